Background: an optimization exercise with open tools, aiming at small area and a short achievable clock period. Do not read the settings as production practice. At most, simulation tests tie the RTL to the original design; equivalence was not proved. The runs stand in the order in which they began. Some may have run side by side, so a run need not build on the results above it, and the first need not be the original design. Not every run is shown, and edits may drop behaviour that the tests do not exercise. The RTL of runs 2 to 6, 14, 24 and 25 was laid out without a check of its function.

==> design/flow/design.v <==
`default_nettype none
package ex_pkg;
    localparam int xlen = 32;
    localparam int shamt_w = 5;
    typedef logic [4:0] reg_addr_t;
    typedef logic [xlen-1:0] word_t;
    localparam logic [6:0] op_imm    = 7'b0010011;
    localparam logic [6:0] op_reg    = 7'b0110011;
    localparam logic [6:0] op_branch = 7'b1100011;
    localparam logic [6:0] op_jal    = 7'b1101111;
    localparam logic [6:0] op_jalr   = 7'b1100111;
    localparam logic [6:0] op_lui    = 7'b0110111;
    localparam logic [6:0] op_auipc  = 7'b0010111;
    localparam logic [2:0] f3_add  = 3'b000;
    localparam logic [2:0] f3_sll  = 3'b001;
    localparam logic [2:0] f3_slt  = 3'b010;
    localparam logic [2:0] f3_sltu = 3'b011;
    localparam logic [2:0] f3_xor  = 3'b100;
    localparam logic [2:0] f3_sr   = 3'b101;
    localparam logic [2:0] f3_or   = 3'b110;
    localparam logic [2:0] f3_and  = 3'b111;
    localparam logic [2:0] f3_beq  = 3'b000;
    localparam logic [2:0] f3_bne  = 3'b001;
    localparam logic [2:0] f3_blt  = 3'b100;
    localparam logic [2:0] f3_bge  = 3'b101;
    localparam logic [2:0] f3_bltu = 3'b110;
    localparam logic [2:0] f3_bgeu = 3'b111;
    typedef struct packed {
        logic [6:0] funct7;
        reg_addr_t  rs2;
        reg_addr_t  rs1;
        logic [2:0] funct3;
        reg_addr_t  rd;
        logic [6:0] opcode;
    } r_fmt_t;
    typedef struct packed {
        logic [11:0] imm;
        reg_addr_t   rs1;
        logic [2:0]  funct3;
        reg_addr_t   rd;
        logic [6:0]  opcode;
    } i_fmt_t;
    typedef union packed {
        r_fmt_t r_fmt;
        i_fmt_t i_fmt;
    } rv_inst_u;
    typedef enum logic [4:0] {
        alu_add,
        alu_sub,
        alu_sll,
        alu_srl,
        alu_sra,
        alu_slt,
        alu_sltu,
        alu_xor,
        alu_or,
        alu_and,
        alu_pass_b,
        alu_beq,
        alu_bne,
        alu_blt,
        alu_bge,
        alu_bltu,
        alu_bgeu,
        alu_jal,
        alu_jalr,
        alu_none
    } alu_op_e;
    typedef struct packed {
        logic     valid;
        word_t    pc;
        rv_inst_u inst;
        word_t    rs1_data;
        word_t    rs2_data;
    } ex_issue_t;
    typedef struct packed {
        logic      valid;
        alu_op_e   op;
        reg_addr_t rd;
        word_t     a;
        word_t     b;
        word_t     pc;
        word_t     imm;
    } ex_uop_t;
    typedef struct packed {
        logic      we;
        reg_addr_t rd;
        word_t     data;
    } ex_wb_t;
    typedef struct packed {
        logic  flag;
        word_t addr;
    } ex_jump_t;
endpackage
`default_nettype wire
`timescale 1ns/10ps
`default_nettype none
module ex_decode (
    input  logic              clk,
    input  logic              reset_i,
    input  ex_pkg::ex_issue_t issue_i,
    output ex_pkg::ex_uop_t   uop_o
);
    ex_pkg::rv_inst_u inst;
    ex_pkg::word_t    imm_i;
    ex_pkg::word_t    imm_b;
    ex_pkg::word_t    imm_j;
    ex_pkg::word_t    imm_u;
    ex_pkg::ex_uop_t  uop_d;
    function automatic ex_pkg::alu_op_e arith_op(input logic [2:0] f3, input logic alt,
                                         input logic is_reg);
        ex_pkg::alu_op_e op;
        case (f3)
            ex_pkg::f3_add:  op = (alt && is_reg) ? ex_pkg::alu_sub : ex_pkg::alu_add;
            ex_pkg::f3_sll:  op = ex_pkg::alu_sll;
            ex_pkg::f3_slt:  op = ex_pkg::alu_slt;
            ex_pkg::f3_sltu: op = ex_pkg::alu_sltu;
            ex_pkg::f3_xor:  op = ex_pkg::alu_xor;
            ex_pkg::f3_sr:   op = alt ? ex_pkg::alu_sra : ex_pkg::alu_srl;
            ex_pkg::f3_or:   op = ex_pkg::alu_or;
            ex_pkg::f3_and:  op = ex_pkg::alu_and;
            default: op = ex_pkg::alu_none;
        endcase
        arith_op = op;
    endfunction
    function automatic ex_pkg::alu_op_e branch_op(input logic [2:0] f3);
        ex_pkg::alu_op_e op;
        case (f3)
            ex_pkg::f3_beq:  op = ex_pkg::alu_beq;
            ex_pkg::f3_bne:  op = ex_pkg::alu_bne;
            ex_pkg::f3_blt:  op = ex_pkg::alu_blt;
            ex_pkg::f3_bge:  op = ex_pkg::alu_bge;
            ex_pkg::f3_bltu: op = ex_pkg::alu_bltu;
            ex_pkg::f3_bgeu: op = ex_pkg::alu_bgeu;
            default: op = ex_pkg::alu_none;
        endcase
        branch_op = op;
    endfunction
    assign inst = issue_i.inst;
    assign imm_i = {{20{inst.i_fmt.imm[11]}}, inst.i_fmt.imm};
    assign imm_b = {{20{inst.r_fmt.funct7[6]}}, inst.r_fmt.rd[0],
                    inst.r_fmt.funct7[5:0], inst.r_fmt.rd[4:1], 1'b0};
    assign imm_j = {{12{inst.i_fmt.imm[11]}}, inst.i_fmt.rs1, inst.i_fmt.funct3,
                    inst.i_fmt.imm[0], inst.i_fmt.imm[10:1], 1'b0};
    assign imm_u = {inst.i_fmt.imm, inst.i_fmt.rs1, inst.i_fmt.funct3, 12'b0};
    always_comb begin
        uop_d.valid = issue_i.valid;
        uop_d.op    = ex_pkg::alu_none;
        uop_d.rd    = inst.r_fmt.rd;
        uop_d.a     = issue_i.rs1_data;
        uop_d.b     = issue_i.rs2_data;
        uop_d.pc    = issue_i.pc;
        uop_d.imm   = imm_i;
        case (inst.r_fmt.opcode)
            ex_pkg::op_reg: begin
                uop_d.op = arith_op(inst.r_fmt.funct3, inst.r_fmt.funct7[5], 1'b1);
            end
            ex_pkg::op_imm: begin
                uop_d.op = arith_op(inst.i_fmt.funct3, inst.r_fmt.funct7[5], 1'b0);
                uop_d.b  = imm_i;
            end
            ex_pkg::op_branch: begin
                uop_d.op  = branch_op(inst.r_fmt.funct3);
                uop_d.imm = imm_b;
            end
            ex_pkg::op_jal: begin
                uop_d.op  = ex_pkg::alu_jal;
                uop_d.imm = imm_j;
            end
            ex_pkg::op_jalr: begin
                if (inst.i_fmt.funct3 == 3'b000) begin
                    uop_d.op = ex_pkg::alu_jalr;
                end
            end
            ex_pkg::op_lui: begin
                uop_d.op  = ex_pkg::alu_pass_b;
                uop_d.b   = imm_u;
                uop_d.imm = imm_u;
            end
            ex_pkg::op_auipc: begin
                uop_d.op  = ex_pkg::alu_pass_b;
                uop_d.b   = issue_i.pc + imm_u;
                uop_d.imm = imm_u;
            end
            default: begin
                uop_d.op = ex_pkg::alu_none;
            end
        endcase
    end
    always_ff @(posedge clk) begin
        uop_o <= uop_d;
        if (reset_i) begin
            uop_o.valid <= 1'b0;
            uop_o.op    <= ex_pkg::alu_none;
        end
    end
endmodule
`default_nettype wire
`timescale 1ns/10ps
`default_nettype none
module ex_alu (
    input  logic             clk,
    input  logic             reset_i,
    input  ex_pkg::ex_uop_t  uop_i,
    output ex_pkg::ex_wb_t   wb_o,
    output ex_pkg::ex_jump_t jump_o
);
    logic [ex_pkg::shamt_w-1:0] shamt;
    logic               a_lt_b;
    logic               a_ltu_b;
    logic               do_write;
    logic               take_jump;
    ex_pkg::word_t              result;
    ex_pkg::word_t              target;
    ex_pkg::word_t              link;
    ex_pkg::word_t              pc_target;
    ex_pkg::ex_wb_t             wb_d;
    ex_pkg::ex_jump_t           jump_d;
    assign shamt     = uop_i.b[ex_pkg::shamt_w-1:0];
    assign a_lt_b    = $signed(uop_i.a) < $signed(uop_i.b);
    assign a_ltu_b   = uop_i.a < uop_i.b;
    assign link      = uop_i.pc + ex_pkg::word_t'(4);
    assign pc_target = uop_i.pc + uop_i.imm;
    always_comb begin
        result    = '0;
        do_write  = 1'b1;
        take_jump = 1'b0;
        target    = pc_target;
        case (uop_i.op)
            ex_pkg::alu_add:    result = uop_i.a + uop_i.b;
            ex_pkg::alu_sub:    result = uop_i.a - uop_i.b;
            ex_pkg::alu_sll:    result = uop_i.a << shamt;
            ex_pkg::alu_srl:    result = uop_i.a >> shamt;
            ex_pkg::alu_sra:    result = ex_pkg::word_t'($signed(uop_i.a) >>> shamt);
            ex_pkg::alu_slt:    result = {{(ex_pkg::xlen-1){1'b0}}, a_lt_b};
            ex_pkg::alu_sltu:   result = {{(ex_pkg::xlen-1){1'b0}}, a_ltu_b};
            ex_pkg::alu_xor:    result = uop_i.a ^ uop_i.b;
            ex_pkg::alu_or:     result = uop_i.a | uop_i.b;
            ex_pkg::alu_and:    result = uop_i.a & uop_i.b;
            ex_pkg::alu_pass_b: result = uop_i.b;
            ex_pkg::alu_beq: begin
                do_write  = 1'b0;
                take_jump = (uop_i.a == uop_i.b);
            end
            ex_pkg::alu_bne: begin
                do_write  = 1'b0;
                take_jump = (uop_i.a != uop_i.b);
            end
            ex_pkg::alu_blt: begin
                do_write  = 1'b0;
                take_jump = a_lt_b;
            end
            ex_pkg::alu_bge: begin
                do_write  = 1'b0;
                take_jump = !a_lt_b;
            end
            ex_pkg::alu_bltu: begin
                do_write  = 1'b0;
                take_jump = a_ltu_b;
            end
            ex_pkg::alu_bgeu: begin
                do_write  = 1'b0;
                take_jump = !a_ltu_b;
            end
            ex_pkg::alu_jal: begin
                result    = link;
                take_jump = 1'b1;
            end
            ex_pkg::alu_jalr: begin
                result    = link;
                take_jump = 1'b1;
                target    = (uop_i.a + uop_i.imm) & ~ex_pkg::word_t'(1);
            end
            default: begin
                do_write = 1'b0;
            end
        endcase
    end
    always_comb begin
        wb_d.we     = uop_i.valid && do_write;
        wb_d.rd     = wb_d.we ? uop_i.rd : '0;
        wb_d.data   = wb_d.we ? result : '0;
        jump_d.flag = uop_i.valid && take_jump;
        jump_d.addr = jump_d.flag ? target : '0;
    end
    always_ff @(posedge clk) begin
        if (reset_i) begin
            wb_o   <= '0;
            jump_o <= '0;
        end else begin
            wb_o   <= wb_d;
            jump_o <= jump_d;
        end
    end
endmodule
`default_nettype wire
`timescale 1ns/10ps
`default_nettype none
module ex_top (
    input  logic              clk,
    input  logic              reset_i,
    input  ex_pkg::ex_issue_t issue_i,
    output ex_pkg::ex_wb_t    wb_o,
    output ex_pkg::ex_jump_t  jump_o
);
    ex_pkg::ex_uop_t uop;
    ex_decode u_decode (
        .clk     (clk),
        .reset_i (reset_i),
        .issue_i (issue_i),
        .uop_o   (uop)
    );
    ex_alu u_alu (
        .clk     (clk),
        .reset_i (reset_i),
        .uop_i   (uop),
        .wb_o    (wb_o),
        .jump_o  (jump_o)
    );
endmodule
`default_nettype wire
`timescale 1ns/10ps
`default_nettype none
module ex_unit (
    input  logic        clk,
    input  logic        reset_i,
    input  logic        issue_valid_i,
    input  logic [31:0] issue_pc_i,
    input  logic [31:0] issue_inst_i,
    input  logic [31:0] issue_rs1_i,
    input  logic [31:0] issue_rs2_i,
    output logic        wb_we_o,
    output logic [4:0]  wb_rd_o,
    output logic [31:0] wb_data_o,
    output logic        jump_flag_o,
    output logic [31:0] jump_addr_o
);
    ex_pkg::ex_issue_t issue;
    ex_pkg::ex_wb_t    wb;
    ex_pkg::ex_jump_t  jump;
    assign issue.valid    = issue_valid_i;
    assign issue.pc       = issue_pc_i;
    assign issue.inst     = issue_inst_i;
    assign issue.rs1_data = issue_rs1_i;
    assign issue.rs2_data = issue_rs2_i;
    ex_top u_top (
        .clk     (clk),
        .reset_i (reset_i),
        .issue_i (issue),
        .wb_o    (wb),
        .jump_o  (jump)
    );
    assign wb_we_o     = wb.we;
    assign wb_rd_o     = wb.rd;
    assign wb_data_o   = wb.data;
    assign jump_flag_o = jump.flag;
    assign jump_addr_o = jump.addr;
endmodule
`default_nettype wire
==> design/flow/run.sh <==
#!/bin/bash
# synth_recipe.tcl (not shown) runs the flow's synth.tcl, then flattens the netlist and writes it again
# the make line also repeats each setting of config.mk as NAME=value (left out here)
make -C /OpenROAD-flow-scripts/flow DESIGN_CONFIG=/design/flow/config.mk WORK_HOME=/design/flow/orfs CLKGATE_MAP_FILE= SYNTH_SCRIPT=/design/flow/synth_recipe.tcl finish
==> design/flow/config.mk <==
export PLATFORM = sky130hd
export DESIGN_NAME = ex_unit
export DESIGN_NICKNAME = ex_unit
export VERILOG_FILES = /design/flow/design.v
export SDC_FILE = /design/flow/constraint.sdc
export NUM_CORES = 4
export LEC_CHECK = 0
export CAP_MARGIN = 20
export CORE_MARGIN = 2
export CORE_UTILIZATION = 40
export SLEW_MARGIN = 20
==> design/flow/constraint.sdc <==
create_clock -name core_clock -period 5.0 [get_ports {clk}]
set_input_delay 1.0000 -clock core_clock [delete_from_list [all_inputs] [get_ports {clk}]]
set_output_delay 1.0000 -clock core_clock [all_outputs]
set_load 0.01 [all_outputs]
==> reports/metrics.csv, run 1 <==
stage,metric,value,unit
run_status,outcome,timing/DRC/antenna clean,
worst_setup_path,CP cell instances,"inv_1, ha_1, o21bai_1, o211ai_1, a211oi_1, a211oi_2, o21ai_0, buf_4, o21ai_0, a21oi_1, xnor2_1, a221oi_1, nor2_1",
final_layout,footprint of the multi-input gates,14000,sq um
worst_setup_path,R2R Setup Slk,0.85,ns
detailed_routing,met1 WL,37.96,mm
clock_tree,root buf cell,clkbuf_16,
global_route,number of global-route vias before repair,20010,
timing,"Setup violations, final",0,
worst_setup_path,Crit Path Max Fanout,7,
floorplan,Die Height,223.2,um
synth,synthesized flop and latch total,210,
synth,"FFs w/ async S/R, synth",0,%
final_layout,Reg area,4212,sq um
timing,worst rel slew slack,23.81,%
clock_tree,CTS tree,built,
floorplan,die width,223.2,um
clock_tree,clock latency (worst-skew pair),0.58,ns
worst_setup_path,CP most frequent cell,o21ai_0,
global_route,initial antenna violation count,6,
clock_tree,CTS buffer count,26,
worst_setup_path,Worst EP arrival,4.60,ns
final_layout,ratio of cells with drive above 1 in the final layout,8.278,%
final_layout,# fillers,4676,
place,DP HPWL,74.48,mm
worst_setup_path,Crit path largest cell delay,0.67,ns
synth,Netlist cell types,88,
clock_tree,clock slew at reported path FFs,0.07,ns
worst_setup_path,worst path required time,5.46,ns
worst_setup_path,CP endpoint kind,register,
clock_tree,# hold bufs at CTS,0,
detailed_routing,Detail Route Antenna Nets,0,
synth,syn avg cell area,7.644,sq um
timing,setup tns final,0,ns
detailed_routing,met3 routed WL,10.01,mm
clock_tree,Post-CTS Setup Bufs,0,
detailed_routing,average wire per standard cell,28.17,um
clock_tree,H-tree depth,1,
worst_hold_path,Tightest Hold Check Type,register to register,
floorplan,die footprint,49810,sq um
synth,cell area after synthesis,19220,sq um
timing,RSZ-0062 raised after global routing,no,
timing,final hold vios,0,
timing,period utilisation layout,82.93,%
floorplan,io pins,202,
clock_tree,Post-CTS Resized,0,
detailed_routing,number of DRC markers in iteration 0,2897,
detailed_routing,final WL,93.59,mm
detailed_routing,drt via density,6.462,
worst_setup_path,startpoint types,register,
global_route,pin count of the biggest net entering global routing,59,
global_route,total global-route track usage,36.45,%
detailed_routing,DRT Pass-1 Iters,6,
synth,syn nets,2828,
clock_tree,CTS max path bufs,3,
worst_setup_path,Slowest cell on crit path,a211oi_2,
detailed_routing,Top Metal Used,met5,
detailed_routing,Vias,21470,
final_layout,NumNets Final,3000,
detailed_routing,drt drc,0,
synth,sequential share of the synthesized area,21.88,%
worst_setup_path,crit path kind,register to register,
synth,synthesized instance count,2514,
timing,slew at the pin closest to its max-slew limit,1.140,ns
timing,Setup Skew,0.01881,ns
timing,Slew Limit Fails,0,
floorplan,initial core utilization,40.42,%
synth,"EDFF count, synth",0,
floorplan,Cell Rows,80,
run,max-cap viol count,0,
timing,fmax,241.2,MHz
clock_tree,CTS Sinks,210,
floorplan,core box area,47550,sq um
place,Port Buffers,201,
timing,crit path time final,4.147,ns
global_route,gr ovfl total,0,
place,RD Place Congestion,1.051,
final_layout,most frequent cells in the layout,"nor2_1 (257), nand2_1 (231), a21oi_1 (228)",
global_route,first-pass GRT wire length,135.2,mm
synth,Most used DFF post-synth,dfxtp_1,
final_layout,"most common cell after layout, fill and taps aside",nor2_1,
synth,yosys warns,2,
detailed_routing,DR WL met2,39.65,mm
final_layout,area grow syn2layout,20.26,%
==> kinds of logic (layout without fill, tap and decap cells) <==
kind of cell,Yosys count,count (layout),synth area share (%)
compound gates,866,866,29.77
simple gates,767,767,18.17
buf+inv,270,462,5.528
flops,210,210,21.88
fa+ha+maj,183,183,12.11
mux,111,111,7.676
xor+xnor,107,107,4.877
other cells,0,2,0
==> worst paths after layout <==
path | startpoint | endpoint | depth (start not counted)
worst max-delay path | u_top.u_decode.uop_o[97]$_DFF_P_ | u_top.u_alu.wb_o[29]$_SDFF_PP0_ | 13
worst min-delay path | u_top.u_decode.uop_o[131]$_DFF_P_ | u_top.u_alu.wb_o[35]$_SDFF_PP0_ | 1
worst max register to register | u_top.u_decode.uop_o[97]$_DFF_P_ | u_top.u_alu.wb_o[29]$_SDFF_PP0_ | 13
worst min register to register | u_top.u_decode.uop_o[131]$_DFF_P_ | u_top.u_alu.wb_o[35]$_SDFF_PP0_ | 1
==> cell usage after synthesis, drive strengths merged (39+ instances only) <==
library cell	instances	share of area [%]
xor2	49	2.2
buf	43	1.1
nor2	261	5.1
nand3	53	1.4
a221oi	39	1.8
mux2i	81	4.2
a21oi	228	5.9
o21ai	181	4.7
inv	113	2.2
dfxtp	210	22
a31oi	40	1.3
nand2	231	4.5
nor3	47	1.3
ha	178	12
o211ai	41	1.6
clkbuf	112	2.2
xnor2	58	2.6
a21o	62	2.4
==> flip-flops by register name (all words and copies together), names as in the netlist <==
| register | flops |
|---|---|
| u_top.u_decode.uop_o | 139 |
| u_top.u_alu.wb_o | 38 |
| u_top.u_alu.jump_o | 33 |
==> per-stage QoR <==
stage	worst slack, ns	cells	util, %	area, sq um	hold WS (ns)
floorplan	1.170	2514	-	19220	0.4290
global placement	0.6603	3273	46.61	22160	0.4382
detailed placement	0.6064	3273	46.61	22160	0.4415
CTS	1.038	3321	48.60	23110	0.4576
global route	0.6823	3321	48.60	23110	0.4718
finish	0.8534	3323	48.61	23110	0.4522
==> metal layers <==
| layer | track usage [%] | up-vias |
|---|---|---|
| li1 | - | 9610 |
| met1 | 48.17 | 10210 |
| met2 | 54.81 | 1380 |
| met3 | 8.113 | 268 |
| met4 | 20.63 | 2 |
| met5 | 0 | - |
==> critical path, delay by kind of cell (launching register included) <==
kind                       cells  cell delay [ns]
adders and majority gates      1             0.42
and+or+nand+nor                1             0.06
xor gates and xnor gates       1             0.16
AOI/OAI and AO/OA              8             2.43
DFF                            1             0.53
buffers and inverters          2             0.42
==> area by class of cell <==
type	instances	area share, %
repair buffers	299	11.89
inverters	115	1.868
flip-flops and latches	210	18.22
multi-input cells	2034	60.57
clock inverters	18	1.039
clock buffers	30	3.059
diodes	2	0.02166
well taps	615	3.330
Power of run 1 is not shown: the default activity estimate is doubtful for this run.
==> inputs of run 2 (changes only) <==
==> design/flow/design.v (replaced) <==
`default_nettype none
package ex_pkg;
    localparam logic [6:0] op_imm    = 7'b0010011;
    localparam logic [6:0] op_reg    = 7'b0110011;
    localparam logic [6:0] op_branch = 7'b1100011;
    localparam logic [6:0] op_jal    = 7'b1101111;
    localparam logic [6:0] op_jalr   = 7'b1100111;
    localparam logic [6:0] op_lui    = 7'b0110111;
    localparam logic [6:0] op_auipc  = 7'b0010111;
endpackage
`default_nettype wire
`timescale 1ns/10ps
`default_nettype none
module ex_decode (
    input  logic        clk,
    input  logic        reset_i,
    input  logic        valid_i,
    input  logic [31:0] pc_i,
    input  logic [31:0] inst_i,
    input  logic [31:0] rs1_i,
    input  logic [31:0] rs2_i,
    output logic [31:0] x_o,       
    output logic [31:0] y_o,       
    output logic [31:0] link_o,    
    output logic        cin_o,     
    output logic        s_add_o,   
    output logic        s_sr_o,
    output logic        s_sl_o,
    output logic        s_p_o,
    output logic        s_g_o,
    output logic        s_slt_o,
    output logic        s_sltu_o,
    output logic        s_link_o,
    output logic        arith_o,
    output logic        we_o,
    output logic [4:0]  rd_o,
    output logic        jump_o,
    output logic        bit0_o     
);
    logic [6:0] opc;
    logic [2:0] f3;
    logic       alt;
    logic       ok;
    logic       is_op, is_opimm, is_alu, is_lui, is_auipc, is_jal, is_jalr, is_br;
    logic       f_add, f_sub, f_sll, f_slt, f_sltu, f_xor, f_sr, f_or, f_and;
    logic       inv;
    logic       eq, lt, ltu, taken;
    logic [31:0] imm_i, imm_u, imm_b, imm_j;
    logic [31:0] rs1_rev;
    logic [31:0] x_d, y_d;
    assign opc = inst_i[6:0];
    assign f3  = inst_i[14:12];
    assign alt = inst_i[30];
    assign ok  = valid_i & ~reset_i;
    assign is_op    = opc == ex_pkg::op_reg;
    assign is_opimm = opc == ex_pkg::op_imm;
    assign is_alu   = is_op | is_opimm;
    assign is_lui   = opc == ex_pkg::op_lui;
    assign is_auipc = opc == ex_pkg::op_auipc;
    assign is_jal   = opc == ex_pkg::op_jal;
    assign is_jalr  = (opc == ex_pkg::op_jalr) & (f3 == 3'b000);
    assign is_br    = (opc == ex_pkg::op_branch) & (f3[2:1] != 2'b01);
    assign f_sub  = is_op & (f3 == 3'b000) & alt;
    assign f_add  = is_alu & (f3 == 3'b000) & ~f_sub;
    assign f_sll  = is_alu & (f3 == 3'b001);
    assign f_slt  = is_alu & (f3 == 3'b010);
    assign f_sltu = is_alu & (f3 == 3'b011);
    assign f_xor  = is_alu & (f3 == 3'b100);
    assign f_sr   = is_alu & (f3 == 3'b101);
    assign f_or   = is_alu & (f3 == 3'b110);
    assign f_and  = is_alu & (f3 == 3'b111);
    assign inv    = f_sub | f_slt | f_sltu;
    assign imm_i = {{20{inst_i[31]}}, inst_i[31:20]};
    assign imm_u = {inst_i[31:12], 12'b0};
    assign imm_b = {{20{inst_i[31]}}, inst_i[7], inst_i[30:25], inst_i[11:8], 1'b0};
    assign imm_j = {{12{inst_i[31]}}, inst_i[19:12], inst_i[20], inst_i[30:21], 1'b0};
    always_comb begin
        for (int i = 0; i < 32; i++) rs1_rev[i] = rs1_i[31-i];
    end
    assign x_d = ({32{(is_alu & ~f_sll) | is_jalr}} & rs1_i)
               | ({32{f_sll}} & rs1_rev)
               | ({32{is_auipc | is_jal | is_br}} & pc_i);
    assign y_d = ({32{is_op}} & rs2_i)
               | ({32{is_opimm | is_jalr}} & imm_i)
               | ({32{is_lui | is_auipc}} & imm_u)
               | ({32{is_br}} & imm_b)
               | ({32{is_jal}} & imm_j);
    assign eq    = rs1_i == rs2_i;
    assign ltu   = rs1_i < rs2_i;
    assign lt    = $signed(rs1_i) < $signed(rs2_i);
    always_comb begin
        case (f3[2:1])
            2'b00:   taken = eq ^ f3[0];
            2'b10:   taken = lt ^ f3[0];
            default: taken = ltu ^ f3[0];
        endcase
    end
    always_ff @(posedge clk) begin
        x_o      <= x_d;
        y_o      <= y_d ^ {32{inv}};
        link_o   <= pc_i + 32'd4;
        cin_o    <= inv;
        s_add_o  <= ok & (f_add | f_sub | is_lui | is_auipc);
        s_sr_o   <= ok & f_sr;
        s_sl_o   <= ok & f_sll;
        s_p_o    <= ok & (f_xor | f_or);
        s_g_o    <= ok & (f_and | f_or);
        s_slt_o  <= ok & f_slt;
        s_sltu_o <= ok & f_sltu;
        s_link_o <= ok & (is_jal | is_jalr);
        arith_o  <= alt & ~f_sll;
        we_o     <= ok & (is_alu | is_lui | is_auipc | is_jal | is_jalr);
        rd_o     <= inst_i[11:7] & {5{ok & (is_alu | is_lui | is_auipc | is_jal | is_jalr)}};
        jump_o   <= ok & (is_jal | is_jalr | (is_br & taken));
        bit0_o   <= ~is_jalr;
    end
endmodule
`default_nettype wire
`timescale 1ns/10ps
`default_nettype none
module ex_alu (
    input  logic        clk,
    input  logic        reset_i,
    input  logic [31:0] x_i,
    input  logic [31:0] y_i,
    input  logic [31:0] link_i,
    input  logic        cin_i,
    input  logic        s_add_i,
    input  logic        s_sr_i,
    input  logic        s_sl_i,
    input  logic        s_p_i,
    input  logic        s_g_i,
    input  logic        s_slt_i,
    input  logic        s_sltu_i,
    input  logic        s_link_i,
    input  logic        arith_i,
    input  logic        we_i,
    input  logic [4:0]  rd_i,
    input  logic        jump_i,
    input  logic        bit0_i,
    output logic        wb_we_o,
    output logic [4:0]  wb_rd_o,
    output logic [31:0] wb_data_o,
    output logic        jump_flag_o,
    output logic [31:0] jump_addr_o
);
    logic        rn;
    logic [31:0] p, g, sum, shr, result;
    logic [32:0] full;
    logic        cout, lt, ltu, jmp;
    assign rn   = ~reset_i;
    assign p    = x_i ^ y_i;
    assign g    = x_i & y_i;
    assign full = {1'b0, x_i} + {1'b0, y_i} + {32'b0, cin_i};
    assign sum  = full[31:0];
    assign cout = full[32];
    assign ltu  = ~cout;
    assign lt   = (x_i[31] == y_i[31]) ? x_i[31] : ~cout;
    logic [32:0] ext, ext_sh;
    assign ext    = {arith_i & x_i[31], x_i};
    assign ext_sh = $signed(ext) >>> y_i[4:0];
    assign shr    = ext_sh[31:0];
    always_comb begin
        for (int i = 0; i < 32; i++) begin
            result[i] = (s_add_i & sum[i]) | (s_sr_i & shr[i]) | (s_sl_i & shr[31-i])
                      | (s_p_i & p[i]) | (s_g_i & g[i]) | (s_link_i & link_i[i]);
        end
        result[0] = result[0] | (s_slt_i & lt) | (s_sltu_i & ltu);
    end
    assign jmp = jump_i & rn;
    always_ff @(posedge clk) begin
        wb_we_o     <= we_i & rn;
        wb_rd_o     <= rd_i & {5{rn}};
        wb_data_o   <= result & {32{rn}};
        jump_flag_o <= jmp;
        jump_addr_o <= {sum[31:1], sum[0] & bit0_i} & {32{jmp}};
    end
endmodule
`default_nettype wire
`timescale 1ns/10ps
`default_nettype none
module ex_top (
    input  logic        clk,
    input  logic        reset_i,
    input  logic        valid_i,
    input  logic [31:0] pc_i,
    input  logic [31:0] inst_i,
    input  logic [31:0] rs1_i,
    input  logic [31:0] rs2_i,
    output logic        wb_we_o,
    output logic [4:0]  wb_rd_o,
    output logic [31:0] wb_data_o,
    output logic        jump_flag_o,
    output logic [31:0] jump_addr_o
);
    logic [31:0] x, y, link;
    logic        cin, s_add, s_sr, s_sl, s_p, s_g, s_slt, s_sltu, s_link, arith;
    logic        we, jump, bit0;
    logic [4:0]  rd;
    ex_decode u_decode (
        .clk(clk), .reset_i(reset_i), .valid_i(valid_i), .pc_i(pc_i), .inst_i(inst_i),
        .rs1_i(rs1_i), .rs2_i(rs2_i),
        .x_o(x), .y_o(y), .link_o(link), .cin_o(cin), .s_add_o(s_add), .s_sr_o(s_sr),
        .s_sl_o(s_sl), .s_p_o(s_p), .s_g_o(s_g), .s_slt_o(s_slt), .s_sltu_o(s_sltu),
        .s_link_o(s_link), .arith_o(arith), .we_o(we), .rd_o(rd), .jump_o(jump), .bit0_o(bit0)
    );
    ex_alu u_alu (
        .clk(clk), .reset_i(reset_i),
        .x_i(x), .y_i(y), .link_i(link), .cin_i(cin), .s_add_i(s_add), .s_sr_i(s_sr),
        .s_sl_i(s_sl), .s_p_i(s_p), .s_g_i(s_g), .s_slt_i(s_slt), .s_sltu_i(s_sltu),
        .s_link_i(s_link), .arith_i(arith), .we_i(we), .rd_i(rd), .jump_i(jump), .bit0_i(bit0),
        .wb_we_o(wb_we_o), .wb_rd_o(wb_rd_o), .wb_data_o(wb_data_o),
        .jump_flag_o(jump_flag_o), .jump_addr_o(jump_addr_o)
    );
endmodule
`default_nettype wire
`timescale 1ns/10ps
`default_nettype none
module ex_unit (
    input  logic        clk,
    input  logic        reset_i,
    input  logic        issue_valid_i,
    input  logic [31:0] issue_pc_i,
    input  logic [31:0] issue_inst_i,
    input  logic [31:0] issue_rs1_i,
    input  logic [31:0] issue_rs2_i,
    output logic        wb_we_o,
    output logic [4:0]  wb_rd_o,
    output logic [31:0] wb_data_o,
    output logic        jump_flag_o,
    output logic [31:0] jump_addr_o
);
    ex_top u_top (
        .clk(clk), .reset_i(reset_i), .valid_i(issue_valid_i), .pc_i(issue_pc_i),
        .inst_i(issue_inst_i), .rs1_i(issue_rs1_i), .rs2_i(issue_rs2_i),
        .wb_we_o(wb_we_o), .wb_rd_o(wb_rd_o), .wb_data_o(wb_data_o),
        .jump_flag_o(jump_flag_o), .jump_addr_o(jump_addr_o)
    );
endmodule
`default_nettype wire
==> reports/metrics.csv, run 2 <==
stage,metric,value,unit,change
run_status,outcome,timing/DRC/antenna clean,,
final_layout,area grow syn2layout,24.29,%,
detailed_routing,drt drc,0,,unchanged
synth,sequential share of the synthesized area,32.31,%,+10 points
timing,slew at the pin closest to its max-slew limit,1.023,ns,-0.1169 ns
worst_setup_path,RR Endpoint,u_top.u_alu.wb_data_o[28]$_DFF_P_,,
clock_tree,CTS buffer count,17,,-35%
final_layout,ratio of cells with drive above 1 in the final layout,8.181,%,-0.097 points
place,RD Place Congestion,0.9898,,-5.8%
final_layout,most frequent cells in the layout,"clkdlybuf4s50_1 (200), dfxtp_1 (183), nand2_1 (115)",,
timing,Setup Skew,0.01536,ns,-0.003453 ns
clock_tree,root buf cell,clkbuf_16,,
synth,Netlist cell types,80,,-9.1%
worst_setup_path,Worst Reg-to-Reg Cells,11,,-2
global_route,total global-route track usage,28.56,%,-7.9 points
detailed_routing,final WL,43.18,mm,-54%
global_route,first-pass GRT wire length,65.41,mm,-52%
clock_tree,clock latency (worst-skew pair),0.45,ns,-0.13 ns
detailed_routing,Detail Route Antenna Nets,0,,unchanged
worst_setup_path,R2R Setup Slk,1.31,ns,+0.46 ns
worst_hold_path,Tightest Hold Check Type,register to register,,
clock_tree,CTS Sinks,185,,-12%
timing,crit path time final,3.690,ns,-0.4564 ns
clock_tree,CTS tree,built,,
place,DP HPWL,35.19,mm,-53%
worst_setup_path,Critical R2R Launch,u_top.u_decode.x_o[0]$_DFF_P_,,
synth,cell area after synthesis,11460,sq um,-40%
run,max-cap viol count,0,,unchanged
timing,worst rel slew slack,31.66,%,+7.8 points
timing,fmax,271.0,MHz,+12%
clock_tree,Post-CTS Resized,0,,unchanged
clock_tree,# hold bufs at CTS,0,,unchanged
detailed_routing,DRT Pass-1 Iters,10,,+4
floorplan,die width,173.3,um,-22%
synth,synthesized instance count,1313,,-48%
clock_tree,clock slew at reported path FFs,0.08,ns,about the same
timing,setup tns final,0,ns,unchanged
final_layout,"most common cell after layout, fill and taps aside",clkdlybuf4s50_1,,
worst_setup_path,Crit Path Max Fanout,6,,-1
global_route,initial antenna violation count,0,,-6
global_route,number of global-route vias before repair,10600,,-47%
detailed_routing,number of DRC markers in iteration 0,1217,,-58%
detailed_routing,drt via density,5.879,,-9.0%
synth,"area leader, netlist",dfxtp_1,,
synth,yosys warns,2,,unchanged
worst_hold_path,hold path depth,1,,unchanged
floorplan,die footprint,30020,sq um,-40%
detailed_routing,average wire per standard cell,23.25,um,-17%
final_layout,Non-Filler Instances,1857,,-44%
place,Port Buffers,201,,unchanged
worst_setup_path,Worst EP arrival,4.00,ns,-0.60 ns
timing,RSZ-0062 raised after global routing,no,,
worst_setup_path,startpoint types,register,,
synth,Most used DFF post-synth,dfxtp_1,,
floorplan,Die Height,173.3,um,-22%
timing,final hold vios,0,,unchanged
floorplan,core box area,28010,sq um,-41%
worst_setup_path,crit path kind,register to register,,
timing,Slew Limit Fails,0,,unchanged
timing,"Setup violations, final",0,,unchanged
final_layout,NumNets Final,1664,,-45%
place,Post-Place Cells,1825,,-44%
final_layout,ant diodes,0,,-2
floorplan,initial core utilization,40.92,%,+0.50 points
synth,synth cell count leaders,"dfxtp_1 (185), nand2_1 (115), nor2_1 (106), a21oi_1 (100), inv_1 (88)",,
synth,"EDFF count, synth",0,,unchanged
detailed_routing,Vias,10920,,-49%
synth,largest cells by area after synthesis,"dfxtp_1 (32%), ha_1 (7.1%), a222oi_1 (5.7%), mux4_2 (5.5%), xnor2_1 (5.0%)",,
worst_hold_path,WHS Endpoint,u_top.u_alu.wb_rd_o[0]$_DFF_P_,,
synth,syn nets,1511,,-47%
worst_setup_path,CP endpoint kind,register,,
synth,synthesized flop and latch total,185,,-12%
synth,"FFs w/ async S/R, synth",0,%,unchanged
floorplan,io pins,202,,unchanged
worst_setup_path,worst path required time,5.30,ns,-0.16 ns
clock_tree,H-tree depth,4,,+3
timing,period utilisation layout,73.81,%,-9.1 points
clock_tree,Post-CTS Setup Bufs,0,,unchanged
global_route,gr ovfl total,0,,unchanged
floorplan,Cell Rows,61,,-24%
global_route,pin count of the biggest net entering global routing,57,,-3.4%
synth,most frequent cell after synthesis,dfxtp_1,,
worst_hold_path,min-delay src,u_top.u_decode.rd_o[0]$_DFF_P_,,
synth,Synth top area share,32.31,%,+10 points
clock_tree,CTS max path bufs,2,,-1
synth,syn avg cell area,8.729,sq um,+14%
run 2: routing by layer:
| layer | part of all wire, % | GRT usage, % |
|---|---|---|
| met1 | 45 | 39.88 |
| met2 | 43 | 43.88 |
| met3 | 8.2 | 4.890 |
| met4 | 3.6 | 11.26 |
| met5 | 0 | 0 |
run 2: worst max-delay path by stage:
stage | end | depth (start not counted) | slack (ns) | start
floorplan | u_top.u_alu.wb_data_o[28]$_DFF_P_ | 11 | 1.94 | u_top.u_decode.y_o[0]$_DFF_P_
CTS | u_top.u_alu.wb_data_o[28]$_DFF_P_ | 11 | 1.36 | u_top.u_decode.x_o[0]$_DFF_P_
finish | u_top.u_alu.wb_data_o[28]$_DFF_P_ | 11 | 1.31 | u_top.u_decode.x_o[0]$_DFF_P_
global route | u_top.u_alu.wb_data_o[28]$_DFF_P_ | 11 | 1.22 | u_top.u_decode.x_o[0]$_DFF_P_
detailed placement | u_top.u_decode.y_o[31]$_DFF_P_ | 7 | 1.14 | issue_inst_i[14]
global placement | u_top.u_decode.y_o[31]$_DFF_P_ | 7 | 1.17 | issue_inst_i[14]
run 2: kinds of logic after synthesis:
kind of cell,synth area share [%]
mux,8.220
flops,32.31
fa+ha+maj,7.445
xor+xnor,6.801
buf+inv,6.507
compound gates,23.76
simple gates,14.96
run 2: area by class of cell:
type,count,area (sq um)
fill,2721,13770
multi-input combinational,954,7020
clock buffer,19,442.9
timing repair buffer,219,2142
inverter,89,334.1
clock inverter,13,126.4
sequential,185,3706
tap,378,473.0
run 2: worst max-delay path: stages (launching register included):
cell	delay, ns
dfxtp_1	0.36
fa_1	0.49
fa_1	0.53
a21o_1	0.25
a21o_4	0.25
a21oi_4	0.33
o31ai_4	0.18
a41oi_2	0.34
o221ai_2	0.25
xor2_1	0.21
a221oi_1	0.31
nor2_1	0.07
run 2: through the flow:
step / setup slack [ns] / hold WS, ns / cell area [sq um] / utilization (%)
2_1_floorplan: 1.935 / 0.4138 / 11460 / -
3_3_place_gp: 1.166 / 0.4166 / 13680 / 48.82
3_5_place_dp: 1.138 / 0.4242 / 13680 / 48.82
4_1_cts: 1.359 / 0.4432 / 14240 / 50.86
5_1_grt: 1.221 / 0.4628 / 14240 / 50.86
6_report: 1.310 / 0.4405 / 14240 / 50.86
Power of run 2 is not shown: the default activity estimate is doubtful for this run.
==> inputs of run 3 (changes only) <==
--- a/design/flow/design.v
+++ b/design/flow/design.v
@@ -148,3 +148,2 @@
     logic [31:0] p, g, sum, shr, result;
-    logic [32:0] full;
     logic        cout, lt, ltu, jmp;
@@ -153,5 +152,22 @@
     assign g    = x_i & y_i;
-    assign full = {1'b0, x_i} + {1'b0, y_i} + {32'b0, cin_i};
-    assign sum  = full[31:0];
-    assign cout = full[32];
+    logic [31:0] gg [0:5];
+    logic [31:0] pp [0:5];
+    always_comb begin
+        gg[0] = g;
+        pp[0] = p;
+        gg[0][0] = g[0] | (p[0] & cin_i);
+        for (int l = 0; l < 5; l++) begin
+            for (int i = 0; i < 32; i++) begin
+                if ((i >> l) & 1) begin
+                    gg[l+1][i] = gg[l][i] | (pp[l][i] & gg[l][((i >> l) << l) - 1]);
+                    pp[l+1][i] = pp[l][i] & pp[l][((i >> l) << l) - 1];
+                end else begin
+                    gg[l+1][i] = gg[l][i];
+                    pp[l+1][i] = pp[l][i];
+                end
+            end
+        end
+    end
+    assign sum  = p ^ {gg[5][30:0], cin_i};
+    assign cout = gg[5][31];
     assign ltu  = ~cout;
--- a/design/flow/config.mk
+++ b/design/flow/config.mk
@@ -10,2 +10,3 @@
 export CORE_UTILIZATION = 40
+export SETUP_SLACK_MARGIN = 2.0
 export SLEW_MARGIN = 20
==> reports/metrics.csv, run 3 <==
stage,metric,value,unit,change
worst_setup_path,worst path required time,5.35,ns,+0.05 ns
synth,synthesized flop and latch total,185,,unchanged
timing,fmax,321.1,MHz,+18%
detailed_routing,number of DRC markers in iteration 0,1075,,-12%
worst_setup_path,Crit Path Max Fanout,3,,-3
synth,syn nets,1470,,-2.7%
detailed_routing,Vias,10710,,-1.9%
run,max-cap viol count,0,,unchanged
place,DP HPWL,32.78,mm,-6.8%
synth,synthesized instance count,1268,,-3.4%
synth,"FFs w/ async S/R, synth",0,%,unchanged
final_layout,ratio of cells with drive above 1 in the final layout,12.64,%,+4.5 points
global_route,pin count of the biggest net entering global routing,52,,-8.8%
synth,cell area after synthesis,11370,sq um,-0.82%
clock_tree,H-tree depth,4,,unchanged
synth,sequential share of the synthesized area,32.58,%,+0.27 points
synth,"area leader, netlist",dfxtp_1,,
global_route,gr ovfl total,0,,unchanged
worst_hold_path,WHS Endpoint,u_top.u_alu.wb_rd_o[4]$_DFF_P_,,
floorplan,initial core utilization,40.80,%,-0.11 points
worst_setup_path,Worst Reg-to-Reg Cells,12,,+1
timing,setup tns final,0,ns,unchanged
synth,syn avg cell area,8.965,sq um,+2.7%
timing,period utilisation layout,62.28,%,-12 points
timing,RSZ-0062 raised after global routing,yes,,
floorplan,core box area,27860,sq um,-0.54%
detailed_routing,drt drc,0,,unchanged
final_layout,ant diodes,0,,unchanged
final_layout,"most common cell after layout, fill and taps aside",clkdlybuf4s50_1,,
clock_tree,root buf cell,clkbuf_16,,
synth,"EDFF count, synth",0,,unchanged
clock_tree,CTS buffer count,17,,unchanged
worst_setup_path,Critical R2R Launch,u_top.u_decode.x_o[0]$_DFF_P_,,
floorplan,Cell Rows,61,,unchanged
clock_tree,clock slew at reported path FFs,0.08,ns,about the same
synth,yosys warns,4,,+2
run_status,outcome,timing/DRC/antenna clean,,
place,Port Buffers,201,,unchanged
timing,worst rel slew slack,37.03,%,+5.4 points
worst_hold_path,Tightest Hold Check Type,register to register,,
floorplan,die width,172.6,um,-0.40%
timing,crit path time final,3.114,ns,-0.5760 ns
final_layout,NumNets Final,1645,,-1.1%
timing,Slew Limit Fails,0,,unchanged
final_layout,most frequent cells in the layout,"clkdlybuf4s50_1 (195), dfxtp_1 (181), nand2_1 (104)",,
worst_setup_path,Worst EP arrival,3.46,ns,-0.54 ns
synth,Synth top area share,32.58,%,+0.27 points
final_layout,area grow syn2layout,28.74,%,
synth,Most used DFF post-synth,dfxtp_1,,
clock_tree,CTS Sinks,185,,unchanged
worst_setup_path,CP endpoint kind,register,,
detailed_routing,average wire per standard cell,22.53,um,-3.1%
floorplan,Die Height,172.6,um,-0.40%
worst_setup_path,crit path kind,input port to register,,
timing,slew at the pin closest to its max-slew limit,0.9445,ns,-0.07815 ns
floorplan,io pins,202,,unchanged
timing,Setup Skew,0.01430,ns,-0.001064 ns
timing,"Setup violations, final",0,,unchanged
global_route,first-pass GRT wire length,61.52,mm,-5.9%
global_route,total global-route track usage,27.09,%,-1.5 points
synth,largest cells by area after synthesis,"dfxtp_1 (33%), ha_1 (7.2%), a222oi_1 (5.5%), xnor2_1 (4.8%), nand2_1 (3.5%)",,
global_route,number of global-route vias before repair,10200,,-3.7%
floorplan,die footprint,29780,sq um,-0.80%
worst_setup_path,RR Endpoint,u_top.u_alu.wb_data_o[17]$_DFF_P_,,
worst_hold_path,hold path depth,1,,unchanged
place,RD Place Congestion,0.9667,,-2.3%
clock_tree,# hold bufs at CTS,0,,unchanged
clock_tree,CTS tree,built,,
final_layout,Non-Filler Instances,1834,,-1.2%
synth,synth cell count leaders,"dfxtp_1 (185), nand2_1 (106), nor2_1 (94), inv_1 (92), a21oi_1 (67)",,
detailed_routing,Detail Route Antenna Nets,0,,unchanged
global_route,initial antenna violation count,0,,unchanged
place,Post-Place Cells,1784,,-2.2%
clock_tree,clock latency (worst-skew pair),0.45,ns,about the same
clock_tree,CTS max path bufs,2,,unchanged
timing,final hold vios,0,,unchanged
detailed_routing,DRT Pass-1 Iters,10,,unchanged
synth,most frequent cell after synthesis,dfxtp_1,,
detailed_routing,drt via density,5.840,,-0.66%
synth,Netlist cell types,87,,+8.8%
worst_setup_path,startpoint types,input port,,
worst_hold_path,min-delay src,u_top.u_decode.rd_o[4]$_DFF_P_,,
worst_setup_path,R2R Setup Slk,2.08,ns,+0.77 ns
detailed_routing,final WL,41.32,mm,-4.3%
run 3: worst max path at each step:
stage | startpoint | to | cells after the start | slack, ns
floorplan | u_top.u_decode.y_o[1]$_DFF_P_ | u_top.u_alu.wb_data_o[8]$_DFF_P_ | 13 | 2.01
global placement | issue_rs2_i[17] | u_top.u_decode.jump_o$_DFF_P_ | 11 | 0.62
detailed placement | issue_rs1_i[17] | u_top.u_decode.jump_o$_DFF_P_ | 10 | 0.64
CTS | issue_rs2_i[15] | u_top.u_decode.jump_o$_DFF_P_ | 10 | 1.86
global route | issue_rs2_i[15] | u_top.u_decode.jump_o$_DFF_P_ | 12 | 1.81
finish | issue_rs2_i[11] | u_top.u_decode.jump_o$_DFF_P_ | 10 | 1.89
run 3: cell type report:
| type | instances | area [sq um] |
|---|---|---|
| well taps | 378 | 473.0 |
| repair buffers | 238 | 2333 |
| multi-input cells | 905 | 7147 |
| flip-flops and latches | 185 | 3709 |
| fillers | 2639 | 13220 |
| clock inverters | 15 | 181.4 |
| clock buffers | 17 | 425.4 |
| inverters | 95 | 360.3 |
| repair inverters | 1 | 5.005 |
run 3: repair_timing:
action | 4_1_cts | 5_1_grt
pin swaps | 8 | 22
setup buffers | 4 | 13
cloned | 0 | 1
gates resized for setup | 36 | 32
endpoints found under the setup margin | 109 | 75
run 3: metrics by stage:
stage | cell area (sq um) | hold WS, ns | worst slack (ns) | utilization (%)
final | 14630 | 0.4397 | 1.886 | 52.53
after global routing | 14630 | 0.4617 | 1.810 | 52.53
after CTS | 14410 | 0.4386 | 1.858 | 51.73
after detailed placement | 13620 | 0.4204 | 0.6410 | 48.90
after global placement | 13620 | 0.4208 | 0.6153 | 48.90
after floorplan | 11370 | 0.4138 | 2.006 | -
run 3: cell families after synthesis:
group / share of synthesized area (%)
flip-flops: 32.58
buffers and inverters: 6.802
multiplexers: 7.551
XOR/XNOR: 6.549
AND/OR/NAND/NOR: 14.29
AO/OA/AOI/OAI: 24.02
adder cells (fa/ha/maj): 8.211
run 3: layer usage:
metal | vias to the layer above | share of wire (%) | track usage (%)
li1 | 5036 | - | -
met1 | 5064 | 46 | 38.13
met2 | 534 | 43 | 41.05
met3 | 77 | 7.6 | 4.639
met4 | 0 | 3.6 | 11.11
met5 | - | 0 | 0
run 3: critical path, stage by stage:
cell             delay (ns)
clkdlybuf4s50_1        0.59
inv_1                  0.07
ha_1                   0.32
nand4_1                0.20
a2111o_1               0.42
a31oi_2                0.23
o31ai_1                0.10
nand2b_1               0.17
xnor2_1                0.13
a31o_2                 0.24
Power of run 3 is not shown: the default activity estimate is doubtful for this run.
==> inputs of run 4 (changes only) <==
--- a/design/flow/config.mk
+++ b/design/flow/config.mk
@@ -10,3 +10,3 @@
 export CORE_UTILIZATION = 40
-export SETUP_SLACK_MARGIN = 2.0
+export SETUP_SLACK_MARGIN = 2.6
 export SLEW_MARGIN = 20
==> reports/metrics.csv, run 4 <==
stage,metric,value,unit,change
final_layout,most frequent cells in the layout,"dfxtp_1 (177), clkdlybuf4s50_1 (111), nand2_1 (98)",,
place,Port Buffers,201,,unchanged
detailed_routing,DRT Pass-1 Iters,9,,-1
worst_setup_path,Worst EP arrival,3.27,ns,-0.19 ns
global_route,GR Util met2,47.31,%,+6.3 points
final_layout,Reg area,3721,sq um,+0.34%
timing,worst rel slew slack,43.43,%,+6.4 points
synth,most frequent cell after synthesis,dfxtp_1,,
global_route,total global-route track usage,30.49,%,+3.4 points
clock_tree,H-tree depth,4,,unchanged
timing,period utilisation layout,58.04,%,-4.2 points
timing,"Setup violations, final",0,,unchanged
timing,Setup Skew,0.01750,ns,+0.003207 ns
synth,Most used DFF post-synth,dfxtp_1,,
final_layout,NumNets Final,1733,,+5.3%
detailed_routing,number of DRC markers in iteration 0,1506,,+40%
synth,"FFs w/ async S/R, synth",0,%,unchanged
global_route,initial antenna violation count,0,,unchanged
synth,Synth top area share,32.58,%,unchanged
run_status,outcome,timing/DRC/antenna clean,,
floorplan,Die Height,172.6,um,unchanged
detailed_routing,Vias,11560,,+7.9%
timing,fmax,344.6,MHz,+7.3%
synth,yosys warns,4,,unchanged
timing,crit path time final,2.902,ns,-0.2123 ns
place,Place WS,1.196,ns,+0.5551 ns
timing,slew at the pin closest to its max-slew limit,0.8475,ns,-0.09707 ns
floorplan,Cell Rows,61,,unchanged
clock_tree,CTS max path bufs,2,,unchanged
synth,synth cell count leaders,"dfxtp_1 (185), nand2_1 (106), nor2_1 (94), inv_1 (92), a21oi_1 (67)",,
global_route,pin count of the biggest net entering global routing,38,,-27%
synth,"area leader, netlist",dfxtp_1,,
timing,Slew Limit Fails,0,,unchanged
run,max-cap viol count,0,,unchanged
global_route,Top Usage Layer GRT,met2,,
timing,RSZ-0062 raised after global routing,yes,,
worst_setup_path,R2R Setup Slk,2.10,ns,+0.02 ns
synth,"EDFF count, synth",0,,unchanged
worst_setup_path,worst path required time,5.36,ns,about the same
detailed_routing,drt drc,0,,unchanged
worst_setup_path,CP endpoint kind,register,,
final_layout,footprint of the multi-input gates,8531,sq um,+19%
detailed_routing,Detail Route Antenna Nets,0,,unchanged
place,RD Place Congestion,0.9387,,-2.9%
synth,syn avg cell area,8.965,sq um,unchanged
floorplan,core box area,27860,sq um,unchanged
timing,Min Hold Slack,0.4443,ns,+0.004634 ns
worst_setup_path,Crit Path Max Fanout,3,,unchanged
final_layout,ratio of cells with drive above 1 in the final layout,33.29,%,+21 points
place,DP HPWL,33.38,mm,+1.8%
floorplan,initial core utilization,40.80,%,unchanged
clock_tree,CTS tree,built,,
synth,cell area after synthesis,11370,sq um,unchanged
global_route,global routing usage on met3,5.959,%,+1.3 points
worst_setup_path,startpoint types,register,,
final_layout,"most common cell after layout, fill and taps aside",dfxtp_1,,
final_layout,ant diodes,0,,unchanged
global_route,number of global-route vias before repair,11240,,+10%
worst_hold_path,Tightest Hold Check Type,register to register,,
timing,setup ws final,2.098,ns,+0.2123 ns
detailed_routing,drt via density,6.015,,+3.0%
timing,final hold vios,0,,unchanged
final_layout,area grow syn2layout,49.41,%,
clock_tree,root buf cell,clkbuf_16,,
global_route,met1 usage,40.70,%,+2.6 points
synth,Netlist cell types,87,,unchanged
detailed_routing,average wire per standard cell,24.90,um,+10%
synth,sequential share of the synthesized area,32.58,%,unchanged
floorplan,io pins,202,,unchanged
global_route,gr ovfl total,0,,unchanged
floorplan,die width,172.6,um,unchanged
synth,largest cells by area after synthesis,"dfxtp_1 (33%), ha_1 (7.2%), a222oi_1 (5.5%), xnor2_1 (4.8%), nand2_1 (3.5%)",,
clock_tree,clock latency (worst-skew pair),0.46,ns,about the same
global_route,first-pass GRT wire length,69.39,mm,+13%
clock_tree,# hold bufs at CTS,0,,unchanged
synth,synthesized instance count,1268,,unchanged
synth,synthesized flop and latch total,185,,unchanged
timing,setup tns final,0,ns,unchanged
clock_tree,CTS buffer count,17,,unchanged
clock_tree,clock slew at reported path FFs,0.08,ns,about the same
floorplan,die footprint,29780,sq um,unchanged
worst_setup_path,crit path kind,register to register,,
detailed_routing,final WL,47.85,mm,+16%
clock_tree,CTS Sinks,185,,unchanged
final_layout,# fillers,2332,,-12%
synth,syn nets,1470,,unchanged
## run 4: path summary, 6_finish.rpt
check / start / to / depth (start not counted)
worst max-delay path: u_top.u_decode.y_o[0]$_DFF_P_ / u_top.u_alu.wb_data_o[8]$_DFF_P_ / 14
worst min-delay path: u_top.u_decode.rd_o[0]$_DFF_P_ / u_top.u_alu.wb_rd_o[0]$_DFF_P_ / 1
worst max register to register: u_top.u_decode.y_o[0]$_DFF_P_ / u_top.u_alu.wb_data_o[8]$_DFF_P_ / 14
worst min register to register: u_top.u_decode.rd_o[0]$_DFF_P_ / u_top.u_alu.wb_rd_o[0]$_DFF_P_ / 1
## run 4: area by class of cell
class	instances	share of cell area, %
Inverter	95	2.269
Clock inverter	15	1.031
Timing Repair inverter	1	0.02947
Timing Repair Buffer	325	19.24
Clock buffer	17	2.505
Sequential cell	185	21.91
Tap cell	378	2.785
Multi-Input combinational cell	906	50.23
## run 4: worst max-delay path, cell delays in order, from the launching register on
cell and delay, ns:
dfxtp_4 0.36, fa_2 0.40, inv_2 0.07, fa_2 0.24, nor2b_4 0.06, o31ai_4 0.17, buf_6 0.16, nand2_4 0.07
a21oi_4 0.16, inv_2 0.06, a21oi_4 0.16, fa_2 0.47, o21ai_2 0.15, a221oi_2 0.07, a21oi_1 0.20
## run 4: cell families after synthesis
family | share of synthesized area (%)
AO/OA/AOI/OAI | 24.02
AND/OR/NAND/NOR | 14.29
flip-flops | 32.58
buffers and inverters | 6.802
XOR/XNOR | 6.549
adder cells (fa/ha/maj) | 8.211
multiplexers | 7.551
## run 4: through the flow
| stage | std cells | instance area, sq um | utilization (%) |
|---|---|---|---|
| 6_report | 1922 | 16980 | 60.97 |
| 5_1_grt | 1922 | 16980 | 60.97 |
| 3_3_place_gp | 1784 | 13770 | 49.42 |
| 4_1_cts | 1900 | 16170 | 58.04 |
| 3_5_place_dp | 1784 | 13770 | 49.42 |
| 2_1_floorplan | 1268 | 11560 | - |
## run 4: what timing repair did
item / 4_1_cts / 5_1_grt
pin swaps: 113 / 93
setup buffers: 73 / 18
endpoints found under the hold margin: 0 / 0
endpoints found under the setup margin: 152 / 129
gates resized for setup: 404 / 187
cloned: 11 / 4
## run 4: metal layers
layer	share of wire, %	vias up
met5	0	-
met4	5.0	0
met3	9.3	112
met2	44	720
met1	41	5502
li1	-	5226
Power of run 4 is not shown: the default activity estimate is doubtful for this run.
==> inputs of run 5 (changes only) <==
==> design/flow/flow/run.sh (new file) <==
#!/bin/bash
# Standard ORFS layout; only the port buffers differ: small buffers instead of
# the resizer's default pick.
set -euo pipefail
export BUFFER_PORTS_ARGS="-buffer_cell sky130_fd_sc_hd__buf_1"
bash standard.sh > standard.log 2>&1
==> design/flow/standard.sh (new file) <==
#!/bin/bash
# synth_recipe.tcl (not shown) runs the flow's synth.tcl, then flattens the netlist and writes it again
# the make line also repeats each setting of config.mk as NAME=value (left out here)
make -C /OpenROAD-flow-scripts/flow DESIGN_CONFIG=/design/flow/config.mk WORK_HOME=/design/flow/orfs CLKGATE_MAP_FILE= SYNTH_SCRIPT=/design/flow/synth_recipe.tcl "${@:-finish}"
--- a/design/flow/config.mk
+++ b/design/flow/config.mk
@@ -10,3 +10,2 @@
 export CORE_UTILIZATION = 40
-export SETUP_SLACK_MARGIN = 2.6
 export SLEW_MARGIN = 20
removed: design/flow/run.sh
==> reports/metrics.csv, run 5 <==
stage,metric,value,unit,change
run_status,outcome,timing/DRC/antenna clean,,
floorplan,Cell Rows,61,,unchanged
synth,Synth top area share,32.58,%,unchanged
global_route,pin count of the biggest net entering global routing,52,,+37%
detailed_routing,number of DRC markers in iteration 0,1384,,-8.1%
clock_tree,H-tree depth,4,,unchanged
final_layout,ratio of cells with drive above 1 in the final layout,8.357,%,-25 points
clock_tree,clock latency (worst-skew pair),0.45,ns,about the same
detailed_routing,drt via density,5.872,,-2.4%
worst_hold_path,min-delay src,u_top.u_decode.we_o$_DFF_P_,,
floorplan,core box area,27860,sq um,unchanged
detailed_routing,drt drc,0,,unchanged
worst_setup_path,crit path kind,input port to register,,
synth,compound-gate portion of the synthesized area,24.02,%,unchanged
synth,Simple-Gate Fraction of Synth Area,14.29,%,unchanged
synth,post-synthesis mux area share,7.551,%,unchanged
final_layout,"most common cell after layout, fill and taps aside",buf_1,,
synth,"FFs w/ async S/R, synth",0,%,unchanged
clock_tree,CTS buffer count,17,,unchanged
timing,period utilisation layout,71.93,%,+14 points
detailed_routing,average wire per standard cell,22.49,um,-9.7%
worst_setup_path,Critical R2R Launch,u_top.u_decode.y_o[0]$_DFF_P_,,
synth,Most used DFF post-synth,dfxtp_1,,
timing,worst rel slew slack,26.84,%,-17 points
synth,sequential share of the synthesized area,32.58,%,unchanged
detailed_routing,Detail Route Antenna Nets,0,,unchanged
synth,largest family of logic cells by synthesized area,compound AO/OA/AOI/OAI gates,,
synth,cell area after synthesis,11370,sq um,unchanged
place,DP HPWL,32.53,mm,-2.5%
worst_setup_path,worst path required time,5.39,ns,+0.03 ns
clock_tree,CTS tree,built,,
synth,Netlist cell types,87,,unchanged
run,max-cap viol count,0,,unchanged
detailed_routing,met3 routed WL,3.653,mm,-18%
synth,synthesized instance count,1268,,unchanged
timing,Setup Skew,0.01073,ns,-0.006773 ns
synth,yosys warns,4,,unchanged
clock_tree,Post-CTS Resized,0,,-100%
timing,fmax,278.0,MHz,-19%
worst_setup_path,CP endpoint kind,register,,
detailed_routing,DRT Pass-1 Iters,10,,+1
global_route,total global-route track usage,27.11,%,-3.4 points
floorplan,Die Height,172.6,um,unchanged
final_layout,NumNets Final,1625,,-6.2%
global_route,number of global-route vias before repair,10180,,-9.4%
final_layout,area grow syn2layout,14.05,%,
synth,largest cells by area after synthesis,"dfxtp_1 (33%), ha_1 (7.2%), a222oi_1 (5.5%), xnor2_1 (4.8%), nand2_1 (3.5%)",,
clock_tree,# hold bufs at CTS,0,,unchanged
detailed_routing,DR WL met2,17.42,mm,-18%
detailed_routing,Top Metal Used,met4,,
synth,synth cell count leaders,"dfxtp_1 (185), nand2_1 (106), nor2_1 (94), inv_1 (92), a21oi_1 (67)",,
floorplan,io pins,202,,unchanged
timing,setup tns final,0,ns,unchanged
timing,crit path time final,3.597,ns,+0.6946 ns
worst_setup_path,Worst EP arrival,3.99,ns,+0.72 ns
place,Port Buffers,201,,unchanged
timing,slew at the pin closest to its max-slew limit,1.097,ns,+0.2499 ns
worst_setup_path,Crit Path Max Fanout,32,,+29
synth,synthesized flop and latch total,185,,unchanged
worst_setup_path,R2R Setup Slk,1.45,ns,-0.65 ns
detailed_routing,final WL,40.79,mm,-15%
timing,Slew Limit Fails,0,,unchanged
worst_setup_path,Worst Reg-to-Reg Cells,13,,-1
worst_setup_path,startpoint types,input port,,
detailed_routing,met1 WL,18.04,mm,-9.0%
synth,"EDFF count, synth",0,,unchanged
global_route,gr ovfl total,0,,unchanged
global_route,initial antenna violation count,0,,unchanged
detailed_routing,Vias,10650,,-7.9%
synth,"area leader, netlist",dfxtp_1,,
final_layout,most frequent cells in the layout,"buf_1 (200), dfxtp_1 (184), nand2_1 (106)",,
synth,syn avg cell area,8.965,sq um,unchanged
clock_tree,Post-CTS Setup Bufs,0,,-100%
worst_hold_path,hold path depth,1,,unchanged
worst_setup_path,RR Endpoint,u_top.u_alu.wb_data_o[8]$_DFF_P_,,
timing,"Setup violations, final",0,,unchanged
worst_hold_path,WHS Endpoint,u_top.u_alu.wb_we_o$_DFF_P_,,
floorplan,die footprint,29780,sq um,unchanged
worst_setup_path,"delay-heaviest family, CP",compound AO/OA/AOI/OAI gates,,
clock_tree,CTS max path bufs,2,,unchanged
global_route,first-pass GRT wire length,61.68,mm,-11%
synth,XOR/XNOR Fraction of Synth Area,6.549,%,unchanged
synth,most frequent cell after synthesis,dfxtp_1,,
synth,syn nets,1470,,unchanged
clock_tree,clock slew at reported path FFs,0.07,ns,about the same
clock_tree,root buf cell,clkbuf_16,,
place,RD Place Congestion,1.007,,+7.2%
clock_tree,CTS Sinks,185,,unchanged
worst_setup_path,CP cell instances,"buf_1, nor2b_1, nor4b_2, a21o_1, a222oi_1, inv_1",,
worst_setup_path,Buf/Inv on CP,2,,-1
timing,RSZ-0062 raised after global routing,no,,
timing,final hold vios,0,,unchanged
worst_hold_path,Tightest Hold Check Type,register to register,,
synth,post-synthesis adder-cell area fraction,8.211,%,unchanged
worst_setup_path,Crit path largest cell delay,0.84,ns,+0.37 ns
worst_setup_path,Slowest cell on crit path,a21o_1,,
floorplan,die width,172.6,um,unchanged
final_layout,ant diodes,0,,unchanged
floorplan,initial core utilization,40.80,%,unchanged
==> run 5: cell count changes in the layout (fill, tap and decap cells not counted), sizes merged, moves of 2 or more <==
cell           delta
dlygate4sd2      -14
clkdlybuf4s15    -21
clkinvlp          -2
clkdlybuf4s50   -111
clkbuf           -27
dlymetal6s2s      -4
buf              +75
bufbuf            -2
clkinv            -3
bufinv            +2
==> run 5: worst max path at each step <==
stage                                   from                               end  slack, ns  cells past startpoint
6_report                    issue_inst_i[14]     u_top.u_decode.x_o[4]$_DFF_P_       1.40                      6
5_1_grt                     issue_inst_i[14]     u_top.u_decode.x_o[3]$_DFF_P_       1.28                      6
4_1_cts        u_top.u_decode.y_o[0]$_DFF_P_  u_top.u_alu.wb_data_o[8]$_DFF_P_       1.50                     13
3_5_place_dp                issue_inst_i[14]     u_top.u_decode.x_o[4]$_DFF_P_       1.08                      6
3_3_place_gp                issue_inst_i[14]     u_top.u_decode.x_o[4]$_DFF_P_       0.97                      6
2_1_floorplan  u_top.u_decode.y_o[1]$_DFF_P_  u_top.u_alu.wb_data_o[8]$_DFF_P_       2.01                     13
==> run 5: layer usage <==
| metal | GRT usage (%) | vias to the layer above |
|---|---|---|
| li1 | - | 4989 |
| met1 | 38.09 | 4990 |
| met2 | 40.48 | 601 |
| met3 | 4.881 | 72 |
| met4 | 12.22 | 0 |
| met5 | 0 | - |
==> run 5: cells by family after synthesis <==
family / count (synthesis)
multiplexers: 58
adder cells (fa/ha/maj): 71
buffers and inverters: 178
XOR/XNOR: 85
AND/OR/NAND/NOR: 335
flip-flops: 185
AO/OA/AOI/OAI: 356
==> run 5: final cells by class <==
| type | instances | area, sq um |
|---|---|---|
| fillers | 2777 | 14890 |
| multi-input cells | 905 | 6909 |
| flip-flops and latches | 185 | 3705 |
| repair buffers | 219 | 898.4 |
| well taps | 378 | 473.0 |
| clock buffers | 18 | 439.2 |
| inverters | 95 | 356.6 |
| clock inverters | 14 | 182.7 |
==> run 5: stage by stage <==
stage               area [sq um]  worst slack (ns)  std cells  utilization (%)  hold WS [ns]
finish                     12960             1.404       1814            46.53        0.4374
global route               12960             1.277       1814            46.53        0.4625
CTS                        12960             1.496       1814            46.53        0.4403
detailed placement         12340             1.078       1782            44.30        0.4234
global placement           12320            0.9682       1781            44.24        0.4181
floorplan                  11370             2.006       1268                -        0.4138
Power of run 5 is not shown: the default activity estimate is doubtful for this run.
==> inputs of run 6 (changes only) <==
==> design/flow/flow/run.sh (replaced) <==
#!/bin/bash
# Standard ORFS layout; only the port buffers differ: small buffers instead of
# the resizer's default pick.
set -euo pipefail
export BUFFER_PORTS_ARGS="-buffer_cell sky130_fd_sc_hd__buf_2"
bash standard.sh > standard.log 2>&1
==> reports/metrics.csv, run 6 <==
stage,metric,value,unit,change
synth,Synth top area share,32.58,%,unchanged
synth,syn nets,1470,,unchanged
synth,yosys warns,4,,unchanged
floorplan,Cell Rows,61,,unchanged
synth,"EDFF count, synth",0,,unchanged
synth,synth cell count leaders,"dfxtp_1 (185), nand2_1 (106), nor2_1 (94), inv_1 (92), a21oi_1 (67)",,
timing,setup ws final,1.532,ns,+0.1288 ns
worst_setup_path,RR Endpoint,u_top.u_alu.wb_data_o[17]$_DFF_P_,,
timing,"Setup violations, final",0,,unchanged
synth,syn avg cell area,8.965,sq um,unchanged
detailed_routing,average wire per standard cell,22.97,um,+2.2%
floorplan,initial core utilization,40.80,%,unchanged
clock_tree,# hold bufs at CTS,0,,unchanged
detailed_routing,DRT Pass-1 Iters,8,,-2
floorplan,die width,172.6,um,unchanged
detailed_routing,drt via density,5.877,,about the same
worst_setup_path,Critical R2R Launch,u_top.u_decode.y_o[0]$_DFF_P_,,
place,DP HPWL,32.99,mm,+1.4%
timing,RSZ-0062 raised after global routing,no,,
global_route,initial antenna violation count,1,,+1
clock_tree,H-tree depth,4,,unchanged
timing,setup tns final,0,ns,unchanged
worst_setup_path,Worst EP arrival,3.79,ns,-0.20 ns
final_layout,NumNets Final,1627,,+0.12%
global_route,gr ovfl total,0,,unchanged
worst_hold_path,hold path depth,1,,unchanged
clock_tree,CTS buffer count,17,,unchanged
detailed_routing,drt drc,0,,unchanged
clock_tree,clock latency (worst-skew pair),0.45,ns,about the same
detailed_routing,Vias,10670,,+0.20%
timing,Slew Limit Fails,0,,unchanged
final_layout,ant diodes,0,,unchanged
floorplan,core box area,27860,sq um,unchanged
clock_tree,CTS tree,built,,
final_layout,"most common cell after layout, fill and taps aside",buf_2,,
worst_setup_path,worst path required time,5.32,ns,-0.07 ns
worst_setup_path,startpoint types,register,,
timing,crit path time final,3.468,ns,-0.1288 ns
detailed_routing,final WL,41.72,mm,+2.3%
clock_tree,CTS max path bufs,2,,unchanged
worst_hold_path,Tightest Hold Check Type,register to register,,
synth,"area leader, netlist",dfxtp_1,,
final_layout,ratio of cells with drive above 1 in the final layout,22.32,%,+14 points
global_route,first-pass GRT wire length,63.11,mm,+2.3%
worst_setup_path,R2R Setup Slk,1.53,ns,+0.08 ns
floorplan,Die Height,172.6,um,unchanged
global_route,number of global-route vias before repair,10320,,+1.3%
timing,worst rel slew slack,28.92,%,+2.1 points
timing,final hold vios,0,,unchanged
timing,period utilisation layout,69.35,%,-2.6 points
worst_setup_path,CP endpoint kind,register,,
timing,slew at the pin closest to its max-slew limit,1.066,ns,-0.03122 ns
synth,largest cells by area after synthesis,"dfxtp_1 (33%), ha_1 (7.2%), a222oi_1 (5.5%), xnor2_1 (4.8%), nand2_1 (3.5%)",,
place,RD Place Congestion,1.006,,about the same
worst_setup_path,Crit Path Max Fanout,5,,-84%
place,Port Buffers,201,,unchanged
final_layout,most frequent cells in the layout,"buf_2 (201), dfxtp_1 (184), nand2_1 (106)",,
synth,synthesized instance count,1268,,unchanged
run,max-cap viol count,0,,unchanged
worst_hold_path,min-delay src,u_top.u_decode.we_o$_DFF_P_,,
global_route,total global-route track usage,27.56,%,+0.45 points
synth,synthesized flop and latch total,185,,unchanged
synth,cell area after synthesis,11370,sq um,unchanged
floorplan,io pins,202,,unchanged
clock_tree,root buf cell,clkbuf_16,,
synth,sequential share of the synthesized area,32.58,%,unchanged
run_status,outcome,timing/DRC/antenna clean,,
global_route,pin count of the biggest net entering global routing,52,,unchanged
synth,Most used DFF post-synth,dfxtp_1,,
synth,most frequent cell after synthesis,dfxtp_1,,
clock_tree,Post-CTS Resized,0,,unchanged
clock_tree,clock slew at reported path FFs,0.07,ns,about the same
timing,Setup Skew,0.009519,ns,-0.001213 ns
synth,Netlist cell types,87,,unchanged
clock_tree,Post-CTS Setup Bufs,0,,unchanged
worst_setup_path,crit path kind,register to register,,
timing,fmax,288.4,MHz,+3.7%
synth,"FFs w/ async S/R, synth",0,%,unchanged
detailed_routing,number of DRC markers in iteration 0,1129,,-18%
place,Place WS,1.402,ns,+0.3245 ns
worst_setup_path,Worst Reg-to-Reg Cells,12,,-1
final_layout,Reg area,3705,sq um,unchanged
final_layout,# fillers,2760,,-0.61%
worst_hold_path,WHS Endpoint,u_top.u_alu.wb_we_o$_DFF_P_,,
clock_tree,CTS Sinks,185,,unchanged
floorplan,die footprint,29780,sq um,unchanged
final_layout,area grow syn2layout,16.50,%,
detailed_routing,Detail Route Antenna Nets,0,,unchanged
final_layout,footprint of the multi-input gates,6907,sq um,about the same
run 6: cell counts after synthesis:
Identical to the previous run, type by type.
run 6: worst max path at each step:
stage | from | endpoint | slack, ns
global placement | issue_inst_i[3] | u_top.u_decode.x_o[0]$_DFF_P_ | 1.34
detailed placement | issue_rs1_i[17] | u_top.u_decode.jump_o$_DFF_P_ | 1.40
floorplan | u_top.u_decode.y_o[1]$_DFF_P_ | u_top.u_alu.wb_data_o[8]$_DFF_P_ | 2.01
CTS | u_top.u_decode.y_o[0]$_DFF_P_ | u_top.u_alu.wb_data_o[17]$_DFF_P_ | 1.54
global route | u_top.u_decode.y_o[0]$_DFF_P_ | u_top.u_alu.wb_data_o[8]$_DFF_P_ | 1.37
finish | u_top.u_decode.y_o[0]$_DFF_P_ | u_top.u_alu.wb_data_o[17]$_DFF_P_ | 1.53
run 6: through the flow:
| step | instances | cell area (sq um) | util [%] | hold slack (ns) |
|---|---|---|---|---|
| 2_1_floorplan | 1268 | 11370 | - | 0.4138 |
| 3_3_place_gp | 1783 | 12590 | 45.19 | 0.4167 |
| 3_5_place_dp | 1784 | 12600 | 45.25 | 0.4228 |
| 4_1_cts | 1816 | 13240 | 47.54 | 0.4403 |
| 5_1_grt | 1816 | 13240 | 47.54 | 0.4591 |
| 6_report | 1816 | 13240 | 47.54 | 0.4369 |
run 6: logic make-up (layout without fill, tap and decap cells):
logic type	Yosys count	after routing	synth area share, %
AND/OR/NAND/NOR	335	335	14.29
AO/OA/AOI/OAI	356	356	24.02
buffers and inverters	178	348	6.802
XOR/XNOR	85	85	6.549
adder cells (fa/ha/maj)	71	71	8.211
multiplexers	58	58	7.551
flip-flops	185	185	32.58
run 6: layout make-up:
class / count / share of cell area, %
multi-input cells: 905 / 52.15
flip-flops and latches: 185 / 27.98
repair buffers: 221 / 8.787
clock buffers: 21 / 3.628
well taps: 378 / 3.571
inverters: 95 / 2.693
clock inverters: 11 / 1.190
run 6: per-layer routing:
metal,wire length [um],GRT usage [%],vias up
met5,11,0,-
met4,1648,12.07,2
met3,3725,4.727,80
met2,17560,40.90,592
met1,18770,39.23,4999
li1,-,-,5000
run 6: worst max-delay path, stage by stage, from the launching register on:
cell      delay [ns]
dfxtp_2         0.33
fa_1            0.41
inv_1           0.09
fa_1            0.24
nor2b_1         0.08
o31ai_1         0.56
a21oi_2         0.21
o21a_1          0.30
fa_1            0.46
xnor2_1         0.22
o21ai_0         0.13
a221oi_1        0.25
nor2_1          0.06
Power of run 6 is not shown: the default activity estimate is doubtful for this run.
==> inputs of run 7 (changes only) <==
--- a/design/flow/design.v
+++ b/design/flow/design.v
@@ -87,5 +87,18 @@
                | ({32{is_jal}} & imm_j);
-    assign eq    = rs1_i == rs2_i;
-    assign ltu   = rs1_i < rs2_i;
-    assign lt    = $signed(rs1_i) < $signed(rs2_i);
+    logic [30:0] cl, ce;
+    logic        e31;
+    always_comb begin
+        cl = ~rs1_i[30:0] & rs2_i[30:0];
+        ce = ~(rs1_i[30:0] ^ rs2_i[30:0]);
+        for (int s = 1; s < 32; s = s * 2) begin
+            for (int i = 0; i + s < 31; i = i + 2 * s) begin
+                cl[i] = cl[i+s] | (ce[i+s] & cl[i]);
+                ce[i] = ce[i+s] & ce[i];
+            end
+        end
+    end
+    assign e31 = ~(rs1_i[31] ^ rs2_i[31]);
+    assign eq  = e31 & ce[0];
+    assign ltu = (~rs1_i[31] & rs2_i[31]) | (e31 & cl[0]);
+    assign lt  = (rs1_i[31] & ~rs2_i[31]) | (e31 & cl[0]);
     always_comb begin
@@ -154,2 +167,3 @@
     logic [31:0] pp [0:5];
+    logic [32:0] c;
     always_comb begin
@@ -157,3 +171,2 @@
         pp[0] = p;
-        gg[0][0] = g[0] | (p[0] & cin_i);
         for (int l = 0; l < 5; l++) begin
@@ -169,5 +182,7 @@
         end
-    end
-    assign sum  = p ^ {gg[5][30:0], cin_i};
-    assign cout = gg[5][31];
+        c[0] = cin_i;
+        for (int i = 0; i < 32; i++) c[i+1] = gg[5][i] | (pp[5][i] & cin_i);
+    end
+    assign sum  = p ^ c[31:0];
+    assign cout = c[32];
     assign ltu  = ~cout;
==> reports/metrics.csv, run 7 <==
stage,metric,value,unit,change
global_route,first-pass GRT wire length,56.66,mm,-10%
worst_setup_path,startpoint types,register,,
synth,"EDFF count, synth",0,,unchanged
worst_hold_path,Tightest Hold Check Type,register to register,,
floorplan,initial core utilization,40.29,%,-0.52 points
floorplan,die footprint,28240,sq um,-5.2%
worst_hold_path,WHS Endpoint,u_top.u_alu.wb_rd_o[2]$_DFF_P_,,
final_layout,area grow syn2layout,17.86,%,
floorplan,Cell Rows,60,,-1.6%
worst_setup_path,R2R Setup Slk,1.64,ns,+0.10 ns
clock_tree,Post-CTS Setup Bufs,0,,unchanged
global_route,gr ovfl total,0,,unchanged
final_layout,NumNets Final,1571,,-3.4%
clock_tree,CTS tree,built,,
timing,period utilisation layout,67.29,%,-2.1 points
clock_tree,# hold bufs at CTS,0,,unchanged
synth,cell area after synthesis,10770,sq um,-5.3%
detailed_routing,DRT Pass-1 Iters,9,,+1
global_route,met1 usage,36.71,%,-2.5 points
final_layout,"most common cell after layout, fill and taps aside",buf_2,,
worst_hold_path,hold path depth,1,,unchanged
clock_tree,CTS Sinks,185,,unchanged
synth,largest cells by area after synthesis,"dfxtp_1 (34%), ha_1 (7.7%), a222oi_1 (6.1%), xnor2_1 (5.7%), mux2i_1 (3.5%)",,
timing,crit path time final,3.365,ns,-0.1029 ns
final_layout,Reg area,3705,sq um,unchanged
worst_setup_path,Worst Reg-to-Reg Cells,11,,-1
worst_setup_path,CP endpoint kind,register,,
synth,"FFs w/ async S/R, synth",0,%,unchanged
detailed_routing,drt drc,0,,unchanged
global_route,Top Usage Layer GRT,met2,,
worst_hold_path,min-delay src,u_top.u_decode.rd_o[2]$_DFF_P_,,
timing,slew at the pin closest to its max-slew limit,1.077,ns,+0.01133 ns
worst_setup_path,worst path required time,5.31,ns,about the same
synth,Synth top area share,34.40,%,+1.8 points
timing,worst rel slew slack,28.17,%,-0.76 points
synth,Netlist cell types,71,,-18%
clock_tree,Post-CTS Resized,0,,unchanged
detailed_routing,Detail Route Antenna Nets,0,,unchanged
run_status,outcome,timing/DRC/antenna clean,,
timing,setup ws final,1.635,ns,+0.1030 ns
floorplan,die width,168.1,um,-2.6%
final_layout,most frequent cells in the layout,"buf_2 (201), dfxtp_1 (184), nand2_1 (97)",,
place,Port Buffers,201,,unchanged
synth,"area leader, netlist",dfxtp_1,,
timing,fmax,297.2,MHz,+3.1%
synth,synthesized flop and latch total,185,,unchanged
timing,"Setup violations, final",0,,unchanged
clock_tree,CTS max path bufs,2,,unchanged
synth,synthesized instance count,1206,,-4.9%
timing,setup tns final,0,ns,unchanged
place,RD Place Congestion,1.010,,+0.44%
synth,syn nets,1404,,-4.5%
synth,sequential share of the synthesized area,34.40,%,+1.8 points
detailed_routing,drt via density,5.856,,-0.36%
global_route,total global-route track usage,26.56,%,-1.0 points
detailed_routing,average wire per standard cell,22.08,um,-3.9%
timing,Slew Limit Fails,0,,unchanged
worst_setup_path,Worst EP arrival,3.67,ns,-0.12 ns
synth,Most used DFF post-synth,dfxtp_1,,
place,Place WS,1.542,ns,+0.1394 ns
place,Post-Place Cells,1695,,-5.0%
clock_tree,CTS buffer count,17,,unchanged
clock_tree,root buf cell,clkbuf_16,,
final_layout,design area,12690,sq um,-4.2%
floorplan,io pins,202,,unchanged
global_route,initial antenna violation count,4,,+3
worst_setup_path,Crit Path Max Fanout,30,,+25
run,max-cap viol count,0,,unchanged
clock_tree,clock latency (worst-skew pair),0.45,ns,about the same
timing,final hold vios,0,,unchanged
global_route,GR Util met2,40.77,%,-0.13 points
detailed_routing,final WL,38.19,mm,-8.5%
synth,syn avg cell area,8.928,sq um,-0.41%
floorplan,Die Height,168.1,um,-2.6%
synth,yosys warns,4,,unchanged
timing,RSZ-0062 raised after global routing,no,,
final_layout,Non-Filler Instances,1730,,-4.7%
final_layout,footprint of the multi-input gates,6439,sq um,-6.8%
floorplan,core box area,26730,sq um,-4.1%
worst_setup_path,RR Endpoint,u_top.u_alu.wb_data_o[31]$_DFF_P_,,
clock_tree,clock slew at reported path FFs,0.08,ns,about the same
synth,synth cell count leaders,"dfxtp_1 (185), nand2_1 (97), inv_1 (83), xnor2_1 (70), a21oi_1 (69)",,
clock_tree,H-tree depth,4,,unchanged
detailed_routing,number of DRC markers in iteration 0,1147,,+1.6%
global_route,pin count of the biggest net entering global routing,51,,-1.9%
place,DP HPWL,30.84,mm,-6.5%
timing,Setup Skew,0.01382,ns,+0.004297 ns
synth,most frequent cell after synthesis,dfxtp_1,,
worst_setup_path,Critical R2R Launch,u_top.u_decode.y_o[2]$_DFF_P_,,
global_route,global routing usage on met3,5.665,%,+0.94 points
worst_setup_path,crit path kind,register to register,,
detailed_routing,Vias,10130,,-5.1%
final_layout,ratio of cells with drive above 1 in the final layout,22.22,%,-0.10 points
place,Placed Area,12040,sq um,-4.5%
global_route,number of global-route vias before repair,9446,,-8.4%
final_layout,# fillers,2669,,-3.3%
## run 7: changes by cell type after synthesis, sizes merged, moves of 8 or more
cell / change
mux2i: +13
inv: -9
nand2: -9
o21ai: -8
nor2: -26
xnor2: +8
buf: -8
## run 7: worst max-delay path, cell delays in order (launching register included)
cell and delay [ns]:
dfxtp_1 0.32, buf_4 0.23, ha_1 0.44, and3_1 0.19
a2111o_1 0.29, nand3_2 0.20, a21oi_2 0.37, o2111ai_2 0.20
a311oi_2 0.32, xor2_1 0.14, a221oi_1 0.44, nor2_1 0.08
## run 7: logic make-up (layout without fill, tap and decap cells)
| group | Yosys count | count (layout) | synth area share [%] |
|---|---|---|---|
| AOI/OAI and AO/OA | 346 | 346 | 23.72 |
| xor gates and xnor gates | 87 | 87 | 7.077 |
| adders and majority gates | 67 | 67 | 7.856 |
| buffers and inverters | 157 | 337 | 5.869 |
| DFF | 185 | 185 | 34.40 |
| muxes | 62 | 62 | 7.403 |
| other | 0 | 3 | 0 |
| and+or+nand+nor | 302 | 302 | 13.68 |
## run 7: worst max path at each step
stage | startpoint | cells after the start | endpoint | slack [ns]
finish | u_top.u_decode.y_o[2]$_DFF_P_ | 11 | u_top.u_alu.wb_data_o[31]$_DFF_P_ | 1.64
global route | u_top.u_decode.y_o[2]$_DFF_P_ | 11 | u_top.u_alu.wb_data_o[23]$_DFF_P_ | 1.49
CTS | u_top.u_decode.y_o[2]$_DFF_P_ | 11 | u_top.u_alu.wb_data_o[23]$_DFF_P_ | 1.71
detailed placement | issue_inst_i[3] | 6 | u_top.u_decode.y_o[24]$_DFF_P_ | 1.54
global placement | issue_inst_i[3] | 6 | u_top.u_decode.y_o[4]$_DFF_P_ | 1.56
floorplan | issue_inst_i[3] | 9 | u_top.u_decode.y_o[22]$_DFF_P_ | 2.18
## run 7: cell type report
type                            instances  area share, %
Inverter                               84          2.485
Timing Repair Buffer                  221          9.111
Clock buffer                           17          3.352
Tap cell                              341          3.362
Sequential cell                       185          29.20
Clock inverter                         15          1.696
Antenna cell                            3        0.05916
Multi-Input combinational cell        864          50.74
## run 7: layer usage
layer / wire [um] / share of wire, % / vias to the layer above
met5: 9 / 0.024 / -
met4: 1286 / 3.4 / 2
met3: 3261 / 8.5 / 58
met2: 16880 / 44 / 504
met1: 16750 / 44 / 4754
li1: - / - / 4813
## run 7: through the flow
stage | utilization [%] | hold WS (ns)
final | 47.48 | 0.4407
after global routing | 47.46 | 0.4560
after global placement | 45.06 | 0.4195
after floorplan | - | 0.4138
after detailed placement | 45.06 | 0.4266
after CTS | 47.45 | 0.4425
Power of run 7 is not shown: the default activity estimate is doubtful for this run.
==> inputs of run 8 (changes only) <==
==> design/flow/run.sh (new file) <==
#!/bin/bash
# synth_recipe.tcl (not shown) runs the flow's synth.tcl, then flattens the netlist and writes it again
# the make line also repeats each setting of config.mk as NAME=value (left out here)
make -C /OpenROAD-flow-scripts/flow DESIGN_CONFIG=/design/flow/config.mk WORK_HOME=/design/flow/orfs CLKGATE_MAP_FILE= SYNTH_SCRIPT=/design/flow/synth_recipe.tcl finish
removed: design/flow/flow/run.sh
removed: design/flow/standard.sh
==> reports/metrics.csv, run 8 <==
stage,metric,value,unit,change
clock_tree,clock latency (worst-skew pair),0.44,ns,about the same
worst_setup_path,worst path required time,5.31,ns,about the same
detailed_routing,drt drc,0,,unchanged
detailed_routing,Detail Route Antenna Nets,0,,unchanged
synth,yosys warns,4,,unchanged
synth,"EDFF count, synth",0,,unchanged
detailed_routing,average wire per standard cell,22.26,um,+0.81%
detailed_routing,DRT Pass-1 Iters,9,,unchanged
synth,largest cells by area after synthesis,"dfxtp_1 (34%), ha_1 (7.7%), a222oi_1 (6.1%), xnor2_1 (5.7%), mux2i_1 (3.5%)",,
worst_hold_path,min-delay src,u_top.u_decode.rd_o[1]$_DFF_P_,,
detailed_routing,final WL,38.41,mm,+0.58%
timing,"Setup violations, final",0,,unchanged
timing,crit path time final,3.396,ns,+0.03151 ns
place,Post-Place Cells,1694,,-0.059%
synth,Netlist cell types,71,,unchanged
synth,syn nets,1404,,unchanged
final_layout,Non-Filler Instances,1726,,-0.23%
clock_tree,clock slew at reported path FFs,0.08,ns,about the same
worst_hold_path,Tightest Hold Check Type,register to register,,
synth,cell area after synthesis,10770,sq um,unchanged
final_layout,"most common cell after layout, fill and taps aside",clkdlybuf4s50_1,,
worst_hold_path,WHS Endpoint,u_top.u_alu.wb_rd_o[1]$_DFF_P_,,
floorplan,initial core utilization,40.29,%,unchanged
global_route,pin count of the biggest net entering global routing,51,,unchanged
floorplan,core box area,26730,sq um,unchanged
worst_setup_path,Worst Reg-to-Reg Cells,10,,-1
run_status,outcome,timing/DRC/antenna clean,,
timing,fmax,294.4,MHz,-0.93%
worst_setup_path,Worst EP arrival,3.70,ns,+0.03 ns
global_route,initial antenna violation count,0,,-4
clock_tree,CTS buffer count,17,,unchanged
clock_tree,H-tree depth,4,,unchanged
synth,sequential share of the synthesized area,34.40,%,unchanged
timing,Slew Limit Fails,0,,unchanged
synth,"area leader, netlist",dfxtp_1,,
synth,synthesized instance count,1206,,unchanged
synth,synthesized flop and latch total,185,,unchanged
timing,setup tns final,0,ns,unchanged
worst_hold_path,hold path depth,1,,unchanged
detailed_routing,drt via density,5.876,,+0.34%
final_layout,NumNets Final,1570,,-0.064%
synth,Synth top area share,34.40,%,unchanged
place,Port Buffers,201,,unchanged
timing,Min Hold Slack,0.4402,ns,-0.0004800 ns
detailed_routing,number of DRC markers in iteration 0,1240,,+8.1%
synth,"FFs w/ async S/R, synth",0,%,unchanged
final_layout,# fillers,2566,,-3.9%
final_layout,ratio of cells with drive above 1 in the final layout,7.726,%,-14 points
floorplan,io pins,202,,unchanged
global_route,number of global-route vias before repair,9681,,+2.5%
run,max-cap viol count,0,,unchanged
clock_tree,root buf cell,clkbuf_16,,
worst_setup_path,crit path kind,input port to register,,
floorplan,die width,168.1,um,unchanged
timing,slew at the pin closest to its max-slew limit,1.066,ns,-0.01135 ns
synth,synth cell count leaders,"dfxtp_1 (185), nand2_1 (97), inv_1 (83), xnor2_1 (70), a21oi_1 (69)",,
worst_setup_path,RR Endpoint,u_top.u_alu.wb_data_o[31]$_DFF_P_,,
clock_tree,CTS Sinks,185,,unchanged
clock_tree,Post-CTS Resized,0,,unchanged
timing,worst rel slew slack,28.75,%,+0.58 points
worst_setup_path,R2R Setup Slk,1.66,ns,+0.02 ns
worst_setup_path,Crit Path Max Fanout,19,,-37%
floorplan,Die Height,168.1,um,unchanged
floorplan,Cell Rows,60,,unchanged
detailed_routing,Vias,10140,,+0.11%
global_route,gr ovfl total,0,,unchanged
clock_tree,# hold bufs at CTS,0,,unchanged
worst_setup_path,Critical R2R Launch,u_top.u_decode.y_o[1]$_DFF_P_,,
clock_tree,Post-CTS Setup Bufs,0,,unchanged
synth,most frequent cell after synthesis,dfxtp_1,,
timing,Setup Skew,0.01355,ns,-0.0002638 ns
worst_setup_path,startpoint types,input port,,
place,RD Place Congestion,1.010,,about the same
global_route,total global-route track usage,26.81,%,+0.25 points
clock_tree,CTS tree,built,,
synth,Most used DFF post-synth,dfxtp_1,,
final_layout,ant diodes,0,,-3
place,DP HPWL,31.22,mm,+1.3%
global_route,first-pass GRT wire length,57.58,mm,+1.6%
timing,RSZ-0062 raised after global routing,no,,
clock_tree,CTS max path bufs,2,,unchanged
timing,period utilisation layout,67.92,%,+0.63 points
floorplan,die footprint,28240,sq um,unchanged
final_layout,most frequent cells in the layout,"clkdlybuf4s50_1 (201), dfxtp_1 (183), nand2_1 (97)",,
synth,syn avg cell area,8.928,sq um,unchanged
worst_setup_path,CP endpoint kind,register,,
timing,final hold vios,0,,unchanged
final_layout,area grow syn2layout,26.95,%,
==> run 8: cell counts after synthesis <==
Identical to the previous run, type by type.
==> run 8: per-stage QoR <==
stage | util, % | instance area, sq um | worst slack (ns)
2_1_floorplan | - | 10770 | 2.176
3_3_place_gp | 48.79 | 13040 | 1.268
3_5_place_dp | 48.79 | 13040 | 1.139
4_1_cts | 51.14 | 13670 | 1.600
5_1_grt | 51.14 | 13670 | 1.395
6_report | 51.14 | 13670 | 1.604
==> run 8: worst max-delay path by stage <==
stage	from	to	slack, ns	cells past startpoint
after CTS	issue_inst_i[4]	u_top.u_decode.y_o[13]$_DFF_P_	1.60	7
after floorplan	issue_inst_i[3]	u_top.u_decode.y_o[22]$_DFF_P_	2.18	9
final	issue_inst_i[4]	u_top.u_decode.y_o[13]$_DFF_P_	1.60	7
after global routing	issue_inst_i[4]	u_top.u_decode.y_o[13]$_DFF_P_	1.39	7
after global placement	issue_inst_i[4]	u_top.u_decode.y_o[13]$_DFF_P_	1.27	7
after detailed placement	issue_inst_i[4]	u_top.u_decode.y_o[13]$_DFF_P_	1.14	7
==> run 8: critical path, stage by stage <==
cell and delay, ns:
clkdlybuf4s50_1 0.48, or3b_2 0.53, nor3_1 0.31, nand2_1 0.26, nor2_4 0.61, buf_4 0.39, xnor2_1 0.11
==> run 8: layout make-up <==
cell class | count | area [sq um] | share of cell area, %
Multi-Input combinational cell | 864 | 6439 | 47.11
Sequential cell | 185 | 3706 | 27.11
Timing Repair Buffer | 220 | 2155 | 15.76
Clock buffer | 18 | 439.2 | 3.213
Tap cell | 341 | 426.7 | 3.122
Inverter | 84 | 315.3 | 2.307
Clock inverter | 14 | 187.7 | 1.373
==> run 8: kinds of logic (layout without fill, tap and decap cells) <==
| group | Yosys count | in the layout | synth area share (%) |
|---|---|---|---|
| buf+inv | 157 | 336 | 5.869 |
| fa+ha+maj | 67 | 67 | 7.856 |
| compound gates | 346 | 346 | 23.72 |
| simple gates | 302 | 302 | 13.68 |
| flops | 185 | 185 | 34.40 |
| mux | 62 | 62 | 7.403 |
| xor+xnor | 87 | 87 | 7.077 |
==> run 8: routing by layer <==
layer  GRT usage (%)  wire length [um]  part of all wire, %
met1           37.00             16700                   43
met2           42.24             17060                   44
met3           4.560              3218                  8.4
met4           9.858              1427                  3.7
met5               0                 0                    0
Power of run 8 is not shown: the default activity estimate is doubtful for this run.
==> inputs of run 9 (changes only) <==
==> design/flow/flow/run.sh (new file) <==
#!/bin/bash
# Standard ORFS layout; only the port buffers differ: small buffers instead of
# the resizer's default pick.
set -euo pipefail
export BUFFER_PORTS_ARGS="-buffer_cell sky130_fd_sc_hd__buf_2"
bash standard.sh > standard.log 2>&1
==> design/flow/standard.sh (new file) <==
#!/bin/bash
# synth_recipe.tcl (not shown) runs the flow's synth.tcl, then flattens the netlist and writes it again
# the make line also repeats each setting of config.mk as NAME=value (left out here)
make -C /OpenROAD-flow-scripts/flow DESIGN_CONFIG=/design/flow/config.mk WORK_HOME=/design/flow/orfs CLKGATE_MAP_FILE= SYNTH_SCRIPT=/design/flow/synth_recipe.tcl "${@:-finish}"
--- a/design/flow/config.mk
+++ b/design/flow/config.mk
@@ -9,3 +9,4 @@
 export CORE_MARGIN = 2
-export CORE_UTILIZATION = 40
+export CORE_UTILIZATION = 60
+export SETUP_SLACK_MARGIN = 2.2
 export SLEW_MARGIN = 20
removed: design/flow/run.sh
==> reports/metrics.csv, run 9 <==
stage,metric,value,unit,change
detailed_routing,number of DRC markers in iteration 0,1573,,+27%
worst_setup_path,Crit Path Max Fanout,5,,-14
detailed_routing,met1 WL,14.42,mm,-14%
timing,slew at the pin closest to its max-slew limit,1.153,ns,+0.08690 ns
place,Port Buffers,201,,unchanged
synth,Synth top area share,34.40,%,unchanged
synth,largest cells by area after synthesis,"dfxtp_1 (34%), ha_1 (7.7%), a222oi_1 (6.1%), xnor2_1 (5.7%), mux2i_1 (3.5%)",,
worst_setup_path,crit path kind,register to register,,
detailed_routing,DRT Pass-1 Iters,17,,+8
timing,setup ws final,2.145,ns,+0.5408 ns
final_layout,Non-Filler Instances,1634,,-5.3%
global_route,first-pass GRT wire length,54.68,mm,-5.0%
clock_tree,clock slew at reported path FFs,0.07,ns,about the same
synth,syn avg cell area,8.928,sq um,unchanged
synth,"EDFF count, synth",0,,unchanged
clock_tree,CTS buffer count,17,,unchanged
synth,syn nets,1404,,unchanged
clock_tree,H-tree depth,4,,unchanged
final_layout,NumNets Final,1593,,+1.5%
global_route,gr ovfl total,0,,unchanged
timing,fmax,350.2,MHz,+19%
detailed_routing,DR WL met2,16.68,mm,-2.3%
timing,"Setup violations, final",0,,unchanged
detailed_routing,Detail Route Antenna Nets,0,,unchanged
clock_tree,CTS Sinks,185,,unchanged
timing,period utilisation layout,57.11,%,-11 points
worst_setup_path,startpoint types,register,,
worst_setup_path,CP endpoint kind,register,,
synth,sequential share of the synthesized area,34.40,%,unchanged
detailed_routing,Top Metal Used,met5,,
clock_tree,root buf cell,clkbuf_16,,
synth,synth cell count leaders,"dfxtp_1 (185), nand2_1 (97), inv_1 (83), xnor2_1 (70), a21oi_1 (69)",,
place,DP HPWL,28.00,mm,-10%
synth,Most used DFF post-synth,dfxtp_1,,
final_layout,ratio of cells with drive above 1 in the final layout,27.20,%,+19 points
final_layout,area grow syn2layout,21.55,%,
detailed_routing,drt drc,0,,unchanged
detailed_routing,average wire per standard cell,22.84,um,+2.6%
final_layout,most frequent cells in the layout,"buf_2 (201), dfxtp_1 (174), nand2_1 (97)",,
floorplan,die width,138.0,um,-18%
floorplan,Cell Rows,48,,-20%
synth,yosys warns,4,,unchanged
final_layout,final core occ,75.14,%,+24 points
worst_setup_path,Worst EP arrival,3.15,ns,-0.55 ns
clock_tree,CTS tree,built,,
timing,final hold vios,0,,unchanged
timing,setup tns final,0,ns,unchanged
timing,RSZ-0062 raised after global routing,yes,,
floorplan,io pins,202,,unchanged
global_route,initial antenna violation count,3,,+3
detailed_routing,met3 routed WL,4.759,mm,+48%
worst_setup_path,worst path required time,5.29,ns,-0.02 ns
synth,Netlist cell types,71,,unchanged
synth,"area leader, netlist",dfxtp_1,,
place,Place WS,1.623,ns,+0.4844 ns
clock_tree,# hold bufs at CTS,0,,unchanged
synth,synthesized instance count,1206,,unchanged
synth,cell area after synthesis,10770,sq um,unchanged
floorplan,core box area,17420,sq um,-35%
synth,"FFs w/ async S/R, synth",0,%,unchanged
floorplan,Die Height,138.0,um,-18%
synth,most frequent cell after synthesis,dfxtp_1,,
timing,worst rel slew slack,23.03,%,-5.7 points
detailed_routing,Vias,10780,,+6.3%
final_layout,"most common cell after layout, fill and taps aside",buf_2,,
detailed_routing,drt via density,6.597,,+12%
detailed_routing,final WL,37.32,mm,-2.8%
worst_hold_path,Tightest Hold Check Type,register to register,,
global_route,pin count of the biggest net entering global routing,52,,+2.0%
run_status,outcome,timing/DRC/antenna clean,,
global_route,total global-route track usage,38.33,%,+12 points
timing,Setup Skew,0.01309,ns,-0.0004592 ns
timing,Slew Limit Fails,0,,unchanged
place,RD Place Congestion,0.9847,,-2.5%
floorplan,die footprint,19030,sq um,-33%
clock_tree,clock latency (worst-skew pair),0.45,ns,about the same
clock_tree,CTS max path bufs,2,,unchanged
global_route,number of global-route vias before repair,9698,,+0.18%
floorplan,initial core utilization,61.82,%,+22 points
synth,synthesized flop and latch total,185,,unchanged
place,Post-Place Cells,1573,,-7.1%
timing,crit path time final,2.855,ns,-0.5408 ns
run,max-cap viol count,0,,unchanged
-- run 9: changes by cell type in the layout (fill, tap and decap cells not counted), sizes merged --
cell,change
buf,+219
clkdlybuf4s50,-201
bufbuf,+2
clkbuf,+2
clkinvlp,+2
inv,-2
diode,+1
nor2,+1
-- run 9: final timing paths --
| kind | start | end | slack (ns) | depth (start not counted) |
|---|---|---|---|---|
| setup / recovery | u_top.u_decode.x_o[14]$_DFF_P_ | u_top.u_alu.wb_data_o[31]$_DFF_P_ | 2.14 | 10 |
| hold / removal | u_top.u_decode.rd_o[3]$_DFF_P_ | u_top.u_alu.wb_rd_o[3]$_DFF_P_ | 0.44 | 1 |
| setup reg to reg | u_top.u_decode.x_o[14]$_DFF_P_ | u_top.u_alu.wb_data_o[31]$_DFF_P_ | 2.14 | 10 |
| hold reg to reg | u_top.u_decode.rd_o[3]$_DFF_P_ | u_top.u_alu.wb_rd_o[3]$_DFF_P_ | 0.44 | 1 |
-- run 9: per-stage QoR --
stage | hold slack [ns] | instance area [sq um]
3_5_place_dp | 0.4204 | 11940
5_1_grt | 0.4619 | 13080
3_3_place_gp | 0.4152 | 11930
2_1_floorplan | 0.4138 | 10870
6_report | 0.4366 | 13090
4_1_cts | 0.4380 | 12760
-- run 9: logic make-up (layout without fill, tap and decap cells) --
family / after synthesis / after routing / share of synthesized area (%)
AO/OA/AOI/OAI: 346 / 346 / 23.72
XOR/XNOR: 87 / 87 / 7.077
adder cells (fa/ha/maj): 67 / 67 / 7.856
buffers and inverters: 157 / 358 / 5.869
flip-flops: 185 / 185 / 34.40
multiplexers: 62 / 62 / 7.403
other: 0 / 1 / 0
AND/OR/NAND/NOR: 302 / 303 / 13.68
-- run 9: area by class of cell --
cell class / count / area [sq um]
Sequential cell: 185 / 3725
Antenna cell: 1 / 2.502
Clock inverter: 14 / 132.6
Clock buffer: 18 / 429.2
Tap cell: 225 / 281.5
Timing Repair Buffer: 242 / 1436
Fill cell: 1293 / 4330
Multi-Input combinational cell: 865 / 6760
Inverter: 84 / 319.1
-- run 9: worst max-delay path, cell delays in order (launching register included) --
cell and delay, ns:
dfxtp_1 0.39, ha_1 0.40, and4_2 0.31, and3_1 0.22
nand3_4 0.12, a21oi_4 0.24, o2111ai_2 0.18, a311oi_2 0.34
xor2_1 0.18, a221oi_2 0.25, nor2_1 0.08
-- run 9: metal layers --
metal  up-vias  GRT usage [%]
li1       4850              -
met1      4970          50.82
met2       849          59.68
met3       106          10.05
met4         4          15.02
met5         -              0
-- run 9: what timing repair did --
| action | in CTS | in global routing |
|---|---|---|
| setup buffers | 5 | 18 |
| gates cloned | 3 | 1 |
| endpoints found under the setup margin | 56 | 88 |
| pin swaps | 13 | 17 |
| gates resized for setup | 31 | 39 |
Power of run 9 is not shown: the default activity estimate is doubtful for this run.
==> inputs of run 10 (changes only) <==
--- a/design/flow/config.mk
+++ b/design/flow/config.mk
@@ -9,4 +9,4 @@
 export CORE_MARGIN = 2
-export CORE_UTILIZATION = 60
-export SETUP_SLACK_MARGIN = 2.2
+export CORE_UTILIZATION = 40
+export SETUP_SLACK_MARGIN = 2.5
 export SLEW_MARGIN = 20
==> reports/metrics.csv, run 10 <==
stage,metric,value,unit,change
run_status,outcome,timing/DRC/antenna clean,,
floorplan,io pins,202,,unchanged
final_layout,ratio of cells with drive above 1 in the final layout,37.39,%,+10 points
synth,Netlist cell types,71,,unchanged
timing,crit path time final,2.787,ns,-0.06852 ns
timing,setup tns final,0,ns,unchanged
final_layout,most frequent cells in the layout,"buf_2 (194), dfxtp_1 (152), nand2_1 (93)",,
synth,"FFs w/ async S/R, synth",0,%,unchanged
final_layout,NumNets Final,1640,,+3.0%
detailed_routing,final WL,41.36,mm,+11%
final_layout,Non-Filler Instances,1798,,+10%
floorplan,Die Height,168.1,um,+22%
worst_hold_path,Tightest Hold Check Type,register to register,,
detailed_routing,average wire per standard cell,23.00,um,+0.70%
synth,cell area after synthesis,10770,sq um,unchanged
place,DP HPWL,31.27,mm,+12%
detailed_routing,number of DRC markers in iteration 0,1354,,-14%
detailed_routing,Vias,10720,,-0.58%
synth,syn avg cell area,8.928,sq um,unchanged
clock_tree,clock slew at reported path FFs,0.09,ns,+0.02 ns
synth,compound-gate portion of the synthesized area,23.72,%,unchanged
synth,largest family of logic cells by synthesized area,compound AO/OA/AOI/OAI gates,,
synth,"area leader, netlist",dfxtp_1,,
worst_setup_path,CP cell instances,"ha_4, and3_4, a2111o_1, buf_6, a21oi_4, o21bai_4, a21o_1, a31oi_1, xor2_1, or2_1, a31oi_1",,
timing,worst rel slew slack,38.32,%,+15 points
global_route,pin count of the biggest net entering global routing,51,,-1.9%
global_route,gr ovfl total,0,,unchanged
synth,post-synthesis mux area share,7.403,%,unchanged
final_layout,"most common cell after layout, fill and taps aside",buf_2,,
timing,RSZ-0062 raised after global routing,yes,,
synth,XOR/XNOR Fraction of Synth Area,7.077,%,unchanged
timing,period utilisation layout,55.74,%,-1.4 points
worst_setup_path,Slowest cell on crit path,a2111o_1,,
detailed_routing,Detail Route Antenna Nets,0,,unchanged
worst_setup_path,"delay-heaviest family, CP",compound AO/OA/AOI/OAI gates,,
floorplan,die width,168.1,um,+22%
timing,"Setup violations, final",0,,unchanged
worst_setup_path,CP most frequent cell,a31oi_1,,
synth,synthesized instance count,1206,,unchanged
synth,syn nets,1404,,unchanged
worst_setup_path,startpoint types,register,,
worst_setup_path,Crit Path Max Fanout,3,,-2
timing,final hold vios,0,,unchanged
worst_setup_path,worst path required time,5.35,ns,+0.06 ns
timing,Slew Limit Fails,0,,unchanged
timing,Min Hold Slack,0.4413,ns,+0.004760 ns
global_route,number of global-route vias before repair,9967,,+2.8%
clock_tree,clock latency (worst-skew pair),0.45,ns,about the same
synth,"EDFF count, synth",0,,unchanged
place,RD Place Congestion,0.9425,,-4.3%
clock_tree,H-tree depth,4,,unchanged
worst_setup_path,CP endpoint kind,register,,
floorplan,core box area,26730,sq um,+53%
final_layout,# fillers,2462,,+90%
synth,Most used DFF post-synth,dfxtp_1,,
run,max-cap viol count,0,,unchanged
clock_tree,CTS tree,built,,
clock_tree,CTS buffer count,17,,unchanged
timing,Setup Skew,0.01348,ns,+0.0003875 ns
clock_tree,CTS Sinks,185,,unchanged
clock_tree,# hold bufs at CTS,0,,unchanged
synth,synthesized flop and latch total,185,,unchanged
final_layout,area grow syn2layout,34.07,%,
synth,post-synthesis adder-cell area fraction,7.856,%,unchanged
synth,most frequent cell after synthesis,dfxtp_1,,
place,Port Buffers,201,,unchanged
timing,slew at the pin closest to its max-slew limit,0.9252,ns,-0.2278 ns
worst_setup_path,Crit path largest cell delay,0.49,ns,+0.09 ns
floorplan,Cell Rows,60,,+25%
floorplan,initial core utilization,40.29,%,-22 points
worst_setup_path,Buf/Inv on CP,1,,+1
synth,synth cell count leaders,"dfxtp_1 (185), nand2_1 (97), inv_1 (83), xnor2_1 (70), a21oi_1 (69)",,
global_route,total global-route track usage,28.01,%,-10 points
detailed_routing,drt drc,0,,unchanged
clock_tree,root buf cell,clkbuf_16,,
synth,Synth top area share,34.40,%,unchanged
detailed_routing,DRT Pass-1 Iters,9,,-8
worst_setup_path,Worst EP arrival,3.14,ns,about the same
synth,largest cells by area after synthesis,"dfxtp_1 (34%), ha_1 (7.7%), a222oi_1 (6.1%), xnor2_1 (5.7%), mux2i_1 (3.5%)",,
global_route,initial antenna violation count,3,,unchanged
synth,sequential share of the synthesized area,34.40,%,unchanged
synth,yosys warns,4,,unchanged
global_route,first-pass GRT wire length,60.23,mm,+10%
clock_tree,CTS max path bufs,2,,unchanged
worst_setup_path,crit path kind,register to register,,
timing,fmax,358.8,MHz,+2.5%
detailed_routing,drt via density,5.960,,-9.7%
place,Post-Place Cells,1695,,+7.8%
floorplan,die footprint,28240,sq um,+48%
synth,Simple-Gate Fraction of Synth Area,13.68,%,unchanged
run 10: cell count changes in the layout (fill, tap and decap cells not counted), moves of 12 or more:
cell | before | now
ha_1 | 54 | 37
o21ai_0 | 44 | 32
buf_4 | 32 | 72
ha_4 | 8 | 28
dfxtp_1 | 174 | 152
buf_6 | 1 | 14
run 10: path summary, 6_finish.rpt:
check | end | slack [ns] | depth (start not counted) | from
worst min register to register | u_top.u_alu.wb_rd_o[1]$_DFF_P_ | 0.44 | 1 | u_top.u_decode.rd_o[1]$_DFF_P_
worst max register to register | u_top.u_alu.wb_data_o[11]$_DFF_P_ | 2.21 | 11 | u_top.u_decode.x_o[2]$_DFF_P_
worst max-delay path | u_top.u_alu.wb_data_o[11]$_DFF_P_ | 2.21 | 11 | u_top.u_decode.x_o[2]$_DFF_P_
worst min-delay path | u_top.u_alu.wb_rd_o[1]$_DFF_P_ | 0.44 | 1 | u_top.u_decode.rd_o[1]$_DFF_P_
run 10: final cells by class:
class                           instances  area, sq um  share of cell area (%)
Timing Repair Buffer                  288         1829                   12.67
Clock buffer                           17        425.4                   2.947
Sequential cell                       185         3780                   26.19
Tap cell                              341        426.7                   2.956
Multi-Input combinational cell        866         7450                   51.61
Inverter                               84        326.6                   2.262
Clock inverter                         15        192.7                   1.335
Antenna cell                            2        5.005                 0.03467
run 10: metrics by stage:
stage | utilization (%) | worst slack [ns] | instance area [sq um]
after floorplan | - | 2.235 | 10980
after global placement | 45.74 | 1.562 | 12220
after detailed placement | 45.74 | 1.568 | 12220
after CTS | 51.44 | 2.183 | 13750
after global routing | 54.00 | 2.140 | 14430
final | 54.01 | 2.213 | 14440
run 10: kinds of logic (layout without fill, tap and decap cells):
| group | Yosys count | in the layout |
|---|---|---|
| compound gates | 346 | 346 |
| xor+xnor | 87 | 87 |
| fa+ha+maj | 67 | 67 |
| buf+inv | 157 | 404 |
| flops | 185 | 185 |
| mux | 62 | 62 |
| other cells | 0 | 2 |
| simple gates | 302 | 304 |
run 10: repair_timing:
item                       4_1_cts  5_1_grt
pin swaps                       56       53
gates resized for setup        122      106
cloned                           2        2
setup buffers                   40       25
setup endpoints to repair      122      101
run 10: per-layer routing:
metal	vias to the layer above	routed length, um	global-route usage (%)
li1	4954	-	-
met1	5077	17410	38.28
met2	601	18640	44.13
met3	82	3693	4.913
met4	2	1605	11.02
met5	-	8	0
Power of run 10 is not shown: the default activity estimate is doubtful for this run.
==> inputs of run 11 (changes only) <==
--- a/design/flow/config.mk
+++ b/design/flow/config.mk
@@ -10,3 +10,3 @@
 export CORE_UTILIZATION = 40
-export SETUP_SLACK_MARGIN = 2.5
+export SETUP_SLACK_MARGIN = 2.8
 export SLEW_MARGIN = 20
==> reports/metrics.csv, run 11 <==
stage,metric,value,unit,change
worst_setup_path,CP endpoint kind,register,,
synth,syn nets,1404,,unchanged
floorplan,die footprint,28240,sq um,unchanged
timing,Slew Limit Fails,0,,unchanged
global_route,total global-route track usage,29.02,%,+1.0 points
place,DP HPWL,31.06,mm,-0.67%
place,Port Buffers,201,,unchanged
timing,worst rel slew slack,50.34,%,+12 points
synth,cell area after synthesis,10770,sq um,unchanged
synth,synth cell count leaders,"dfxtp_1 (185), nand2_1 (97), inv_1 (83), xnor2_1 (70), a21oi_1 (69)",,
timing,slew at the pin closest to its max-slew limit,0.7449,ns,-0.1803 ns
global_route,initial antenna violation count,0,,-3
worst_setup_path,Worst EP arrival,3.10,ns,-0.04 ns
detailed_routing,number of DRC markers in iteration 0,1211,,-11%
detailed_routing,Vias,11140,,+3.9%
floorplan,Die Height,168.1,um,unchanged
worst_hold_path,Tightest Hold Check Type,register to register,,
synth,Netlist cell types,71,,unchanged
clock_tree,CTS Sinks,185,,unchanged
detailed_routing,final WL,44.43,mm,+7.4%
floorplan,io pins,202,,unchanged
timing,Setup Skew,0.01564,ns,+0.002164 ns
synth,syn avg cell area,8.928,sq um,unchanged
detailed_routing,drt via density,6.027,,+1.1%
synth,synthesized instance count,1206,,unchanged
clock_tree,clock latency (worst-skew pair),0.45,ns,about the same
detailed_routing,Detail Route Antenna Nets,0,,unchanged
timing,"Setup violations, final",0,,unchanged
synth,"EDFF count, synth",0,,unchanged
clock_tree,CTS max path bufs,2,,unchanged
worst_setup_path,Worst Reg-to-Reg Cells,11,,unchanged
synth,Synth top area share,34.40,%,unchanged
clock_tree,CTS buffer count,17,,unchanged
timing,RSZ-0062 raised after global routing,yes,,
synth,"FFs w/ async S/R, synth",0,%,unchanged
final_layout,NumNets Final,1692,,+3.2%
final_layout,area grow syn2layout,49.40,%,
floorplan,die width,168.1,um,unchanged
synth,most frequent cell after synthesis,dfxtp_1,,
detailed_routing,drt drc,0,,unchanged
clock_tree,root buf cell,clkbuf_16,,
global_route,pin count of the biggest net entering global routing,52,,+2.0%
timing,setup tns final,0,ns,unchanged
synth,sequential share of the synthesized area,34.40,%,unchanged
worst_hold_path,hold path depth,1,,unchanged
timing,final hold vios,0,,unchanged
worst_setup_path,startpoint types,register,,
timing,fmax,359.6,MHz,+0.22%
final_layout,"most common cell after layout, fill and taps aside",buf_2,,
timing,period utilisation layout,55.62,%,-0.12 points
synth,synthesized flop and latch total,185,,unchanged
synth,largest cells by area after synthesis,"dfxtp_1 (34%), ha_1 (7.7%), a222oi_1 (6.1%), xnor2_1 (5.7%), mux2i_1 (3.5%)",,
synth,"area leader, netlist",dfxtp_1,,
worst_setup_path,worst path required time,5.32,ns,-0.03 ns
clock_tree,clock slew at reported path FFs,0.09,ns,about the same
run_status,outcome,timing/DRC/antenna clean,,
synth,Most used DFF post-synth,dfxtp_1,,
worst_setup_path,Crit Path Max Fanout,5,,+2
synth,yosys warns,4,,unchanged
final_layout,most frequent cells in the layout,"buf_2 (178), dfxtp_1 (158), buf_4 (92)",,
floorplan,core box area,26730,sq um,unchanged
global_route,gr ovfl total,0,,unchanged
run,max-cap viol count,0,,unchanged
worst_setup_path,crit path kind,register to register,,
final_layout,ratio of cells with drive above 1 in the final layout,45.52,%,+8.1 points
clock_tree,H-tree depth,4,,unchanged
place,RD Place Congestion,0.9631,,+2.2%
final_layout,ant diodes,0,,-2
global_route,first-pass GRT wire length,62.82,mm,+4.3%
global_route,number of global-route vias before repair,10490,,+5.2%
timing,crit path time final,2.781,ns,-0.005980 ns
floorplan,initial core utilization,40.29,%,unchanged
clock_tree,CTS tree,built,,
clock_tree,# hold bufs at CTS,0,,unchanged
floorplan,Cell Rows,60,,unchanged
detailed_routing,DRT Pass-1 Iters,7,,-2
worst_setup_path,R2R Setup Slk,2.22,ns,about the same
detailed_routing,average wire per standard cell,24.04,um,+4.5%
==> run 11: kinds of logic (layout without fill, tap and decap cells) <==
family	after synthesis	after routing	share of synthesized area [%]
AOI/OAI and AO/OA	346	347	23.72
xor gates and xnor gates	87	87	7.077
adders and majority gates	67	67	7.856
buffers and inverters	157	455	5.869
DFF	185	185	34.40
muxes	62	62	7.403
and+or+nand+nor	302	304	13.68
==> run 11: worst paths after layout <==
check                                 from                                 to
max          u_top.u_decode.y_o[3]$_DFF_P_  u_top.u_alu.wb_data_o[31]$_DFF_P_
max reg2reg  u_top.u_decode.y_o[3]$_DFF_P_  u_top.u_alu.wb_data_o[31]$_DFF_P_
min reg2reg    u_top.u_decode.we_o$_DFF_P_        u_top.u_alu.wb_we_o$_DFF_P_
min            u_top.u_decode.we_o$_DFF_P_        u_top.u_alu.wb_we_o$_DFF_P_
==> run 11: timing repair <==
action                     4_1_cts  5_1_grt
setup buffers                   74       37
gates cloned                     4       11
setup endpoints to repair      139      134
pin swaps                       84      116
hold endpoints to repair         0        0
gates resized for setup        215      172
==> run 11: layout make-up <==
type / count / area, sq um
fillers: 2288 / 10640
flip-flops and latches: 185 / 3757
well taps: 341 / 426.7
clock inverters: 15 / 187.7
inverters: 84 / 340.3
repair buffers: 339 / 2670
clock buffers: 17 / 425.4
multi-input cells: 867 / 8278
==> run 11: layer usage <==
| layer | routed length [um] | track usage (%) | share of wire (%) | vias to the layer above |
|---|---|---|---|---|
| met5 | 0 | 0 | 0 | - |
| li1 | - | - | - | 5071 |
| met3 | 3618 | 5.007 | 8.1 | 89 |
| met1 | 18370 | 39.96 | 41 | 5347 |
| met2 | 20520 | 45.71 | 46 | 631 |
| met4 | 1918 | 10.83 | 4.3 | 0 |
==> run 11: worst max-delay path, stage by stage, from the launching register on <==
cell,delay [ns]
dfxtp_4,0.36
buf_12,0.12
ha_4,0.28
and3_4,0.17
a2111o_1,0.23
nand3_4,0.13
a21oi_4,0.27
o2111ai_4,0.15
a311oi_2,0.37
xor2_1,0.15
a221oi_2,0.35
nor2_1,0.06
==> run 11: through the flow <==
stage	utilization, %	cells	cell area [sq um]	hold slack, ns	setup slack, ns
floorplan	-	1206	11340	0.4138	2.255
global placement	46.85	1689	12520	0.4175	1.645
detailed placement	46.93	1690	12540	0.4223	1.730
CTS	54.98	1800	14690	0.4426	2.263
global route	60.19	1848	16090	0.4596	2.165
finish	60.19	1848	16090	0.4428	2.219
Power of run 11 is not shown: the default activity estimate is doubtful for this run.
==> inputs of run 12 (changes only) <==
--- a/design/flow/config.mk
+++ b/design/flow/config.mk
@@ -10,3 +10,3 @@
 export CORE_UTILIZATION = 40
-export SETUP_SLACK_MARGIN = 2.8
+export SETUP_SLACK_MARGIN = 2.2
 export SLEW_MARGIN = 20
==> reports/metrics.csv, run 12 <==
stage,metric,value,unit,change
worst_setup_path,startpoint types,register,,
floorplan,die footprint,28240,sq um,unchanged
global_route,number of global-route vias before repair,9913,,-5.5%
clock_tree,CTS Sinks,185,,unchanged
clock_tree,CTS buffer count,17,,unchanged
synth,Most used DFF post-synth,dfxtp_1,,
floorplan,core box area,26730,sq um,unchanged
synth,Simple-Gate Fraction of Synth Area,13.68,%,unchanged
run_status,outcome,timing/DRC/antenna clean,,
synth,"FFs w/ async S/R, synth",0,%,unchanged
synth,compound-gate portion of the synthesized area,23.72,%,unchanged
worst_setup_path,crit path kind,register to register,,
floorplan,initial core utilization,40.29,%,unchanged
synth,syn nets,1404,,unchanged
synth,"area leader, netlist",dfxtp_1,,
synth,syn avg cell area,8.928,sq um,unchanged
synth,post-synthesis mux area share,7.403,%,unchanged
detailed_routing,average wire per standard cell,22.83,um,-5.0%
floorplan,io pins,202,,unchanged
synth,Synth top area share,34.40,%,unchanged
place,RD Place Congestion,0.9726,,+0.99%
synth,cell area after synthesis,10770,sq um,unchanged
run,max-cap viol count,0,,unchanged
global_route,pin count of the biggest net entering global routing,52,,unchanged
timing,Slew Limit Fails,0,,unchanged
worst_setup_path,CP startpoint,u_top.u_decode.x_o[17]$_DFF_P_,,
synth,synth cell count leaders,"dfxtp_1 (185), nand2_1 (97), inv_1 (83), xnor2_1 (70), a21oi_1 (69)",,
detailed_routing,final WL,40.37,mm,-9.1%
worst_setup_path,RR Endpoint,u_top.u_alu.wb_data_o[31]$_DFF_P_,,
floorplan,Die Height,168.1,um,unchanged
worst_setup_path,"delay-heaviest family, CP",compound AO/OA/AOI/OAI gates,,
worst_setup_path,critical path depth in cells,11,,unchanged
global_route,initial antenna violation count,1,,+1
worst_setup_path,worst path required time,5.31,ns,about the same
worst_setup_path,Critical R2R Launch,u_top.u_decode.x_o[17]$_DFF_P_,,
detailed_routing,number of DRC markers in iteration 0,1203,,-0.66%
detailed_routing,Detail Route Antenna Nets,0,,unchanged
worst_setup_path,CP cell instances,"ha_4, and4_1, and3_4, nand4_1, o211ai_1, buf_4, o2111ai_2, a311oi_2, xor2_1, a221oi_2, nor2_1",,
clock_tree,H-tree depth,4,,unchanged
clock_tree,clock latency (worst-skew pair),0.46,ns,about the same
timing,setup tns final,0,ns,unchanged
worst_setup_path,Worst Reg-to-Reg Cells,11,,unchanged
timing,crit path time final,2.754,ns,-0.02689 ns
worst_setup_path,Buf/Inv on CP,1,,unchanged
synth,most frequent cell after synthesis,dfxtp_1,,
timing,RSZ-0062 raised after global routing,yes,,
global_route,total global-route track usage,27.89,%,-1.1 points
global_route,first-pass GRT wire length,59.83,mm,-4.8%
synth,synthesized instance count,1206,,unchanged
timing,Setup Skew,0.01250,ns,-0.003148 ns
timing,slew at the pin closest to its max-slew limit,1.037,ns,+0.2922 ns
final_layout,NumNets Final,1612,,-4.7%
floorplan,die width,168.1,um,unchanged
worst_setup_path,Slowest cell on crit path,dfxtp_4,,
timing,period utilisation layout,55.08,%,-0.54 points
detailed_routing,Vias,10420,,-6.4%
worst_setup_path,CP endpoint kind,register,,
final_layout,most frequent cells in the layout,"buf_2 (201), dfxtp_1 (168), nand2_1 (96)",,
worst_setup_path,R2R Setup Slk,2.25,ns,+0.03 ns
timing,worst rel slew slack,30.60,%,-20 points
worst_hold_path,Tightest Hold Check Type,register to register,,
detailed_routing,drt drc,0,,unchanged
floorplan,Cell Rows,60,,unchanged
synth,sequential share of the synthesized area,34.40,%,unchanged
final_layout,# fillers,2550,,+11%
place,DP HPWL,30.86,mm,-0.64%
timing,final hold vios,0,,unchanged
timing,"Setup violations, final",0,,unchanged
synth,XOR/XNOR Fraction of Synth Area,7.077,%,unchanged
synth,"EDFF count, synth",0,,unchanged
final_layout,final core occ,51.05,%,-9.1 points
timing,fmax,363.1,MHz,+0.98%
synth,post-synthesis adder-cell area fraction,7.856,%,unchanged
synth,largest cells by area after synthesis,"dfxtp_1 (34%), ha_1 (7.7%), a222oi_1 (6.1%), xnor2_1 (5.7%), mux2i_1 (3.5%)",,
worst_setup_path,Crit Path Max Fanout,6,,+1
clock_tree,CTS max path bufs,2,,unchanged
final_layout,"most common cell after layout, fill and taps aside",buf_2,,
clock_tree,root buf cell,clkbuf_16,,
synth,synthesized flop and latch total,185,,unchanged
clock_tree,CTS tree,built,,
detailed_routing,DRT Pass-1 Iters,8,,+1
worst_setup_path,Crit path largest cell delay,0.38,ns,about the same
global_route,gr ovfl total,0,,unchanged
detailed_routing,drt via density,5.894,,-2.2%
place,Port Buffers,201,,unchanged
final_layout,area grow syn2layout,26.73,%,
synth,yosys warns,4,,unchanged
synth,largest family of logic cells by synthesized area,compound AO/OA/AOI/OAI gates,,
final_layout,ant diodes,0,,unchanged
final_layout,ratio of cells with drive above 1 in the final layout,29.85,%,-16 points
synth,Netlist cell types,71,,unchanged
worst_setup_path,Worst EP arrival,3.06,ns,-0.04 ns
clock_tree,clock slew at reported path FFs,0.09,ns,about the same
worst_setup_path,CP endpoint,u_top.u_alu.wb_data_o[31]$_DFF_P_,,
## run 12: stage by stage
step	worst slack, ns	cell area [sq um]	std cells	hold WS (ns)
final	2.246	13640	1768	0.4430
after global routing	2.121	13640	1768	0.4683
after CTS	2.173	13090	1736	0.4460
after detailed placement	1.611	12110	1694	0.4247
after global placement	1.698	12110	1694	0.4170
after floorplan	2.234	10870	1206	0.4138
## run 12: cell families after synthesis
kind of cell,Yosys count
simple gates,302
flops,185
fa+ha+maj,67
mux,62
compound gates,346
xor+xnor,87
buf+inv,157
## run 12: repair_timing
action / CTS / global route
gates resized for setup: 41 / 65
setup endpoints to repair: 55 / 47
setup buffers: 6 / 31
hold buffers: 0 / 0
pin swaps: 8 / 31
cloned: 4 / 1
## run 12: worst min path at each step
stage,endpoint,start,cells past startpoint
2_1_floorplan,u_top.u_alu.wb_rd_o[0]$_DFF_P_,u_top.u_decode.rd_o[0]$_DFF_P_,1
3_3_place_gp,u_top.u_alu.wb_rd_o[2]$_DFF_P_,u_top.u_decode.rd_o[2]$_DFF_P_,1
3_5_place_dp,u_top.u_alu.wb_rd_o[0]$_DFF_P_,u_top.u_decode.rd_o[0]$_DFF_P_,1
4_1_cts,u_top.u_alu.wb_rd_o[0]$_DFF_P_,u_top.u_decode.rd_o[0]$_DFF_P_,1
5_1_grt,u_top.u_alu.wb_we_o$_DFF_P_,u_top.u_decode.we_o$_DFF_P_,1
6_report,u_top.u_alu.wb_rd_o[0]$_DFF_P_,u_top.u_decode.rd_o[0]$_DFF_P_,1
## run 12: final cells by class
| type | instances | area (sq um) | area share, % |
|---|---|---|---|
| clock buffer | 17 | 425.4 | 3.118 |
| timing repair buffer | 260 | 1593 | 11.67 |
| sequential | 185 | 3732 | 27.35 |
| inverter | 84 | 319.1 | 2.338 |
| multi-input combinational | 865 | 6925 | 50.76 |
| clock inverter | 15 | 217.7 | 1.596 |
| tap | 341 | 426.7 | 3.127 |
| timing repair inverter | 1 | 5.005 | 0.03668 |
## run 12: metal layers
| layer | GRT usage (%) | routed length (um) | up-vias |
|---|---|---|---|
| met5 | 0 | 0 | - |
| met3 | 5.007 | 3192 | 76 |
| met4 | 9.895 | 1309 | 0 |
| li1 | - | - | 4893 |
| met1 | 39.17 | 18110 | 4938 |
| met2 | 43.10 | 17760 | 513 |
Power of run 12 is not shown: the default activity estimate is doubtful for this run.
==> inputs of run 13 (changes only) <==
--- a/design/flow/design.v
+++ b/design/flow/design.v
@@ -79,2 +79,12 @@
     end
+    logic [29:0] inc_q, inc_c;
+    always_comb begin
+        inc_q = pc_i[31:2];
+        for (int l = 0; l < 5; l++) begin
+            for (int i = 29; i >= 0; i--) begin
+                if ((i >> l) & 1) inc_q[i] = inc_q[i] & inc_q[((i >> l) << l) - 1];
+            end
+        end
+        inc_c = {inc_q[28:0], 1'b1};
+    end
     assign x_d = ({32{(is_alu & ~f_sll) | is_jalr}} & rs1_i)
@@ -113,3 +123,3 @@
         y_o      <= y_d ^ {32{inv}};
-        link_o   <= pc_i + 32'd4;
+        link_o   <= {pc_i[31:2] ^ inc_c, pc_i[1:0]};
         cin_o    <= inv;
@@ -160,4 +170,4 @@
     logic        rn;
-    logic [31:0] p, g, sum, shr, result;
-    logic        cout, lt, ltu, jmp;
+    logic [31:0] p, g, sum, result;
+    logic        cout, lt, ltu;
     assign rn   = ~reset_i;
@@ -190,9 +200,23 @@
     logic [32:0] ext, ext_sh;
-    assign ext    = {arith_i & x_i[31], x_i};
-    assign ext_sh = $signed(ext) >>> y_i[4:0];
-    assign shr    = ext_sh[31:0];
+    logic [47:0] sh4;
+    logic        fill, r0, r16, l0, l16;
+    logic [31:0] shr_sel, shl_sel;
+    assign fill   = arith_i & x_i[31];
+    assign ext    = {fill, x_i};
+    assign ext_sh = $signed(ext) >>> y_i[3:0];
+    assign sh4    = {{16{fill}}, ext_sh[31:0]};
+    assign r0     = s_sr_i & ~y_i[4];
+    assign r16    = s_sr_i & y_i[4];
+    assign l0     = s_sl_i & ~y_i[4];
+    assign l16    = s_sl_i & y_i[4];
     always_comb begin
         for (int i = 0; i < 32; i++) begin
-            result[i] = (s_add_i & sum[i]) | (s_sr_i & shr[i]) | (s_sl_i & shr[31-i])
-                      | (s_p_i & p[i]) | (s_g_i & g[i]) | (s_link_i & link_i[i]);
+            shr_sel[i] = (r0 & sh4[i]) | (r16 & sh4[i+16]);
+            shl_sel[i] = (l0 & sh4[31-i]) | (l16 & sh4[47-i]);
+        end
+    end
+    always_comb begin
+        for (int i = 0; i < 32; i++) begin
+            result[i] = shr_sel[i] | shl_sel[i] | (s_p_i & p[i]) | (s_g_i & g[i])
+                      | (s_link_i & link_i[i]);
         end
@@ -200,10 +224,19 @@
     end
-    assign jmp = jump_i & rn;
+    logic [31:0] sum_q, other_q;
+    logic        add_q, we_q, flag_q, flag0_q;
+    logic [4:0]  rd_q;
     always_ff @(posedge clk) begin
-        wb_we_o     <= we_i & rn;
-        wb_rd_o     <= rd_i & {5{rn}};
-        wb_data_o   <= result & {32{rn}};
-        jump_flag_o <= jmp;
-        jump_addr_o <= {sum[31:1], sum[0] & bit0_i} & {32{jmp}};
-    end
+        sum_q   <= sum;
+        other_q <= result & {32{rn}};
+        add_q   <= s_add_i & rn;
+        we_q    <= we_i & rn;
+        rd_q    <= rd_i & {5{rn}};
+        flag_q  <= jump_i & rn;
+        flag0_q <= jump_i & bit0_i & rn;
+    end
+    assign wb_we_o     = we_q;
+    assign wb_rd_o     = rd_q;
+    assign wb_data_o   = (sum_q & {32{add_q}}) | other_q;
+    assign jump_flag_o = flag_q;
+    assign jump_addr_o = {sum_q[31:1] & {31{flag_q}}, sum_q[0] & flag0_q};
 endmodule
==> reports/metrics.csv, run 13 <==
stage,metric,value,unit,change
floorplan,die footprint,28650,sq um,+1.4%
timing,Slew Limit Fails,0,,unchanged
timing,Setup Skew,0.01326,ns,+0.0007630 ns
final_layout,NumNets Final,1571,,-2.5%
run_status,outcome,timing/DRC/antenna clean,,
timing,worst rel slew slack,34.70,%,+4.1 points
synth,sequential share of the synthesized area,34.26,%,-0.13 points
detailed_routing,Vias,10340,,-0.73%
clock_tree,CTS buffer count,17,,unchanged
synth,"EDFF count, synth",0,,unchanged
floorplan,initial core utilization,40.65,%,+0.37 points
place,Place WS,1.616,ns,+0.004980 ns
synth,most frequent cell after synthesis,dfxtp_1,,
global_route,first-pass GRT wire length,60.38,mm,+0.91%
clock_tree,clock latency (worst-skew pair),0.45,ns,about the same
synth,synth cell count leaders,"dfxtp_1 (187), nand2_1 (100), a21oi_1 (78), ha_1 (70), nor2_1 (68)",,
timing,RSZ-0062 raised after global routing,no,,
final_layout,# fillers,2625,,+2.9%
detailed_routing,met3 routed WL,3.268,mm,+2.4%
global_route,number of global-route vias before repair,9890,,-0.23%
final_layout,area grow syn2layout,19.41,%,
synth,synthesized instance count,1202,,-0.33%
detailed_routing,average wire per standard cell,23.72,um,+3.9%
place,DP HPWL,32.25,mm,+4.5%
worst_setup_path,startpoint types,register,,
detailed_routing,drt via density,6.003,,+1.9%
worst_setup_path,worst path required time,5.38,ns,+0.07 ns
detailed_routing,Detail Route Antenna Nets,0,,unchanged
global_route,total global-route track usage,28.02,%,+0.13 points
clock_tree,CTS Sinks,187,,+1.1%
final_layout,ratio of cells with drive above 1 in the final layout,23.15,%,-6.7 points
synth,cell area after synthesis,10930,sq um,+1.5%
global_route,initial antenna violation count,0,,-1
synth,Synth top area share,34.26,%,-0.13 points
worst_setup_path,RR Endpoint,u_top.u_alu.sum_q[31]$_DFF_P_,,
timing,setup ws final,2.300,ns,+0.05441 ns
timing,period utilisation layout,53.99,%,-1.1 points
timing,final hold vios,0,,unchanged
clock_tree,H-tree depth,4,,unchanged
run,max-cap viol count,0,,unchanged
detailed_routing,drt drc,0,,unchanged
clock_tree,clock slew at reported path FFs,0.08,ns,about the same
worst_setup_path,Worst EP arrival,3.08,ns,+0.02 ns
detailed_routing,number of DRC markers in iteration 0,1090,,-9.4%
clock_tree,CTS tree,built,,
place,Port Buffers,201,,unchanged
synth,syn nets,1404,,unchanged
worst_setup_path,CP endpoint kind,register,,
worst_hold_path,min-delay src,u_top.u_decode.bit0_o$_DFF_P_,,
detailed_routing,Top Metal Used,met4,,
detailed_routing,met1 WL,18.19,mm,+0.47%
synth,Most used DFF post-synth,dfxtp_1,,
floorplan,die width,169.3,um,+0.72%
clock_tree,# hold bufs at CTS,0,,unchanged
synth,"area leader, netlist",dfxtp_1,,
worst_setup_path,Critical R2R Launch,u_top.u_decode.x_o[21]$_DFF_P_,,
synth,syn avg cell area,9.089,sq um,+1.8%
timing,"Setup violations, final",0,,unchanged
floorplan,Die Height,169.3,um,+0.72%
final_layout,"most common cell after layout, fill and taps aside",buf_2,,
synth,largest cells by area after synthesis,"dfxtp_1 (34%), ha_1 (8.0%), xnor2_1 (4.6%), a221oi_1 (3.9%), a21o_1 (3.9%)",,
detailed_routing,final WL,40.87,mm,+1.2%
clock_tree,root buf cell,clkbuf_16,,
global_route,gr ovfl total,0,,unchanged
final_layout,ant diodes,0,,unchanged
floorplan,Cell Rows,60,,unchanged
worst_setup_path,Crit Path Max Fanout,5,,-1
timing,setup tns final,0,ns,unchanged
worst_setup_path,Worst Reg-to-Reg Cells,9,,-2
global_route,pin count of the biggest net entering global routing,44,,-15%
timing,fmax,370.4,MHz,+2.0%
place,RD Place Congestion,1.032,,+6.1%
floorplan,io pins,202,,unchanged
worst_setup_path,crit path kind,register to register,,
clock_tree,CTS max path bufs,2,,unchanged
synth,synthesized flop and latch total,187,,+1.1%
worst_setup_path,R2R Setup Slk,2.30,ns,+0.05 ns
worst_hold_path,Tightest Hold Check Type,register to register,,
timing,slew at the pin closest to its max-slew limit,0.9795,ns,-0.05764 ns
detailed_routing,DRT Pass-1 Iters,10,,+2
synth,Netlist cell types,64,,-9.9%
final_layout,most frequent cells in the layout,"buf_2 (201), dfxtp_1 (178), nand2_1 (100)",,
worst_hold_path,hold path depth,1,,unchanged
timing,crit path time final,2.700,ns,-0.05441 ns
synth,"FFs w/ async S/R, synth",0,%,unchanged
floorplan,core box area,26880,sq um,+0.56%
worst_hold_path,WHS Endpoint,u_top.u_alu.flag0_q$_DFF_P_,,
synth,yosys warns,4,,unchanged
final_layout,final core occ,48.54,%,-2.5 points
detailed_routing,DR WL met2,17.78,mm,+0.10%
## run 13: per-stage QoR
stage	instances	hold WS (ns)	instance area (sq um)
floorplan	1202	0.4057	10950
global placement	1682	0.4145	12170
detailed placement	1682	0.4179	12180
CTS	1715	0.4354	12890
global route	1723	0.4475	13050
finish	1723	0.4333	13050
## run 13: kinds of logic (layout without fill, tap and decap cells)
kind of cell	count (synthesis)	count (layout)	share of synthesized area, %
AOI/OAI and AO/OA	353	353	23.91
xor gates and xnor gates	81	81	6.493
adders and majority gates	71	71	8.200
buffers and inverters	127	307	4.787
DFF	187	187	34.26
muxes	65	65	8.062
and+or+nand+nor	318	318	14.28
## run 13: how the worst max path moves through the flow
stage / from / slack (ns) / endpoint
CTS: u_top.u_decode.y_o[1]$_DFF_P_ / 2.21 / u_top.u_alu.other_q[0]$_DFF_P_
global route: issue_rs1_i[27] / 2.18 / u_top.u_decode.jump_o$_DFF_P_
global placement: u_top.u_decode.y_o[0]$_DFF_P_ / 1.69 / u_top.u_alu.other_q[24]$_DFF_P_
floorplan: issue_pc_i[2] / 2.22 / u_top.u_decode.link_o[31]$_DFF_P_
finish: u_top.u_decode.x_o[21]$_DFF_P_ / 2.30 / u_top.u_alu.sum_q[31]$_DFF_P_
detailed placement: issue_inst_i[4] / 1.62 / u_top.u_decode.y_o[26]$_DFF_P_
## run 13: critical path: stages, from the launching register on
cell	delay [ns]
dfxtp_1	0.52
ha_1	0.34
a21o_1	0.19
a21o_1	0.17
a21oi_1	0.37
o21ai_0	0.18
a31o_2	0.26
a211o_1	0.31
a21oi_2	0.16
xnor2_1	0.13
## run 13: layer usage
layer	global-route usage [%]	vias to the layer above
met4	12.08	0
met5	0	-
met2	42.91	586
met1	38.90	4854
li1	-	4819
met3	4.757	85
## run 13: final cells by class
type / count / area, sq um / share of cell area, %
Multi-Input combinational cell: 888 / 6790 / 52.05
Sequential cell: 187 / 3765 / 28.86
Timing Repair Buffer: 226 / 1262 / 9.677
Clock buffer: 18 / 439.2 / 3.366
Tap cell: 341 / 426.7 / 3.270
Inverter: 49 / 183.9 / 1.410
Clock inverter: 14 / 178.9 / 1.371
## run 13: repair_timing
action | CTS | global route
resized for setup | 17 | 20
cloned | 1 | 0
setup buffers | 0 | 7
endpoints found under the hold margin | 0 | 0
pin swaps | 1 | 4
endpoints found under the setup margin | 63 | 91
Power of run 13 is not shown: the default activity estimate is doubtful for this run.
==> inputs of run 14 (changes only) <==
--- a/design/flow/design.v
+++ b/design/flow/design.v
@@ -23,3 +23,3 @@
     output logic [31:0] y_o,       
-    output logic [31:0] link_o,    
+    output logic [31:0] pc_o,      
     output logic        cin_o,     
@@ -45,3 +45,2 @@
     logic       f_add, f_sub, f_sll, f_slt, f_sltu, f_xor, f_sr, f_or, f_and;
-    logic       inv;
     logic       eq, lt, ltu, taken;
@@ -71,3 +70,2 @@
     assign f_and  = is_alu & (f3 == 3'b111);
-    assign inv    = f_sub | f_slt | f_sltu;
     assign imm_i = {{20{inst_i[31]}}, inst_i[31:20]};
@@ -79,20 +77,19 @@
     end
-    logic [29:0] inc_q, inc_c;
-    always_comb begin
-        inc_q = pc_i[31:2];
-        for (int l = 0; l < 5; l++) begin
-            for (int i = 29; i >= 0; i--) begin
-                if ((i >> l) & 1) inc_q[i] = inc_q[i] & inc_q[((i >> l) << l) - 1];
-            end
-        end
-        inc_c = {inc_q[28:0], 1'b1};
-    end
-    assign x_d = ({32{(is_alu & ~f_sll) | is_jalr}} & rs1_i)
-               | ({32{f_sll}} & rs1_rev)
-               | ({32{is_auipc | is_jal | is_br}} & pc_i);
-    assign y_d = ({32{is_op}} & rs2_i)
-               | ({32{is_opimm | is_jalr}} & imm_i)
-               | ({32{is_lui | is_auipc}} & imm_u)
-               | ({32{is_br}} & imm_b)
-               | ({32{is_jal}} & imm_j);
+    logic o_alu, o_sll, o_rs2, o_immi, o_immu, o_pc, o_jal, o_inv;
+    assign o_alu  = inst_i[4] & ~inst_i[2];
+    assign o_sll  = o_alu & (f3 == 3'b001);
+    assign o_rs2  = ~inst_i[2] & (inst_i[5] | ~inst_i[4]);
+    assign o_immi = inst_i[2] ? ~inst_i[4] & ~inst_i[3] : ~inst_i[5] & inst_i[4];
+    assign o_immu = inst_i[4] & inst_i[2];
+    assign o_jal  = inst_i[3];
+    assign o_pc   = inst_i[2] & ~inst_i[5] | inst_i[3] | ~inst_i[4] & ~inst_i[2];
+    assign o_inv  = o_alu & ((f3 == 3'b000) & alt & inst_i[5] | (f3[2:1] == 2'b01));
+    assign x_d = ({32{~o_pc & ~o_sll & ~(inst_i[4] & inst_i[5] & inst_i[2])}} & rs1_i)
+               | ({32{o_sll}} & rs1_rev)
+               | ({32{o_pc}} & pc_i);
+    assign y_d = ({32{o_rs2 & o_alu}} & rs2_i)
+               | ({32{o_immi}} & imm_i)
+               | ({32{o_immu}} & imm_u)
+               | ({32{~inst_i[4] & ~inst_i[2]}} & imm_b)
+               | ({32{o_jal}} & imm_j);
     logic [30:0] cl, ce;
@@ -122,5 +119,5 @@
         x_o      <= x_d;
-        y_o      <= y_d ^ {32{inv}};
-        link_o   <= {pc_i[31:2] ^ inc_c, pc_i[1:0]};
-        cin_o    <= inv;
+        y_o      <= y_d ^ {32{o_inv}};
+        pc_o     <= pc_i;
+        cin_o    <= o_inv;
         s_add_o  <= ok & (f_add | f_sub | is_lui | is_auipc);
@@ -148,3 +145,3 @@
     input  logic [31:0] y_i,
-    input  logic [31:0] link_i,
+    input  logic [31:0] pc_i,
     input  logic        cin_i,
@@ -217,2 +214,13 @@
     end
+    logic [29:0] inc_q;
+    logic [31:0] link;
+    always_comb begin
+        inc_q = pc_i[31:2];
+        for (int l = 0; l < 5; l++) begin
+            for (int i = 29; i >= 0; i--) begin
+                if ((i >> l) & 1) inc_q[i] = inc_q[i] & inc_q[((i >> l) << l) - 1];
+            end
+        end
+        link = {pc_i[31:2] ^ {inc_q[28:0], 1'b1}, pc_i[1:0]};
+    end
     always_comb begin
@@ -220,3 +228,3 @@
             result[i] = shr_sel[i] | shl_sel[i] | (s_p_i & p[i]) | (s_g_i & g[i])
-                      | (s_link_i & link_i[i]);
+                      | (s_link_i & link[i]);
         end
@@ -259,3 +267,3 @@
 );
-    logic [31:0] x, y, link;
+    logic [31:0] x, y, pc;
     logic        cin, s_add, s_sr, s_sl, s_p, s_g, s_slt, s_sltu, s_link, arith;
@@ -266,3 +274,3 @@
         .rs1_i(rs1_i), .rs2_i(rs2_i),
-        .x_o(x), .y_o(y), .link_o(link), .cin_o(cin), .s_add_o(s_add), .s_sr_o(s_sr),
+        .x_o(x), .y_o(y), .pc_o(pc), .cin_o(cin), .s_add_o(s_add), .s_sr_o(s_sr),
         .s_sl_o(s_sl), .s_p_o(s_p), .s_g_o(s_g), .s_slt_o(s_slt), .s_sltu_o(s_sltu),
@@ -272,3 +280,3 @@
         .clk(clk), .reset_i(reset_i),
-        .x_i(x), .y_i(y), .link_i(link), .cin_i(cin), .s_add_i(s_add), .s_sr_i(s_sr),
+        .x_i(x), .y_i(y), .pc_i(pc), .cin_i(cin), .s_add_i(s_add), .s_sr_i(s_sr),
         .s_sl_i(s_sl), .s_p_i(s_p), .s_g_i(s_g), .s_slt_i(s_slt), .s_sltu_i(s_sltu),
==> reports/metrics.csv, run 14 <==
stage,metric,value,unit,change
final_layout,# fillers,2621,,-0.15%
worst_setup_path,critical path depth in cells,10,,+1
place,DP HPWL,32.00,mm,-0.76%
global_route,initial antenna violation count,0,,unchanged
final_layout,NumNets Final,1599,,+1.8%
final_layout,ratio of cells with drive above 1 in the final layout,26.76,%,+3.6 points
floorplan,Cell Rows,60,,unchanged
worst_setup_path,startpoint types,input port,,
synth,yosys warns,4,,unchanged
synth,"area leader, netlist",dfxtp_1,,
synth,synth cell count leaders,"dfxtp_1 (187), nand2_1 (99), inv_1 (86), ha_1 (70), clkbuf_1 (65)",,
synth,Synth top area share,33.74,%,-0.52 points
floorplan,Die Height,170.5,um,+0.75%
clock_tree,CTS max path bufs,2,,unchanged
worst_hold_path,Tightest Hold Check Type,register to register,,
detailed_routing,drt drc,0,,unchanged
worst_setup_path,Crit path largest cell delay,0.44,ns,-0.08 ns
worst_setup_path,CP endpoint kind,register,,
clock_tree,clock slew at reported path FFs,0.07,ns,about the same
timing,Slew Limit Fails,0,,unchanged
worst_setup_path,Critical R2R Launch,u_top.u_decode.y_o[1]$_DFF_P_,,
synth,cell area after synthesis,11090,sq um,+1.5%
timing,final hold vios,0,,unchanged
detailed_routing,Vias,10490,,+1.4%
run,max-cap viol count,0,,unchanged
floorplan,initial core utilization,40.94,%,+0.29 points
worst_setup_path,Slowest cell on crit path,a222oi_1,,
worst_setup_path,CP most frequent cell,a21o_1,,
detailed_routing,final WL,40.40,mm,-1.1%
synth,"FFs w/ async S/R, synth",0,%,unchanged
detailed_routing,Detail Route Antenna Nets,0,,unchanged
synth,Most used DFF post-synth,dfxtp_1,,
global_route,gr ovfl total,0,,unchanged
worst_setup_path,Worst EP arrival,3.13,ns,+0.05 ns
final_layout,Reg area,3759,sq um,-0.17%
final_layout,ant diodes,0,,unchanged
clock_tree,clock latency (worst-skew pair),0.44,ns,about the same
final_layout,"most common cell after layout, fill and taps aside",buf_2,,
timing,Setup Skew,0.01413,ns,+0.0008662 ns
clock_tree,# hold bufs at CTS,0,,unchanged
timing,setup tns final,0,ns,unchanged
place,RD Place Congestion,0.9879,,-4.3%
floorplan,io pins,202,,unchanged
worst_setup_path,R2R Setup Slk,2.28,ns,-0.02 ns
run_status,outcome,timing/DRC/antenna clean,,
timing,slew at the pin closest to its max-slew limit,1.167,ns,+0.1879 ns
floorplan,die footprint,29080,sq um,+1.5%
synth,most frequent cell after synthesis,dfxtp_1,,
worst_setup_path,CP cell instances,"buf_4, ha_4, a21o_1, a21o_1, a21o_1, a222oi_1, o221ai_1, o211ai_1, mux2i_1, or3_1",,
final_layout,area grow syn2layout,21.28,%,
worst_setup_path,crit path kind,input port to register,,
clock_tree,CTS tree,built,,
timing,RSZ-0062 raised after global routing,yes,,
detailed_routing,DRT Pass-1 Iters,9,,-1
synth,syn avg cell area,9.079,sq um,-0.12%
clock_tree,CTS Sinks,187,,unchanged
worst_setup_path,RR Endpoint,u_top.u_alu.other_q[0]$_DFF_P_,,
floorplan,die width,170.5,um,+0.75%
worst_setup_path,CP endpoint,u_top.u_decode.jump_o$_DFF_P_,,
synth,synthesized instance count,1222,,+1.7%
global_route,total global-route track usage,27.47,%,-0.56 points
global_route,pin count of the biggest net entering global routing,42,,-4.5%
synth,Netlist cell types,68,,+6.3%
global_route,first-pass GRT wire length,59.93,mm,-0.74%
timing,worst rel slew slack,22.01,%,-13 points
synth,largest cells by area after synthesis,"dfxtp_1 (34%), ha_1 (7.9%), mux4_2 (5.9%), xnor2_1 (4.8%), a221oi_1 (4.3%)",,
timing,"Setup violations, final",0,,unchanged
detailed_routing,number of DRC markers in iteration 0,1228,,+13%
final_layout,footprint of the multi-input gates,6999,sq um,+3.1%
worst_setup_path,Buf/Inv on CP,1,,+1
synth,synthesized flop and latch total,187,,unchanged
place,Port Buffers,201,,unchanged
timing,crit path time final,2.812,ns,+0.1119 ns
worst_setup_path,CP startpoint,issue_rs2_i[21],,
detailed_routing,drt via density,5.889,,-1.9%
detailed_routing,average wire per standard cell,22.69,um,-4.4%
synth,sequential share of the synthesized area,33.74,%,-0.52 points
clock_tree,H-tree depth,4,,unchanged
clock_tree,root buf cell,clkbuf_16,,
clock_tree,CTS buffer count,17,,unchanged
global_route,number of global-route vias before repair,9701,,-1.9%
timing,period utilisation layout,56.23,%,+2.2 points
final_layout,most frequent cells in the layout,"buf_2 (197), dfxtp_1 (179), nand2_1 (98)",,
synth,syn nets,1424,,+1.4%
worst_setup_path,"delay-heaviest family, CP",compound AO/OA/AOI/OAI gates,,
worst_setup_path,Worst Reg-to-Reg Cells,9,,unchanged
worst_setup_path,Crit Path Max Fanout,2,,-3
timing,fmax,355.7,MHz,-4.0%
worst_setup_path,worst path required time,5.32,ns,-0.06 ns
synth,"EDFF count, synth",0,,unchanged
floorplan,core box area,27100,sq um,+0.84%
[run 14: cell count changes in the layout (fill, tap and decap cells not counted), moves of 7 or more]
cell,delta
a31oi_1,+8
mux4_2,+21
nand2b_1,+7
ha_1,-13
ha_4,+11
xor2_1,-9
mux2i_1,-24
buf_4,+11
a21oi_1,-16
a221o_1,-18
mux4_1,-7
inv_1,+29
[run 14: final cells by class]
| type | instances | area share [%] |
|---|---|---|
| multi-input cells | 869 | 52.02 |
| flip-flops and latches | 187 | 27.93 |
| repair buffers | 233 | 9.559 |
| well taps | 372 | 3.459 |
| clock buffers | 18 | 3.264 |
| inverters | 88 | 2.678 |
| clock inverters | 13 | 1.051 |
| repair inverters | 1 | 0.03720 |
[run 14: repair_timing]
item | 4_1_cts | 5_1_grt
pin swaps | 5 | 14
setup endpoints to repair | 72 | 60
setup buffers | 5 | 10
gates cloned | 0 | 1
gates resized for setup | 21 | 39
[run 14: worst min path at each step]
stage | startpoint | endpoint | slack [ns] | cells past startpoint
6_report | u_top.u_decode.bit0_o$_DFF_P_ | u_top.u_alu.flag0_q$_DFF_P_ | 0.43 | 1
5_1_grt | u_top.u_decode.bit0_o$_DFF_P_ | u_top.u_alu.flag0_q$_DFF_P_ | 0.46 | 1
4_1_cts | u_top.u_decode.bit0_o$_DFF_P_ | u_top.u_alu.flag0_q$_DFF_P_ | 0.44 | 1
3_5_place_dp | u_top.u_decode.bit0_o$_DFF_P_ | u_top.u_alu.flag0_q$_DFF_P_ | 0.42 | 1
3_3_place_gp | u_top.u_decode.rd_o[4]$_DFF_P_ | u_top.u_alu.rd_q[4]$_DFF_P_ | 0.42 | 1
2_1_floorplan | u_top.u_decode.bit0_o$_DFF_P_ | u_top.u_alu.flag0_q$_DFF_P_ | 0.41 | 1
[run 14: stage by stage]
stage | area (sq um) | hold WS (ns) | cells | utilization, % | worst slack (ns)
2_1_floorplan | 11210 | 0.4057 | 1222 | - | 2.078
3_3_place_gp | 12480 | 0.4180 | 1733 | 46.05 | 1.763
3_5_place_dp | 12480 | 0.4204 | 1733 | 46.05 | 1.705
4_1_cts | 13200 | 0.4379 | 1769 | 48.71 | 2.201
5_1_grt | 13460 | 0.4566 | 1781 | 49.65 | 2.120
6_report | 13460 | 0.4332 | 1781 | 49.65 | 2.188
[run 14: per-layer routing]
metal  share of wire [%]  vias up  GRT usage [%]
li1                    -     4863              -
met1                  46     4962          41.03
met2                  43      601          41.03
met3                 8.4       62          3.585
met4                 2.3        0          8.213
met5                   0        -              0
[run 14: logic make-up (layout without fill, tap and decap cells)]
logic type / after synthesis / in the layout / synth area share [%]
AO/OA/AOI/OAI: 337 / 337 / 22.60
XOR/XNOR: 76 / 76 / 6.000
AND/OR/NAND/NOR: 334 / 334 / 15.63
flip-flops: 187 / 187 / 33.74
buffers and inverters: 166 / 353 / 5.988
multiplexers: 51 / 51 / 7.962
adder cells (fa/ha/maj): 71 / 71 / 8.075
[run 14: worst reg2reg max path, cell delays in order (launching register included)]
cell	delay (ns)
dfxtp_1	0.36
buf_8	0.28
mux4_2	0.38
and2_1	0.17
a31o_2	0.24
o21ai_1	0.44
mux2i_1	0.16
a221oi_1	0.34
nand2_1	0.09
o21a_1	0.16
Power of run 14 is not shown: the default activity estimate is doubtful for this run.
==> inputs of run 15 (changes only) <==
==> design/flow/design.v: back to that of run 13 <==
--- a/design/flow/config.mk
+++ b/design/flow/config.mk
@@ -10,3 +10,3 @@
 export CORE_UTILIZATION = 40
-export SETUP_SLACK_MARGIN = 2.2
+export SETUP_SLACK_MARGIN = 2.45
 export SLEW_MARGIN = 20
==> reports/metrics.csv, run 15 <==
stage,metric,value,unit,change
run_status,outcome,timing/DRC/antenna clean,,
detailed_routing,drt via density,6.033,,+2.4%
floorplan,core box area,26880,sq um,-0.83%
floorplan,Die Height,169.3,um,-0.74%
clock_tree,CTS max path bufs,2,,unchanged
synth,synthesized instance count,1202,,-1.6%
synth,largest cells by area after synthesis,"dfxtp_1 (34%), ha_1 (8.0%), xnor2_1 (4.6%), a221oi_1 (3.9%), a21o_1 (3.9%)",,
clock_tree,CTS tree,built,,
global_route,first-pass GRT wire length,62.31,mm,+4.0%
timing,Setup Skew,0.01274,ns,-0.001387 ns
final_layout,"most common cell after layout, fill and taps aside",buf_2,,
worst_setup_path,Worst EP arrival,2.88,ns,-0.25 ns
timing,crit path time final,2.550,ns,-0.2616 ns
timing,worst rel slew slack,39.94,%,+18 points
timing,period utilisation layout,51.00,%,-5.2 points
final_layout,ratio of cells with drive above 1 in the final layout,31.49,%,+4.7 points
synth,Synth top area share,34.26,%,+0.52 points
floorplan,die footprint,28650,sq um,-1.5%
worst_setup_path,CP cell instances,"ha_1, a21oi_1, o21ai_2, a2111oi_4, a21oi_4, a31o_4, a211o_1, buf_4, xor2_1",,
worst_setup_path,crit path kind,register to register,,
worst_setup_path,Buf/Inv on CP,1,,unchanged
floorplan,initial core utilization,40.65,%,-0.29 points
final_layout,most frequent cells in the layout,"buf_2 (195), dfxtp_1 (165), nand2_1 (96)",,
synth,cell area after synthesis,10930,sq um,-1.5%
worst_setup_path,worst path required time,5.33,ns,about the same
worst_setup_path,Crit Path Max Fanout,5,,+3
detailed_routing,drt drc,0,,unchanged
detailed_routing,DRT Pass-1 Iters,7,,-2
timing,Min Hold Slack,0.4410,ns,+0.007779 ns
worst_setup_path,R2R Setup Slk,2.45,ns,+0.17 ns
run,max-cap viol count,0,,unchanged
final_layout,ant diodes,0,,unchanged
timing,slew at the pin closest to its max-slew limit,0.9008,ns,-0.2665 ns
timing,Slew Limit Fails,0,,unchanged
place,DP HPWL,32.83,mm,+2.6%
clock_tree,root buf cell,clkbuf_16,,
timing,setup ws final,2.450,ns,+0.2616 ns
synth,"EDFF count, synth",0,,unchanged
global_route,pin count of the biggest net entering global routing,44,,+4.8%
synth,"FFs w/ async S/R, synth",0,%,unchanged
detailed_routing,average wire per standard cell,24.40,um,+7.6%
final_layout,area grow syn2layout,27.82,%,
timing,final hold vios,0,,unchanged
worst_setup_path,startpoint types,register,,
global_route,initial antenna violation count,1,,+1
floorplan,io pins,202,,unchanged
synth,Most used DFF post-synth,dfxtp_1,,
global_route,total global-route track usage,29.04,%,+1.6 points
synth,synthesized flop and latch total,187,,unchanged
timing,fmax,392.2,MHz,+10%
final_layout,NumNets Final,1602,,+0.19%
synth,"area leader, netlist",dfxtp_1,,
timing,RSZ-0062 raised after global routing,yes,,
clock_tree,CTS buffer count,17,,unchanged
place,RD Place Congestion,0.9634,,-2.5%
worst_hold_path,Tightest Hold Check Type,register to register,,
detailed_routing,number of DRC markers in iteration 0,943,,-23%
worst_setup_path,"delay-heaviest family, CP",compound AO/OA/AOI/OAI gates,,
global_route,number of global-route vias before repair,10010,,+3.2%
floorplan,die width,169.3,um,-0.74%
worst_setup_path,CP endpoint kind,register,,
clock_tree,# hold bufs at CTS,0,,unchanged
floorplan,Cell Rows,60,,unchanged
clock_tree,clock latency (worst-skew pair),0.44,ns,about the same
clock_tree,clock slew at reported path FFs,0.08,ns,about the same
worst_setup_path,Slowest cell on crit path,dfxtp_1,,
worst_setup_path,Crit path largest cell delay,0.40,ns,-0.04 ns
detailed_routing,Detail Route Antenna Nets,0,,unchanged
synth,syn avg cell area,9.089,sq um,+0.12%
synth,syn nets,1404,,-1.4%
place,Port Buffers,201,,unchanged
synth,yosys warns,4,,unchanged
place,Place WS,1.545,ns,-0.1602 ns
synth,synth cell count leaders,"dfxtp_1 (187), nand2_1 (100), a21oi_1 (78), ha_1 (70), nor2_1 (68)",,
detailed_routing,final WL,42.80,mm,+5.9%
clock_tree,H-tree depth,4,,unchanged
timing,setup tns final,0,ns,unchanged
clock_tree,CTS Sinks,187,,unchanged
global_route,gr ovfl total,0,,unchanged
synth,Netlist cell types,64,,-5.9%
detailed_routing,Vias,10580,,+0.90%
synth,most frequent cell after synthesis,dfxtp_1,,
synth,sequential share of the synthesized area,34.26,%,+0.52 points
timing,"Setup violations, final",0,,unchanged
run 15: cell count changes in the layout (fill, tap and decap cells not counted), sizes merged, moves of 6 or more:
| cell | delta |
|---|---|
| nand2b | -7 |
| mux2i | +23 |
| a221o | +17 |
| xor2 | +9 |
| a21oi | +16 |
| nor2 | +9 |
| inv | -40 |
| buf | +19 |
| o221ai | -6 |
| mux4 | -14 |
| a31oi | -9 |
run 15: cell families (layout without fill, tap and decap cells):
logic type                 Yosys count  in the layout  share of synthesized area (%)
AOI/OAI and AO/OA                  353            354                          23.91
DFF                                187            187                          34.26
muxes                               65             65                          8.062
and+or+nand+nor                    318            318                          14.28
buffers and inverters              127            337                          4.787
adders and majority gates           71             71                          8.200
xor gates and xnor gates            81             81                          6.493
run 15: area by class of cell:
| class | instances | area (sq um) |
|---|---|---|
| multi-input combinational | 889 | 7391 |
| clock buffer | 20 | 456.7 |
| clock inverter | 12 | 121.4 |
| fill | 2514 | 12910 |
| sequential | 187 | 3789 |
| tap | 341 | 426.7 |
| timing repair inverter | 1 | 5.005 |
| timing repair buffer | 255 | 1585 |
| inverter | 49 | 190.2 |
run 15: repair_timing:
action | CTS | global route
cloned | 2 | 2
setup buffers | 12 | 22
setup endpoints to repair | 147 | 73
pin swaps | 17 | 33
resized for setup | 69 | 83
run 15: stage by stage:
stage	utilization, %	instance area [sq um]	instances
final	51.96	13960	1754
after CTS	49.75	13370	1730
after floorplan	-	11140	1202
after global routing	51.96	13960	1754
after global placement	45.96	12350	1684
after detailed placement	45.96	12350	1684
run 15: path summary, 6_finish.rpt:
path	start	endpoint	cells after the start
setup / recovery	u_top.u_decode.x_o[9]$_DFF_P_	u_top.u_alu.sum_q[30]$_DFF_P_	9
hold reg to reg	u_top.u_decode.rd_o[2]$_DFF_P_	u_top.u_alu.rd_q[2]$_DFF_P_	1
setup reg to reg	u_top.u_decode.x_o[9]$_DFF_P_	u_top.u_alu.sum_q[30]$_DFF_P_	9
hold / removal	u_top.u_decode.rd_o[2]$_DFF_P_	u_top.u_alu.rd_q[2]$_DFF_P_	1
run 15: metal layers:
| layer | wire [um] | track usage [%] | part of all wire, % | vias to the layer above |
|---|---|---|---|---|
| li1 | - | - | - | 4879 |
| met1 | 18840 | 40.46 | 44 | 5096 |
| met2 | 19170 | 45.02 | 45 | 526 |
| met3 | 3051 | 4.384 | 7.1 | 81 |
| met4 | 1735 | 11.89 | 4.1 | 0 |
| met5 | 0 | 0 | 0 | - |
Power of run 15 is not shown: the default activity estimate is doubtful for this run.
==> inputs of run 16 (changes only) <==
==> design/flow/flow/run.sh (replaced) <==
#!/bin/bash
# Standard ORFS layout; only the port buffers differ: small buffers instead of
# the resizer's default pick.
set -euo pipefail
export BUFFER_PORTS_ARGS="-buffer_cell sky130_fd_sc_hd__buf_1"
bash standard.sh > standard.log 2>&1
==> reports/metrics.csv, run 16 <==
stage,metric,value,unit,change
run_status,outcome,timing/DRC/antenna clean,,
floorplan,die footprint,28650,sq um,unchanged
synth,synthesized instance count,1202,,unchanged
place,RD Place Congestion,0.9718,,+0.87%
worst_setup_path,worst path required time,5.36,ns,+0.03 ns
global_route,total global-route track usage,29.11,%,+0.070 points
worst_setup_path,startpoint types,register,,
timing,Min Hold Slack,0.4368,ns,-0.004208 ns
synth,sequential share of the synthesized area,34.26,%,unchanged
timing,slew at the pin closest to its max-slew limit,0.9715,ns,+0.07069 ns
worst_setup_path,crit path kind,register to register,,
worst_setup_path,Crit Path Max Fanout,5,,unchanged
timing,final hold vios,0,,unchanged
worst_hold_path,Tightest Hold Check Type,register to register,,
detailed_routing,drt drc,0,,unchanged
worst_setup_path,CP endpoint kind,register,,
synth,cell area after synthesis,10930,sq um,unchanged
place,Port Buffers,201,,unchanged
detailed_routing,drt via density,6.023,,-0.17%
final_layout,area grow syn2layout,26.32,%,
global_route,number of global-route vias before repair,10170,,+1.6%
global_route,pin count of the biggest net entering global routing,35,,-20%
synth,most frequent cell after synthesis,dfxtp_1,,
synth,synth cell count leaders,"dfxtp_1 (187), nand2_1 (100), a21oi_1 (78), ha_1 (70), nor2_1 (68)",,
clock_tree,# hold bufs at CTS,0,,unchanged
clock_tree,clock latency (worst-skew pair),0.45,ns,about the same
place,DP HPWL,32.85,mm,about the same
detailed_routing,average wire per standard cell,24.18,um,-0.90%
timing,Slew Limit Fails,0,,unchanged
clock_tree,CTS max path bufs,2,,unchanged
global_route,initial antenna violation count,0,,-1
worst_setup_path,Worst EP arrival,2.90,ns,+0.02 ns
detailed_routing,number of DRC markers in iteration 0,1100,,+17%
synth,synthesized flop and latch total,187,,unchanged
synth,"EDFF count, synth",0,,unchanged
clock_tree,CTS Sinks,187,,unchanged
global_route,first-pass GRT wire length,62.47,mm,+0.24%
timing,fmax,394.4,MHz,+0.58%
detailed_routing,Detail Route Antenna Nets,0,,unchanged
final_layout,"most common cell after layout, fill and taps aside",buf_1,,
synth,syn nets,1404,,unchanged
synth,largest cells by area after synthesis,"dfxtp_1 (34%), ha_1 (8.0%), xnor2_1 (4.6%), a221oi_1 (3.9%), a21o_1 (3.9%)",,
synth,syn avg cell area,9.089,sq um,unchanged
synth,"FFs w/ async S/R, synth",0,%,unchanged
timing,setup tns final,0,ns,unchanged
timing,period utilisation layout,50.70,%,-0.30 points
timing,"Setup violations, final",0,,unchanged
run,max-cap viol count,0,,unchanged
clock_tree,clock slew at reported path FFs,0.08,ns,about the same
detailed_routing,Vias,10570,,-0.11%
place,Post-Place Cells,1686,,+0.12%
floorplan,Die Height,169.3,um,unchanged
global_route,gr ovfl total,0,,unchanged
timing,Setup Skew,0.01433,ns,+0.001595 ns
timing,RSZ-0062 raised after global routing,yes,,
final_layout,NumNets Final,1602,,unchanged
floorplan,initial core utilization,40.65,%,unchanged
final_layout,Non-Filler Instances,1755,,+0.057%
clock_tree,root buf cell,clkbuf_16,,
final_layout,ratio of cells with drive above 1 in the final layout,19.60,%,-12 points
floorplan,core box area,26880,sq um,unchanged
synth,yosys warns,4,,unchanged
clock_tree,CTS buffer count,17,,unchanged
detailed_routing,DRT Pass-1 Iters,7,,unchanged
detailed_routing,final WL,42.44,mm,-0.85%
synth,Synth top area share,34.26,%,unchanged
synth,Netlist cell types,64,,unchanged
synth,Most used DFF post-synth,dfxtp_1,,
clock_tree,CTS tree,built,,
timing,worst rel slew slack,34.55,%,-5.4 points
timing,crit path time final,2.535,ns,-0.01481 ns
floorplan,Cell Rows,60,,unchanged
floorplan,io pins,202,,unchanged
clock_tree,H-tree depth,4,,unchanged
floorplan,die width,169.3,um,unchanged
synth,"area leader, netlist",dfxtp_1,,
final_layout,most frequent cells in the layout,"buf_1 (172), dfxtp_1 (166), nand2_1 (98)",,
-- run 16: cell count changes in the layout (fill, tap and decap cells not counted), moves of 3 or more --
cell / delta
buf_2: -191
buf_1: +172
clkbuf_2: +17
a21oi_1: -5
inv_1: -5
a21oi_2: +4
ha_4: -4
buf_4: -3
buf_6: +3
ha_1: +3
inv_4: +3
nand2_2: -3
-- run 16: path summary, 6_finish.rpt --
path | startpoint | slack, ns | end | depth (start not counted)
setup reg to reg | u_top.u_decode.x_o[21]$_DFF_P_ | 2.46 | u_top.u_alu.sum_q[31]$_DFF_P_ | 9
hold reg to reg | u_top.u_decode.bit0_o$_DFF_P_ | 0.44 | u_top.u_alu.flag0_q$_DFF_P_ | 1
hold / removal | u_top.u_decode.bit0_o$_DFF_P_ | 0.44 | u_top.u_alu.flag0_q$_DFF_P_ | 1
setup / recovery | u_top.u_decode.x_o[21]$_DFF_P_ | 2.46 | u_top.u_alu.sum_q[31]$_DFF_P_ | 9
-- run 16: metrics by stage --
| step | area, sq um | utilization, % | setup WS, ns |
|---|---|---|---|
| finish | 13800 | 51.35 | 2.465 |
| global route | 13800 | 51.34 | 2.380 |
| CTS | 13270 | 49.38 | 2.370 |
| detailed placement | 12120 | 45.09 | 1.455 |
| global placement | 12120 | 45.09 | 1.496 |
| floorplan | 11140 | - | 2.306 |
-- run 16: kinds of logic (layout without fill, tap and decap cells) --
group,Yosys count,after routing,synth area share [%]
AOI/OAI and AO/OA,353,353,23.91
and+or+nand+nor,318,319,14.28
DFF,187,187,34.26
buffers and inverters,127,337,4.787
xor gates and xnor gates,81,81,6.493
adders and majority gates,71,71,8.200
muxes,65,65,8.062
other,0,1,0
-- run 16: timing repair --
| item | CTS | global route |
|---|---|---|
| cloned | 2 | 2 |
| setup endpoints to repair | 159 | 88 |
| setup buffers | 21 | 10 |
| pin swaps | 27 | 32 |
| resized for setup | 90 | 103 |
-- run 16: final cells by class --
type | count | area (sq um)
antenna | 1 | 2.502
clock buffer | 19 | 452.9
clock inverter | 13 | 142.6
fill | 2588 | 13080
inverter | 49 | 197.7
multi-input combinational | 889 | 7387
sequential | 187 | 3785
tap | 341 | 426.7
timing repair buffer | 255 | 1401
timing repair inverter | 1 | 5.005
-- run 16: routing by layer --
metal / track usage, % / vias up / part of all wire [%]
met1: 39.03 / 5059 / 44
met3: 5.084 / 96 / 7.2
met2: 46.10 / 521 / 45
met5: 0 / - / 0
met4: 12.67 / 0 / 4.5
li1: - / 4894 / -
-- run 16: worst max-delay path: stages (launching register included) --
cell,delay [ns]
dfxtp_1,0.48
ha_1,0.33
a21o_1,0.19
a21o_1,0.18
a21oi_2,0.24
o21ai_0,0.16
a31o_4,0.24
a211o_1,0.31
a21oi_2,0.18
xnor2_1,0.14
Power of run 16 is not shown: the default activity estimate is doubtful for this run.
==> inputs of run 17 (changes only) <==
==> design/flow/flow/run.sh (replaced) <==
#!/bin/bash
# Standard ORFS layout; only the port buffers differ: small buffers instead of
# the resizer's default pick.
set -euo pipefail
export BUFFER_PORTS_ARGS="-buffer_cell sky130_fd_sc_hd__buf_2"
bash standard.sh > standard.log 2>&1
--- a/design/flow/config.mk
+++ b/design/flow/config.mk
@@ -10,2 +10,3 @@
 export CORE_UTILIZATION = 40
+export CTS_BUF_LIST = sky130_fd_sc_hd__clkbuf_4 sky130_fd_sc_hd__clkbuf_8
 export SETUP_SLACK_MARGIN = 2.45
==> reports/metrics.csv, run 17 <==
stage,metric,value,unit,change
floorplan,Cell Rows,60,,unchanged
floorplan,initial core utilization,40.65,%,unchanged
global_route,number of global-route vias before repair,9979,,-1.9%
clock_tree,CTS tree,built,,
synth,post-synthesis adder-cell area fraction,8.200,%,unchanged
worst_setup_path,Worst EP arrival,2.92,ns,+0.02 ns
synth,Simple-Gate Fraction of Synth Area,14.28,%,unchanged
final_layout,"most common cell after layout, fill and taps aside",buf_2,,
global_route,global routing usage on met3,4.104,%,-0.98 points
clock_tree,CTS Sinks,187,,unchanged
detailed_routing,DRT Pass-1 Iters,7,,unchanged
synth,yosys warns,4,,unchanged
timing,crit path time final,2.556,ns,+0.02059 ns
timing,period utilisation layout,51.12,%,+0.41 points
timing,Setup Skew,0.02283,ns,+0.008499 ns
floorplan,die footprint,28650,sq um,unchanged
synth,syn nets,1404,,unchanged
synth,most frequent cell after synthesis,dfxtp_1,,
global_route,first-pass GRT wire length,62.20,mm,-0.42%
place,Port Buffers,201,,unchanged
clock_tree,clock latency (worst-skew pair),0.48,ns,+0.03 ns
detailed_routing,number of DRC markers in iteration 0,958,,-13%
run_status,outcome,timing/DRC/antenna clean,,
synth,Most used DFF post-synth,dfxtp_1,,
final_layout,ratio of cells with drive above 1 in the final layout,30.45,%,+11 points
timing,Slew Limit Fails,0,,unchanged
timing,RSZ-0062 raised after global routing,yes,,
detailed_routing,Detail Route Antenna Nets,0,,unchanged
detailed_routing,drt drc,0,,unchanged
global_route,Top Usage Layer GRT,met2,,
clock_tree,root buf cell,clkbuf_8,,
synth,"area leader, netlist",dfxtp_1,,
floorplan,die width,169.3,um,unchanged
timing,setup ws final,2.444,ns,-0.02059 ns
final_layout,# fillers,2577,,-0.43%
synth,"EDFF count, synth",0,,unchanged
synth,synth cell count leaders,"dfxtp_1 (187), nand2_1 (100), a21oi_1 (78), ha_1 (70), nor2_1 (68)",,
floorplan,Die Height,169.3,um,unchanged
timing,"Setup violations, final",0,,unchanged
worst_setup_path,Crit Path Max Fanout,4,,-1
timing,slew at the pin closest to its max-slew limit,0.9091,ns,-0.06248 ns
synth,syn avg cell area,9.089,sq um,unchanged
synth,XOR/XNOR Fraction of Synth Area,6.493,%,unchanged
final_layout,ant diodes,0,,-1
synth,Netlist cell types,64,,unchanged
worst_setup_path,crit path kind,register to register,,
synth,"FFs w/ async S/R, synth",0,%,unchanged
clock_tree,CTS buffer count,17,,unchanged
worst_setup_path,startpoint types,register,,
clock_tree,H-tree depth,4,,unchanged
clock_tree,CTS max path bufs,2,,unchanged
synth,synthesized flop and latch total,187,,unchanged
timing,final hold vios,0,,unchanged
final_layout,area grow syn2layout,25.21,%,
synth,post-synthesis mux area share,8.062,%,unchanged
detailed_routing,Vias,10580,,+0.057%
synth,largest cells by area after synthesis,"dfxtp_1 (34%), ha_1 (8.0%), xnor2_1 (4.6%), a221oi_1 (3.9%), a21o_1 (3.9%)",,
detailed_routing,drt via density,6.033,,+0.17%
final_layout,most frequent cells in the layout,"buf_2 (195), dfxtp_1 (172), nand2_1 (98)",,
place,Place WS,1.545,ns,+0.08942 ns
worst_setup_path,worst path required time,5.37,ns,about the same
synth,cell area after synthesis,10930,sq um,unchanged
place,RD Place Congestion,0.9634,,-0.86%
floorplan,io pins,202,,unchanged
place,DP HPWL,32.83,mm,about the same
global_route,pin count of the biggest net entering global routing,44,,+26%
worst_hold_path,Tightest Hold Check Type,register to register,,
worst_hold_path,hold path depth,1,,unchanged
clock_tree,clock slew at reported path FFs,0.11,ns,+0.03 ns
floorplan,core box area,26880,sq um,unchanged
global_route,GR Util met2,45.36,%,-0.75 points
synth,compound-gate portion of the synthesized area,23.91,%,unchanged
worst_setup_path,R2R Setup Slk,2.44,ns,-0.02 ns
worst_setup_path,CP endpoint kind,register,,
global_route,met1 usage,40.42,%,+1.4 points
detailed_routing,average wire per standard cell,24.17,um,about the same
run,max-cap viol count,0,,unchanged
detailed_routing,final WL,42.37,mm,-0.15%
final_layout,NumNets Final,1601,,-0.062%
synth,Synth top area share,34.26,%,unchanged
timing,setup tns final,0,ns,unchanged
worst_setup_path,Worst Reg-to-Reg Cells,11,,+2
global_route,initial antenna violation count,0,,unchanged
global_route,gr ovfl total,0,,unchanged
timing,fmax,391.3,MHz,-0.81%
global_route,total global-route track usage,28.92,%,-0.19 points
synth,sequential share of the synthesized area,34.26,%,unchanged
timing,worst rel slew slack,38.76,%,+4.2 points
synth,largest family of logic cells by synthesized area,compound AO/OA/AOI/OAI gates,,
synth,synthesized instance count,1202,,unchanged
==> run 17: cell counts after synthesis <==
Identical to the previous run, type by type.
==> run 17: area by class of cell <==
class | instances | area [sq um] | share of cell area, %
well taps | 341 | 426.7 | 3.119
repair buffers | 255 | 1587 | 11.60
clock buffers | 20 | 269.0 | 1.967
flip-flops and latches | 187 | 3777 | 27.61
inverters | 49 | 193.9 | 1.418
multi-input cells | 889 | 7305 | 53.40
clock inverters | 12 | 121.4 | 0.8872
==> run 17: routing by layer <==
metal,up-vias,routed length [um]
met1,5112,18770
met2,507,19010
li1,4876,-
met5,-,0
met3,81,2959
met4,0,1632
==> run 17: metrics by stage <==
stage | cell area, sq um | hold slack, ns | utilization (%) | instances
5_1_grt | 13680 | 0.4591 | 50.90 | 1753
4_1_cts | 13270 | 0.4522 | 49.39 | 1733
3_3_place_gp | 12350 | 0.4208 | 45.96 | 1684
6_report | 13680 | 0.4496 | 50.90 | 1753
3_5_place_dp | 12350 | 0.4246 | 45.96 | 1684
2_1_floorplan | 11140 | 0.4057 | - | 1202
==> run 17: kinds of logic (layout without fill, tap and decap cells) <==
logic type               Yosys count  count (layout)
flip-flops                       187             187
adder cells (fa/ha/maj)           71              71
multiplexers                      65              65
buffers and inverters            127             336
XOR/XNOR                          81              81
AND/OR/NAND/NOR                  318             318
AO/OA/AOI/OAI                    353             354
==> run 17: worst max-delay path: stages, from the launching register on <==
cell and delay [ns]:
dfxtp_4 0.37, buf_12 0.12, ha_4 0.21, a21o_1 0.15
a221o_1 0.32, a22oi_2 0.20, buf_4 0.15, a21oi_4 0.08
a31o_4 0.26, a211o_1 0.30, buf_4 0.15, xor2_1 0.13
==> run 17: path summary, 6_finish.rpt <==
| kind | startpoint | endpoint |
|---|---|---|
| hold / removal | u_top.u_decode.rd_o[2]$_DFF_P_ | u_top.u_alu.rd_q[2]$_DFF_P_ |
| setup reg to reg | u_top.u_decode.y_o[4]$_DFF_P_ | u_top.u_alu.sum_q[30]$_DFF_P_ |
| setup / recovery | u_top.u_decode.y_o[4]$_DFF_P_ | u_top.u_alu.sum_q[30]$_DFF_P_ |
| hold reg to reg | u_top.u_decode.rd_o[2]$_DFF_P_ | u_top.u_alu.rd_q[2]$_DFF_P_ |
==> run 17: repair_timing <==
action,in CTS,in global routing
setup endpoints to repair,141,98
setup buffers,15,18
gates cloned,2,2
hold buffers,0,0
pin swaps,18,30
resized for setup,78,55
Power of run 17 is not shown: the default activity estimate is doubtful for this run.
==> inputs of run 18 (changes only) <==
==> design/flow/flow/run.sh (replaced) <==
#!/bin/bash
# Standard ORFS layout; only the port buffers differ: small buffers instead of
# the resizer's default pick.
set -euo pipefail
export BUFFER_PORTS_ARGS="-buffer_cell sky130_fd_sc_hd__buf_1"
bash standard.sh > standard.log 2>&1
==> reports/metrics.csv, run 18 <==
stage,metric,value,unit,change
global_route,number of global-route vias before repair,10130,,+1.5%
clock_tree,CTS Sinks,187,,unchanged
timing,worst rel slew slack,36.58,%,-2.2 points
timing,Slew Limit Fails,0,,unchanged
floorplan,Die Height,169.3,um,unchanged
global_route,gr ovfl total,0,,unchanged
synth,syn avg cell area,9.089,sq um,unchanged
final_layout,design area,13460,sq um,-1.6%
synth,"EDFF count, synth",0,,unchanged
global_route,first-pass GRT wire length,62.09,mm,-0.19%
worst_setup_path,worst path required time,5.43,ns,+0.06 ns
synth,synthesized instance count,1202,,unchanged
synth,Synth top area share,34.26,%,unchanged
final_layout,ant diodes,0,,unchanged
timing,slew at the pin closest to its max-slew limit,0.9413,ns,+0.03226 ns
synth,largest cells by area after synthesis,"dfxtp_1 (34%), ha_1 (8.0%), xnor2_1 (4.6%), a221oi_1 (3.9%), a21o_1 (3.9%)",,
place,DP HPWL,32.85,mm,about the same
place,Placed Area,12120,sq um,-1.9%
synth,"area leader, netlist",dfxtp_1,,
run,max-cap viol count,0,,unchanged
synth,Most used DFF post-synth,dfxtp_1,,
global_route,total global-route track usage,28.92,%,about the same
synth,synthesized flop and latch total,187,,unchanged
detailed_routing,drt drc,0,,unchanged
synth,synth cell count leaders,"dfxtp_1 (187), nand2_1 (100), a21oi_1 (78), ha_1 (70), nor2_1 (68)",,
final_layout,Non-Filler Instances,1753,,unchanged
worst_setup_path,startpoint types,input port,,
timing,period utilisation layout,50.35,%,-0.76 points
worst_hold_path,Tightest Hold Check Type,register to register,,
final_layout,footprint of the multi-input gates,7310,sq um,about the same
final_layout,final core occ,50.09,%,-0.81 points
timing,fmax,397.2,MHz,+1.5%
worst_setup_path,Crit Path Max Fanout,3,,-1
clock_tree,H-tree depth,4,,unchanged
synth,cell area after synthesis,10930,sq um,unchanged
synth,syn nets,1404,,unchanged
final_layout,"most common cell after layout, fill and taps aside",buf_1,,
detailed_routing,Vias,10520,,-0.55%
synth,largest family of logic cells by synthesized area,compound AO/OA/AOI/OAI gates,,
synth,yosys warns,4,,unchanged
place,Port Buffers,201,,unchanged
final_layout,NumNets Final,1601,,unchanged
floorplan,die width,169.3,um,unchanged
global_route,pin count of the biggest net entering global routing,35,,-20%
worst_setup_path,CP endpoint kind,register,,
final_layout,Reg area,3794,sq um,+0.43%
global_route,initial antenna violation count,0,,unchanged
clock_tree,clock latency (worst-skew pair),0.49,ns,about the same
detailed_routing,average wire per standard cell,24.12,um,-0.21%
floorplan,core box area,26880,sq um,unchanged
timing,RSZ-0062 raised after global routing,yes,,
synth,most frequent cell after synthesis,dfxtp_1,,
clock_tree,# hold bufs at CTS,0,,unchanged
floorplan,initial core utilization,40.65,%,unchanged
floorplan,Cell Rows,60,,unchanged
worst_setup_path,Worst EP arrival,2.95,ns,+0.03 ns
synth,post-synthesis mux area share,8.062,%,unchanged
synth,post-synthesis adder-cell area fraction,8.200,%,unchanged
detailed_routing,Detail Route Antenna Nets,0,,unchanged
clock_tree,CTS max path bufs,2,,unchanged
final_layout,most frequent cells in the layout,"buf_1 (180), dfxtp_1 (165), nand2_1 (97)",,
timing,final hold vios,0,,unchanged
clock_tree,root buf cell,clkbuf_8,,
synth,sequential share of the synthesized area,34.26,%,unchanged
synth,Netlist cell types,64,,unchanged
detailed_routing,drt via density,6.000,,-0.55%
clock_tree,CTS tree,built,,
floorplan,io pins,202,,unchanged
detailed_routing,final WL,42.28,mm,-0.21%
run_status,outcome,timing/DRC/antenna clean,,
synth,"FFs w/ async S/R, synth",0,%,unchanged
timing,Setup Skew,0.02335,ns,+0.0005208 ns
synth,Simple-Gate Fraction of Synth Area,14.28,%,unchanged
timing,"Setup violations, final",0,,unchanged
synth,compound-gate portion of the synthesized area,23.91,%,unchanged
worst_setup_path,crit path kind,input port to register,,
final_layout,# fillers,2632,,+2.1%
final_layout,area grow syn2layout,23.22,%,
place,RD Place Congestion,0.9718,,+0.87%
place,Post-Place Cells,1686,,+0.12%
clock_tree,CTS buffer count,17,,unchanged
final_layout,ratio of cells with drive above 1 in the final layout,18.77,%,-12 points
timing,crit path time final,2.518,ns,-0.03824 ns
timing,setup tns final,0,ns,unchanged
floorplan,die footprint,28650,sq um,unchanged
clock_tree,clock slew at reported path FFs,0.12,ns,about the same
synth,XOR/XNOR Fraction of Synth Area,6.493,%,unchanged
detailed_routing,DRT Pass-1 Iters,8,,+1
detailed_routing,number of DRC markers in iteration 0,958,,unchanged
[run 18: timing repair]
action | in CTS | in global routing
pin swaps | 18 | 31
setup buffers | 18 | 14
gates cloned | 2 | 1
setup endpoints to repair | 154 | 144
gates resized for setup | 75 | 91
[run 18: final cells by class]
type,count,area share [%]
Multi-Input combinational cell,889,54.29
Clock buffer,19,1.942
Tap cell,341,3.169
Inverter,49,1.413
Sequential cell,187,28.18
Clock inverter,13,1.059
Timing Repair Buffer,255,9.944
[run 18: worst paths after layout]
kind	from	end	slack, ns	depth (start not counted)
worst max-delay path	issue_rs2_i[25]	u_top.u_decode.jump_o$_DFF_P_	2.48	10
worst min-delay path	u_top.u_decode.rd_o[3]$_DFF_P_	u_top.u_alu.rd_q[3]$_DFF_P_	0.45	1
worst max register to register	u_top.u_decode.y_o[0]$_DFF_P_	u_top.u_alu.other_q[2]$_DFF_P_	2.49	9
worst min register to register	u_top.u_decode.rd_o[3]$_DFF_P_	u_top.u_alu.rd_q[3]$_DFF_P_	0.45	1
[run 18: worst max-delay path, cell delays in order]
cell and delay, ns:
buf_1 0.15, ha_4 0.30, nand4_1 0.16, or3_4 0.45, nor2_4 0.09, nand4_1 0.13, a21oi_2 0.18, nand3b_1 0.12
o221ai_2 0.17, o21a_1 0.20
[run 18: cell families after synthesis]
logic type / count (synthesis)
buf+inv: 127
compound gates: 353
mux: 65
flops: 187
xor+xnor: 81
simple gates: 318
fa+ha+maj: 71
[run 18: per-stage QoR]
step	hold slack [ns]	worst slack, ns
after floorplan	0.4057	2.306
after global placement	0.4156	1.496
after detailed placement	0.4143	1.455
after CTS	0.4512	2.372
after global routing	0.4565	2.404
final	0.4488	2.482
[run 18: layer usage]
metal  track usage, %  vias to the layer above  part of all wire (%)
met5                0                        -                     0
met4            13.49                        0                   4.6
met3            5.084                       92                   7.7
met2            45.31                      517                    44
met1            38.81                     5039                    44
li1                 -                     4870                     -
Power of run 18 is not shown: the default activity estimate is doubtful for this run.
==> inputs of run 19 (changes only) <==
--- a/design/flow/config.mk
+++ b/design/flow/config.mk
@@ -10,3 +10,4 @@
 export CORE_UTILIZATION = 40
-export CTS_BUF_LIST = sky130_fd_sc_hd__clkbuf_4 sky130_fd_sc_hd__clkbuf_8
+export CTS_BUF_LIST = sky130_fd_sc_hd__clkbuf_8
+export CTS_CLUSTER_SIZE = 10
 export SETUP_SLACK_MARGIN = 2.45
==> reports/metrics.csv, run 19 <==
stage,metric,value,unit,change
worst_setup_path,CP endpoint kind,register,,
timing,"Setup violations, final",0,,unchanged
worst_setup_path,startpoint types,input port,,
synth,"area leader, netlist",dfxtp_1,,
worst_setup_path,Critical R2R Launch,u_top.u_decode.y_o[0]$_DFF_P_,,
worst_setup_path,R2R Setup Slk,2.49,ns,about the same
detailed_routing,Detail Route Antenna Nets,0,,unchanged
synth,"FFs w/ async S/R, synth",0,%,unchanged
final_layout,area grow syn2layout,23.22,%,unchanged
place,DP HPWL,32.85,mm,unchanged
synth,cell area after synthesis,10930,sq um,unchanged
detailed_routing,average wire per standard cell,24.12,um,unchanged
synth,Synth top area share,34.26,%,unchanged
timing,slew at the pin closest to its max-slew limit,0.9413,ns,unchanged
worst_setup_path,Worst EP arrival,2.95,ns,about the same
floorplan,io pins,202,,unchanged
worst_setup_path,CP cell instances,"buf_1, ha_4, nand4_1, or3_4, nor2_4, nand4_1, a21oi_2, nand3b_1, o221ai_2, o21a_1",,
timing,final hold vios,0,,unchanged
worst_setup_path,crit path kind,input port to register,,
global_route,initial antenna violation count,0,,unchanged
clock_tree,CTS max path bufs,2,,unchanged
run_status,outcome,timing/DRC/antenna clean,,
floorplan,die footprint,28650,sq um,unchanged
global_route,first-pass GRT wire length,62.09,mm,unchanged
timing,Setup Skew,0.02335,ns,unchanged
timing,crit path time final,2.518,ns,unchanged
final_layout,ant diodes,0,,unchanged
worst_setup_path,Crit Path Max Fanout,3,,unchanged
synth,syn nets,1404,,unchanged
worst_setup_path,Buf/Inv on CP,1,,unchanged
detailed_routing,final WL,42.28,mm,unchanged
detailed_routing,Vias,10520,,unchanged
final_layout,most frequent cells in the layout,"buf_1 (180), dfxtp_1 (165), nand2_1 (97)",,
timing,RSZ-0062 raised after global routing,yes,,
worst_setup_path,CP startpoint,issue_rs2_i[25],,
floorplan,die width,169.3,um,unchanged
global_route,number of global-route vias before repair,10130,,unchanged
global_route,total global-route track usage,28.92,%,unchanged
place,Port Buffers,201,,unchanged
synth,synth cell count leaders,"dfxtp_1 (187), nand2_1 (100), a21oi_1 (78), ha_1 (70), nor2_1 (68)",,
worst_hold_path,Tightest Hold Check Type,register to register,,
floorplan,initial core utilization,40.65,%,unchanged
worst_setup_path,RR Endpoint,u_top.u_alu.other_q[2]$_DFF_P_,,
worst_setup_path,Slowest cell on crit path,or3_4,,
clock_tree,CTS buffer count,17,,unchanged
timing,fmax,397.2,MHz,unchanged
detailed_routing,drt via density,6.000,,unchanged
worst_hold_path,min-delay src,u_top.u_decode.rd_o[3]$_DFF_P_,,
global_route,pin count of the biggest net entering global routing,35,,unchanged
worst_setup_path,CP most frequent cell,nand4_1,,
synth,largest cells by area after synthesis,"dfxtp_1 (34%), ha_1 (8.0%), xnor2_1 (4.6%), a221oi_1 (3.9%), a21o_1 (3.9%)",,
synth,yosys warns,4,,unchanged
clock_tree,clock slew at reported path FFs,0.12,ns,about the same
worst_setup_path,Crit path largest cell delay,0.45,ns,about the same
final_layout,NumNets Final,1601,,unchanged
clock_tree,root buf cell,clkbuf_8,,
timing,setup tns final,0,ns,unchanged
synth,"EDFF count, synth",0,,unchanged
synth,synthesized flop and latch total,187,,unchanged
detailed_routing,drt drc,0,,unchanged
final_layout,"most common cell after layout, fill and taps aside",buf_1,,
detailed_routing,DRT Pass-1 Iters,8,,unchanged
timing,Slew Limit Fails,0,,unchanged
clock_tree,# hold bufs at CTS,0,,unchanged
synth,Most used DFF post-synth,dfxtp_1,,
synth,synthesized instance count,1202,,unchanged
run,max-cap viol count,0,,unchanged
synth,most frequent cell after synthesis,dfxtp_1,,
timing,worst rel slew slack,36.58,%,unchanged
clock_tree,CTS tree,built,,
clock_tree,H-tree depth,4,,unchanged
floorplan,Cell Rows,60,,unchanged
worst_setup_path,"delay-heaviest family, CP",simple AND/OR/NAND/NOR gates,,
timing,period utilisation layout,50.35,%,unchanged
clock_tree,CTS Sinks,187,,unchanged
place,RD Place Congestion,0.9718,,unchanged
worst_setup_path,worst path required time,5.43,ns,about the same
final_layout,ratio of cells with drive above 1 in the final layout,18.77,%,unchanged
synth,Netlist cell types,64,,unchanged
detailed_routing,number of DRC markers in iteration 0,958,,unchanged
worst_setup_path,Worst Reg-to-Reg Cells,9,,unchanged
clock_tree,clock latency (worst-skew pair),0.49,ns,about the same
worst_hold_path,WHS Endpoint,u_top.u_alu.rd_q[3]$_DFF_P_,,
global_route,gr ovfl total,0,,unchanged
floorplan,Die Height,169.3,um,unchanged
synth,syn avg cell area,9.089,sq um,unchanged
synth,sequential share of the synthesized area,34.26,%,unchanged
floorplan,core box area,26880,sq um,unchanged
worst_hold_path,hold path depth,1,,unchanged
run 19: repair_timing:
action	CTS	global route
endpoints found under the setup margin	154	144
hold endpoints to repair	0	0
resized for setup	75	91
setup buffers	18	14
pin swaps	18	31
gates cloned	2	1
run 19: worst max path at each step:
stage                                                    to  cells after the start
after floorplan           u_top.u_decode.link_o[31]$_DFF_P_                      9
after global placement       u_top.u_decode.x_o[19]$_DFF_P_                      7
after detailed placement      u_top.u_decode.x_o[1]$_DFF_P_                      7
after CTS                    u_top.u_alu.other_q[7]$_DFF_P_                      6
after global routing         u_top.u_alu.other_q[2]$_DFF_P_                      9
final                         u_top.u_decode.jump_o$_DFF_P_                     10
run 19: worst reg2reg max path, delay by kind of cell (launching register included):
family,cells,cell delay [ns]
AND/OR/NAND/NOR,3,0.30
AO/OA/AOI/OAI,3,0.57
buffers and inverters,1,0.19
multiplexers,2,0.97
flip-flops,1,0.38
run 19: cell type report:
class	instances	area, sq um
fillers	2632	13410
multi-input cells	889	7310
flip-flops and latches	187	3794
repair buffers	255	1339
well taps	341	426.7
clock buffers	19	261.5
inverters	49	190.2
clock inverters	13	142.6
run 19: cells by family after synthesis:
family	share of synthesized area [%]
AOI/OAI and AO/OA	23.91
xor gates and xnor gates	6.493
adders and majority gates	8.200
buffers and inverters	4.787
DFF	34.26
muxes	8.062
and+or+nand+nor	14.28
run 19: through the flow:
stage | hold WS [ns] | worst slack, ns | area, sq um | util [%] | cells
after detailed placement | 0.4143 | 1.455 | 12120 | 45.09 | 1686
final | 0.4488 | 2.482 | 13460 | 50.09 | 1753
after global placement | 0.4156 | 1.496 | 12120 | 45.09 | 1686
after floorplan | 0.4057 | 2.306 | 11140 | - | 1202
after global routing | 0.4565 | 2.404 | 13460 | 50.09 | 1753
after CTS | 0.4512 | 2.372 | 13030 | 48.49 | 1738
run 19: per-layer routing:
metal  GRT usage (%)  vias up  routed length, um
met5               0        -                  0
met4           13.49        0               1956
met3           5.084       92               3238
met2           45.31      517              18680
met1           38.81     5039              18400
li1                -     4870                  -
Power of run 19 is not shown: the default activity estimate is doubtful for this run.
==> inputs of run 20 (changes only) <==
--- a/design/flow/config.mk
+++ b/design/flow/config.mk
@@ -9,5 +9,4 @@
 export CORE_MARGIN = 2
-export CORE_UTILIZATION = 40
+export CORE_UTILIZATION = 55
 export CTS_BUF_LIST = sky130_fd_sc_hd__clkbuf_8
-export CTS_CLUSTER_SIZE = 10
 export SETUP_SLACK_MARGIN = 2.45
==> reports/metrics.csv, run 20 <==
stage,metric,value,unit,change
timing,RSZ-0062 raised after global routing,yes,,
place,Place WS,1.474,ns,+0.01838 ns
detailed_routing,DRT Pass-1 Iters,10,,+2
floorplan,core box area,19460,sq um,-28%
synth,Most used DFF post-synth,dfxtp_1,,
clock_tree,CTS buffer count,17,,unchanged
final_layout,most frequent cells in the layout,"buf_1 (187), dfxtp_1 (166), nand2_1 (96)",,
detailed_routing,number of DRC markers in iteration 0,1196,,+25%
worst_setup_path,Crit Path Max Fanout,3,,unchanged
final_layout,"most common cell after layout, fill and taps aside",buf_1,,
detailed_routing,drt via density,6.259,,+4.3%
timing,slew at the pin closest to its max-slew limit,1.233,ns,+0.2920 ns
synth,syn nets,1404,,unchanged
synth,synthesized flop and latch total,187,,unchanged
final_layout,# fillers,1599,,-39%
final_layout,area grow syn2layout,20.67,%,
synth,yosys warns,4,,unchanged
floorplan,die width,144.9,um,-14%
synth,syn avg cell area,9.089,sq um,unchanged
timing,Slew Limit Fails,0,,unchanged
clock_tree,clock latency (worst-skew pair),0.48,ns,about the same
global_route,pin count of the biggest net entering global routing,41,,+17%
global_route,gr ovfl total,0,,unchanged
synth,cell area after synthesis,10930,sq um,unchanged
place,Port Buffers,201,,unchanged
timing,fmax,376.4,MHz,-5.2%
floorplan,Cell Rows,51,,-15%
detailed_routing,drt drc,0,,unchanged
synth,synth cell count leaders,"dfxtp_1 (187), nand2_1 (100), a21oi_1 (78), ha_1 (70), nor2_1 (68)",,
timing,setup tns final,0,ns,unchanged
timing,setup ws final,2.343,ns,-0.1390 ns
worst_hold_path,Tightest Hold Check Type,register to register,,
detailed_routing,Vias,10410,,-1.0%
worst_setup_path,CP endpoint kind,register,,
global_route,initial antenna violation count,0,,unchanged
synth,most frequent cell after synthesis,dfxtp_1,,
run_status,outcome,timing/DRC/antenna clean,,
worst_setup_path,Worst Reg-to-Reg Cells,11,,+2
floorplan,initial core utilization,56.14,%,+15 points
detailed_routing,Detail Route Antenna Nets,0,,unchanged
clock_tree,CTS max path bufs,2,,unchanged
timing,period utilisation layout,53.13,%,+2.8 points
global_route,number of global-route vias before repair,9807,,-3.2%
synth,largest cells by area after synthesis,"dfxtp_1 (34%), ha_1 (8.0%), xnor2_1 (4.6%), a221oi_1 (3.9%), a21o_1 (3.9%)",,
timing,crit path time final,2.657,ns,+0.1390 ns
final_layout,ant diodes,0,,unchanged
worst_setup_path,worst path required time,5.40,ns,-0.03 ns
global_route,first-pass GRT wire length,57.26,mm,-7.8%
detailed_routing,average wire per standard cell,23.00,um,-4.7%
synth,sequential share of the synthesized area,34.26,%,unchanged
worst_setup_path,startpoint types,register,,
timing,worst rel slew slack,17.61,%,-19 points
run,max-cap viol count,0,,unchanged
detailed_routing,final WL,38.24,mm,-9.5%
synth,"EDFF count, synth",0,,unchanged
clock_tree,CTS tree,built,,
timing,Setup Skew,0.01789,ns,-0.005468 ns
synth,"area leader, netlist",dfxtp_1,,
floorplan,die footprint,21010,sq um,-27%
floorplan,io pins,202,,unchanged
synth,Synth top area share,34.26,%,unchanged
clock_tree,H-tree depth,4,,unchanged
final_layout,final core occ,67.74,%,+18 points
worst_setup_path,crit path kind,register to register,,
timing,final hold vios,0,,unchanged
timing,"Setup violations, final",0,,unchanged
clock_tree,clock slew at reported path FFs,0.12,ns,about the same
worst_hold_path,hold path depth,1,,unchanged
clock_tree,root buf cell,clkbuf_8,,
synth,"FFs w/ async S/R, synth",0,%,unchanged
clock_tree,CTS Sinks,187,,unchanged
floorplan,Die Height,144.9,um,-14%
place,DP HPWL,29.77,mm,-9.4%
synth,synthesized instance count,1202,,unchanged
synth,Netlist cell types,64,,unchanged
worst_setup_path,Worst EP arrival,3.05,ns,+0.10 ns
place,RD Place Congestion,0.9794,,+0.78%
final_layout,NumNets Final,1587,,-0.87%
global_route,total global-route track usage,35.42,%,+6.5 points
final_layout,ratio of cells with drive above 1 in the final layout,16.09,%,-2.7 points
[run 20: cell counts after synthesis]
Identical to the previous run, type by type.
[run 20: what timing repair did]
action | CTS | global route
endpoints found under the setup margin | 170 | 128
pin swaps | 13 | 23
cloned | 1 | 0
setup buffers | 12 | 7
resized for setup | 70 | 70
hold buffers | 0 | 0
[run 20: final timing paths]
check | start | to | slack [ns]
max | u_top.u_decode.y_o[4]$_DFF_P_ | u_top.u_alu.sum_q[31]$_DFF_P_ | 2.34
min | u_top.u_decode.rd_o[4]$_DFF_P_ | u_top.u_alu.rd_q[4]$_DFF_P_ | 0.45
max reg2reg | u_top.u_decode.y_o[4]$_DFF_P_ | u_top.u_alu.sum_q[31]$_DFF_P_ | 2.34
min reg2reg | u_top.u_decode.rd_o[4]$_DFF_P_ | u_top.u_alu.rd_q[4]$_DFF_P_ | 0.45
[run 20: cells by family after synthesis]
| kind of cell | share of synthesized area [%] |
|---|---|
| and+or+nand+nor | 14.28 |
| AOI/OAI and AO/OA | 23.91 |
| DFF | 34.26 |
| xor gates and xnor gates | 6.493 |
| buffers and inverters | 4.787 |
| adders and majority gates | 8.200 |
| muxes | 8.062 |
[run 20: cell type report]
type / count / area, sq um / area share (%)
multi-input cells: 888 / 7231 / 54.84
flip-flops and latches: 187 / 3787 / 28.73
repair buffers: 242 / 1189 / 9.016
well taps: 265 / 331.6 / 2.515
clock buffers: 17 / 234.0 / 1.775
clock inverters: 15 / 221.5 / 1.680
inverters: 49 / 190.2 / 1.443
[run 20: metrics by stage]
stage               cells  hold slack [ns]  cell area (sq um)
floorplan            1202           0.4057              11140
global placement     1611           0.4117              12030
detailed placement   1611           0.4253              12030
CTS                  1656           0.4514              12860
global route         1663           0.4690              13180
finish               1663           0.4493              13180
[run 20: worst max-delay path, cell delays in order, from the launching register on]
cell,delay [ns]
dfxtp_4,0.36
buf_12,0.12
ha_4,0.20
a21o_1,0.16
a221o_1,0.33
a22oi_2,0.25
a21oi_1,0.09
buf_4,0.17
a31o_4,0.24
a211o_4,0.35
a21oi_2,0.16
xnor2_1,0.15
[run 20: metal layers]
layer | vias up | wire length, um | track usage [%]
li1 | 4846 | - | -
met1 | 4838 | 15900 | 48.13
met2 | 636 | 17030 | 55.26
met3 | 88 | 3754 | 6.415
met4 | 0 | 1557 | 15.54
met5 | - | 0 | 0
Power of run 20 is not shown: the default activity estimate is doubtful for this run.
==> inputs of run 21 (changes only) <==
--- a/design/flow/config.mk
+++ b/design/flow/config.mk
@@ -9,3 +9,3 @@
 export CORE_MARGIN = 2
-export CORE_UTILIZATION = 55
+export CORE_UTILIZATION = 40
 export CTS_BUF_LIST = sky130_fd_sc_hd__clkbuf_8
==> reports/metrics.csv, run 21 <==
stage,metric,value,unit,change
run_status,outcome,timing/DRC/antenna clean,,
final_layout,footprint of the multi-input gates,7310,sq um,+1.1%
detailed_routing,Vias,10520,,+1.1%
final_layout,ant diodes,0,,unchanged
floorplan,core box area,26880,sq um,+38%
synth,"FFs w/ async S/R, synth",0,%,unchanged
floorplan,Cell Rows,60,,+18%
worst_setup_path,worst path required time,5.43,ns,+0.03 ns
clock_tree,CTS Sinks,187,,unchanged
worst_setup_path,startpoint types,input port,,
synth,Most used DFF post-synth,dfxtp_1,,
global_route,initial antenna violation count,0,,unchanged
final_layout,NumNets Final,1601,,+0.88%
synth,Netlist cell types,64,,unchanged
clock_tree,clock slew at reported path FFs,0.12,ns,about the same
synth,most frequent cell after synthesis,dfxtp_1,,
final_layout,"most common cell after layout, fill and taps aside",buf_1,,
detailed_routing,drt via density,6.000,,-4.1%
timing,worst rel slew slack,36.58,%,+19 points
clock_tree,# hold bufs at CTS,0,,unchanged
global_route,total global-route track usage,28.92,%,-6.5 points
detailed_routing,final WL,42.28,mm,+11%
worst_setup_path,crit path kind,input port to register,,
detailed_routing,number of DRC markers in iteration 0,958,,-20%
floorplan,io pins,202,,unchanged
clock_tree,CTS max path bufs,2,,unchanged
global_route,first-pass GRT wire length,62.09,mm,+8.4%
timing,slew at the pin closest to its max-slew limit,0.9413,ns,-0.2920 ns
timing,period utilisation layout,50.35,%,-2.8 points
synth,largest cells by area after synthesis,"dfxtp_1 (34%), ha_1 (8.0%), xnor2_1 (4.6%), a221oi_1 (3.9%), a21o_1 (3.9%)",,
place,Port Buffers,201,,unchanged
floorplan,Die Height,169.3,um,+17%
synth,"EDFF count, synth",0,,unchanged
synth,sequential share of the synthesized area,34.26,%,unchanged
final_layout,# fillers,2632,,+65%
final_layout,area grow syn2layout,23.22,%,
run,max-cap viol count,0,,unchanged
detailed_routing,Detail Route Antenna Nets,0,,unchanged
final_layout,ratio of cells with drive above 1 in the final layout,18.77,%,+2.7 points
timing,crit path time final,2.518,ns,-0.1390 ns
floorplan,die footprint,28650,sq um,+36%
place,DP HPWL,32.85,mm,+10%
synth,cell area after synthesis,10930,sq um,unchanged
timing,Setup Skew,0.02335,ns,+0.005468 ns
global_route,met1 usage,38.81,%,-9.3 points
global_route,number of global-route vias before repair,10130,,+3.3%
global_route,Top Usage Layer GRT,met2,,
synth,synthesized instance count,1202,,unchanged
floorplan,initial core utilization,40.65,%,-15 points
global_route,gr ovfl total,0,,unchanged
final_layout,most frequent cells in the layout,"buf_1 (180), dfxtp_1 (165), nand2_1 (97)",,
synth,yosys warns,4,,unchanged
synth,Synth top area share,34.26,%,unchanged
synth,syn nets,1404,,unchanged
final_layout,Reg area,3794,sq um,+0.17%
worst_hold_path,Tightest Hold Check Type,register to register,,
global_route,GR Util met2,45.31,%,-10 points
detailed_routing,average wire per standard cell,24.12,um,+4.9%
floorplan,die width,169.3,um,+17%
clock_tree,CTS tree,built,,
timing,final hold vios,0,,unchanged
synth,synthesized flop and latch total,187,,unchanged
synth,syn avg cell area,9.089,sq um,unchanged
place,RD Place Congestion,0.9718,,-0.78%
clock_tree,clock latency (worst-skew pair),0.49,ns,about the same
timing,setup tns final,0,ns,unchanged
detailed_routing,drt drc,0,,unchanged
clock_tree,root buf cell,clkbuf_8,,
clock_tree,CTS buffer count,17,,unchanged
timing,"Setup violations, final",0,,unchanged
worst_setup_path,Crit Path Max Fanout,3,,unchanged
worst_setup_path,CP endpoint kind,register,,
global_route,global routing usage on met3,5.084,%,-1.3 points
timing,fmax,397.2,MHz,+5.5%
clock_tree,H-tree depth,4,,unchanged
synth,"area leader, netlist",dfxtp_1,,
worst_setup_path,Worst EP arrival,2.95,ns,-0.10 ns
synth,synth cell count leaders,"dfxtp_1 (187), nand2_1 (100), a21oi_1 (78), ha_1 (70), nor2_1 (68)",,
timing,RSZ-0062 raised after global routing,yes,,
timing,Slew Limit Fails,0,,unchanged
detailed_routing,DRT Pass-1 Iters,8,,-2
global_route,pin count of the biggest net entering global routing,35,,-15%
-- run 21: cell counts after synthesis --
Identical to the previous run, type by type.
-- run 21: cells by family (layout without fill, tap and decap cells) --
group,Yosys count,count (layout),synth area share [%]
compound gates,353,353,23.91
fa+ha+maj,71,71,8.200
flops,187,187,34.26
xor+xnor,81,81,6.493
mux,65,65,8.062
buf+inv,127,336,4.787
simple gates,318,319,14.28
-- run 21: what timing repair did --
| action | 4_1_cts | 5_1_grt |
|---|---|---|
| resized for setup | 75 | 91 |
| setup endpoints to repair | 154 | 144 |
| gates cloned | 2 | 1 |
| setup buffers | 18 | 14 |
| pin swaps | 18 | 31 |
-- run 21: layout make-up --
class,instances,area share [%]
sequential,187,28.18
clock buffer,19,1.942
clock inverter,13,1.059
multi-input combinational,889,54.29
inverter,49,1.413
tap,341,3.169
timing repair buffer,255,9.944
-- run 21: metrics by stage --
step | cells | hold slack [ns] | util, % | setup WS [ns] | area (sq um)
after floorplan | 1202 | 0.4057 | - | 2.306 | 11140
after detailed placement | 1686 | 0.4143 | 45.09 | 1.455 | 12120
after CTS | 1738 | 0.4512 | 48.49 | 2.372 | 13030
after global routing | 1753 | 0.4565 | 50.09 | 2.404 | 13460
after global placement | 1686 | 0.4156 | 45.09 | 1.496 | 12120
final | 1753 | 0.4488 | 50.09 | 2.482 | 13460
-- run 21: routing by layer --
metal	part of all wire, %	vias up
met5	0	-
met4	4.6	0
met3	7.7	92
met2	44	517
met1	44	5039
li1	-	4870
-- run 21: critical path, stage by stage --
cell and delay (ns):
buf_1 0.15, ha_4 0.30, nand4_1 0.16, or3_4 0.45
nor2_4 0.09, nand4_1 0.13, a21oi_2 0.18, nand3b_1 0.12
o221ai_2 0.17, o21a_1 0.20
-- run 21: worst paths after layout --
check	from	end	slack (ns)	depth (start not counted)
setup / recovery	issue_rs2_i[25]	u_top.u_decode.jump_o$_DFF_P_	2.48	10
hold / removal	u_top.u_decode.rd_o[3]$_DFF_P_	u_top.u_alu.rd_q[3]$_DFF_P_	0.45	1
setup reg to reg	u_top.u_decode.y_o[0]$_DFF_P_	u_top.u_alu.other_q[2]$_DFF_P_	2.49	9
hold reg to reg	u_top.u_decode.rd_o[3]$_DFF_P_	u_top.u_alu.rd_q[3]$_DFF_P_	0.45	1
Power of run 21 is not shown: the default activity estimate is doubtful for this run.
==> inputs of run 22 (changes only) <==
--- a/design/flow/config.mk
+++ b/design/flow/config.mk
@@ -11,3 +11,3 @@
 export CTS_BUF_LIST = sky130_fd_sc_hd__clkbuf_8
-export SETUP_SLACK_MARGIN = 2.45
+export SETUP_SLACK_MARGIN = 2.6
 export SLEW_MARGIN = 20
==> reports/metrics.csv, run 22 <==
stage,metric,value,unit,change
global_route,gr ovfl total,0,,unchanged
synth,cell area after synthesis,10930,sq um,unchanged
timing,Setup Skew,0.01807,ns,-0.005288 ns
floorplan,Die Height,169.3,um,unchanged
synth,sequential share of the synthesized area,34.26,%,unchanged
timing,final hold vios,0,,unchanged
place,Port Buffers,201,,unchanged
timing,RSZ-0062 raised after global routing,yes,,
floorplan,core box area,26880,sq um,unchanged
detailed_routing,Detail Route Antenna Nets,0,,unchanged
final_layout,# fillers,2548,,-3.2%
run,max-cap viol count,0,,unchanged
detailed_routing,number of DRC markers in iteration 0,1167,,+22%
global_route,first-pass GRT wire length,63.90,mm,+2.9%
timing,Slew Limit Fails,0,,unchanged
synth,Netlist cell types,64,,unchanged
final_layout,area grow syn2layout,31.85,%,
worst_setup_path,R2R Setup Slk,2.48,ns,about the same
floorplan,die width,169.3,um,unchanged
timing,setup tns final,0,ns,unchanged
synth,synth cell count leaders,"dfxtp_1 (187), nand2_1 (100), a21oi_1 (78), ha_1 (70), nor2_1 (68)",,
synth,syn nets,1404,,unchanged
synth,Most used DFF post-synth,dfxtp_1,,
run_status,outcome,timing/DRC/antenna clean,,
final_layout,most frequent cells in the layout,"dfxtp_1 (163), buf_1 (141), nand2_1 (89)",,
worst_setup_path,crit path kind,register to register,,
clock_tree,H-tree depth,4,,unchanged
worst_hold_path,min-delay src,u_top.u_decode.rd_o[4]$_DFF_P_,,
clock_tree,# hold bufs at CTS,0,,unchanged
final_layout,ant diodes,0,,unchanged
timing,"Setup violations, final",0,,unchanged
floorplan,die footprint,28650,sq um,unchanged
clock_tree,clock latency (worst-skew pair),0.49,ns,about the same
worst_hold_path,WHS Endpoint,u_top.u_alu.rd_q[4]$_DFF_P_,,
timing,fmax,396.7,MHz,-0.13%
synth,most frequent cell after synthesis,dfxtp_1,,
synth,largest cells by area after synthesis,"dfxtp_1 (34%), ha_1 (8.0%), xnor2_1 (4.6%), a221oi_1 (3.9%), a21o_1 (3.9%)",,
final_layout,"most common cell after layout, fill and taps aside",dfxtp_1,,
detailed_routing,DRT Pass-1 Iters,6,,-2
clock_tree,CTS Sinks,187,,unchanged
place,RD Place Congestion,0.9579,,-1.4%
worst_setup_path,Crit Path Max Fanout,6,,+3
worst_setup_path,RR Endpoint,u_top.u_alu.sum_q[23]$_DFF_P_,,
floorplan,initial core utilization,40.65,%,unchanged
global_route,initial antenna violation count,1,,+1
timing,worst rel slew slack,28.62,%,-8.0 points
synth,yosys warns,4,,unchanged
detailed_routing,average wire per standard cell,25.13,um,+4.2%
synth,synthesized instance count,1202,,unchanged
clock_tree,CTS tree,built,,
detailed_routing,drt via density,6.032,,+0.53%
synth,"FFs w/ async S/R, synth",0,%,unchanged
synth,"area leader, netlist",dfxtp_1,,
timing,crit path time final,2.521,ns,+0.003190 ns
synth,"EDFF count, synth",0,,unchanged
detailed_routing,final WL,44.70,mm,+5.7%
worst_setup_path,CP endpoint kind,register,,
detailed_routing,drt drc,0,,unchanged
global_route,total global-route track usage,30.01,%,+1.1 points
worst_setup_path,Worst Reg-to-Reg Cells,10,,+1
place,DP HPWL,33.20,mm,+1.1%
worst_setup_path,Critical R2R Launch,u_top.u_decode.x_o[14]$_DFF_P_,,
clock_tree,clock slew at reported path FFs,0.12,ns,about the same
global_route,number of global-route vias before repair,10200,,+0.73%
synth,synthesized flop and latch total,187,,unchanged
worst_setup_path,Worst EP arrival,2.95,ns,about the same
worst_hold_path,hold path depth,1,,unchanged
worst_setup_path,startpoint types,register,,
timing,slew at the pin closest to its max-slew limit,1.071,ns,+0.1293 ns
floorplan,io pins,202,,unchanged
global_route,pin count of the biggest net entering global routing,44,,+26%
clock_tree,CTS max path bufs,2,,unchanged
synth,syn avg cell area,9.089,sq um,unchanged
clock_tree,CTS buffer count,17,,unchanged
final_layout,NumNets Final,1627,,+1.6%
final_layout,ratio of cells with drive above 1 in the final layout,27.96,%,+9.2 points
clock_tree,root buf cell,clkbuf_8,,
detailed_routing,Vias,10730,,+2.0%
synth,Synth top area share,34.26,%,unchanged
timing,period utilisation layout,50.41,%,+0.064 points
worst_setup_path,worst path required time,5.43,ns,about the same
floorplan,Cell Rows,60,,unchanged
worst_hold_path,Tightest Hold Check Type,register to register,,
## run 22: cell counts after synthesis
Identical to the previous run, type by type.
## run 22: stage by stage
stage	setup WS (ns)	hold WS (ns)	instance area [sq um]	utilization, %	instances
after detailed placement	1.565	0.4291	12260	45.62	1684
after global placement	1.622	0.4188	12260	45.62	1684
final	2.479	0.4586	14410	53.60	1779
after CTS	2.417	0.4589	13720	51.03	1758
after floorplan	2.306	0.4057	11340	-	1202
after global routing	2.399	0.4674	14410	53.60	1779
## run 22: area by class of cell
| class | count | area (sq um) | area share, % |
|---|---|---|---|
| multi-input cells | 890 | 7784 | 54.03 |
| well taps | 341 | 426.7 | 2.962 |
| flip-flops and latches | 187 | 3791 | 26.32 |
| inverters | 49 | 212.7 | 1.477 |
| repair buffers | 280 | 1724 | 11.97 |
| clock inverters | 15 | 232.7 | 1.616 |
| clock buffers | 17 | 234.0 | 1.624 |
## run 22: kinds of logic after synthesis
| family | count (synthesis) | synth area share [%] |
|---|---|---|
| fa+ha+maj | 71 | 8.200 |
| compound gates | 353 | 23.91 |
| flops | 187 | 34.26 |
| mux | 65 | 8.062 |
| xor+xnor | 81 | 6.493 |
| simple gates | 318 | 14.28 |
| buf+inv | 127 | 4.787 |
## run 22: worst max path at each step
stage / start / endpoint / slack, ns / depth (start not counted)
2_1_floorplan: issue_pc_i[2] / u_top.u_decode.link_o[31]$_DFF_P_ / 2.31 / 9
3_3_place_gp: issue_inst_i[14] / u_top.u_decode.y_o[20]$_DFF_P_ / 1.62 / 8
3_5_place_dp: issue_inst_i[14] / u_top.u_decode.y_o[20]$_DFF_P_ / 1.56 / 8
4_1_cts: issue_inst_i[3] / u_top.u_decode.y_o[20]$_DFF_P_ / 2.42 / 9
5_1_grt: u_top.u_decode.y_o[4]$_DFF_P_ / u_top.u_alu.sum_q[31]$_DFF_P_ / 2.40 / 10
6_report: u_top.u_decode.x_o[14]$_DFF_P_ / u_top.u_alu.sum_q[23]$_DFF_P_ / 2.48 / 10
## run 22: timing repair
item / CTS / global route
hold endpoints to repair: 0 / 0
pin swaps: 52 / 91
endpoints found under the setup margin: 195 / 174
gates resized for setup: 165 / 174
cloned: 4 / 3
setup buffers: 38 / 16
## run 22: worst max-delay path, stage by stage (launching register included)
cell       delay, ns
dfxtp_4         0.40
ha_2            0.32
and4_2          0.29
a2111oi_4       0.43
a21oi_4         0.13
buf_4           0.16
buf_6           0.12
o21ai_2         0.12
nand2b_1        0.14
a21oi_2         0.21
xnor2_2         0.14
## run 22: routing by layer
metal	vias to the layer above	GRT usage (%)	share of wire, %
li1	4926	-	-
met1	5104	39.83	43
met2	589	47.22	45
met3	110	5.854	7.0
met4	2	13.79	4.8
met5	-	0	0.016
Power of run 22 is not shown: the default activity estimate is doubtful for this run.
==> inputs of run 23 (changes only) <==
--- a/design/flow/config.mk
+++ b/design/flow/config.mk
@@ -11,3 +11,4 @@
 export CTS_BUF_LIST = sky130_fd_sc_hd__clkbuf_8
-export SETUP_SLACK_MARGIN = 2.6
+export SETUP_SLACK_MARGIN = 2.45
 export SLEW_MARGIN = 20
+export SYNTH_HIERARCHICAL = 1
==> reports/metrics.csv, run 23 <==
stage,metric,value,unit,change
timing,period utilisation layout,51.63,%,+1.2 points
clock_tree,root buf cell,clkbuf_8,,
place,DP HPWL,31.10,mm,-6.3%
detailed_routing,final WL,40.33,mm,-9.8%
synth,largest family of logic cells by synthesized area,compound AO/OA/AOI/OAI gates,,
worst_setup_path,Buf/Inv on CP,0,,-2
worst_hold_path,Tightest Hold Check Type,register to register,,
timing,"Setup violations, final",0,,unchanged
clock_tree,clock slew at reported path FFs,0.12,ns,about the same
synth,Synth top area share,33.72,%,-0.54 points
clock_tree,CTS max path bufs,2,,unchanged
clock_tree,CTS Sinks,187,,unchanged
synth,Simple-Gate Fraction of Synth Area,15.52,%,+1.2 points
worst_setup_path,startpoint types,register,,
run_status,outcome,timing/DRC/antenna clean,,
floorplan,Die Height,170.6,um,+0.78%
clock_tree,CTS tree,built,,
place,Place WS,1.598,ns,+0.03390 ns
global_route,pin count of the biggest net entering global routing,44,,unchanged
synth,syn nets,1424,,+1.4%
synth,XOR/XNOR Fraction of Synth Area,6.391,%,-0.10 points
worst_setup_path,CP endpoint kind,register,,
clock_tree,clock latency (worst-skew pair),0.49,ns,about the same
worst_setup_path,Crit Path Max Fanout,5,,-1
global_route,initial antenna violation count,2,,+1
synth,Most used DFF post-synth,dfxtp_1,,
synth,synthesized instance count,1222,,+1.7%
final_layout,footprint of the multi-input gates,7254,sq um,-6.8%
synth,cell area after synthesis,11100,sq um,+1.6%
synth,"EDFF count, synth",0,,unchanged
worst_setup_path,worst path required time,5.37,ns,-0.06 ns
worst_setup_path,R2R Setup Slk,2.42,ns,-0.06 ns
global_route,first-pass GRT wire length,58.45,mm,-8.5%
synth,synth cell count leaders,"dfxtp_1 (187), nand2_1 (121), inv_1 (85), nor2_1 (74), ha_1 (70)",,
detailed_routing,DRT Pass-1 Iters,12,,+6
worst_setup_path,crit path kind,register to register,,
worst_setup_path,Slowest cell on crit path,dfxtp_4,,
synth,post-synthesis adder-cell area fraction,8.070,%,-0.13 points
final_layout,most frequent cells in the layout,"buf_1 (177), dfxtp_1 (166), nand2_1 (118)",,
timing,Setup Skew,0.02286,ns,+0.004798 ns
worst_setup_path,Worst EP arrival,2.95,ns,about the same
synth,"area leader, netlist",dfxtp_1,,
synth,"FFs w/ async S/R, synth",0,%,unchanged
timing,RSZ-0062 raised after global routing,yes,,
floorplan,core box area,27100,sq um,+0.84%
worst_setup_path,"delay-heaviest family, CP",compound AO/OA/AOI/OAI gates,,
synth,synthesized flop and latch total,187,,unchanged
timing,setup ws final,2.419,ns,-0.06066 ns
clock_tree,H-tree depth,4,,unchanged
floorplan,initial core utilization,40.96,%,+0.31 points
synth,compound-gate portion of the synthesized area,22.52,%,-1.4 points
final_layout,NumNets Final,1617,,-0.61%
global_route,total global-route track usage,26.72,%,-3.3 points
clock_tree,# hold bufs at CTS,0,,unchanged
worst_setup_path,Crit path largest cell delay,0.38,ns,-0.05 ns
synth,largest cells by area after synthesis,"dfxtp_1 (34%), ha_1 (7.9%), a222oi_1 (6.2%), xnor2_1 (4.8%), nand2_1 (4.1%)",,
final_layout,"most common cell after layout, fill and taps aside",buf_1,,
floorplan,die footprint,29100,sq um,+1.6%
synth,syn avg cell area,9.084,sq um,about the same
detailed_routing,Detail Route Antenna Nets,0,,unchanged
timing,final hold vios,0,,unchanged
timing,setup tns final,0,ns,unchanged
timing,fmax,387.4,MHz,-2.4%
floorplan,Cell Rows,60,,unchanged
timing,crit path time final,2.581,ns,+0.06066 ns
detailed_routing,average wire per standard cell,22.41,um,-11%
synth,Netlist cell types,69,,+7.8%
global_route,number of global-route vias before repair,9547,,-6.4%
detailed_routing,number of DRC markers in iteration 0,1367,,+17%
place,RD Place Congestion,0.9617,,+0.40%
global_route,gr ovfl total,0,,unchanged
run,max-cap viol count,0,,unchanged
timing,slew at the pin closest to its max-slew limit,1.108,ns,+0.03744 ns
final_layout,area grow syn2layout,22.69,%,
synth,most frequent cell after synthesis,dfxtp_1,,
final_layout,Reg area,3795,sq um,about the same
synth,sequential share of the synthesized area,33.72,%,-0.54 points
timing,Min Hold Slack,0.4394,ns,-0.01923 ns
final_layout,ratio of cells with drive above 1 in the final layout,18.28,%,-9.7 points
synth,post-synthesis mux area share,7.586,%,-0.48 points
timing,Slew Limit Fails,0,,unchanged
detailed_routing,drt drc,0,,unchanged
detailed_routing,Vias,10740,,+0.075%
detailed_routing,drt via density,5.966,,-1.1%
floorplan,die width,170.6,um,+0.78%
final_layout,# fillers,2609,,+2.4%
synth,yosys warns,10,,+6
timing,worst rel slew slack,25.98,%,-2.6 points
final_layout,ant diodes,0,,unchanged
worst_setup_path,CP cell instances,"ha_4, and2_4, o31a_1, a311oi_2, o31ai_4, a21o_1, a211oi_4, o21bai_1, xor2_1",,
floorplan,io pins,202,,unchanged
clock_tree,CTS buffer count,17,,unchanged
place,Port Buffers,201,,unchanged
-- run 23: cell count changes in the layout (fill, tap and decap cells not counted), moves of 17 or more --
cell / before / now
a222oi_1: 36 / 69
nand2_1: 89 / 118
a221oi_1: 8 / 31
a221oi_2: 40 / 14
buf_4: 55 / 33
a221o_1: 33 / 0
a21o_1: 57 / 40
mux2i_1: 35 / 15
buf_1: 141 / 177
buf_2: 45 / 7
inv_1: 35 / 71
-- run 23: modules after synthesis (local to each module, per instance), excerpt --
module | area [sq um] | flops+latches | cells inside
ex_alu | 5968 | 73 | 703
ex_decode | 5132 | 114 | 519
-- run 23: per-layer routing --
layer,up-vias,routed length (um),GRT usage (%)
met5,-,0,0
met4,0,1327,7.618
met3,78,3811,4.742
met2,657,17500,40.19
met1,5104,17700,39.02
li1,4900,-,-
-- run 23: layout make-up --
class | count | share of cell area (%)
Clock buffer | 17 | 1.718
Clock inverter | 15 | 1.268
Inverter | 86 | 2.536
Multi-Input combinational cell | 876 | 53.27
Sequential cell | 187 | 27.86
Tap cell | 372 | 3.418
Timing Repair Buffer | 245 | 9.839
Timing Repair inverter | 2 | 0.09187
-- run 23: through the flow --
| stage | cells | utilization, % | cell area [sq um] |
|---|---|---|---|
| 2_1_floorplan | 1222 | - | 11320 |
| 3_3_place_gp | 1736 | 45.37 | 12300 |
| 3_5_place_dp | 1736 | 45.37 | 12300 |
| 4_1_cts | 1777 | 48.06 | 13020 |
| 5_1_grt | 1800 | 50.25 | 13620 |
| 6_report | 1800 | 50.25 | 13620 |
-- run 23: final timing paths --
kind / startpoint / endpoint / cells after the start
setup reg to reg: u_top.u_decode.x_o[14]$_DFF_P_ / u_top.u_alu.sum_q[26]$_DFF_P_ / 9
hold reg to reg: u_top.u_decode.s_add_o$_DFF_P_ / u_top.u_alu.add_q$_DFF_P_ / 1
hold / removal: u_top.u_decode.s_add_o$_DFF_P_ / u_top.u_alu.add_q$_DFF_P_ / 1
setup / recovery: u_top.u_decode.x_o[14]$_DFF_P_ / u_top.u_alu.sum_q[26]$_DFF_P_ / 9
-- run 23: cell families (layout without fill, tap and decap cells) --
group | Yosys count | after routing
adder cells (fa/ha/maj) | 71 | 71
buffers and inverters | 160 | 365
AO/OA/AOI/OAI | 321 | 321
XOR/XNOR | 81 | 81
AND/OR/NAND/NOR | 353 | 354
multiplexers | 49 | 49
flip-flops | 187 | 187
-- run 23: timing repair --
item	in CTS	in global routing
gates cloned	4	4
endpoints found under the setup margin	182	131
gates resized for setup	51	124
pin swaps	8	35
setup buffers	5	19
-- run 23: worst reg2reg max path: cells and delay by family, from the launching register on --
family | cells | cell delay (ns)
compound gates | 6 | 1.39
xor+xnor | 1 | 0.32
fa+ha+maj | 1 | 0.24
flops | 1 | 0.38
simple gates | 1 | 0.14
Power of run 23 is not shown: the default activity estimate is doubtful for this run.
==> inputs of run 24 (changes only) <==
--- a/design/flow/design.v
+++ b/design/flow/design.v
@@ -143,2 +143,13 @@
 `default_nettype none
+module ex_pg (
+    input  logic gh_i,
+    input  logic ph_i,
+    input  logic gl_i,
+    input  logic pl_i,
+    output logic g_o,
+    output logic p_o
+);
+    assign g_o = gh_i | (ph_i & gl_i);
+    assign p_o = ph_i & pl_i;
+endmodule
 module ex_alu (
@@ -178,18 +189,21 @@
     logic [32:0] c;
-    always_comb begin
-        gg[0] = g;
-        pp[0] = p;
-        for (int l = 0; l < 5; l++) begin
-            for (int i = 0; i < 32; i++) begin
-                if ((i >> l) & 1) begin
-                    gg[l+1][i] = gg[l][i] | (pp[l][i] & gg[l][((i >> l) << l) - 1]);
-                    pp[l+1][i] = pp[l][i] & pp[l][((i >> l) << l) - 1];
-                end else begin
-                    gg[l+1][i] = gg[l][i];
-                    pp[l+1][i] = pp[l][i];
-                end
+    assign gg[0] = g;
+    assign pp[0] = p;
+    for (genvar l = 0; l < 5; l++) begin : g_lvl
+        for (genvar i = 0; i < 32; i++) begin : g_bit
+            if ((i >> l) & 1) begin : g_node
+                ex_pg u_pg (
+                    .gh_i(gg[l][i]), .ph_i(pp[l][i]),
+                    .gl_i(gg[l][((i >> l) << l) - 1]), .pl_i(pp[l][((i >> l) << l) - 1]),
+                    .g_o(gg[l+1][i]), .p_o(pp[l+1][i])
+                );
+            end else begin : g_pass
+                assign gg[l+1][i] = gg[l][i];
+                assign pp[l+1][i] = pp[l][i];
             end
         end
-        c[0] = cin_i;
-        for (int i = 0; i < 32; i++) c[i+1] = gg[5][i] | (pp[5][i] & cin_i);
+    end
+    assign c[0] = cin_i;
+    for (genvar i = 0; i < 32; i++) begin : g_cin
+        assign c[i+1] = gg[5][i] | (pp[5][i] & cin_i);
     end
==> reports/metrics.csv, run 24 <==
stage,metric,value,unit,change
worst_setup_path,RR Endpoint,u_top.u_alu.other_q[0]$_DFF_P_,,
detailed_routing,final WL,49.37,mm,+22%
worst_setup_path,worst path required time,5.33,ns,-0.04 ns
place,Port Buffers,201,,unchanged
place,RD Place Congestion,0.9741,,+1.3%
final_layout,footprint of the multi-input gates,8521,sq um,+17%
worst_hold_path,WHS Endpoint,u_top.u_alu.rd_q[4]$_DFF_P_,,
floorplan,core box area,30670,sq um,+13%
worst_setup_path,startpoint types,register,,
detailed_routing,Detail Route Antenna Nets,0,,unchanged
synth,synth cell count leaders,"dfxtp_1 (187), and2_1 (124), a21o_1 (115), nand2_1 (79)",,
run,max-cap viol count,0,,unchanged
detailed_routing,DRT Pass-1 Iters,10,,-2
synth,yosys warns,12,,+2
global_route,pin count of the biggest net entering global routing,49,,+11%
timing,period utilisation layout,52.73,%,+1.1 points
final_layout,Non-Filler Instances,1929,,+7.2%
timing,final hold vios,0,,unchanged
timing,fmax,379.3,MHz,-2.1%
detailed_routing,average wire per standard cell,25.59,um,+14%
worst_setup_path,Worst EP arrival,2.97,ns,+0.02 ns
global_route,total global-route track usage,29.50,%,+2.8 points
global_route,first-pass GRT wire length,73.12,mm,+25%
worst_setup_path,crit path kind,register to register,,
timing,Slew Limit Fails,0,,unchanged
worst_setup_path,R2R Setup Slk,2.36,ns,-0.06 ns
run_status,outcome,timing/DRC/antenna clean,,
synth,Synth top area share,30.04,%,-3.7 points
floorplan,io pins,202,,unchanged
global_route,gr ovfl total,0,,unchanged
floorplan,Die Height,180.5,um,+5.8%
synth,synthesized instance count,1353,,+11%
worst_setup_path,Worst Reg-to-Reg Cells,10,,+1
final_layout,final core occ,47.81,%,-2.4 points
detailed_routing,Vias,12070,,+12%
global_route,initial antenna violation count,0,,-2
final_layout,# fillers,2985,,+14%
timing,crit path time final,2.637,ns,+0.05523 ns
detailed_routing,drt via density,6.256,,+4.9%
synth,sequential share of the synthesized area,30.04,%,-3.7 points
worst_hold_path,hold path depth,1,,unchanged
timing,Setup Skew,0.02179,ns,-0.001077 ns
clock_tree,H-tree depth,4,,unchanged
floorplan,die footprint,32580,sq um,+12%
floorplan,die width,180.5,um,+5.8%
synth,"FFs w/ async S/R, synth",0,%,unchanged
timing,"Setup violations, final",0,,unchanged
clock_tree,root buf cell,clkbuf_8,,
clock_tree,CTS tree,built,,
synth,cell area after synthesis,12460,sq um,+12%
timing,worst rel slew slack,35.00,%,+9.0 points
place,Post-Place Cells,1887,,+8.7%
final_layout,most frequent cells in the layout,"buf_1 (168), dfxtp_1 (158), and2_1 (118)",,
clock_tree,CTS max path bufs,2,,unchanged
timing,slew at the pin closest to its max-slew limit,0.9751,ns,-0.1330 ns
worst_setup_path,CP endpoint kind,register,,
synth,most frequent cell after synthesis,dfxtp_1,,
global_route,number of global-route vias before repair,11310,,+18%
synth,syn avg cell area,9.211,sq um,+1.4%
final_layout,ant diodes,0,,unchanged
synth,Netlist cell types,68,,-1.4%
clock_tree,# hold bufs at CTS,0,,unchanged
place,DP HPWL,38.28,mm,+23%
final_layout,NumNets Final,1722,,+6.5%
floorplan,initial core utilization,40.63,%,-0.33 points
clock_tree,clock latency (worst-skew pair),0.48,ns,about the same
worst_hold_path,Tightest Hold Check Type,register to register,,
synth,"area leader, netlist",dfxtp_1,,
final_layout,"most common cell after layout, fill and taps aside",buf_1,,
worst_setup_path,Crit Path Max Fanout,9,,+4
clock_tree,CTS buffer count,17,,unchanged
worst_hold_path,min-delay src,u_top.u_decode.rd_o[4]$_DFF_P_,,
final_layout,Reg area,3792,sq um,about the same
floorplan,Cell Rows,64,,+6.7%
synth,Most used DFF post-synth,dfxtp_1,,
detailed_routing,number of DRC markers in iteration 0,1918,,+40%
final_layout,ratio of cells with drive above 1 in the final layout,18.66,%,+0.38 points
clock_tree,clock slew at reported path FFs,0.11,ns,about the same
synth,"EDFF count, synth",0,,unchanged
synth,largest cells by area after synthesis,"dfxtp_1 (30%), ha_1 (7.0%), a21o_1 (6.9%), mux4_2 (6.3%), and2_1 (6.2%)",,
timing,Min Hold Slack,0.4547,ns,+0.01534 ns
timing,RSZ-0062 raised after global routing,yes,,
synth,syn nets,1555,,+9.2%
detailed_routing,drt drc,0,,unchanged
worst_setup_path,Critical R2R Launch,u_top.u_decode.x_o[25]$_DFF_P_,,
clock_tree,CTS Sinks,187,,unchanged
timing,setup tns final,0,ns,unchanged
final_layout,area grow syn2layout,17.66,%,
synth,synthesized flop and latch total,187,,unchanged
==> run 24: cells by family (layout without fill, tap and decap cells) <==
family	after synthesis	count (layout)	share of synthesized area, %
fa+ha+maj	71	71	7.189
mux	82	82	10.90
simple gates	351	351	15.15
buf+inv	162	342	5.602
xor+xnor	86	86	6.044
compound gates	414	414	25.07
flops	187	187	30.04
==> run 24: layout make-up <==
| type | instances | area share, % |
|---|---|---|
| repair buffers | 230 | 7.748 |
| clock inverters | 14 | 1.050 |
| inverters | 80 | 2.159 |
| clock buffers | 18 | 1.690 |
| well taps | 396 | 3.379 |
| multi-input cells | 1004 | 58.11 |
| flip-flops and latches | 187 | 25.86 |
==> run 24: repair_timing <==
action,4_1_cts,5_1_grt
pin swaps,11,21
cloned,1,0
gates resized for setup,70,102
setup buffers,5,4
setup endpoints to repair,150,116
==> run 24: per-module statistics from Yosys, one instance, submodules excluded, a selection <==
module | times used | flops+latches | cells
ex_decode | 1 | 114 | 519
ex_pg | 80 | 0 | 2
ex_alu | 1 | 73 | 674
==> run 24: through the flow <==
stage / setup slack, ns / area (sq um)
6_report: 2.363 / 14660
5_1_grt: 2.290 / 14660
4_1_cts: 2.177 / 14350
3_5_place_dp: 1.497 / 13680
3_3_place_gp: 1.523 / 13680
2_1_floorplan: 2.401 / 12680
==> run 24: worst max path at each step <==
stage / start / to / slack [ns] / cells after the start
2_1_floorplan: issue_rs1_i[21] / u_top.u_decode.jump_o$_DFF_P_ / 2.40 / 9
3_3_place_gp: issue_inst_i[3] / u_top.u_decode.x_o[18]$_DFF_P_ / 1.52 / 7
3_5_place_dp: issue_inst_i[3] / u_top.u_decode.x_o[18]$_DFF_P_ / 1.50 / 7
4_1_cts: u_top.u_decode.x_o[1]$_DFF_P_ / u_top.u_alu.other_q[0]$_DFF_P_ / 2.18 / 11
5_1_grt: u_top.u_decode.x_o[4]$_DFF_P_ / u_top.u_alu.other_q[0]$_DFF_P_ / 2.29 / 11
6_report: u_top.u_decode.x_o[25]$_DFF_P_ / u_top.u_alu.other_q[0]$_DFF_P_ / 2.36 / 10
==> run 24: critical path, stage by stage (launching register included) <==
cell and delay [ns]:
dfxtp_2 0.42, ha_1 0.43, and2_1 0.21, and2_1 0.26
and2_1 0.18, and2_1 0.15, and2_1 0.14, a21oi_2 0.07
mux2_2 0.29, a21oi_2 0.21, o22ai_2 0.11
==> run 24: routing by layer <==
metal	part of all wire, %	GRT usage, %	vias up
met2	42	44.87	830
met3	9.8	5.012	124
li1	-	-	5404
met5	0	0	-
met1	43	42.09	5710
met4	4.4	10.35	0
Power of run 24 is not shown: the default activity estimate is doubtful for this run.
==> inputs of run 25 (changes only) <==
--- a/design/flow/design.v
+++ b/design/flow/design.v
@@ -23,3 +23,3 @@
     output logic [31:0] y_o,       
-    output logic [31:0] link_o,    
+    output logic [31:0] pc_o,      
     output logic        cin_o,     
@@ -36,3 +36,10 @@
     output logic [4:0]  rd_o,
-    output logic        jump_o,
+    output logic        jmp_o,     
+    output logic        br_o,      
+    output logic        ceq_o,     
+    output logic        cu_o,      
+    output logic        neg_o,     
+    output logic        eq_o,      
+    output logic        lt_o,      
+    output logic        ltu_o,     
     output logic        bit0_o     
@@ -46,3 +53,3 @@
     logic       inv;
-    logic       eq, lt, ltu, taken;
+    logic       eq, lt, ltu;
     logic [31:0] imm_i, imm_u, imm_b, imm_j;
@@ -79,12 +86,2 @@
     end
-    logic [29:0] inc_q, inc_c;
-    always_comb begin
-        inc_q = pc_i[31:2];
-        for (int l = 0; l < 5; l++) begin
-            for (int i = 29; i >= 0; i--) begin
-                if ((i >> l) & 1) inc_q[i] = inc_q[i] & inc_q[((i >> l) << l) - 1];
-            end
-        end
-        inc_c = {inc_q[28:0], 1'b1};
-    end
     assign x_d = ({32{(is_alu & ~f_sll) | is_jalr}} & rs1_i)
@@ -113,9 +110,2 @@
     assign lt  = (rs1_i[31] & ~rs2_i[31]) | (e31 & cl[0]);
-    always_comb begin
-        case (f3[2:1])
-            2'b00:   taken = eq ^ f3[0];
-            2'b10:   taken = lt ^ f3[0];
-            default: taken = ltu ^ f3[0];
-        endcase
-    end
     always_ff @(posedge clk) begin
@@ -123,3 +113,3 @@
         y_o      <= y_d ^ {32{inv}};
-        link_o   <= {pc_i[31:2] ^ inc_c, pc_i[1:0]};
+        pc_o     <= pc_i;
         cin_o    <= inv;
@@ -136,3 +126,10 @@
         rd_o     <= inst_i[11:7] & {5{ok & (is_alu | is_lui | is_auipc | is_jal | is_jalr)}};
-        jump_o   <= ok & (is_jal | is_jalr | (is_br & taken));
+        jmp_o    <= ok & (is_jal | is_jalr);
+        br_o     <= ok & is_br;
+        ceq_o    <= ~f3[2];
+        cu_o     <= f3[1];
+        neg_o    <= f3[0];
+        eq_o     <= eq;
+        lt_o     <= lt;
+        ltu_o    <= ltu;
         bit0_o   <= ~is_jalr;
@@ -143,13 +140,2 @@
 `default_nettype none
-module ex_pg (
-    input  logic gh_i,
-    input  logic ph_i,
-    input  logic gl_i,
-    input  logic pl_i,
-    output logic g_o,
-    output logic p_o
-);
-    assign g_o = gh_i | (ph_i & gl_i);
-    assign p_o = ph_i & pl_i;
-endmodule
 module ex_alu (
@@ -159,3 +145,3 @@
     input  logic [31:0] y_i,
-    input  logic [31:0] link_i,
+    input  logic [31:0] pc_i,
     input  logic        cin_i,
@@ -172,3 +158,10 @@
     input  logic [4:0]  rd_i,
-    input  logic        jump_i,
+    input  logic        jmp_i,
+    input  logic        br_i,
+    input  logic        ceq_i,
+    input  logic        cu_i,
+    input  logic        neg_i,
+    input  logic        eq_i,
+    input  logic        lt_i,
+    input  logic        ltu_i,
     input  logic        bit0_i,
@@ -189,21 +182,18 @@
     logic [32:0] c;
-    assign gg[0] = g;
-    assign pp[0] = p;
-    for (genvar l = 0; l < 5; l++) begin : g_lvl
-        for (genvar i = 0; i < 32; i++) begin : g_bit
-            if ((i >> l) & 1) begin : g_node
-                ex_pg u_pg (
-                    .gh_i(gg[l][i]), .ph_i(pp[l][i]),
-                    .gl_i(gg[l][((i >> l) << l) - 1]), .pl_i(pp[l][((i >> l) << l) - 1]),
-                    .g_o(gg[l+1][i]), .p_o(pp[l+1][i])
-                );
-            end else begin : g_pass
-                assign gg[l+1][i] = gg[l][i];
-                assign pp[l+1][i] = pp[l][i];
+    always_comb begin
+        gg[0] = g;
+        pp[0] = p;
+        for (int l = 0; l < 5; l++) begin
+            for (int i = 0; i < 32; i++) begin
+                if ((i >> l) & 1) begin
+                    gg[l+1][i] = gg[l][i] | (pp[l][i] & gg[l][((i >> l) << l) - 1]);
+                    pp[l+1][i] = pp[l][i] & pp[l][((i >> l) << l) - 1];
+                end else begin
+                    gg[l+1][i] = gg[l][i];
+                    pp[l+1][i] = pp[l][i];
+                end
             end
         end
-    end
-    assign c[0] = cin_i;
-    for (genvar i = 0; i < 32; i++) begin : g_cin
-        assign c[i+1] = gg[5][i] | (pp[5][i] & cin_i);
+        c[0] = cin_i;
+        for (int i = 0; i < 32; i++) c[i+1] = gg[5][i] | (pp[5][i] & cin_i);
     end
@@ -231,2 +221,15 @@
     end
+    logic [29:0] inc_q;
+    logic [31:0] link;
+    always_comb begin
+        inc_q = pc_i[31:2];
+        for (int l = 0; l < 5; l++) begin
+            for (int i = 29; i >= 0; i--) begin
+                if ((i >> l) & 1) inc_q[i] = inc_q[i] & inc_q[((i >> l) << l) - 1];
+            end
+        end
+        link = {pc_i[31:2] ^ {inc_q[28:0], 1'b1}, pc_i[1:0]};
+    end
+    logic jump;
+    assign jump = jmp_i | (br_i & ((ceq_i ? eq_i : (cu_i ? ltu_i : lt_i)) ^ neg_i));
     always_comb begin
@@ -234,3 +237,3 @@
             result[i] = shr_sel[i] | shl_sel[i] | (s_p_i & p[i]) | (s_g_i & g[i])
-                      | (s_link_i & link_i[i]);
+                      | (s_link_i & link[i]);
         end
@@ -247,4 +250,4 @@
         rd_q    <= rd_i & {5{rn}};
-        flag_q  <= jump_i & rn;
-        flag0_q <= jump_i & bit0_i & rn;
+        flag_q  <= jump & rn;
+        flag0_q <= jump & bit0_i & rn;
     end
@@ -273,5 +276,5 @@
 );
-    logic [31:0] x, y, link;
+    logic [31:0] x, y, pc;
     logic        cin, s_add, s_sr, s_sl, s_p, s_g, s_slt, s_sltu, s_link, arith;
-    logic        we, jump, bit0;
+    logic        we, jmp, br, ceq, cu, neg, eq, lt, ltu, bit0;
     logic [4:0]  rd;
@@ -280,5 +283,6 @@
         .rs1_i(rs1_i), .rs2_i(rs2_i),
-        .x_o(x), .y_o(y), .link_o(link), .cin_o(cin), .s_add_o(s_add), .s_sr_o(s_sr),
+        .x_o(x), .y_o(y), .pc_o(pc), .cin_o(cin), .s_add_o(s_add), .s_sr_o(s_sr),
         .s_sl_o(s_sl), .s_p_o(s_p), .s_g_o(s_g), .s_slt_o(s_slt), .s_sltu_o(s_sltu),
-        .s_link_o(s_link), .arith_o(arith), .we_o(we), .rd_o(rd), .jump_o(jump), .bit0_o(bit0)
+        .s_link_o(s_link), .arith_o(arith), .we_o(we), .rd_o(rd), .jmp_o(jmp), .br_o(br), .ceq_o(ceq), .cu_o(cu), .neg_o(neg),
+        .eq_o(eq), .lt_o(lt), .ltu_o(ltu), .bit0_o(bit0)
     );
@@ -286,5 +290,6 @@
         .clk(clk), .reset_i(reset_i),
-        .x_i(x), .y_i(y), .link_i(link), .cin_i(cin), .s_add_i(s_add), .s_sr_i(s_sr),
+        .x_i(x), .y_i(y), .pc_i(pc), .cin_i(cin), .s_add_i(s_add), .s_sr_i(s_sr),
         .s_sl_i(s_sl), .s_p_i(s_p), .s_g_i(s_g), .s_slt_i(s_slt), .s_sltu_i(s_sltu),
-        .s_link_i(s_link), .arith_i(arith), .we_i(we), .rd_i(rd), .jump_i(jump), .bit0_i(bit0),
+        .s_link_i(s_link), .arith_i(arith), .we_i(we), .rd_i(rd), .jmp_i(jmp), .br_i(br), .ceq_i(ceq), .cu_i(cu), .neg_i(neg),
+        .eq_i(eq), .lt_i(lt), .ltu_i(ltu), .bit0_i(bit0),
         .wb_we_o(wb_we_o), .wb_rd_o(wb_rd_o), .wb_data_o(wb_data_o),
--- a/design/flow/config.mk
+++ b/design/flow/config.mk
@@ -13,2 +13 @@
 export SLEW_MARGIN = 20
-export SYNTH_HIERARCHICAL = 1
==> reports/metrics.csv, run 25 <==
stage,metric,value,unit,change
floorplan,io pins,202,,unchanged
worst_hold_path,Tightest Hold Check Type,register to register,,
synth,Most used DFF post-synth,dfxtp_1,,
synth,post-synthesis adder-cell area fraction,7.928,%,+0.74 points
final_layout,Non-Filler Instances,1828,,-5.2%
timing,slew at the pin closest to its max-slew limit,1.189,ns,+0.2136 ns
clock_tree,CTS buffer count,17,,unchanged
detailed_routing,number of DRC markers in iteration 0,1289,,-33%
clock_tree,CTS Sinks,193,,+3.2%
final_layout,ratio of cells with drive above 1 in the final layout,15.45,%,-3.2 points
final_layout,NumNets Final,1639,,-4.8%
timing,RSZ-0062 raised after global routing,yes,,
global_route,number of global-route vias before repair,10210,,-9.7%
synth,most frequent cell after synthesis,dfxtp_1,,
timing,period utilisation layout,50.96,%,-1.8 points
timing,fmax,392.4,MHz,+3.5%
floorplan,core box area,27780,sq um,-9.4%
clock_tree,CTS tree,built,,
floorplan,die footprint,29610,sq um,-9.1%
synth,largest cells by area after synthesis,"dfxtp_1 (34%), ha_1 (7.8%), mux4_2 (5.6%), xnor2_1 (5.1%), a222oi_1 (4.0%)",,
global_route,first-pass GRT wire length,62.35,mm,-15%
final_layout,"most common cell after layout, fill and taps aside",buf_1,,
global_route,gr ovfl total,0,,unchanged
detailed_routing,drt drc,0,,unchanged
synth,Simple-Gate Fraction of Synth Area,13.95,%,-1.2 points
place,Port Buffers,201,,unchanged
global_route,pin count of the biggest net entering global routing,42,,-14%
synth,cell area after synthesis,11300,sq um,-9.3%
clock_tree,clock latency (worst-skew pair),0.49,ns,about the same
timing,Slew Limit Fails,0,,unchanged
clock_tree,clock slew at reported path FFs,0.10,ns,about the same
synth,syn avg cell area,9.164,sq um,-0.50%
worst_setup_path,CP endpoint kind,register,,
timing,final hold vios,0,,unchanged
clock_tree,H-tree depth,4,,unchanged
worst_setup_path,worst path required time,5.39,ns,+0.06 ns
place,DP HPWL,32.93,mm,-14%
synth,XOR/XNOR Fraction of Synth Area,6.046,%,about the same
timing,setup tns final,0,ns,unchanged
detailed_routing,average wire per standard cell,23.54,um,-8.0%
run,max-cap viol count,0,,unchanged
detailed_routing,Vias,10910,,-9.6%
final_layout,final core occ,49.14,%,+1.3 points
synth,"EDFF count, synth",0,,unchanged
timing,"Setup violations, final",0,,unchanged
final_layout,area grow syn2layout,20.83,%,
worst_setup_path,Worst EP arrival,2.94,ns,-0.03 ns
synth,synthesized instance count,1233,,-8.9%
clock_tree,# hold bufs at CTS,0,,unchanged
clock_tree,root buf cell,clkbuf_8,,
place,Post-Place Cells,1752,,-7.2%
global_route,total global-route track usage,28.42,%,-1.1 points
synth,largest family of logic cells by synthesized area,compound AO/OA/AOI/OAI gates,,
final_layout,most frequent cells in the layout,"buf_1 (200), dfxtp_1 (172), nand2_1 (99)",,
synth,Netlist cell types,68,,unchanged
timing,worst rel slew slack,20.60,%,-14 points
clock_tree,CTS max path bufs,2,,unchanged
floorplan,initial core utilization,40.67,%,about the same
global_route,initial antenna violation count,0,,unchanged
run_status,outcome,timing/DRC/antenna clean,,
worst_setup_path,Crit Path Max Fanout,6,,-3
timing,Setup Skew,0.02665,ns,+0.004865 ns
synth,synthesized flop and latch total,193,,+3.2%
timing,crit path time final,2.548,ns,-0.08838 ns
final_layout,ant diodes,0,,unchanged
detailed_routing,drt via density,5.966,,-4.6%
place,Placed Area,12320,sq um,-10%
floorplan,die width,172.1,um,-4.7%
synth,"area leader, netlist",dfxtp_1,,
synth,syn nets,1435,,-7.7%
worst_setup_path,crit path kind,register to register,,
final_layout,design area,13650,sq um,-6.9%
synth,synth cell count leaders,"dfxtp_1 (193), nand2_1 (100), inv_1 (86), ha_1 (70), a21oi_1 (67)",,
synth,compound-gate portion of the synthesized area,23.26,%,-1.8 points
worst_setup_path,startpoint types,register,,
floorplan,Die Height,172.1,um,-4.7%
synth,Synth top area share,34.19,%,+4.2 points
synth,post-synthesis mux area share,8.792,%,-2.1 points
synth,yosys warns,4,,-8
detailed_routing,DRT Pass-1 Iters,9,,-1
place,RD Place Congestion,0.9435,,-3.1%
synth,"FFs w/ async S/R, synth",0,%,unchanged
detailed_routing,final WL,43.04,mm,-13%
floorplan,Cell Rows,61,,-4.7%
detailed_routing,Detail Route Antenna Nets,0,,unchanged
synth,sequential share of the synthesized area,34.19,%,+4.2 points
[run 25: cell count changes in the layout (fill, tap and decap cells not counted), sizes merged, moves of 12 or more]
cell | before | now
buf | 218 | 253
o21ai | 26 | 47
and2 | 127 | 45
a222oi | 70 | 45
a221o | 1 | 18
mux4 | 40 | 28
a21o | 115 | 55
a221oi | 23 | 50
o22ai | 27 | 1
nor2 | 41 | 56
nand2 | 79 | 100
[run 25: final timing paths]
path,slack (ns),cells past startpoint,endpoint,from
hold reg to reg,0.45,1,u_top.u_alu.add_q$_DFF_P_,u_top.u_decode.s_add_o$_DFF_P_
hold / removal,0.45,1,u_top.u_alu.add_q$_DFF_P_,u_top.u_decode.s_add_o$_DFF_P_
setup reg to reg,2.45,8,u_top.u_alu.sum_q[23]$_DFF_P_,u_top.u_decode.y_o[9]$_DFF_P_
setup / recovery,2.45,8,u_top.u_alu.sum_q[23]$_DFF_P_,u_top.u_decode.y_o[9]$_DFF_P_
[run 25: area by class of cell]
| class | instances | area [sq um] |
|---|---|---|
| clock inverters | 14 | 172.7 |
| inverters | 87 | 332.8 |
| clock buffers | 18 | 247.7 |
| flip-flops and latches | 193 | 3925 |
| repair inverters | 1 | 5.005 |
| well taps | 378 | 473.0 |
| repair buffers | 258 | 1343 |
| fillers | 2748 | 14130 |
| multi-input cells | 879 | 7154 |
[run 25: cells by family after synthesis]
family	after synthesis
simple gates	317
xor+xnor	78
buf+inv	161
fa+ha+maj	71
mux	63
compound gates	350
flops	193
[run 25: repair_timing]
action / CTS / global route
pin swaps: 3 / 22
cloned: 2 / 3
setup buffers: 10 / 29
endpoints found under the setup margin: 154 / 64
endpoints found under the hold margin: 0 / 0
resized for setup: 49 / 81
[run 25: critical path, cell delays in order (launching register included)]
cell and delay, ns:
dfxtp_1 0.42, ha_4 0.26, a21o_1 0.21, a31o_2 0.28, a22oi_2 0.29, and2_4 0.27, a21oi_4 0.08, or4_1 0.50
o211a_1 0.15
[run 25: through the flow]
stage                     worst slack, ns  hold slack (ns)
after global routing                2.390           0.4579
after global placement              1.608           0.4221
after CTS                           2.403           0.4534
after detailed placement            1.598           0.4231
after floorplan                     2.460           0.4057
final                               2.452           0.4513
[run 25: routing by layer]
metal	wire length, um	part of all wire, %	GRT usage, %
met5	0	0	0
met1	18410	43	39.54
met2	18260	42	42.50
met3	4670	11	6.203
met4	1700	4.0	11.95
Power of run 25 is not shown: the default activity estimate is doubtful for this run.
==> inputs of run 26 (changes only) <==
==> design/flow/design.v: back to that of run 13 <==
--- a/design/flow/config.mk
+++ b/design/flow/config.mk
@@ -7,2 +7,3 @@
 export LEC_CHECK = 0
+export ABC_AREA = 1
 export CAP_MARGIN = 20
==> reports/metrics.csv, run 26 <==
stage,metric,value,unit,change
detailed_routing,drt via density,5.475,,-8.2%
synth,synthesized instance count,1701,,+38%
synth,Synth top area share,31.58,%,-2.6 points
worst_setup_path,"delay-heaviest family, CP",buffers and inverters,,
synth,Netlist cell types,51,,-25%
floorplan,initial core utilization,40.32,%,-0.36 points
run,max-cap viol count,0,,unchanged
clock_tree,root buf cell,clkbuf_8,,
timing,final hold vios,0,,unchanged
detailed_routing,number of DRC markers in iteration 0,1216,,-5.7%
detailed_routing,drt drc,0,,unchanged
synth,Most used DFF post-synth,dfxtp_1,,
synth,largest cells by area after synthesis,"dfxtp_1 (32%), nand2_1 (15%), ha_1 (7.4%), nand3_1 (6.9%), inv_1 (5.6%)",,
worst_setup_path,Crit path largest cell delay,0.53,ns,+0.03 ns
run_status,outcome,timing/DRC/antenna clean,,
timing,Setup Skew,0.02573,ns,-0.0009184 ns
global_route,number of global-route vias before repair,11520,,+13%
final_layout,most frequent cells in the layout,"nand2_1 (468), buf_1 (197), dfxtp_1 (185)",,
global_route,pin count of the biggest net entering global routing,43,,+2.4%
clock_tree,CTS Sinks,187,,-3.1%
final_layout,# fillers,3116,,+13%
global_route,gr ovfl total,0,,unchanged
final_layout,final core occ,46.16,%,-3.0 points
clock_tree,H-tree depth,4,,unchanged
detailed_routing,final WL,47.84,mm,+11%
worst_setup_path,CP most frequent cell,nand2_1,,
timing,setup tns final,0,ns,unchanged
worst_setup_path,Crit Path Max Fanout,31,,+25
detailed_routing,Detail Route Antenna Nets,0,,unchanged
timing,RSZ-0062 raised after global routing,yes,,
final_layout,Non-Filler Instances,2276,,+25%
timing,"Setup violations, final",0,,unchanged
clock_tree,CTS tree,built,,
worst_setup_path,CP endpoint kind,register,,
synth,"area leader, netlist",dfxtp_1,,
worst_setup_path,Slowest cell on crit path,clkinvlp_4,,
timing,fmax,395.8,MHz,+0.86%
global_route,total global-route track usage,30.59,%,+2.2 points
clock_tree,clock slew at reported path FFs,0.11,ns,about the same
place,Post-Place Cells,2233,,+27%
worst_setup_path,startpoint types,input port,,
timing,Slew Limit Fails,0,,unchanged
final_layout,ratio of cells with drive above 1 in the final layout,6.578,%,-8.9 points
synth,syn nets,1903,,+33%
timing,setup ws final,2.474,ns,+0.02183 ns
floorplan,Die Height,176.1,um,+2.4%
worst_setup_path,Buf/Inv on CP,3,,+3
final_layout,footprint of the multi-input gates,7162,sq um,+0.10%
synth,synth cell count leaders,"nand2_1 (470), dfxtp_1 (187), inv_1 (178), nand3_1 (164), nor2_1 (87)",,
place,DP HPWL,39.25,mm,+19%
worst_setup_path,crit path kind,input port to register,,
global_route,initial antenna violation count,2,,+2
clock_tree,CTS buffer count,17,,unchanged
synth,"FFs w/ async S/R, synth",0,%,unchanged
clock_tree,clock latency (worst-skew pair),0.50,ns,about the same
synth,most frequent cell after synthesis,nand2_1,,
worst_setup_path,Worst EP arrival,2.89,ns,-0.05 ns
final_layout,NumNets Final,2074,,+27%
final_layout,Reg area,3751,sq um,-4.4%
synth,syn avg cell area,6.969,sq um,-24%
final_layout,area grow syn2layout,14.48,%,
worst_setup_path,CP cell instances,"buf_1, nand2_1, nor2_2, nand2_1, clkinv_1, nand2_1, clkinvlp_4, a22oi_1, nand2_1, xor2_1",,
synth,"EDFF count, synth",0,,unchanged
global_route,first-pass GRT wire length,70.61,mm,+13%
floorplan,Cell Rows,63,,+3.3%
worst_setup_path,worst path required time,5.36,ns,-0.03 ns
synth,sequential share of the synthesized area,31.58,%,-2.6 points
worst_hold_path,Tightest Hold Check Type,register to register,,
place,Place WS,1.779,ns,+0.1809 ns
timing,period utilisation layout,50.53,%,-0.44 points
synth,synthesized flop and latch total,187,,-3.1%
floorplan,io pins,202,,unchanged
synth,cell area after synthesis,11850,sq um,+4.9%
floorplan,core box area,29400,sq um,+5.8%
detailed_routing,average wire per standard cell,21.02,um,-11%
timing,worst rel slew slack,46.36,%,+26 points
clock_tree,# hold bufs at CTS,0,,unchanged
floorplan,die footprint,31030,sq um,+4.8%
final_layout,"most common cell after layout, fill and taps aside",nand2_1,,
timing,slew at the pin closest to its max-slew limit,0.8046,ns,-0.3840 ns
timing,crit path time final,2.526,ns,-0.02183 ns
place,RD Place Congestion,1.004,,+6.5%
clock_tree,CTS max path bufs,2,,unchanged
detailed_routing,DRT Pass-1 Iters,6,,-3
place,Port Buffers,201,,unchanged
floorplan,die width,176.1,um,+2.4%
detailed_routing,Vias,12460,,+14%
synth,yosys warns,4,,unchanged
## run 26: kinds of logic after synthesis
kind of cell | count (synthesis) | share of synthesized area (%)
compound gates | 311 | 17.46
buf+inv | 263 | 9.014
simple gates | 793 | 28.77
fa+ha+maj | 71 | 7.558
flops | 187 | 31.58
xor+xnor | 76 | 5.615
## run 26: tightest hold or removal path, cell delays in order (launching register included)
cell and delay [ns]:
dfxtp_1 0.31, inv_1 0.04, nor2_1 0.03
## run 26: layer usage
| layer | vias to the layer above | GRT usage (%) | share of wire, % |
|---|---|---|---|
| met2 | 640 | 47.66 | 43 |
| met4 | 2 | 12.53 | 4.0 |
| met1 | 5749 | 42.00 | 45 |
| met5 | - | 0 | 0.025 |
| li1 | 5980 | - | - |
| met3 | 91 | 5.082 | 8.1 |
## run 26: final cells by class
type                            instances  area share, %
Multi-Input combinational cell       1251          52.78
Sequential cell                       187          27.64
Timing Repair Buffer                  226          7.431
Inverter                              188          5.301
Tap cell                              390          3.596
Clock buffer                           17          1.724
Clock inverter                         15          1.457
Timing Repair inverter                  1        0.05532
Antenna cell                            1        0.01844
## run 26: what timing repair did
action | in CTS | in global routing
pin swaps | 0 | 8
endpoints found under the setup margin | 67 | 81
setup buffers | 0 | 8
endpoints found under the hold margin | 0 | 0
cloned | 1 | 1
gates resized for setup | 13 | 32
## run 26: path summary, 6_finish.rpt
| check | start | end | slack (ns) | depth (start not counted) |
|---|---|---|---|---|
| setup / recovery | issue_inst_i[1] | u_top.u_decode.y_o[19]$_DFF_P_ | 2.47 | 10 |
| hold reg to reg | u_top.u_decode.we_o$_DFF_P_ | u_top.u_alu.we_q$_DFF_P_ | 0.41 | 2 |
| setup reg to reg | u_top.u_decode.y_o[3]$_DFF_P_ | u_top.u_alu.other_q[0]$_DFF_P_ | 2.52 | 13 |
| hold / removal | u_top.u_decode.we_o$_DFF_P_ | u_top.u_alu.we_q$_DFF_P_ | 0.41 | 2 |
## run 26: through the flow
stage	hold slack (ns)	area, sq um
floorplan	0.3883	11850
CTS	0.4144	13370
global route	0.4339	13570
detailed placement	0.3987	12870
finish	0.4097	13570
global placement	0.3943	12860
Power of run 26 is not shown: the default activity estimate is doubtful for this run.
==> inputs of run 27 (changes only) <==
--- a/design/flow/config.mk
+++ b/design/flow/config.mk
@@ -7,3 +7,2 @@
 export LEC_CHECK = 0
-export ABC_AREA = 1
 export CAP_MARGIN = 20
@@ -12,2 +11,3 @@
 export CTS_BUF_LIST = sky130_fd_sc_hd__clkbuf_8
+export GPL_ROUTABILITY_DRIVEN = 0
 export SETUP_SLACK_MARGIN = 2.45
==> reports/metrics.csv, run 27 <==
stage,metric,value,unit,change
clock_tree,# hold bufs at CTS,0,,unchanged
floorplan,die footprint,28650,sq um,-7.7%
synth,largest family of logic cells by synthesized area,compound AO/OA/AOI/OAI gates,,
final_layout,footprint of the multi-input gates,7315,sq um,+2.1%
floorplan,core box area,26880,sq um,-8.6%
synth,Simple-Gate Fraction of Synth Area,14.28,%,-14 points
run,max-cap viol count,0,,unchanged
final_layout,Reg area,3781,sq um,+0.80%
global_route,GR Util met2,42.24,%,-5.4 points
clock_tree,CTS Sinks,187,,unchanged
final_layout,Non-Filler Instances,1743,,-23%
worst_setup_path,Critical R2R Launch,u_top.u_decode.y_o[4]$_DFF_P_,,
detailed_routing,drt via density,6.025,,+10%
worst_hold_path,min-delay src,u_top.u_decode.rd_o[0]$_DFF_P_,,
timing,crit path time final,2.569,ns,+0.04256 ns
synth,post-synthesis adder-cell area fraction,8.200,%,+0.64 points
floorplan,Die Height,169.3,um,-3.9%
timing,Setup Skew,0.01758,ns,-0.008151 ns
synth,Most used DFF post-synth,dfxtp_1,,
timing,slew at the pin closest to its max-slew limit,1.154,ns,+0.3499 ns
worst_hold_path,Tightest Hold Check Type,register to register,,
worst_setup_path,RR Endpoint,u_top.u_alu.sum_q[11]$_DFF_P_,,
worst_hold_path,WHS Endpoint,u_top.u_alu.rd_q[0]$_DFF_P_,,
synth,most frequent cell after synthesis,dfxtp_1,,
synth,"FFs w/ async S/R, synth",0,%,unchanged
global_route,total global-route track usage,27.04,%,-3.5 points
final_layout,ratio of cells with drive above 1 in the final layout,18.05,%,+11 points
clock_tree,clock latency (worst-skew pair),0.49,ns,about the same
floorplan,Cell Rows,60,,-4.8%
synth,post-synthesis mux area share,8.062,%,+8.1 points
global_route,initial antenna violation count,0,,-2
synth,sequential share of the synthesized area,34.26,%,+2.7 points
global_route,gr ovfl total,0,,unchanged
synth,Netlist cell types,64,,+25%
worst_setup_path,Worst Reg-to-Reg Cells,10,,-3
worst_setup_path,R2R Setup Slk,2.43,ns,-0.09 ns
synth,synth cell count leaders,"dfxtp_1 (187), nand2_1 (100), a21oi_1 (78), ha_1 (70), nor2_1 (68)",,
place,DP HPWL,30.96,mm,-21%
synth,synthesized flop and latch total,187,,unchanged
timing,Slew Limit Fails,0,,unchanged
timing,worst rel slew slack,22.88,%,-23 points
detailed_routing,final WL,40.29,mm,-16%
timing,fmax,389.3,MHz,-1.7%
global_route,met1 usage,38.11,%,-3.9 points
timing,period utilisation layout,51.38,%,+0.85 points
timing,final hold vios,0,,unchanged
synth,synthesized instance count,1202,,-29%
final_layout,area grow syn2layout,22.45,%,
worst_setup_path,Buf/Inv on CP,1,,-2
detailed_routing,average wire per standard cell,23.11,um,+10%
place,Port Buffers,201,,unchanged
synth,"area leader, netlist",dfxtp_1,,
timing,RSZ-0062 raised after global routing,yes,,
final_layout,NumNets Final,1591,,-23%
final_layout,ant diodes,0,,-1
timing,setup tns final,0,ns,unchanged
worst_hold_path,hold path depth,1,,-1
synth,Synth top area share,34.26,%,+2.7 points
worst_setup_path,CP cell instances,"buf_12, ha_4, a21o_1, a221o_1, a31o_2, and2_1, o21a_1, or2_2, a21oi_2, xnor2_1",,
floorplan,die width,169.3,um,-3.9%
global_route,first-pass GRT wire length,59.01,mm,-16%
detailed_routing,Detail Route Antenna Nets,0,,unchanged
global_route,Top Usage Layer GRT,met2,,
worst_setup_path,"delay-heaviest family, CP",compound AO/OA/AOI/OAI gates,,
clock_tree,H-tree depth,4,,unchanged
clock_tree,CTS max path bufs,2,,unchanged
worst_setup_path,startpoint types,register,,
detailed_routing,number of DRC markers in iteration 0,1227,,+0.90%
worst_setup_path,Crit path largest cell delay,0.37,ns,-0.16 ns
worst_setup_path,CP startpoint,u_top.u_decode.y_o[4]$_DFF_P_,,
synth,syn avg cell area,9.089,sq um,+30%
synth,syn nets,1404,,-26%
global_route,pin count of the biggest net entering global routing,44,,+2.3%
floorplan,initial core utilization,40.65,%,+0.34 points
synth,XOR/XNOR Fraction of Synth Area,6.493,%,+0.88 points
worst_setup_path,Crit Path Max Fanout,3,,-90%
worst_setup_path,Slowest cell on crit path,dfxtp_4,,
floorplan,io pins,202,,unchanged
detailed_routing,DRT Pass-1 Iters,8,,+2
detailed_routing,Vias,10500,,-16%
final_layout,most frequent cells in the layout,"buf_1 (176), dfxtp_1 (167), nand2_1 (97)",,
global_route,global routing usage on met3,4.431,%,-0.65 points
worst_setup_path,CP endpoint kind,register,,
clock_tree,clock slew at reported path FFs,0.11,ns,about the same
synth,cell area after synthesis,10930,sq um,-7.8%
final_layout,"most common cell after layout, fill and taps aside",buf_1,,
timing,"Setup violations, final",0,,unchanged
detailed_routing,drt drc,0,,unchanged
clock_tree,CTS tree,built,,
global_route,number of global-route vias before repair,9701,,-16%
worst_setup_path,crit path kind,register to register,,
place,Post-Place Cells,1681,,-25%
synth,compound-gate portion of the synthesized area,23.91,%,+6.5 points
clock_tree,CTS buffer count,17,,unchanged
synth,yosys warns,4,,unchanged
synth,largest cells by area after synthesis,"dfxtp_1 (34%), ha_1 (8.0%), xnor2_1 (4.6%), a221oi_1 (3.9%), a21o_1 (3.9%)",,
worst_setup_path,worst path required time,5.37,ns,about the same
run_status,outcome,timing/DRC/antenna clean,,
clock_tree,root buf cell,clkbuf_8,,
synth,"EDFF count, synth",0,,unchanged
final_layout,# fillers,2591,,-17%
worst_setup_path,Worst EP arrival,2.94,ns,+0.05 ns
==> run 27: cell count changes in the layout (fill, tap and decap cells not counted), sizes merged, moves of 37 or more <==
cell / before / now
a221oi: 3 / 50
mux2i: 0 / 37
nand3: 166 / 22
nand2: 480 / 101
inv: 190 / 51
xnor2: 19 / 57
o211ai: 67 / 9
and2: 6 / 47
==> run 27: worst reg2reg max path, cell delays in order (launching register included) <==
cell and delay (ns):
dfxtp_4 0.37, buf_12 0.12, ha_4 0.21, a21o_1 0.16, a221o_1 0.32, a31o_2 0.25
and2_1 0.18, o21a_1 0.19, or2_2 0.30, a21oi_2 0.15, xnor2_1 0.21
==> run 27: through the flow <==
| step | hold WS, ns | area, sq um | util (%) | worst slack [ns] |
|---|---|---|---|---|
| after floorplan | 0.4057 | 11140 | - | 2.306 |
| after global placement | 0.4187 | 12080 | 44.95 | 1.518 |
| after detailed placement | 0.4250 | 12080 | 44.95 | 1.450 |
| after CTS | 0.4536 | 12890 | 47.96 | 2.360 |
| after global routing | 0.4669 | 13380 | 49.78 | 2.373 |
| final | 0.4541 | 13380 | 49.78 | 2.431 |
==> run 27: final cells by class <==
class                           instances  share of cell area, %
Sequential cell                       187                  28.26
Clock buffer                           17                  1.749
Tap cell                              341                  3.189
Inverter                               49                  1.468
Multi-Input combinational cell        891                  54.68
Clock inverter                         15                  1.337
Timing Repair Buffer                  243                  9.315
==> run 27: how the worst max path moves through the flow <==
stage	endpoint	cells past startpoint
2_1_floorplan	u_top.u_decode.link_o[31]$_DFF_P_	9
3_3_place_gp	u_top.u_decode.x_o[15]$_DFF_P_	7
3_5_place_dp	u_top.u_decode.x_o[24]$_DFF_P_	7
4_1_cts	u_top.u_decode.x_o[31]$_DFF_P_	7
5_1_grt	u_top.u_alu.sum_q[29]$_DFF_P_	10
6_report	u_top.u_alu.sum_q[11]$_DFF_P_	10
==> run 27: cell families (layout without fill, tap and decap cells) <==
| family | count (synthesis) | count (layout) |
|---|---|---|
| compound gates | 353 | 354 |
| simple gates | 318 | 320 |
| flops | 187 | 187 |
| buf+inv | 127 | 324 |
| xor+xnor | 81 | 81 |
| fa+ha+maj | 71 | 71 |
| mux | 65 | 65 |
==> run 27: routing by layer <==
| layer | part of all wire, % | vias up |
|---|---|---|
| li1 | - | 4856 |
| met1 | 44 | 4953 |
| met2 | 45 | 615 |
| met3 | 8.7 | 77 |
| met4 | 3.2 | 0 |
| met5 | 0 | - |
==> run 27: timing repair <==
action	in CTS	in global routing
endpoints found under the setup margin	153	140
resized for setup	72	106
cloned	1	3
setup buffers	14	11
pin swaps	21	38
Power of run 27 is not shown: the default activity estimate is doubtful for this run.
==> inputs of run 28 (changes only) <==
--- a/design/flow/config.mk
+++ b/design/flow/config.mk
@@ -11,4 +11,3 @@
 export CTS_BUF_LIST = sky130_fd_sc_hd__clkbuf_8
-export GPL_ROUTABILITY_DRIVEN = 0
-export SETUP_SLACK_MARGIN = 2.45
+export SETUP_SLACK_MARGIN = 2.35
 export SLEW_MARGIN = 20
==> reports/metrics.csv, run 28 <==
stage,metric,value,unit,change
run_status,outcome,timing/DRC/antenna clean,,
final_layout,area grow syn2layout,19.26,%,
synth,yosys warns,4,,unchanged
synth,sequential share of the synthesized area,34.26,%,unchanged
global_route,initial antenna violation count,0,,unchanged
synth,post-synthesis mux area share,8.062,%,unchanged
floorplan,initial core utilization,40.65,%,unchanged
final_layout,final core occ,48.48,%,-1.3 points
timing,"Setup violations, final",0,,unchanged
final_layout,NumNets Final,1578,,-0.82%
timing,final hold vios,0,,unchanged
final_layout,Reg area,3774,sq um,-0.20%
floorplan,die footprint,28650,sq um,unchanged
synth,syn nets,1404,,unchanged
detailed_routing,drt via density,5.965,,-0.99%
detailed_routing,Detail Route Antenna Nets,0,,unchanged
worst_setup_path,startpoint types,register,,
clock_tree,CTS max path bufs,2,,unchanged
floorplan,Die Height,169.3,um,unchanged
synth,"EDFF count, synth",0,,unchanged
detailed_routing,DRT Pass-1 Iters,6,,-2
synth,synth cell count leaders,"dfxtp_1 (187), nand2_1 (100), a21oi_1 (78), ha_1 (70), nor2_1 (68)",,
detailed_routing,final WL,41.30,mm,+2.5%
run,max-cap viol count,0,,unchanged
timing,period utilisation layout,52.74,%,+1.4 points
final_layout,# fillers,2612,,+0.81%
floorplan,io pins,202,,unchanged
worst_setup_path,CP endpoint kind,register,,
clock_tree,CTS Sinks,187,,unchanged
synth,synthesized instance count,1202,,unchanged
clock_tree,# hold bufs at CTS,0,,unchanged
place,Place WS,1.613,ns,+0.1628 ns
detailed_routing,average wire per standard cell,23.87,um,+3.3%
synth,Synth top area share,34.26,%,unchanged
clock_tree,CTS tree,built,,
place,DP HPWL,32.88,mm,+6.2%
clock_tree,H-tree depth,4,,unchanged
timing,crit path time final,2.637,ns,+0.06783 ns
synth,XOR/XNOR Fraction of Synth Area,6.493,%,unchanged
synth,compound-gate portion of the synthesized area,23.91,%,unchanged
global_route,pin count of the biggest net entering global routing,41,,-6.8%
timing,setup ws final,2.363,ns,-0.06783 ns
clock_tree,clock latency (worst-skew pair),0.48,ns,about the same
final_layout,footprint of the multi-input gates,7116,sq um,-2.7%
detailed_routing,drt drc,0,,unchanged
synth,"area leader, netlist",dfxtp_1,,
synth,Most used DFF post-synth,dfxtp_1,,
detailed_routing,number of DRC markers in iteration 0,890,,-27%
final_layout,most frequent cells in the layout,"buf_1 (187), dfxtp_1 (171), nand2_1 (98)",,
global_route,number of global-route vias before repair,9910,,+2.2%
worst_setup_path,Crit Path Max Fanout,18,,+15
worst_setup_path,crit path kind,register to register,,
synth,Netlist cell types,64,,unchanged
clock_tree,clock slew at reported path FFs,0.11,ns,about the same
synth,cell area after synthesis,10930,sq um,unchanged
final_layout,"most common cell after layout, fill and taps aside",buf_1,,
floorplan,die width,169.3,um,unchanged
timing,fmax,379.2,MHz,-2.6%
synth,post-synthesis adder-cell area fraction,8.200,%,unchanged
worst_setup_path,worst path required time,5.35,ns,-0.02 ns
synth,largest family of logic cells by synthesized area,compound AO/OA/AOI/OAI gates,,
global_route,gr ovfl total,0,,unchanged
synth,Simple-Gate Fraction of Synth Area,14.28,%,unchanged
place,RD Place Congestion,0.9539,,
final_layout,ratio of cells with drive above 1 in the final layout,13.68,%,-4.4 points
synth,syn avg cell area,9.089,sq um,unchanged
worst_setup_path,Worst EP arrival,2.99,ns,+0.05 ns
timing,Setup Skew,0.02549,ns,+0.007910 ns
synth,most frequent cell after synthesis,dfxtp_1,,
timing,setup tns final,0,ns,unchanged
timing,slew at the pin closest to its max-slew limit,1.172,ns,+0.01738 ns
worst_hold_path,Tightest Hold Check Type,register to register,,
timing,worst rel slew slack,21.72,%,-1.2 points
timing,RSZ-0062 raised after global routing,yes,,
global_route,total global-route track usage,28.43,%,+1.4 points
timing,Slew Limit Fails,0,,unchanged
synth,"FFs w/ async S/R, synth",0,%,unchanged
synth,synthesized flop and latch total,187,,unchanged
global_route,first-pass GRT wire length,61.16,mm,+3.6%
synth,largest cells by area after synthesis,"dfxtp_1 (34%), ha_1 (8.0%), xnor2_1 (4.6%), a221oi_1 (3.9%), a21o_1 (3.9%)",,
place,Port Buffers,201,,unchanged
floorplan,core box area,26880,sq um,unchanged
detailed_routing,Vias,10320,,-1.7%
final_layout,ant diodes,0,,unchanged
clock_tree,root buf cell,clkbuf_8,,
clock_tree,CTS buffer count,17,,unchanged
floorplan,Cell Rows,60,,unchanged
==> run 28: changes by cell type in the layout (fill, tap and decap cells not counted), moves of 4 or more <==
| cell | change |
|---|---|
| inv_1 | +11 |
| a221oi_2 | -5 |
| a221oi_1 | +5 |
| inv_2 | -9 |
| buf_1 | +11 |
| clkbuf_2 | -5 |
| buf_4 | -6 |
| buf_6 | -9 |
| dfxtp_1 | +4 |
==> run 28: cell families (layout without fill, tap and decap cells) <==
group,after synthesis,in the layout
adders and majority gates,71,71
AOI/OAI and AO/OA,353,353
buffers and inverters,127,314
xor gates and xnor gates,81,81
DFF,187,187
muxes,65,65
and+or+nand+nor,318,318
==> run 28: per-layer routing <==
layer	share of wire (%)	track usage (%)	vias up	routed length, um
met2	44	44.77	520	18210
met4	4.5	12.19	0	1840
met5	0	0	-	0
li1	-	-	4830	-
met1	45	39.62	4885	18660
met3	6.3	3.008	84	2593
==> run 28: worst paths after layout <==
check / from / to / slack [ns] / cells past startpoint
setup / recovery: u_top.u_decode.y_o[0]$_DFF_P_ / u_top.u_alu.other_q[4]$_DFF_P_ / 2.36 / 9
hold reg to reg: u_top.u_decode.bit0_o$_DFF_P_ / u_top.u_alu.flag0_q$_DFF_P_ / 0.44 / 1
setup reg to reg: u_top.u_decode.y_o[0]$_DFF_P_ / u_top.u_alu.other_q[4]$_DFF_P_ / 2.36 / 9
hold / removal: u_top.u_decode.bit0_o$_DFF_P_ / u_top.u_alu.flag0_q$_DFF_P_ / 0.44 / 1
==> run 28: cell type report <==
type / count / area share [%]
Multi-Input combinational cell: 888 / 54.61
Sequential cell: 187 / 28.96
Timing Repair Buffer: 233 / 8.200
Tap cell: 341 / 3.274
Clock buffer: 17 / 1.796
Clock inverter: 15 / 1.728
Inverter: 49 / 1.431
==> run 28: timing repair <==
item,4_1_cts,5_1_grt
setup buffers,2,8
endpoints found under the setup margin,106,56
resized for setup,51,50
pin swaps,4,17
cloned,1,0
==> run 28: through the flow <==
step	area [sq um]	instances	hold slack [ns]
floorplan	11050	1202	0.4057
global placement	12050	1687	0.4115
detailed placement	12050	1687	0.4178
CTS	12750	1722	0.4436
global route	13030	1730	0.4641
finish	13030	1730	0.4428
==> run 28: critical path, cell delays in order, from the launching register on <==
cell and delay [ns]:
dfxtp_2 0.38, buf_12 0.18, mux4_1 0.64, and2_1 0.24, nor3_1 0.23, a31oi_1 0.15
nand2_1 0.12, o21ai_1 0.15, a221oi_2 0.35, nor2_1 0.07
Power of run 28 is not shown: the default activity estimate is doubtful for this run.
==> inputs of run 29 (changes only) <==
--- a/design/flow/design.v
+++ b/design/flow/design.v
@@ -23,3 +23,3 @@
     output logic [31:0] y_o,       
-    output logic [31:0] link_o,    
+    output logic [31:0] pc_o,      
     output logic        cin_o,     
@@ -36,3 +36,10 @@
     output logic [4:0]  rd_o,
-    output logic        jump_o,
+    output logic        jmp_o,     
+    output logic        br_o,      
+    output logic        ceq_o,     
+    output logic        cu_o,      
+    output logic        neg_o,     
+    output logic        eq_o,      
+    output logic        lt_o,      
+    output logic        ltu_o,     
     output logic        bit0_o     
@@ -45,4 +52,3 @@
     logic       f_add, f_sub, f_sll, f_slt, f_sltu, f_xor, f_sr, f_or, f_and;
-    logic       inv;
-    logic       eq, lt, ltu, taken;
+    logic       eq, lt, ltu;
     logic [31:0] imm_i, imm_u, imm_b, imm_j;
@@ -71,3 +77,2 @@
     assign f_and  = is_alu & (f3 == 3'b111);
-    assign inv    = f_sub | f_slt | f_sltu;
     assign imm_i = {{20{inst_i[31]}}, inst_i[31:20]};
@@ -79,20 +84,19 @@
     end
-    logic [29:0] inc_q, inc_c;
-    always_comb begin
-        inc_q = pc_i[31:2];
-        for (int l = 0; l < 5; l++) begin
-            for (int i = 29; i >= 0; i--) begin
-                if ((i >> l) & 1) inc_q[i] = inc_q[i] & inc_q[((i >> l) << l) - 1];
-            end
-        end
-        inc_c = {inc_q[28:0], 1'b1};
-    end
-    assign x_d = ({32{(is_alu & ~f_sll) | is_jalr}} & rs1_i)
-               | ({32{f_sll}} & rs1_rev)
-               | ({32{is_auipc | is_jal | is_br}} & pc_i);
-    assign y_d = ({32{is_op}} & rs2_i)
-               | ({32{is_opimm | is_jalr}} & imm_i)
-               | ({32{is_lui | is_auipc}} & imm_u)
-               | ({32{is_br}} & imm_b)
-               | ({32{is_jal}} & imm_j);
+    logic o_alu, o_sll, o_rs2, o_immi, o_immu, o_pc, o_jal, o_inv;
+    assign o_alu  = inst_i[4] & ~inst_i[2];
+    assign o_sll  = o_alu & (f3 == 3'b001);
+    assign o_rs2  = ~inst_i[2] & (inst_i[5] | ~inst_i[4]);
+    assign o_immi = inst_i[2] ? ~inst_i[4] & ~inst_i[3] : ~inst_i[5] & inst_i[4];
+    assign o_immu = inst_i[4] & inst_i[2];
+    assign o_jal  = inst_i[3];
+    assign o_pc   = inst_i[2] & ~inst_i[5] | inst_i[3] | ~inst_i[4] & ~inst_i[2];
+    assign o_inv  = o_alu & ((f3 == 3'b000) & alt & inst_i[5] | (f3[2:1] == 2'b01));
+    assign x_d = ({32{~o_pc & ~o_sll & ~(inst_i[4] & inst_i[5] & inst_i[2])}} & rs1_i)
+               | ({32{o_sll}} & rs1_rev)
+               | ({32{o_pc}} & pc_i);
+    assign y_d = ({32{o_rs2 & o_alu}} & rs2_i)
+               | ({32{o_immi}} & imm_i)
+               | ({32{o_immu}} & imm_u)
+               | ({32{~inst_i[4] & ~inst_i[2]}} & imm_b)
+               | ({32{o_jal}} & imm_j);
     logic [30:0] cl, ce;
@@ -113,14 +117,7 @@
     assign lt  = (rs1_i[31] & ~rs2_i[31]) | (e31 & cl[0]);
-    always_comb begin
-        case (f3[2:1])
-            2'b00:   taken = eq ^ f3[0];
-            2'b10:   taken = lt ^ f3[0];
-            default: taken = ltu ^ f3[0];
-        endcase
-    end
     always_ff @(posedge clk) begin
         x_o      <= x_d;
-        y_o      <= y_d ^ {32{inv}};
-        link_o   <= {pc_i[31:2] ^ inc_c, pc_i[1:0]};
-        cin_o    <= inv;
+        y_o      <= y_d ^ {32{o_inv}};
+        pc_o     <= pc_i;
+        cin_o    <= o_inv;
         s_add_o  <= ok & (f_add | f_sub | is_lui | is_auipc);
@@ -136,3 +133,10 @@
         rd_o     <= inst_i[11:7] & {5{ok & (is_alu | is_lui | is_auipc | is_jal | is_jalr)}};
-        jump_o   <= ok & (is_jal | is_jalr | (is_br & taken));
+        jmp_o    <= ok & (is_jal | is_jalr);
+        br_o     <= ok & is_br;
+        ceq_o    <= ~f3[2];
+        cu_o     <= f3[1];
+        neg_o    <= f3[0];
+        eq_o     <= eq;
+        lt_o     <= lt;
+        ltu_o    <= ltu;
         bit0_o   <= ~is_jalr;
@@ -148,3 +152,3 @@
     input  logic [31:0] y_i,
-    input  logic [31:0] link_i,
+    input  logic [31:0] pc_i,
     input  logic        cin_i,
@@ -161,3 +165,10 @@
     input  logic [4:0]  rd_i,
-    input  logic        jump_i,
+    input  logic        jmp_i,
+    input  logic        br_i,
+    input  logic        ceq_i,
+    input  logic        cu_i,
+    input  logic        neg_i,
+    input  logic        eq_i,
+    input  logic        lt_i,
+    input  logic        ltu_i,
     input  logic        bit0_i,
@@ -217,2 +228,15 @@
     end
+    logic [29:0] inc_q;
+    logic [31:0] link;
+    always_comb begin
+        inc_q = pc_i[31:2];
+        for (int l = 0; l < 5; l++) begin
+            for (int i = 29; i >= 0; i--) begin
+                if ((i >> l) & 1) inc_q[i] = inc_q[i] & inc_q[((i >> l) << l) - 1];
+            end
+        end
+        link = {pc_i[31:2] ^ {inc_q[28:0], 1'b1}, pc_i[1:0]};
+    end
+    logic jump;
+    assign jump = jmp_i | (br_i & ((ceq_i ? eq_i : (cu_i ? ltu_i : lt_i)) ^ neg_i));
     always_comb begin
@@ -220,3 +244,3 @@
             result[i] = shr_sel[i] | shl_sel[i] | (s_p_i & p[i]) | (s_g_i & g[i])
-                      | (s_link_i & link_i[i]);
+                      | (s_link_i & link[i]);
         end
@@ -233,4 +257,4 @@
         rd_q    <= rd_i & {5{rn}};
-        flag_q  <= jump_i & rn;
-        flag0_q <= jump_i & bit0_i & rn;
+        flag_q  <= jump & rn;
+        flag0_q <= jump & bit0_i & rn;
     end
@@ -259,5 +283,5 @@
 );
-    logic [31:0] x, y, link;
+    logic [31:0] x, y, pc;
     logic        cin, s_add, s_sr, s_sl, s_p, s_g, s_slt, s_sltu, s_link, arith;
-    logic        we, jump, bit0;
+    logic        we, jmp, br, ceq, cu, neg, eq, lt, ltu, bit0;
     logic [4:0]  rd;
@@ -266,5 +290,6 @@
         .rs1_i(rs1_i), .rs2_i(rs2_i),
-        .x_o(x), .y_o(y), .link_o(link), .cin_o(cin), .s_add_o(s_add), .s_sr_o(s_sr),
+        .x_o(x), .y_o(y), .pc_o(pc), .cin_o(cin), .s_add_o(s_add), .s_sr_o(s_sr),
         .s_sl_o(s_sl), .s_p_o(s_p), .s_g_o(s_g), .s_slt_o(s_slt), .s_sltu_o(s_sltu),
-        .s_link_o(s_link), .arith_o(arith), .we_o(we), .rd_o(rd), .jump_o(jump), .bit0_o(bit0)
+        .s_link_o(s_link), .arith_o(arith), .we_o(we), .rd_o(rd), .jmp_o(jmp), .br_o(br), .ceq_o(ceq), .cu_o(cu), .neg_o(neg),
+        .eq_o(eq), .lt_o(lt), .ltu_o(ltu), .bit0_o(bit0)
     );
@@ -272,5 +297,6 @@
         .clk(clk), .reset_i(reset_i),
-        .x_i(x), .y_i(y), .link_i(link), .cin_i(cin), .s_add_i(s_add), .s_sr_i(s_sr),
+        .x_i(x), .y_i(y), .pc_i(pc), .cin_i(cin), .s_add_i(s_add), .s_sr_i(s_sr),
         .s_sl_i(s_sl), .s_p_i(s_p), .s_g_i(s_g), .s_slt_i(s_slt), .s_sltu_i(s_sltu),
-        .s_link_i(s_link), .arith_i(arith), .we_i(we), .rd_i(rd), .jump_i(jump), .bit0_i(bit0),
+        .s_link_i(s_link), .arith_i(arith), .we_i(we), .rd_i(rd), .jmp_i(jmp), .br_i(br), .ceq_i(ceq), .cu_i(cu), .neg_i(neg),
+        .eq_i(eq), .lt_i(lt), .ltu_i(ltu), .bit0_i(bit0),
         .wb_we_o(wb_we_o), .wb_rd_o(wb_rd_o), .wb_data_o(wb_data_o),
--- a/design/flow/config.mk
+++ b/design/flow/config.mk
@@ -11,3 +11,3 @@
 export CTS_BUF_LIST = sky130_fd_sc_hd__clkbuf_8
-export SETUP_SLACK_MARGIN = 2.35
+export SETUP_SLACK_MARGIN = 2.45
 export SLEW_MARGIN = 20
==> reports/metrics.csv, run 29 <==
stage,metric,value,unit,change
run_status,outcome,timing/DRC/antenna clean,,
floorplan,die footprint,29720,sq um,+3.7%
clock_tree,CTS tree,built,,
synth,yosys warns,4,,unchanged
synth,syn nets,1442,,+2.7%
clock_tree,clock latency (worst-skew pair),0.49,ns,about the same
final_layout,NumNets Final,1610,,+2.0%
place,DP HPWL,32.34,mm,-1.6%
synth,synthesized instance count,1240,,+3.2%
floorplan,Die Height,172.4,um,+1.8%
synth,Netlist cell types,67,,+4.7%
worst_setup_path,CP endpoint kind,register,,
timing,Slew Limit Fails,0,,unchanged
timing,final hold vios,0,,unchanged
final_layout,ant diodes,0,,unchanged
synth,Synth top area share,34.07,%,-0.20 points
synth,cell area after synthesis,11340,sq um,+3.8%
clock_tree,# hold bufs at CTS,0,,unchanged
final_layout,most frequent cells in the layout,"buf_1 (197), dfxtp_1 (178), nand2_1 (85)",,
clock_tree,CTS buffer count,17,,unchanged
detailed_routing,average wire per standard cell,22.61,um,-5.3%
worst_setup_path,Critical R2R Launch,u_top.u_decode.y_o[0]$_DFF_P_,,
final_layout,# fillers,2779,,+6.4%
timing,RSZ-0062 raised after global routing,yes,,
clock_tree,clock slew at reported path FFs,0.11,ns,about the same
place,Port Buffers,201,,unchanged
detailed_routing,final WL,40.67,mm,-1.5%
timing,"Setup violations, final",0,,unchanged
floorplan,die width,172.4,um,+1.8%
synth,Most used DFF post-synth,dfxtp_1,,
detailed_routing,Vias,10490,,+1.6%
synth,syn avg cell area,9.147,sq um,+0.63%
global_route,Top Usage Layer GRT,met2,,
synth,"EDFF count, synth",0,,unchanged
global_route,met1 usage,39.14,%,-0.47 points
clock_tree,H-tree depth,4,,unchanged
global_route,global routing usage on met3,5.081,%,+2.1 points
worst_setup_path,startpoint types,register,,
final_layout,area grow syn2layout,17.03,%,
clock_tree,root buf cell,clkbuf_8,,
global_route,GR Util met2,41.63,%,-3.1 points
timing,Setup Skew,0.01738,ns,-0.008115 ns
clock_tree,CTS max path bufs,2,,unchanged
global_route,pin count of the biggest net entering global routing,44,,+7.3%
synth,sequential share of the synthesized area,34.07,%,-0.20 points
final_layout,final core occ,47.65,%,-0.83 points
clock_tree,CTS Sinks,193,,+3.2%
timing,slew at the pin closest to its max-slew limit,1.120,ns,-0.05224 ns
detailed_routing,drt via density,5.829,,-2.3%
floorplan,core box area,27860,sq um,+3.7%
detailed_routing,Detail Route Antenna Nets,0,,unchanged
global_route,gr ovfl total,0,,unchanged
synth,synth cell count leaders,"dfxtp_1 (193), nand2_1 (86), inv_1 (84), ha_1 (70), a21oi_1 (68)",,
synth,synthesized flop and latch total,193,,+3.2%
worst_setup_path,worst path required time,5.35,ns,about the same
worst_setup_path,Crit Path Max Fanout,6,,-12
final_layout,ratio of cells with drive above 1 in the final layout,13.16,%,-0.52 points
floorplan,io pins,202,,unchanged
final_layout,"most common cell after layout, fill and taps aside",buf_1,,
global_route,initial antenna violation count,0,,unchanged
timing,setup tns final,0,ns,unchanged
timing,crit path time final,2.537,ns,-0.1002 ns
synth,most frequent cell after synthesis,dfxtp_1,,
floorplan,initial core utilization,40.71,%,+0.062 points
detailed_routing,number of DRC markers in iteration 0,1409,,+58%
timing,fmax,394.2,MHz,+3.9%
synth,"FFs w/ async S/R, synth",0,%,unchanged
worst_setup_path,CP startpoint,u_top.u_decode.y_o[0]$_DFF_P_,,
detailed_routing,DRT Pass-1 Iters,9,,+3
worst_hold_path,min-delay src,u_top.u_decode.rd_o[3]$_DFF_P_,,
synth,largest cells by area after synthesis,"dfxtp_1 (34%), ha_1 (7.7%), mux4_2 (5.0%), xnor2_1 (4.2%), a221oi_1 (3.7%)",,
floorplan,Cell Rows,61,,+1.7%
global_route,total global-route track usage,27.28,%,-1.1 points
place,RD Place Congestion,0.9946,,+4.3%
synth,"area leader, netlist",dfxtp_1,,
worst_hold_path,Tightest Hold Check Type,register to register,,
global_route,number of global-route vias before repair,9680,,-2.3%
run,max-cap viol count,0,,unchanged
worst_setup_path,crit path kind,register to register,,
worst_setup_path,Worst EP arrival,2.89,ns,-0.10 ns
global_route,first-pass GRT wire length,59.60,mm,-2.6%
detailed_routing,drt drc,0,,unchanged
timing,worst rel slew slack,25.21,%,+3.5 points
timing,period utilisation layout,50.73,%,-2.0 points
## run 29: cell types whose count changed after synthesis, sizes merged, moves of 13 or more
cell / before / now
a221o: 33 / 16
inv: 47 / 85
mux2i: 37 / 24
mux4: 15 / 30
nand2: 100 / 86
## run 29: routing by layer
metal / up-vias / share of wire, %
li1: 4916 / -
met1: 4924 / 45
met2: 596 / 43
met3: 51 / 9.7
met4: 0 / 2.2
met5: - / 0
## run 29: timing repair
action / CTS / global route
setup buffers: 8 / 9
gates resized for setup: 37 / 48
cloned: 1 / 0
setup endpoints to repair: 162 / 49
pin swaps: 4 / 15
## run 29: cell type report
class / count / area, sq um / area share [%]
Clock buffer: 21 / 289.0 / 2.177
Clock inverter: 11 / 113.9 / 0.8578
Inverter: 87 / 330.3 / 2.488
Multi-Input combinational cell: 877 / 7108 / 53.55
Sequential cell: 193 / 3902 / 29.40
Tap cell: 378 / 473.0 / 3.563
Timing Repair Buffer: 232 / 1057 / 7.965
## run 29: final timing paths
check                              endpoint  slack [ns]  depth (start not counted)
max          u_top.u_alu.other_q[0]$_DFF_P_        2.46                          9
min reg2reg     u_top.u_alu.rd_q[3]$_DFF_P_        0.44                          1
max reg2reg  u_top.u_alu.other_q[0]$_DFF_P_        2.46                          9
min             u_top.u_alu.rd_q[3]$_DFF_P_        0.44                          1
## run 29: logic make-up after synthesis
group / after synthesis / synth area share [%]
fa+ha+maj: 71 / 7.899
flops: 193 / 34.07
simple gates: 324 / 14.68
mux: 63 / 9.134
xor+xnor: 77 / 5.946
compound gates: 342 / 22.04
buf+inv: 170 / 6.233
## run 29: critical path: stages (launching register included)
cell and delay (ns):
dfxtp_4 0.41, buf_12 0.13, buf_4 0.11, mux4_2 0.52, nand2_1 0.08, o21ai_1 0.09
o21ai_0 0.32, mux2i_1 0.27, a221oi_2 0.37, a21oi_1 0.11
## run 29: metrics by stage
step	setup slack [ns]	area (sq um)	instances	hold slack [ns]
global placement	1.745	12390	1749	0.4146
detailed placement	1.737	12390	1749	0.4204
finish	2.463	13270	1799	0.4443
global route	2.292	13270	1799	0.4639
floorplan	2.447	11440	1240	0.4057
CTS	2.372	13030	1790	0.4460
Power of run 29 is not shown: the default activity estimate is doubtful for this run.

afterwards: timing with drivers on the ports:
How much do the figures lean on ideal ports? The routed layouts below were timed once more, with nothing changed but the port constraints. Step 1, drivers: a clkbuf_16 drives clk and a buf_2 each remaining input, both assumed. Step 2, shift: input delay + t, output delay - t, t = (earliest + latest rising clock arrival at the registers) / 2. This alone moves slack from input paths to output paths. Three values: no drivers, after step 1, after step 2; two values: the first two.
run	t, ns	slack for setup (ns)	worst data-port slew with drivers (ns)
run 1	0.633	0.853 / 0.853 / 0.463	0.08
run 2	0.486	1.310 / 1.310 / 1.127	0.07
run 3	0.496	1.886 / 1.903 / 1.407	0.06
run 4	0.502	2.098 / 2.098 / 1.907	0.07
run 5	0.492	1.403 / 1.424 / 0.932	0.05
run 6	0.491	1.532 / 1.532 / 1.398	0.06
run 7	0.492	1.635 / 1.635 / 1.498	0.07
run 8	0.482	1.604 / 1.632 / 1.150	0.06
run 9	0.489	2.145 / 2.145 / 1.742	0.07
run 10	0.491	2.213 / 2.213 / 2.052	0.07
run 11	0.496	2.219 / 2.219 / 2.101	0.08
run 12	0.497	2.246 / 2.246 / 1.811	0.05
run 13	0.492	2.300 / 2.300 / 1.835	0.05
run 14	0.479	2.188 / 2.217 / 1.738	0.05
run 15	0.485	2.450 / 2.450 / 2.010	0.05
run 16	0.486	2.465 / 2.465 / 1.989	0.07
run 17	0.519	2.444 / 2.444 / 1.994	0.04
run 18	0.530	2.482 / 2.490 / 1.974	0.07
run 19	0.530	2.482 / 2.490 / 1.974	0.07
run 20	0.513	2.343 / 2.343 / 1.984	0.07
run 21	0.530	2.482 / 2.490 / 1.974	0.07
run 22	0.534	2.479 / 2.479 / 2.094	0.06
run 23	0.524	2.419 / 2.419 / 1.944	0.05
run 24	0.519	2.363 / 2.363 / 1.987	0.05
run 25	0.527	2.452 / 2.452 / 2.019	0.05
run 26	0.538	2.474 / 2.502 / 1.964	0.06
run 27	0.525	2.431 / 2.431 / 1.938	0.07
run 28	0.517	2.363 / 2.363 / 1.937	0.05
run 29	0.524	2.463 / 2.463 / 2.001	0.05
After both steps setup and hold are still met in every run listed. The setup slack of run 26, which loses most, moves by +0.028 ns with the drivers and by -0.510 ns with both steps.
